Source: an optimization exercise on an open RTL-to-GDS flow (aim: small area and few clock cycles per item). Production flows keep margins and buffers that such runs may drop.
The RTL was checked by simulation tests, not by an equivalence proof against the original design.
The runs stand in the order in which they began. Some may have run side by side, so a run need not build on the results above it, and the first need not be the original design.
Not every run is shown, and edits may drop behaviour that the tests do not exercise.

==> flow/design.v <==
`default_nettype none
package dtsg_pkg;
    localparam int CFG_INDEX_W = 3;
    localparam int CFG_DATA_W  = 32;
    localparam int STEP_W      = 32;
    localparam int AMP_W       = 15;
    localparam int COUNT_W     = 32;
    localparam int SAMPLE_W    = 16;
    localparam int S_TDATA_W   = 8;
    localparam int M_TDATA_W   = 16;
    localparam logic [CFG_INDEX_W-1:0] REG_PHASE_STEP_A     = 3'd0;
    localparam logic [CFG_INDEX_W-1:0] REG_PHASE_STEP_B     = 3'd1;
    localparam logic [CFG_INDEX_W-1:0] REG_TONE_MODE        = 3'd2;
    localparam logic [CFG_INDEX_W-1:0] REG_AMPLITUDE        = 3'd3;
    localparam logic [CFG_INDEX_W-1:0] REG_DURATION_SAMPLES = 3'd4;
    localparam logic [STEP_W-1:0]  RST_PHASE_STEP_A = 32'd42852282;
    localparam logic [STEP_W-1:0]  RST_PHASE_STEP_B = 32'd34087043;
    localparam logic               RST_TONE_MODE    = 1'b0;
    localparam logic [AMP_W-1:0]   RST_AMPLITUDE    = 15'd16000;
    localparam logic [COUNT_W-1:0] RST_DURATION     = 32'd0;
endpackage
`default_nettype wire
`default_nettype none
module dtsg_sine_rom #(
    parameter int TABLE_DEPTH = 256
) (
    input  wire logic                                   aclk,
    input  wire logic                                   rd_en,
    input  wire logic [$clog2(TABLE_DEPTH)-1:0]         rd_addr_a,
    input  wire logic [$clog2(TABLE_DEPTH)-1:0]         rd_addr_b,
    output logic signed [dtsg_pkg::SAMPLE_W-1:0]        rd_data_a_reg,
    output logic signed [dtsg_pkg::SAMPLE_W-1:0]        rd_data_b_reg
);
    function automatic logic signed [dtsg_pkg::SAMPLE_W-1:0] rom_entry(input logic [7:0] k);
        case (k)
            8'd0: rom_entry = 16'h0000;
            8'd1: rom_entry = 16'h0324;
            8'd2: rom_entry = 16'h0648;
            8'd3: rom_entry = 16'h096a;
            8'd4: rom_entry = 16'h0c8c;
            8'd5: rom_entry = 16'h0fab;
            8'd6: rom_entry = 16'h12c8;
            8'd7: rom_entry = 16'h15e2;
            8'd8: rom_entry = 16'h18f9;
            8'd9: rom_entry = 16'h1c0b;
            8'd10: rom_entry = 16'h1f1a;
            8'd11: rom_entry = 16'h2223;
            8'd12: rom_entry = 16'h2528;
            8'd13: rom_entry = 16'h2826;
            8'd14: rom_entry = 16'h2b1f;
            8'd15: rom_entry = 16'h2e11;
            8'd16: rom_entry = 16'h30fb;
            8'd17: rom_entry = 16'h33df;
            8'd18: rom_entry = 16'h36ba;
            8'd19: rom_entry = 16'h398c;
            8'd20: rom_entry = 16'h3c56;
            8'd21: rom_entry = 16'h3f17;
            8'd22: rom_entry = 16'h41ce;
            8'd23: rom_entry = 16'h447a;
            8'd24: rom_entry = 16'h471c;
            8'd25: rom_entry = 16'h49b4;
            8'd26: rom_entry = 16'h4c3f;
            8'd27: rom_entry = 16'h4ebf;
            8'd28: rom_entry = 16'h5133;
            8'd29: rom_entry = 16'h539b;
            8'd30: rom_entry = 16'h55f5;
            8'd31: rom_entry = 16'h5842;
            8'd32: rom_entry = 16'h5a82;
            8'd33: rom_entry = 16'h5cb3;
            8'd34: rom_entry = 16'h5ed7;
            8'd35: rom_entry = 16'h60eb;
            8'd36: rom_entry = 16'h62f1;
            8'd37: rom_entry = 16'h64e8;
            8'd38: rom_entry = 16'h66cf;
            8'd39: rom_entry = 16'h68a6;
            8'd40: rom_entry = 16'h6a6d;
            8'd41: rom_entry = 16'h6c23;
            8'd42: rom_entry = 16'h6dc9;
            8'd43: rom_entry = 16'h6f5e;
            8'd44: rom_entry = 16'h70e2;
            8'd45: rom_entry = 16'h7254;
            8'd46: rom_entry = 16'h73b5;
            8'd47: rom_entry = 16'h7504;
            8'd48: rom_entry = 16'h7641;
            8'd49: rom_entry = 16'h776b;
            8'd50: rom_entry = 16'h7884;
            8'd51: rom_entry = 16'h7989;
            8'd52: rom_entry = 16'h7a7c;
            8'd53: rom_entry = 16'h7b5c;
            8'd54: rom_entry = 16'h7c29;
            8'd55: rom_entry = 16'h7ce3;
            8'd56: rom_entry = 16'h7d89;
            8'd57: rom_entry = 16'h7e1d;
            8'd58: rom_entry = 16'h7e9c;
            8'd59: rom_entry = 16'h7f09;
            8'd60: rom_entry = 16'h7f61;
            8'd61: rom_entry = 16'h7fa6;
            8'd62: rom_entry = 16'h7fd8;
            8'd63: rom_entry = 16'h7ff5;
            8'd64: rom_entry = 16'h7fff;
            8'd65: rom_entry = 16'h7ff5;
            8'd66: rom_entry = 16'h7fd8;
            8'd67: rom_entry = 16'h7fa6;
            8'd68: rom_entry = 16'h7f61;
            8'd69: rom_entry = 16'h7f09;
            8'd70: rom_entry = 16'h7e9c;
            8'd71: rom_entry = 16'h7e1d;
            8'd72: rom_entry = 16'h7d89;
            8'd73: rom_entry = 16'h7ce3;
            8'd74: rom_entry = 16'h7c29;
            8'd75: rom_entry = 16'h7b5c;
            8'd76: rom_entry = 16'h7a7c;
            8'd77: rom_entry = 16'h7989;
            8'd78: rom_entry = 16'h7884;
            8'd79: rom_entry = 16'h776b;
            8'd80: rom_entry = 16'h7641;
            8'd81: rom_entry = 16'h7504;
            8'd82: rom_entry = 16'h73b5;
            8'd83: rom_entry = 16'h7254;
            8'd84: rom_entry = 16'h70e2;
            8'd85: rom_entry = 16'h6f5e;
            8'd86: rom_entry = 16'h6dc9;
            8'd87: rom_entry = 16'h6c23;
            8'd88: rom_entry = 16'h6a6d;
            8'd89: rom_entry = 16'h68a6;
            8'd90: rom_entry = 16'h66cf;
            8'd91: rom_entry = 16'h64e8;
            8'd92: rom_entry = 16'h62f1;
            8'd93: rom_entry = 16'h60eb;
            8'd94: rom_entry = 16'h5ed7;
            8'd95: rom_entry = 16'h5cb3;
            8'd96: rom_entry = 16'h5a82;
            8'd97: rom_entry = 16'h5842;
            8'd98: rom_entry = 16'h55f5;
            8'd99: rom_entry = 16'h539b;
            8'd100: rom_entry = 16'h5133;
            8'd101: rom_entry = 16'h4ebf;
            8'd102: rom_entry = 16'h4c3f;
            8'd103: rom_entry = 16'h49b4;
            8'd104: rom_entry = 16'h471c;
            8'd105: rom_entry = 16'h447a;
            8'd106: rom_entry = 16'h41ce;
            8'd107: rom_entry = 16'h3f17;
            8'd108: rom_entry = 16'h3c56;
            8'd109: rom_entry = 16'h398c;
            8'd110: rom_entry = 16'h36ba;
            8'd111: rom_entry = 16'h33df;
            8'd112: rom_entry = 16'h30fb;
            8'd113: rom_entry = 16'h2e11;
            8'd114: rom_entry = 16'h2b1f;
            8'd115: rom_entry = 16'h2826;
            8'd116: rom_entry = 16'h2528;
            8'd117: rom_entry = 16'h2223;
            8'd118: rom_entry = 16'h1f1a;
            8'd119: rom_entry = 16'h1c0b;
            8'd120: rom_entry = 16'h18f9;
            8'd121: rom_entry = 16'h15e2;
            8'd122: rom_entry = 16'h12c8;
            8'd123: rom_entry = 16'h0fab;
            8'd124: rom_entry = 16'h0c8c;
            8'd125: rom_entry = 16'h096a;
            8'd126: rom_entry = 16'h0648;
            8'd127: rom_entry = 16'h0324;
            8'd128: rom_entry = 16'h0000;
            8'd129: rom_entry = 16'hfcdc;
            8'd130: rom_entry = 16'hf9b8;
            8'd131: rom_entry = 16'hf696;
            8'd132: rom_entry = 16'hf374;
            8'd133: rom_entry = 16'hf055;
            8'd134: rom_entry = 16'hed38;
            8'd135: rom_entry = 16'hea1e;
            8'd136: rom_entry = 16'he707;
            8'd137: rom_entry = 16'he3f5;
            8'd138: rom_entry = 16'he0e6;
            8'd139: rom_entry = 16'hdddd;
            8'd140: rom_entry = 16'hdad8;
            8'd141: rom_entry = 16'hd7da;
            8'd142: rom_entry = 16'hd4e1;
            8'd143: rom_entry = 16'hd1ef;
            8'd144: rom_entry = 16'hcf05;
            8'd145: rom_entry = 16'hcc21;
            8'd146: rom_entry = 16'hc946;
            8'd147: rom_entry = 16'hc674;
            8'd148: rom_entry = 16'hc3aa;
            8'd149: rom_entry = 16'hc0e9;
            8'd150: rom_entry = 16'hbe32;
            8'd151: rom_entry = 16'hbb86;
            8'd152: rom_entry = 16'hb8e4;
            8'd153: rom_entry = 16'hb64c;
            8'd154: rom_entry = 16'hb3c1;
            8'd155: rom_entry = 16'hb141;
            8'd156: rom_entry = 16'haecd;
            8'd157: rom_entry = 16'hac65;
            8'd158: rom_entry = 16'haa0b;
            8'd159: rom_entry = 16'ha7be;
            8'd160: rom_entry = 16'ha57e;
            8'd161: rom_entry = 16'ha34d;
            8'd162: rom_entry = 16'ha129;
            8'd163: rom_entry = 16'h9f15;
            8'd164: rom_entry = 16'h9d0f;
            8'd165: rom_entry = 16'h9b18;
            8'd166: rom_entry = 16'h9931;
            8'd167: rom_entry = 16'h975a;
            8'd168: rom_entry = 16'h9593;
            8'd169: rom_entry = 16'h93dd;
            8'd170: rom_entry = 16'h9237;
            8'd171: rom_entry = 16'h90a2;
            8'd172: rom_entry = 16'h8f1e;
            8'd173: rom_entry = 16'h8dac;
            8'd174: rom_entry = 16'h8c4b;
            8'd175: rom_entry = 16'h8afc;
            8'd176: rom_entry = 16'h89bf;
            8'd177: rom_entry = 16'h8895;
            8'd178: rom_entry = 16'h877c;
            8'd179: rom_entry = 16'h8677;
            8'd180: rom_entry = 16'h8584;
            8'd181: rom_entry = 16'h84a4;
            8'd182: rom_entry = 16'h83d7;
            8'd183: rom_entry = 16'h831d;
            8'd184: rom_entry = 16'h8277;
            8'd185: rom_entry = 16'h81e3;
            8'd186: rom_entry = 16'h8164;
            8'd187: rom_entry = 16'h80f7;
            8'd188: rom_entry = 16'h809f;
            8'd189: rom_entry = 16'h805a;
            8'd190: rom_entry = 16'h8028;
            8'd191: rom_entry = 16'h800b;
            8'd192: rom_entry = 16'h8001;
            8'd193: rom_entry = 16'h800b;
            8'd194: rom_entry = 16'h8028;
            8'd195: rom_entry = 16'h805a;
            8'd196: rom_entry = 16'h809f;
            8'd197: rom_entry = 16'h80f7;
            8'd198: rom_entry = 16'h8164;
            8'd199: rom_entry = 16'h81e3;
            8'd200: rom_entry = 16'h8277;
            8'd201: rom_entry = 16'h831d;
            8'd202: rom_entry = 16'h83d7;
            8'd203: rom_entry = 16'h84a4;
            8'd204: rom_entry = 16'h8584;
            8'd205: rom_entry = 16'h8677;
            8'd206: rom_entry = 16'h877c;
            8'd207: rom_entry = 16'h8895;
            8'd208: rom_entry = 16'h89bf;
            8'd209: rom_entry = 16'h8afc;
            8'd210: rom_entry = 16'h8c4b;
            8'd211: rom_entry = 16'h8dac;
            8'd212: rom_entry = 16'h8f1e;
            8'd213: rom_entry = 16'h90a2;
            8'd214: rom_entry = 16'h9237;
            8'd215: rom_entry = 16'h93dd;
            8'd216: rom_entry = 16'h9593;
            8'd217: rom_entry = 16'h975a;
            8'd218: rom_entry = 16'h9931;
            8'd219: rom_entry = 16'h9b18;
            8'd220: rom_entry = 16'h9d0f;
            8'd221: rom_entry = 16'h9f15;
            8'd222: rom_entry = 16'ha129;
            8'd223: rom_entry = 16'ha34d;
            8'd224: rom_entry = 16'ha57e;
            8'd225: rom_entry = 16'ha7be;
            8'd226: rom_entry = 16'haa0b;
            8'd227: rom_entry = 16'hac65;
            8'd228: rom_entry = 16'haecd;
            8'd229: rom_entry = 16'hb141;
            8'd230: rom_entry = 16'hb3c1;
            8'd231: rom_entry = 16'hb64c;
            8'd232: rom_entry = 16'hb8e4;
            8'd233: rom_entry = 16'hbb86;
            8'd234: rom_entry = 16'hbe32;
            8'd235: rom_entry = 16'hc0e9;
            8'd236: rom_entry = 16'hc3aa;
            8'd237: rom_entry = 16'hc674;
            8'd238: rom_entry = 16'hc946;
            8'd239: rom_entry = 16'hcc21;
            8'd240: rom_entry = 16'hcf05;
            8'd241: rom_entry = 16'hd1ef;
            8'd242: rom_entry = 16'hd4e1;
            8'd243: rom_entry = 16'hd7da;
            8'd244: rom_entry = 16'hdad8;
            8'd245: rom_entry = 16'hdddd;
            8'd246: rom_entry = 16'he0e6;
            8'd247: rom_entry = 16'he3f5;
            8'd248: rom_entry = 16'he707;
            8'd249: rom_entry = 16'hea1e;
            8'd250: rom_entry = 16'hed38;
            8'd251: rom_entry = 16'hf055;
            8'd252: rom_entry = 16'hf374;
            8'd253: rom_entry = 16'hf696;
            8'd254: rom_entry = 16'hf9b8;
            8'd255: rom_entry = 16'hfcdc;
            default: rom_entry = 16'h0000;
        endcase
    endfunction
    always_ff @(posedge aclk) begin
        if (rd_en) begin
            rd_data_a_reg <= rom_entry(rd_addr_a);
            rd_data_b_reg <= rom_entry(rd_addr_b);
        end
    end
endmodule
`default_nettype wire
`default_nettype none
module dual_tone_sample_generator_top #(
    parameter int TABLE_DEPTH = 256,
    parameter int PHASE_BITS  = 32
) (
    input  wire logic                                aclk,
    input  wire logic                                aresetn,
    input  wire logic                                s_tvalid,
    output logic                                     s_tready,
    input  wire logic [dtsg_pkg::S_TDATA_W-1:0]      s_tdata,    
    output logic                                     m_tvalid,
    input  wire logic                                m_tready,
    output logic [dtsg_pkg::M_TDATA_W-1:0]           m_tdata,    
    output logic [0:0]                               m_tuser,    
    input  wire logic                                cfg_wr_en,
    input  wire logic [dtsg_pkg::CFG_INDEX_W-1:0]    cfg_index,
    input  wire logic [dtsg_pkg::CFG_DATA_W-1:0]     cfg_wdata
);
    localparam int IDX_W   = $clog2(TABLE_DEPTH);
    localparam int SCALE_W = PHASE_BITS + IDX_W;
    logic [dtsg_pkg::STEP_W-1:0]  phase_step_a_reg;
    logic [dtsg_pkg::STEP_W-1:0]  phase_step_b_reg;
    logic                         tone_mode_reg;
    logic [dtsg_pkg::AMP_W-1:0]   amplitude_reg;
    logic [dtsg_pkg::COUNT_W-1:0] duration_reg;
    always_ff @(posedge aclk) begin
        if (!aresetn) begin
            phase_step_a_reg <= dtsg_pkg::RST_PHASE_STEP_A;
            phase_step_b_reg <= dtsg_pkg::RST_PHASE_STEP_B;
            tone_mode_reg    <= dtsg_pkg::RST_TONE_MODE;
            amplitude_reg    <= dtsg_pkg::RST_AMPLITUDE;
            duration_reg     <= dtsg_pkg::RST_DURATION;
        end else if (cfg_wr_en) begin
            case (cfg_index)
                dtsg_pkg::REG_PHASE_STEP_A:     phase_step_a_reg <= cfg_wdata;
                dtsg_pkg::REG_PHASE_STEP_B:     phase_step_b_reg <= cfg_wdata;
                dtsg_pkg::REG_TONE_MODE:        tone_mode_reg    <= cfg_wdata[0];
                dtsg_pkg::REG_AMPLITUDE:        amplitude_reg    <= cfg_wdata[dtsg_pkg::AMP_W-1:0];
                dtsg_pkg::REG_DURATION_SAMPLES: duration_reg     <= cfg_wdata;
                default: ;
            endcase
        end
    end
    logic s1_valid_reg, s2_valid_reg, m_tvalid_reg;
    logic out_adv, s2_adv, s1_adv;
    assign out_adv  = !m_tvalid_reg || m_tready;
    assign s2_adv   = !s2_valid_reg || out_adv;
    assign s1_adv   = !s1_valid_reg || s2_adv;
    assign s_tready = s1_adv;
    logic accept;
    assign accept = s_tvalid && s_tready;
    logic [PHASE_BITS-1:0]        phase_a_reg, phase_b_reg, phase_a_next, phase_b_next;
    logic [dtsg_pkg::COUNT_W-1:0] count_reg, count_next;
    logic [PHASE_BITS-1:0]        pa, pb;
    logic [dtsg_pkg::COUNT_W-1:0] cnt;
    logic                         restart, done0;
    logic [SCALE_W-1:0]           scaled_a, scaled_b;
    logic [IDX_W-1:0]             idx_a, idx_b;
    always_comb begin
        restart  = s_tdata[0];
        pa       = restart ? '0 : phase_a_reg;
        pb       = restart ? '0 : phase_b_reg;
        cnt      = restart ? '0 : count_reg;
        done0    = (duration_reg != '0) && (cnt >= duration_reg);
        scaled_a = {{IDX_W{1'b0}}, pa} * SCALE_W'(TABLE_DEPTH);
        scaled_b = {{IDX_W{1'b0}}, pb} * SCALE_W'(TABLE_DEPTH);
        idx_a    = scaled_a[PHASE_BITS +: IDX_W];
        idx_b    = scaled_b[PHASE_BITS +: IDX_W];
        if (done0) begin
            phase_a_next = pa;
            phase_b_next = pb;
            count_next   = cnt;
        end else begin
            phase_a_next = pa + phase_step_a_reg[PHASE_BITS-1:0];
            phase_b_next = pb + phase_step_b_reg[PHASE_BITS-1:0];
            count_next   = (cnt == '1) ? cnt : cnt + 1'b1;
        end
    end
    always_ff @(posedge aclk) begin
        if (!aresetn) begin
            phase_a_reg <= '0;
            phase_b_reg <= '0;
            count_reg   <= '0;
        end else if (accept) begin
            phase_a_reg <= phase_a_next;
            phase_b_reg <= phase_b_next;
            count_reg   <= count_next;
        end
    end
    logic signed [dtsg_pkg::SAMPLE_W-1:0] rom_a, rom_b;
    logic                                 s1_done_reg;
    dtsg_sine_rom #(
        .TABLE_DEPTH (TABLE_DEPTH)
    ) u_rom (
        .aclk          (aclk),
        .rd_en         (s1_adv),
        .rd_addr_a     (idx_a),
        .rd_addr_b     (idx_b),
        .rd_data_a_reg (rom_a),
        .rd_data_b_reg (rom_b)
    );
    always_ff @(posedge aclk) begin
        if (!aresetn) begin
            s1_valid_reg <= 1'b0;
        end else if (s1_adv) begin
            s1_valid_reg <= s_tvalid;
        end
    end
    always_ff @(posedge aclk) begin
        if (s1_adv) begin
            s1_done_reg <= done0;
        end
    end
    logic signed [dtsg_pkg::SAMPLE_W:0]   operand;
    logic        [dtsg_pkg::AMP_W-1:0]    gain;
    logic signed [2*dtsg_pkg::SAMPLE_W:0] prod_next;
    logic signed [2*dtsg_pkg::SAMPLE_W-1:0] prod_reg;
    logic                                 s2_done_reg;
    always_comb begin
        if (tone_mode_reg) begin
            operand = {rom_a[dtsg_pkg::SAMPLE_W-1], rom_a} + {rom_b[dtsg_pkg::SAMPLE_W-1], rom_b};
            gain    = amplitude_reg >> 1;
        end else begin
            operand = {rom_a[dtsg_pkg::SAMPLE_W-1], rom_a};
            gain    = amplitude_reg;
        end
        prod_next = operand * signed'({1'b0, gain});
    end
    always_ff @(posedge aclk) begin
        if (!aresetn) begin
            s2_valid_reg <= 1'b0;
        end else if (s2_adv) begin
            s2_valid_reg <= s1_valid_reg;
        end
    end
    always_ff @(posedge aclk) begin
        if (s2_adv) begin
            prod_reg    <= prod_next[2*dtsg_pkg::SAMPLE_W-1:0];
            s2_done_reg <= s1_done_reg;
        end
    end
    logic signed [2*dtsg_pkg::SAMPLE_W-1:0] biased;
    logic [dtsg_pkg::M_TDATA_W-1:0]         m_tdata_reg;
    logic                                   m_done_reg;
    assign biased = prod_reg + (prod_reg[2*dtsg_pkg::SAMPLE_W-1] ? 32'sd32767 : 32'sd0);
    always_ff @(posedge aclk) begin
        if (!aresetn) begin
            m_tvalid_reg <= 1'b0;
        end else if (out_adv) begin
            m_tvalid_reg <= s2_valid_reg;
        end
    end
    always_ff @(posedge aclk) begin
        if (out_adv) begin
            m_tdata_reg <= s2_done_reg ? '0 : biased[30:15];
            m_done_reg  <= s2_done_reg;
        end
    end
    assign m_tvalid   = m_tvalid_reg;
    assign m_tdata    = m_tdata_reg;
    assign m_tuser[0] = m_done_reg;
endmodule
`default_nettype wire
==> flow/run.sh <==
#!/bin/bash
# synth_recipe.tcl (not shown) runs the flow's synth.tcl, then flattens the netlist and writes it again
# the make line also repeats each setting of config.mk as NAME=value (left out here)
make -C /OpenROAD-flow-scripts/flow DESIGN_CONFIG=/design/flow/config.mk WORK_HOME=/design/flow/orfs CLKGATE_MAP_FILE= SYNTH_SCRIPT=/design/flow/synth_recipe.tcl finish
==> flow/config.mk <==
export PLATFORM = sky130hd
export DESIGN_NAME = dual_tone_sample_generator_top
export DESIGN_NICKNAME = dual_tone_sample_generator_top
export VERILOG_FILES = /design/flow/design.v
export SDC_FILE = /design/flow/constraint.sdc
export NUM_CORES = 4
export LEC_CHECK = 0
export CAP_MARGIN = 20
export CORE_MARGIN = 2
export CORE_UTILIZATION = 40
export SLEW_MARGIN = 20
==> flow/constraint.sdc <==
create_clock -name core_clock -period 10.0 [get_ports {aclk}]
set_input_delay 2.0000 -clock core_clock [delete_from_list [all_inputs] [get_ports {aclk}]]
set_output_delay 2.0000 -clock core_clock [all_outputs]
set_load 0.01 [all_outputs]
==> impl_metrics.toml, run 1 <==
[run_status]
status = "complete, no violations"

[setup_path]
crit_fanout = 9
timing.rr.end = "prod_reg[31]$_DFFE_PP_"
cpPeakStageDelay_ns = 0.61
crit_path_end_kind = "flip-flop"
r2r_start = "u_rom.rd_data_a_reg[1]$_DFFE_PN_"
crit_top_cell = "fa_1"
critical_path_class = "reg -> reg"
crit_slowest_cell = "a2111oi_0"
cp.arrival_ns = 9.50
worstRegToRegCells = 29
crit_required_ns = 10.32
start_kind = "flip-flop"
reg2reg_slack_ns = 0.82

[timing]
tightest_slew_ns = 1.09
slew_headroom = 0.250
final_max_slew_viol_count = 0
timing.final.ws_setup_ns = 0.817
fin_crit_ns = 9.18
fin_crit_sh = 0.918
setup_viol = 0
clock_skew_ns = 0.0442
fmax_ghz = 0.109
hold_violations = 0
rsz0062_at_grt = "no"
finalSetupTns_ns = 0

[global_routing]
antenna_found_initial = 3
grt_pass1_wl_um = 194000
grt_use_met2 = 0.438
busiest_layer = "met2"
grt_pass1_vias = 32400
grt_usage = 0.277
use_met1 = 0.375
grt_max_degree = 95
met3_usage = 0.0461
grt_overflow = 0

[logic_synthesis]
netlist_instances = 4575
ys.flop_type = "dfxtp_1"
syn_nets = 5123
yosysSeqAreaShare = 0.194
synth_area_um2 = 34600
yosys_warnings = 2
syn_avg_cell_area_um2 = 7.57
synth_cell_types = 89
async_flop_share = 0
synth-edff-count = 83
synth-seq-cells = 294

[min_path]
hp-start = "phase_a_reg[17]$_SDFFE_PN0P_"
hold_end = "phase_a_reg[17]$_SDFFE_PN0P_"
min_path_type = "reg -> reg"
holdPathStages = 2

[clocking]
post_cts_buffers = 0
htree_levels = 2
insertion_delay_ns = 0.60
cts_max_path_buffers = 3
clk_pin_slew_ns = 0.06
clock_sinks = 294
cts-root-buf = "clkbuf_16"
cts_hold_buf = 0
cts_resized = 0
cts_tree = "done"
cts_made_buffers = 36

[die]
io_pins = 67
rows = 107
start_util = 0.405
fp.dieH_um = 298
die_w_um = 298
fp.coreArea_um2 = 85400
dieArea_um2 = 88900

[final_layout]
register_area_um2 = 6720
syn2layout_area_growth_pct = 8.39
fin_nets = 5019
multi_input_area_um2 = 25300
drive_above_1_share = 0.0534
fillers = 8955
final_cells = 5642
num_antenna_cells = 0

[detailed_routing]
drt-total-wl_um = 126000
vias = 33800
wl_per_cell_um = 22.4
antenna_left = 0
first_pass_iters = 9
viasPerCell = 6.00
drcViolationCount = 0
dr.first_iter.drc_count = 4066

[placement]
portBuffers = 59
dp.final_hpwl_um = 89900
placed_cells_incl_taps = 5577
dp_slack_ns = 0.911
gp_congestion = 1.02

[run]
cap_violations = 0
## area by class of cell
type                       count  area share
clock buffer                  45      0.0266
sequential                   294       0.179
clock inverter                20     0.00710
inverter                     397      0.0398
multi-input combinational   3592       0.676
tap                         1144      0.0381
timing repair buffer         150      0.0337
## cell families after synthesis
logic type | Yosys count | synth area share
mux | 61 | 0.0189
fa+ha+maj | 500 | 0.234
compound gates | 1249 | 0.228
buf+inv | 689 | 0.0750
simple gates | 1617 | 0.209
flops | 294 | 0.194
xor+xnor | 165 | 0.0417
## metal layers
metal  up-vias  wire [um]
met1     16100      52700
li1      15600          -
met4         4       5870
met2      1740      55900
met3       351      11700
met5         -         23
## layout by cell type, fill, tap and decap left out, drive strengths merged, types with 24 or more instances in the layout
master         synthesis  final
mux2                  26     26
nor3                  88     88
xor2                  61     61
nor2b                110    110
o21ai                291    291
nor2                 442    442
nand3                104    104
edfxtp                83     83
dfxtp                211    211
o211ai                52     52
ha                   255    255
nand4                 34     34
a21o                  54     54
a22oi                 50     50
o31ai                 27     27
a211oi                49     49
xnor2                104    104
a21oi                397    397
buf                   41     93
inv                  389    392
o22ai                 25     25
a31oi                 55     55
mux2i                 34     34
clkbuf               251     45
nand2                660    660
clkdlybuf4s50          0     57
o311ai                24     24
o221ai                29     29
fa                   245    245
and2                  30     30
nand2b                41     41
## stage by stage
| stage | util | instance area (um2) | hold slack, ns |
|---|---|---|---|
| floorplan | - | 34600 | 0.400 |
| global placement | 0.425 | 36300 | 0.426 |
| detailed placement | 0.425 | 36300 | 0.438 |
| CTS | 0.439 | 37500 | 0.450 |
| global route | 0.439 | 37500 | 0.473 |
| finish | 0.439 | 37500 | 0.445 |
## synthesized netlist by cell type (16+ instances only)
library cell	number	area, um2
o211ai_1	52	390
a21oi_1	397	1990
dfxtp_1	211	4220
o22ai_1	25	156
edfxtp_1	83	2490
and2_1	30	188
a211oi_1	49	368
nand2b_1	41	257
o31ai_1	26	195
o21ai_0	288	1440
nor3_1	88	440
inv_1	388	1460
o21a_1	19	143
nand3_1	103	515
nor2_1	441	1660
o221ai_1	29	254
a31oi_1	55	344
fa_1	245	4900
xnor2_1	104	911
buf_1	34	128
or2_2	21	131
a32oi_1	17	149
and3_1	16	100
nor2b_1	110	688
a21o_1	54	405
ha_1	255	3190
clkbuf_1	251	942
a311oi_1	19	166
nor4_1	18	113
nand4_1	33	206
nand2_1	660	2480
o311ai_0	23	201
mux2_2	25	282
or3_1	19	119
a22oi_1	50	375
mux2i_1	34	340
xor2_1	61	534
a221oi_1	23	201
## how the worst max path moves through the flow
stage | from | endpoint | cells after the start
5_1_grt | u_rom.rd_data_a_reg[1]$_DFFE_PN_ | prod_reg[31]$_DFFE_PP_ | 29
6_report | u_rom.rd_data_a_reg[1]$_DFFE_PN_ | prod_reg[31]$_DFFE_PP_ | 29
2_1_floorplan | u_rom.rd_data_a_reg[1]$_DFFE_PN_ | prod_reg[31]$_DFFE_PP_ | 30
3_5_place_dp | u_rom.rd_data_a_reg[1]$_DFFE_PN_ | prod_reg[31]$_DFFE_PP_ | 29
3_3_place_gp | u_rom.rd_data_a_reg[1]$_DFFE_PN_ | prod_reg[31]$_DFFE_PP_ | 29
4_1_cts | u_rom.rd_data_a_reg[1]$_DFFE_PN_ | prod_reg[31]$_DFFE_PP_ | 29
## critical path: cells and delay by family (launching register included)
family                     cells  cell delay, ns
AOI/OAI and AO/OA             12            3.58
xor gates and xnor gates       1            0.15
adders and majority gates      8            3.48
and+or+nand+nor                5            1.13
DFF                            1            0.41
buffers and inverters          3            0.18
Testbench counts, summed over its fixed seeds: cycles 16,096, items 16,000.
Power of run 1 is not shown: the default activity estimate is doubtful for this run.
==> run 2, diff against run 1 <==
==> flow/design.v (replaced) <==
`default_nettype none
package dtsg_pkg;
    localparam int CFG_INDEX_W = 3;
    localparam int CFG_DATA_W  = 32;
    localparam int STEP_W      = 32;
    localparam int AMP_W       = 15;
    localparam int COUNT_W     = 32;
    localparam int SAMPLE_W    = 16;
    localparam int S_TDATA_W   = 8;
    localparam int M_TDATA_W   = 16;
    localparam logic [CFG_INDEX_W-1:0] REG_PHASE_STEP_A     = 3'd0;
    localparam logic [CFG_INDEX_W-1:0] REG_PHASE_STEP_B     = 3'd1;
    localparam logic [CFG_INDEX_W-1:0] REG_TONE_MODE        = 3'd2;
    localparam logic [CFG_INDEX_W-1:0] REG_AMPLITUDE        = 3'd3;
    localparam logic [CFG_INDEX_W-1:0] REG_DURATION_SAMPLES = 3'd4;
    localparam logic [STEP_W-1:0]  RST_PHASE_STEP_A = 32'd42852282;
    localparam logic [STEP_W-1:0]  RST_PHASE_STEP_B = 32'd34087043;
    localparam logic               RST_TONE_MODE    = 1'b0;
    localparam logic [AMP_W-1:0]   RST_AMPLITUDE    = 15'd16000;
    localparam logic [COUNT_W-1:0] RST_DURATION     = 32'd0;
endpackage
`default_nettype wire
`default_nettype none
module dtsg_sine_rom (
    input  wire logic [7:0]  addr,
    output logic [14:0]      mag,    
    output logic             neg     
);
    logic [6:0] q;
    always_comb begin
        neg = addr[7];
        q   = addr[6] ? 7'd64 - {1'b0, addr[5:0]} : {1'b0, addr[5:0]};
        case (q)
            7'd0: mag = 15'h0000;
            7'd1: mag = 15'h0324;
            7'd2: mag = 15'h0648;
            7'd3: mag = 15'h096a;
            7'd4: mag = 15'h0c8c;
            7'd5: mag = 15'h0fab;
            7'd6: mag = 15'h12c8;
            7'd7: mag = 15'h15e2;
            7'd8: mag = 15'h18f9;
            7'd9: mag = 15'h1c0b;
            7'd10: mag = 15'h1f1a;
            7'd11: mag = 15'h2223;
            7'd12: mag = 15'h2528;
            7'd13: mag = 15'h2826;
            7'd14: mag = 15'h2b1f;
            7'd15: mag = 15'h2e11;
            7'd16: mag = 15'h30fb;
            7'd17: mag = 15'h33df;
            7'd18: mag = 15'h36ba;
            7'd19: mag = 15'h398c;
            7'd20: mag = 15'h3c56;
            7'd21: mag = 15'h3f17;
            7'd22: mag = 15'h41ce;
            7'd23: mag = 15'h447a;
            7'd24: mag = 15'h471c;
            7'd25: mag = 15'h49b4;
            7'd26: mag = 15'h4c3f;
            7'd27: mag = 15'h4ebf;
            7'd28: mag = 15'h5133;
            7'd29: mag = 15'h539b;
            7'd30: mag = 15'h55f5;
            7'd31: mag = 15'h5842;
            7'd32: mag = 15'h5a82;
            7'd33: mag = 15'h5cb3;
            7'd34: mag = 15'h5ed7;
            7'd35: mag = 15'h60eb;
            7'd36: mag = 15'h62f1;
            7'd37: mag = 15'h64e8;
            7'd38: mag = 15'h66cf;
            7'd39: mag = 15'h68a6;
            7'd40: mag = 15'h6a6d;
            7'd41: mag = 15'h6c23;
            7'd42: mag = 15'h6dc9;
            7'd43: mag = 15'h6f5e;
            7'd44: mag = 15'h70e2;
            7'd45: mag = 15'h7254;
            7'd46: mag = 15'h73b5;
            7'd47: mag = 15'h7504;
            7'd48: mag = 15'h7641;
            7'd49: mag = 15'h776b;
            7'd50: mag = 15'h7884;
            7'd51: mag = 15'h7989;
            7'd52: mag = 15'h7a7c;
            7'd53: mag = 15'h7b5c;
            7'd54: mag = 15'h7c29;
            7'd55: mag = 15'h7ce3;
            7'd56: mag = 15'h7d89;
            7'd57: mag = 15'h7e1d;
            7'd58: mag = 15'h7e9c;
            7'd59: mag = 15'h7f09;
            7'd60: mag = 15'h7f61;
            7'd61: mag = 15'h7fa6;
            7'd62: mag = 15'h7fd8;
            7'd63: mag = 15'h7ff5;
            7'd64: mag = 15'h7fff;
            default: mag = 15'h0000;
        endcase
    end
endmodule
`default_nettype wire
`default_nettype none
module dual_tone_sample_generator_top (
    input  wire logic                                aclk,
    input  wire logic                                aresetn,
    input  wire logic                                s_tvalid,
    output logic                                     s_tready,
    input  wire logic [dtsg_pkg::S_TDATA_W-1:0]      s_tdata,    
    output logic                                     m_tvalid,
    input  wire logic                                m_tready,
    output logic [dtsg_pkg::M_TDATA_W-1:0]           m_tdata,    
    output logic [0:0]                               m_tuser,    
    input  wire logic                                cfg_wr_en,
    input  wire logic [dtsg_pkg::CFG_INDEX_W-1:0]    cfg_index,
    input  wire logic [dtsg_pkg::CFG_DATA_W-1:0]     cfg_wdata
);
    logic [dtsg_pkg::STEP_W-1:0]  phase_step_a_reg;
    logic [dtsg_pkg::STEP_W-1:0]  phase_step_b_reg;
    logic                         tone_mode_reg;
    logic [dtsg_pkg::AMP_W-1:0]   amplitude_reg;
    logic [dtsg_pkg::COUNT_W-1:0] duration_reg;
    always_ff @(posedge aclk) begin
        if (!aresetn) begin
            phase_step_a_reg <= dtsg_pkg::RST_PHASE_STEP_A;
            phase_step_b_reg <= dtsg_pkg::RST_PHASE_STEP_B;
            tone_mode_reg    <= dtsg_pkg::RST_TONE_MODE;
            amplitude_reg    <= dtsg_pkg::RST_AMPLITUDE;
            duration_reg     <= dtsg_pkg::RST_DURATION;
        end else if (cfg_wr_en) begin
            case (cfg_index)
                dtsg_pkg::REG_PHASE_STEP_A:     phase_step_a_reg <= cfg_wdata;
                dtsg_pkg::REG_PHASE_STEP_B:     phase_step_b_reg <= cfg_wdata;
                dtsg_pkg::REG_TONE_MODE:        tone_mode_reg    <= cfg_wdata[0];
                dtsg_pkg::REG_AMPLITUDE:        amplitude_reg    <= cfg_wdata[dtsg_pkg::AMP_W-1:0];
                dtsg_pkg::REG_DURATION_SAMPLES: duration_reg     <= cfg_wdata;
                default: ;
            endcase
        end
    end
    logic s1_valid_reg, m_tvalid_reg;
    logic out_adv, s1_adv, accept;
    assign out_adv  = !m_tvalid_reg || m_tready;
    assign s1_adv   = !s1_valid_reg || out_adv;
    assign s_tready = s1_adv;
    assign accept   = s_tvalid && s1_adv;
    logic [31:0]                  phase_a_reg, phase_b_reg, phase_a_next, phase_b_next;
    logic [31:0]                  phase_a_inc, phase_b_inc;
    logic [dtsg_pkg::COUNT_W-1:0] count_reg, count_next, count_inc;
    logic [31:0]                  pa, pb;
    logic                         restart, past_end, done0;
    always_comb begin
        restart  = s_tdata[0];
        past_end = (duration_reg != '0) && (count_reg >= duration_reg);
        done0    = !restart && past_end;
        pa       = restart ? '0 : phase_a_reg;
        pb       = restart ? '0 : phase_b_reg;
        phase_a_inc = phase_a_reg + phase_step_a_reg;
        phase_b_inc = phase_b_reg + phase_step_b_reg;
        count_inc   = (count_reg == '1) ? count_reg : count_reg + 1'b1;
        if (restart) begin
            phase_a_next = phase_step_a_reg;
            phase_b_next = phase_step_b_reg;
            count_next   = 32'd1;
        end else if (past_end) begin
            phase_a_next = phase_a_reg;
            phase_b_next = phase_b_reg;
            count_next   = count_reg;
        end else begin
            phase_a_next = phase_a_inc;
            phase_b_next = phase_b_inc;
            count_next   = count_inc;
        end
    end
    always_ff @(posedge aclk) begin
        if (!aresetn) begin
            phase_a_reg <= '0;
            phase_b_reg <= '0;
            count_reg   <= '0;
        end else if (accept) begin
            phase_a_reg <= phase_a_next;
            phase_b_reg <= phase_b_next;
            count_reg   <= count_next;
        end
    end
    logic [14:0] mag_a, mag_b;
    logic        neg_a, neg_b;
    logic [16:0] diff;
    logic [15:0] mag;
    logic        neg;
    dtsg_sine_rom u_rom_a (.addr(pa[31:24]), .mag(mag_a), .neg(neg_a));
    dtsg_sine_rom u_rom_b (.addr(pb[31:24]), .mag(mag_b), .neg(neg_b));
    always_comb begin
        diff = {2'b00, mag_a} - {2'b00, mag_b};
        if (!tone_mode_reg) begin
            mag = {1'b0, mag_a};
            neg = neg_a;
        end else if (neg_a == neg_b) begin
            mag = {1'b0, mag_a} + {1'b0, mag_b};
            neg = neg_a;
        end else if (diff[16]) begin
            mag = -diff[15:0];
            neg = neg_b;
        end else begin
            mag = diff[15:0];
            neg = neg_a;
        end
        if (done0) mag = '0;
    end
    logic [15:0] s1_mag_reg;
    logic        s1_neg_reg, s1_done_reg;
    always_ff @(posedge aclk) begin
        if (!aresetn) begin
            s1_valid_reg <= 1'b0;
        end else if (s1_adv) begin
            s1_valid_reg <= s_tvalid;
        end
    end
    always_ff @(posedge aclk) begin
        if (s1_adv) begin
            s1_mag_reg  <= mag;
            s1_neg_reg  <= neg;
            s1_done_reg <= done0;
        end
    end
    logic [14:0] gain;
    logic [31:0] scaled;
    logic [dtsg_pkg::M_TDATA_W-1:0] m_tdata_reg;
    logic                           m_done_reg;
    always_comb begin
        gain   = tone_mode_reg ? (amplitude_reg >> 1) : amplitude_reg;
        scaled = s1_mag_reg * gain - {16'd0, s1_neg_reg, 15'd0};
    end
    always_ff @(posedge aclk) begin
        if (!aresetn) begin
            m_tvalid_reg <= 1'b0;
        end else if (out_adv) begin
            m_tvalid_reg <= s1_valid_reg;
        end
    end
    always_ff @(posedge aclk) begin
        if (out_adv) begin
            m_tdata_reg <= scaled[30:15] ^ {16{s1_neg_reg}};
            m_done_reg  <= s1_done_reg;
        end
    end
    assign m_tvalid   = m_tvalid_reg;
    assign m_tdata    = m_tdata_reg;
    assign m_tuser[0] = m_done_reg;
endmodule
`default_nettype wire
--- a/flow/config.mk
+++ b/flow/config.mk
@@ -6,4 +6,6 @@
 export NUM_CORES = 4
 export LEC_CHECK = 0
+export ABC_AREA = 1
+export ABC_CLOCK_PERIOD_IN_PS = 10000
 export CAP_MARGIN = 20
 export CORE_MARGIN = 2
==> impl_metrics.toml, run 2 <==
[global_routing]
grt_pass1_wl_um = 140000
antenna_found_initial = 2
grt_usage = 0.233
grt_overflow = 0
grt_max_degree = 85
grt_pass1_vias = 26200

[timing]
slew_headroom = 0.280
clock_skew_ns = 0.0454
timing.final.ws_setup_ns = 2.52
hold_violations = 0
fin_crit_sh = 0.748
whs_ns = 0.422
tightest_slew_ns = 1.08
final_max_slew_viol_count = 0
setup_viol = 0
fin_crit_ns = 7.48
fmax_ghz = 0.134
rsz0062_at_grt = "no"
finalSetupTns_ns = 0

[detailed_routing]
drcViolationCount = 0
dr.first_iter.drc_count = 2016
vias = 27400
viasPerCell = 5.23
antenna_left = 0
wl_per_cell_um = 16.6
first_pass_iters = 6
drt-total-wl_um = 87000

[setup_path]
crit_path_end_kind = "flip-flop"
crit_fanout = 31
crit_slowest_cell = "o21ai_2"
crit_top_cell = "inv_1"
cp.arrival_ns = 7.83
crit_required_ns = 10.35
cpPeakStageDelay_ns = 0.57
critical_path_class = "in -> reg"
start_kind = "input pin"

[placement]
placed_cells_incl_taps = 5185
dp_slack_ns = 1.96
dp.final_hpwl_um = 66400
gp_congestion = 0.945
portBuffers = 59

[run]
cap_violations = 0

[final_layout]
mostFrequentLayoutCell = "nand2_1"
drive_above_1_share = 0.0390
syn2layout_area_growth_pct = 7.66
final_cells = 5237
fin_nets = 4759
final_cell_mix = "nand2_1 (1082), inv_1 (572), nor2_1 (499)"

[clocking]
cts_made_buffers = 29
cts_tree = "done"
cts_max_path_buffers = 3
post_cts_buffers = 0
htree_levels = 1
cts_hold_buf = 0
insertion_delay_ns = 0.61
cts_resized = 0
clk_pin_slew_ns = 0.06
clock_sinks = 245
cts-root-buf = "clkbuf_16"

[logic_synthesis]
yosysSeqAreaShare = 0.183
yosys_warnings = 2
synth_common_cells = "nand2_1 (1082), inv_1 (574), nor2_1 (501), a21oi_1 (316), nand3_1 (271)"
synth_area_leaders = "dfxtp_1 (15%), nand2_1 (14%), fa_1 (13%), ha_1 (11%), inv_1 (7.5%)"
ys.flop_type = "dfxtp_1"
synth-seq-cells = 245
yosysTopAreaCell = "dfxtp_1"
synth_top_area_share = 0.147
yosysMostFrequentCell = "nand2_1"
synth-edff-count = 35
syn_avg_cell_area_um2 = 6.63
syn_nets = 4814
netlist_instances = 4322
synth_area_um2 = 28700
synth_cell_types = 60
async_flop_share = 0

[die]
dieArea_um2 = 73800
fp.coreArea_um2 = 71200
rows = 98
fp.dieH_um = 272
start_util = 0.402
io_pins = 67
die_w_um = 272

[min_path]
min_path_type = "reg -> reg"

[run_status]
status = "complete, no violations"
run 2: area by class of cell:
cell class	count	area, um2
clock buffers	42	876
diodes	1	2.50
clock inverters	8	138
inverters	613	2310
well taps	950	1190
flip-flops and latches	245	5260
fillers	7483	40400
multi-input cells	3295	20300
repair buffers	83	783
run 2: kinds of logic (layout without fill, tap and decap cells):
kind of cell / Yosys count / in the layout / share of synthesized area
xor gates and xnor gates: 96 / 96 / 0.0296
AOI/OAI and AO/OA: 706 / 706 / 0.134
DFF: 245 / 245 / 0.183
and+or+nand+nor: 2043 / 2043 / 0.298
adders and majority gates: 444 / 444 / 0.244
other: 0 / 1 / 0
muxes: 6 / 6 / 0.00209
buffers and inverters: 782 / 746 / 0.109
run 2: worst max-delay path: cells and delay by family:
kind | cells | cell delay [ns]
AOI/OAI and AO/OA | 7 | 1.68
buffers and inverters | 8 | 1.35
adders and majority gates | 5 | 1.49
and+or+nand+nor | 11 | 1.26
run 2: worst paths after layout:
kind	startpoint	end	slack (ns)	cells after the start
setup / recovery	s_tdata[0]	s1_mag_reg[12]$_SDFFCE_PP0N_	2.52	31
hold / removal	s1_done_reg$_DFFE_PN_	m_done_reg$_DFFE_PP_	0.42	0
hold reg to reg	s1_done_reg$_DFFE_PN_	m_done_reg$_DFFE_PP_	0.42	0
setup reg to reg	tone_mode_reg$_SDFFE_PN0P_	m_tdata_reg[9]$_DFFE_PP_	3.16	23
run 2: metrics by stage:
| stage | area, um2 | util |
|---|---|---|
| 2_1_floorplan | 28700 | - |
| 3_3_place_gp | 29800 | 0.419 |
| 3_5_place_dp | 29800 | 0.419 |
| 4_1_cts | 30800 | 0.433 |
| 5_1_grt | 30900 | 0.433 |
| 6_report | 30900 | 0.433 |
run 2: routing by layer:
| layer | global-route usage | wire length, um | vias up |
|---|---|---|---|
| met4 | 0.0628 | 2320 | 2 |
| met5 | 0 | 12 | - |
| li1 | - | - | 13800 |
| met2 | 0.382 | 39000 | 688 |
| met1 | 0.327 | 41400 | 12800 |
| met3 | 0.0220 | 4300 | 115 |
Testbench counts for the RTL of run 2, summed over its fixed seeds: cycles 16,064, items 16,000.
Power of run 2 is not shown: the default activity estimate is doubtful for this run.
==> run 3, diff against run 2 <==
==> flow/design.v (replaced) <==
`default_nettype none
package dtsg_pkg;
    localparam int CFG_INDEX_W = 3;
    localparam int CFG_DATA_W  = 32;
    localparam int STEP_W      = 32;
    localparam int AMP_W       = 15;
    localparam int COUNT_W     = 32;
    localparam int SAMPLE_W    = 16;
    localparam int S_TDATA_W   = 8;
    localparam int M_TDATA_W   = 16;
    localparam logic [CFG_INDEX_W-1:0] REG_PHASE_STEP_A     = 3'd0;
    localparam logic [CFG_INDEX_W-1:0] REG_PHASE_STEP_B     = 3'd1;
    localparam logic [CFG_INDEX_W-1:0] REG_TONE_MODE        = 3'd2;
    localparam logic [CFG_INDEX_W-1:0] REG_AMPLITUDE        = 3'd3;
    localparam logic [CFG_INDEX_W-1:0] REG_DURATION_SAMPLES = 3'd4;
    localparam logic [STEP_W-1:0]  RST_PHASE_STEP_A = 32'd42852282;
    localparam logic [STEP_W-1:0]  RST_PHASE_STEP_B = 32'd34087043;
    localparam logic               RST_TONE_MODE    = 1'b0;
    localparam logic [AMP_W-1:0]   RST_AMPLITUDE    = 15'd16000;
    localparam logic [COUNT_W-1:0] RST_DURATION     = 32'd0;
endpackage
`default_nettype wire
`default_nettype none
module dtsg_sine_rom (
    input  wire logic [7:0]  addr,
    output logic [14:0]      mag,    
    output logic             neg     
);
    logic [5:0]  idx;
    logic        peak;    
    logic [14:0] q;
    assign neg  = addr[7];
    assign idx  = addr[6] ? 6'd0 - addr[5:0] : addr[5:0];
    assign peak = addr[6] && (addr[5:0] == 6'd0);
    always_comb begin
        case (idx)
            6'd0: q = 15'h0000;
            6'd1: q = 15'h0324;
            6'd2: q = 15'h0648;
            6'd3: q = 15'h096a;
            6'd4: q = 15'h0c8c;
            6'd5: q = 15'h0fab;
            6'd6: q = 15'h12c8;
            6'd7: q = 15'h15e2;
            6'd8: q = 15'h18f9;
            6'd9: q = 15'h1c0b;
            6'd10: q = 15'h1f1a;
            6'd11: q = 15'h2223;
            6'd12: q = 15'h2528;
            6'd13: q = 15'h2826;
            6'd14: q = 15'h2b1f;
            6'd15: q = 15'h2e11;
            6'd16: q = 15'h30fb;
            6'd17: q = 15'h33df;
            6'd18: q = 15'h36ba;
            6'd19: q = 15'h398c;
            6'd20: q = 15'h3c56;
            6'd21: q = 15'h3f17;
            6'd22: q = 15'h41ce;
            6'd23: q = 15'h447a;
            6'd24: q = 15'h471c;
            6'd25: q = 15'h49b4;
            6'd26: q = 15'h4c3f;
            6'd27: q = 15'h4ebf;
            6'd28: q = 15'h5133;
            6'd29: q = 15'h539b;
            6'd30: q = 15'h55f5;
            6'd31: q = 15'h5842;
            6'd32: q = 15'h5a82;
            6'd33: q = 15'h5cb3;
            6'd34: q = 15'h5ed7;
            6'd35: q = 15'h60eb;
            6'd36: q = 15'h62f1;
            6'd37: q = 15'h64e8;
            6'd38: q = 15'h66cf;
            6'd39: q = 15'h68a6;
            6'd40: q = 15'h6a6d;
            6'd41: q = 15'h6c23;
            6'd42: q = 15'h6dc9;
            6'd43: q = 15'h6f5e;
            6'd44: q = 15'h70e2;
            6'd45: q = 15'h7254;
            6'd46: q = 15'h73b5;
            6'd47: q = 15'h7504;
            6'd48: q = 15'h7641;
            6'd49: q = 15'h776b;
            6'd50: q = 15'h7884;
            6'd51: q = 15'h7989;
            6'd52: q = 15'h7a7c;
            6'd53: q = 15'h7b5c;
            6'd54: q = 15'h7c29;
            6'd55: q = 15'h7ce3;
            6'd56: q = 15'h7d89;
            6'd57: q = 15'h7e1d;
            6'd58: q = 15'h7e9c;
            6'd59: q = 15'h7f09;
            6'd60: q = 15'h7f61;
            6'd61: q = 15'h7fa6;
            6'd62: q = 15'h7fd8;
            6'd63: q = 15'h7ff5;
            default: q = 15'h0000;
        endcase
    end
    assign mag = q | {15{peak}};
endmodule
`default_nettype wire
`default_nettype none
module dtsg_fa (
    input  wire logic a,
    input  wire logic b,
    input  wire logic ci,
    output logic      s,
    output logic      co
);
    assign s  = a ^ b ^ ci;
    assign co = (a & b) | (ci & (a ^ b));
endmodule
module dtsg_ha (
    input  wire logic a,
    input  wire logic b,
    output logic      s,
    output logic      co
);
    assign s  = a ^ b;
    assign co = a & b;
endmodule
module dtsg_maj (
    input  wire logic a,
    input  wire logic b,
    input  wire logic ci,
    output logic      co
);
    assign co = (a & b) | (a & ci) | (b & ci);
endmodule
module dual_tone_sample_generator_top (
    input  wire logic                                aclk,
    input  wire logic                                aresetn,
    input  wire logic                                s_tvalid,
    output logic                                     s_tready,
    input  wire logic [dtsg_pkg::S_TDATA_W-1:0]      s_tdata,    
    output logic                                     m_tvalid,
    input  wire logic                                m_tready,
    output logic [dtsg_pkg::M_TDATA_W-1:0]           m_tdata,    
    output logic [0:0]                               m_tuser,    
    input  wire logic                                cfg_wr_en,
    input  wire logic [dtsg_pkg::CFG_INDEX_W-1:0]    cfg_index,
    input  wire logic [dtsg_pkg::CFG_DATA_W-1:0]     cfg_wdata
);
    logic [dtsg_pkg::STEP_W-1:0]  phase_step_a_reg;
    logic [dtsg_pkg::STEP_W-1:0]  phase_step_b_reg;
    logic                         tone_mode_reg;
    logic [dtsg_pkg::AMP_W-1:0]   amplitude_reg;
    logic [dtsg_pkg::COUNT_W-1:0] duration_reg;
    logic [31:0]                  wd0, wd1;
    logic                         wr_step_a, wr_step_b, wr_mode, wr_amp, wr_dur;
    assign wd0 = cfg_wdata & {32{aresetn}};
    assign wd1 = cfg_wdata | {32{!aresetn}};
    function automatic logic [31:0] wsel(input logic [31:0] rst_value);
        wsel = (wd1 & rst_value) | (wd0 & ~rst_value);
    endfunction
    assign wr_step_a = !aresetn || (cfg_wr_en && cfg_index == dtsg_pkg::REG_PHASE_STEP_A);
    assign wr_step_b = !aresetn || (cfg_wr_en && cfg_index == dtsg_pkg::REG_PHASE_STEP_B);
    assign wr_mode   = !aresetn || (cfg_wr_en && cfg_index == dtsg_pkg::REG_TONE_MODE);
    assign wr_amp    = !aresetn || (cfg_wr_en && cfg_index == dtsg_pkg::REG_AMPLITUDE);
    assign wr_dur    = !aresetn || (cfg_wr_en && cfg_index == dtsg_pkg::REG_DURATION_SAMPLES);
    always_ff @(posedge aclk) begin
        if (wr_step_a) phase_step_a_reg <= wsel(dtsg_pkg::RST_PHASE_STEP_A);
        if (wr_step_b) phase_step_b_reg <= wsel(dtsg_pkg::RST_PHASE_STEP_B);
        if (wr_mode)   tone_mode_reg    <= wd0[0];
        if (wr_amp)    amplitude_reg    <= 15'(wsel(32'(dtsg_pkg::RST_AMPLITUDE)));
        if (wr_dur)    duration_reg     <= wd0;
    end
    logic s1_valid_reg;
    logic s1_adv, accept;
    logic m_tvalid_reg, out_adv;
    assign out_adv  = !m_tvalid_reg || m_tready;
    assign s1_adv   = !s1_valid_reg || out_adv;
    assign s_tready = s1_adv;
    assign accept   = s_tvalid && s1_adv;
    logic [31:0] phase_a_reg, phase_b_reg, phase_a_inc, phase_b_inc;
    logic [31:0] count_reg, count_inc;
    logic        phase_zero_reg;
    logic        count_full, count_ge;
    logic        restart, past_end, done0;
    logic        adv_phase, adv_count;
    assign restart   = s_tdata[0] || phase_zero_reg;
    assign past_end  = (duration_reg != '0) && count_ge;
    assign done0     = !restart && past_end;
    assign adv_phase = accept && !done0;
    assign adv_count = accept && (restart || !(past_end || count_full));
    always_ff @(posedge aclk) begin
        if (!aresetn) begin
            phase_zero_reg <= 1'b1;
        end else if (accept) begin
            phase_zero_reg <= 1'b0;
        end
    end
    always_ff @(posedge aclk) begin
        if (adv_phase) begin
            phase_a_reg <= restart ? phase_step_a_reg : phase_a_inc;
            phase_b_reg <= restart ? phase_step_b_reg : phase_b_inc;
        end
        if (adv_count) begin
            count_reg   <= restart ? 32'd1 : count_inc;
        end
    end
    logic [14:0] mag_a, mag_b, rom_mag_b;
    logic        neg_a, neg_b, rom_neg_b;
    logic [16:0] tone_sum;
    dtsg_sine_rom u_rom_a (.addr(phase_a_reg[31:24]), .mag(mag_a),     .neg(neg_a));
    dtsg_sine_rom u_rom_b (.addr(phase_b_reg[31:24]), .mag(rom_mag_b), .neg(rom_neg_b));
    assign mag_b = rom_mag_b & {15{tone_mode_reg}};
    assign neg_b = rom_neg_b & tone_mode_reg;
    logic [16:0] s1_sum_reg;
    logic        s1_e_reg, s1_zero_reg, s1_done_reg;
    always_ff @(posedge aclk) begin
        if (!aresetn) begin
            s1_valid_reg <= 1'b0;
        end else if (s1_adv) begin
            s1_valid_reg <= s_tvalid;
        end
    end
    always_ff @(posedge aclk) begin
        if (s1_adv) begin
            s1_sum_reg  <= tone_sum;
            s1_e_reg    <= neg_b;
            s1_zero_reg <= restart || past_end;
            s1_done_reg <= done0;
        end
    end
    logic [14:0] gain;
    logic [15:0] scaled_n;
    assign gain = tone_mode_reg ? (amplitude_reg >> 1) : amplitude_reg;
    logic x1, x2, x3, x4, x5, x6, x7, x8, x9, x10, x11, x12;
    logic x13, x14, x15, x16, x17, x18, x19, x20, x21, x22, x23, x24;
    logic x25, x26, x27, x28, x29, x30, s31, c32, s33, c34, s35, c36;
    logic s37, c38, s39, c40, s41, c42, s43, c44, s45, c46, s47, c48;
    logic s49, c50, s51, c52, s53, c54, s55, c56, s57, c58, s59, c60;
    logic s61, c62, s63, c64, s65, o66, s67, c68, s69, c70, s71, c72;
    logic s73, c74, s75, c76, s77, c78, s79, c80, m81, m82, m83, m84;
    logic m85, m86, m87, m88, m89, s90, c91, s92, c93, s94, c95, s96;
    logic c97, s98, c99, s100, c101, s102, c103, s104, c105, s106, c107, s108;
    logic c109, s110, c111, s112, c113, s114, c115, s116, c117, s118, c119, s120;
    logic c121, s122, c123, s124, c125, s126, c127, s128, c129, s130, c131, s132;
    logic c133, s134, c135, s136, c137, s138, c139, s140, c141, s142, c143, s144;
    logic c145, s146, c147, s148, c149, s150, c151, s152, c153, x154, a155, x156;
    logic a157, a158, x159, a160, a161, x162, a163, a164, x165, a166, a167, x168;
    logic a169, a170, x171, a172, a173, x174, a175, a176, x177, a178, a179, x180;
    logic a181, a182, x183, a184, a185, x186, a187, a188, x189, a190, a191, x192;
    logic a193, a194, x195, a196, a197, x198, a199, s200, c201, s202, c203, s204;
    logic c205, s206, c207, s208, c209, s210, c211, s212, c213, s214, c215, s216;
    logic c217, s218, c219, s220, c221, s222, c223, s224, c225, s226, c227, s228;
    logic c229, s230, c231, s232, c233, s234, c235, s236, c237, s238, c239, s240;
    logic c241, s242, c243, s244, c245, s246, c247, s248, c249, s250, c251, s252;
    logic c253, s254, c255, s256, c257, s258, c259, s260, c261, s262, c263, x264;
    logic a265, x266, a267, a268, x269, a270, a271, x272, a273, a274, x275, a276;
    logic a277, x278, a279, a280, x281, a282, a283, x284, a285, a286, x287, a288;
    logic a289, x290, a291, a292, x293, a294, a295, x296, a297, a298, x299, a300;
    logic a301, x302, a303, a304, x305, a306, a307, x308, a309, n310, s311, c312;
    logic s313, c314, s315, c316, s317, c318, s319, c320, s321, c322, s323, c324;
    logic s325, c326, s327, c328, s329, c330, s331, c332, s333, c334, s335, c336;
    logic s337, c338, s339, c340, s341, c342, s343, c344, s345, c346, s347, c348;
    logic s349, c350, s351, c352, s353, c354, s355, c356, s357, c358, s359, c360;
    logic s361, c362, s363, c364, s365, c366, s367, c368, s369, c370, s371, c372;
    logic n373, n374, n375, n376, n377, n378, n379, n380, n381, n382, n383, n384;
    logic n385, n386, n387, n388, n389, n390, n391, n392, n393, n394, n395, n396;
    logic n397, n398, n399, n400, n401, n402, n403, n404, o405, c406, c407, c408;
    logic c409, c410, c411, c412, a413, c414, c415, c416, c417, c418, c419, c420;
    logic o421, c422, c423, c424, c425, c426, c427, c428, m429, a430, c431, c432;
    logic c433, c434, c435, c436, c437, o438, c439, c440, c441, c442, c443, c444;
    logic c445, m446, a447, c448, c449, c450, c451, c452, c453, c454, o455, c456;
    logic c457, c458, c459, c460, c461, c462, m463, na464, na465, na466, na467, na468;
    logic na469, na470, na471, na472, na473, na474, na475, na476, na477, na478, na479, na480;
    logic na481, na482, na483, na484, na485, na486, na487, na488, na489, na490, na491, na492;
    logic na493, na494, na495, na496, na497, na498, na499, na500, na501, na502, na503, na504;
    logic na505, na506, na507, na508, na509, na510, na511, na512, na513, na514, na515, na516;
    logic na517, na518, na519, na520, na521, na522, na523, na524, na525, na526, na527, na528;
    logic na529, na530, na531, na532, na533, na534, na535, na536, na537, na538, na539, na540;
    logic na541, na542, na543, na544, na545, na546, na547, na548, na549, na550, na551, na552;
    logic na553, na554, na555, na556, na557, na558, na559, na560, na561, na562, na563, na564;
    logic na565, na566, na567, na568, na569, na570, na571, na572, na573, na574, na575, na576;
    logic na577, na578, na579, na580, na581, na582, na583, na584, na585, na586, na587, na588;
    logic na589, na590, na591, na592, na593, na594, na595, na596, na597, na598, na599, na600;
    logic na601, na602, na603, na604, na605, na606, na607, na608, na609, na610, na611, na612;
    logic na613, na614, na615, na616, na617, na618, na619, na620, na621, na622, na623, na624;
    logic na625, na626, na627, na628, na629, na630, na631, na632, na633, na634, na635, na636;
    logic na637, na638, na639, na640, na641, na642, na643, na644, na645, na646, na647, na648;
    logic na649, na650, na651, na652, na653, na654, na655, na656, na657, na658, na659, na660;
    logic na661, na662, na663, na664, na665, na666, na667, na668, na669, na670, na671, na672;
    logic na673, na674, na675, na676, na677, na678, na679, na680, na681, na682, na683, na684;
    logic na685, na686, na687, na688, na689, na690, na691, na692, na693, na694, na695, na696;
    logic na697, na698, na699, na700, na701, na702, na703, a704, a705, a706, a707, a708;
    logic a709, a710, a711, a712, a713, a714, a715, a716, a717, a718, na719, na720;
    logic na721, na722, na723, na724, na725, na726, na727, na728, na729, na730, na731, na732;
    logic na733, sgn_n734, s735, o736, s737, c738, s739, o740, s741, c742, s743, c744;
    logic s745, o746, s747, c748, s749, c750, s751, c752, s753, o754, s755, c756;
    logic s757, c758, s759, c760, s761, c762, s763, c764, s765, c766, s767, c768;
    logic s769, c770, s771, c772, s773, o774, s775, c776, s777, o778, s779, c780;
    logic s781, c782, s783, o784, s785, c786, s787, c788, s789, c790, s791, o792;
    logic s793, c794, s795, c796, s797, c798, s799, c800, s801, c802, s803, c804;
    logic s805, c806, s807, c808, s809, c810, s811, c812, s813, c814, s815, c816;
    logic s817, c818, s819, c820, s821, c822, s823, c824, s825, c826, s827, c828;
    logic s829, c830, s831, c832, s833, c834, s835, c836, s837, c838, s839, c840;
    logic s841, c842, s843, c844, s845, c846, s847, c848, s849, c850, s851, c852;
    logic s853, c854, s855, c856, s857, c858, s859, c860, s861, c862, s863, c864;
    logic s865, c866, s867, c868, s869, c870, s871, c872, s873, c874, s875, c876;
    logic s877, o878, s879, c880, s881, o882, s883, c884, s885, c886, s887, o888;
    logic s889, c890, s891, c892, s893, c894, s895, c896, s897, c898, s899, c900;
    logic s901, c902, s903, c904, s905, c906, s907, c908, s909, c910, s911, c912;
    logic s913, c914, s915, c916, s917, c918, s919, c920, s921, c922, s923, c924;
    logic s925, c926, s927, c928, s929, c930, s931, c932, s933, c934, s935, c936;
    logic s937, c938, s939, c940, s941, c942, s943, c944, s945, c946, s947, c948;
    logic s949, c950, s951, c952, s953, c954, s955, c956, s957, c958, s959, c960;
    logic s961, c962, s963, c964, s965, c966, s967, c968, s969, c970, s971, c972;
    logic s973, c974, s975, c976, s977, c978, s979, c980, s981, c982, s983, c984;
    logic s985, c986, s987, c988, s989, c990, s991, c992, s993, c994, s995, c996;
    logic s997, o998, s999, c1000, s1001, o1002, s1003, c1004, s1005, c1006, s1007, c1008;
    logic s1009, c1010, s1011, c1012, s1013, c1014, s1015, c1016, s1017, c1018, s1019, c1020;
    logic s1021, c1022, s1023, c1024, s1025, c1026, s1027, c1028, s1029, c1030, s1031, c1032;
    logic s1033, c1034, s1035, c1036, s1037, c1038, s1039, c1040, s1041, c1042, s1043, c1044;
    logic s1045, c1046, s1047, c1048, s1049, c1050, s1051, c1052, s1053, c1054, s1055, c1056;
    logic s1057, c1058, s1059, c1060, s1061, c1062, s1063, c1064, s1065, c1066, s1067, c1068;
    logic s1069, c1070, s1071, c1072, s1073, c1074, s1075, c1076, s1077, c1078, s1079, c1080;
    logic s1081, c1082, s1083, c1084, s1085, c1086, s1087, c1088, s1089, c1090, s1091, c1092;
    logic s1093, c1094, s1095, c1096, s1097, o1098, s1099, c1100, s1101, c1102, s1103, c1104;
    logic s1105, c1106, s1107, c1108, s1109, c1110, s1111, c1112, s1113, c1114, s1115, c1116;
    logic s1117, c1118, s1119, c1120, s1121, c1122, s1123, c1124, s1125, c1126, s1127, c1128;
    logic s1129, c1130, s1131, c1132, s1133, c1134, s1135, c1136, s1137, c1138, s1139, c1140;
    logic s1141, c1142, s1143, c1144, s1145, c1146, s1147, c1148, s1149, c1150, s1151, c1152;
    logic s1153, o1154, s1155, c1156, s1157, c1158, s1159, c1160, s1161, c1162, s1163, c1164;
    logic s1165, c1166, s1167, c1168, s1169, c1170, s1171, c1172, s1173, c1174, s1175, c1176;
    logic s1177, c1178, s1179, c1180, s1181, c1182, s1183, c1184, s1185, c1186, s1187, c1188;
    logic s1189, c1190, s1191, c1192, s1193, c1194, s1195, c1196, s1197, c1198, s1199, c1200;
    logic s1201, c1202, s1203, c1204, s1205, c1206, s1207, c1208, s1209, c1210, s1211, c1212;
    logic o1213, c1214, c1215, c1216, c1217, c1218, c1219, o1220, c1221, c1222, c1223, c1224;
    logic c1225, c1226, c1227, a1228, c1229, c1230, c1231, c1232, c1233, c1234, c1235, m1236;
    logic s1237, o1238, s1239, c1240, s1241, c1242, s1243, c1244, s1245, c1246, s1247, c1248;
    logic s1249, c1250, s1251, c1252, m1253, m1254, m1255, m1256, m1257, s1258, o1259, s1260;
    logic c1261, s1262, c1263, s1264, c1265, s1266, c1267, s1268, c1269, s1270, c1271, s1272;
    logic c1273, m1274, m1275, m1276, m1277, m1278, s1279, o1280, s1281, c1282, s1283, c1284;
    logic s1285, c1286, s1287, c1288, s1289, c1290, s1291, c1292, s1293, c1294, m1295, m1296;
    logic m1297, m1298, m1299, s1300, o1301, s1302, c1303, s1304, c1305, s1306, c1307, s1308;
    logic c1309, s1310, c1311, s1312, c1313, s1314, c1315, m1316, m1317, m1318, m1319, m1320;
    assign x1 = mag_a[0] ^ neg_a;
    assign x2 = mag_a[1] ^ neg_a;
    assign x3 = mag_a[2] ^ neg_a;
    assign x4 = mag_a[3] ^ neg_a;
    assign x5 = mag_a[4] ^ neg_a;
    assign x6 = mag_a[5] ^ neg_a;
    assign x7 = mag_a[6] ^ neg_a;
    assign x8 = mag_a[7] ^ neg_a;
    assign x9 = mag_a[8] ^ neg_a;
    assign x10 = mag_a[9] ^ neg_a;
    assign x11 = mag_a[10] ^ neg_a;
    assign x12 = mag_a[11] ^ neg_a;
    assign x13 = mag_a[12] ^ neg_a;
    assign x14 = mag_a[13] ^ neg_a;
    assign x15 = mag_a[14] ^ neg_a;
    assign x16 = mag_b[0] ^ neg_b;
    assign x17 = mag_b[1] ^ neg_b;
    assign x18 = mag_b[2] ^ neg_b;
    assign x19 = mag_b[3] ^ neg_b;
    assign x20 = mag_b[4] ^ neg_b;
    assign x21 = mag_b[5] ^ neg_b;
    assign x22 = mag_b[6] ^ neg_b;
    assign x23 = mag_b[7] ^ neg_b;
    assign x24 = mag_b[8] ^ neg_b;
    assign x25 = mag_b[9] ^ neg_b;
    assign x26 = mag_b[10] ^ neg_b;
    assign x27 = mag_b[11] ^ neg_b;
    assign x28 = mag_b[12] ^ neg_b;
    assign x29 = mag_b[13] ^ neg_b;
    assign x30 = mag_b[14] ^ neg_b;
    dtsg_fa u_s31 (.a(x1), .b(x16), .ci(neg_a), .s(s31), .co(c32));
    dtsg_fa u_s33 (.a(x2), .b(x17), .ci(c32), .s(s33), .co(c34));
    dtsg_fa u_s35 (.a(x3), .b(x18), .ci(c34), .s(s35), .co(c36));
    dtsg_fa u_s37 (.a(x4), .b(x19), .ci(c36), .s(s37), .co(c38));
    dtsg_fa u_s39 (.a(x5), .b(x20), .ci(c38), .s(s39), .co(c40));
    dtsg_fa u_s41 (.a(x6), .b(x21), .ci(c40), .s(s41), .co(c42));
    dtsg_fa u_s43 (.a(x7), .b(x22), .ci(c42), .s(s43), .co(c44));
    dtsg_fa u_s45 (.a(x8), .b(x23), .ci(c44), .s(s45), .co(c46));
    dtsg_fa u_s47 (.a(x9), .b(x24), .ci(c46), .s(s47), .co(c48));
    dtsg_ha u_s49 (.a(x10), .b(x25), .s(s49), .co(c50));
    dtsg_fa u_s51 (.a(x11), .b(x26), .ci(c50), .s(s51), .co(c52));
    dtsg_fa u_s53 (.a(x12), .b(x27), .ci(c52), .s(s53), .co(c54));
    dtsg_fa u_s55 (.a(x13), .b(x28), .ci(c54), .s(s55), .co(c56));
    dtsg_fa u_s57 (.a(x14), .b(x29), .ci(c56), .s(s57), .co(c58));
    dtsg_fa u_s59 (.a(x15), .b(x30), .ci(c58), .s(s59), .co(c60));
    dtsg_fa u_s61 (.a(neg_a), .b(neg_b), .ci(c60), .s(s61), .co(c62));
    dtsg_fa u_s63 (.a(neg_a), .b(neg_b), .ci(c62), .s(s63), .co(c64));
    assign s65 = ~(x10 ^ x25);
    assign o66 = x10 | x25;
    dtsg_fa u_s67 (.a(x11), .b(x26), .ci(o66), .s(s67), .co(c68));
    dtsg_fa u_s69 (.a(x12), .b(x27), .ci(c68), .s(s69), .co(c70));
    dtsg_fa u_s71 (.a(x13), .b(x28), .ci(c70), .s(s71), .co(c72));
    dtsg_fa u_s73 (.a(x14), .b(x29), .ci(c72), .s(s73), .co(c74));
    dtsg_fa u_s75 (.a(x15), .b(x30), .ci(c74), .s(s75), .co(c76));
    dtsg_fa u_s77 (.a(neg_a), .b(neg_b), .ci(c76), .s(s77), .co(c78));
    dtsg_fa u_s79 (.a(neg_a), .b(neg_b), .ci(c78), .s(s79), .co(c80));
    assign m81 = c48 ? s65 : s49;
    assign m82 = c48 ? s67 : s51;
    assign m83 = c48 ? s69 : s53;
    assign m84 = c48 ? s71 : s55;
    assign m85 = c48 ? s73 : s57;
    assign m86 = c48 ? s75 : s59;
    assign m87 = c48 ? s77 : s61;
    assign m88 = c48 ? s79 : s63;
    assign m89 = c48 ? c80 : c64;
    assign tone_sum[0] = s31;
    assign tone_sum[1] = s33;
    assign tone_sum[2] = s35;
    assign tone_sum[3] = s37;
    assign tone_sum[4] = s39;
    assign tone_sum[5] = s41;
    assign tone_sum[6] = s43;
    assign tone_sum[7] = s45;
    assign tone_sum[8] = s47;
    assign tone_sum[9] = m81;
    assign tone_sum[10] = m82;
    assign tone_sum[11] = m83;
    assign tone_sum[12] = m84;
    assign tone_sum[13] = m85;
    assign tone_sum[14] = m86;
    assign tone_sum[15] = m87;
    assign tone_sum[16] = m88;
    dtsg_ha u_s90 (.a(phase_a_reg[0]), .b(phase_step_a_reg[0]), .s(s90), .co(c91));
    dtsg_fa u_s92 (.a(phase_a_reg[1]), .b(phase_step_a_reg[1]), .ci(c91), .s(s92), .co(c93));
    dtsg_fa u_s94 (.a(phase_a_reg[2]), .b(phase_step_a_reg[2]), .ci(c93), .s(s94), .co(c95));
    dtsg_fa u_s96 (.a(phase_a_reg[3]), .b(phase_step_a_reg[3]), .ci(c95), .s(s96), .co(c97));
    dtsg_fa u_s98 (.a(phase_a_reg[4]), .b(phase_step_a_reg[4]), .ci(c97), .s(s98), .co(c99));
    dtsg_fa u_s100 (.a(phase_a_reg[5]), .b(phase_step_a_reg[5]), .ci(c99), .s(s100), .co(c101));
    dtsg_fa u_s102 (.a(phase_a_reg[6]), .b(phase_step_a_reg[6]), .ci(c101), .s(s102), .co(c103));
    dtsg_fa u_s104 (.a(phase_a_reg[7]), .b(phase_step_a_reg[7]), .ci(c103), .s(s104), .co(c105));
    dtsg_fa u_s106 (.a(phase_a_reg[8]), .b(phase_step_a_reg[8]), .ci(c105), .s(s106), .co(c107));
    dtsg_fa u_s108 (.a(phase_a_reg[9]), .b(phase_step_a_reg[9]), .ci(c107), .s(s108), .co(c109));
    dtsg_fa u_s110 (.a(phase_a_reg[10]), .b(phase_step_a_reg[10]), .ci(c109), .s(s110), .co(c111));
    dtsg_fa u_s112 (.a(phase_a_reg[11]), .b(phase_step_a_reg[11]), .ci(c111), .s(s112), .co(c113));
    dtsg_fa u_s114 (.a(phase_a_reg[12]), .b(phase_step_a_reg[12]), .ci(c113), .s(s114), .co(c115));
    dtsg_fa u_s116 (.a(phase_a_reg[13]), .b(phase_step_a_reg[13]), .ci(c115), .s(s116), .co(c117));
    dtsg_fa u_s118 (.a(phase_a_reg[14]), .b(phase_step_a_reg[14]), .ci(c117), .s(s118), .co(c119));
    dtsg_fa u_s120 (.a(phase_a_reg[15]), .b(phase_step_a_reg[15]), .ci(c119), .s(s120), .co(c121));
    dtsg_ha u_s122 (.a(phase_a_reg[16]), .b(phase_step_a_reg[16]), .s(s122), .co(c123));
    dtsg_fa u_s124 (.a(phase_a_reg[17]), .b(phase_step_a_reg[17]), .ci(c123), .s(s124), .co(c125));
    dtsg_fa u_s126 (.a(phase_a_reg[18]), .b(phase_step_a_reg[18]), .ci(c125), .s(s126), .co(c127));
    dtsg_fa u_s128 (.a(phase_a_reg[19]), .b(phase_step_a_reg[19]), .ci(c127), .s(s128), .co(c129));
    dtsg_fa u_s130 (.a(phase_a_reg[20]), .b(phase_step_a_reg[20]), .ci(c129), .s(s130), .co(c131));
    dtsg_fa u_s132 (.a(phase_a_reg[21]), .b(phase_step_a_reg[21]), .ci(c131), .s(s132), .co(c133));
    dtsg_fa u_s134 (.a(phase_a_reg[22]), .b(phase_step_a_reg[22]), .ci(c133), .s(s134), .co(c135));
    dtsg_fa u_s136 (.a(phase_a_reg[23]), .b(phase_step_a_reg[23]), .ci(c135), .s(s136), .co(c137));
    dtsg_fa u_s138 (.a(phase_a_reg[24]), .b(phase_step_a_reg[24]), .ci(c137), .s(s138), .co(c139));
    dtsg_fa u_s140 (.a(phase_a_reg[25]), .b(phase_step_a_reg[25]), .ci(c139), .s(s140), .co(c141));
    dtsg_fa u_s142 (.a(phase_a_reg[26]), .b(phase_step_a_reg[26]), .ci(c141), .s(s142), .co(c143));
    dtsg_fa u_s144 (.a(phase_a_reg[27]), .b(phase_step_a_reg[27]), .ci(c143), .s(s144), .co(c145));
    dtsg_fa u_s146 (.a(phase_a_reg[28]), .b(phase_step_a_reg[28]), .ci(c145), .s(s146), .co(c147));
    dtsg_fa u_s148 (.a(phase_a_reg[29]), .b(phase_step_a_reg[29]), .ci(c147), .s(s148), .co(c149));
    dtsg_fa u_s150 (.a(phase_a_reg[30]), .b(phase_step_a_reg[30]), .ci(c149), .s(s150), .co(c151));
    dtsg_fa u_s152 (.a(phase_a_reg[31]), .b(phase_step_a_reg[31]), .ci(c151), .s(s152), .co(c153));
    assign x154 = s122 ^ c121;
    assign a155 = c121 & s122;
    assign x156 = s124 ^ a155;
    assign a157 = s122 & s124;
    assign a158 = c121 & a157;
    assign x159 = s126 ^ a158;
    assign a160 = a157 & s126;
    assign a161 = c121 & a160;
    assign x162 = s128 ^ a161;
    assign a163 = a160 & s128;
    assign a164 = c121 & a163;
    assign x165 = s130 ^ a164;
    assign a166 = a163 & s130;
    assign a167 = c121 & a166;
    assign x168 = s132 ^ a167;
    assign a169 = a166 & s132;
    assign a170 = c121 & a169;
    assign x171 = s134 ^ a170;
    assign a172 = a169 & s134;
    assign a173 = c121 & a172;
    assign x174 = s136 ^ a173;
    assign a175 = a172 & s136;
    assign a176 = c121 & a175;
    assign x177 = s138 ^ a176;
    assign a178 = a175 & s138;
    assign a179 = c121 & a178;
    assign x180 = s140 ^ a179;
    assign a181 = a178 & s140;
    assign a182 = c121 & a181;
    assign x183 = s142 ^ a182;
    assign a184 = a181 & s142;
    assign a185 = c121 & a184;
    assign x186 = s144 ^ a185;
    assign a187 = a184 & s144;
    assign a188 = c121 & a187;
    assign x189 = s146 ^ a188;
    assign a190 = a187 & s146;
    assign a191 = c121 & a190;
    assign x192 = s148 ^ a191;
    assign a193 = a190 & s148;
    assign a194 = c121 & a193;
    assign x195 = s150 ^ a194;
    assign a196 = a193 & s150;
    assign a197 = c121 & a196;
    assign x198 = s152 ^ a197;
    assign a199 = a196 & s152;
    assign phase_a_inc[0] = s90;
    assign phase_a_inc[1] = s92;
    assign phase_a_inc[2] = s94;
    assign phase_a_inc[3] = s96;
    assign phase_a_inc[4] = s98;
    assign phase_a_inc[5] = s100;
    assign phase_a_inc[6] = s102;
    assign phase_a_inc[7] = s104;
    assign phase_a_inc[8] = s106;
    assign phase_a_inc[9] = s108;
    assign phase_a_inc[10] = s110;
    assign phase_a_inc[11] = s112;
    assign phase_a_inc[12] = s114;
    assign phase_a_inc[13] = s116;
    assign phase_a_inc[14] = s118;
    assign phase_a_inc[15] = s120;
    assign phase_a_inc[16] = x154;
    assign phase_a_inc[17] = x156;
    assign phase_a_inc[18] = x159;
    assign phase_a_inc[19] = x162;
    assign phase_a_inc[20] = x165;
    assign phase_a_inc[21] = x168;
    assign phase_a_inc[22] = x171;
    assign phase_a_inc[23] = x174;
    assign phase_a_inc[24] = x177;
    assign phase_a_inc[25] = x180;
    assign phase_a_inc[26] = x183;
    assign phase_a_inc[27] = x186;
    assign phase_a_inc[28] = x189;
    assign phase_a_inc[29] = x192;
    assign phase_a_inc[30] = x195;
    assign phase_a_inc[31] = x198;
    dtsg_ha u_s200 (.a(phase_b_reg[0]), .b(phase_step_b_reg[0]), .s(s200), .co(c201));
    dtsg_fa u_s202 (.a(phase_b_reg[1]), .b(phase_step_b_reg[1]), .ci(c201), .s(s202), .co(c203));
    dtsg_fa u_s204 (.a(phase_b_reg[2]), .b(phase_step_b_reg[2]), .ci(c203), .s(s204), .co(c205));
    dtsg_fa u_s206 (.a(phase_b_reg[3]), .b(phase_step_b_reg[3]), .ci(c205), .s(s206), .co(c207));
    dtsg_fa u_s208 (.a(phase_b_reg[4]), .b(phase_step_b_reg[4]), .ci(c207), .s(s208), .co(c209));
    dtsg_fa u_s210 (.a(phase_b_reg[5]), .b(phase_step_b_reg[5]), .ci(c209), .s(s210), .co(c211));
    dtsg_fa u_s212 (.a(phase_b_reg[6]), .b(phase_step_b_reg[6]), .ci(c211), .s(s212), .co(c213));
    dtsg_fa u_s214 (.a(phase_b_reg[7]), .b(phase_step_b_reg[7]), .ci(c213), .s(s214), .co(c215));
    dtsg_fa u_s216 (.a(phase_b_reg[8]), .b(phase_step_b_reg[8]), .ci(c215), .s(s216), .co(c217));
    dtsg_fa u_s218 (.a(phase_b_reg[9]), .b(phase_step_b_reg[9]), .ci(c217), .s(s218), .co(c219));
    dtsg_fa u_s220 (.a(phase_b_reg[10]), .b(phase_step_b_reg[10]), .ci(c219), .s(s220), .co(c221));
    dtsg_fa u_s222 (.a(phase_b_reg[11]), .b(phase_step_b_reg[11]), .ci(c221), .s(s222), .co(c223));
    dtsg_fa u_s224 (.a(phase_b_reg[12]), .b(phase_step_b_reg[12]), .ci(c223), .s(s224), .co(c225));
    dtsg_fa u_s226 (.a(phase_b_reg[13]), .b(phase_step_b_reg[13]), .ci(c225), .s(s226), .co(c227));
    dtsg_fa u_s228 (.a(phase_b_reg[14]), .b(phase_step_b_reg[14]), .ci(c227), .s(s228), .co(c229));
    dtsg_fa u_s230 (.a(phase_b_reg[15]), .b(phase_step_b_reg[15]), .ci(c229), .s(s230), .co(c231));
    dtsg_ha u_s232 (.a(phase_b_reg[16]), .b(phase_step_b_reg[16]), .s(s232), .co(c233));
    dtsg_fa u_s234 (.a(phase_b_reg[17]), .b(phase_step_b_reg[17]), .ci(c233), .s(s234), .co(c235));
    dtsg_fa u_s236 (.a(phase_b_reg[18]), .b(phase_step_b_reg[18]), .ci(c235), .s(s236), .co(c237));
    dtsg_fa u_s238 (.a(phase_b_reg[19]), .b(phase_step_b_reg[19]), .ci(c237), .s(s238), .co(c239));
    dtsg_fa u_s240 (.a(phase_b_reg[20]), .b(phase_step_b_reg[20]), .ci(c239), .s(s240), .co(c241));
    dtsg_fa u_s242 (.a(phase_b_reg[21]), .b(phase_step_b_reg[21]), .ci(c241), .s(s242), .co(c243));
    dtsg_fa u_s244 (.a(phase_b_reg[22]), .b(phase_step_b_reg[22]), .ci(c243), .s(s244), .co(c245));
    dtsg_fa u_s246 (.a(phase_b_reg[23]), .b(phase_step_b_reg[23]), .ci(c245), .s(s246), .co(c247));
    dtsg_fa u_s248 (.a(phase_b_reg[24]), .b(phase_step_b_reg[24]), .ci(c247), .s(s248), .co(c249));
    dtsg_fa u_s250 (.a(phase_b_reg[25]), .b(phase_step_b_reg[25]), .ci(c249), .s(s250), .co(c251));
    dtsg_fa u_s252 (.a(phase_b_reg[26]), .b(phase_step_b_reg[26]), .ci(c251), .s(s252), .co(c253));
    dtsg_fa u_s254 (.a(phase_b_reg[27]), .b(phase_step_b_reg[27]), .ci(c253), .s(s254), .co(c255));
    dtsg_fa u_s256 (.a(phase_b_reg[28]), .b(phase_step_b_reg[28]), .ci(c255), .s(s256), .co(c257));
    dtsg_fa u_s258 (.a(phase_b_reg[29]), .b(phase_step_b_reg[29]), .ci(c257), .s(s258), .co(c259));
    dtsg_fa u_s260 (.a(phase_b_reg[30]), .b(phase_step_b_reg[30]), .ci(c259), .s(s260), .co(c261));
    dtsg_fa u_s262 (.a(phase_b_reg[31]), .b(phase_step_b_reg[31]), .ci(c261), .s(s262), .co(c263));
    assign x264 = s232 ^ c231;
    assign a265 = c231 & s232;
    assign x266 = s234 ^ a265;
    assign a267 = s232 & s234;
    assign a268 = c231 & a267;
    assign x269 = s236 ^ a268;
    assign a270 = a267 & s236;
    assign a271 = c231 & a270;
    assign x272 = s238 ^ a271;
    assign a273 = a270 & s238;
    assign a274 = c231 & a273;
    assign x275 = s240 ^ a274;
    assign a276 = a273 & s240;
    assign a277 = c231 & a276;
    assign x278 = s242 ^ a277;
    assign a279 = a276 & s242;
    assign a280 = c231 & a279;
    assign x281 = s244 ^ a280;
    assign a282 = a279 & s244;
    assign a283 = c231 & a282;
    assign x284 = s246 ^ a283;
    assign a285 = a282 & s246;
    assign a286 = c231 & a285;
    assign x287 = s248 ^ a286;
    assign a288 = a285 & s248;
    assign a289 = c231 & a288;
    assign x290 = s250 ^ a289;
    assign a291 = a288 & s250;
    assign a292 = c231 & a291;
    assign x293 = s252 ^ a292;
    assign a294 = a291 & s252;
    assign a295 = c231 & a294;
    assign x296 = s254 ^ a295;
    assign a297 = a294 & s254;
    assign a298 = c231 & a297;
    assign x299 = s256 ^ a298;
    assign a300 = a297 & s256;
    assign a301 = c231 & a300;
    assign x302 = s258 ^ a301;
    assign a303 = a300 & s258;
    assign a304 = c231 & a303;
    assign x305 = s260 ^ a304;
    assign a306 = a303 & s260;
    assign a307 = c231 & a306;
    assign x308 = s262 ^ a307;
    assign a309 = a306 & s262;
    assign phase_b_inc[0] = s200;
    assign phase_b_inc[1] = s202;
    assign phase_b_inc[2] = s204;
    assign phase_b_inc[3] = s206;
    assign phase_b_inc[4] = s208;
    assign phase_b_inc[5] = s210;
    assign phase_b_inc[6] = s212;
    assign phase_b_inc[7] = s214;
    assign phase_b_inc[8] = s216;
    assign phase_b_inc[9] = s218;
    assign phase_b_inc[10] = s220;
    assign phase_b_inc[11] = s222;
    assign phase_b_inc[12] = s224;
    assign phase_b_inc[13] = s226;
    assign phase_b_inc[14] = s228;
    assign phase_b_inc[15] = s230;
    assign phase_b_inc[16] = x264;
    assign phase_b_inc[17] = x266;
    assign phase_b_inc[18] = x269;
    assign phase_b_inc[19] = x272;
    assign phase_b_inc[20] = x275;
    assign phase_b_inc[21] = x278;
    assign phase_b_inc[22] = x281;
    assign phase_b_inc[23] = x284;
    assign phase_b_inc[24] = x287;
    assign phase_b_inc[25] = x290;
    assign phase_b_inc[26] = x293;
    assign phase_b_inc[27] = x296;
    assign phase_b_inc[28] = x299;
    assign phase_b_inc[29] = x302;
    assign phase_b_inc[30] = x305;
    assign phase_b_inc[31] = x308;
    assign n310 = ~count_reg[0];
    assign count_inc[0] = n310;
    dtsg_ha u_s311 (.a(count_reg[1]), .b(count_reg[0]), .s(s311), .co(c312));
    assign count_inc[1] = s311;
    dtsg_ha u_s313 (.a(count_reg[2]), .b(c312), .s(s313), .co(c314));
    assign count_inc[2] = s313;
    dtsg_ha u_s315 (.a(count_reg[3]), .b(c314), .s(s315), .co(c316));
    assign count_inc[3] = s315;
    dtsg_ha u_s317 (.a(count_reg[4]), .b(c316), .s(s317), .co(c318));
    assign count_inc[4] = s317;
    dtsg_ha u_s319 (.a(count_reg[5]), .b(c318), .s(s319), .co(c320));
    assign count_inc[5] = s319;
    dtsg_ha u_s321 (.a(count_reg[6]), .b(c320), .s(s321), .co(c322));
    assign count_inc[6] = s321;
    dtsg_ha u_s323 (.a(count_reg[7]), .b(c322), .s(s323), .co(c324));
    assign count_inc[7] = s323;
    dtsg_ha u_s325 (.a(count_reg[8]), .b(c324), .s(s325), .co(c326));
    assign count_inc[8] = s325;
    dtsg_ha u_s327 (.a(count_reg[9]), .b(c326), .s(s327), .co(c328));
    assign count_inc[9] = s327;
    dtsg_ha u_s329 (.a(count_reg[10]), .b(c328), .s(s329), .co(c330));
    assign count_inc[10] = s329;
    dtsg_ha u_s331 (.a(count_reg[11]), .b(c330), .s(s331), .co(c332));
    assign count_inc[11] = s331;
    dtsg_ha u_s333 (.a(count_reg[12]), .b(c332), .s(s333), .co(c334));
    assign count_inc[12] = s333;
    dtsg_ha u_s335 (.a(count_reg[13]), .b(c334), .s(s335), .co(c336));
    assign count_inc[13] = s335;
    dtsg_ha u_s337 (.a(count_reg[14]), .b(c336), .s(s337), .co(c338));
    assign count_inc[14] = s337;
    dtsg_ha u_s339 (.a(count_reg[15]), .b(c338), .s(s339), .co(c340));
    assign count_inc[15] = s339;
    dtsg_ha u_s341 (.a(count_reg[16]), .b(c340), .s(s341), .co(c342));
    assign count_inc[16] = s341;
    dtsg_ha u_s343 (.a(count_reg[17]), .b(c342), .s(s343), .co(c344));
    assign count_inc[17] = s343;
    dtsg_ha u_s345 (.a(count_reg[18]), .b(c344), .s(s345), .co(c346));
    assign count_inc[18] = s345;
    dtsg_ha u_s347 (.a(count_reg[19]), .b(c346), .s(s347), .co(c348));
    assign count_inc[19] = s347;
    dtsg_ha u_s349 (.a(count_reg[20]), .b(c348), .s(s349), .co(c350));
    assign count_inc[20] = s349;
    dtsg_ha u_s351 (.a(count_reg[21]), .b(c350), .s(s351), .co(c352));
    assign count_inc[21] = s351;
    dtsg_ha u_s353 (.a(count_reg[22]), .b(c352), .s(s353), .co(c354));
    assign count_inc[22] = s353;
    dtsg_ha u_s355 (.a(count_reg[23]), .b(c354), .s(s355), .co(c356));
    assign count_inc[23] = s355;
    dtsg_ha u_s357 (.a(count_reg[24]), .b(c356), .s(s357), .co(c358));
    assign count_inc[24] = s357;
    dtsg_ha u_s359 (.a(count_reg[25]), .b(c358), .s(s359), .co(c360));
    assign count_inc[25] = s359;
    dtsg_ha u_s361 (.a(count_reg[26]), .b(c360), .s(s361), .co(c362));
    assign count_inc[26] = s361;
    dtsg_ha u_s363 (.a(count_reg[27]), .b(c362), .s(s363), .co(c364));
    assign count_inc[27] = s363;
    dtsg_ha u_s365 (.a(count_reg[28]), .b(c364), .s(s365), .co(c366));
    assign count_inc[28] = s365;
    dtsg_ha u_s367 (.a(count_reg[29]), .b(c366), .s(s367), .co(c368));
    assign count_inc[29] = s367;
    dtsg_ha u_s369 (.a(count_reg[30]), .b(c368), .s(s369), .co(c370));
    assign count_inc[30] = s369;
    dtsg_ha u_s371 (.a(count_reg[31]), .b(c370), .s(s371), .co(c372));
    assign count_inc[31] = s371;
    assign count_full = c372;
    assign n373 = ~duration_reg[0];
    assign n374 = ~duration_reg[1];
    assign n375 = ~duration_reg[2];
    assign n376 = ~duration_reg[3];
    assign n377 = ~duration_reg[4];
    assign n378 = ~duration_reg[5];
    assign n379 = ~duration_reg[6];
    assign n380 = ~duration_reg[7];
    assign n381 = ~duration_reg[8];
    assign n382 = ~duration_reg[9];
    assign n383 = ~duration_reg[10];
    assign n384 = ~duration_reg[11];
    assign n385 = ~duration_reg[12];
    assign n386 = ~duration_reg[13];
    assign n387 = ~duration_reg[14];
    assign n388 = ~duration_reg[15];
    assign n389 = ~duration_reg[16];
    assign n390 = ~duration_reg[17];
    assign n391 = ~duration_reg[18];
    assign n392 = ~duration_reg[19];
    assign n393 = ~duration_reg[20];
    assign n394 = ~duration_reg[21];
    assign n395 = ~duration_reg[22];
    assign n396 = ~duration_reg[23];
    assign n397 = ~duration_reg[24];
    assign n398 = ~duration_reg[25];
    assign n399 = ~duration_reg[26];
    assign n400 = ~duration_reg[27];
    assign n401 = ~duration_reg[28];
    assign n402 = ~duration_reg[29];
    assign n403 = ~duration_reg[30];
    assign n404 = ~duration_reg[31];
    assign o405 = count_reg[0] | n373;
    dtsg_maj u_c406 (.a(count_reg[1]), .b(n374), .ci(o405), .co(c406));
    dtsg_maj u_c407 (.a(count_reg[2]), .b(n375), .ci(c406), .co(c407));
    dtsg_maj u_c408 (.a(count_reg[3]), .b(n376), .ci(c407), .co(c408));
    dtsg_maj u_c409 (.a(count_reg[4]), .b(n377), .ci(c408), .co(c409));
    dtsg_maj u_c410 (.a(count_reg[5]), .b(n378), .ci(c409), .co(c410));
    dtsg_maj u_c411 (.a(count_reg[6]), .b(n379), .ci(c410), .co(c411));
    dtsg_maj u_c412 (.a(count_reg[7]), .b(n380), .ci(c411), .co(c412));
    assign a413 = count_reg[8] & n381;
    dtsg_maj u_c414 (.a(count_reg[9]), .b(n382), .ci(a413), .co(c414));
    dtsg_maj u_c415 (.a(count_reg[10]), .b(n383), .ci(c414), .co(c415));
    dtsg_maj u_c416 (.a(count_reg[11]), .b(n384), .ci(c415), .co(c416));
    dtsg_maj u_c417 (.a(count_reg[12]), .b(n385), .ci(c416), .co(c417));
    dtsg_maj u_c418 (.a(count_reg[13]), .b(n386), .ci(c417), .co(c418));
    dtsg_maj u_c419 (.a(count_reg[14]), .b(n387), .ci(c418), .co(c419));
    dtsg_maj u_c420 (.a(count_reg[15]), .b(n388), .ci(c419), .co(c420));
    assign o421 = count_reg[8] | n381;
    dtsg_maj u_c422 (.a(count_reg[9]), .b(n382), .ci(o421), .co(c422));
    dtsg_maj u_c423 (.a(count_reg[10]), .b(n383), .ci(c422), .co(c423));
    dtsg_maj u_c424 (.a(count_reg[11]), .b(n384), .ci(c423), .co(c424));
    dtsg_maj u_c425 (.a(count_reg[12]), .b(n385), .ci(c424), .co(c425));
    dtsg_maj u_c426 (.a(count_reg[13]), .b(n386), .ci(c425), .co(c426));
    dtsg_maj u_c427 (.a(count_reg[14]), .b(n387), .ci(c426), .co(c427));
    dtsg_maj u_c428 (.a(count_reg[15]), .b(n388), .ci(c427), .co(c428));
    assign m429 = c412 ? c428 : c420;
    assign a430 = count_reg[16] & n389;
    dtsg_maj u_c431 (.a(count_reg[17]), .b(n390), .ci(a430), .co(c431));
    dtsg_maj u_c432 (.a(count_reg[18]), .b(n391), .ci(c431), .co(c432));
    dtsg_maj u_c433 (.a(count_reg[19]), .b(n392), .ci(c432), .co(c433));
    dtsg_maj u_c434 (.a(count_reg[20]), .b(n393), .ci(c433), .co(c434));
    dtsg_maj u_c435 (.a(count_reg[21]), .b(n394), .ci(c434), .co(c435));
    dtsg_maj u_c436 (.a(count_reg[22]), .b(n395), .ci(c435), .co(c436));
    dtsg_maj u_c437 (.a(count_reg[23]), .b(n396), .ci(c436), .co(c437));
    assign o438 = count_reg[16] | n389;
    dtsg_maj u_c439 (.a(count_reg[17]), .b(n390), .ci(o438), .co(c439));
    dtsg_maj u_c440 (.a(count_reg[18]), .b(n391), .ci(c439), .co(c440));
    dtsg_maj u_c441 (.a(count_reg[19]), .b(n392), .ci(c440), .co(c441));
    dtsg_maj u_c442 (.a(count_reg[20]), .b(n393), .ci(c441), .co(c442));
    dtsg_maj u_c443 (.a(count_reg[21]), .b(n394), .ci(c442), .co(c443));
    dtsg_maj u_c444 (.a(count_reg[22]), .b(n395), .ci(c443), .co(c444));
    dtsg_maj u_c445 (.a(count_reg[23]), .b(n396), .ci(c444), .co(c445));
    assign m446 = m429 ? c445 : c437;
    assign a447 = count_reg[24] & n397;
    dtsg_maj u_c448 (.a(count_reg[25]), .b(n398), .ci(a447), .co(c448));
    dtsg_maj u_c449 (.a(count_reg[26]), .b(n399), .ci(c448), .co(c449));
    dtsg_maj u_c450 (.a(count_reg[27]), .b(n400), .ci(c449), .co(c450));
    dtsg_maj u_c451 (.a(count_reg[28]), .b(n401), .ci(c450), .co(c451));
    dtsg_maj u_c452 (.a(count_reg[29]), .b(n402), .ci(c451), .co(c452));
    dtsg_maj u_c453 (.a(count_reg[30]), .b(n403), .ci(c452), .co(c453));
    dtsg_maj u_c454 (.a(count_reg[31]), .b(n404), .ci(c453), .co(c454));
    assign o455 = count_reg[24] | n397;
    dtsg_maj u_c456 (.a(count_reg[25]), .b(n398), .ci(o455), .co(c456));
    dtsg_maj u_c457 (.a(count_reg[26]), .b(n399), .ci(c456), .co(c457));
    dtsg_maj u_c458 (.a(count_reg[27]), .b(n400), .ci(c457), .co(c458));
    dtsg_maj u_c459 (.a(count_reg[28]), .b(n401), .ci(c458), .co(c459));
    dtsg_maj u_c460 (.a(count_reg[29]), .b(n402), .ci(c459), .co(c460));
    dtsg_maj u_c461 (.a(count_reg[30]), .b(n403), .ci(c460), .co(c461));
    dtsg_maj u_c462 (.a(count_reg[31]), .b(n404), .ci(c461), .co(c462));
    assign m463 = m446 ? c462 : c454;
    assign count_ge = m463;
    assign na464 = ~(s1_sum_reg[0] & gain[0]);
    assign na465 = ~(s1_sum_reg[0] & gain[1]);
    assign na466 = ~(s1_sum_reg[0] & gain[2]);
    assign na467 = ~(s1_sum_reg[0] & gain[3]);
    assign na468 = ~(s1_sum_reg[0] & gain[4]);
    assign na469 = ~(s1_sum_reg[0] & gain[5]);
    assign na470 = ~(s1_sum_reg[0] & gain[6]);
    assign na471 = ~(s1_sum_reg[0] & gain[7]);
    assign na472 = ~(s1_sum_reg[0] & gain[8]);
    assign na473 = ~(s1_sum_reg[0] & gain[9]);
    assign na474 = ~(s1_sum_reg[0] & gain[10]);
    assign na475 = ~(s1_sum_reg[0] & gain[11]);
    assign na476 = ~(s1_sum_reg[0] & gain[12]);
    assign na477 = ~(s1_sum_reg[0] & gain[13]);
    assign na478 = ~(s1_sum_reg[0] & gain[14]);
    assign na479 = ~(s1_sum_reg[1] & gain[0]);
    assign na480 = ~(s1_sum_reg[1] & gain[1]);
    assign na481 = ~(s1_sum_reg[1] & gain[2]);
    assign na482 = ~(s1_sum_reg[1] & gain[3]);
    assign na483 = ~(s1_sum_reg[1] & gain[4]);
    assign na484 = ~(s1_sum_reg[1] & gain[5]);
    assign na485 = ~(s1_sum_reg[1] & gain[6]);
    assign na486 = ~(s1_sum_reg[1] & gain[7]);
    assign na487 = ~(s1_sum_reg[1] & gain[8]);
    assign na488 = ~(s1_sum_reg[1] & gain[9]);
    assign na489 = ~(s1_sum_reg[1] & gain[10]);
    assign na490 = ~(s1_sum_reg[1] & gain[11]);
    assign na491 = ~(s1_sum_reg[1] & gain[12]);
    assign na492 = ~(s1_sum_reg[1] & gain[13]);
    assign na493 = ~(s1_sum_reg[1] & gain[14]);
    assign na494 = ~(s1_sum_reg[2] & gain[0]);
    assign na495 = ~(s1_sum_reg[2] & gain[1]);
    assign na496 = ~(s1_sum_reg[2] & gain[2]);
    assign na497 = ~(s1_sum_reg[2] & gain[3]);
    assign na498 = ~(s1_sum_reg[2] & gain[4]);
    assign na499 = ~(s1_sum_reg[2] & gain[5]);
    assign na500 = ~(s1_sum_reg[2] & gain[6]);
    assign na501 = ~(s1_sum_reg[2] & gain[7]);
    assign na502 = ~(s1_sum_reg[2] & gain[8]);
    assign na503 = ~(s1_sum_reg[2] & gain[9]);
    assign na504 = ~(s1_sum_reg[2] & gain[10]);
    assign na505 = ~(s1_sum_reg[2] & gain[11]);
    assign na506 = ~(s1_sum_reg[2] & gain[12]);
    assign na507 = ~(s1_sum_reg[2] & gain[13]);
    assign na508 = ~(s1_sum_reg[2] & gain[14]);
    assign na509 = ~(s1_sum_reg[3] & gain[0]);
    assign na510 = ~(s1_sum_reg[3] & gain[1]);
    assign na511 = ~(s1_sum_reg[3] & gain[2]);
    assign na512 = ~(s1_sum_reg[3] & gain[3]);
    assign na513 = ~(s1_sum_reg[3] & gain[4]);
    assign na514 = ~(s1_sum_reg[3] & gain[5]);
    assign na515 = ~(s1_sum_reg[3] & gain[6]);
    assign na516 = ~(s1_sum_reg[3] & gain[7]);
    assign na517 = ~(s1_sum_reg[3] & gain[8]);
    assign na518 = ~(s1_sum_reg[3] & gain[9]);
    assign na519 = ~(s1_sum_reg[3] & gain[10]);
    assign na520 = ~(s1_sum_reg[3] & gain[11]);
    assign na521 = ~(s1_sum_reg[3] & gain[12]);
    assign na522 = ~(s1_sum_reg[3] & gain[13]);
    assign na523 = ~(s1_sum_reg[3] & gain[14]);
    assign na524 = ~(s1_sum_reg[4] & gain[0]);
    assign na525 = ~(s1_sum_reg[4] & gain[1]);
    assign na526 = ~(s1_sum_reg[4] & gain[2]);
    assign na527 = ~(s1_sum_reg[4] & gain[3]);
    assign na528 = ~(s1_sum_reg[4] & gain[4]);
    assign na529 = ~(s1_sum_reg[4] & gain[5]);
    assign na530 = ~(s1_sum_reg[4] & gain[6]);
    assign na531 = ~(s1_sum_reg[4] & gain[7]);
    assign na532 = ~(s1_sum_reg[4] & gain[8]);
    assign na533 = ~(s1_sum_reg[4] & gain[9]);
    assign na534 = ~(s1_sum_reg[4] & gain[10]);
    assign na535 = ~(s1_sum_reg[4] & gain[11]);
    assign na536 = ~(s1_sum_reg[4] & gain[12]);
    assign na537 = ~(s1_sum_reg[4] & gain[13]);
    assign na538 = ~(s1_sum_reg[4] & gain[14]);
    assign na539 = ~(s1_sum_reg[5] & gain[0]);
    assign na540 = ~(s1_sum_reg[5] & gain[1]);
    assign na541 = ~(s1_sum_reg[5] & gain[2]);
    assign na542 = ~(s1_sum_reg[5] & gain[3]);
    assign na543 = ~(s1_sum_reg[5] & gain[4]);
    assign na544 = ~(s1_sum_reg[5] & gain[5]);
    assign na545 = ~(s1_sum_reg[5] & gain[6]);
    assign na546 = ~(s1_sum_reg[5] & gain[7]);
    assign na547 = ~(s1_sum_reg[5] & gain[8]);
    assign na548 = ~(s1_sum_reg[5] & gain[9]);
    assign na549 = ~(s1_sum_reg[5] & gain[10]);
    assign na550 = ~(s1_sum_reg[5] & gain[11]);
    assign na551 = ~(s1_sum_reg[5] & gain[12]);
    assign na552 = ~(s1_sum_reg[5] & gain[13]);
    assign na553 = ~(s1_sum_reg[5] & gain[14]);
    assign na554 = ~(s1_sum_reg[6] & gain[0]);
    assign na555 = ~(s1_sum_reg[6] & gain[1]);
    assign na556 = ~(s1_sum_reg[6] & gain[2]);
    assign na557 = ~(s1_sum_reg[6] & gain[3]);
    assign na558 = ~(s1_sum_reg[6] & gain[4]);
    assign na559 = ~(s1_sum_reg[6] & gain[5]);
    assign na560 = ~(s1_sum_reg[6] & gain[6]);
    assign na561 = ~(s1_sum_reg[6] & gain[7]);
    assign na562 = ~(s1_sum_reg[6] & gain[8]);
    assign na563 = ~(s1_sum_reg[6] & gain[9]);
    assign na564 = ~(s1_sum_reg[6] & gain[10]);
    assign na565 = ~(s1_sum_reg[6] & gain[11]);
    assign na566 = ~(s1_sum_reg[6] & gain[12]);
    assign na567 = ~(s1_sum_reg[6] & gain[13]);
    assign na568 = ~(s1_sum_reg[6] & gain[14]);
    assign na569 = ~(s1_sum_reg[7] & gain[0]);
    assign na570 = ~(s1_sum_reg[7] & gain[1]);
    assign na571 = ~(s1_sum_reg[7] & gain[2]);
    assign na572 = ~(s1_sum_reg[7] & gain[3]);
    assign na573 = ~(s1_sum_reg[7] & gain[4]);
    assign na574 = ~(s1_sum_reg[7] & gain[5]);
    assign na575 = ~(s1_sum_reg[7] & gain[6]);
    assign na576 = ~(s1_sum_reg[7] & gain[7]);
    assign na577 = ~(s1_sum_reg[7] & gain[8]);
    assign na578 = ~(s1_sum_reg[7] & gain[9]);
    assign na579 = ~(s1_sum_reg[7] & gain[10]);
    assign na580 = ~(s1_sum_reg[7] & gain[11]);
    assign na581 = ~(s1_sum_reg[7] & gain[12]);
    assign na582 = ~(s1_sum_reg[7] & gain[13]);
    assign na583 = ~(s1_sum_reg[7] & gain[14]);
    assign na584 = ~(s1_sum_reg[8] & gain[0]);
    assign na585 = ~(s1_sum_reg[8] & gain[1]);
    assign na586 = ~(s1_sum_reg[8] & gain[2]);
    assign na587 = ~(s1_sum_reg[8] & gain[3]);
    assign na588 = ~(s1_sum_reg[8] & gain[4]);
    assign na589 = ~(s1_sum_reg[8] & gain[5]);
    assign na590 = ~(s1_sum_reg[8] & gain[6]);
    assign na591 = ~(s1_sum_reg[8] & gain[7]);
    assign na592 = ~(s1_sum_reg[8] & gain[8]);
    assign na593 = ~(s1_sum_reg[8] & gain[9]);
    assign na594 = ~(s1_sum_reg[8] & gain[10]);
    assign na595 = ~(s1_sum_reg[8] & gain[11]);
    assign na596 = ~(s1_sum_reg[8] & gain[12]);
    assign na597 = ~(s1_sum_reg[8] & gain[13]);
    assign na598 = ~(s1_sum_reg[8] & gain[14]);
    assign na599 = ~(s1_sum_reg[9] & gain[0]);
    assign na600 = ~(s1_sum_reg[9] & gain[1]);
    assign na601 = ~(s1_sum_reg[9] & gain[2]);
    assign na602 = ~(s1_sum_reg[9] & gain[3]);
    assign na603 = ~(s1_sum_reg[9] & gain[4]);
    assign na604 = ~(s1_sum_reg[9] & gain[5]);
    assign na605 = ~(s1_sum_reg[9] & gain[6]);
    assign na606 = ~(s1_sum_reg[9] & gain[7]);
    assign na607 = ~(s1_sum_reg[9] & gain[8]);
    assign na608 = ~(s1_sum_reg[9] & gain[9]);
    assign na609 = ~(s1_sum_reg[9] & gain[10]);
    assign na610 = ~(s1_sum_reg[9] & gain[11]);
    assign na611 = ~(s1_sum_reg[9] & gain[12]);
    assign na612 = ~(s1_sum_reg[9] & gain[13]);
    assign na613 = ~(s1_sum_reg[9] & gain[14]);
    assign na614 = ~(s1_sum_reg[10] & gain[0]);
    assign na615 = ~(s1_sum_reg[10] & gain[1]);
    assign na616 = ~(s1_sum_reg[10] & gain[2]);
    assign na617 = ~(s1_sum_reg[10] & gain[3]);
    assign na618 = ~(s1_sum_reg[10] & gain[4]);
    assign na619 = ~(s1_sum_reg[10] & gain[5]);
    assign na620 = ~(s1_sum_reg[10] & gain[6]);
    assign na621 = ~(s1_sum_reg[10] & gain[7]);
    assign na622 = ~(s1_sum_reg[10] & gain[8]);
    assign na623 = ~(s1_sum_reg[10] & gain[9]);
    assign na624 = ~(s1_sum_reg[10] & gain[10]);
    assign na625 = ~(s1_sum_reg[10] & gain[11]);
    assign na626 = ~(s1_sum_reg[10] & gain[12]);
    assign na627 = ~(s1_sum_reg[10] & gain[13]);
    assign na628 = ~(s1_sum_reg[10] & gain[14]);
    assign na629 = ~(s1_sum_reg[11] & gain[0]);
    assign na630 = ~(s1_sum_reg[11] & gain[1]);
    assign na631 = ~(s1_sum_reg[11] & gain[2]);
    assign na632 = ~(s1_sum_reg[11] & gain[3]);
    assign na633 = ~(s1_sum_reg[11] & gain[4]);
    assign na634 = ~(s1_sum_reg[11] & gain[5]);
    assign na635 = ~(s1_sum_reg[11] & gain[6]);
    assign na636 = ~(s1_sum_reg[11] & gain[7]);
    assign na637 = ~(s1_sum_reg[11] & gain[8]);
    assign na638 = ~(s1_sum_reg[11] & gain[9]);
    assign na639 = ~(s1_sum_reg[11] & gain[10]);
    assign na640 = ~(s1_sum_reg[11] & gain[11]);
    assign na641 = ~(s1_sum_reg[11] & gain[12]);
    assign na642 = ~(s1_sum_reg[11] & gain[13]);
    assign na643 = ~(s1_sum_reg[11] & gain[14]);
    assign na644 = ~(s1_sum_reg[12] & gain[0]);
    assign na645 = ~(s1_sum_reg[12] & gain[1]);
    assign na646 = ~(s1_sum_reg[12] & gain[2]);
    assign na647 = ~(s1_sum_reg[12] & gain[3]);
    assign na648 = ~(s1_sum_reg[12] & gain[4]);
    assign na649 = ~(s1_sum_reg[12] & gain[5]);
    assign na650 = ~(s1_sum_reg[12] & gain[6]);
    assign na651 = ~(s1_sum_reg[12] & gain[7]);
    assign na652 = ~(s1_sum_reg[12] & gain[8]);
    assign na653 = ~(s1_sum_reg[12] & gain[9]);
    assign na654 = ~(s1_sum_reg[12] & gain[10]);
    assign na655 = ~(s1_sum_reg[12] & gain[11]);
    assign na656 = ~(s1_sum_reg[12] & gain[12]);
    assign na657 = ~(s1_sum_reg[12] & gain[13]);
    assign na658 = ~(s1_sum_reg[12] & gain[14]);
    assign na659 = ~(s1_sum_reg[13] & gain[0]);
    assign na660 = ~(s1_sum_reg[13] & gain[1]);
    assign na661 = ~(s1_sum_reg[13] & gain[2]);
    assign na662 = ~(s1_sum_reg[13] & gain[3]);
    assign na663 = ~(s1_sum_reg[13] & gain[4]);
    assign na664 = ~(s1_sum_reg[13] & gain[5]);
    assign na665 = ~(s1_sum_reg[13] & gain[6]);
    assign na666 = ~(s1_sum_reg[13] & gain[7]);
    assign na667 = ~(s1_sum_reg[13] & gain[8]);
    assign na668 = ~(s1_sum_reg[13] & gain[9]);
    assign na669 = ~(s1_sum_reg[13] & gain[10]);
    assign na670 = ~(s1_sum_reg[13] & gain[11]);
    assign na671 = ~(s1_sum_reg[13] & gain[12]);
    assign na672 = ~(s1_sum_reg[13] & gain[13]);
    assign na673 = ~(s1_sum_reg[13] & gain[14]);
    assign na674 = ~(s1_sum_reg[14] & gain[0]);
    assign na675 = ~(s1_sum_reg[14] & gain[1]);
    assign na676 = ~(s1_sum_reg[14] & gain[2]);
    assign na677 = ~(s1_sum_reg[14] & gain[3]);
    assign na678 = ~(s1_sum_reg[14] & gain[4]);
    assign na679 = ~(s1_sum_reg[14] & gain[5]);
    assign na680 = ~(s1_sum_reg[14] & gain[6]);
    assign na681 = ~(s1_sum_reg[14] & gain[7]);
    assign na682 = ~(s1_sum_reg[14] & gain[8]);
    assign na683 = ~(s1_sum_reg[14] & gain[9]);
    assign na684 = ~(s1_sum_reg[14] & gain[10]);
    assign na685 = ~(s1_sum_reg[14] & gain[11]);
    assign na686 = ~(s1_sum_reg[14] & gain[12]);
    assign na687 = ~(s1_sum_reg[14] & gain[13]);
    assign na688 = ~(s1_sum_reg[14] & gain[14]);
    assign na689 = ~(s1_sum_reg[15] & gain[0]);
    assign na690 = ~(s1_sum_reg[15] & gain[1]);
    assign na691 = ~(s1_sum_reg[15] & gain[2]);
    assign na692 = ~(s1_sum_reg[15] & gain[3]);
    assign na693 = ~(s1_sum_reg[15] & gain[4]);
    assign na694 = ~(s1_sum_reg[15] & gain[5]);
    assign na695 = ~(s1_sum_reg[15] & gain[6]);
    assign na696 = ~(s1_sum_reg[15] & gain[7]);
    assign na697 = ~(s1_sum_reg[15] & gain[8]);
    assign na698 = ~(s1_sum_reg[15] & gain[9]);
    assign na699 = ~(s1_sum_reg[15] & gain[10]);
    assign na700 = ~(s1_sum_reg[15] & gain[11]);
    assign na701 = ~(s1_sum_reg[15] & gain[12]);
    assign na702 = ~(s1_sum_reg[15] & gain[13]);
    assign na703 = ~(s1_sum_reg[15] & gain[14]);
    assign a704 = s1_sum_reg[16] & gain[0];
    assign a705 = s1_sum_reg[16] & gain[1];
    assign a706 = s1_sum_reg[16] & gain[2];
    assign a707 = s1_sum_reg[16] & gain[3];
    assign a708 = s1_sum_reg[16] & gain[4];
    assign a709 = s1_sum_reg[16] & gain[5];
    assign a710 = s1_sum_reg[16] & gain[6];
    assign a711 = s1_sum_reg[16] & gain[7];
    assign a712 = s1_sum_reg[16] & gain[8];
    assign a713 = s1_sum_reg[16] & gain[9];
    assign a714 = s1_sum_reg[16] & gain[10];
    assign a715 = s1_sum_reg[16] & gain[11];
    assign a716 = s1_sum_reg[16] & gain[12];
    assign a717 = s1_sum_reg[16] & gain[13];
    assign a718 = s1_sum_reg[16] & gain[14];
    assign na719 = ~(s1_e_reg & gain[0]);
    assign na720 = ~(s1_e_reg & gain[1]);
    assign na721 = ~(s1_e_reg & gain[2]);
    assign na722 = ~(s1_e_reg & gain[3]);
    assign na723 = ~(s1_e_reg & gain[4]);
    assign na724 = ~(s1_e_reg & gain[5]);
    assign na725 = ~(s1_e_reg & gain[6]);
    assign na726 = ~(s1_e_reg & gain[7]);
    assign na727 = ~(s1_e_reg & gain[8]);
    assign na728 = ~(s1_e_reg & gain[9]);
    assign na729 = ~(s1_e_reg & gain[10]);
    assign na730 = ~(s1_e_reg & gain[11]);
    assign na731 = ~(s1_e_reg & gain[12]);
    assign na732 = ~(s1_e_reg & gain[13]);
    assign na733 = ~(s1_e_reg & gain[14]);
    assign sgn_n734 = ~s1_sum_reg[16];
    assign s735 = ~(na475 ^ na489);
    assign o736 = na475 | na489;
    dtsg_fa u_s737 (.a(na476), .b(na490), .ci(na504), .s(s737), .co(c738));
    assign s739 = ~(na518 ^ na532);
    assign o740 = na518 | na532;
    dtsg_fa u_s741 (.a(na477), .b(na491), .ci(na505), .s(s741), .co(c742));
    dtsg_fa u_s743 (.a(na519), .b(na533), .ci(na547), .s(s743), .co(c744));
    assign s745 = ~(na561 ^ na575);
    assign o746 = na561 | na575;
    dtsg_fa u_s747 (.a(na478), .b(na492), .ci(na506), .s(s747), .co(c748));
    dtsg_fa u_s749 (.a(na520), .b(na534), .ci(na548), .s(s749), .co(c750));
    dtsg_fa u_s751 (.a(na562), .b(na576), .ci(na590), .s(s751), .co(c752));
    assign s753 = ~(na604 ^ na618);
    assign o754 = na604 | na618;
    dtsg_fa u_s755 (.a(na493), .b(na507), .ci(na521), .s(s755), .co(c756));
    dtsg_fa u_s757 (.a(na535), .b(na549), .ci(na563), .s(s757), .co(c758));
    dtsg_fa u_s759 (.a(na577), .b(na591), .ci(na605), .s(s759), .co(c760));
    dtsg_ha u_s761 (.a(na508), .b(na522), .s(s761), .co(c762));
    dtsg_fa u_s763 (.a(na536), .b(na550), .ci(na564), .s(s763), .co(c764));
    dtsg_fa u_s765 (.a(na578), .b(na592), .ci(na606), .s(s765), .co(c766));
    dtsg_fa u_s767 (.a(na523), .b(na537), .ci(na551), .s(s767), .co(c768));
    dtsg_fa u_s769 (.a(na565), .b(na579), .ci(na593), .s(s769), .co(c770));
    dtsg_fa u_s771 (.a(na538), .b(na552), .ci(na566), .s(s771), .co(c772));
    assign s773 = ~(na471 ^ na485);
    assign o774 = na471 | na485;
    dtsg_fa u_s775 (.a(na472), .b(na486), .ci(na500), .s(s775), .co(c776));
    assign s777 = ~(na514 ^ na528);
    assign o778 = na514 | na528;
    dtsg_fa u_s779 (.a(na473), .b(na487), .ci(na501), .s(s779), .co(c780));
    dtsg_fa u_s781 (.a(na515), .b(na529), .ci(na543), .s(s781), .co(c782));
    assign s783 = ~(na557 ^ na571);
    assign o784 = na557 | na571;
    dtsg_fa u_s785 (.a(na474), .b(na488), .ci(na502), .s(s785), .co(c786));
    dtsg_fa u_s787 (.a(na516), .b(na530), .ci(na544), .s(s787), .co(c788));
    dtsg_fa u_s789 (.a(na558), .b(na572), .ci(na586), .s(s789), .co(c790));
    assign s791 = ~(na600 ^ na614);
    assign o792 = na600 | na614;
    dtsg_fa u_s793 (.a(na503), .b(na517), .ci(na531), .s(s793), .co(c794));
    dtsg_fa u_s795 (.a(na545), .b(na559), .ci(na573), .s(s795), .co(c796));
    dtsg_fa u_s797 (.a(na587), .b(na601), .ci(na615), .s(s797), .co(c798));
    dtsg_fa u_s799 (.a(na629), .b(na730), .ci(sgn_n734), .s(s799), .co(c800));
    dtsg_fa u_s801 (.a(na546), .b(na560), .ci(na574), .s(s801), .co(c802));
    dtsg_fa u_s803 (.a(na588), .b(na602), .ci(na616), .s(s803), .co(c804));
    dtsg_fa u_s805 (.a(na630), .b(na644), .ci(na731), .s(s805), .co(c806));
    dtsg_fa u_s807 (.a(sgn_n734), .b(o736), .ci(s739), .s(s807), .co(c808));
    dtsg_fa u_s809 (.a(na589), .b(na603), .ci(na617), .s(s809), .co(c810));
    dtsg_fa u_s811 (.a(na631), .b(na645), .ci(na659), .s(s811), .co(c812));
    dtsg_fa u_s813 (.a(na732), .b(sgn_n734), .ci(o740), .s(s813), .co(c814));
    dtsg_fa u_s815 (.a(s745), .b(c738), .ci(s741), .s(s815), .co(c816));
    dtsg_fa u_s817 (.a(na632), .b(na646), .ci(na660), .s(s817), .co(c818));
    dtsg_fa u_s819 (.a(na674), .b(na733), .ci(sgn_n734), .s(s819), .co(c820));
    dtsg_fa u_s821 (.a(o746), .b(s753), .ci(c742), .s(s821), .co(c822));
    dtsg_fa u_s823 (.a(c744), .b(s747), .ci(s749), .s(s823), .co(c824));
    dtsg_fa u_s825 (.a(na619), .b(na633), .ci(na647), .s(s825), .co(c826));
    dtsg_fa u_s827 (.a(na661), .b(na675), .ci(na689), .s(s827), .co(c828));
    dtsg_fa u_s829 (.a(o754), .b(c748), .ci(c750), .s(s829), .co(c830));
    dtsg_fa u_s831 (.a(c752), .b(s755), .ci(s757), .s(s831), .co(c832));
    dtsg_fa u_s833 (.a(na620), .b(na634), .ci(na648), .s(s833), .co(c834));
    dtsg_fa u_s835 (.a(na662), .b(na676), .ci(na690), .s(s835), .co(c836));
    dtsg_fa u_s837 (.a(a704), .b(c756), .ci(c758), .s(s837), .co(c838));
    dtsg_fa u_s839 (.a(c760), .b(s761), .ci(s763), .s(s839), .co(c840));
    dtsg_fa u_s841 (.a(na607), .b(na621), .ci(na635), .s(s841), .co(c842));
    dtsg_fa u_s843 (.a(na649), .b(na663), .ci(na677), .s(s843), .co(c844));
    dtsg_fa u_s845 (.a(na691), .b(a705), .ci(c762), .s(s845), .co(c846));
    dtsg_fa u_s847 (.a(c764), .b(c766), .ci(s767), .s(s847), .co(c848));
    dtsg_fa u_s849 (.a(na580), .b(na594), .ci(na608), .s(s849), .co(c850));
    dtsg_fa u_s851 (.a(na622), .b(na636), .ci(na650), .s(s851), .co(c852));
    dtsg_fa u_s853 (.a(na664), .b(na678), .ci(na692), .s(s853), .co(c854));
    dtsg_fa u_s855 (.a(a706), .b(c768), .ci(c770), .s(s855), .co(c856));
    dtsg_fa u_s857 (.a(na553), .b(na567), .ci(na581), .s(s857), .co(c858));
    dtsg_fa u_s859 (.a(na595), .b(na609), .ci(na623), .s(s859), .co(c860));
    dtsg_fa u_s861 (.a(na637), .b(na651), .ci(na665), .s(s861), .co(c862));
    dtsg_fa u_s863 (.a(na679), .b(na693), .ci(a707), .s(s863), .co(c864));
    dtsg_fa u_s865 (.a(na568), .b(na582), .ci(na596), .s(s865), .co(c866));
    dtsg_fa u_s867 (.a(na610), .b(na624), .ci(na638), .s(s867), .co(c868));
    dtsg_fa u_s869 (.a(na652), .b(na666), .ci(na680), .s(s869), .co(c870));
    dtsg_fa u_s871 (.a(na583), .b(na597), .ci(na611), .s(s871), .co(c872));
    dtsg_fa u_s873 (.a(na625), .b(na639), .ci(na653), .s(s873), .co(c874));
    dtsg_fa u_s875 (.a(na598), .b(na612), .ci(na626), .s(s875), .co(c876));
    assign s877 = ~(na468 ^ na482);
    assign o878 = na468 | na482;
    dtsg_fa u_s879 (.a(na469), .b(na483), .ci(na497), .s(s879), .co(c880));
    assign s881 = ~(na511 ^ na525);
    assign o882 = na511 | na525;
    dtsg_fa u_s883 (.a(na470), .b(na484), .ci(na498), .s(s883), .co(c884));
    dtsg_fa u_s885 (.a(na512), .b(na526), .ci(na540), .s(s885), .co(c886));
    assign s887 = ~(na554 ^ na725);
    assign o888 = na554 | na725;
    dtsg_fa u_s889 (.a(na499), .b(na513), .ci(na527), .s(s889), .co(c890));
    dtsg_fa u_s891 (.a(na541), .b(na555), .ci(na569), .s(s891), .co(c892));
    dtsg_fa u_s893 (.a(na726), .b(sgn_n734), .ci(s773), .s(s893), .co(c894));
    dtsg_fa u_s895 (.a(na542), .b(na556), .ci(na570), .s(s895), .co(c896));
    dtsg_fa u_s897 (.a(na584), .b(na727), .ci(sgn_n734), .s(s897), .co(c898));
    dtsg_fa u_s899 (.a(o774), .b(s777), .ci(s775), .s(s899), .co(c900));
    dtsg_fa u_s901 (.a(na585), .b(na599), .ci(na728), .s(s901), .co(c902));
    dtsg_fa u_s903 (.a(sgn_n734), .b(o778), .ci(s783), .s(s903), .co(c904));
    dtsg_fa u_s905 (.a(c776), .b(s779), .ci(s781), .s(s905), .co(c906));
    dtsg_fa u_s907 (.a(na729), .b(sgn_n734), .ci(o784), .s(s907), .co(c908));
    dtsg_fa u_s909 (.a(s791), .b(c780), .ci(c782), .s(s909), .co(c910));
    dtsg_fa u_s911 (.a(s785), .b(s787), .ci(s789), .s(s911), .co(c912));
    dtsg_fa u_s913 (.a(o792), .b(s735), .ci(c786), .s(s913), .co(c914));
    dtsg_fa u_s915 (.a(c788), .b(c790), .ci(s793), .s(s915), .co(c916));
    dtsg_fa u_s917 (.a(s795), .b(s797), .ci(s799), .s(s917), .co(c918));
    dtsg_fa u_s919 (.a(c794), .b(c796), .ci(c798), .s(s919), .co(c920));
    dtsg_fa u_s921 (.a(c800), .b(s801), .ci(s803), .s(s921), .co(c922));
    dtsg_fa u_s923 (.a(s805), .b(s737), .ci(s807), .s(s923), .co(c924));
    dtsg_fa u_s925 (.a(c802), .b(c804), .ci(c806), .s(s925), .co(c926));
    dtsg_fa u_s927 (.a(s809), .b(s811), .ci(s743), .s(s927), .co(c928));
    dtsg_fa u_s929 (.a(s813), .b(c808), .ci(s815), .s(s929), .co(c930));
    dtsg_fa u_s931 (.a(c810), .b(c812), .ci(s817), .s(s931), .co(c932));
    dtsg_fa u_s933 (.a(s819), .b(s751), .ci(c814), .s(s933), .co(c934));
    dtsg_fa u_s935 (.a(c816), .b(s821), .ci(s823), .s(s935), .co(c936));
    dtsg_fa u_s937 (.a(c818), .b(c820), .ci(s825), .s(s937), .co(c938));
    dtsg_fa u_s939 (.a(s827), .b(s759), .ci(c822), .s(s939), .co(c940));
    dtsg_fa u_s941 (.a(c824), .b(s829), .ci(s831), .s(s941), .co(c942));
    dtsg_fa u_s943 (.a(c826), .b(c828), .ci(s833), .s(s943), .co(c944));
    dtsg_fa u_s945 (.a(s835), .b(s765), .ci(c830), .s(s945), .co(c946));
    dtsg_fa u_s947 (.a(c832), .b(s837), .ci(s839), .s(s947), .co(c948));
    dtsg_fa u_s949 (.a(c834), .b(c836), .ci(s841), .s(s949), .co(c950));
    dtsg_fa u_s951 (.a(s843), .b(s769), .ci(c838), .s(s951), .co(c952));
    dtsg_fa u_s953 (.a(c840), .b(s845), .ci(s847), .s(s953), .co(c954));
    dtsg_fa u_s955 (.a(c842), .b(c844), .ci(s849), .s(s955), .co(c956));
    dtsg_fa u_s957 (.a(s851), .b(s853), .ci(s771), .s(s957), .co(c958));
    dtsg_fa u_s959 (.a(c846), .b(c848), .ci(s855), .s(s959), .co(c960));
    dtsg_fa u_s961 (.a(c850), .b(c852), .ci(c854), .s(s961), .co(c962));
    dtsg_fa u_s963 (.a(c772), .b(s857), .ci(s859), .s(s963), .co(c964));
    dtsg_fa u_s965 (.a(s861), .b(s863), .ci(c856), .s(s965), .co(c966));
    dtsg_fa u_s967 (.a(na694), .b(a708), .ci(c858), .s(s967), .co(c968));
    dtsg_fa u_s969 (.a(c860), .b(c862), .ci(c864), .s(s969), .co(c970));
    dtsg_fa u_s971 (.a(s865), .b(s867), .ci(s869), .s(s971), .co(c972));
    dtsg_fa u_s973 (.a(na667), .b(na681), .ci(na695), .s(s973), .co(c974));
    dtsg_fa u_s975 (.a(a709), .b(c866), .ci(c868), .s(s975), .co(c976));
    dtsg_fa u_s977 (.a(c870), .b(s871), .ci(s873), .s(s977), .co(c978));
    dtsg_fa u_s979 (.a(na640), .b(na654), .ci(na668), .s(s979), .co(c980));
    dtsg_fa u_s981 (.a(na682), .b(na696), .ci(a710), .s(s981), .co(c982));
    dtsg_fa u_s983 (.a(c872), .b(c874), .ci(s875), .s(s983), .co(c984));
    dtsg_fa u_s985 (.a(na613), .b(na627), .ci(na641), .s(s985), .co(c986));
    dtsg_fa u_s987 (.a(na655), .b(na669), .ci(na683), .s(s987), .co(c988));
    dtsg_fa u_s989 (.a(na697), .b(a711), .ci(c876), .s(s989), .co(c990));
    dtsg_fa u_s991 (.a(na628), .b(na642), .ci(na656), .s(s991), .co(c992));
    dtsg_fa u_s993 (.a(na670), .b(na684), .ci(na698), .s(s993), .co(c994));
    dtsg_fa u_s995 (.a(na643), .b(na657), .ci(na671), .s(s995), .co(c996));
    assign s997 = ~(na466 ^ na480);
    assign o998 = na466 | na480;
    dtsg_fa u_s999 (.a(na467), .b(na481), .ci(na495), .s(s999), .co(c1000));
    assign s1001 = ~(na509 ^ na722);
    assign o1002 = na509 | na722;
    dtsg_fa u_s1003 (.a(na496), .b(na510), .ci(na524), .s(s1003), .co(c1004));
    dtsg_fa u_s1005 (.a(na723), .b(sgn_n734), .ci(s877), .s(s1005), .co(c1006));
    dtsg_fa u_s1007 (.a(na539), .b(na724), .ci(sgn_n734), .s(s1007), .co(c1008));
    dtsg_fa u_s1009 (.a(o878), .b(s881), .ci(s879), .s(s1009), .co(c1010));
    dtsg_fa u_s1011 (.a(sgn_n734), .b(o882), .ci(s887), .s(s1011), .co(c1012));
    dtsg_fa u_s1013 (.a(c880), .b(s883), .ci(s885), .s(s1013), .co(c1014));
    dtsg_fa u_s1015 (.a(o888), .b(c884), .ci(c886), .s(s1015), .co(c1016));
    dtsg_fa u_s1017 (.a(s889), .b(s891), .ci(s893), .s(s1017), .co(c1018));
    dtsg_fa u_s1019 (.a(c890), .b(c892), .ci(s895), .s(s1019), .co(c1020));
    dtsg_fa u_s1021 (.a(s897), .b(c894), .ci(s899), .s(s1021), .co(c1022));
    dtsg_fa u_s1023 (.a(c896), .b(c898), .ci(s901), .s(s1023), .co(c1024));
    dtsg_fa u_s1025 (.a(s903), .b(c900), .ci(s905), .s(s1025), .co(c1026));
    dtsg_fa u_s1027 (.a(c902), .b(s907), .ci(c904), .s(s1027), .co(c1028));
    dtsg_fa u_s1029 (.a(c906), .b(s909), .ci(s911), .s(s1029), .co(c1030));
    dtsg_fa u_s1031 (.a(c908), .b(c910), .ci(c912), .s(s1031), .co(c1032));
    dtsg_fa u_s1033 (.a(s913), .b(s915), .ci(s917), .s(s1033), .co(c1034));
    dtsg_fa u_s1035 (.a(c914), .b(c916), .ci(c918), .s(s1035), .co(c1036));
    dtsg_fa u_s1037 (.a(s919), .b(s921), .ci(s923), .s(s1037), .co(c1038));
    dtsg_fa u_s1039 (.a(c920), .b(c922), .ci(s925), .s(s1039), .co(c1040));
    dtsg_fa u_s1041 (.a(s927), .b(c924), .ci(s929), .s(s1041), .co(c1042));
    dtsg_fa u_s1043 (.a(c926), .b(c928), .ci(s931), .s(s1043), .co(c1044));
    dtsg_fa u_s1045 (.a(s933), .b(c930), .ci(s935), .s(s1045), .co(c1046));
    dtsg_fa u_s1047 (.a(c932), .b(s937), .ci(c934), .s(s1047), .co(c1048));
    dtsg_fa u_s1049 (.a(s939), .b(c936), .ci(s941), .s(s1049), .co(c1050));
    dtsg_fa u_s1051 (.a(c938), .b(s943), .ci(c940), .s(s1051), .co(c1052));
    dtsg_fa u_s1053 (.a(s945), .b(c942), .ci(s947), .s(s1053), .co(c1054));
    dtsg_fa u_s1055 (.a(c944), .b(s949), .ci(c946), .s(s1055), .co(c1056));
    dtsg_fa u_s1057 (.a(s951), .b(c948), .ci(s953), .s(s1057), .co(c1058));
    dtsg_fa u_s1059 (.a(c950), .b(s955), .ci(s957), .s(s1059), .co(c1060));
    dtsg_fa u_s1061 (.a(c952), .b(c954), .ci(s959), .s(s1061), .co(c1062));
    dtsg_fa u_s1063 (.a(c956), .b(c958), .ci(s961), .s(s1063), .co(c1064));
    dtsg_fa u_s1065 (.a(s963), .b(c960), .ci(s965), .s(s1065), .co(c1066));
    dtsg_fa u_s1067 (.a(c962), .b(c964), .ci(s967), .s(s1067), .co(c1068));
    dtsg_fa u_s1069 (.a(s969), .b(s971), .ci(c966), .s(s1069), .co(c1070));
    dtsg_fa u_s1071 (.a(s973), .b(c968), .ci(c970), .s(s1071), .co(c1072));
    dtsg_fa u_s1073 (.a(c972), .b(s975), .ci(s977), .s(s1073), .co(c1074));
    dtsg_fa u_s1075 (.a(c974), .b(s979), .ci(s981), .s(s1075), .co(c1076));
    dtsg_fa u_s1077 (.a(c976), .b(c978), .ci(s983), .s(s1077), .co(c1078));
    dtsg_fa u_s1079 (.a(c980), .b(c982), .ci(s985), .s(s1079), .co(c1080));
    dtsg_fa u_s1081 (.a(s987), .b(c984), .ci(s989), .s(s1081), .co(c1082));
    dtsg_fa u_s1083 (.a(a712), .b(c986), .ci(c988), .s(s1083), .co(c1084));
    dtsg_fa u_s1085 (.a(s991), .b(s993), .ci(c990), .s(s1085), .co(c1086));
    dtsg_fa u_s1087 (.a(na685), .b(na699), .ci(a713), .s(s1087), .co(c1088));
    dtsg_fa u_s1089 (.a(c992), .b(c994), .ci(s995), .s(s1089), .co(c1090));
    dtsg_fa u_s1091 (.a(na658), .b(na672), .ci(na686), .s(s1091), .co(c1092));
    dtsg_fa u_s1093 (.a(na700), .b(a714), .ci(c996), .s(s1093), .co(c1094));
    dtsg_fa u_s1095 (.a(na673), .b(na687), .ci(na701), .s(s1095), .co(c1096));
    assign s1097 = ~(na465 ^ na479);
    assign o1098 = na465 | na479;
    dtsg_fa u_s1099 (.a(na494), .b(na721), .ci(sgn_n734), .s(s1099), .co(c1100));
    dtsg_fa u_s1101 (.a(sgn_n734), .b(o998), .ci(s1001), .s(s1101), .co(c1102));
    dtsg_fa u_s1103 (.a(o1002), .b(c1000), .ci(s1003), .s(s1103), .co(c1104));
    dtsg_fa u_s1105 (.a(c1004), .b(s1007), .ci(c1006), .s(s1105), .co(c1106));
    dtsg_fa u_s1107 (.a(c1008), .b(s1011), .ci(c1010), .s(s1107), .co(c1108));
    dtsg_fa u_s1109 (.a(c1012), .b(c1014), .ci(s1015), .s(s1109), .co(c1110));
    dtsg_fa u_s1111 (.a(c1016), .b(s1019), .ci(c1018), .s(s1111), .co(c1112));
    dtsg_fa u_s1113 (.a(c1020), .b(s1023), .ci(c1022), .s(s1113), .co(c1114));
    dtsg_fa u_s1115 (.a(c1024), .b(s1027), .ci(c1026), .s(s1115), .co(c1116));
    dtsg_fa u_s1117 (.a(c1028), .b(c1030), .ci(s1031), .s(s1117), .co(c1118));
    dtsg_fa u_s1119 (.a(c1032), .b(c1034), .ci(s1035), .s(s1119), .co(c1120));
    dtsg_fa u_s1121 (.a(c1036), .b(s1039), .ci(c1038), .s(s1121), .co(c1122));
    dtsg_fa u_s1123 (.a(c1040), .b(s1043), .ci(c1042), .s(s1123), .co(c1124));
    dtsg_fa u_s1125 (.a(c1044), .b(s1047), .ci(c1046), .s(s1125), .co(c1126));
    dtsg_fa u_s1127 (.a(c1048), .b(s1051), .ci(c1050), .s(s1127), .co(c1128));
    dtsg_fa u_s1129 (.a(c1052), .b(s1055), .ci(c1054), .s(s1129), .co(c1130));
    dtsg_fa u_s1131 (.a(s1059), .b(c1056), .ci(c1058), .s(s1131), .co(c1132));
    dtsg_fa u_s1133 (.a(c1060), .b(s1063), .ci(c1062), .s(s1133), .co(c1134));
    dtsg_fa u_s1135 (.a(c1064), .b(s1067), .ci(c1066), .s(s1135), .co(c1136));
    dtsg_fa u_s1137 (.a(c1068), .b(s1071), .ci(s1073), .s(s1137), .co(c1138));
    dtsg_fa u_s1139 (.a(s1075), .b(c1072), .ci(c1074), .s(s1139), .co(c1140));
    dtsg_fa u_s1141 (.a(c1076), .b(s1079), .ci(c1078), .s(s1141), .co(c1142));
    dtsg_fa u_s1143 (.a(c1080), .b(s1083), .ci(c1082), .s(s1143), .co(c1144));
    dtsg_fa u_s1145 (.a(s1087), .b(c1084), .ci(s1089), .s(s1145), .co(c1146));
    dtsg_fa u_s1147 (.a(c1088), .b(s1091), .ci(c1090), .s(s1147), .co(c1148));
    dtsg_fa u_s1149 (.a(a715), .b(c1092), .ci(s1095), .s(s1149), .co(c1150));
    dtsg_fa u_s1151 (.a(na688), .b(na702), .ci(a716), .s(s1151), .co(c1152));
    assign s1153 = ~(na464 ^ na719);
    assign o1154 = na464 | na719;
    dtsg_fa u_s1155 (.a(na720), .b(sgn_n734), .ci(s1097), .s(s1155), .co(c1156));
    dtsg_fa u_s1157 (.a(o1098), .b(s997), .ci(s1099), .s(s1157), .co(c1158));
    dtsg_fa u_s1159 (.a(c1100), .b(s999), .ci(s1101), .s(s1159), .co(c1160));
    dtsg_fa u_s1161 (.a(c1102), .b(s1005), .ci(s1103), .s(s1161), .co(c1162));
    dtsg_fa u_s1163 (.a(c1104), .b(s1009), .ci(s1105), .s(s1163), .co(c1164));
    dtsg_fa u_s1165 (.a(s1013), .b(c1106), .ci(s1107), .s(s1165), .co(c1166));
    dtsg_fa u_s1167 (.a(s1017), .b(c1108), .ci(s1109), .s(s1167), .co(c1168));
    dtsg_fa u_s1169 (.a(c1110), .b(s1021), .ci(s1111), .s(s1169), .co(c1170));
    dtsg_fa u_s1171 (.a(s1025), .b(c1112), .ci(s1113), .s(s1171), .co(c1172));
    dtsg_fa u_s1173 (.a(s1029), .b(c1114), .ci(s1115), .s(s1173), .co(c1174));
    dtsg_fa u_s1175 (.a(s1033), .b(c1116), .ci(s1117), .s(s1175), .co(c1176));
    dtsg_fa u_s1177 (.a(s1037), .b(c1118), .ci(s1119), .s(s1177), .co(c1178));
    dtsg_fa u_s1179 (.a(c1120), .b(s1041), .ci(s1121), .s(s1179), .co(c1180));
    dtsg_fa u_s1181 (.a(s1045), .b(c1122), .ci(s1123), .s(s1181), .co(c1182));
    dtsg_fa u_s1183 (.a(s1049), .b(c1124), .ci(s1125), .s(s1183), .co(c1184));
    dtsg_fa u_s1185 (.a(s1053), .b(c1126), .ci(s1127), .s(s1185), .co(c1186));
    dtsg_fa u_s1187 (.a(s1057), .b(c1128), .ci(s1129), .s(s1187), .co(c1188));
    dtsg_fa u_s1189 (.a(s1061), .b(c1130), .ci(s1131), .s(s1189), .co(c1190));
    dtsg_fa u_s1191 (.a(s1065), .b(c1132), .ci(s1133), .s(s1191), .co(c1192));
    dtsg_fa u_s1193 (.a(s1069), .b(c1134), .ci(s1135), .s(s1193), .co(c1194));
    dtsg_fa u_s1195 (.a(c1070), .b(s1137), .ci(c1136), .s(s1195), .co(c1196));
    dtsg_fa u_s1197 (.a(s1077), .b(c1138), .ci(s1139), .s(s1197), .co(c1198));
    dtsg_fa u_s1199 (.a(s1081), .b(c1140), .ci(s1141), .s(s1199), .co(c1200));
    dtsg_fa u_s1201 (.a(s1085), .b(c1142), .ci(s1143), .s(s1201), .co(c1202));
    dtsg_fa u_s1203 (.a(c1086), .b(s1145), .ci(c1144), .s(s1203), .co(c1204));
    dtsg_fa u_s1205 (.a(s1093), .b(c1146), .ci(s1147), .s(s1205), .co(c1206));
    dtsg_fa u_s1207 (.a(c1094), .b(s1149), .ci(c1148), .s(s1207), .co(c1208));
    dtsg_fa u_s1209 (.a(c1096), .b(s1151), .ci(c1150), .s(s1209), .co(c1210));
    dtsg_fa u_s1211 (.a(na703), .b(a717), .ci(c1152), .s(s1211), .co(c1212));
    assign o1213 = s1153 | sgn_n734;
    dtsg_maj u_c1214 (.a(o1154), .b(s1155), .ci(o1213), .co(c1214));
    dtsg_maj u_c1215 (.a(c1156), .b(s1157), .ci(c1214), .co(c1215));
    dtsg_maj u_c1216 (.a(c1158), .b(s1159), .ci(c1215), .co(c1216));
    dtsg_maj u_c1217 (.a(c1160), .b(s1161), .ci(c1216), .co(c1217));
    dtsg_maj u_c1218 (.a(c1162), .b(s1163), .ci(c1217), .co(c1218));
    dtsg_maj u_c1219 (.a(c1164), .b(s1165), .ci(c1218), .co(c1219));
    assign o1220 = c1166 | s1167;
    dtsg_maj u_c1221 (.a(c1168), .b(s1169), .ci(o1220), .co(c1221));
    dtsg_maj u_c1222 (.a(c1170), .b(s1171), .ci(c1221), .co(c1222));
    dtsg_maj u_c1223 (.a(c1172), .b(s1173), .ci(c1222), .co(c1223));
    dtsg_maj u_c1224 (.a(c1174), .b(s1175), .ci(c1223), .co(c1224));
    dtsg_maj u_c1225 (.a(c1176), .b(s1177), .ci(c1224), .co(c1225));
    dtsg_maj u_c1226 (.a(c1178), .b(s1179), .ci(c1225), .co(c1226));
    dtsg_maj u_c1227 (.a(c1180), .b(s1181), .ci(c1226), .co(c1227));
    assign a1228 = c1166 & s1167;
    dtsg_maj u_c1229 (.a(c1168), .b(s1169), .ci(a1228), .co(c1229));
    dtsg_maj u_c1230 (.a(c1170), .b(s1171), .ci(c1229), .co(c1230));
    dtsg_maj u_c1231 (.a(c1172), .b(s1173), .ci(c1230), .co(c1231));
    dtsg_maj u_c1232 (.a(c1174), .b(s1175), .ci(c1231), .co(c1232));
    dtsg_maj u_c1233 (.a(c1176), .b(s1177), .ci(c1232), .co(c1233));
    dtsg_maj u_c1234 (.a(c1178), .b(s1179), .ci(c1233), .co(c1234));
    dtsg_maj u_c1235 (.a(c1180), .b(s1181), .ci(c1234), .co(c1235));
    assign m1236 = c1219 ? c1227 : c1235;
    assign s1237 = ~(c1182 ^ s1183);
    assign o1238 = c1182 | s1183;
    dtsg_fa u_s1239 (.a(c1184), .b(s1185), .ci(o1238), .s(s1239), .co(c1240));
    dtsg_fa u_s1241 (.a(c1186), .b(s1187), .ci(c1240), .s(s1241), .co(c1242));
    dtsg_fa u_s1243 (.a(c1188), .b(s1189), .ci(c1242), .s(s1243), .co(c1244));
    dtsg_ha u_s1245 (.a(c1182), .b(s1183), .s(s1245), .co(c1246));
    dtsg_fa u_s1247 (.a(c1184), .b(s1185), .ci(c1246), .s(s1247), .co(c1248));
    dtsg_fa u_s1249 (.a(c1186), .b(s1187), .ci(c1248), .s(s1249), .co(c1250));
    dtsg_fa u_s1251 (.a(c1188), .b(s1189), .ci(c1250), .s(s1251), .co(c1252));
    assign m1253 = m1236 ? s1237 : s1245;
    assign m1254 = m1236 ? s1239 : s1247;
    assign m1255 = m1236 ? s1241 : s1249;
    assign m1256 = m1236 ? s1243 : s1251;
    assign m1257 = m1236 ? c1244 : c1252;
    assign s1258 = ~(c1190 ^ s1191);
    assign o1259 = c1190 | s1191;
    dtsg_fa u_s1260 (.a(c1192), .b(s1193), .ci(o1259), .s(s1260), .co(c1261));
    dtsg_fa u_s1262 (.a(c1194), .b(s1195), .ci(c1261), .s(s1262), .co(c1263));
    dtsg_fa u_s1264 (.a(c1196), .b(s1197), .ci(c1263), .s(s1264), .co(c1265));
    dtsg_ha u_s1266 (.a(c1190), .b(s1191), .s(s1266), .co(c1267));
    dtsg_fa u_s1268 (.a(c1192), .b(s1193), .ci(c1267), .s(s1268), .co(c1269));
    dtsg_fa u_s1270 (.a(c1194), .b(s1195), .ci(c1269), .s(s1270), .co(c1271));
    dtsg_fa u_s1272 (.a(c1196), .b(s1197), .ci(c1271), .s(s1272), .co(c1273));
    assign m1274 = m1257 ? s1258 : s1266;
    assign m1275 = m1257 ? s1260 : s1268;
    assign m1276 = m1257 ? s1262 : s1270;
    assign m1277 = m1257 ? s1264 : s1272;
    assign m1278 = m1257 ? c1265 : c1273;
    assign s1279 = ~(c1198 ^ s1199);
    assign o1280 = c1198 | s1199;
    dtsg_fa u_s1281 (.a(c1200), .b(s1201), .ci(o1280), .s(s1281), .co(c1282));
    dtsg_fa u_s1283 (.a(c1202), .b(s1203), .ci(c1282), .s(s1283), .co(c1284));
    dtsg_fa u_s1285 (.a(c1204), .b(s1205), .ci(c1284), .s(s1285), .co(c1286));
    dtsg_ha u_s1287 (.a(c1198), .b(s1199), .s(s1287), .co(c1288));
    dtsg_fa u_s1289 (.a(c1200), .b(s1201), .ci(c1288), .s(s1289), .co(c1290));
    dtsg_fa u_s1291 (.a(c1202), .b(s1203), .ci(c1290), .s(s1291), .co(c1292));
    dtsg_fa u_s1293 (.a(c1204), .b(s1205), .ci(c1292), .s(s1293), .co(c1294));
    assign m1295 = m1278 ? s1279 : s1287;
    assign m1296 = m1278 ? s1281 : s1289;
    assign m1297 = m1278 ? s1283 : s1291;
    assign m1298 = m1278 ? s1285 : s1293;
    assign m1299 = m1278 ? c1286 : c1294;
    assign s1300 = ~(c1206 ^ s1207);
    assign o1301 = c1206 | s1207;
    dtsg_fa u_s1302 (.a(c1208), .b(s1209), .ci(o1301), .s(s1302), .co(c1303));
    dtsg_fa u_s1304 (.a(c1210), .b(s1211), .ci(c1303), .s(s1304), .co(c1305));
    dtsg_fa u_s1306 (.a(c1212), .b(a718), .ci(c1305), .s(s1306), .co(c1307));
    dtsg_ha u_s1308 (.a(c1206), .b(s1207), .s(s1308), .co(c1309));
    dtsg_fa u_s1310 (.a(c1208), .b(s1209), .ci(c1309), .s(s1310), .co(c1311));
    dtsg_fa u_s1312 (.a(c1210), .b(s1211), .ci(c1311), .s(s1312), .co(c1313));
    dtsg_fa u_s1314 (.a(c1212), .b(a718), .ci(c1313), .s(s1314), .co(c1315));
    assign m1316 = m1299 ? s1300 : s1308;
    assign m1317 = m1299 ? s1302 : s1310;
    assign m1318 = m1299 ? s1304 : s1312;
    assign m1319 = m1299 ? s1306 : s1314;
    assign m1320 = m1299 ? c1307 : c1315;
    assign scaled_n[0] = m1253;
    assign scaled_n[1] = m1254;
    assign scaled_n[2] = m1255;
    assign scaled_n[3] = m1256;
    assign scaled_n[4] = m1274;
    assign scaled_n[5] = m1275;
    assign scaled_n[6] = m1276;
    assign scaled_n[7] = m1277;
    assign scaled_n[8] = m1295;
    assign scaled_n[9] = m1296;
    assign scaled_n[10] = m1297;
    assign scaled_n[11] = m1298;
    assign scaled_n[12] = m1316;
    assign scaled_n[13] = m1317;
    assign scaled_n[14] = m1318;
    assign scaled_n[15] = m1319;
    logic [dtsg_pkg::M_TDATA_W-1:0] m_tdata_reg;
    logic                           m_done_reg;
    always_ff @(posedge aclk) begin
        if (!aresetn) begin
            m_tvalid_reg <= 1'b0;
        end else if (out_adv) begin
            m_tvalid_reg <= s1_valid_reg;
        end
    end
    always_ff @(posedge aclk) begin
        if (out_adv) begin
            m_tdata_reg <= ~(scaled_n | {16{s1_zero_reg}});
            m_done_reg  <= s1_done_reg;
        end
    end
    assign m_tvalid   = m_tvalid_reg;
    assign m_tdata    = m_tdata_reg;
    assign m_tuser[0] = m_done_reg;
endmodule
`default_nettype wire
--- a/flow/config.mk
+++ b/flow/config.mk
@@ -12,2 +12,4 @@
 export CORE_UTILIZATION = 40
 export SLEW_MARGIN = 20
+export SYNTH_HIERARCHICAL = 1
+export SYNTH_MINIMUM_KEEP_SIZE = 0
==> impl_metrics.toml, run 3 <==
[run_status]
status = "complete, no violations"

[logic_synthesis]
syn_avg_cell_area_um2 = 8.88
yosysSeqAreaShare = 0.301
async_flop_share = 0
synth_top_area_share = 0.299
syn_nets = 3241
synth_area_um2 = 24600
synth_area_leaders = "edfxtp_1 (30%), fa_1 (27%), nand2_1 (17%), ha_1 (4.6%), inv_1 (4.3%)"
netlist_instances = 2772
synth_common_cells = "nand2_1 (1094), fa_1 (330), inv_1 (281), edfxtp_1 (245), nand3_1 (196)"
synth-edff-count = 245
synth-seq-cells = 248
synth_cell_types = 43
yosys_warnings = 8
ys.flop_type = "edfxtp_1"
yosysMostFrequentCell = "nand2_1"
yosysTopAreaCell = "edfxtp_1"

[final_layout]
final_cell_mix = "nand2_1 (1094), fa_1 (330), inv_1 (280)"
syn2layout_area_growth_pct = 9.43
num_antenna_cells = 0
drive_above_1_share = 0.0813
fin_nets = 3242
mostFrequentLayoutCell = "nand2_1"

[die]
dieArea_um2 = 63500
io_pins = 67
fp.coreArea_um2 = 60600
die_w_um = 252
fp.dieH_um = 252
start_util = 0.406
rows = 90

[run]
cap_violations = 0

[setup_path]
crit_required_ns = 10.33
cp.arrival_ns = 8.18
start_kind = "flip-flop"
critical_path_class = "reg -> reg"
worstRegToRegCells = 25
crit_fanout = 5
timing.rr.end = "phase_b_reg[28]$_DFFE_PP_"
crit_path_end_kind = "flip-flop"
r2r_start = "phase_step_b_reg[0]$_DFFE_PP_"
reg2reg_slack_ns = 2.14

[min_path]
holdPathStages = 0
min_path_type = "reg -> reg"
hold_end = "m_done_reg$_DFFE_PP_"
hp-start = "s1_done_reg$_DFFE_PN_"

[placement]
dp.final_hpwl_um = 45900
portBuffers = 59
gp_congestion = 0.908

[timing]
slew_headroom = 0.364
finalSetupTns_ns = 0
fmax_ghz = 0.127
hold_violations = 0
tightest_slew_ns = 0.954
fin_crit_sh = 0.786
final_max_slew_viol_count = 0
rsz0062_at_grt = "no"
setup_viol = 0
fin_crit_ns = 7.86
clock_skew_ns = 0.0300

[detailed_routing]
drt-total-wl_um = 61700
vias = 18600
dr.first_iter.drc_count = 1377
viasPerCell = 5.19
wl_per_cell_um = 17.3
antenna_left = 0
drcViolationCount = 0
first_pass_iters = 6

[clocking]
htree_levels = 1
cts-root-buf = "clkbuf_16"
cts_max_path_buffers = 3
cts_hold_buf = 0
cts_resized = 0
insertion_delay_ns = 0.59
post_cts_buffers = 0
cts_made_buffers = 30
clk_pin_slew_ns = 0.06
cts_tree = "done"
clock_sinks = 248

[global_routing]
grt_max_degree = 65
grt_pass1_wl_um = 102000
antenna_found_initial = 1
grt_overflow = 0
grt_usage = 0.200
grt_pass1_vias = 19600
## run 3: worst max-delay path by stage
stage                                             start                         end  slack, ns  cells past startpoint
after floorplan              count_reg[1]$_SDFFCE_PN0P_  count_reg[0]$_SDFFCE_PN1P_       2.39                     34
after global placement    phase_step_b_reg[0]$_DFFE_PP_   phase_b_reg[28]$_DFFE_PP_       2.20                     25
after detailed placement       phase_b_reg[0]$_DFFE_PP_   phase_b_reg[28]$_DFFE_PP_       2.12                     25
after CTS                      phase_b_reg[0]$_DFFE_PP_   phase_b_reg[28]$_DFFE_PP_       2.06                     25
after global routing      phase_step_b_reg[0]$_DFFE_PP_   phase_b_reg[24]$_DFFE_PP_       1.83                     25
final                     phase_step_b_reg[0]$_DFFE_PP_   phase_b_reg[28]$_DFFE_PP_       2.14                     25
## run 3: worst max-delay path, stage by stage, from the launching register on
cell and delay (ns):
edfxtp_1 0.39, ha_1 0.24, fa_1 0.40, fa_1 0.40
fa_1 0.40, fa_1 0.40, fa_1 0.40, fa_1 0.40
fa_1 0.39, fa_1 0.39, fa_1 0.40, fa_1 0.42
fa_1 0.42, fa_1 0.42, fa_1 0.41, fa_1 0.40
fa_1 0.42, nand3_2 0.13, nor2_4 0.05, nand4_2 0.11
nor2_4 0.06, nand4_4 0.09, nor3_4 0.06, or2_2 0.27
nand3_1 0.07, nand2_1 0.05
## run 3: cells by family after synthesis
family / share of synthesized area
AND/OR/NAND/NOR: 0.283
adder cells (fa/ha/maj): 0.315
buffers and inverters: 0.0674
flip-flops: 0.301
AO/OA/AOI/OAI: 0.0182
XOR/XNOR: 0.0117
multiplexers: 0.00361
## run 3: final cells by class
type / instances / area [um2]
fillers: 5897 / 33600
multi-input cells: 2119 / 15600
flip-flops and latches: 248 / 7420
inverters: 296 / 1110
well taps: 782 / 978
repair buffers: 78 / 756
clock buffers: 31 / 754
clock inverters: 21 / 325
## run 3: per-module statistics from Yosys, one instance, submodules excluded
module	flops+latches	area, um2	times used	cells inside
dtsg_maj	0	21.3	69	4
dtsg_sine_rom	0	1790	2	379
dtsg_fa	0	20.0	330	1
dual_tone_sample_generator_top	248	12400	1	1367
dtsg_ha	0	12.5	41	1
## run 3: per-stage QoR
step                instance area [um2]  hold WS (ns)  cells  setup slack, ns  utilization
floorplan                         24600         0.400   2772             2.39            -
global placement                  25800         0.409   3521             2.20        0.426
detailed placement                25800         0.430   3521             2.12        0.426
CTS                               26900         0.441   3573             2.06        0.444
global route                      26900         0.438   3575             1.83        0.445
finish                            26900         0.440   3575             2.14        0.445
## run 3: layer usage
layer / vias up / GRT usage / wire length, um
met5: - / 0 / 0
met4: 0 / 0.0634 / 1690
met3: 127 / 0.0327 / 4080
met2: 607 / 0.342 / 30100
met1: 9098 / 0.261 / 25900
li1: 8729 / - / -
Testbench counts for the RTL of run 3, summed over its fixed seeds: cycles 16,064, items 16,000.
Power of run 3 is not shown: default switching activity piles up to over one toggle a cycle in this logic, so the estimate is an artifact.
==> run 4, diff against run 3 <==
--- a/flow/design.v
+++ b/flow/design.v
@@ -173,7 +173,5 @@
     logic s1_valid_reg;
     logic s1_adv, accept;
-    logic m_tvalid_reg, out_adv;
-    assign out_adv  = !m_tvalid_reg || m_tready;
-    assign s1_adv   = !s1_valid_reg || out_adv;
+    assign s1_adv   = !s1_valid_reg || m_tready;
     assign s_tready = s1_adv;
     assign accept   = s_tvalid && s1_adv;
@@ -1422,22 +1420,7 @@
     assign scaled_n[14] = m1318;
     assign scaled_n[15] = m1319;
-    logic [dtsg_pkg::M_TDATA_W-1:0] m_tdata_reg;
-    logic                           m_done_reg;
-    always_ff @(posedge aclk) begin
-        if (!aresetn) begin
-            m_tvalid_reg <= 1'b0;
-        end else if (out_adv) begin
-            m_tvalid_reg <= s1_valid_reg;
-        end
-    end
-    always_ff @(posedge aclk) begin
-        if (out_adv) begin
-            m_tdata_reg <= ~(scaled_n | {16{s1_zero_reg}});
-            m_done_reg  <= s1_done_reg;
-        end
-    end
-    assign m_tvalid   = m_tvalid_reg;
-    assign m_tdata    = m_tdata_reg;
-    assign m_tuser[0] = m_done_reg;
+    assign m_tvalid   = s1_valid_reg;
+    assign m_tdata    = ~(scaled_n | {16{s1_zero_reg}});
+    assign m_tuser[0] = s1_done_reg;
 endmodule
 `default_nettype wire
==> impl_metrics.toml, run 4 <==
[run_status]
status = "complete, no violations"

[timing]
clock_skew_ns = 0.0171
fin_crit_sh = 0.961
finalSetupTns_ns = 0
final_max_slew_viol_count = 0
tightest_slew_ns = 0.924
fin_crit_ns = 9.61
timing.final.ws_setup_ns = 0.394
rsz0062_at_grt = "no"
fmax_ghz = 0.104
slew_headroom = 0.384
hold_violations = 0
setup_viol = 0

[die]
die_w_um = 249
io_pins = 67
fp.coreArea_um2 = 59200
rows = 89
fp.dieH_um = 249
dieArea_um2 = 62100
start_util = 0.406

[clocking]
htree_levels = 1
cts_made_buffers = 26
cts_hold_buf = 0
cts_max_path_buffers = 3
cts-root-buf = "clkbuf_16"
clock_sinks = 230
cts_tree = "done"
insertion_delay_ns = 0.54
clk_pin_slew_ns = 0.06

[detailed_routing]
dr.first_iter.drc_count = 1431
drt-total-wl_um = 60600
vias = 18400
wl_per_cell_um = 17.0
drcViolationCount = 0
first_pass_iters = 5
antenna_left = 0
viasPerCell = 5.17

[logic_synthesis]
synth_cell_types = 44
yosysTopAreaCell = "edfxtp_1"
yosys_warnings = 8
ys.flop_type = "edfxtp_1"
synth_area_um2 = 24100
syn_nets = 3222
synth-edff-count = 228
synth_area_leaders = "edfxtp_1 (28%), fa_1 (27%), nand2_1 (17%), ha_1 (4.7%), inv_1 (4.3%)"
synth_top_area_share = 0.285
syn_avg_cell_area_um2 = 8.74
yosysMostFrequentCell = "nand2_1"
synth-seq-cells = 230
synth_common_cells = "nand2_1 (1097), fa_1 (330), inv_1 (276), edfxtp_1 (228), nand3_1 (201)"
async_flop_share = 0
yosysSeqAreaShare = 0.286
netlist_instances = 2753

[final_layout]
num_antenna_cells = 0
final_cell_mix = "nand2_1 (1097), fa_1 (330), inv_1 (271)"
drive_above_1_share = 0.0852
fillers = 5710
fin_nets = 3231
mostFrequentLayoutCell = "nand2_1"
finish.utilization = 0.444
syn2layout_area_growth_pct = 9.35

[setup_path]
crit_fanout = 13
crit_path_end_kind = "output pin"
critical_path_class = "reg -> out"
start_kind = "flip-flop"
cp.arrival_ns = 7.61
crit_required_ns = 8.00

[placement]
dp.final_hpwl_um = 45400
dp_slack_ns = 0.824
gp_congestion = 0.938
portBuffers = 59

[global_routing]
antenna_found_initial = 0
grt_pass1_vias = 19200
grt_pass1_wl_um = 101000
grt_max_degree = 81
grt_usage = 0.198
grt_overflow = 0

[min_path]
min_path_type = "reg -> reg"

[run]
cap_violations = 0
==> run 4: cell types whose count changed in the layout (fill, tap and decap cells not counted), moves of 4 or more <==
cell,delta
nand3_1,+5
nor4_1,-4
edfxtp_1,-17
clkbuf_16,-4
nand4_1,+4
buf_4,+11
inv_1,-9
clkinv_2,+7
==> run 4: per-stage QoR <==
step           instance area, um2  hold WS [ns]  std cells
2_1_floorplan               24100         0.420       2753
3_3_place_gp                25300         0.468       3504
3_5_place_dp                25400         0.486       3505
4_1_cts                     26200         0.495       3553
5_1_grt                     26300         0.506       3555
6_report                    26300         0.491       3555
==> run 4: cells by family after synthesis <==
family,share of synthesized area
AND/OR/NAND/NOR,0.290
adder cells (fa/ha/maj),0.322
buffers and inverters,0.0682
flip-flops,0.286
AO/OA/AOI/OAI,0.0183
XOR/XNOR,0.0117
multiplexers,0.00369
==> run 4: final cells by class <==
type,count,area (um2),share of cell area
multi-input combinational,2123,15600,0.593
sequential,230,6890,0.262
inverter,291,1110,0.0423
tap,773,967,0.0368
timing repair buffer,90,862,0.0328
clock buffer,31,689,0.0262
clock inverter,17,195,0.00742
==> run 4: layer usage <==
| layer | wire (um) | vias up | global-route usage |
|---|---|---|---|
| met5 | 0 | - | 0 |
| met4 | 1290 | 0 | 0.0499 |
| met3 | 3630 | 95 | 0.0270 |
| met2 | 29900 | 609 | 0.346 |
| met1 | 25700 | 9010 | 0.261 |
| li1 | - | 8676 | - |
==> run 4: worst paths after layout <==
check,slack (ns),start,end,depth (start not counted)
worst max-delay path,0.39,tone_mode_reg$_DFFE_PP_,m_tdata[12],24
worst min-delay path,0.49,phase_zero_reg$_SDFFE_PN1P_,phase_zero_reg$_SDFFE_PN1P_,2
worst max register to register,2.15,phase_step_a_reg[0]$_DFFE_PP_,phase_a_reg[28]$_DFFE_PP_,25
worst min register to register,0.49,phase_zero_reg$_SDFFE_PN1P_,phase_zero_reg$_SDFFE_PN1P_,2
==> run 4: Yosys stat by module (local to each module, per instance) <==
module | times used | flops+latches | cells
dtsg_maj | 69 | 0 | 4
dual_tone_sample_generator_top | 1 | 230 | 1348
dtsg_fa | 330 | 0 | 1
dtsg_sine_rom | 2 | 0 | 379
dtsg_ha | 41 | 0 | 1
==> run 4: timing repair <==
action,in CTS,in global routing
setup endpoints to repair,0,4
setup buffers,0,1
gates resized for setup,0,6
==> run 4: worst max-delay path, cell delays in order, from the launching register on <==
cell and delay, ns:
edfxtp_1 0.42, clkinvlp_4 0.24, nand2_1 0.11, nand2_1 0.15
inv_1 0.21, buf_4 0.26, nand2_1 0.10, fa_1 0.60
fa_1 0.45, fa_1 0.49, fa_1 0.40, fa_1 0.50
fa_1 0.48, fa_1 0.44, fa_1 0.40, fa_1 0.38
nand2_2 0.10, o21ai_4 0.08, inv_4 0.09, nand2_1 0.07
o21a_4 0.16, o21ai_2 0.20, o21ai_0 0.11, nor2_1 0.10
clkdlybuf4s50_1 0.55
Testbench counts for the RTL of run 4, summed over its fixed seeds: cycles 16,032, items 16,000.
Power of run 4 is left out for the same reason.
## Run 5: large edit since run 4, in outline
flow/design.v: 1426 -> 1970 lines; modules unchanged: 3
  dual_tone_sample_generator_top: edited, 1291 -> 1843 lines, shown in part
  removed: dtsg_maj
==> module dual_tone_sample_generator_top, changes in run 5, first 44 of 2970 lines <==
@@ -39,5 +39,7 @@
     logic s1_valid_reg;
     logic s1_adv, accept;
-    assign s1_adv   = !s1_valid_reg || m_tready;
+    logic m_tvalid_reg, out_adv;
+    assign out_adv  = !m_tvalid_reg || m_tready;
+    assign s1_adv   = !s1_valid_reg || out_adv;
     assign s_tready = s1_adv;
     assign accept   = s_tvalid && s1_adv;
@@ -71,11 +73,14 @@
     logic [14:0] mag_a, mag_b, rom_mag_b;
     logic        neg_a, neg_b, rom_neg_b;
-    logic [16:0] tone_sum;
+    logic [15:0] tone_mag;
+    logic        tone_neg, zero0;
+    logic        sdiff, sel_inv, sel_inc;
     dtsg_sine_rom u_rom_a (.addr(phase_a_reg[31:24]), .mag(mag_a),     .neg(neg_a));
     dtsg_sine_rom u_rom_b (.addr(phase_b_reg[31:24]), .mag(rom_mag_b), .neg(rom_neg_b));
     assign mag_b = rom_mag_b & {15{tone_mode_reg}};
     assign neg_b = rom_neg_b & tone_mode_reg;
-    logic [16:0] s1_sum_reg;
-    logic        s1_e_reg, s1_zero_reg, s1_done_reg;
+    assign zero0 = restart || past_end;
+    logic [15:0] s1_mag_reg;
+    logic        s1_neg_reg, s1_done_reg;
     always_ff @(posedge aclk) begin
         if (!aresetn) begin
@@ -87,1205 +92,1752 @@
     always_ff @(posedge aclk) begin
         if (s1_adv) begin
-            s1_sum_reg  <= tone_sum;
-            s1_e_reg    <= neg_b;
-            s1_zero_reg <= restart || past_end;
+            s1_mag_reg  <= tone_mag & {16{!zero0}};
+            s1_neg_reg  <= tone_neg && !zero0;
             s1_done_reg <= done0;
         end
     end
     logic [14:0] gain;
-    logic [15:0] scaled_n;
+    logic [15:0] scaled;
     assign gain = tone_mode_reg ? (amplitude_reg >> 1) : amplitude_reg;
-    logic x1, x2, x3, x4, x5, x6, x7, x8, x9, x10, x11, x12;
-    logic x13, x14, x15, x16, x17, x18, x19, x20, x21, x22, x23, x24;
==> impl_metrics.toml, run 5 <==
[final_layout]
register_area_um2 = 7360
drive_above_1_share = 0.0506
num_antenna_cells = 0
final_cell_mix = "nand2_1 (1044), inv_1 (296), fa_1 (287)"
finish.utilization = 0.439
fillers = 5559
syn2layout_area_growth_pct = 8.72
fin_nets = 3137
mostFrequentLayoutCell = "nand2_1"
multi_input_area_um2 = 14200

[timing]
slew_headroom = 0.328
setup_viol = 0
finalSetupTns_ns = 0
tightest_slew_ns = 1.01
rsz0062_at_grt = "no"
fin_crit_sh = 0.760
fmax_ghz = 0.132
final_max_slew_viol_count = 0
hold_violations = 0
clock_skew_ns = 0.0179
fin_crit_ns = 7.60

[logic_synthesis]
syn_nets = 3140
synth_area_um2 = 23300
yosysSeqAreaShare = 0.316
synthMuxAreaShare = 0
syn_avg_cell_area_um2 = 8.53
synth_cell_types = 52
synth-compound-area-share = 0.0399
ys.flop_type = "edfxtp_1"
yosys.area_share.simple = 0.268
yosysTopAreaCell = "edfxtp_1"
yosysMostFrequentCell = "nand2_1"
synth_xor_area_frac = 0.0117
synth_area_leaders = "edfxtp_1 (31%), fa_1 (25%), nand2_1 (17%), inv_1 (4.8%), nand3_1 (4.4%)"
synth-seq-cells = 246
synth_fa_ha_area_frac = 0.289
synth_common_cells = "nand2_1 (1044), inv_1 (297), fa_1 (287), edfxtp_1 (243), nand3_1 (206)"
synth-edff-count = 243
async_flop_share = 0
synth_comb_area_leader = "adder cells"
synth_top_area_share = 0.314
netlist_instances = 2727
yosys_warnings = 8

[detailed_routing]
dr.first_iter.drc_count = 1377
first_pass_iters = 7
vias = 18200
drt-total-wl_um = 60700
antenna_left = 0
drcViolationCount = 0
viasPerCell = 5.19
wl_per_cell_um = 17.3

[setup_path]
worstRegToRegCells = 35
startpoint = "count_reg[1]$_SDFFCE_PN0P_"
cpPeakStageDelay_ns = 0.62
crit_fanout = 20
critical_path_class = "reg -> reg"
crit_top_cell = "ha_1"
crit_slowest_cell = "nor2_2"
r2r_start = "count_reg[1]$_SDFFCE_PN0P_"
timing.rr.end = "count_reg[27]$_SDFFCE_PN0P_"
crit_path_end_kind = "flip-flop"
crit_required_ns = 10.22
cp.arrival_ns = 7.82
reg2reg_slack_ns = 2.40
crit_path_end = "count_reg[27]$_SDFFCE_PN0P_"
start_kind = "flip-flop"

[clocking]
cts_resized = 0
clk_pin_slew_ns = 0.06
cts_tree = "done"
clock_sinks = 246
post_cts_buffers = 0
cts_made_buffers = 29
cts-root-buf = "clkbuf_16"
cts_hold_buf = 0
htree_levels = 1
cts_max_path_buffers = 3
insertion_delay_ns = 0.55

[placement]
dp.final_hpwl_um = 44300
gp_congestion = 0.922
portBuffers = 59

[die]
fp.dieH_um = 245
io_pins = 67
die_w_um = 245
start_util = 0.404
fp.coreArea_um2 = 57600
rows = 88
dieArea_um2 = 60100

[global_routing]
grt_overflow = 0
grt_pass1_vias = 18600
grt_max_degree = 85
grt_pass1_wl_um = 99100
grt_usage = 0.207
antenna_found_initial = 0

[min_path]
min_path_type = "reg -> reg"

[run]
cap_violations = 0

[run_status]
status = "complete, no violations"
## run 5: worst min-delay path by stage
stage,slack [ns],to,start,cells after the start
after detailed placement,0.44,m_tvalid_reg$_SDFFE_PN0P_,s1_valid_reg$_SDFFE_PN0N_,2
after CTS,0.45,m_tvalid_reg$_SDFFE_PN0P_,s1_valid_reg$_SDFFE_PN0N_,2
final,0.45,m_tvalid_reg$_SDFFE_PN0P_,s1_valid_reg$_SDFFE_PN0N_,2
after global placement,0.43,m_done_reg$_DFFE_PP_,s1_done_reg$_DFFE_PN_,0
after floorplan,0.40,m_done_reg$_DFFE_PP_,s1_done_reg$_DFFE_PN_,0
after global routing,0.48,m_done_reg$_DFFE_PP_,s1_done_reg$_DFFE_PN_,0
## run 5: modules after synthesis, one instance, submodules excluded
module | cells inside | flip-flops and latches | times used | area (um2)
dual_tone_sample_generator_top | 1647 | 246 | 1 | 13500
dtsg_sine_rom | 379 | 0 | 2 | 1790
dtsg_fa | 1 | 0 | 287 | 20.0
dtsg_ha | 1 | 0 | 35 | 12.5
## run 5: kinds of logic (layout without fill, tap and decap cells)
kind of cell | Yosys count | after routing
simple gates | 1511 | 1511
buf+inv | 421 | 439
fa+ha+maj | 366 | 366
flops | 246 | 246
compound gates | 157 | 157
xor+xnor | 26 | 26
## run 5: worst max-delay path, delay by kind of cell, from the launching register on
kind | cells | cell delay, ns
adders and majority gates | 31 | 5.75
and+or+nand+nor | 2 | 0.66
buffers and inverters | 2 | 0.46
DFF | 1 | 0.42
## run 5: metal layers
| layer | vias up | track usage | wire length (um) |
|---|---|---|---|
| li1 | 8590 | - | - |
| met2 | 632 | 0.343 | 29100 |
| met1 | 8891 | 0.286 | 26200 |
| met3 | 90 | 0.0291 | 4040 |
| met5 | - | 0 | 0 |
| met4 | 0 | 0.0525 | 1410 |
## run 5: cell type report
cell class / count / area share
multi-input combinational: 2060 / 0.562
sequential: 246 / 0.291
tap: 765 / 0.0379
inverter: 312 / 0.0464
timing repair buffer: 75 / 0.0279
clock inverter: 16 / 0.00485
clock buffer: 36 / 0.0297
## run 5: per-stage QoR
step	hold WS, ns	cell area, um2	setup slack, ns	std cells
2_1_floorplan	0.400	23300	2.38	2727
3_3_place_gp	0.434	24400	2.43	3458
3_5_place_dp	0.443	24400	2.38	3458
4_1_cts	0.452	25300	2.35	3510
5_1_grt	0.482	25300	1.90	3510
6_report	0.453	25300	2.40	3510
Testbench counts for the RTL of run 5, summed over its fixed seeds: cycles 16,064, items 16,000.
Power of run 5 is not shown: the default activity estimate is doubtful for this run.
==> run 6, diff against run 5 <==
--- a/flow/design.v
+++ b/flow/design.v
@@ -165,7 +165,5 @@
     logic s1_valid_reg;
     logic s1_adv, accept;
-    logic m_tvalid_reg, out_adv;
-    assign out_adv  = !m_tvalid_reg || m_tready;
-    assign s1_adv   = !s1_valid_reg || out_adv;
+    assign s1_adv   = !s1_valid_reg || m_tready;
     assign s_tready = s1_adv;
     assign accept   = s_tvalid && s1_adv;
@@ -367,10 +365,10 @@
     logic a1669, n1670, o1671, n1672, a1673, n1674, o1675, n1676, a1677, n1678, o1679, n1680;
     logic a1681, n1682, o1683, n1684, a1685, n1686, a1687, o1688, a1689, a1690, o1691, a1692;
-    logic a1693, o1694, a1695, a1696, o1697, a1698, o1699, a1700, a1701, o1702, a1703, a1704;
-    logic o1705, a1706, a1707, o1708, a1709, o1710, a1711, a1712, o1713, a1714, a1715, o1716;
-    logic a1717, a1718, o1719, a1720, o1721, a1722, a1723, o1724, a1725, a1726, o1727, a1728;
-    logic a1729, o1730, n1731, s1732, c1733, s1734, c1735, s1736, c1737, s1738, c1739, n1740;
-    logic s1741, c1742, s1743, c1744, s1745, c1746, s1747, c1748, n1749, s1750, c1751, s1752;
-    logic c1753, s1754, c1755, s1756, c1757, n1758, s1759, c1760, s1761, c1762, s1763, c1764;
+    logic a1693, o1694, a1695, o1696, a1697, a1698, o1699, a1700, a1701, o1702, a1703, o1704;
+    logic a1705, a1706, o1707, a1708, a1709, o1710, a1711, o1712, a1713, a1714, o1715, a1716;
+    logic a1717, o1718, a1719, o1720, a1721, a1722, o1723, a1724, o1725, a1726, a1727, o1728;
+    logic n1729, s1730, c1731, s1732, c1733, s1734, c1735, n1736, s1737, c1738, s1739, c1740;
+    logic s1741, c1742, n1743, s1744, c1745, s1746, c1747, s1748, c1749, n1750, s1751, c1752;
+    logic s1753, c1754, s1755, c1756, n1757, s1758, c1759, s1760, c1761, n1762, s1763, c1764;
     logic s1765, c1766;
     assign sdiff1 = neg_a ^ neg_b;
@@ -1875,96 +1873,81 @@
     assign o1691 = n1632 | a1690;
     assign a1692 = a1689 & n1634;
-    assign a1693 = n1638 & o1691;
-    assign o1694 = n1636 | a1693;
-    assign a1695 = a1692 & n1638;
-    assign a1696 = a1695 & o1622;
-    assign o1697 = o1694 | a1696;
-    assign a1698 = n1646 & n1640;
+    assign a1693 = a1692 & o1622;
+    assign o1694 = o1691 | a1693;
+    assign a1695 = n1642 & n1636;
+    assign o1696 = n1640 | a1695;
+    assign a1697 = n1638 & n1642;
+    assign a1698 = n1646 & o1696;
     assign o1699 = n1644 | a1698;
-    assign a1700 = n1642 & n1646;
-    assign a1701 = n1650 & o1699;
-    assign o1702 = n1648 | a1701;
-    assign a1703 = a1700 & n1650;
-    assign a1704 = n1654 & o1702;
-    assign o1705 = n1652 | a1704;
-    assign a1706 = a1703 & n1654;
-    assign a1707 = a1706 & o1697;
-    assign o1708 = o1705 | a1707;
-    assign a1709 = n1662 & n1656;
-    assign o1710 = n1660 | a1709;
-    assign a1711 = n1658 & n1662;
-    assign a1712 = n1666 & o1710;
-    assign o1713 = n1664 | a1712;
-    assign a1714 = a1711 & n1666;
-    assign a1715 = n1670 & o1713;
-    assign o1716 = n1668 | a1715;
-    assign a1717 = a1714 & n1670;
-    assign a1718 = a1717 & o1708;
-    assign o1719 = o1716 | a1718;
-    assign a1720 = n1678 & n1672;
-    assign o1721 = n1676 | a1720;
-    assign a1722 = n1674 & n1678;
-    assign a1723 = n1682 & o1721;
-    assign o1724 = n1680 | a1723;
-    assign a1725 = a1722 & n1682;
-    assign a1726 = n1686 & o1724;
-    assign o1727 = n1684 | a1726;
-    assign a1728 = a1725 & n1686;
-    assign a1729 = a1728 & o1719;
-    assign o1730 = o1727 | a1729;
-    assign n1731 = ~o1622;
-    dtsg_fa u_s1732 (.a(c1498), .b(s1499), .ci(n1731), .s(s1732), .co(c1733));
-    dtsg_fa u_s1734 (.a(c1500), .b(s1501), .ci(c1733), .s(s1734), .co(c1735));
-    dtsg_fa u_s1736 (.a(c1502), .b(s1503), .ci(c1735), .s(s1736), .co(c1737));
-    dtsg_fa u_s1738 (.a(c1504), .b(s1505), .ci(c1737), .s(s1738), .co(c1739));
-    assign n1740 = ~o1697;
-    dtsg_fa u_s1741 (.a(c1506), .b(s1507), .ci(n1740), .s(s1741), .co(c1742));
-    dtsg_fa u_s1743 (.a(c1508), .b(s1509), .ci(c1742), .s(s1743), .co(c1744));
-    dtsg_fa u_s1745 (.a(c1510), .b(s1511), .ci(c1744), .s(s1745), .co(c1746));
-    dtsg_fa u_s1747 (.a(c1512), .b(s1513), .ci(c1746), .s(s1747), .co(c1748));
-    assign n1749 = ~o1708;
-    dtsg_fa u_s1750 (.a(c1514), .b(s1515), .ci(n1749), .s(s1750), .co(c1751));
-    dtsg_fa u_s1752 (.a(c1516), .b(s1517), .ci(c1751), .s(s1752), .co(c1753));
-    dtsg_fa u_s1754 (.a(c1518), .b(s1519), .ci(c1753), .s(s1754), .co(c1755));
-    dtsg_fa u_s1756 (.a(c1520), .b(s1521), .ci(c1755), .s(s1756), .co(c1757));
-    assign n1758 = ~o1719;
-    dtsg_fa u_s1759 (.a(c1522), .b(s1523), .ci(n1758), .s(s1759), .co(c1760));
-    dtsg_fa u_s1761 (.a(c1524), .b(s1525), .ci(c1760), .s(s1761), .co(c1762));
-    dtsg_fa u_s1763 (.a(c1526), .b(s1527), .ci(c1762), .s(s1763), .co(c1764));
+    assign a1700 = a1697 & n1646;
+    assign a1701 = a1700 & o1694;
+    assign o1702 = o1699 | a1701;
+    assign a1703 = n1654 & n1648;
+    assign o1704 = n1652 | a1703;
+    assign a1705 = n1650 & n1654;
+    assign a1706 = n1658 & o1704;
+    assign o1707 = n1656 | a1706;
+    assign a1708 = a1705 & n1658;
+    assign a1709 = a1708 & o1702;
+    assign o1710 = o1707 | a1709;
+    assign a1711 = n1666 & n1660;
+    assign o1712 = n1664 | a1711;
+    assign a1713 = n1662 & n1666;
+    assign a1714 = n1670 & o1712;
+    assign o1715 = n1668 | a1714;
+    assign a1716 = a1713 & n1670;
+    assign a1717 = a1716 & o1710;
+    assign o1718 = o1715 | a1717;
+    assign a1719 = n1678 & n1672;
+    assign o1720 = n1676 | a1719;
+    assign a1721 = n1674 & n1678;
+    assign a1722 = a1721 & o1718;
+    assign o1723 = o1720 | a1722;
+    assign a1724 = n1686 & n1680;
+    assign o1725 = n1684 | a1724;
+    assign a1726 = n1682 & n1686;
+    assign a1727 = a1726 & o1723;
+    assign o1728 = o1725 | a1727;
+    assign n1729 = ~o1622;
+    dtsg_fa u_s1730 (.a(c1498), .b(s1499), .ci(n1729), .s(s1730), .co(c1731));
+    dtsg_fa u_s1732 (.a(c1500), .b(s1501), .ci(c1731), .s(s1732), .co(c1733));
+    dtsg_fa u_s1734 (.a(c1502), .b(s1503), .ci(c1733), .s(s1734), .co(c1735));
+    assign n1736 = ~o1694;
+    dtsg_fa u_s1737 (.a(c1504), .b(s1505), .ci(n1736), .s(s1737), .co(c1738));
+    dtsg_fa u_s1739 (.a(c1506), .b(s1507), .ci(c1738), .s(s1739), .co(c1740));
+    dtsg_fa u_s1741 (.a(c1508), .b(s1509), .ci(c1740), .s(s1741), .co(c1742));
+    assign n1743 = ~o1702;
+    dtsg_fa u_s1744 (.a(c1510), .b(s1511), .ci(n1743), .s(s1744), .co(c1745));
+    dtsg_fa u_s1746 (.a(c1512), .b(s1513), .ci(c1745), .s(s1746), .co(c1747));
+    dtsg_fa u_s1748 (.a(c1514), .b(s1515), .ci(c1747), .s(s1748), .co(c1749));
+    assign n1750 = ~o1710;
+    dtsg_fa u_s1751 (.a(c1516), .b(s1517), .ci(n1750), .s(s1751), .co(c1752));
+    dtsg_fa u_s1753 (.a(c1518), .b(s1519), .ci(c1752), .s(s1753), .co(c1754));
+    dtsg_fa u_s1755 (.a(c1520), .b(s1521), .ci(c1754), .s(s1755), .co(c1756));
+    assign n1757 = ~o1718;
+    dtsg_fa u_s1758 (.a(c1522), .b(s1523), .ci(n1757), .s(s1758), .co(c1759));
+    dtsg_fa u_s1760 (.a(c1524), .b(s1525), .ci(c1759), .s(s1760), .co(c1761));
+    assign n1762 = ~o1723;
+    dtsg_fa u_s1763 (.a(c1526), .b(s1527), .ci(n1762), .s(s1763), .co(c1764));
     dtsg_fa u_s1765 (.a(c1528), .b(sgn_n1108), .ci(c1764), .s(s1765), .co(c1766));
-    assign scaled[0] = ~(s1732 ^ s1_neg_reg);
-    assign scaled[1] = ~(s1734 ^ s1_neg_reg);
-    assign scaled[2] = ~(s1736 ^ s1_neg_reg);
-    assign scaled[3] = ~(s1738 ^ s1_neg_reg);
-    assign scaled[4] = ~(s1741 ^ s1_neg_reg);
-    assign scaled[5] = ~(s1743 ^ s1_neg_reg);
-    assign scaled[6] = ~(s1745 ^ s1_neg_reg);
-    assign scaled[7] = ~(s1747 ^ s1_neg_reg);
-    assign scaled[8] = ~(s1750 ^ s1_neg_reg);
-    assign scaled[9] = ~(s1752 ^ s1_neg_reg);
-    assign scaled[10] = ~(s1754 ^ s1_neg_reg);
-    assign scaled[11] = ~(s1756 ^ s1_neg_reg);
-    assign scaled[12] = ~(s1759 ^ s1_neg_reg);
-    assign scaled[13] = ~(s1761 ^ s1_neg_reg);
+    assign scaled[0] = ~(s1730 ^ s1_neg_reg);
+    assign scaled[1] = ~(s1732 ^ s1_neg_reg);
+    assign scaled[2] = ~(s1734 ^ s1_neg_reg);
+    assign scaled[3] = ~(s1737 ^ s1_neg_reg);
+    assign scaled[4] = ~(s1739 ^ s1_neg_reg);
+    assign scaled[5] = ~(s1741 ^ s1_neg_reg);
+    assign scaled[6] = ~(s1744 ^ s1_neg_reg);
+    assign scaled[7] = ~(s1746 ^ s1_neg_reg);
+    assign scaled[8] = ~(s1748 ^ s1_neg_reg);
+    assign scaled[9] = ~(s1751 ^ s1_neg_reg);
+    assign scaled[10] = ~(s1753 ^ s1_neg_reg);
+    assign scaled[11] = ~(s1755 ^ s1_neg_reg);
+    assign scaled[12] = ~(s1758 ^ s1_neg_reg);
+    assign scaled[13] = ~(s1760 ^ s1_neg_reg);
     assign scaled[14] = ~(s1763 ^ s1_neg_reg);
     assign scaled[15] = ~(s1765 ^ s1_neg_reg);
-    logic [dtsg_pkg::M_TDATA_W-1:0] m_tdata_reg;
-    logic                           m_done_reg;
-    always_ff @(posedge aclk) begin
-        if (!aresetn) begin
-            m_tvalid_reg <= 1'b0;
-        end else if (out_adv) begin
-            m_tvalid_reg <= s1_valid_reg;
-        end
-    end
-    always_ff @(posedge aclk) begin
-        if (out_adv) begin
-            m_tdata_reg <= scaled;
-            m_done_reg  <= s1_done_reg;
-        end
-    end
-    assign m_tvalid   = m_tvalid_reg;
-    assign m_tdata    = m_tdata_reg;
-    assign m_tuser[0] = m_done_reg;
+    assign m_tvalid   = s1_valid_reg;
+    assign m_tdata    = scaled;
+    assign m_tuser[0] = s1_done_reg;
 endmodule
 `default_nettype wire
==> impl_metrics.toml, run 6 <==
[timing]
finalSetupTns_ns = 0
rsz0062_at_grt = "no"
clock_skew_ns = 0.0221
setup_viol = 0
tightest_slew_ns = 0.979
final_max_slew_viol_count = 0
fin_crit_ns = 9.54
hold_violations = 0
whs_ns = 0.487
fmax_ghz = 0.105
slew_headroom = 0.345
fin_crit_sh = 0.954
timing.final.ws_setup_ns = 0.458

[final_layout]
finish.utilization = 0.443
mostFrequentLayoutCell = "nand2_1"
syn2layout_area_growth_pct = 9.89
drive_above_1_share = 0.0601
fin_nets = 3121
final_cell_mix = "nand2_1 (1052), fa_1 (287), inv_1 (270)"
num_antenna_cells = 0

[detailed_routing]
drcViolationCount = 0
antenna_left = 0
viasPerCell = 5.20
dr.first_iter.drc_count = 1479
wl_per_cell_um = 17.1
vias = 18100
first_pass_iters = 5
drt-total-wl_um = 59600

[global_routing]
grt_usage = 0.206
grt_max_degree = 65
grt_pass1_vias = 18500
grt_pass1_wl_um = 97500
grt_overflow = 0
antenna_found_initial = 1

[setup_path]
crit_path_end_kind = "output pin"
critical_path_class = "reg -> out"
crit_top_cell = "nand2_1"
cpPeakStageDelay_ns = 0.55
start_kind = "flip-flop"
crit_fanout = 13
crit_required_ns = 8.00
cp.arrival_ns = 7.54
crit_slowest_cell = "fa_1"

[placement]
portBuffers = 59
dp_slack_ns = 0.651
gp_congestion = 0.900
dp.final_hpwl_um = 44000

[logic_synthesis]
yosysSeqAreaShare = 0.301
synth_area_um2 = 22600
yosysMostFrequentCell = "nand2_1"
yosys_warnings = 8
synth-edff-count = 226
synth_top_area_share = 0.300
ys.flop_type = "edfxtp_1"
synth-seq-cells = 228
synth_area_leaders = "edfxtp_1 (30%), fa_1 (25%), nand2_1 (17%), inv_1 (4.5%), nand3_1 (4.5%)"
syn_avg_cell_area_um2 = 8.42
synth_cell_types = 49
synth_common_cells = "nand2_1 (1052), fa_1 (287), inv_1 (274), edfxtp_1 (226), nand3_1 (203)"
yosysTopAreaCell = "edfxtp_1"
syn_nets = 3103
async_flop_share = 0
netlist_instances = 2690

[clocking]
htree_levels = 1
cts-root-buf = "clkbuf_16"
clock_sinks = 228
cts_made_buffers = 25
cts_hold_buf = 0
cts_max_path_buffers = 3
clk_pin_slew_ns = 0.06
insertion_delay_ns = 0.55
cts_tree = "done"

[die]
die_w_um = 242
fp.dieH_um = 242
fp.coreArea_um2 = 56200
start_util = 0.403
rows = 87
dieArea_um2 = 58500
io_pins = 67

[run]
cap_violations = 0

[run_status]
status = "complete, no violations"

[min_path]
min_path_type = "reg -> reg"
-- run 6: layer usage --
metal / vias to the layer above / part of all wire / GRT usage
met1: 8923 / 0.44 / 0.284
met5: - / 0 / 0
met3: 97 / 0.055 / 0.0203
met4: 0 / 0.023 / 0.0503
met2: 573 / 0.48 / 0.349
li1: 8523 / - / -
-- run 6: final timing paths --
kind	start	slack, ns	endpoint	cells after the start
worst max register to register	count_reg[0]$_SDFFCE_PN1P_	2.83	count_reg[10]$_SDFFCE_PN0P_	35
worst max-delay path	tone_mode_reg$_DFFE_PP_	0.46	m_tdata[11]	27
worst min register to register	phase_zero_reg$_SDFFE_PN1P_	0.49	phase_zero_reg$_SDFFE_PN1P_	2
worst min-delay path	phase_zero_reg$_SDFFE_PN1P_	0.49	phase_zero_reg$_SDFFE_PN1P_	2
-- run 6: modules after synthesis, one instance, submodules excluded --
module	flops+latches	cell area, um2	cells
dtsg_fa	0	20.0	1
dtsg_ha	0	12.5	1
dual_tone_sample_generator_top	228	12900	1610
dtsg_sine_rom	0	1790	379
-- run 6: metrics by stage --
stage | cells | instance area (um2)
after floorplan | 2690 | 22600
after global placement | 3421 | 23900
after detailed placement | 3421 | 23900
after CTS | 3467 | 24700
after global routing | 3483 | 24900
final | 3483 | 24900
-- run 6: final cells by class --
cell class	instances	area, um2
Fill cell	5617	31300
Multi-Input combinational cell	2065	14200
Sequential cell	228	6830
Inverter	289	1090
Tap cell	756	946
Timing Repair Buffer	99	906
Clock buffer	25	626
Clock inverter	21	248
-- run 6: logic make-up (layout without fill, tap and decap cells) --
kind of cell    count (synthesis)  after routing  share of synthesized area
buf+inv                       397            434                     0.0719
fa+ha+maj                     365            365                      0.297
xor+xnor                       32             32                     0.0150
compound gates                153            153                     0.0402
simple gates                 1515           1515                      0.275
flops                         228            228                      0.301
-- run 6: worst max-delay path: cells and delay by family (launching register included) --
kind	cells	cell delay, ns
flops	1	0.54
simple gates	13	1.30
fa+ha+maj	8	3.70
compound gates	1	0.07
buf+inv	4	1.29
xor+xnor	1	0.12
-- run 6: repair_timing --
action | 4_1_cts | 5_1_grt
setup buffers | 0 | 15
resized for setup | 0 | 4
endpoints found under the setup margin | 0 | 7
Testbench counts for the RTL of run 6, summed over its fixed seeds: cycles 16,032, items 16,000.
Power of run 6 is not shown: the default activity estimate is doubtful for this run.
==> run 7, diff against run 6 <==
--- a/flow/config.mk
+++ b/flow/config.mk
@@ -11,4 +11,5 @@
 export CORE_MARGIN = 2
 export CORE_UTILIZATION = 40
+export CTS_BUF_LIST = sky130_fd_sc_hd__clkbuf_4
 export SLEW_MARGIN = 20
 export SYNTH_HIERARCHICAL = 1
==> impl_metrics.toml, run 7 <==
[detailed_routing]
first_pass_iters = 5
viasPerCell = 5.15
wl_per_cell_um = 16.9
drt-total-wl_um = 60100
vias = 18300
drcViolationCount = 0
dr.first_iter.drc_count = 1469
antenna_left = 0

[placement]
dp.final_hpwl_um = 44000
gp_congestion = 0.900
placed_cells_incl_taps = 3421
portBuffers = 59

[logic_synthesis]
synth-edff-count = 226
syn_nets = 3103
synth-seq-cells = 228
async_flop_share = 0
synth_area_um2 = 22600
yosysSeqAreaShare = 0.301
synth_common_cells = "nand2_1 (1052), fa_1 (287), inv_1 (274), edfxtp_1 (226), nand3_1 (203)"
yosys_warnings = 8
synth_area_leaders = "edfxtp_1 (30%), fa_1 (25%), nand2_1 (17%), inv_1 (4.5%), nand3_1 (4.5%)"
synth_cell_types = 49
ys.flop_type = "edfxtp_1"
yosysTopAreaCell = "edfxtp_1"
syn_avg_cell_area_um2 = 8.42
yosysMostFrequentCell = "nand2_1"
synth_top_area_share = 0.300
netlist_instances = 2690

[global_routing]
antenna_found_initial = 2
grt_pass1_wl_um = 97700
grt_pass1_vias = 18800
grt_max_degree = 65
grt_usage = 0.207
grt_overflow = 0

[setup_path]
crit_top_cell = "nand2_1"
critical_path_class = "reg -> out"
crit_path_end_kind = "output pin"
start_kind = "flip-flop"
crit_family = "adder cells"
crit_slowest_cell = "clkdlybuf4s50_1"
cp_num_buf_inv = 5
crit_fanout = 14
cp.arrival_ns = 7.58
crit_required_ns = 8.00
startpoint = "tone_mode_reg$_DFFE_PP_"
cpPeakStageDelay_ns = 0.55
r2r_start = "count_reg[0]$_SDFFCE_PN1P_"

[timing]
fin_crit_ns = 9.58
final_max_slew_viol_count = 0
whs_ns = 0.487
setup_viol = 0
hold_violations = 0
fin_crit_sh = 0.958
finalSetupTns_ns = 0
clock_skew_ns = 0.0814
slew_headroom = 0.345
fmax_ghz = 0.104
tightest_slew_ns = 0.980

[clocking]
cts-root-buf = "clkbuf_4"
cts_max_path_buffers = 3
cts_made_buffers = 57
insertion_delay_ns = 0.74
cts_tree = "done"
clock_sinks = 228
cts_hold_buf = 0
htree_levels = 2
clk_pin_slew_ns = 0.06

[final_layout]
mostFrequentLayoutCell = "nand2_1"
syn2layout_area_growth_pct = 10.3
finish.utilization = 0.445
final_cells = 3558
drive_above_1_share = 0.0836
final_cell_mix = "nand2_1 (1051), fa_1 (285), inv_1 (264)"
fillers = 5628
fin_nets = 3173

[die]
rows = 87
die_w_um = 242
start_util = 0.403
fp.dieH_um = 242
fp.coreArea_um2 = 56200
dieArea_um2 = 58500
io_pins = 67

[min_path]
min_path_type = "reg -> reg"
hp-start = "phase_zero_reg$_SDFFE_PN1P_"

[run]
cap_violations = 0

[run_status]
status = "complete, no violations"
run 7: changes by cell type in the layout (fill, tap and decap cells not counted), sizes merged:
| cell | before | now |
|---|---|---|
| inv | 290 | 281 |
| buf | 41 | 60 |
| diode | 0 | 2 |
| bufinv | 5 | 2 |
| clkbuf | 25 | 78 |
| clkinv | 9 | 19 |
| clkinvlp | 6 | 9 |
run 7: layout make-up:
type	count	area [um2]	share of cell area
clock buffers	77	578	0.0232
clock inverters	22	144	0.00576
flip-flops and latches	228	6830	0.273
well taps	756	946	0.0379
inverters	289	1110	0.0447
multi-input cells	2065	14300	0.571
diodes	2	5.00	0.000200
repair buffers	119	1100	0.0441
run 7: final timing paths:
kind                                 endpoint  slack [ns]  cells after the start
hold reg to reg   phase_zero_reg$_SDFFE_PN1P_        0.49                      2
setup / recovery                  m_tdata[11]        0.42                     28
hold / removal    phase_zero_reg$_SDFFE_PN1P_        0.49                      2
setup reg to reg  count_reg[11]$_SDFFCE_PN0P_        2.83                     35
run 7: kinds of logic after synthesis:
logic type	synth area share
AND/OR/NAND/NOR	0.275
buffers and inverters	0.0719
adder cells (fa/ha/maj)	0.297
flip-flops	0.301
AO/OA/AOI/OAI	0.0402
XOR/XNOR	0.0150
run 7: per-module statistics from Yosys, one instance, submodules excluded:
module,flip-flops and latches,copies in the design
dtsg_fa,0,287
dtsg_ha,0,35
dtsg_sine_rom,0,2
dual_tone_sample_generator_top,228,1
run 7: worst register-to-register path: cells and delay by family (launching register included):
kind	cells	cell delay [ns]
adder cells (fa/ha/maj)	31	5.74
flip-flops	1	0.43
AND/OR/NAND/NOR	2	0.16
buffers and inverters	2	0.45
run 7: per-stage QoR:
step | setup slack (ns) | instance area (um2)
2_1_floorplan | 1.42 | 22600
3_3_place_gp | 0.735 | 23900
3_5_place_dp | 0.651 | 23900
4_1_cts | 0.0245 | 24600
5_1_grt | -0.0272 | 25000
6_report | 0.422 | 25000
run 7: repair_timing:
action | CTS | global route
setup buffers | 0 | 35
endpoints found under the setup margin | 1 | 7
gates resized for setup | 5 | 12
run 7: layer usage:
layer,vias to the layer above,track usage,wire (um)
li1,8659,-,-
met1,8949,0.280,26100
met2,618,0.350,29000
met3,104,0.0256,3650
met4,0,0.0581,1370
met5,-,0,0
Power of run 7 is not shown: the default activity estimate is doubtful for this run.
==> run 8, diff against run 7 <==
--- a/flow/config.mk
+++ b/flow/config.mk
@@ -11,5 +11,5 @@
 export CORE_MARGIN = 2
 export CORE_UTILIZATION = 40
-export CTS_BUF_LIST = sky130_fd_sc_hd__clkbuf_4
+export CTS_BUF_LIST = sky130_fd_sc_hd__clkbuf_8
 export SLEW_MARGIN = 20
 export SYNTH_HIERARCHICAL = 1
==> impl_metrics.toml, run 8 <==
[run_status]
status = "complete, no violations"

[detailed_routing]
viasPerCell = 5.17
dr.first_iter.drc_count = 1387
antenna_left = 0
first_pass_iters = 5
drt-total-wl_um = 59700
drcViolationCount = 0
vias = 18100
wl_per_cell_um = 17.0

[logic_synthesis]
synth_xor_area_frac = 0.0150
synth_area_leaders = "edfxtp_1 (30%), fa_1 (25%), nand2_1 (17%), inv_1 (4.5%), nand3_1 (4.5%)"
synth-compound-area-share = 0.0402
synth_area_um2 = 22600
yosysTopAreaCell = "edfxtp_1"
yosys.area_share.simple = 0.275
synth-edff-count = 226
synth_common_cells = "nand2_1 (1052), fa_1 (287), inv_1 (274), edfxtp_1 (226), nand3_1 (203)"
synth_cell_types = 49
syn_nets = 3103
yosys_warnings = 8
synth-seq-cells = 228
netlist_instances = 2690
ys.flop_type = "edfxtp_1"
synth_top_area_share = 0.300
synth_fa_ha_area_frac = 0.297
synth_comb_area_leader = "adder cells"
async_flop_share = 0
yosysSeqAreaShare = 0.301
syn_avg_cell_area_um2 = 8.42
yosysMostFrequentCell = "nand2_1"
synthMuxAreaShare = 0

[die]
fp.dieH_um = 242
start_util = 0.403
fp.coreArea_um2 = 56200
rows = 87
die_w_um = 242
io_pins = 67
dieArea_um2 = 58500

[clocking]
clk_pin_slew_ns = 0.06
cts-root-buf = "clkbuf_8"
htree_levels = 2
cts_tree = "done"
cts_hold_buf = 0
clock_sinks = 228
cts_made_buffers = 38
cts_max_path_buffers = 3
insertion_delay_ns = 0.55

[timing]
tightest_slew_ns = 0.979
fmax_ghz = 0.105
finalSetupTns_ns = 0
final_max_slew_viol_count = 0
setup_viol = 0
fin_crit_ns = 9.56
slew_headroom = 0.346
clock_skew_ns = 0.0198
hold_violations = 0
rsz0062_at_grt = "no"
fin_crit_sh = 0.956

[setup_path]
crit_slowest_cell = "clkdlybuf4s50_1"
cp.arrival_ns = 7.56
crit_family = "adder cells"
crit_required_ns = 8.00
start_kind = "flip-flop"
cpPeakStageDelay_ns = 0.55
cp_num_buf_inv = 4
critical_path_class = "reg -> out"
crit_fanout = 13
crit_path_end_kind = "output pin"
crit_top_cell = "nand2_1"

[final_layout]
drive_above_1_share = 0.0640
fin_nets = 3134
fillers = 5636
design_area_um2 = 24700
final_cells = 3507
num_antenna_cells = 0
syn2layout_area_growth_pct = 9.12
multi_input_area_um2 = 14200
final_cell_mix = "nand2_1 (1052), fa_1 (287), inv_1 (275)"
register_area_um2 = 6830
mostFrequentLayoutCell = "nand2_1"

[global_routing]
grt_pass1_wl_um = 97400
grt_overflow = 0
grt_pass1_vias = 18600
grt_max_degree = 65
antenna_found_initial = 1
grt_usage = 0.206

[placement]
portBuffers = 59
placed_area_um2 = 23900
placed_cells_incl_taps = 3421
dp.final_hpwl_um = 44000
gp_congestion = 0.900

[min_path]
min_path_type = "reg -> reg"

[run]
cap_violations = 0
==> run 8: through the flow <==
stage / util / setup WS (ns) / hold slack (ns)
2_1_floorplan: - / 1.42 / 0.420
3_3_place_gp: 0.425 / 0.735 / 0.473
3_5_place_dp: 0.425 / 0.651 / 0.480
4_1_cts: 0.437 / 0.0648 / 0.489
5_1_grt: 0.440 / 0.0111 / 0.509
6_report: 0.440 / 0.439 / 0.487
==> run 8: logic make-up (layout without fill, tap and decap cells) <==
family | Yosys count | after routing
simple gates | 1515 | 1515
buf+inv | 397 | 458
fa+ha+maj | 365 | 365
flops | 228 | 228
compound gates | 153 | 153
xor+xnor | 32 | 32
==> run 8: cell type report <==
cell class                 count  area share
tap                          756      0.0383
inverter                     289      0.0442
sequential                   228       0.276
clock buffer                  38      0.0212
clock inverter                32     0.00714
timing repair buffer          99      0.0367
multi-input combinational   2065       0.576
==> run 8: worst register-to-register path: cells and delay by family, from the launching register on <==
family	cells	cell delay, ns
adder cells (fa/ha/maj)	31	5.75
AND/OR/NAND/NOR	2	0.16
flip-flops	1	0.43
buffers and inverters	2	0.45
==> run 8: worst paths after layout <==
| path | start | end | slack, ns | cells past startpoint |
|---|---|---|---|---|
| setup / recovery | tone_mode_reg$_DFFE_PP_ | m_tdata[11] | 0.44 | 27 |
| hold / removal | phase_zero_reg$_SDFFE_PN1P_ | phase_zero_reg$_SDFFE_PN1P_ | 0.49 | 2 |
| setup reg to reg | count_reg[0]$_SDFFCE_PN1P_ | count_reg[11]$_SDFFCE_PN0P_ | 2.84 | 35 |
| hold reg to reg | phase_zero_reg$_SDFFE_PN1P_ | phase_zero_reg$_SDFFE_PN1P_ | 0.49 | 2 |
==> run 8: what timing repair did <==
action / CTS / global route
hold endpoints to repair: 0 / 0
gates resized for setup: 0 / 4
setup buffers: 0 / 15
endpoints found under the setup margin: 0 / 7
==> run 8: per-module statistics from Yosys (local to each module, per instance) <==
module,cells inside,flops+latches
dual_tone_sample_generator_top,1610,228
dtsg_sine_rom,379,0
dtsg_fa,1,0
dtsg_ha,1,0
==> run 8: per-layer routing <==
| metal | GRT usage | part of all wire |
|---|---|---|
| met1 | 0.282 | 0.44 |
| met2 | 0.348 | 0.48 |
| met5 | 0 | 0 |
| met4 | 0.0536 | 0.021 |
| met3 | 0.0243 | 0.058 |
Power of run 8 is not shown: the default activity estimate is doubtful for this run.
==> run 9, diff against run 8 <==
--- a/flow/config.mk
+++ b/flow/config.mk
@@ -11,5 +11,7 @@
 export CORE_MARGIN = 2
 export CORE_UTILIZATION = 40
-export CTS_BUF_LIST = sky130_fd_sc_hd__clkbuf_8
+export CTS_BUF_LIST = sky130_fd_sc_hd__clkbuf_16
+export CTS_CLUSTER_DIAMETER = 80
+export CTS_CLUSTER_SIZE = 30
 export SLEW_MARGIN = 20
 export SYNTH_HIERARCHICAL = 1
==> impl_metrics.toml, run 9 <==
[logic_synthesis]
syn_nets = 3103
synth_common_cells = "nand2_1 (1052), fa_1 (287), inv_1 (274), edfxtp_1 (226), nand3_1 (203)"
synth_cell_types = 49
synth_top_area_share = 0.300
synth_area_um2 = 22600
ys.flop_type = "edfxtp_1"
yosysSeqAreaShare = 0.301
yosys_warnings = 8
synth-edff-count = 226
synth-seq-cells = 228
yosysTopAreaCell = "edfxtp_1"
syn_avg_cell_area_um2 = 8.42
async_flop_share = 0
yosysMostFrequentCell = "nand2_1"
synth_area_leaders = "edfxtp_1 (30%), fa_1 (25%), nand2_1 (17%), inv_1 (4.5%), nand3_1 (4.5%)"
netlist_instances = 2690

[final_layout]
syn2layout_area_growth_pct = 7.91
register_area_um2 = 6830
final_cell_mix = "nand2_1 (1052), fa_1 (287), inv_1 (271)"
fillers = 5644
fin_nets = 3106
drive_above_1_share = 0.0511
final_cells = 3454
num_antenna_cells = 0
finish.utilization = 0.435
mostFrequentLayoutCell = "nand2_1"
multi_input_area_um2 = 14200

[setup_path]
crit_required_ns = 8.00
start_kind = "flip-flop"
cpPeakStageDelay_ns = 0.55
crit_fanout = 15
crit_top_cell = "nand2_1"
startpoint = "tone_mode_reg$_DFFE_PP_"
r2r_start = "count_reg[0]$_SDFFCE_PN1P_"
worstRegToRegCells = 35
crit_family = "adder cells"
cp.arrival_ns = 7.51
reg2reg_slack_ns = 2.81
cp_num_buf_inv = 4
timing.rr.end = "count_reg[9]$_SDFFCE_PN0P_"
crit_path_end_kind = "output pin"
crit_path_end = "m_tdata[11]"
crit_slowest_cell = "clkdlybuf4s50_1"
cp.depth = 26
critical_path_class = "reg -> out"

[die]
dieArea_um2 = 58500
fp.coreArea_um2 = 56200
rows = 87
fp.dieH_um = 242
start_util = 0.403
die_w_um = 242
io_pins = 67

[min_path]
min_path_type = "reg -> reg"

[timing]
rsz0062_at_grt = "no"
finalSetupTns_ns = 0
final_max_slew_viol_count = 0
hold_violations = 0
whs_ns = 0.496
setup_viol = 0
tightest_slew_ns = 0.969
clock_skew_ns = 0.0342
fin_crit_ns = 9.51
fin_crit_sh = 0.951
fmax_ghz = 0.105
slew_headroom = 0.353

[global_routing]
grt_overflow = 0
grt_usage = 0.203
grt_max_degree = 65
grt_pass1_wl_um = 96300
grt_pass1_vias = 18300
antenna_found_initial = 1

[run]
cap_violations = 0

[placement]
gp_congestion = 0.900
dp.final_hpwl_um = 44000
placed_cells_incl_taps = 3421
portBuffers = 59

[run_status]
status = "complete, no violations"

[detailed_routing]
viasPerCell = 5.19
first_pass_iters = 5
drt-total-wl_um = 59000
antenna_left = 0
drcViolationCount = 0
vias = 17900
wl_per_cell_um = 17.1
dr.first_iter.drc_count = 1346

[clocking]
htree_levels = 1
cts_made_buffers = 13
clock_sinks = 228
cts-root-buf = "clkbuf_16"
insertion_delay_ns = 0.50
cts_max_path_buffers = 3
clk_pin_slew_ns = 0.11
cts_tree = "done"
==> run 9: cell counts after synthesis <==
No cell type changed its count.
==> run 9: how the worst min path moves through the flow <==
stage	cells past startpoint	start	endpoint
floorplan	2	phase_zero_reg$_SDFFE_PN1P_	phase_zero_reg$_SDFFE_PN1P_
global placement	2	phase_zero_reg$_SDFFE_PN1P_	phase_zero_reg$_SDFFE_PN1P_
detailed placement	2	phase_zero_reg$_SDFFE_PN1P_	phase_zero_reg$_SDFFE_PN1P_
CTS	2	phase_zero_reg$_SDFFE_PN1P_	phase_zero_reg$_SDFFE_PN1P_
global route	2	phase_zero_reg$_SDFFE_PN1P_	phase_zero_reg$_SDFFE_PN1P_
finish	2	phase_zero_reg$_SDFFE_PN1P_	phase_zero_reg$_SDFFE_PN1P_
==> run 9: cell families (layout without fill, tap and decap cells) <==
| logic type | Yosys count | in the layout | share of synthesized area |
|---|---|---|---|
| fa+ha+maj | 365 | 365 | 0.297 |
| buf+inv | 397 | 405 | 0.0719 |
| simple gates | 1515 | 1515 | 0.275 |
| flops | 228 | 228 | 0.301 |
| compound gates | 153 | 153 | 0.0402 |
| xor+xnor | 32 | 32 | 0.0150 |
==> run 9: layer usage <==
| layer | up-vias | wire length, um | GRT usage |
|---|---|---|---|
| li1 | 8476 | - | - |
| met1 | 8804 | 26000 | 0.281 |
| met2 | 573 | 28600 | 0.346 |
| met3 | 78 | 3190 | 0.0183 |
| met4 | 0 | 1270 | 0.0487 |
| met5 | - | 0 | 0 |
==> run 9: layout make-up <==
| cell class | instances | area share |
|---|---|---|
| multi-input combinational | 2065 | 0.583 |
| sequential | 228 | 0.279 |
| inverter | 289 | 0.0447 |
| tap | 756 | 0.0387 |
| timing repair buffer | 96 | 0.0362 |
| clock buffer | 13 | 0.0133 |
| clock inverter | 7 | 0.00497 |
==> run 9: worst reg2reg max path: cells and delay by family, from the launching register on <==
family / cells / cell delay, ns
AND/OR/NAND/NOR: 2 / 0.16
flip-flops: 1 / 0.45
buffers and inverters: 2 / 0.46
adder cells (fa/ha/maj): 31 / 5.77
==> run 9: stage by stage <==
| step | area (um2) | setup slack [ns] |
|---|---|---|
| 6_report | 24400 | 0.486 |
| 5_1_grt | 24400 | 0.00262 |
| 4_1_cts | 24300 | 0.106 |
| 2_1_floorplan | 22600 | 1.42 |
| 3_3_place_gp | 23900 | 0.735 |
| 3_5_place_dp | 23900 | 0.651 |
==> run 9: what timing repair did <==
item | in CTS | in global routing
setup endpoints to repair | 0 | 7
hold buffers | 0 | 0
setup buffers | 0 | 12
resized for setup | 0 | 4
==> run 9: Yosys stat by module, one instance, submodules excluded <==
module | flops+latches | cells
dual_tone_sample_generator_top | 228 | 1610
dtsg_sine_rom | 0 | 379
dtsg_fa | 0 | 1
dtsg_ha | 0 | 1
Power of run 9 is not shown: the default activity estimate is doubtful for this run.
==> run 10, diff against run 9 <==
--- a/flow/config.mk
+++ b/flow/config.mk
@@ -11,7 +11,7 @@
 export CORE_MARGIN = 2
 export CORE_UTILIZATION = 40
-export CTS_BUF_LIST = sky130_fd_sc_hd__clkbuf_16
-export CTS_CLUSTER_DIAMETER = 80
-export CTS_CLUSTER_SIZE = 30
+export CTS_BUF_LIST = sky130_fd_sc_hd__clkbuf_8
+export CTS_CLUSTER_DIAMETER = 60
+export CTS_CLUSTER_SIZE = 20
 export SLEW_MARGIN = 20
 export SYNTH_HIERARCHICAL = 1
==> impl_metrics.toml, run 10 <==
[run_status]
status = "complete, no violations"

[final_layout]
register_area_um2 = 6830
fin_nets = 3115
drive_above_1_share = 0.0571
mostFrequentLayoutCell = "nand2_1"
num_antenna_cells = 0
multi_input_area_um2 = 14200
fillers = 5638
syn2layout_area_growth_pct = 8.09
final_cell_mix = "nand2_1 (1052), fa_1 (287), inv_1 (272)"

[clocking]
cts_made_buffers = 19
cts-root-buf = "clkbuf_8"
htree_levels = 1
cts_max_path_buffers = 3
insertion_delay_ns = 0.57
clk_pin_slew_ns = 0.12
clock_sinks = 228
cts_hold_buf = 0
cts_tree = "done"

[setup_path]
crit_path_end_kind = "output pin"
crit_required_ns = 8.00
critical_path_class = "reg -> out"
start_kind = "flip-flop"
cp.arrival_ns = 7.55
cpPeakStageDelay_ns = 0.55
crit_slowest_cell = "fa_1"
crit_top_cell = "nand2_1"
crit_fanout = 13

[timing]
setup_viol = 0
fin_crit_ns = 9.55
rsz0062_at_grt = "no"
fin_crit_sh = 0.955
hold_violations = 0
final_max_slew_viol_count = 0
fmax_ghz = 0.105
clock_skew_ns = 0.0467
slew_headroom = 0.354
tightest_slew_ns = 0.967
finalSetupTns_ns = 0
timing.final.ws_setup_ns = 0.445

[detailed_routing]
wl_met1_um = 26500
drt-total-wl_um = 59200
drcViolationCount = 0
viasPerCell = 5.20
antenna_left = 0
wl_met3_um = 2990
dr.first_iter.drc_count = 1424
first_pass_iters = 5
routed.top_layer = "met4"
routed-wl-met2_um = 28500
vias = 18000
wl_per_cell_um = 17.0

[die]
rows = 87
dieArea_um2 = 58500
start_util = 0.403
io_pins = 67
die_w_um = 242
fp.coreArea_um2 = 56200
fp.dieH_um = 242

[logic_synthesis]
netlist_instances = 2690
yosysMostFrequentCell = "nand2_1"
synth_area_um2 = 22600
synth-edff-count = 226
synth_cell_types = 49
syn_nets = 3103
yosys_warnings = 8
synth_top_area_share = 0.300
synth_area_leaders = "edfxtp_1 (30%), fa_1 (25%), nand2_1 (17%), inv_1 (4.5%), nand3_1 (4.5%)"
yosysTopAreaCell = "edfxtp_1"
ys.flop_type = "edfxtp_1"
synth-seq-cells = 228
async_flop_share = 0
synth_common_cells = "nand2_1 (1052), fa_1 (287), inv_1 (274), edfxtp_1 (226), nand3_1 (203)"
yosysSeqAreaShare = 0.301
syn_avg_cell_area_um2 = 8.42

[global_routing]
antenna_found_initial = 1
grt_max_degree = 65
grt_usage = 0.204
grt_pass1_vias = 18300
grt_overflow = 0
grt_pass1_wl_um = 96700

[placement]
gp_congestion = 0.900
dp.final_hpwl_um = 44000
portBuffers = 59
dp_slack_ns = 0.651

[run]
cap_violations = 0

[min_path]
min_path_type = "reg -> reg"
[run 10: cell count changes in the layout (fill, tap and decap cells not counted)]
| cell | delta |
|---|---|
| clkinv_16 | -2 |
| clkinv_1 | -1 |
| clkbuf_16 | -13 |
| clkinv_8 | +1 |
| bufinv_16 | +2 |
| clkinv_2 | +1 |
| inv_8 | +4 |
| clkinv_4 | +2 |
| clkbuf_8 | +19 |
| buf_4 | +3 |
| inv_1 | +1 |
[run 10: stage by stage]
step	std cells	hold WS (ns)	area, um2	utilization
after floorplan	2690	0.420	22600	-
after global placement	3421	0.473	23900	0.425
after detailed placement	3421	0.480	23900	0.425
after CTS	3455	0.498	24300	0.433
after global routing	3471	0.518	24500	0.436
final	3471	0.497	24500	0.436
[run 10: metal layers]
| layer | vias up | track usage |
|---|---|---|
| met5 | - | 0 |
| met4 | 0 | 0.0488 |
| met2 | 543 | 0.345 |
| met1 | 8922 | 0.283 |
| li1 | 8501 | - |
| met3 | 75 | 0.0187 |
[run 10: worst max-delay path, delay by kind of cell, from the launching register on]
family / cells / cell delay (ns)
simple gates: 13 / 1.30
compound gates: 1 / 0.07
flops: 1 / 0.53
buf+inv: 4 / 1.27
xor+xnor: 1 / 0.12
fa+ha+maj: 8 / 3.70
[run 10: Yosys stat by module (local to each module, per instance)]
module,cells inside,times used
dual_tone_sample_generator_top,1610,1
dtsg_sine_rom,379,2
dtsg_fa,1,287
dtsg_ha,1,35
[run 10: logic make-up after synthesis]
logic type	Yosys count	synth area share
compound gates	153	0.0402
fa+ha+maj	365	0.297
buf+inv	397	0.0719
flops	228	0.301
simple gates	1515	0.275
xor+xnor	32	0.0150
[run 10: worst paths after layout]
path                                                   from                          end  slack (ns)  cells past startpoint
worst max-delay path                tone_mode_reg$_DFFE_PP_                  m_tdata[11]        0.45                     27
worst min-delay path            phase_zero_reg$_SDFFE_PN1P_  phase_zero_reg$_SDFFE_PN1P_        0.50                      2
worst max register to register   count_reg[0]$_SDFFCE_PN1P_  count_reg[16]$_SDFFCE_PN0P_        2.82                     35
worst min register to register  phase_zero_reg$_SDFFE_PN1P_  phase_zero_reg$_SDFFE_PN1P_        0.50                      2
[run 10: layout make-up]
cell class / instances / area share
inverters: 289 / 0.0446
clock buffers: 19 / 0.0107
multi-input cells: 2065 / 0.582
clock inverters: 15 / 0.00838
repair buffers: 99 / 0.0370
well taps: 756 / 0.0386
flip-flops and latches: 228 / 0.279
[run 10: timing repair]
action,in CTS,in global routing
endpoints found under the setup margin,0,7
gates resized for setup,0,4
setup buffers,0,15
Power of run 10 is not shown: the default activity estimate is doubtful for this run.
==> run 11, diff against run 10 <==
--- a/flow/design.v
+++ b/flow/design.v
@@ -29,78 +29,291 @@
     logic [5:0]  idx;
     logic        peak;    
-    logic [14:0] q;
+    logic [14:0] q;       
     assign neg  = addr[7];
     assign idx  = addr[6] ? 6'd0 - addr[5:0] : addr[5:0];
     assign peak = addr[6] && (addr[5:0] == 6'd0);
-    always_comb begin
-        case (idx)
-            6'd0: q = 15'h0000;
-            6'd1: q = 15'h0324;
-            6'd2: q = 15'h0648;
-            6'd3: q = 15'h096a;
-            6'd4: q = 15'h0c8c;
-            6'd5: q = 15'h0fab;
-            6'd6: q = 15'h12c8;
-            6'd7: q = 15'h15e2;
-            6'd8: q = 15'h18f9;
-            6'd9: q = 15'h1c0b;
-            6'd10: q = 15'h1f1a;
-            6'd11: q = 15'h2223;
-            6'd12: q = 15'h2528;
-            6'd13: q = 15'h2826;
-            6'd14: q = 15'h2b1f;
-            6'd15: q = 15'h2e11;
-            6'd16: q = 15'h30fb;
-            6'd17: q = 15'h33df;
-            6'd18: q = 15'h36ba;
-            6'd19: q = 15'h398c;
-            6'd20: q = 15'h3c56;
-            6'd21: q = 15'h3f17;
-            6'd22: q = 15'h41ce;
-            6'd23: q = 15'h447a;
-            6'd24: q = 15'h471c;
-            6'd25: q = 15'h49b4;
-            6'd26: q = 15'h4c3f;
-            6'd27: q = 15'h4ebf;
-            6'd28: q = 15'h5133;
-            6'd29: q = 15'h539b;
-            6'd30: q = 15'h55f5;
-            6'd31: q = 15'h5842;
-            6'd32: q = 15'h5a82;
-            6'd33: q = 15'h5cb3;
-            6'd34: q = 15'h5ed7;
-            6'd35: q = 15'h60eb;
-            6'd36: q = 15'h62f1;
-            6'd37: q = 15'h64e8;
-            6'd38: q = 15'h66cf;
-            6'd39: q = 15'h68a6;
-            6'd40: q = 15'h6a6d;
-            6'd41: q = 15'h6c23;
-            6'd42: q = 15'h6dc9;
-            6'd43: q = 15'h6f5e;
-            6'd44: q = 15'h70e2;
-            6'd45: q = 15'h7254;
-            6'd46: q = 15'h73b5;
-            6'd47: q = 15'h7504;
-            6'd48: q = 15'h7641;
-            6'd49: q = 15'h776b;
-            6'd50: q = 15'h7884;
-            6'd51: q = 15'h7989;
-            6'd52: q = 15'h7a7c;
-            6'd53: q = 15'h7b5c;
-            6'd54: q = 15'h7c29;
-            6'd55: q = 15'h7ce3;
-            6'd56: q = 15'h7d89;
-            6'd57: q = 15'h7e1d;
-            6'd58: q = 15'h7e9c;
-            6'd59: q = 15'h7f09;
-            6'd60: q = 15'h7f61;
-            6'd61: q = 15'h7fa6;
-            6'd62: q = 15'h7fd8;
-            6'd63: q = 15'h7ff5;
-            default: q = 15'h0000;
-        endcase
-    end
     assign mag = q | {15{peak}};
+    logic n22, n23, n24, n25, n27, n28, n29, n30, n31, n32, n33, n34;
+    logic n35, n36, n37, n38, n39, n40, n41, n42, n43, n45, n46, n47;
+    logic n48, n49, n50, n51, n52, n53, n54, n55, n57, n58, n59, n60;
+    logic n61, n62, n63, n64, n65, n66, n67, n68, n69, n70, n71, n72;
+    logic n73, n74, n75, n76, n77, n78, n79, n80, n81, n82, n83, n84;
+    logic n85, n86, n87, n88, n89, n90, n92, n93, n94, n95, n96, n97;
+    logic n98, n99, n100, n101, n102, n103, n104, n105, n106, n107, n108, n109;
+    logic n110, n111, n113, n114, n115, n116, n117, n118, n119, n120, n121, n122;
+    logic n123, n124, n125, n126, n127, n128, n129, n130, n131, n132, n134, n135;
+    logic n136, n137, n138, n139, n140, n141, n142, n143, n144, n145, n146, n147;
+    logic n148, n149, n151, n152, n153, n154, n155, n156, n157, n158, n159, n160;
+    logic n161, n162, n163, n164, n165, n166, n167, n168, n169, n170, n171, n172;
+    logic n173, n174, n176, n177, n178, n179, n180, n181, n182, n183, n184, n185;
+    logic n186, n187, n188, n189, n190, n191, n192, n194, n195, n196, n197, n198;
+    logic n199, n200, n201, n202, n203, n204, n205, n206, n207, n208, n209, n210;
+    logic n211, n212, n213, n214, n215, n216, n218, n219, n220, n221, n222, n223;
+    logic n224, n225, n226, n227, n228, n229, n230, n232, n233, n234, n235, n236;
+    logic n237, n238, n239, n241, n242, n243, n244, n245, n246, n247, n248, n249;
+    logic n250, n251, n252, n253, n254, n255, n257, n258, n259, n260, n261, n262;
+    logic n263, n264, n265, n266, n267, n268, n269, n270, n272, n273, n274, n275;
+    logic n276, n277, n278, n279, n280, n281;
+    assign n22 = ~idx[3] & ~idx[2];
+    assign n23 = ~idx[3] & ~idx[1];
+    assign n24 = idx[4] & ~n23;
+    assign n25 = ~n22 & n24;
+    assign q[14] = idx[5] | n25;
+    assign n27 = ~idx[3] & ~idx[0];
+    assign n28 = ~n23 & ~n27;
+    assign n29 = ~idx[2] & ~n28;
+    assign n30 = idx[5] & ~n29;
+    assign n31 = idx[3] & ~idx[0];
+    assign n32 = idx[4] & ~idx[1];
+    assign n33 = ~n31 & n32;
+    assign n34 = idx[3] & idx[2];
+    assign n35 = ~n22 & ~n34;
+    assign n36 = n33 & n35;
+    assign n37 = idx[3] & idx[1];
+    assign n38 = ~idx[4] & idx[0];
+    assign n39 = n37 & n38;
+    assign n40 = ~n36 & ~n39;
+    assign n41 = ~idx[4] & ~n34;
+    assign n42 = n40 & n41;
+    assign n43 = ~n25 & ~n42;
+    assign q[13] = n30 | n43;
+    assign n45 = idx[5] & idx[4];
+    assign n46 = n35 & ~n45;
+    assign n47 = q[14] & n46;
+    assign n48 = ~idx[5] & ~idx[4];
+    assign n49 = ~n35 & n48;
+    assign n50 = idx[2] & ~idx[1];
+    assign n51 = ~idx[2] & idx[0];
+    assign n52 = idx[1] & n51;
+    assign n53 = ~n50 & ~n52;
+    assign n54 = n41 & ~n53;
+    assign n55 = ~n49 & ~n54;
+    assign q[12] = ~n47 & n55;
+    assign n57 = ~idx[2] & ~idx[1];
+    assign n58 = idx[5] & n57;
+    assign n59 = idx[5] & idx[1];
+    assign n60 = ~idx[3] & ~n53;
+    assign n61 = n59 & ~n60;
+    assign n62 = ~n58 & ~n61;
+    assign n63 = n41 & ~n62;
+    assign n64 = ~idx[3] & n57;
+    assign n65 = idx[5] & ~idx[4];
+    assign n66 = ~n64 & ~n65;
+    assign n67 = ~n63 & ~n66;
+    assign n68 = idx[4] & idx[3];
+    assign n69 = ~idx[1] & ~n68;
+    assign n70 = ~idx[5] & ~n69;
+    assign n71 = ~n37 & n70;
+    assign n72 = ~n51 & n71;
+    assign n73 = idx[2] & ~n68;
+    assign n74 = idx[4] & ~idx[2];
+    assign n75 = idx[1] & n74;
+    assign n76 = ~n73 & ~n75;
+    assign n77 = n70 & n76;
+    assign n78 = ~n59 & ~n74;
+    assign n79 = ~idx[3] & ~n45;
+    assign n80 = ~n78 & n79;
+    assign n81 = ~idx[4] & ~idx[1];
+    assign n82 = n34 & n81;
+    assign n83 = ~n80 & ~n82;
+    assign n84 = ~n77 & n83;
+    assign n85 = idx[2] & idx[0];
+    assign n86 = ~idx[2] & ~idx[0];
+    assign n87 = ~n85 & ~n86;
+    assign n88 = ~n71 & n87;
+    assign n89 = ~n84 & n88;
+    assign n90 = ~n72 & ~n89;
+    assign q[11] = ~n67 & n90;
+    assign n92 = idx[2] & n32;
+    assign n93 = ~idx[0] & ~n92;
+    assign n94 = ~n84 & ~n93;
+    assign n95 = n45 & ~n57;
+    assign n96 = idx[2] & idx[1];
+    assign n97 = ~n58 & ~n96;
+    assign n98 = ~idx[4] & n31;
+    assign n99 = ~n97 & n98;
+    assign n100 = ~n95 & ~n99;
+    assign n101 = ~n25 & ~n100;
+    assign n102 = idx[0] & ~n64;
+    assign n103 = ~idx[5] & ~n37;
+    assign n104 = ~n102 & n103;
+    assign n105 = ~n64 & ~n96;
+    assign n106 = n104 & ~n105;
+    assign n107 = ~idx[5] & n50;
+    assign n108 = n81 & ~n107;
+    assign n109 = ~idx[0] & n108;
+    assign n110 = ~n106 & ~n109;
+    assign n111 = ~n101 & n110;
+    assign q[10] = ~n94 & n111;
+    assign n113 = idx[5] & idx[2];
+    assign n114 = idx[0] & n113;
+    assign n115 = ~idx[1] & ~n114;
+    assign n116 = ~n53 & ~n115;
+    assign n117 = n100 & ~n116;
+    assign n118 = idx[3] & ~n117;
+    assign n119 = n71 & n86;
+    assign n120 = ~idx[4] & n27;
+    assign n121 = ~n33 & ~n120;
+    assign n122 = idx[5] & ~n121;
+    assign n123 = ~idx[4] & idx[1];
+    assign n124 = ~idx[5] & idx[0];
+    assign n125 = ~n123 & ~n124;
+    assign n126 = ~n28 & ~n125;
+    assign n127 = idx[0] & n92;
+    assign n128 = n37 & n48;
+    assign n129 = ~n127 & ~n128;
+    assign n130 = ~n126 & n129;
+    assign n131 = ~n122 & n130;
+    assign n132 = ~n119 & n131;
+    assign q[9] = n118 | ~n132;
+    assign n134 = ~idx[3] & idx[0];
+    assign n135 = ~n48 & ~n74;
+    assign n136 = n134 & ~n135;
+    assign n137 = ~idx[5] & idx[4];
+    assign n138 = idx[1] & n137;
+    assign n139 = idx[2] & ~idx[0];
+    assign n140 = n138 & n139;
+    assign n141 = ~n127 & ~n140;
+    assign n142 = ~n136 & n141;
+    assign n143 = idx[3] & idx[0];
+    assign n144 = ~n37 & n137;
+    assign n145 = ~n59 & ~n144;
+    assign n146 = n143 & ~n145;
+    assign n147 = n31 & ~n75;
+    assign n148 = ~n108 & n147;
+    assign n149 = ~n146 & ~n148;
+    assign q[8] = ~n142 | ~n149;
+    assign n151 = idx[5] & ~idx[3];
+    assign n152 = ~idx[2] & ~n151;
+    assign n153 = n32 & ~n152;
+    assign n154 = ~idx[2] & n137;
+    assign n155 = ~n107 & ~n154;
+    assign n156 = idx[3] & ~n155;
+    assign n157 = ~n153 & ~n156;
+    assign n158 = ~n143 & ~n157;
+    assign n159 = idx[3] & ~idx[2];
+    assign n160 = idx[0] & n159;
+    assign n161 = n157 & n160;
+    assign n162 = ~idx[5] & idx[1];
+    assign n163 = ~idx[0] & ~n162;
+    assign n164 = ~n58 & n163;
+    assign n165 = ~idx[4] & idx[3];
+    assign n166 = ~n164 & n165;
+    assign n167 = idx[2] & n45;
+    assign n168 = n27 & n167;
+    assign n169 = n22 & n48;
+    assign n170 = n85 & n138;
+    assign n171 = ~n169 & ~n170;
+    assign n172 = ~n168 & n171;
+    assign n173 = ~n166 & n172;
+    assign n174 = ~n161 & n173;
+    assign q[7] = ~n158 & n174;
+    assign n176 = idx[4] & n27;
+    assign n177 = ~n85 & ~n124;
+    assign n178 = n41 & ~n177;
+    assign n179 = ~n176 & ~n178;
+    assign n180 = n59 & ~n179;
+    assign n181 = idx[2] & n37;
+    assign n182 = ~n64 & ~n181;
+    assign n183 = ~idx[4] & ~n182;
+    assign n184 = ~idx[1] & idx[0];
+    assign n185 = ~n74 & ~n184;
+    assign n186 = ~n69 & ~n185;
+    assign n187 = ~n162 & ~n184;
+    assign n188 = n159 & ~n187;
+    assign n189 = n107 & ~n176;
+    assign n190 = ~n188 & ~n189;
+    assign n191 = ~n186 & n190;
+    assign n192 = ~n183 & n191;
+    assign q[6] = ~n180 & n192;
+    assign n194 = n51 & n162;
+    assign n195 = ~n154 & ~n167;
+    assign n196 = ~n194 & n195;
+    assign n197 = ~n134 & ~n196;
+    assign n198 = ~n31 & ~n197;
+    assign n199 = ~idx[4] & n113;
+    assign n200 = ~q[10] & n199;
+    assign n201 = n86 & n151;
+    assign n202 = ~n59 & n68;
+    assign n203 = n139 & n202;
+    assign n204 = ~n201 & ~n203;
+    assign n205 = ~n200 & n204;
+    assign n206 = n31 & ~n81;
+    assign n207 = ~n138 & n206;
+    assign n208 = n205 & n207;
+    assign n209 = ~n198 & ~n208;
+    assign n210 = ~idx[5] & ~n85;
+    assign n211 = n115 & ~n210;
+    assign n212 = ~q[12] & n211;
+    assign n213 = ~n75 & ~n154;
+    assign n214 = ~n92 & n134;
+    assign n215 = n213 & n214;
+    assign n216 = ~n212 & ~n215;
+    assign q[5] = n209 | ~n216;
+    assign n218 = idx[3] & ~n210;
+    assign n219 = ~q[9] & n218;
+    assign n220 = idx[3] & n53;
+    assign n221 = n45 & ~n60;
+    assign n222 = ~n220 & n221;
+    assign n223 = idx[1] & n87;
+    assign n224 = ~n48 & ~n223;
+    assign n225 = ~idx[3] & ~n224;
+    assign n226 = ~n58 & ~n107;
+    assign n227 = n93 & ~n226;
+    assign n228 = ~n178 & ~n227;
+    assign n229 = ~n225 & n228;
+    assign n230 = ~n222 & n229;
+    assign q[4] = ~n219 & n230;
+    assign n232 = ~n23 & n85;
+    assign n233 = ~idx[4] & n64;
+    assign n234 = ~n232 & ~n233;
+    assign n235 = ~n144 & ~n234;
+    assign n236 = n65 & n188;
+    assign n237 = ~idx[5] & ~n40;
+    assign n238 = ~n236 & ~n237;
+    assign n239 = ~n235 & n238;
+    assign q[3] = n205 & n239;
+    assign n241 = n34 & ~n123;
+    assign n242 = ~n137 & n241;
+    assign n243 = ~n106 & ~n242;
+    assign n244 = idx[0] & ~n243;
+    assign n245 = ~n38 & n159;
+    assign n246 = ~n167 & ~n245;
+    assign n247 = n61 & n246;
+    assign n248 = n27 & n107;
+    assign n249 = ~n36 & ~n140;
+    assign n250 = ~n248 & n249;
+    assign n251 = ~n31 & ~n124;
+    assign n252 = ~n213 & ~n251;
+    assign n253 = ~n99 & ~n252;
+    assign n254 = n250 & n253;
+    assign n255 = ~n247 & n254;
+    assign q[2] = n244 | ~n255;
+    assign n257 = idx[4] & ~idx[0];
+    assign n258 = ~n104 & ~n257;
+    assign n259 = ~n137 & ~n258;
+    assign n260 = n50 & n251;
+    assign n261 = idx[5] & ~n186;
+    assign n262 = n260 & n261;
+    assign n263 = ~n38 & ~n257;
+    assign n264 = ~idx[5] & n263;
+    assign n265 = n181 & ~n264;
+    assign n266 = ~n162 & n245;
+    assign n267 = n75 & n134;
+    assign n268 = ~n266 & ~n267;
+    assign n269 = ~n265 & n268;
+    assign n270 = ~n262 & n269;
+    assign q[1] = ~n259 & n270;
+    assign n272 = ~n168 & ~n263;
+    assign n273 = n61 & n272;
+    assign n274 = n78 & n86;
+    assign n275 = ~n266 & n274;
+    assign n276 = ~n82 & n171;
+    assign n277 = ~n275 & n276;
+    assign n278 = ~n109 & n260;
+    assign n279 = ~n50 & n71;
+    assign n280 = ~n278 & ~n279;
+    assign n281 = n277 & n280;
+    assign q[0] = ~n273 & n281;
 endmodule
 `default_nettype wire
--- a/flow/config.mk
+++ b/flow/config.mk
@@ -11,7 +11,7 @@
 export CORE_MARGIN = 2
 export CORE_UTILIZATION = 40
-export CTS_BUF_LIST = sky130_fd_sc_hd__clkbuf_8
+export CTS_BUF_LIST = sky130_fd_sc_hd__clkbuf_16
 export CTS_CLUSTER_DIAMETER = 60
-export CTS_CLUSTER_SIZE = 20
+export CTS_CLUSTER_SIZE = 24
 export SLEW_MARGIN = 20
 export SYNTH_HIERARCHICAL = 1
==> impl_metrics.toml, run 11 <==
[logic_synthesis]
syn_nets = 2837
syn_avg_cell_area_um2 = 8.99
yosys.area_share.simple = 0.235
async_flop_share = 0
synth-compound-area-share = 0.0692
synth_comb_area_leader = "adder cells"
synth_common_cells = "nand2_1 (811), fa_1 (287), inv_1 (273), edfxtp_1 (226), nor2_1 (196)"
synth_xor_area_frac = 0.0155
yosysMostFrequentCell = "nand2_1"
netlist_instances = 2438
synth_cell_types = 62
synth_fa_ha_area_frac = 0.299
synth_area_leaders = "edfxtp_1 (31%), fa_1 (26%), nand2_1 (14%), inv_1 (4.7%), ha_1 (3.7%)"
yosys_warnings = 7
synthMuxAreaShare = 0
ys.flop_type = "edfxtp_1"
synth_area_um2 = 21900
synth-seq-cells = 228
yosysTopAreaCell = "edfxtp_1"
synth_top_area_share = 0.310
yosysSeqAreaShare = 0.312
synth-edff-count = 226

[detailed_routing]
wl_per_cell_um = 17.3
first_pass_iters = 6
viasPerCell = 5.15
vias = 16400
antenna_left = 0
drt-total-wl_um = 55000
drcViolationCount = 0
dr.first_iter.drc_count = 1112

[global_routing]
grt_overflow = 0
grt_max_degree = 58
grt_pass1_wl_um = 90800
grt_use_met2 = 0.338
busiest_layer = "met2"
met3_usage = 0.0217
grt_usage = 0.201
antenna_found_initial = 0
grt_pass1_vias = 17100
use_met1 = 0.281

[timing]
fin_crit_ns = 9.46
clock_skew_ns = 0.0414
fin_crit_sh = 0.946
slew_headroom = 0.408
final_max_slew_viol_count = 0
setup_viol = 0
rsz0062_at_grt = "no"
tightest_slew_ns = 0.887
finalSetupTns_ns = 0
fmax_ghz = 0.106
hold_violations = 0

[final_layout]
num_antenna_cells = 0
mostFrequentLayoutCell = "nand2_1"
final_cell_mix = "nand2_1 (811), fa_1 (287), inv_1 (268)"
syn2layout_area_growth_pct = 9.90
fin_nets = 2872
fillers = 5209
drive_above_1_share = 0.0896
register_area_um2 = 6830
multi_input_area_um2 = 13600

[die]
rows = 85
io_pins = 67
fp.coreArea_um2 = 54000
start_util = 0.406
dieArea_um2 = 56700
die_w_um = 238
fp.dieH_um = 238

[placement]
portBuffers = 59
dp.final_hpwl_um = 42200
gp_congestion = 0.949

[clocking]
cts_max_path_buffers = 3
clk_pin_slew_ns = 0.07
clock_sinks = 228
cts_tree = "done"
htree_levels = 1
cts_hold_buf = 0
cts-root-buf = "clkbuf_16"
insertion_delay_ns = 0.54
cts_made_buffers = 22

[setup_path]
reg2reg_slack_ns = 2.24
crit_top_cell = "nand2_1"
crit_required_ns = 8.00
crit_slowest_cell = "clkdlybuf4s50_1"
cpPeakStageDelay_ns = 0.55
timing.rr.end = "count_reg[2]$_SDFFCE_PN0P_"
start_kind = "flip-flop"
worstRegToRegCells = 35
crit_fanout = 15
crit_path_end_kind = "output pin"
r2r_start = "count_reg[1]$_SDFFCE_PN0P_"
critical_path_class = "reg -> out"
cp.arrival_ns = 7.46

[min_path]
hp-start = "phase_zero_reg$_SDFFE_PN1P_"
hold_end = "phase_zero_reg$_SDFFE_PN1P_"
min_path_type = "reg -> reg"
holdPathStages = 2

[run]
cap_violations = 0

[run_status]
status = "complete, no violations"
## run 11: cell types whose count changed in the layout (fill, tap and decap cells not counted), moves of 16 or more
cell / delta
nand2_1: -241
nand3_1: -135
o21ai_0: +28
nor2_1: +26
clkbuf_16: +23
clkbuf_8: -19
a21oi_1: +16
## run 11: kinds of logic after synthesis
family                     count (synthesis)
AOI/OAI and AO/OA                        236
xor gates and xnor gates                  32
adders and majority gates                351
buffers and inverters                    375
DFF                                      228
and+or+nand+nor                         1216
## run 11: per-layer routing
| layer | share of wire | vias to the layer above |
|---|---|---|
| li1 | - | 7810 |
| met1 | 0.45 | 7978 |
| met2 | 0.47 | 532 |
| met3 | 0.057 | 88 |
| met4 | 0.022 | 0 |
| met5 | 0 | - |
## run 11: modules after synthesis, one instance, submodules excluded
module | flops+latches | copies in the design
dtsg_sine_rom | 0 | 2
dtsg_ha | 0 | 35
dual_tone_sample_generator_top | 228 | 1
dtsg_fa | 0 | 287
## run 11: metrics by stage
step                cells  area, um2  hold WS, ns  utilization  setup slack, ns
floorplan            2438      21900        0.420            -             1.41
global placement     3138      23200        0.474        0.429            0.639
detailed placement   3138      23200        0.480        0.429            0.557
CTS                  3179      24000        0.491        0.444            0.189
global route         3185      24100        0.514        0.446            0.128
finish               3185      24100        0.488        0.446            0.543
## run 11: how the worst max path moves through the flow
stage | slack [ns] | from | cells past startpoint | endpoint
global placement | 0.64 | tone_mode_reg$_DFFE_PP_ | 26 | m_tdata[11]
global route | 0.13 | tone_mode_reg$_DFFE_PP_ | 26 | m_tdata[11]
finish | 0.54 | tone_mode_reg$_DFFE_PP_ | 26 | m_tdata[11]
CTS | 0.19 | tone_mode_reg$_DFFE_PP_ | 26 | m_tdata[11]
floorplan | 1.41 | tone_mode_reg$_DFFE_PP_ | 27 | m_tdata[11]
detailed placement | 0.56 | tone_mode_reg$_DFFE_PP_ | 26 | m_tdata[11]
## run 11: timing repair
item                                    in CTS  in global routing
gates resized for setup                      0                  4
endpoints found under the setup margin       1                  5
endpoints found under the hold margin        0                  0
setup buffers                                1                  5
## run 11: layout make-up
class	count	area share
clock buffers	23	0.0239
clock inverters	17	0.00966
inverters	293	0.0463
multi-input cells	1835	0.565
flip-flops and latches	228	0.284
well taps	696	0.0362
repair buffers	93	0.0356
## run 11: worst max-delay path, delay by kind of cell (launching register included)
family          cells  cell delay (ns)
flops               1             0.49
simple gates       11             1.09
xor+xnor            1             0.11
buf+inv             4             1.11
fa+ha+maj           9             4.06
compound gates      1             0.06
Testbench counts for the RTL of run 11, summed over its fixed seeds: cycles 16,032, items 16,000.
Power of run 11 is not shown: the default activity estimate is doubtful for this run.
==> run 12, diff against run 11 <==
--- a/flow/config.mk
+++ b/flow/config.mk
@@ -13,5 +13,5 @@
 export CTS_BUF_LIST = sky130_fd_sc_hd__clkbuf_16
 export CTS_CLUSTER_DIAMETER = 60
-export CTS_CLUSTER_SIZE = 24
+export CTS_CLUSTER_SIZE = 30
 export SLEW_MARGIN = 20
 export SYNTH_HIERARCHICAL = 1
==> impl_metrics.toml, run 12 <==
[logic_synthesis]
synth_area_um2 = 21900
syn_nets = 2837
yosys_warnings = 7
yosysMostFrequentCell = "nand2_1"
synth_cell_types = 62
ys.flop_type = "edfxtp_1"
synth_area_leaders = "edfxtp_1 (31%), fa_1 (26%), nand2_1 (14%), inv_1 (4.7%), ha_1 (3.7%)"
yosysTopAreaCell = "edfxtp_1"
synth-edff-count = 226
synth_top_area_share = 0.310
synth_common_cells = "nand2_1 (811), fa_1 (287), inv_1 (273), edfxtp_1 (226), nor2_1 (196)"
netlist_instances = 2438
syn_avg_cell_area_um2 = 8.99
async_flop_share = 0
synth-seq-cells = 228
yosysSeqAreaShare = 0.312

[timing]
finalSetupTns_ns = 0
tightest_slew_ns = 0.887
rsz0062_at_grt = "no"
fin_crit_sh = 0.946
timing.final.ws_setup_ns = 0.543
slew_headroom = 0.408
hold_violations = 0
setup_viol = 0
fmax_ghz = 0.106
final_max_slew_viol_count = 0
clock_skew_ns = 0.0414
fin_crit_ns = 9.46

[die]
fp.coreArea_um2 = 54000
io_pins = 67
start_util = 0.406
rows = 85
dieArea_um2 = 56700
die_w_um = 238
fp.dieH_um = 238

[placement]
portBuffers = 59
dp.final_hpwl_um = 42200
gp_congestion = 0.949
dp_slack_ns = 0.557

[setup_path]
crit_path_end_kind = "output pin"
crit_required_ns = 8.00
crit_slowest_cell = "clkdlybuf4s50_1"
cp.arrival_ns = 7.46
critical_path_class = "reg -> out"
start_kind = "flip-flop"
crit_fanout = 15
crit_top_cell = "nand2_1"
reg2reg_slack_ns = 2.24
cpPeakStageDelay_ns = 0.55

[clocking]
cts_made_buffers = 22
cts_max_path_buffers = 3
cts_hold_buf = 0
clk_pin_slew_ns = 0.07
cts-root-buf = "clkbuf_16"
insertion_delay_ns = 0.54
cts_tree = "done"
htree_levels = 1
clock_sinks = 228

[detailed_routing]
drt-total-wl_um = 55000
dr.first_iter.drc_count = 1112
vias = 16400
antenna_left = 0
viasPerCell = 5.15
drcViolationCount = 0
wl_per_cell_um = 17.3
first_pass_iters = 6

[global_routing]
grt_pass1_wl_um = 90800
antenna_found_initial = 0
grt_max_degree = 58
grt_usage = 0.201
grt_overflow = 0
grt_pass1_vias = 17100

[min_path]
min_path_type = "reg -> reg"

[final_layout]
mostFrequentLayoutCell = "nand2_1"
drive_above_1_share = 0.0896
final_cell_mix = "nand2_1 (811), fa_1 (287), inv_1 (268)"
finish.utilization = 0.446
fillers = 5209
num_antenna_cells = 0
syn2layout_area_growth_pct = 9.90
fin_nets = 2872

[run]
cap_violations = 0

[run_status]
status = "complete, no violations"
==> run 12: cell counts in the layout (fill, tap and decap cells not counted) <==
Identical to the previous run, type by type.
==> run 12: critical path, delay by kind of cell, from the launching register on <==
family	cells	cell delay [ns]
DFF	1	0.49
and+or+nand+nor	11	1.09
xor gates and xnor gates	1	0.11
AOI/OAI and AO/OA	1	0.06
buffers and inverters	4	1.11
adders and majority gates	9	4.06
==> run 12: final timing paths <==
kind	from	cells after the start	to
worst min register to register	phase_zero_reg$_SDFFE_PN1P_	2	phase_zero_reg$_SDFFE_PN1P_
worst max register to register	count_reg[1]$_SDFFCE_PN0P_	35	count_reg[2]$_SDFFCE_PN0P_
worst min-delay path	phase_zero_reg$_SDFFE_PN1P_	2	phase_zero_reg$_SDFFE_PN1P_
worst max-delay path	tone_mode_reg$_DFFE_PP_	26	m_tdata[11]
==> run 12: stage by stage <==
step	hold WS (ns)	instances	cell area (um2)
after floorplan	0.420	2438	21900
after global placement	0.474	3138	23200
after detailed placement	0.480	3138	23200
after CTS	0.491	3179	24000
after global routing	0.514	3185	24100
final	0.488	3185	24100
==> run 12: logic make-up after synthesis <==
family                   count (synthesis)  synth area share
adder cells (fa/ha/maj)                351             0.299
buffers and inverters                  375            0.0701
AO/OA/AOI/OAI                          236            0.0692
flip-flops                             228             0.312
XOR/XNOR                                32            0.0155
AND/OR/NAND/NOR                       1216             0.235
==> run 12: timing repair <==
item | in CTS | in global routing
pin swaps | 0 | 0
setup buffers | 1 | 5
setup endpoints to repair | 1 | 5
gates cloned | 0 | 0
hold endpoints to repair | 0 | 0
resized for setup | 0 | 4
==> run 12: metal layers <==
metal | vias up | track usage | routed length [um]
met3 | 88 | 0.0217 | 3140
li1 | 7810 | - | -
met1 | 7978 | 0.281 | 24600
met4 | 0 | 0.0479 | 1220
met5 | - | 0 | 0
met2 | 532 | 0.338 | 26100
==> run 12: area by class of cell <==
class | count | area [um2] | area share
Clock inverter | 17 | 233 | 0.00966
Multi-Input combinational cell | 1835 | 13600 | 0.565
Inverter | 293 | 1120 | 0.0463
Tap cell | 696 | 871 | 0.0362
Sequential cell | 228 | 6830 | 0.284
Timing Repair Buffer | 93 | 858 | 0.0356
Clock buffer | 23 | 576 | 0.0239
==> run 12: modules after synthesis, one instance, submodules excluded <==
module | cells inside | copies in the design | cell area (um2) | flip-flops and latches
dtsg_fa | 1 | 287 | 20.0 | 0
dtsg_ha | 1 | 35 | 12.5 | 0
dtsg_sine_rom | 257 | 2 | 1420 | 0
dual_tone_sample_generator_top | 1602 | 1 | 12900 | 228
Power of run 12 is not shown: the default activity estimate is doubtful for this run.
==> run 13, diff against run 12 <==
==> flow/flow/run.sh (new file) <==
#!/bin/bash
# Standard layout, with the port buffers made of the smallest buffer cell.
export BUFFER_PORTS_ARGS="-buffer_cell sky130_fd_sc_hd__buf_1"
cp standard.sh standard.sh.txt
bash standard.sh > standard.log 2>&1
==> flow/standard.sh (new file) <==
#!/bin/bash
# synth_recipe.tcl (not shown) runs the flow's synth.tcl, then flattens the netlist and writes it again
# the make line also repeats each setting of config.mk as NAME=value (left out here)
make -C /OpenROAD-flow-scripts/flow DESIGN_CONFIG=/design/flow/config.mk WORK_HOME=/design/flow/orfs CLKGATE_MAP_FILE= SYNTH_SCRIPT=/design/flow/synth_recipe.tcl "${@:-finish}"
--- a/flow/config.mk
+++ b/flow/config.mk
@@ -13,5 +13,5 @@
 export CTS_BUF_LIST = sky130_fd_sc_hd__clkbuf_16
 export CTS_CLUSTER_DIAMETER = 60
-export CTS_CLUSTER_SIZE = 30
+export CTS_CLUSTER_SIZE = 24
 export SLEW_MARGIN = 20
 export SYNTH_HIERARCHICAL = 1
removed: flow/run.sh
==> impl_metrics.toml, run 13 <==
[run_status]
status = "complete, no violations"

[detailed_routing]
first_pass_iters = 5
drcViolationCount = 0
viasPerCell = 5.21
vias = 16600
antenna_left = 0
drt-total-wl_um = 56100
dr.first_iter.drc_count = 1272
wl_per_cell_um = 17.6

[setup_path]
start_kind = "flip-flop"
crit_fanout = 16
crit_path_end_kind = "output pin"
crit_required_ns = 8.00
r2r_start = "count_reg[1]$_SDFFCE_PN0P_"
crit_slowest_cell = "edfxtp_1"
crit_family = "adder cells"
cp.arrival_ns = 7.41
critical_path_class = "reg -> out"
cpPeakStageDelay_ns = 0.62
cp_num_buf_inv = 4
crit_top_cell = "nand2_1"
startpoint = "tone_mode_reg$_DFFE_PP_"

[run]
cap_violations = 0

[timing]
tightest_slew_ns = 0.942
hold_violations = 0
fin_crit_ns = 9.41
clock_skew_ns = 0.0220
setup_viol = 0
fin_crit_sh = 0.941
final_max_slew_viol_count = 0
fmax_ghz = 0.106
rsz0062_at_grt = "no"
finalSetupTns_ns = 0
slew_headroom = 0.372
whs_ns = 0.501

[clocking]
insertion_delay_ns = 0.54
cts_hold_buf = 0
cts_tree = "done"
cts_made_buffers = 24
htree_levels = 1
clk_pin_slew_ns = 0.07
cts-root-buf = "clkbuf_16"
clock_sinks = 228
post_cts_buffers = 0
cts_max_path_buffers = 3
cts_resized = 0

[die]
fp.dieH_um = 238
dieArea_um2 = 56700
die_w_um = 238
io_pins = 67
fp.coreArea_um2 = 54000
rows = 85
start_util = 0.406

[logic_synthesis]
synth_xor_area_frac = 0.0155
ys.flop_type = "edfxtp_1"
synth-edff-count = 226
synth-compound-area-share = 0.0692
synth_top_area_share = 0.310
netlist_instances = 2438
yosys_warnings = 7
syn_nets = 2837
synth_cell_types = 62
synth_comb_area_leader = "adder cells"
yosysSeqAreaShare = 0.312
yosys.area_share.simple = 0.235
syn_avg_cell_area_um2 = 8.99
synth_common_cells = "nand2_1 (811), fa_1 (287), inv_1 (273), edfxtp_1 (226), nor2_1 (196)"
yosysTopAreaCell = "edfxtp_1"
synth-seq-cells = 228
synth_area_um2 = 21900
synth_area_leaders = "edfxtp_1 (31%), fa_1 (26%), nand2_1 (14%), inv_1 (4.7%), ha_1 (3.7%)"
synth_fa_ha_area_frac = 0.299
async_flop_share = 0
synthMuxAreaShare = 0
yosysMostFrequentCell = "nand2_1"

[global_routing]
use_met1 = 0.279
grt_use_met2 = 0.333
grt_usage = 0.201
grt_pass1_wl_um = 90200
grt_max_degree = 78
grt_pass1_vias = 16900
antenna_found_initial = 0
busiest_layer = "met2"
grt_overflow = 0
met3_usage = 0.0237

[placement]
dp.final_hpwl_um = 42800
portBuffers = 59
placed_cells_incl_taps = 3138
gp_congestion = 0.943

[final_layout]
fin_nets = 2868
drive_above_1_share = 0.0861
final_cells = 3182
num_antenna_cells = 0
mostFrequentLayoutCell = "nand2_1"
final_cell_mix = "nand2_1 (811), fa_1 (287), inv_1 (272)"
syn2layout_area_growth_pct = 8.04

[min_path]
min_path_type = "reg -> reg"
hp-start = "phase_zero_reg$_SDFFE_PN1P_"
run 13: final cells by class:
class | instances | area (um2)
Clock buffer | 24 | 601
Clock inverter | 19 | 216
Fill cell | 5290 | 30400
Inverter | 293 | 1100
Multi-Input combinational cell | 1835 | 13600
Sequential cell | 228 | 6830
Tap cell | 696 | 871
Timing Repair Buffer | 87 | 453
run 13: through the flow:
step                      area (um2)  setup slack (ns)   util
after floorplan                21900              1.41      -
after global placement         22800              1.20  0.423
after detailed placement       22800              1.14  0.423
after CTS                      23600             0.546  0.438
after global routing           23700            0.0136  0.438
final                          23700             0.592  0.438
run 13: metal layers:
| metal | up-vias | part of all wire |
|---|---|---|
| met2 | 544 | 0.48 |
| met4 | 0 | 0.026 |
| met1 | 8151 | 0.44 |
| li1 | 7816 | - |
| met3 | 76 | 0.062 |
| met5 | - | 0 |
run 13: final timing paths:
path,end,slack (ns),cells after the start
worst min-delay path,phase_zero_reg$_SDFFE_PN1P_,0.50,2
worst max register to register,count_reg[21]$_SDFFCE_PN0P_,2.78,35
worst min register to register,phase_zero_reg$_SDFFE_PN1P_,0.50,2
worst max-delay path,m_tdata[11],0.59,26
run 13: kinds of logic (layout without fill, tap and decap cells):
logic type / count (synthesis) / in the layout
buffers and inverters: 375 / 423
flip-flops: 228 / 228
AO/OA/AOI/OAI: 236 / 236
adder cells (fa/ha/maj): 351 / 351
XOR/XNOR: 32 / 32
AND/OR/NAND/NOR: 1216 / 1216
run 13: per-module statistics from Yosys (local to each module, per instance):
| module | area (um2) | flops+latches |
|---|---|---|
| dual_tone_sample_generator_top | 12900 | 228 |
| dtsg_sine_rom | 1420 | 0 |
| dtsg_ha | 12.5 | 0 |
| dtsg_fa | 20.0 | 0 |
run 13: tightest hold or removal path, stage by stage, from the launching register on:
cell	delay, ns
dfxtp_1	0.34
nand2_1	0.07
nand2_1	0.04
Power of run 13 is not shown: the default activity estimate is doubtful for this run.
==> run 14, diff against run 13 <==
==> flow/run.sh (new file) <==
#!/bin/bash
# synth_recipe.tcl (not shown) runs the flow's synth.tcl, then flattens the netlist and writes it again
# the make line also repeats each setting of config.mk as NAME=value (left out here)
make -C /OpenROAD-flow-scripts/flow DESIGN_CONFIG=/design/flow/config.mk WORK_HOME=/design/flow/orfs CLKGATE_MAP_FILE= SYNTH_SCRIPT=/design/flow/synth_recipe.tcl finish
--- a/flow/config.mk
+++ b/flow/config.mk
@@ -12,6 +12,6 @@
 export CORE_UTILIZATION = 40
 export CTS_BUF_LIST = sky130_fd_sc_hd__clkbuf_16
-export CTS_CLUSTER_DIAMETER = 60
-export CTS_CLUSTER_SIZE = 24
+export CTS_CLUSTER_DIAMETER = 70
+export CTS_CLUSTER_SIZE = 30
 export SLEW_MARGIN = 20
 export SYNTH_HIERARCHICAL = 1
removed: flow/flow/run.sh
removed: flow/standard.sh
==> impl_metrics.toml, run 14 <==
[logic_synthesis]
yosys_warnings = 7
yosysSeqAreaShare = 0.312
async_flop_share = 0
synth_area_um2 = 21900
syn_nets = 2837
ys.flop_type = "edfxtp_1"
synth_top_area_share = 0.310
synth_area_leaders = "edfxtp_1 (31%), fa_1 (26%), nand2_1 (14%), inv_1 (4.7%), ha_1 (3.7%)"
synth-edff-count = 226
netlist_instances = 2438
syn_avg_cell_area_um2 = 8.99
synth-seq-cells = 228
synth_cell_types = 62
synth_common_cells = "nand2_1 (811), fa_1 (287), inv_1 (273), edfxtp_1 (226), nor2_1 (196)"
yosysMostFrequentCell = "nand2_1"
yosysTopAreaCell = "edfxtp_1"

[setup_path]
crit_slowest_cell = "fa_1"
crit_family = "adder cells"
crit_path_end = "m_tdata[11]"
worstRegToRegCells = 35
cpPeakStageDelay_ns = 0.58
timing.rr.end = "count_reg[1]$_SDFFCE_PN0P_"
start_kind = "flip-flop"
crit_path_end_kind = "output pin"
r2r_start = "count_reg[1]$_SDFFCE_PN0P_"
cp_num_buf_inv = 4
reg2reg_slack_ns = 2.27
cp.arrival_ns = 7.46
cp.depth = 27
crit_top_cell = "nand2_1"
critical_path_class = "reg -> out"
crit_fanout = 11
crit_required_ns = 8.00
startpoint = "tone_mode_reg$_DFFE_PP_"

[run]
cap_violations = 0

[global_routing]
grt_usage = 0.201
antenna_found_initial = 0
grt_max_degree = 58
grt_overflow = 0
grt_pass1_wl_um = 90700
grt_pass1_vias = 17000

[detailed_routing]
wl_per_cell_um = 17.3
drcViolationCount = 0
first_pass_iters = 5
vias = 16300
dr.first_iter.drc_count = 1047
antenna_left = 0
viasPerCell = 5.14
drt-total-wl_um = 54900

[timing]
rsz0062_at_grt = "no"
finalSetupTns_ns = 0
fin_crit_sh = 0.946
setup_viol = 0
tightest_slew_ns = 0.890
final_max_slew_viol_count = 0
fmax_ghz = 0.106
timing.final.ws_setup_ns = 0.539
hold_violations = 0
clock_skew_ns = 0.0379
slew_headroom = 0.406
fin_crit_ns = 9.46

[clocking]
insertion_delay_ns = 0.53
clk_pin_slew_ns = 0.10
cts_tree = "done"
htree_levels = 1
cts-root-buf = "clkbuf_16"
cts_made_buffers = 19
clock_sinks = 228
cts_max_path_buffers = 3

[die]
fp.dieH_um = 238
dieArea_um2 = 56700
die_w_um = 238
io_pins = 67
start_util = 0.406
fp.coreArea_um2 = 54000
rows = 85

[placement]
placed_cells_incl_taps = 3138
gp_congestion = 0.949
dp_slack_ns = 0.557
dp.final_hpwl_um = 42200
portBuffers = 59

[final_layout]
fin_nets = 2869
mostFrequentLayoutCell = "nand2_1"
syn2layout_area_growth_pct = 9.53
final_cell_mix = "nand2_1 (811), fa_1 (287), inv_1 (267)"
final_cells = 3178
drive_above_1_share = 0.0870
num_antenna_cells = 0

[run_status]
status = "complete, no violations"

[min_path]
holdPathStages = 2
min_path_type = "reg -> reg"
run 14: how the worst min path moves through the flow:
stage	start	slack [ns]	end
after global routing	phase_zero_reg$_SDFFE_PN1P_	0.52	phase_zero_reg$_SDFFE_PN1P_
final	phase_zero_reg$_SDFFE_PN1P_	0.49	phase_zero_reg$_SDFFE_PN1P_
after CTS	phase_zero_reg$_SDFFE_PN1P_	0.50	phase_zero_reg$_SDFFE_PN1P_
after detailed placement	phase_zero_reg$_SDFFE_PN1P_	0.48	phase_zero_reg$_SDFFE_PN1P_
after global placement	phase_zero_reg$_SDFFE_PN1P_	0.47	phase_zero_reg$_SDFFE_PN1P_
after floorplan	phase_zero_reg$_SDFFE_PN1P_	0.42	phase_zero_reg$_SDFFE_PN1P_
run 14: cell type report:
cell class,instances,area (um2)
Fill cell,5210,30000
Multi-Input combinational cell,1835,13600
Sequential cell,228,6830
Inverter,293,1120
Tap cell,696,871
Timing Repair Buffer,93,858
Clock buffer,19,475
Clock inverter,14,251
run 14: what timing repair did:
action                                  in CTS  in global routing
setup buffers                                1                  5
endpoints found under the setup margin       1                  5
hold buffers                                 0                  0
resized for setup                            0                  4
run 14: kinds of logic after synthesis:
kind of cell | after synthesis | share of synthesized area
compound gates | 236 | 0.0692
xor+xnor | 32 | 0.0155
flops | 228 | 0.312
fa+ha+maj | 351 | 0.299
buf+inv | 375 | 0.0701
simple gates | 1216 | 0.235
run 14: Yosys stat by module (local to each module, per instance):
module                          cell area, um2  flip-flops and latches  copies in the design  cells
dtsg_sine_rom                             1420                       0                     2    257
dtsg_ha                                   12.5                       0                    35      1
dtsg_fa                                   20.0                       0                   287      1
dual_tone_sample_generator_top           12900                     228                     1   1602
run 14: per-stage QoR:
step	hold slack, ns	area (um2)	utilization
after CTS	0.496	23900	0.443
after global placement	0.474	23200	0.429
after global routing	0.519	24000	0.444
after detailed placement	0.480	23200	0.429
after floorplan	0.420	21900	-
final	0.492	24000	0.444
run 14: routing by layer:
layer / share of wire / global-route usage / vias to the layer above
met5: 0 / 0 / -
met4: 0.020 / 0.0491 / 0
met3: 0.053 / 0.0219 / 83
met2: 0.48 / 0.338 / 466
met1: 0.45 / 0.280 / 7999
li1: - / - / 7800
run 14: worst register-to-register path: cells and delay by family, from the launching register on:
| kind | cells | cell delay [ns] |
|---|---|---|
| adder cells (fa/ha/maj) | 31 | 5.77 |
| flip-flops | 1 | 0.42 |
| AND/OR/NAND/NOR | 2 | 0.76 |
| buffers and inverters | 2 | 0.46 |
Power of run 14 is not shown: the default activity estimate is doubtful for this run.
==> run 15, diff against run 14 <==
==> flow/flow/run.sh (new file) <==
#!/bin/bash
# The standard layout (standard.sh), with two changes:
#  - the port buffers are the smallest buffer cell (buf_1)
#  - clock tree synthesis without dummy loads
export BUFFER_PORTS_ARGS="-buffer_cell sky130_fd_sc_hd__buf_1"
export CTS_ARGS="-sink_clustering_enable -repair_clock_nets -sink_clustering_size 24 -sink_clustering_max_diameter 60 -buf_list sky130_fd_sc_hd__clkbuf_16 -dont_use_dummy_load"
bash standard.sh > standard.log 2>&1
==> flow/standard.sh (new file) <==
#!/bin/bash
# synth_recipe.tcl (not shown) runs the flow's synth.tcl, then flattens the netlist and writes it again
# the make line also repeats each setting of config.mk as NAME=value (left out here)
make -C /OpenROAD-flow-scripts/flow DESIGN_CONFIG=/design/flow/config.mk WORK_HOME=/design/flow/orfs CLKGATE_MAP_FILE= SYNTH_SCRIPT=/design/flow/synth_recipe.tcl "${@:-finish}"
--- a/flow/config.mk
+++ b/flow/config.mk
@@ -12,6 +12,6 @@
 export CORE_UTILIZATION = 40
 export CTS_BUF_LIST = sky130_fd_sc_hd__clkbuf_16
-export CTS_CLUSTER_DIAMETER = 70
-export CTS_CLUSTER_SIZE = 30
+export CTS_CLUSTER_DIAMETER = 60
+export CTS_CLUSTER_SIZE = 24
 export SLEW_MARGIN = 20
 export SYNTH_HIERARCHICAL = 1
removed: flow/run.sh
==> impl_metrics.toml, run 15 <==
[clocking]
cts_max_path_buffers = 3
clk_pin_slew_ns = 0.07
cts_resized = 0
cts-root-buf = "clkbuf_16"
cts_hold_buf = 0
clock_sinks = 228
htree_levels = 1
insertion_delay_ns = 0.54
cts_tree = "done"
cts_made_buffers = 24
post_cts_buffers = 0

[final_layout]
final_cell_mix = "nand2_1 (811), fa_1 (287), inv_1 (271)"
drive_above_1_share = 0.0803
num_antenna_cells = 0
fin_nets = 2868
syn2layout_area_growth_pct = 7.05
fillers = 5291
mostFrequentLayoutCell = "nand2_1"
register_area_um2 = 6830
multi_input_area_um2 = 13600

[logic_synthesis]
yosys.area_share.simple = 0.235
synth_area_leaders = "edfxtp_1 (31%), fa_1 (26%), nand2_1 (14%), inv_1 (4.7%), ha_1 (3.7%)"
yosysMostFrequentCell = "nand2_1"
synth_comb_area_leader = "adder cells"
async_flop_share = 0
synth_fa_ha_area_frac = 0.299
yosysSeqAreaShare = 0.312
synth_area_um2 = 21900
ys.flop_type = "edfxtp_1"
synthMuxAreaShare = 0
synth_cell_types = 62
yosys_warnings = 7
synth_top_area_share = 0.310
synth-seq-cells = 228
synth_xor_area_frac = 0.0155
synth_common_cells = "nand2_1 (811), fa_1 (287), inv_1 (273), edfxtp_1 (226), nor2_1 (196)"
yosysTopAreaCell = "edfxtp_1"
synth-compound-area-share = 0.0692
synth-edff-count = 226
netlist_instances = 2438
syn_avg_cell_area_um2 = 8.99
syn_nets = 2837

[die]
rows = 85
fp.coreArea_um2 = 54000
start_util = 0.406
dieArea_um2 = 56700
io_pins = 67
fp.dieH_um = 238
die_w_um = 238

[placement]
portBuffers = 59
dp.final_hpwl_um = 42800
gp_congestion = 0.943

[timing]
finalSetupTns_ns = 0
final_max_slew_viol_count = 0
tightest_slew_ns = 0.947
hold_violations = 0
rsz0062_at_grt = "no"
clock_skew_ns = 0.0594
fin_crit_ns = 9.41
fmax_ghz = 0.106
fin_crit_sh = 0.941
slew_headroom = 0.369
setup_viol = 0
whs_ns = 0.504

[global_routing]
grt_pass1_vias = 16800
grt_pass1_wl_um = 90100
grt_max_degree = 78
grt_usage = 0.200
antenna_found_initial = 0
grt_overflow = 0

[setup_path]
crit_path_end_kind = "output pin"
crit_required_ns = 8.00
critical_path_class = "reg -> out"
start_kind = "flip-flop"
crit_fanout = 16
cp.arrival_ns = 7.41

[detailed_routing]
wl_per_cell_um = 17.7
vias = 16600
drcViolationCount = 0
first_pass_iters = 5
dr.first_iter.drc_count = 1233
viasPerCell = 5.23
antenna_left = 0
drt-total-wl_um = 56000

[run]
cap_violations = 0

[min_path]
min_path_type = "reg -> reg"

[run_status]
status = "complete, no violations"
run 15: cell counts after synthesis:
No cell type changed its count.
run 15: kinds of logic (layout without fill, tap and decap cells):
kind of cell,count (synthesis),in the layout
xor gates and xnor gates,32,32
AOI/OAI and AO/OA,236,236
and+or+nand+nor,1216,1216
buffers and inverters,375,404
adders and majority gates,351,351
DFF,228,228
run 15: routing by layer:
| metal | wire length, um | vias up | GRT usage |
|---|---|---|---|
| li1 | - | 7789 | - |
| met1 | 24400 | 8121 | 0.277 |
| met2 | 26600 | 555 | 0.333 |
| met3 | 3420 | 85 | 0.0239 |
| met4 | 1500 | 0 | 0.0563 |
| met5 | 0 | - | 0 |
run 15: per-module statistics from Yosys, one instance, submodules excluded:
module | flops+latches | cell area (um2) | times used
dtsg_ha | 0 | 12.5 | 35
dtsg_sine_rom | 0 | 1420 | 2
dual_tone_sample_generator_top | 228 | 12900 | 1
dtsg_fa | 0 | 20.0 | 287
run 15: worst paths after layout:
| path | endpoint | depth (start not counted) | slack, ns | startpoint |
|---|---|---|---|---|
| setup / recovery | m_tdata[11] | 26 | 0.59 | tone_mode_reg$_DFFE_PP_ |
| hold / removal | phase_zero_reg$_SDFFE_PN1P_ | 2 | 0.50 | phase_zero_reg$_SDFFE_PN1P_ |
| setup reg to reg | count_reg[21]$_SDFFCE_PN0P_ | 35 | 2.75 | count_reg[1]$_SDFFCE_PN0P_ |
| hold reg to reg | phase_zero_reg$_SDFFE_PN1P_ | 2 | 0.50 | phase_zero_reg$_SDFFE_PN1P_ |
run 15: layout make-up:
type	count	share of cell area
multi-input combinational	1835	0.580
timing repair buffer	87	0.0193
clock buffer	24	0.0256
sequential	228	0.291
inverter	293	0.0471
tap	696	0.0371
run 15: critical path: stages, from the launching register on:
cell      delay (ns)
edfxtp_1        0.62
inv_1           0.26
nand2_1         0.11
nand2_1         0.08
inv_1           0.42
nand2_1         0.14
fa_1            0.53
fa_1            0.43
fa_1            0.47
fa_1            0.40
fa_1            0.51
fa_1            0.47
nand2_1         0.11
nand2_1         0.07
nor3_1          0.13
a211oi_1        0.06
nand2_1         0.11
nand2_1         0.06
nand2_1         0.11
nand2_1         0.07
nand2_1         0.09
inv_1           0.06
fa_1            0.37
fa_1            0.39
fa_1            0.51
xnor2_1         0.12
buf_1           0.16
run 15: through the flow:
step           std cells  cell area, um2  setup slack (ns)  utilization
6_report            3163           23500             0.592        0.434
5_1_grt             3163           23500            0.0155        0.434
4_1_cts             3162           23400             0.547        0.434
3_5_place_dp        3138           22800              1.14        0.423
3_3_place_gp        3138           22800              1.20        0.423
2_1_floorplan       2438           21900              1.41            -
Power of run 15 is not shown: the default activity estimate is doubtful for this run.
==> run 16, diff against run 15 <==
==> flow/flow/run.sh (replaced) <==
#!/bin/bash
# The standard layout (standard.sh), with two changes:
#  - the port buffers are the smallest buffer cell (buf_1)
#  - clock tree synthesis without dummy loads
export BUFFER_PORTS_ARGS="-buffer_cell sky130_fd_sc_hd__buf_1"
export CTS_ARGS="-sink_clustering_enable -repair_clock_nets -sink_clustering_size 30 -sink_clustering_max_diameter 70 -buf_list sky130_fd_sc_hd__clkbuf_16 -dont_use_dummy_load"
bash standard.sh > standard.log 2>&1
==> impl_metrics.toml, run 16 <==
[clocking]
insertion_delay_ns = 0.54
cts_tree = "done"
clk_pin_slew_ns = 0.08
clock_sinks = 228
cts_hold_buf = 0
htree_levels = 1
post_cts_buffers = 0
cts-root-buf = "clkbuf_16"
cts_made_buffers = 19
cts_max_path_buffers = 3
cts_resized = 0

[timing]
clock_skew_ns = 0.0765
tightest_slew_ns = 0.939
finalSetupTns_ns = 0
fin_crit_ns = 9.39
slew_headroom = 0.374
final_max_slew_viol_count = 0
setup_viol = 0
rsz0062_at_grt = "no"
timing.final.ws_setup_ns = 0.609
fmax_ghz = 0.106
fin_crit_sh = 0.939
hold_violations = 0

[die]
start_util = 0.406
fp.dieH_um = 238
dieArea_um2 = 56700
fp.coreArea_um2 = 54000
io_pins = 67
rows = 85
die_w_um = 238

[final_layout]
syn2layout_area_growth_pct = 6.48
mostFrequentLayoutCell = "nand2_1"
finish.utilization = 0.432
final_cell_mix = "nand2_1 (811), fa_1 (287), inv_1 (271)"
drive_above_1_share = 0.0784
num_antenna_cells = 0
fin_nets = 2863
fillers = 5304

[setup_path]
crit_path_end_kind = "output pin"
cp.arrival_ns = 7.39
start_kind = "flip-flop"
crit_top_cell = "nand2_1"
crit_required_ns = 8.00
crit_fanout = 16
cpPeakStageDelay_ns = 0.62
critical_path_class = "reg -> out"
crit_slowest_cell = "edfxtp_1"

[logic_synthesis]
synth-edff-count = 226
synth_area_leaders = "edfxtp_1 (31%), fa_1 (26%), nand2_1 (14%), inv_1 (4.7%), ha_1 (3.7%)"
synth-seq-cells = 228
yosys_warnings = 7
synth_top_area_share = 0.310
synth_cell_types = 62
syn_avg_cell_area_um2 = 8.99
synth_area_um2 = 21900
yosysTopAreaCell = "edfxtp_1"
yosysMostFrequentCell = "nand2_1"
async_flop_share = 0
netlist_instances = 2438
synth_common_cells = "nand2_1 (811), fa_1 (287), inv_1 (273), edfxtp_1 (226), nor2_1 (196)"
ys.flop_type = "edfxtp_1"
yosysSeqAreaShare = 0.312
syn_nets = 2837

[placement]
gp_congestion = 0.943
dp.final_hpwl_um = 42800
dp_slack_ns = 1.14
portBuffers = 59

[detailed_routing]
routed.top_layer = "met4"
antenna_left = 0
wl_met3_um = 3390
vias = 16500
drt-total-wl_um = 55900
dr.first_iter.drc_count = 1240
routed-wl-met2_um = 26500
wl_met1_um = 24400
drcViolationCount = 0
viasPerCell = 5.24
wl_per_cell_um = 17.7
first_pass_iters = 7

[global_routing]
antenna_found_initial = 0
grt_pass1_wl_um = 89800
grt_max_degree = 78
grt_overflow = 0
grt_usage = 0.200
grt_pass1_vias = 16700

[run]
cap_violations = 0

[run_status]
status = "complete, no violations"

[min_path]
min_path_type = "reg -> reg"
-- run 16: cell counts after synthesis --
Identical to the previous run, type by type.
-- run 16: critical path: cells and delay by family, from the launching register on --
kind	cells	cell delay (ns)
xor+xnor	1	0.12
flops	1	0.62
fa+ha+maj	9	4.08
compound gates	1	0.06
buf+inv	4	0.90
simple gates	11	1.08
-- run 16: cell type report --
type / count / area [um2] / share of cell area
inverter: 293 / 1100 / 0.0474
tap: 696 / 871 / 0.0373
clock buffer: 19 / 475 / 0.0204
multi-input combinational: 1835 / 13600 / 0.583
timing repair buffer: 87 / 453 / 0.0194
sequential: 228 / 6830 / 0.293
-- run 16: per-layer routing --
metal / global-route usage / up-vias
met5: 0 / -
met4: 0.0568 / 0
met2: 0.332 / 556
met3: 0.0229 / 99
met1: 0.277 / 8110
li1: - / 7778
-- run 16: logic make-up after synthesis --
logic type,count (synthesis),synth area share
simple gates,1216,0.235
buf+inv,375,0.0701
fa+ha+maj,351,0.299
compound gates,236,0.0692
flops,228,0.312
xor+xnor,32,0.0155
-- run 16: metrics by stage --
stage | hold WS (ns) | std cells | area (um2)
3_3_place_gp | 0.474 | 3138 | 22800
4_1_cts | 0.508 | 3157 | 23300
2_1_floorplan | 0.420 | 2438 | 21900
5_1_grt | 0.534 | 3158 | 23300
6_report | 0.506 | 3158 | 23300
3_5_place_dp | 0.496 | 3138 | 22800
-- run 16: final timing paths --
check / start / cells past startpoint / end / slack, ns
hold reg to reg: phase_zero_reg$_SDFFE_PN1P_ / 2 / phase_zero_reg$_SDFFE_PN1P_ / 0.51
setup reg to reg: count_reg[1]$_SDFFCE_PN0P_ / 35 / count_reg[21]$_SDFFCE_PN0P_ / 2.73
setup / recovery: tone_mode_reg$_DFFE_PP_ / 26 / m_tdata[11] / 0.61
hold / removal: phase_zero_reg$_SDFFE_PN1P_ / 2 / phase_zero_reg$_SDFFE_PN1P_ / 0.51
-- run 16: modules after synthesis (local to each module, per instance) --
module,copies in the design,cells inside,area [um2]
dual_tone_sample_generator_top,1,1602,12900
dtsg_sine_rom,2,257,1420
dtsg_fa,287,1,20.0
dtsg_ha,35,1,12.5
Power of run 16 is not shown: the default activity estimate is doubtful for this run.
==> run 17, diff against run 16 <==
--- a/flow/config.mk
+++ b/flow/config.mk
@@ -10,5 +10,5 @@
 export CAP_MARGIN = 20
 export CORE_MARGIN = 2
-export CORE_UTILIZATION = 40
+export CORE_UTILIZATION = 60
 export CTS_BUF_LIST = sky130_fd_sc_hd__clkbuf_16
 export CTS_CLUSTER_DIAMETER = 60
==> impl_metrics.toml, run 17 <==
[detailed_routing]
antenna_left = 0
drcViolationCount = 0
drt-total-wl_um = 52900
first_pass_iters = 6
vias = 16600
viasPerCell = 5.71
dr.first_iter.drc_count = 1359
wl_per_cell_um = 18.2

[die]
dieArea_um2 = 38100
die_w_um = 195
rows = 69
fp.dieH_um = 195
start_util = 0.613
fp.coreArea_um2 = 35700
io_pins = 67

[timing]
rsz0062_at_grt = "no"
fin_crit_sh = 0.950
setup_viol = 0
fmax_ghz = 0.105
finalSetupTns_ns = 0
hold_violations = 0
fin_crit_ns = 9.50
clock_skew_ns = 0.0818
slew_headroom = 0.291
final_max_slew_viol_count = 0
tightest_slew_ns = 1.06
whs_ns = 0.489

[clocking]
cts_max_path_buffers = 3
clock_sinks = 228
insertion_delay_ns = 0.55
cts_resized = 0
htree_levels = 1
cts_tree = "done"
cts_made_buffers = 21
cts-root-buf = "clkbuf_16"
post_cts_buffers = 0
clk_pin_slew_ns = 0.06
cts_hold_buf = 0

[run_status]
status = "complete, no violations"

[placement]
portBuffers = 59
gp_congestion = 0.901
placed_cells_incl_taps = 2888
dp.final_hpwl_um = 39900

[setup_path]
crit_required_ns = 8.00
crit_top_cell = "nand2_1"
cp.depth = 26
crit_slowest_cell = "edfxtp_1"
startpoint = "tone_mode_reg$_DFFE_PP_"
cp_num_buf_inv = 4
cpPeakStageDelay_ns = 0.59
crit_path_end_kind = "output pin"
crit_family = "adder cells"
timing.rr.end = "count_reg[19]$_SDFFCE_PN0P_"
start_kind = "flip-flop"
critical_path_class = "reg -> out"
reg2reg_slack_ns = 2.18
crit_path_end = "m_tdata[11]"
r2r_start = "count_reg[1]$_SDFFCE_PN0P_"
crit_fanout = 15
cp.arrival_ns = 7.50
worstRegToRegCells = 35

[global_routing]
grt_pass1_vias = 17000
grt_max_degree = 73
grt_usage = 0.290
antenna_found_initial = 0
grt_overflow = 0
grt_pass1_wl_um = 87700

[logic_synthesis]
yosys_warnings = 7
synth_cell_types = 62
yosysTopAreaCell = "edfxtp_1"
synth-seq-cells = 228
async_flop_share = 0
syn_nets = 2837
yosysMostFrequentCell = "nand2_1"
synth-edff-count = 226
yosysSeqAreaShare = 0.312
syn_avg_cell_area_um2 = 8.99
synth_area_leaders = "edfxtp_1 (31%), fa_1 (26%), nand2_1 (14%), inv_1 (4.7%), ha_1 (3.7%)"
synth_area_um2 = 21900
synth_common_cells = "nand2_1 (811), fa_1 (287), inv_1 (273), edfxtp_1 (226), nor2_1 (196)"
netlist_instances = 2438
synth_top_area_share = 0.310
ys.flop_type = "edfxtp_1"

[final_layout]
final_cell_mix = "nand2_1 (811), fa_1 (287), inv_1 (271)"
num_antenna_cells = 0
fin_nets = 2850
final_cells = 2910
drive_above_1_share = 0.0735
mostFrequentLayoutCell = "nand2_1"
syn2layout_area_growth_pct = 4.85
finish.utilization = 0.643

[min_path]
min_path_type = "reg -> reg"
hp-start = "phase_zero_reg$_SDFFE_PN1P_"

[run]
cap_violations = 0
## run 17: worst register-to-register path, delay by kind of cell, from the launching register on
kind                     cells  cell delay, ns
flip-flops                   1            0.42
AND/OR/NAND/NOR              2            0.81
adder cells (fa/ha/maj)     31            5.82
buffers and inverters        2            0.44
## run 17: how the worst min path moves through the flow
stage	to	cells after the start
2_1_floorplan	phase_zero_reg$_SDFFE_PN1P_	2
3_3_place_gp	phase_zero_reg$_SDFFE_PN1P_	2
3_5_place_dp	phase_zero_reg$_SDFFE_PN1P_	2
4_1_cts	phase_zero_reg$_SDFFE_PN1P_	2
5_1_grt	phase_zero_reg$_SDFFE_PN1P_	2
6_report	phase_zero_reg$_SDFFE_PN1P_	2
## run 17: final cells by class
class,count,area (um2)
Timing Repair Buffer,72,340
Sequential cell,228,6830
Clock buffer,21,526
Fill cell,3001,12800
Inverter,293,1100
Multi-Input combinational cell,1835,13600
Tap cell,461,577
## run 17: modules after synthesis (local to each module, per instance)
module                          flops+latches  times used  cells inside
dtsg_sine_rom                               0           2           257
dtsg_fa                                     0         287             1
dtsg_ha                                     0          35             1
dual_tone_sample_generator_top            228           1          1602
## run 17: kinds of logic after synthesis
group	synth area share
adder cells (fa/ha/maj)	0.299
flip-flops	0.312
buffers and inverters	0.0701
XOR/XNOR	0.0155
AND/OR/NAND/NOR	0.235
AO/OA/AOI/OAI	0.0692
## run 17: stage by stage
step / setup WS (ns) / area [um2]
finish: 0.500 / 23000
global route: 0.113 / 23000
global placement: 1.24 / 22400
detailed placement: 1.03 / 22400
CTS: 0.502 / 22900
floorplan: 1.41 / 21900
## run 17: layer usage
layer	vias up	wire, um	global-route usage
met4	0	1290	0.0735
met5	-	0	0
met2	673	25300	0.483
li1	7753	-	-
met3	96	4030	0.0409
met1	8100	22300	0.405
Power of run 17 is not shown: the default activity estimate is doubtful for this run.
--- run 18: outline of the changes from run 17 ---
flow/design.v: 2166 -> 2166 lines; modules unchanged: 3
  dual_tone_sample_generator_top: edited, 1826 -> 1826 lines, shown in part
==> module dual_tone_sample_generator_top, changes in run 18, first 29 of 2951 lines <==
@@ -60,8 +60,11 @@
         end
     end
+    logic [31:0] phase_a_base, phase_b_base;
+    assign phase_a_base = phase_a_reg & {32{!restart}};
+    assign phase_b_base = phase_b_reg & {32{!restart}};
     always_ff @(posedge aclk) begin
         if (adv_phase) begin
-            phase_a_reg <= restart ? phase_step_a_reg : phase_a_inc;
-            phase_b_reg <= restart ? phase_step_b_reg : phase_b_inc;
+            phase_a_reg <= phase_a_inc;
+            phase_b_reg <= phase_b_inc;
         end
         if (adv_count) begin
@@ -122,40 +125,40 @@
     logic a265, a266, o267, a268, a269, o270, a271, a272, o273, a274, a275, o276;
     logic a277, a278, o279, a280, a281, o282, a283, a284, o285, a286, a287, o288;
-    logic a289, a290, o291, a292, a293, o294, a295, a296, o297, a298, a299, o300;
-    logic a301, a302, o303, a304, a305, o306, a307, a308, o309, a310, o311, a312;
-    logic a313, o314, a315, a316, o317, a318, a319, o320, a321, a322, o323, a324;
-    logic a325, o326, a327, a328, o329, a330, a331, o332, a333, a334, o335, a336;
-    logic a337, o338, s339, c340, s341, c342, s343, c344, s345, c346, s347, c348;
-    logic s349, c350, s351, c352, s353, c354, s355, c356, s357, c358, s359, c360;
-    logic s361, c362, s363, c364, s365, c366, s367, c368, s369, c370, s371, c372;
-    logic s373, c374, s375, c376, s377, c378, s379, c380, s381, c382, s383, c384;
-    logic s385, c386, s387, c388, s389, c390, s391, c392, s393, c394, s395, c396;
-    logic s397, c398, s399, c400, s401, c402, a403, o404, a405, o406, a407, o408;
-    logic a409, o410, a411, o412, a413, o414, a415, o416, a417, o418, a419, o420;
-    logic a421, o422, a423, o424, a425, o426, a427, o428, a429, o430, a431, o432;
==> impl_metrics.toml, run 18 <==
[timing]
fmax_ghz = 0.108
fin_crit_ns = 9.25
fin_crit_sh = 0.925
whs_ns = 0.553
hold_violations = 0
setup_viol = 0
slew_headroom = 0.417
tightest_slew_ns = 0.874
rsz0062_at_grt = "no"
final_max_slew_viol_count = 0
timing.final.ws_setup_ns = 0.754
finalSetupTns_ns = 0
clock_skew_ns = 0.0721

[detailed_routing]
vias = 16000
first_pass_iters = 5
drcViolationCount = 0
wl_per_cell_um = 17.9
antenna_left = 0
dr.first_iter.drc_count = 1241
viasPerCell = 5.60
drt-total-wl_um = 51200

[clocking]
clock_sinks = 228
cts-root-buf = "clkbuf_16"
cts_hold_buf = 0
cts_max_path_buffers = 3
insertion_delay_ns = 0.52
cts_made_buffers = 19
cts_tree = "done"
htree_levels = 1
clk_pin_slew_ns = 0.09

[logic_synthesis]
synth-seq-cells = 228
synth_cell_types = 63
yosys.area_share.simple = 0.215
yosysSeqAreaShare = 0.314
synth_area_um2 = 21700
ys.flop_type = "edfxtp_1"
yosysTopAreaCell = "edfxtp_1"
syn_nets = 2781
synth_fa_ha_area_frac = 0.301
synth-edff-count = 226
syn_avg_cell_area_um2 = 9.12
netlist_instances = 2382
synth_top_area_share = 0.312
yosysMostFrequentCell = "nand2_1"
synth_area_leaders = "edfxtp_1 (31%), fa_1 (26%), nand2_1 (11%), inv_1 (5.9%), nor2_1 (4.2%)"
synthMuxAreaShare = 0
async_flop_share = 0
synth_common_cells = "nand2_1 (621), inv_1 (342), fa_1 (286), nor2_1 (241), edfxtp_1 (226)"
synth_xor_area_frac = 0.0153
synth-compound-area-share = 0.0732
yosys_warnings = 7
synth_comb_area_leader = "adder cells"

[run_status]
status = "complete, no violations"

[final_layout]
fin_nets = 2803
final_cell_mix = "nand2_1 (620), inv_1 (340), fa_1 (286)"
syn2layout_area_growth_pct = 5.07
mostFrequentLayoutCell = "nand2_1"
final_cells = 2863
drive_above_1_share = 0.0762
num_antenna_cells = 0

[placement]
dp_slack_ns = 0.981
gp_congestion = 0.931
placed_cells_incl_taps = 2839
portBuffers = 59
dp.final_hpwl_um = 39200

[setup_path]
crit_required_ns = 8.00
crit_top_cell = "nand2_1"
crit_slowest_cell = "fa_1"
reg2reg_slack_ns = 2.33
cpPeakStageDelay_ns = 0.55
start_kind = "flip-flop"
crit_family = "adder cells"
cp_num_buf_inv = 4
timing.rr.end = "count_reg[6]$_SDFFCE_PP0P_"
critical_path_class = "reg -> out"
cp.arrival_ns = 7.25
crit_path_end_kind = "output pin"
worstRegToRegCells = 35
crit_fanout = 15
r2r_start = "count_reg[1]$_SDFFCE_PP0P_"

[die]
fp.dieH_um = 194
fp.coreArea_um2 = 35600
dieArea_um2 = 37700
rows = 69
io_pins = 67
start_util = 0.611
die_w_um = 194

[global_routing]
grt_pass1_wl_um = 84400
grt_pass1_vias = 16300
grt_usage = 0.279
grt_overflow = 0
antenna_found_initial = 0
grt_max_degree = 73

[min_path]
min_path_type = "reg -> reg"
hold_end = "phase_zero_reg$_SDFFE_PN1P_"
holdPathStages = 2
hp-start = "phase_zero_reg$_SDFFE_PN1P_"

[run]
cap_violations = 0
-- run 18: cell types whose count changed after synthesis, sizes merged, moves of 4 or more --
| cell | delta |
|---|---|
| nor2 | +45 |
| inv | +66 |
| nand2 | -188 |
| buf | +7 |
| a21oi | +10 |
| clkbuf | -12 |
| o22a | -7 |
| o22ai | +14 |
| nor3 | +4 |
| a31oi | +5 |
| o21ai | -6 |
-- run 18: worst max path at each step --
| stage | startpoint | endpoint | slack (ns) | cells past startpoint |
|---|---|---|---|---|
| 6_report | tone_mode_reg$_DFFE_PP_ | m_tdata[11] | 0.75 | 26 |
| 4_1_cts | tone_mode_reg$_DFFE_PP_ | m_tdata[11] | 0.42 | 26 |
| 2_1_floorplan | tone_mode_reg$_DFFE_PP_ | m_tdata[11] | 1.56 | 29 |
| 3_5_place_dp | tone_mode_reg$_DFFE_PP_ | m_tdata[11] | 0.98 | 26 |
| 5_1_grt | tone_mode_reg$_DFFE_PP_ | m_tdata[11] | 0.34 | 26 |
| 3_3_place_gp | tone_mode_reg$_DFFE_PP_ | m_tdata[11] | 1.18 | 26 |
-- run 18: area by class of cell --
cell class	instances	area [um2]
Multi-Input combinational cell	1718	13200
Tap cell	461	577
Sequential cell	228	6830
Fill cell	3021	12700
Timing Repair Buffer	78	405
Inverter	359	1360
Clock buffer	19	475
-- run 18: metrics by stage --
step,utilization,instance area [um2]
floorplan,-,21700
global placement,0.626,22300
detailed placement,0.626,22300
CTS,0.639,22700
global route,0.642,22800
finish,0.642,22800
-- run 18: repair_timing --
action,4_1_cts,5_1_grt
gates resized for setup,0,1
setup buffers,0,3
endpoints found under the setup margin,0,1
-- run 18: kinds of logic (layout without fill, tap and decap cells) --
logic type                 count (synthesis)  in the layout
adders and majority gates                352            352
xor gates and xnor gates                  31             31
and+or+nand+nor                         1083           1083
AOI/OAI and AO/OA                        252            252
buffers and inverters                    436            456
DFF                                      228            228
-- run 18: per-module statistics from Yosys, one instance, submodules excluded --
| module | cell area (um2) | cells |
|---|---|---|
| dtsg_fa | 20.0 | 1 |
| dtsg_ha | 12.5 | 1 |
| dtsg_sine_rom | 1420 | 257 |
| dual_tone_sample_generator_top | 12700 | 1547 |
-- run 18: routing by layer --
| layer | wire (um) | GRT usage |
|---|---|---|
| met1 | 22000 | 0.395 |
| met2 | 24200 | 0.454 |
| met3 | 3640 | 0.0430 |
| met4 | 1290 | 0.0749 |
| met5 | 0 | 0 |
-- run 18: tightest hold or removal path, cell delays in order, from the launching register on --
cell     delay [ns]
dfxtp_1        0.32
inv_1          0.10
o21ai_0        0.09
Testbench counts for the RTL of run 18, summed over its fixed seeds: cycles 16,032, items 16,000.
Power of run 18 is not shown: the default activity estimate is doubtful for this run.
==> run 19, diff against run 18 <==
==> flow/flow/run.sh (replaced) <==
#!/bin/bash
# The standard layout (standard.sh), with two changes:
#  - the port buffers are the smallest buffer cell (buf_1)
#  - clock tree synthesis without dummy loads
export BUFFER_PORTS_ARGS="-buffer_cell sky130_fd_sc_hd__buf_1"
export CTS_ARGS="-sink_clustering_enable -repair_clock_nets -sink_clustering_size 20 -sink_clustering_max_diameter 50 -root_buf sky130_fd_sc_hd__clkbuf_16 -buf_list sky130_fd_sc_hd__clkbuf_8 -dont_use_dummy_load"
bash standard.sh > standard.log 2>&1
==> impl_metrics.toml, run 19 <==
[detailed_routing]
antenna_left = 0
vias = 16100
first_pass_iters = 5
drt-total-wl_um = 51200
viasPerCell = 5.60
drcViolationCount = 0
wl_per_cell_um = 17.8
dr.first_iter.drc_count = 1360

[die]
dieArea_um2 = 37700
fp.coreArea_um2 = 35600
io_pins = 67
rows = 69
fp.dieH_um = 194
start_util = 0.611
die_w_um = 194

[setup_path]
crit_fanout = 15
crit_family = "adder cells"
cpPeakStageDelay_ns = 0.54
cp.arrival_ns = 7.26
crit_top_cell = "nand2_1"
r2r_start = "count_reg[1]$_SDFFCE_PP0P_"
crit_slowest_cell = "inv_1"
cp_num_buf_inv = 4
start_kind = "flip-flop"
crit_path_end_kind = "output pin"
crit_required_ns = 8.00
critical_path_class = "reg -> out"
startpoint = "tone_mode_reg$_DFFE_PP_"

[logic_synthesis]
netlist_instances = 2382
synth-seq-cells = 228
syn_avg_cell_area_um2 = 9.12
yosysMostFrequentCell = "nand2_1"
synth_area_um2 = 21700
yosysTopAreaCell = "edfxtp_1"
syn_nets = 2781
yosys_warnings = 7
yosysSeqAreaShare = 0.314
synth-edff-count = 226
synth_top_area_share = 0.312
synth_cell_types = 63
async_flop_share = 0
synth_area_leaders = "edfxtp_1 (31%), fa_1 (26%), nand2_1 (11%), inv_1 (5.9%), nor2_1 (4.2%)"
synth_common_cells = "nand2_1 (621), inv_1 (342), fa_1 (286), nor2_1 (241), edfxtp_1 (226)"
ys.flop_type = "edfxtp_1"

[timing]
final_max_slew_viol_count = 0
fmax_ghz = 0.108
slew_headroom = 0.421
fin_crit_ns = 9.26
rsz0062_at_grt = "no"
tightest_slew_ns = 0.869
clock_skew_ns = 0.0676
fin_crit_sh = 0.926
setup_viol = 0
hold_violations = 0
finalSetupTns_ns = 0

[placement]
portBuffers = 59
gp_congestion = 0.931
dp.final_hpwl_um = 39200

[clocking]
cts_max_path_buffers = 3
htree_levels = 1
cts_made_buffers = 24
cts_tree = "done"
cts-root-buf = "clkbuf_16"
clock_sinks = 228
cts_hold_buf = 0
clk_pin_slew_ns = 0.08
insertion_delay_ns = 0.52

[global_routing]
grt_pass1_vias = 16300
antenna_found_initial = 0
grt_usage = 0.279
grt_overflow = 0
grt_pass1_wl_um = 84100
grt_max_degree = 73

[final_layout]
mostFrequentLayoutCell = "nand2_1"
final_cell_mix = "nand2_1 (620), inv_1 (340), fa_1 (286)"
fillers = 3050
drive_above_1_share = 0.0781
syn2layout_area_growth_pct = 4.56
num_antenna_cells = 0
fin_nets = 2808

[run]
cap_violations = 0

[min_path]
min_path_type = "reg -> reg"
hp-start = "phase_zero_reg$_SDFFE_PN1P_"

[run_status]
status = "complete, no violations"
## run 19: cell counts after synthesis
Identical to the previous run, type by type.
## run 19: final cells by class
cell class                      instances  area, um2  area share
Timing Repair Buffer                   78        405      0.0178
Tap cell                              461        577      0.0254
Clock buffer                           24        364      0.0160
Multi-Input combinational cell       1718      13200       0.580
Inverter                              359       1360      0.0597
Sequential cell                       228       6830       0.301
## run 19: final timing paths
path	to	slack, ns	cells after the start
worst max-delay path	m_tdata[11]	0.74	26
worst max register to register	count_reg[10]$_SDFFCE_PP0P_	2.35	35
worst min register to register	phase_zero_reg$_SDFFE_PN1P_	0.56	2
worst min-delay path	phase_zero_reg$_SDFFE_PN1P_	0.56	2
## run 19: Yosys stat by module (local to each module, per instance)
| module | cell area, um2 | cells inside | flops+latches | copies in the design |
|---|---|---|---|---|
| dual_tone_sample_generator_top | 12700 | 1547 | 228 | 1 |
| dtsg_ha | 12.5 | 1 | 0 | 35 |
| dtsg_sine_rom | 1420 | 257 | 0 | 2 |
| dtsg_fa | 20.0 | 1 | 0 | 286 |
## run 19: cell families (layout without fill, tap and decap cells)
logic type,after synthesis,in the layout,share of synthesized area
flops,228,228,0.314
compound gates,252,252,0.0732
fa+ha+maj,352,352,0.301
simple gates,1083,1083,0.215
xor+xnor,31,31,0.0153
buf+inv,436,461,0.0812
## run 19: repair_timing
item | CTS | global route
endpoints found under the setup margin | 0 | 1
gates resized for setup | 0 | 1
setup buffers | 0 | 3
## run 19: stage by stage
| stage | util | instances | worst slack (ns) | hold slack (ns) | instance area (um2) |
|---|---|---|---|---|---|
| global route | 0.639 | 2868 | 0.359 | 0.621 | 22700 |
| CTS | 0.636 | 2863 | 0.432 | 0.553 | 22600 |
| global placement | 0.626 | 2839 | 1.18 | 0.528 | 22300 |
| detailed placement | 0.626 | 2839 | 0.981 | 0.547 | 22300 |
| finish | 0.639 | 2868 | 0.739 | 0.557 | 22700 |
| floorplan | - | 2382 | 1.56 | 0.461 | 21700 |
## run 19: metal layers
layer	share of wire	track usage	wire length, um
met1	0.43	0.393	22100
met2	0.47	0.453	24100
met3	0.072	0.0447	3700
met4	0.024	0.0777	1250
met5	0	0	0
## run 19: worst register-to-register path, delay by kind of cell (launching register included)
kind | cells | cell delay (ns)
adders and majority gates | 31 | 5.74
and+or+nand+nor | 2 | 0.73
buffers and inverters | 2 | 0.44
DFF | 1 | 0.43
Power of run 19 is not shown: the default activity estimate is doubtful for this run.
==> run 20, diff against run 19 <==
--- a/flow/config.mk
+++ b/flow/config.mk
@@ -10,8 +10,5 @@
 export CAP_MARGIN = 20
 export CORE_MARGIN = 2
-export CORE_UTILIZATION = 60
-export CTS_BUF_LIST = sky130_fd_sc_hd__clkbuf_16
-export CTS_CLUSTER_DIAMETER = 60
-export CTS_CLUSTER_SIZE = 24
+export CORE_UTILIZATION = 70
 export SLEW_MARGIN = 20
 export SYNTH_HIERARCHICAL = 1
==> impl_metrics.toml, run 20 <==
[timing]
rsz0062_at_grt = "no"
final_max_slew_viol_count = 0
clock_skew_ns = 0.0679
fin_crit_sh = 0.925
fmax_ghz = 0.108
finalSetupTns_ns = 0
tightest_slew_ns = 1.07
setup_viol = 0
whs_ns = 0.573
hold_violations = 0
slew_headroom = 0.287
fin_crit_ns = 9.25

[clocking]
clock_sinks = 228
clk_pin_slew_ns = 0.10
cts_hold_buf = 0
htree_levels = 1
cts-root-buf = "clkbuf_16"
cts_tree = "done"
cts_max_path_buffers = 3
insertion_delay_ns = 0.52
cts_made_buffers = 24

[logic_synthesis]
yosysMostFrequentCell = "nand2_1"
synth_common_cells = "nand2_1 (621), inv_1 (342), fa_1 (286), nor2_1 (241), edfxtp_1 (226)"
synth_area_um2 = 21700
async_flop_share = 0
synth_area_leaders = "edfxtp_1 (31%), fa_1 (26%), nand2_1 (11%), inv_1 (5.9%), nor2_1 (4.2%)"
yosysTopAreaCell = "edfxtp_1"
ys.flop_type = "edfxtp_1"
netlist_instances = 2382
synth-edff-count = 226
syn_nets = 2781
yosysSeqAreaShare = 0.314
syn_avg_cell_area_um2 = 9.12
yosys_warnings = 7
synth-seq-cells = 228
synth_top_area_share = 0.312
synth_cell_types = 63

[setup_path]
startpoint = "tone_mode_reg$_DFFE_PP_"
r2r_start = "count_reg[1]$_SDFFCE_PP0P_"
crit_family = "adder cells"
cp_num_buf_inv = 4
cp.arrival_ns = 7.25
reg2reg_slack_ns = 2.70
crit_top_cell = "nand2_1"
cpPeakStageDelay_ns = 0.54
start_kind = "flip-flop"
crit_slowest_cell = "fa_1"
crit_fanout = 15
crit_required_ns = 8.00
critical_path_class = "reg -> out"
crit_path_end_kind = "output pin"

[final_layout]
num_antenna_cells = 0
syn2layout_area_growth_pct = 3.93
final_cells = 2799
fin_nets = 2804
mostFrequentLayoutCell = "nand2_1"
design_area_um2 = 22600
final_cell_mix = "nand2_1 (620), inv_1 (341), fa_1 (286)"
drive_above_1_share = 0.0762

[placement]
portBuffers = 59
placed_area_um2 = 22200
gp_congestion = 0.951
placed_cells_incl_taps = 2771
dp.final_hpwl_um = 39300

[min_path]
hp-start = "phase_zero_reg$_SDFFE_PN1P_"
min_path_type = "reg -> reg"

[global_routing]
grt_pass1_vias = 17300
grt_max_degree = 79
antenna_found_initial = 0
grt_pass1_wl_um = 85600
grt_usage = 0.327
grt_overflow = 0

[detailed_routing]
drcViolationCount = 0
dr.first_iter.drc_count = 1707
vias = 16600
first_pass_iters = 6
antenna_left = 0
drt-total-wl_um = 51300
viasPerCell = 5.93
wl_per_cell_um = 18.3

[die]
rows = 64
fp.dieH_um = 180
io_pins = 67
dieArea_um2 = 32500
die_w_um = 180
fp.coreArea_um2 = 30600
start_util = 0.710

[run_status]
status = "complete, no violations"

[run]
cap_violations = 0
-- run 20: cell counts after synthesis --
Identical to the previous run, type by type.
-- run 20: cell type report --
class	count	area [um2]
timing repair buffer	74	355
clock buffer	24	364
fill	2170	8010
tap	396	495
sequential	228	6830
inverter	359	1350
multi-input combinational	1718	13200
-- run 20: path summary, 6_finish.rpt --
kind / endpoint / cells past startpoint
setup / recovery: m_tdata[11] / 26
hold / removal: phase_zero_reg$_SDFFE_PN1P_ / 2
setup reg to reg: count_reg[10]$_SDFFCE_PP0P_ / 35
hold reg to reg: phase_zero_reg$_SDFFE_PN1P_ / 2
-- run 20: kinds of logic (layout without fill, tap and decap cells) --
group,Yosys count,count (layout),synth area share
flip-flops,228,228,0.314
AO/OA/AOI/OAI,252,252,0.0732
XOR/XNOR,31,31,0.0153
adder cells (fa/ha/maj),352,352,0.301
AND/OR/NAND/NOR,1083,1083,0.215
buffers and inverters,436,457,0.0812
-- run 20: routing by layer --
metal,share of wire,GRT usage,wire length [um]
met5,0,0,0
met4,0.039,0.118,1980
met3,0.087,0.0481,4480
met2,0.49,0.551,25100
met1,0.39,0.438,19800
-- run 20: timing repair --
item | in CTS | in global routing
setup endpoints to repair | 0 | 1
resized for setup | 0 | 0
setup buffers | 0 | 3
-- run 20: worst reg2reg max path, delay by kind of cell, from the launching register on --
kind	cells	cell delay, ns
buf+inv	2	0.43
flops	1	0.44
simple gates	2	0.18
fa+ha+maj	31	5.90
-- run 20: modules after synthesis, one instance, submodules excluded --
module / copies in the design / cells / flops+latches
dtsg_fa: 286 / 1 / 0
dtsg_sine_rom: 2 / 257 / 0
dual_tone_sample_generator_top: 1 / 1547 / 228
dtsg_ha: 35 / 1 / 0
-- run 20: metrics by stage --
stage,util,setup WS (ns)
floorplan,-,1.56
finish,0.738,0.747
CTS,0.736,0.512
global placement,0.725,1.17
global route,0.738,0.180
detailed placement,0.725,1.06
Power of run 20 is not shown: the default activity estimate is doubtful for this run.
==> run 21: too many edits to list; what changed since run 20 <==
flow/design.v: 2166 -> 2275 lines; modules unchanged: 2
  dtsg_sine_rom: edited, 295 -> 291 lines, not shown
  dual_tone_sample_generator_top: edited, 1826 -> 1939 lines, shown in part
==> module dual_tone_sample_generator_top, changes in run 21, first 35 of 3194 lines <==
@@ -13,9 +13,9 @@
     input  wire logic [dtsg_pkg::CFG_DATA_W-1:0]     cfg_wdata
 );
-    logic [dtsg_pkg::STEP_W-1:0]  phase_step_a_reg;
-    logic [dtsg_pkg::STEP_W-1:0]  phase_step_b_reg;
+    logic [dtsg_pkg::STEP_W-1:0]  phase_step_a_n_reg;    
+    logic [dtsg_pkg::STEP_W-1:0]  phase_step_b_n_reg;    
     logic                         tone_mode_reg;
     logic [dtsg_pkg::AMP_W-1:0]   amplitude_reg;
-    logic [dtsg_pkg::COUNT_W-1:0] duration_reg;
+    logic [dtsg_pkg::COUNT_W-1:0] duration_n_reg;    
     logic [31:0]                  wd0, wd1;
     logic                         wr_step_a, wr_step_b, wr_mode, wr_amp, wr_dur;
@@ -31,9 +31,9 @@
     assign wr_dur    = !aresetn || (cfg_wr_en && cfg_index == dtsg_pkg::REG_DURATION_SAMPLES);
     always_ff @(posedge aclk) begin
-        if (wr_step_a) phase_step_a_reg <= wsel(dtsg_pkg::RST_PHASE_STEP_A);
-        if (wr_step_b) phase_step_b_reg <= wsel(dtsg_pkg::RST_PHASE_STEP_B);
+        if (wr_step_a) phase_step_a_n_reg <= ~wsel(dtsg_pkg::RST_PHASE_STEP_A);
+        if (wr_step_b) phase_step_b_n_reg <= ~wsel(dtsg_pkg::RST_PHASE_STEP_B);
         if (wr_mode)   tone_mode_reg    <= wd0[0];
         if (wr_amp)    amplitude_reg    <= 15'(wsel(32'(dtsg_pkg::RST_AMPLITUDE)));
-        if (wr_dur)    duration_reg     <= wd0;
+        if (wr_dur)    duration_n_reg   <= ~wd0;
     end
     logic s1_valid_reg;
@@ -42,5 +42,5 @@
     assign s_tready = s1_adv;
     assign accept   = s_tvalid && s1_adv;
-    logic [31:0] phase_a_reg, phase_b_reg, phase_a_inc, phase_b_inc;
+    logic [31:0] phase_a_n_reg, phase_b_n_reg, phase_a_inc_n, phase_b_inc_n;
     logic [31:0] count_reg, count_inc;
     logic        phase_zero_reg;
@@ -49,5 +49,5 @@
     logic        adv_phase, adv_count;
--- a/flow/config.mk
+++ b/flow/config.mk
@@ -10,5 +10,5 @@
 export CAP_MARGIN = 20
 export CORE_MARGIN = 2
-export CORE_UTILIZATION = 70
+export CORE_UTILIZATION = 60
 export SLEW_MARGIN = 20
 export SYNTH_HIERARCHICAL = 1
==> impl_metrics.toml, run 21 <==
[run_status]
status = "complete, no violations"

[clocking]
cts_made_buffers = 23
clk_pin_slew_ns = 0.11
cts_hold_buf = 0
htree_levels = 1
cts_resized = 0
insertion_delay_ns = 0.52
cts_tree = "done"
cts_max_path_buffers = 3
post_cts_buffers = 0
cts-root-buf = "clkbuf_16"
clock_sinks = 228

[min_path]
hp-start = "phase_zero_reg$_SDFFE_PN1P_"
holdPathStages = 2
min_path_type = "reg -> reg"

[timing]
whs_ns = 0.474
fin_crit_sh = 0.932
hold_violations = 0
final_max_slew_viol_count = 0
tightest_slew_ns = 0.980
fin_crit_ns = 9.32
setup_viol = 0
rsz0062_at_grt = "no"
clock_skew_ns = 0.0925
finalSetupTns_ns = 0
slew_headroom = 0.347
fmax_ghz = 0.107

[die]
dieArea_um2 = 36800
rows = 68
die_w_um = 192
start_util = 0.612
fp.coreArea_um2 = 34600
io_pins = 67
fp.dieH_um = 192

[final_layout]
fin_nets = 2744
drive_above_1_share = 0.0626
num_antenna_cells = 0
syn2layout_area_growth_pct = 4.59
fillers = 2897
final_cell_mix = "nand2_1 (702), fa_1 (286), inv_1 (279)"
finish.utilization = 0.640
register_area_um2 = 6830
final_cells = 2802
mostFrequentLayoutCell = "nand2_1"
multi_input_area_um2 = 12900

[logic_synthesis]
synth_cell_types = 54
synth_top_area_share = 0.320
yosysMostFrequentCell = "nand2_1"
syn_nets = 2725
synth_area_leaders = "edfxtp_1 (32%), fa_1 (27%), nand2_1 (12%), inv_1 (5.0%), nor2_1 (3.8%)"
synth-seq-cells = 228
netlist_instances = 2330
yosysTopAreaCell = "edfxtp_1"
syn_avg_cell_area_um2 = 9.09
synth-edff-count = 226
yosysSeqAreaShare = 0.322
async_flop_share = 0
synth_area_um2 = 21200
ys.flop_type = "edfxtp_1"
synth_common_cells = "nand2_1 (702), fa_1 (286), inv_1 (281), edfxtp_1 (226), nor2_1 (213)"
yosys_warnings = 7

[placement]
placed_cells_incl_taps = 2777
gp_congestion = 0.964
dp.final_hpwl_um = 39100
portBuffers = 59

[global_routing]
grt_max_degree = 71
antenna_found_initial = 0
grt_usage = 0.288
grt_pass1_wl_um = 83000
grt_overflow = 0
grt_pass1_vias = 16200

[detailed_routing]
viasPerCell = 5.69
dr.first_iter.drc_count = 1372
drcViolationCount = 0
antenna_left = 0
first_pass_iters = 8
drt-total-wl_um = 50600
vias = 15900
wl_per_cell_um = 18.1

[setup_path]
crit_fanout = 27
critical_path_class = "reg -> out"
cp.arrival_ns = 7.32
r2r_start = "count_reg[1]$_SDFFCE_PP0P_"
crit_required_ns = 8.00
startpoint = "tone_mode_reg$_DFFE_PP_"
start_kind = "flip-flop"
worstRegToRegCells = 35
crit_path_end_kind = "output pin"
reg2reg_slack_ns = 2.59

[run]
cap_violations = 0
run 21: layout make-up:
type                            instances  area share
Sequential cell                       228       0.308
Tap cell                              455      0.0257
Inverter                              292      0.0495
Multi-Input combinational cell       1729       0.584
Timing Repair Buffer                   75      0.0173
Clock buffer                           23      0.0158
run 21: cells by family after synthesis:
logic type / share of synthesized area
compound gates: 0.0553
xor+xnor: 0.0166
fa+ha+maj: 0.306
buf+inv: 0.0694
flops: 0.322
simple gates: 0.230
run 21: worst paths after layout:
check | end
setup / recovery | m_tdata[11]
hold / removal | phase_zero_reg$_SDFFE_PN1P_
hold reg to reg | phase_zero_reg$_SDFFE_PN1P_
setup reg to reg | count_reg[18]$_SDFFCE_PP0P_
run 21: per-module statistics from Yosys, one instance, submodules excluded:
module	cells inside	flops+latches	copies in the design	area (um2)
dtsg_fa	1	0	286	20.0
dual_tone_sample_generator_top	1489	228	1	12500
dtsg_ha	1	0	33	12.5
dtsg_sine_rom	261	0	2	1280
run 21: worst max-delay path: stages, from the launching register on:
cell and delay, ns:
edfxtp_1 0.52, buf_4 0.28, nand2_1 0.10, nand2_1 0.07
inv_1 0.43, nand2_1 0.16, fa_1 0.47, fa_1 0.53
fa_1 0.45, fa_1 0.43, fa_1 0.51, fa_1 0.47
nand2_1 0.11, nand2_1 0.07, nor3_1 0.13, a211oi_1 0.07
nand2_1 0.10, nand2_1 0.06, nand2_1 0.09, nand2_1 0.07
nand2_1 0.09, inv_1 0.06, fa_1 0.37, fa_1 0.39
fa_1 0.51, xnor2_1 0.12, buf_1 0.17
run 21: per-stage QoR:
stage	instance area, um2	setup WS (ns)
2_1_floorplan	21200	1.54
3_3_place_gp	21800	1.30
3_5_place_dp	21800	1.22
4_1_cts	22100	0.677
5_1_grt	22200	0.208
6_report	22200	0.684
run 21: per-layer routing:
layer,vias up,wire (um),share of wire,track usage
li1,7451,-,-,-
met1,7761,21500,0.43,0.403
met2,624,24000,0.47,0.475
met3,99,3540,0.070,0.0342
met4,0,1550,0.031,0.0882
met5,-,0,0,0
Testbench counts for the RTL of run 21, summed over its fixed seeds: cycles 16,032, items 16,000.
Power of run 21 is not shown: the default activity estimate is doubtful for this run.
==> run 22, diff against run 21 <==
--- a/flow/design.v
+++ b/flow/design.v
@@ -407,13 +407,11 @@
         end
     end
-    logic [14:0] mag_a, mag_b, rom_mag_b;
-    logic        neg_a, neg_b, rom_neg_b;
+    logic [14:0] mag_a, mag_b;
+    logic        neg_a, neg_b;
     logic [15:0] tone_mag;
     logic        tone_neg, zero0;
     logic        sdiff, sel_inv, sel_inc;
-    dtsg_sine_rom u_rom_a (.addr(~phase_a_n_reg[31:24]), .mag(mag_a),     .neg(neg_a));
-    dtsg_sine_rom u_rom_b (.addr(~phase_b_n_reg[31:24]), .mag(rom_mag_b), .neg(rom_neg_b));
-    assign mag_b = rom_mag_b & {15{tone_mode_reg}};
-    assign neg_b = rom_neg_b & tone_mode_reg;
+    dtsg_sine_rom u_rom_a (.addr(~phase_a_n_reg[31:24]), .mag(mag_a), .neg(neg_a));
+    dtsg_sine_rom u_rom_b (.addr(~phase_b_n_reg[31:24] & {8{tone_mode_reg}}), .mag(mag_b), .neg(neg_b));
     assign zero0 = restart || past_end;
     logic [15:0] s1_mag_reg;
==> impl_metrics.toml, run 22 <==
[logic_synthesis]
synth_cell_types = 55
synth_area_leaders = "edfxtp_1 (32%), fa_1 (27%), nand2_1 (12%), inv_1 (4.9%), nor2_1 (3.9%)"
yosysTopAreaCell = "edfxtp_1"
synth_area_um2 = 21200
yosys_warnings = 7
synth-seq-cells = 228
syn_avg_cell_area_um2 = 9.14
syn_nets = 2718
netlist_instances = 2323
synth_common_cells = "nand2_1 (678), fa_1 (286), inv_1 (276), edfxtp_1 (226), nor2_1 (218)"
synth_top_area_share = 0.320
async_flop_share = 0
yosysMostFrequentCell = "nand2_1"
yosysSeqAreaShare = 0.322
synth-edff-count = 226
ys.flop_type = "edfxtp_1"

[final_layout]
finish.utilization = 0.642
syn2layout_area_growth_pct = 4.94
drive_above_1_share = 0.0749
final_cells = 2804
final_cell_mix = "nand2_1 (678), fa_1 (286), inv_1 (273)"
mostFrequentLayoutCell = "nand2_1"
fin_nets = 2746
num_antenna_cells = 0

[setup_path]
cp.arrival_ns = 7.28
worstRegToRegCells = 35
crit_fanout = 15
crit_slowest_cell = "fa_1"
start_kind = "flip-flop"
crit_top_cell = "nand2_1"
startpoint = "tone_mode_reg$_DFFE_PP_"
cp_num_buf_inv = 4
crit_path_end_kind = "output pin"
cpPeakStageDelay_ns = 0.56
cp.depth = 26
r2r_start = "count_reg[0]$_SDFFCE_PP1P_"
crit_family = "adder cells"
critical_path_class = "reg -> out"
crit_required_ns = 8.00

[run]
cap_violations = 0

[clocking]
cts_hold_buf = 0
insertion_delay_ns = 0.53
cts_tree = "done"
cts_max_path_buffers = 3
clock_sinks = 228
clk_pin_slew_ns = 0.09
htree_levels = 1
cts_made_buffers = 25
cts-root-buf = "clkbuf_16"

[detailed_routing]
vias = 16100
antenna_left = 0
first_pass_iters = 6
wl_per_cell_um = 18.2
drcViolationCount = 0
dr.first_iter.drc_count = 1330
viasPerCell = 5.72
drt-total-wl_um = 50900

[timing]
fin_crit_sh = 0.928
rsz0062_at_grt = "no"
clock_skew_ns = 0.0807
timing.final.ws_setup_ns = 0.721
fmax_ghz = 0.108
finalSetupTns_ns = 0
final_max_slew_viol_count = 0
slew_headroom = 0.396
setup_viol = 0
tightest_slew_ns = 0.907
fin_crit_ns = 9.28
hold_violations = 0

[min_path]
holdPathStages = 2
min_path_type = "reg -> reg"
hp-start = "phase_zero_reg$_SDFFE_PN1P_"

[placement]
portBuffers = 59
dp.final_hpwl_um = 39000
gp_congestion = 0.923
dp_slack_ns = 0.852
placed_cells_incl_taps = 2770

[global_routing]
antenna_found_initial = 0
grt_pass1_vias = 16200
grt_max_degree = 65
grt_usage = 0.288
grt_overflow = 0
grt_pass1_wl_um = 83300

[run_status]
status = "complete, no violations"

[die]
io_pins = 67
fp.dieH_um = 192
fp.coreArea_um2 = 34700
start_util = 0.612
die_w_um = 192
dieArea_um2 = 36900
rows = 68
==> run 22: changes by cell type in the layout (fill, tap and decap cells not counted), moves of 6 or more <==
cell     change
buf_4        +7
inv_1        -6
nand2_1     -24
xor2_1      -10
or2_2        +6
nor2_1       +6
a21oi_1      +7
==> run 22: path summary, 6_finish.rpt <==
kind	to	slack, ns
setup / recovery	m_tdata[11]	0.72
hold / removal	phase_zero_reg$_SDFFE_PN1P_	0.49
setup reg to reg	count_reg[3]$_SDFFCE_PP0P_	2.36
hold reg to reg	phase_zero_reg$_SDFFE_PN1P_	0.49
==> run 22: cells by family (layout without fill, tap and decap cells) <==
group | Yosys count | in the layout | share of synthesized area
AO/OA/AOI/OAI | 201 | 201 | 0.0584
buffers and inverters | 370 | 396 | 0.0700
adder cells (fa/ha/maj) | 347 | 347 | 0.306
XOR/XNOR | 32 | 32 | 0.0155
flip-flops | 228 | 228 | 0.322
AND/OR/NAND/NOR | 1145 | 1145 | 0.229
==> run 22: area by class of cell <==
cell class,instances,area (um2)
clock buffer,25,378
sequential,228,6830
tap,455,569
timing repair inverter,1,7.51
inverter,287,1080
timing repair buffer,83,455
fill,2844,12400
multi-input combinational,1725,13000
==> run 22: worst register-to-register path, delay by kind of cell (launching register included) <==
family | cells | cell delay, ns
adders and majority gates | 31 | 5.74
buffers and inverters | 2 | 0.46
DFF | 1 | 0.43
and+or+nand+nor | 2 | 0.67
==> run 22: what timing repair did <==
| action | CTS | global route |
|---|---|---|
| resized for setup | 0 | 2 |
| setup buffers | 0 | 6 |
| setup endpoints to repair | 0 | 3 |
==> run 22: modules after synthesis (local to each module, per instance) <==
| module | flops+latches | copies in the design | cells inside | cell area [um2] |
|---|---|---|---|---|
| dtsg_fa | 0 | 286 | 1 | 20.0 |
| dual_tone_sample_generator_top | 228 | 1 | 1482 | 12500 |
| dtsg_sine_rom | 0 | 2 | 261 | 1280 |
| dtsg_ha | 0 | 33 | 1 | 12.5 |
==> run 22: layer usage <==
metal	vias up	part of all wire	track usage
met5	-	0	0
met4	0	0.033	0.101
met3	144	0.072	0.0334
met2	672	0.48	0.477
met1	7792	0.41	0.397
li1	7443	-	-
==> run 22: per-stage QoR <==
| step | hold WS (ns) | cell area (um2) |
|---|---|---|
| 2_1_floorplan | 0.437 | 21200 |
| 3_3_place_gp | 0.471 | 21800 |
| 3_5_place_dp | 0.474 | 21800 |
| 4_1_cts | 0.487 | 22200 |
| 5_1_grt | 0.527 | 22300 |
| 6_report | 0.486 | 22300 |
Testbench counts for the RTL of run 22, summed over its fixed seeds: cycles 16,032, items 16,000.
Power of run 22 is not shown: the default activity estimate is doubtful for this run.
==> run 23, diff against run 22 <==
--- a/flow/config.mk
+++ b/flow/config.mk
@@ -10,5 +10,5 @@
 export CAP_MARGIN = 20
 export CORE_MARGIN = 2
-export CORE_UTILIZATION = 60
+export CORE_UTILIZATION = 70
 export SLEW_MARGIN = 20
 export SYNTH_HIERARCHICAL = 1
==> impl_metrics.toml, run 23 <==
[run_status]
status = "complete, no violations"

[setup_path]
crit_fanout = 17
crit_family = "adder cells"
crit_slowest_cell = "fa_1"
cp_num_buf_inv = 6
start_kind = "flip-flop"
cp.arrival_ns = 7.29
critical_path_class = "reg -> out"
cp.depth = 27
crit_path_end_kind = "output pin"
cpPeakStageDelay_ns = 0.58
worstRegToRegCells = 40
crit_top_cell = "nand2_1"
crit_required_ns = 8.00

[die]
dieArea_um2 = 31700
die_w_um = 178
rows = 63
fp.dieH_um = 178
fp.coreArea_um2 = 29700
io_pins = 67
start_util = 0.714

[run]
cap_violations = 0

[detailed_routing]
drcViolationCount = 0
first_pass_iters = 6
viasPerCell = 6.05
vias = 16500
drt-total-wl_um = 51700
dr.first_iter.drc_count = 1479
antenna_left = 0
wl_per_cell_um = 18.9

[timing]
final_max_slew_viol_count = 0
fin_crit_sh = 0.929
tightest_slew_ns = 0.963
fmax_ghz = 0.108
fin_crit_ns = 9.29
setup_viol = 0
finalSetupTns_ns = 0
rsz0062_at_grt = "no"
hold_violations = 0
slew_headroom = 0.358
clock_skew_ns = 0.0630

[global_routing]
antenna_found_initial = 0
grt_usage = 0.335
grt_max_degree = 63
grt_pass1_vias = 17300
grt_overflow = 0
grt_pass1_wl_um = 83300

[final_layout]
fin_nets = 2739
final_cell_mix = "nand2_1 (678), fa_1 (286), inv_1 (273)"
drive_above_1_share = 0.0722
num_antenna_cells = 0
mostFrequentLayoutCell = "nand2_1"
syn2layout_area_growth_pct = 4.06

[logic_synthesis]
yosysSeqAreaShare = 0.322
async_flop_share = 0
synth-seq-cells = 228
synth_top_area_share = 0.320
synth_cell_types = 55
netlist_instances = 2323
syn_avg_cell_area_um2 = 9.14
synth_area_leaders = "edfxtp_1 (32%), fa_1 (27%), nand2_1 (12%), inv_1 (4.9%), nor2_1 (3.9%)"
ys.flop_type = "edfxtp_1"
synth-edff-count = 226
yosysMostFrequentCell = "nand2_1"
yosysTopAreaCell = "edfxtp_1"
synth_common_cells = "nand2_1 (678), fa_1 (286), inv_1 (276), edfxtp_1 (226), nor2_1 (218)"
yosys_warnings = 7
synth_area_um2 = 21200
syn_nets = 2718

[clocking]
clock_sinks = 228
cts_made_buffers = 23
clk_pin_slew_ns = 0.09
insertion_delay_ns = 0.51
htree_levels = 1
cts_max_path_buffers = 3
cts-root-buf = "clkbuf_16"
cts_tree = "done"
cts_hold_buf = 0

[placement]
gp_congestion = 0.953
portBuffers = 59
dp.final_hpwl_um = 39600

[min_path]
holdPathStages = 2
min_path_type = "reg -> reg"
-- run 23: cell counts after synthesis --
Identical to the previous run, type by type.
-- run 23: cells by family (layout without fill, tap and decap cells) --
logic type                 count (synthesis)  after routing  share of synthesized area
AOI/OAI and AO/OA                        201            201                     0.0584
xor gates and xnor gates                  32             32                     0.0155
adders and majority gates                347            347                      0.306
buffers and inverters                    370            389                     0.0700
DFF                                      228            228                      0.322
and+or+nand+nor                         1145           1145                      0.229
-- run 23: what timing repair did --
item,CTS,global route
resized for setup,0,2
endpoints found under the hold margin,0,0
endpoints found under the setup margin,0,4
setup buffers,0,1
-- run 23: per-module statistics from Yosys, one instance, submodules excluded --
module | cells inside | flops+latches | copies in the design | cell area, um2
dual_tone_sample_generator_top | 1482 | 228 | 1 | 12500
dtsg_ha | 1 | 0 | 33 | 12.5
dtsg_fa | 1 | 0 | 286 | 20.0
dtsg_sine_rom | 261 | 0 | 2 | 1280
-- run 23: routing by layer --
metal,global-route usage,wire (um)
met1,0.426,19100
met2,0.563,25000
met3,0.0554,5080
met4,0.165,2490
met5,0,0
-- run 23: path summary, 6_finish.rpt --
path	from	endpoint	slack (ns)
min	phase_zero_reg$_SDFFE_PN1P_	phase_zero_reg$_SDFFE_PN1P_	0.53
max reg2reg	tone_mode_reg$_DFFE_PP_	s1_mag_reg[15]$_DFFE_PN_	2.24
min reg2reg	phase_zero_reg$_SDFFE_PN1P_	phase_zero_reg$_SDFFE_PN1P_	0.53
max	tone_mode_reg$_DFFE_PP_	m_tdata[11]	0.71
-- run 23: through the flow --
| stage | hold WS [ns] | cells | area, um2 | utilization | worst slack [ns] |
|---|---|---|---|---|---|
| global route | 0.530 | 2732 | 22100 | 0.744 | 0.374 |
| detailed placement | 0.501 | 2706 | 21700 | 0.730 | 0.815 |
| global placement | 0.467 | 2706 | 21700 | 0.730 | 0.977 |
| finish | 0.527 | 2732 | 22100 | 0.744 | 0.714 |
| floorplan | 0.437 | 2323 | 21200 | - | 1.54 |
| CTS | 0.516 | 2729 | 22000 | 0.742 | 0.291 |
-- run 23: final cells by class --
cell class | instances | area [um2]
multi-input combinational | 1725 | 13000
fill | 2035 | 7620
sequential | 228 | 6830
inverter | 287 | 1080
tap | 390 | 488
timing repair buffer | 78 | 385
clock buffer | 23 | 350
timing repair inverter | 1 | 7.51
-- run 23: tightest hold or removal path: stages (launching register included) --
cell and delay [ns]:
dfxtp_1 0.35, nand2_1 0.08, nand2_1 0.05
Power of run 23 is not shown: the default activity estimate is doubtful for this run.
==> run 24, diff against run 23 <==
==> flow/flow/run.sh (replaced) <==
#!/bin/bash
# The standard layout (standard.sh), with three changes:
#  - synthesis maps the logic for area only (flow/synth.tcl)
#  - the port buffers are the smallest buffer cell (buf_1)
#  - clock tree synthesis without dummy loads
set -euo pipefail
export FLOW_FLOW_DIR="$PWD/flow"
export BUFFER_PORTS_ARGS="-buffer_cell sky130_fd_sc_hd__buf_1"
export CTS_ARGS="-sink_clustering_enable -repair_clock_nets -sink_clustering_size 20 -sink_clustering_max_diameter 50 -root_buf sky130_fd_sc_hd__clkbuf_16 -buf_list sky130_fd_sc_hd__clkbuf_8 -dont_use_dummy_load"
sed "s#SYNTH_SCRIPT=[^ ]*#SYNTH_SCRIPT=$PWD/flow/synth.tcl#" standard.sh > standard_area_synth.sh
grep -q "SYNTH_SCRIPT=$PWD/flow/synth.tcl" standard_area_synth.sh
bash standard_area_synth.sh > standard.log 2>&1
==> flow/flow/abc_map_area.script (new file) <==
strash
dch
map -a
topo
dnsize -c
==> flow/flow/synth.tcl (new file) <==
# The standard flow's synthesis script (synth_recipe.tcl), unchanged except that the
# final technology mapping uses flow/abc_map_area.script: area-only mapping,
# without ABC's buffering and upsizing (the layout's repair steps size and
# buffer for timing and slew instead).
proc synth {args} { yosys synth -nofsm -noshare {*}$args }
proc abc {args} {
  set i [lsearch -exact $args -script]
  if { $i >= 0 } {
    lset args [expr { $i + 1 }] $::env(FLOW_FLOW_DIR)/abc_map_area.script
  }
  yosys abc {*}$args
}
source $::env(SCRIPTS_DIR)/synth.tcl
# left out here: clear keep_hierarchy, flatten, clean up, hide names made inside functions, write 1_2_yosys.v
==> impl_metrics.toml, run 24 <==
[run_status]
status = "complete, no violations"

[logic_synthesis]
ys.flop_type = "edfxtp_1"
synth_area_leaders = "edfxtp_1 (34%), fa_1 (29%), nand2_1 (7.4%), clkinv_1 (4.8%), nor2_1 (4.7%)"
synth_cell_types = 45
syn_avg_cell_area_um2 = 10.0
syn_nets = 2389
netlist_instances = 1994
synth_area_um2 = 20000
synth-edff-count = 226
async_flop_share = 0
yosysMostFrequentCell = "nand2_1"
synth_top_area_share = 0.339
synth_common_cells = "nand2_1 (397), fa_1 (286), clkinv_1 (258), nor2_1 (252), edfxtp_1 (226)"
yosysTopAreaCell = "edfxtp_1"
synth-seq-cells = 228
yosys_warnings = 7
yosysSeqAreaShare = 0.341

[placement]
gp_congestion = 0.936
portBuffers = 59
dp.final_hpwl_um = 38600

[final_layout]
drive_above_1_share = 0.0630
fillers = 1822
final_cell_mix = "nand2_1 (397), fa_1 (286), clkinv_1 (250), nor2_1 (250), edfxtp_1 (226)"
multi_input_area_um2 = 12300
num_antenna_cells = 0
register_area_um2 = 6830
syn2layout_area_growth_pct = 6.23
mostFrequentLayoutCell = "nand2_1"
fin_nets = 2492

[global_routing]
grt_overflow = 0
grt_max_degree = 63
busiest_layer = "met2"
grt_pass1_vias = 16500
antenna_found_initial = 0
grt_pass1_wl_um = 83600
use_met1 = 0.466
grt_usage = 0.349
met3_usage = 0.0526
grt_use_met2 = 0.583

[die]
fp.coreArea_um2 = 27900
fp.dieH_um = 173
io_pins = 67
die_w_um = 173
start_util = 0.716
rows = 61
dieArea_um2 = 30000

[timing]
hold_violations = 0
setup_viol = 0
tightest_slew_ns = 1.06
rsz0062_at_grt = "no"
clock_skew_ns = 0.0797
fmax_ghz = 0.102
finalSetupTns_ns = 0
final_max_slew_viol_count = 0
fin_crit_ns = 9.80
fin_crit_sh = 0.980
whs_ns = 0.473
slew_headroom = 0.285

[detailed_routing]
drcViolationCount = 0
drt-total-wl_um = 50400
vias = 15700
dr.first_iter.drc_count = 1673
viasPerCell = 6.33
wl_per_cell_um = 20.4
antenna_left = 0
first_pass_iters = 5

[setup_path]
start_kind = "flip-flop"
cp.arrival_ns = 7.80
crit_path_end_kind = "output pin"
crit_fanout = 16
crit_required_ns = 8.00
critical_path_class = "reg -> out"

[clocking]
clk_pin_slew_ns = 0.11
clock_sinks = 228
cts_tree = "done"
cts_max_path_buffers = 3
insertion_delay_ns = 0.52
cts-root-buf = "clkbuf_16"
post_cts_buffers = 0
htree_levels = 1
cts_made_buffers = 21

[run]
cap_violations = 0

[min_path]
min_path_type = "reg -> reg"
[run 24: cell types whose count changed after synthesis, moves of 19 or more]
cell,change
nand2_1,-281
inv_1,-276
clkinv_1,+258
nand3_1,-68
clkbuf_1,-58
o21ai_0,+49
nor2_1,+34
a22oi_1,+23
nand2_2,-20
or2_2,+19
[run 24: repair_timing]
action,in CTS,in global routing
setup endpoints to repair,0,4
gates resized for setup,0,7
hold buffers,0,0
[run 24: cell families (layout without fill, tap and decap cells)]
kind of cell               after synthesis  after routing  share of synthesized area
adders and majority gates              352            352                      0.327
xor gates and xnor gates                49             49                     0.0214
buffers and inverters                  260            361                     0.0491
and+or+nand+nor                        807            807                      0.169
AOI/OAI and AO/OA                      298            298                     0.0930
DFF                                    228            228                      0.341
[run 24: critical path, cell delays in order (launching register included)]
cell	delay, ns
edfxtp_1	0.43
buf_4	0.20
o21ai_0	0.62
clkinv_1	0.58
nand2_1	0.23
fa_1	0.44
fa_1	0.46
fa_1	0.41
fa_1	0.53
fa_1	0.44
a22oi_1	0.24
nand2_1	0.07
o21ai_0	0.08
a31oi_1	0.11
o221a_2	0.31
o221a_2	0.28
o221a_2	0.26
fa_1	0.41
fa_1	0.42
fa_1	0.52
xnor2_1	0.12
buf_1	0.17
[run 24: final timing paths]
kind | cells past startpoint | from | endpoint | slack, ns
max | 21 | tone_mode_reg$_DFFE_PP_ | m_tdata[11] | 0.20
min reg2reg | 2 | phase_zero_reg$_SDFFE_PN1P_ | phase_zero_reg$_SDFFE_PN1P_ | 0.47
max reg2reg | 43 | tone_mode_reg$_DFFE_PP_ | s1_mag_reg[15]$_DFFE_PN_ | 1.08
min | 2 | phase_zero_reg$_SDFFE_PN1P_ | phase_zero_reg$_SDFFE_PN1P_ | 0.47
[run 24: area by class of cell]
cell class                 count  share of cell area
clock buffer                  21              0.0152
inverter                     258              0.0456
timing repair buffer          82              0.0186
tap                          378              0.0222
multi-input combinational   1506               0.577
sequential                   228               0.321
[run 24: layer usage]
layer	vias to the layer above	share of wire
met2	992	0.49
li1	6864	-
met4	0	0.045
met5	-	0
met3	201	0.090
met1	7598	0.37
[run 24: Yosys stat by module (local to each module, per instance)]
module	flops+latches	copies in the design	cells
dual_tone_sample_generator_top	228	1	1217
dtsg_sine_rom	0	2	229
dtsg_ha	0	33	1
dtsg_fa	0	286	1
[run 24: through the flow]
| step | setup slack, ns | std cells | utilization | area [um2] |
|---|---|---|---|---|
| after floorplan | 0.463 | 1994 | - | 20000 |
| after global placement | 0.777 | 2452 | 0.749 | 20900 |
| after detailed placement | 0.622 | 2452 | 0.749 | 20900 |
| after CTS | 0.0559 | 2473 | 0.761 | 21300 |
| after global routing | 0.0176 | 2473 | 0.761 | 21300 |
| final | 0.198 | 2473 | 0.761 | 21300 |
Power of run 24 is not shown: the default activity estimate is doubtful for this run.
==> run 25, diff against run 24 <==
--- a/flow/config.mk
+++ b/flow/config.mk
@@ -11,4 +11,5 @@
 export CORE_MARGIN = 2
 export CORE_UTILIZATION = 70
+export SETUP_SLACK_MARGIN = 0.2
 export SLEW_MARGIN = 20
 export SYNTH_HIERARCHICAL = 1
==> impl_metrics.toml, run 25 <==
[final_layout]
mostFrequentLayoutCell = "nand2_1"
fin_nets = 2495
num_antenna_cells = 0
finish.utilization = 0.763
syn2layout_area_growth_pct = 6.55
drive_above_1_share = 0.0672
final_cell_mix = "nand2_1 (397), fa_1 (286), nor2_1 (250)"

[placement]
portBuffers = 59
gp_congestion = 0.936
dp.final_hpwl_um = 38600

[global_routing]
grt_pass1_vias = 16500
grt_overflow = 0
grt_max_degree = 63
antenna_found_initial = 0
grt_usage = 0.349
grt_pass1_wl_um = 83600

[logic_synthesis]
syn_nets = 2389
synth_xor_area_frac = 0.0214
synth-compound-area-share = 0.0930
ys.flop_type = "edfxtp_1"
syn_avg_cell_area_um2 = 10.0
synth-seq-cells = 228
synth_comb_area_leader = "adder cells"
synth_common_cells = "nand2_1 (397), fa_1 (286), clkinv_1 (258), nor2_1 (252), edfxtp_1 (226)"
synth_area_um2 = 20000
synth_fa_ha_area_frac = 0.327
synth_cell_types = 45
synthMuxAreaShare = 0
synth-edff-count = 226
synth_area_leaders = "edfxtp_1 (34%), fa_1 (29%), nand2_1 (7.4%), clkinv_1 (4.8%), nor2_1 (4.7%)"
yosysSeqAreaShare = 0.341
yosys.area_share.simple = 0.169
synth_top_area_share = 0.339
async_flop_share = 0
netlist_instances = 1994
yosysMostFrequentCell = "nand2_1"
yosysTopAreaCell = "edfxtp_1"
yosys_warnings = 7

[clocking]
clock_sinks = 228
cts_tree = "done"
cts_max_path_buffers = 3
htree_levels = 1
cts-root-buf = "clkbuf_16"
clk_pin_slew_ns = 0.11
cts_hold_buf = 0
insertion_delay_ns = 0.52
cts_made_buffers = 21

[min_path]
min_path_type = "reg -> reg"
hold_end = "phase_zero_reg$_SDFFE_PN1P_"
holdPathStages = 2
hp-start = "phase_zero_reg$_SDFFE_PN1P_"

[run]
cap_violations = 0

[die]
fp.coreArea_um2 = 27900
fp.dieH_um = 173
dieArea_um2 = 30000
start_util = 0.716
die_w_um = 173
rows = 61
io_pins = 67

[setup_path]
start_kind = "flip-flop"
crit_path_end_kind = "output pin"
crit_path_cell_trace = "inv_2, buf_4, or2_2, o21ai_0, clkinv_1, buf_4, nand2_1, fa_1, fa_1, fa_1, fa_1, fa_1, fa_1, nand2_1, o211ai_1, o221a_2, o221a_2, o221a_2, fa_1, fa_1, fa_1, xnor2_1, buf_1"
worstRegToRegCells = 43
crit_slowest_cell = "fa_1"
reg2reg_slack_ns = 1.14
timing.rr.end = "s1_mag_reg[15]$_DFFE_PN_"
critical_path_class = "reg -> out"
cp_num_buf_inv = 5
cpPeakStageDelay_ns = 0.53
crit_family = "adder cells"
crit_top_cell = "fa_1"
cp.arrival_ns = 7.49
crit_required_ns = 8.00
crit_fanout = 15
r2r_start = "tone_mode_reg$_DFFE_PP_"

[timing]
setup_viol = 0
rsz0062_at_grt = "no"
fin_crit_ns = 9.49
finalSetupTns_ns = 0
clock_skew_ns = 0.0767
fin_crit_sh = 0.949
slew_headroom = 0.283
fmax_ghz = 0.105
final_max_slew_viol_count = 0
hold_violations = 0
tightest_slew_ns = 1.06

[detailed_routing]
drcViolationCount = 0
dr.first_iter.drc_count = 1797
wl_per_cell_um = 20.4
antenna_left = 0
drt-total-wl_um = 50500
vias = 15800
first_pass_iters = 8
viasPerCell = 6.38

[run_status]
status = "complete, no violations"
[run 25: cell counts after synthesis]
Identical to the previous run, type by type.
[run 25: area by class of cell]
cell class	instances	area, um2
clock buffer	21	323
fill	1806	6610
inverter	258	1010
multi-input combinational	1506	12300
sequential	228	6830
tap	378	473
timing repair buffer	85	418
[run 25: layer usage]
metal / vias up / track usage / wire length (um)
met1: 7685 / 0.466 / 18700
met3: 230 / 0.0526 / 4600
met5: - / 0 / 0
li1: 6870 / - / -
met2: 1006 / 0.583 / 24700
met4: 0 / 0.142 / 2370
[run 25: stage by stage]
| step | hold slack, ns | instances | instance area, um2 | setup slack [ns] |
|---|---|---|---|---|
| 2_1_floorplan | 0.420 | 1994 | 20000 | 0.463 |
| 3_3_place_gp | 0.446 | 2452 | 20900 | 0.777 |
| 3_5_place_dp | 0.458 | 2452 | 20900 | 0.622 |
| 4_1_cts | 0.475 | 2473 | 21300 | 0.215 |
| 5_1_grt | 0.512 | 2476 | 21300 | 0.253 |
| 6_report | 0.471 | 2476 | 21300 | 0.509 |
[run 25: repair_timing]
action / 4_1_cts / 5_1_grt
setup buffers: 0 / 3
setup endpoints to repair: 2 / 5
resized for setup: 4 / 12
[run 25: worst min-delay path: stages (launching register included)]
cell and delay, ns:
dfxtp_1 0.33, nand2_1 0.06, nand2_1 0.04
[run 25: Yosys stat by module, one instance, submodules excluded]
| module | cells inside | times used |
|---|---|---|
| dtsg_ha | 1 | 33 |
| dtsg_fa | 1 | 286 |
| dual_tone_sample_generator_top | 1217 | 1 |
| dtsg_sine_rom | 229 | 2 |
[run 25: cells by family after synthesis]
kind of cell | after synthesis
adders and majority gates | 352
and+or+nand+nor | 807
DFF | 228
xor gates and xnor gates | 49
buffers and inverters | 260
AOI/OAI and AO/OA | 298
[run 25: worst max-delay path by stage]
stage	from	end	slack (ns)	depth (start not counted)
finish	tone_mode_reg$_DFFE_PP_	m_tdata[11]	0.51	23
global route	tone_mode_reg$_DFFE_PP_	m_tdata[11]	0.25	23
CTS	tone_mode_reg$_DFFE_PP_	m_tdata[11]	0.22	23
detailed placement	tone_mode_reg$_DFFE_PP_	m_tdata[11]	0.62	23
global placement	tone_mode_reg$_DFFE_PP_	m_tdata[15]	0.78	25
floorplan	s_tdata[0]	phase_a_n_reg[31]$_DFFE_PP_	0.46	23
Power of run 25 is not shown: the default activity estimate is doubtful for this run.
==> run 26, diff against run 25 <==
--- a/flow/flow/run.sh
+++ b/flow/flow/run.sh
@@ -7,5 +7,5 @@
 export FLOW_FLOW_DIR="$PWD/flow"
 export BUFFER_PORTS_ARGS="-buffer_cell sky130_fd_sc_hd__buf_1"
-export CTS_ARGS="-sink_clustering_enable -repair_clock_nets -sink_clustering_size 20 -sink_clustering_max_diameter 50 -root_buf sky130_fd_sc_hd__clkbuf_16 -buf_list sky130_fd_sc_hd__clkbuf_8 -dont_use_dummy_load"
+export CTS_ARGS="-sink_clustering_enable -repair_clock_nets -sink_clustering_size 30 -sink_clustering_max_diameter 70 -buf_list sky130_fd_sc_hd__clkbuf_16 -dont_use_dummy_load"
 sed "s#SYNTH_SCRIPT=[^ ]*#SYNTH_SCRIPT=$PWD/flow/synth.tcl#" standard.sh > standard_area_synth.sh
 grep -q "SYNTH_SCRIPT=$PWD/flow/synth.tcl" standard_area_synth.sh
--- a/flow/config.mk
+++ b/flow/config.mk
@@ -11,5 +11,5 @@
 export CORE_MARGIN = 2
 export CORE_UTILIZATION = 70
-export SETUP_SLACK_MARGIN = 0.2
+export SETUP_SLACK_MARGIN = 0.3
 export SLEW_MARGIN = 20
 export SYNTH_HIERARCHICAL = 1
==> impl_metrics.toml, run 26 <==
[detailed_routing]
drt-total-wl_um = 50600
drcViolationCount = 0
wl_per_cell_um = 20.5
antenna_left = 0
vias = 15700
viasPerCell = 6.38
first_pass_iters = 6
dr.first_iter.drc_count = 1812

[logic_synthesis]
synth_top_area_share = 0.339
synth_common_cells = "nand2_1 (397), fa_1 (286), clkinv_1 (258), nor2_1 (252), edfxtp_1 (226)"
synth-edff-count = 226
synth_cell_types = 45
yosys_warnings = 7
synth_area_um2 = 20000
syn_avg_cell_area_um2 = 10.0
synth-compound-area-share = 0.0930
synth-seq-cells = 228
yosys.area_share.simple = 0.169
synth_comb_area_leader = "adder cells"
syn_nets = 2389
synth_xor_area_frac = 0.0214
synthMuxAreaShare = 0
synth_area_leaders = "edfxtp_1 (34%), fa_1 (29%), nand2_1 (7.4%), clkinv_1 (4.8%), nor2_1 (4.7%)"
yosysTopAreaCell = "edfxtp_1"
yosysSeqAreaShare = 0.341
async_flop_share = 0
synth_fa_ha_area_frac = 0.327
yosysMostFrequentCell = "nand2_1"
ys.flop_type = "edfxtp_1"
netlist_instances = 1994

[timing]
setup_viol = 0
slew_headroom = 0.246
fin_crit_sh = 0.953
rsz0062_at_grt = "no"
fin_crit_ns = 9.53
hold_violations = 0
final_max_slew_viol_count = 0
finalSetupTns_ns = 0
clock_skew_ns = 0.0668
fmax_ghz = 0.105
tightest_slew_ns = 1.13

[final_layout]
syn2layout_area_growth_pct = 6.84
num_antenna_cells = 0
drive_above_1_share = 0.0655
fin_nets = 2488
mostFrequentLayoutCell = "nand2_1"
fillers = 1786
final_cell_mix = "nand2_1 (397), fa_1 (285), nor2_1 (250)"

[global_routing]
antenna_found_initial = 0
grt_overflow = 0
grt_pass1_wl_um = 83200
grt_usage = 0.347
grt_pass1_vias = 16400
grt_max_degree = 63

[setup_path]
crit_family = "adder cells"
crit_top_cell = "fa_1"
cpPeakStageDelay_ns = 0.57
cp_num_buf_inv = 4
crit_required_ns = 8.00
critical_path_class = "reg -> out"
timing.rr.end = "s1_mag_reg[15]$_DFFE_PN_"
r2r_start = "tone_mode_reg$_DFFE_PP_"
cp.arrival_ns = 7.53
crit_fanout = 15
start_kind = "flip-flop"
crit_path_end_kind = "output pin"
crit_path_cell_trace = "inv_2, buf_6, or2_2, o21ai_0, bufinv_8, nand2_1, fa_1, fa_1, fa_1, fa_1, fa_1, fa_2, nand2_1, nand3_1, o21ai_0, nand2_1, o221a_2, o221a_2, o221a_2, fa_1, fa_1, fa_1, xnor2_1, clkbuf_2"
worstRegToRegCells = 43
crit_slowest_cell = "fa_1"
reg2reg_slack_ns = 1.09

[clocking]
insertion_delay_ns = 0.50
clk_pin_slew_ns = 0.11
cts_hold_buf = 0
cts_max_path_buffers = 3
cts-root-buf = "clkbuf_16"
cts_made_buffers = 13
cts_tree = "done"
htree_levels = 1
clock_sinks = 228

[run]
cap_violations = 0

[run_status]
status = "complete, no violations"

[min_path]
holdPathStages = 2
min_path_type = "reg -> reg"
hp-start = "phase_zero_reg$_SDFFE_PN1P_"
hold_end = "phase_zero_reg$_SDFFE_PN1P_"

[die]
fp.coreArea_um2 = 27900
rows = 61
die_w_um = 173
dieArea_um2 = 30000
fp.dieH_um = 173
io_pins = 67
start_util = 0.716

[placement]
dp.final_hpwl_um = 38600
portBuffers = 59
gp_congestion = 0.936
run 26: cell counts after synthesis:
No cell type changed its count.
run 26: logic make-up after synthesis:
kind of cell               Yosys count
adders and majority gates          352
xor gates and xnor gates            49
DFF                                228
AOI/OAI and AO/OA                  298
buffers and inverters              260
and+or+nand+nor                    807
run 26: worst max-delay path by stage:
stage	start	endpoint	depth (start not counted)
final	tone_mode_reg$_DFFE_PP_	m_tdata[11]	24
after global routing	tone_mode_reg$_DFFE_PP_	m_tdata[11]	24
after CTS	tone_mode_reg$_DFFE_PP_	m_tdata[11]	22
after detailed placement	tone_mode_reg$_DFFE_PP_	m_tdata[11]	23
after global placement	tone_mode_reg$_DFFE_PP_	m_tdata[15]	25
after floorplan	s_tdata[0]	phase_a_n_reg[31]$_DFFE_PP_	23
run 26: per-module statistics from Yosys, one instance, submodules excluded:
module / cells / cell area, um2 / flip-flops and latches / copies in the design
dtsg_fa: 1 / 20.0 / 0 / 286
dual_tone_sample_generator_top: 1217 / 11600 / 228 / 1
dtsg_ha: 1 / 12.5 / 0 / 33
dtsg_sine_rom: 229 / 1120 / 0 / 2
run 26: timing repair:
action,CTS,global route
pin swaps,0,0
endpoints found under the setup margin,2,6
setup buffers,4,0
hold endpoints to repair,0,0
cloned,0,0
gates resized for setup,8,18
run 26: tightest hold or removal path, delay by kind of cell (launching register included):
kind | cells | cell delay (ns)
simple gates | 2 | 0.10
flops | 1 | 0.34
run 26: area by class of cell:
class / instances / area [um2] / share of cell area
Tap cell: 378 / 473 / 0.0221
Inverter: 258 / 1040 / 0.0487
Timing Repair Buffer: 86 / 434 / 0.0203
Sequential cell: 228 / 6830 / 0.319
Clock buffer: 13 / 325 / 0.0152
Multi-Input combinational cell: 1506 / 12300 / 0.574
run 26: per-stage QoR:
| step | util | std cells | setup slack (ns) | area, um2 | hold slack (ns) |
|---|---|---|---|---|---|
| 6_report | 0.765 | 2469 | 0.468 | 21400 | 0.473 |
| 2_1_floorplan | - | 1994 | 0.463 | 20000 | 0.420 |
| 3_5_place_dp | 0.749 | 2452 | 0.622 | 20900 | 0.458 |
| 3_3_place_gp | 0.749 | 2452 | 0.777 | 20900 | 0.446 |
| 5_1_grt | 0.765 | 2469 | 0.215 | 21400 | 0.512 |
| 4_1_cts | 0.762 | 2469 | 0.304 | 21300 | 0.474 |
run 26: layer usage:
metal,GRT usage,vias to the layer above,wire length [um]
met5,0,-,0
met4,0.141,0,2250
met3,0.0526,230,4690
met2,0.581,972,24800
met1,0.462,7689,18800
li1,-,6853,-
Power of run 26 is not shown: the default activity estimate is doubtful for this run.
==> run 27, diff against run 26 <==
--- a/flow/flow/run.sh
+++ b/flow/flow/run.sh
@@ -7,5 +7,5 @@
 export FLOW_FLOW_DIR="$PWD/flow"
 export BUFFER_PORTS_ARGS="-buffer_cell sky130_fd_sc_hd__buf_1"
-export CTS_ARGS="-sink_clustering_enable -repair_clock_nets -sink_clustering_size 30 -sink_clustering_max_diameter 70 -buf_list sky130_fd_sc_hd__clkbuf_16 -dont_use_dummy_load"
+export CTS_ARGS="-sink_clustering_enable -repair_clock_nets -sink_clustering_size 20 -sink_clustering_max_diameter 50 -root_buf sky130_fd_sc_hd__clkbuf_16 -buf_list sky130_fd_sc_hd__clkbuf_8 -dont_use_dummy_load"
 sed "s#SYNTH_SCRIPT=[^ ]*#SYNTH_SCRIPT=$PWD/flow/synth.tcl#" standard.sh > standard_area_synth.sh
 grep -q "SYNTH_SCRIPT=$PWD/flow/synth.tcl" standard_area_synth.sh
==> flow/flow/abc_map_area.script (replaced) <==
strash
dch -f
map -a
mfs2 -a
strash
dch
map -a
topo
dnsize -c
--- a/flow/config.mk
+++ b/flow/config.mk
@@ -8,9 +8,9 @@
 export ABC_AREA = 1
 export ABC_CLOCK_PERIOD_IN_PS = 10000
-export CAP_MARGIN = 20
+export CAP_MARGIN = 5
 export CORE_MARGIN = 2
 export CORE_UTILIZATION = 70
-export SETUP_SLACK_MARGIN = 0.3
-export SLEW_MARGIN = 20
+export SETUP_SLACK_MARGIN = 0.2
+export SLEW_MARGIN = 5
 export SYNTH_HIERARCHICAL = 1
 export SYNTH_MINIMUM_KEEP_SIZE = 0
==> impl_metrics.toml, run 27 <==
[detailed_routing]
first_pass_iters = 6
drcViolationCount = 0
wl_per_cell_um = 20.4
antenna_left = 0
viasPerCell = 6.36
vias = 15800
drt-total-wl_um = 50800
dr.first_iter.drc_count = 1586

[setup_path]
reg2reg_slack_ns = 1.23
crit_top_cell = "fa_1"
crit_family = "adder cells"
start_kind = "flip-flop"
crit_path_end_kind = "output pin"
crit_required_ns = 8.00
cpPeakStageDelay_ns = 0.52
critical_path_class = "reg -> out"
cp.arrival_ns = 7.45
crit_slowest_cell = "fa_1"
cp_num_buf_inv = 5
crit_fanout = 17

[clocking]
cts_made_buffers = 22
htree_levels = 1
cts_max_path_buffers = 3
insertion_delay_ns = 0.51
clk_pin_slew_ns = 0.09
clock_sinks = 228
cts-root-buf = "clkbuf_16"
cts_tree = "done"

[timing]
finalSetupTns_ns = 0
rsz0062_at_grt = "no"
setup_viol = 0
fin_crit_ns = 9.45
fin_crit_sh = 0.945
slew_headroom = 0.116
clock_skew_ns = 0.0711
tightest_slew_ns = 1.29
hold_violations = 0
final_max_slew_viol_count = 0
fmax_ghz = 0.106

[die]
dieArea_um2 = 29800
start_util = 0.715
die_w_um = 173
fp.coreArea_um2 = 27900
rows = 61
io_pins = 67
fp.dieH_um = 173

[global_routing]
grt_overflow = 0
grt_usage = 0.350
grt_pass1_wl_um = 83200
antenna_found_initial = 0
grt_max_degree = 65
grt_pass1_vias = 16500

[final_layout]
drive_above_1_share = 0.0654
final_cell_mix = "nand2_1 (340), nor2_1 (306), fa_1 (286)"
fin_nets = 2508
design_area_um2 = 21400
num_antenna_cells = 0
finish.utilization = 0.769
fillers = 1836
mostFrequentLayoutCell = "nand2_1"
final_cells = 2489
syn2layout_area_growth_pct = 7.60

[placement]
dp.final_hpwl_um = 38600
placed_area_um2 = 21100
placed_cells_incl_taps = 2466
gp_congestion = 0.987
portBuffers = 59

[logic_synthesis]
yosysMostFrequentCell = "nand2_1"
synth-seq-cells = 228
synth_area_leaders = "edfxtp_1 (34%), fa_1 (29%), nand2_1 (6.4%), nor2_1 (5.8%), clkinv_1 (4.9%)"
synth_common_cells = "nand2_1 (340), nor2_1 (308), fa_1 (286), clkinv_1 (262), edfxtp_1 (226)"
synth_area_um2 = 19900
synth_cell_types = 47
yosysSeqAreaShare = 0.343
synth_top_area_share = 0.341
async_flop_share = 0
yosys_warnings = 7
syn_nets = 2371
synth-edff-count = 226
syn_avg_cell_area_um2 = 10.1
yosysTopAreaCell = "edfxtp_1"
netlist_instances = 1976
ys.flop_type = "edfxtp_1"

[min_path]
min_path_type = "reg -> reg"

[run]
cap_violations = 0

[run_status]
status = "complete, no violations"
[run 27: worst paths after layout]
check	from	endpoint	depth (start not counted)
worst max-delay path	tone_mode_reg$_DFFE_PP_	m_tdata[15]	28
worst min-delay path	phase_zero_reg$_SDFFE_PN1P_	phase_zero_reg$_SDFFE_PN1P_	2
worst max register to register	phase_a_n_reg[24]$_DFFE_PP_	s1_mag_reg[15]$_DFFE_PN_	35
worst min register to register	phase_zero_reg$_SDFFE_PN1P_	phase_zero_reg$_SDFFE_PN1P_	2
[run 27: cells by family after synthesis]
kind of cell | count (synthesis) | share of synthesized area
compound gates | 307 | 0.0984
xor+xnor | 46 | 0.0202
fa+ha+maj | 352 | 0.328
buf+inv | 264 | 0.0501
flops | 228 | 0.343
simple gates | 779 | 0.160
[run 27: final cells by class]
cell class | instances | area, um2 | share of cell area
Clock buffer | 22 | 337 | 0.0157
Multi-Input combinational cell | 1484 | 12200 | 0.568
Tap cell | 378 | 473 | 0.0221
Sequential cell | 228 | 6830 | 0.319
Timing Repair Buffer | 115 | 643 | 0.0300
Inverter | 262 | 983 | 0.0459
[run 27: repair_timing]
action / in CTS / in global routing
hold buffers: 0 / 0
endpoints found under the hold margin: 0 / 0
gates resized for setup: 1 / 4
setup buffers: 1 / 0
endpoints found under the setup margin: 6 / 7
[run 27: tightest hold or removal path: stages, from the launching register on]
cell and delay, ns:
dfxtp_1 0.32, nand2_1 0.06, nand2_1 0.05
[run 27: metal layers]
| layer | wire (um) | up-vias | part of all wire | global-route usage |
|---|---|---|---|---|
| met3 | 4660 | 286 | 0.092 | 0.0477 |
| met4 | 2770 | 0 | 0.054 | 0.158 |
| met1 | 18500 | 7645 | 0.36 | 0.460 |
| met5 | 0 | - | 0 | 0 |
| li1 | - | 6874 | - | - |
| met2 | 24900 | 1020 | 0.49 | 0.590 |
[run 27: per-module statistics from Yosys (local to each module, per instance)]
module	copies in the design	cells	flip-flops and latches
dtsg_ha	33	1	0
dual_tone_sample_generator_top	1	1227	228
dtsg_sine_rom	2	215	0
dtsg_fa	286	1	0
[run 27: through the flow]
stage | setup WS (ns) | hold WS [ns]
2_1_floorplan | 0.414 | 0.420
3_3_place_gp | 0.490 | 0.431
3_5_place_dp | 0.273 | 0.468
4_1_cts | 0.238 | 0.480
5_1_grt | 0.181 | 0.563
6_report | 0.553 | 0.473
Power of run 27 is not shown: the default activity estimate is doubtful for this run.
==> run 28, diff against run 27 <==
--- a/flow/config.mk
+++ b/flow/config.mk
@@ -8,9 +8,9 @@
 export ABC_AREA = 1
 export ABC_CLOCK_PERIOD_IN_PS = 10000
-export CAP_MARGIN = 5
+export CAP_MARGIN = 20
 export CORE_MARGIN = 2
 export CORE_UTILIZATION = 70
 export SETUP_SLACK_MARGIN = 0.2
-export SLEW_MARGIN = 5
+export SLEW_MARGIN = 20
 export SYNTH_HIERARCHICAL = 1
 export SYNTH_MINIMUM_KEEP_SIZE = 0
==> impl_metrics.toml, run 28 <==
[run_status]
status = "complete, no violations"

[detailed_routing]
wl_per_cell_um = 20.4
drt-total-wl_um = 50900
dr.first_iter.drc_count = 1748
drcViolationCount = 0
viasPerCell = 6.35
antenna_left = 0
first_pass_iters = 5
vias = 15800

[setup_path]
cp.arrival_ns = 7.49
worstRegToRegCells = 36
critical_path_class = "reg -> out"
crit_required_ns = 8.00
crit_fanout = 17
crit_path_end_kind = "output pin"
start_kind = "flip-flop"

[global_routing]
antenna_found_initial = 0
grt_max_degree = 65
grt_pass1_vias = 16700
grt_overflow = 0
grt_usage = 0.345
grt_pass1_wl_um = 82200

[die]
start_util = 0.715
dieArea_um2 = 29800
rows = 61
io_pins = 67
fp.dieH_um = 173
fp.coreArea_um2 = 27900
die_w_um = 173

[timing]
fmax_ghz = 0.105
setup_viol = 0
final_max_slew_viol_count = 0
clock_skew_ns = 0.0691
slew_headroom = 0.212
finalSetupTns_ns = 0
hold_violations = 0
rsz0062_at_grt = "yes"
fin_crit_sh = 0.949
tightest_slew_ns = 1.15
fin_crit_ns = 9.49

[final_layout]
fin_nets = 2510
finish.utilization = 0.771
final_cell_mix = "nand2_1 (339), nor2_1 (306), fa_1 (286)"
mostFrequentLayoutCell = "nand2_1"
drive_above_1_share = 0.0672
syn2layout_area_growth_pct = 7.93
num_antenna_cells = 0

[logic_synthesis]
yosysMostFrequentCell = "nand2_1"
synth_cell_types = 47
ys.flop_type = "edfxtp_1"
yosys_warnings = 7
yosysTopAreaCell = "edfxtp_1"
synth_top_area_share = 0.341
yosysSeqAreaShare = 0.343
async_flop_share = 0
syn_nets = 2371
netlist_instances = 1976
synth-edff-count = 226
synth_area_um2 = 19900
synth_common_cells = "nand2_1 (340), nor2_1 (308), fa_1 (286), clkinv_1 (262), edfxtp_1 (226)"
synth_area_leaders = "edfxtp_1 (34%), fa_1 (29%), nand2_1 (6.4%), nor2_1 (5.8%), clkinv_1 (4.9%)"
synth-seq-cells = 228
syn_avg_cell_area_um2 = 10.1

[clocking]
clk_pin_slew_ns = 0.09
cts_max_path_buffers = 3
cts_tree = "done"
clock_sinks = 228
cts_hold_buf = 0
insertion_delay_ns = 0.50
cts-root-buf = "clkbuf_16"
htree_levels = 1
cts_made_buffers = 22

[min_path]
min_path_type = "reg -> reg"
holdPathStages = 2

[run]
cap_violations = 0

[placement]
gp_congestion = 0.987
portBuffers = 59
dp.final_hpwl_um = 38600
run 28: layout make-up:
cell class                 instances  area (um2)
multi-input combinational       1484       12200
sequential                       228        6830
fill                            1812        6370
inverter                         262         983
timing repair buffer             117         698
tap                              378         473
clock buffer                      22         337
run 28: path summary, 6_finish.rpt:
check | slack, ns | to | start
worst max-delay path | 0.51 | m_tdata[15] | tone_mode_reg$_DFFE_PP_
worst min-delay path | 0.48 | phase_zero_reg$_SDFFE_PN1P_ | phase_zero_reg$_SDFFE_PN1P_
worst max register to register | 1.23 | s1_mag_reg[15]$_DFFE_PN_ | tone_mode_reg$_DFFE_PP_
worst min register to register | 0.48 | phase_zero_reg$_SDFFE_PN1P_ | phase_zero_reg$_SDFFE_PN1P_
run 28: modules after synthesis (local to each module, per instance):
module | flops+latches | times used
dtsg_sine_rom | 0 | 2
dual_tone_sample_generator_top | 228 | 1
dtsg_ha | 0 | 33
dtsg_fa | 0 | 286
run 28: critical path: stages, from the launching register on:
cell      delay [ns]
edfxtp_1        0.44
clkinv_1        0.11
buf_4           0.25
nor2_1          0.11
nor2_4          0.27
clkinv_1        0.17
nor2_1          0.12
ha_1            0.14
clkinv_1        0.08
fa_1            0.57
fa_1            0.46
fa_1            0.40
fa_1            0.47
fa_1            0.56
nand2_1         0.11
a31oi_2         0.29
nand2_1         0.13
a211oi_2        0.34
nand2_1         0.14
a31oi_2         0.23
a211oi_1        0.15
o221ai_1        0.16
nand2_1         0.10
o22ai_1         0.19
fa_1            0.23
fa_1            0.43
xnor2_1         0.16
buf_1           0.16
run 28: kinds of logic (layout without fill, tap and decap cells):
kind of cell,count (synthesis),after routing,share of synthesized area
AOI/OAI and AO/OA,307,307,0.0984
xor gates and xnor gates,46,46,0.0202
adders and majority gates,352,352,0.328
buffers and inverters,264,401,0.0501
DFF,228,228,0.343
and+or+nand+nor,779,779,0.160
run 28: per-layer routing:
metal / vias to the layer above / track usage / routed length (um)
met4: 2 / 0.186 / 2990
met3: 287 / 0.0484 / 4590
met2: 1056 / 0.573 / 24700
li1: 6892 / - / -
met1: 7590 / 0.448 / 18500
met5: - / 0 / 34
run 28: metrics by stage:
| step | hold slack, ns | cells | instance area (um2) | worst slack [ns] |
|---|---|---|---|---|
| global placement | 0.431 | 2466 | 21100 | 0.490 |
| global route | 0.539 | 2491 | 21500 | 0.0916 |
| detailed placement | 0.467 | 2466 | 21100 | 0.258 |
| CTS | 0.479 | 2489 | 21400 | 0.373 |
| finish | 0.476 | 2491 | 21500 | 0.512 |
| floorplan | 0.420 | 1976 | 19900 | 0.414 |
run 28: what timing repair did:
action,CTS,global route
endpoints found under the hold margin,0,0
resized for setup,2,5
setup buffers,1,0
endpoints found under the setup margin,6,4
Power of run 28 is not shown: the default activity estimate is doubtful for this run.
==> run 29, diff against run 28 <==
--- a/flow/flow/run.sh
+++ b/flow/flow/run.sh
@@ -7,5 +7,5 @@
 export FLOW_FLOW_DIR="$PWD/flow"
 export BUFFER_PORTS_ARGS="-buffer_cell sky130_fd_sc_hd__buf_1"
-export CTS_ARGS="-sink_clustering_enable -repair_clock_nets -sink_clustering_size 20 -sink_clustering_max_diameter 50 -root_buf sky130_fd_sc_hd__clkbuf_16 -buf_list sky130_fd_sc_hd__clkbuf_8 -dont_use_dummy_load"
+export CTS_ARGS="-sink_clustering_enable -repair_clock_nets -sink_clustering_size 16 -sink_clustering_max_diameter 45 -root_buf sky130_fd_sc_hd__clkbuf_16 -buf_list sky130_fd_sc_hd__clkbuf_8 -dont_use_dummy_load"
 sed "s#SYNTH_SCRIPT=[^ ]*#SYNTH_SCRIPT=$PWD/flow/synth.tcl#" standard.sh > standard_area_synth.sh
 grep -q "SYNTH_SCRIPT=$PWD/flow/synth.tcl" standard_area_synth.sh
==> flow/flow/abc_map_area.script (replaced) <==
strash
dch
map -a
topo
dnsize -c
==> impl_metrics.toml, run 29 <==
[run_status]
status = "complete, no violations"

[timing]
setup_viol = 0
final_max_slew_viol_count = 0
fin_crit_ns = 9.50
tightest_slew_ns = 1.08
slew_headroom = 0.270
rsz0062_at_grt = "no"
clock_skew_ns = 0.0805
fin_crit_sh = 0.950
finalSetupTns_ns = 0
timing.final.ws_setup_ns = 0.502
fmax_ghz = 0.105
hold_violations = 0

[logic_synthesis]
yosys_warnings = 7
netlist_instances = 1994
async_flop_share = 0
syn_nets = 2389
ys.flop_type = "edfxtp_1"
yosysSeqAreaShare = 0.341
synth_area_leaders = "edfxtp_1 (34%), fa_1 (29%), nand2_1 (7.4%), clkinv_1 (4.8%), nor2_1 (4.7%)"
yosysTopAreaCell = "edfxtp_1"
synth_top_area_share = 0.339
synth_area_um2 = 20000
synth-edff-count = 226
synth_cell_types = 45
synth-seq-cells = 228
yosysMostFrequentCell = "nand2_1"
synth_common_cells = "nand2_1 (397), fa_1 (286), clkinv_1 (258), nor2_1 (252), edfxtp_1 (226)"
syn_avg_cell_area_um2 = 10.0

[clocking]
cts_made_buffers = 26
cts-root-buf = "clkbuf_16"
cts_tree = "done"
clock_sinks = 228
clk_pin_slew_ns = 0.09
insertion_delay_ns = 0.52
cts_max_path_buffers = 3
cts_hold_buf = 0
htree_levels = 1

[setup_path]
cp.depth = 23
worstRegToRegCells = 43
crit_fanout = 16
crit_required_ns = 8.00
crit_top_cell = "fa_1"
cp_num_buf_inv = 5
crit_family = "adder cells"
start_kind = "flip-flop"
cp.arrival_ns = 7.50
crit_slowest_cell = "fa_1"
critical_path_class = "reg -> out"
crit_path_cell_trace = "inv_2, buf_4, or2_2, o21ai_0, clkinv_1, buf_4, nand2_1, fa_1, fa_1, fa_1, fa_1, fa_1, fa_1, nand2_1, o211ai_1, o221a_2, o221a_2, o221a_2, fa_1, fa_1, fa_1, xnor2_1, buf_1"
cpPeakStageDelay_ns = 0.53
crit_path_end_kind = "output pin"

[final_layout]
mostFrequentLayoutCell = "nand2_1"
final_cell_mix = "nand2_1 (397), fa_1 (286), nor2_1 (250)"
design_area_um2 = 21400
drive_above_1_share = 0.0694
final_cells = 2483
syn2layout_area_growth_pct = 6.92
fin_nets = 2500

[detailed_routing]
antenna_left = 0
first_pass_iters = 5
vias = 15900
drt-total-wl_um = 50500
wl_per_cell_um = 20.3
dr.first_iter.drc_count = 1806
drcViolationCount = 0
viasPerCell = 6.40

[placement]
dp.final_hpwl_um = 38600
portBuffers = 59
placed_cells_incl_taps = 2452
dp_slack_ns = 0.622
gp_congestion = 0.936
placed_area_um2 = 20900

[global_routing]
met3_usage = 0.0545
grt_max_degree = 63
busiest_layer = "met2"
grt_overflow = 0
grt_use_met2 = 0.578
antenna_found_initial = 0
grt_pass1_vias = 16500
use_met1 = 0.467
grt_usage = 0.349
grt_pass1_wl_um = 83500

[run]
cap_violations = 0

[die]
fp.dieH_um = 173
fp.coreArea_um2 = 27900
start_util = 0.716
io_pins = 67
dieArea_um2 = 30000
die_w_um = 173
rows = 61

[min_path]
min_path_type = "reg -> reg"
holdPathStages = 2
==> run 29: cell types whose count changed after synthesis, moves of 5 or more <==
cell	delta
o211ai_1	+6
a21oi_1	+6
o2111ai_1	-6
a22oi_1	-8
a221oi_1	-5
nor2_1	-56
nor4_1	+6
o311ai_0	-6
or2_2	+25
nor3_1	-7
nand2_1	+57
nand4_1	+8
==> run 29: Yosys stat by module, one instance, submodules excluded <==
module / cells inside / area [um2] / flip-flops and latches
dtsg_fa: 1 / 20.0 / 0
dual_tone_sample_generator_top: 1217 / 11600 / 228
dtsg_ha: 1 / 12.5 / 0
dtsg_sine_rom: 229 / 1120 / 0
==> run 29: layout make-up <==
cell class	count	area [um2]
inverters	258	1010
multi-input cells	1506	12300
well taps	378	473
diodes	2	5.00
fillers	1802	6540
flip-flops and latches	228	6830
clock buffers	26	392
repair buffers	85	418
==> run 29: kinds of logic after synthesis <==
family | synth area share
AO/OA/AOI/OAI | 0.0930
AND/OR/NAND/NOR | 0.169
XOR/XNOR | 0.0214
buffers and inverters | 0.0491
flip-flops | 0.341
adder cells (fa/ha/maj) | 0.327
==> run 29: metrics by stage <==
stage,util,hold WS [ns]
3_5_place_dp,0.749,0.458
2_1_floorplan,-,0.420
3_3_place_gp,0.749,0.446
4_1_cts,0.763,0.470
5_1_grt,0.766,0.508
6_report,0.766,0.468
==> run 29: metal layers <==
layer / up-vias / part of all wire
li1: 6876 / -
met1: 7696 / 0.37
met2: 1053 / 0.48
met3: 255 / 0.093
met4: 0 / 0.050
met5: - / 0
==> run 29: worst paths after layout <==
check / startpoint / to / slack [ns]
setup reg to reg: tone_mode_reg$_DFFE_PP_ / s1_mag_reg[15]$_DFFE_PN_ / 1.20
hold reg to reg: phase_zero_reg$_SDFFE_PN1P_ / phase_zero_reg$_SDFFE_PN1P_ / 0.47
hold / removal: phase_zero_reg$_SDFFE_PN1P_ / phase_zero_reg$_SDFFE_PN1P_ / 0.47
setup / recovery: tone_mode_reg$_DFFE_PP_ / m_tdata[11] / 0.50
==> run 29: worst min-delay path: stages, from the launching register on <==
cell and delay, ns:
dfxtp_1 0.32, nand2_1 0.06, nand2_1 0.04
==> run 29: timing repair <==
action	CTS	global route
hold endpoints to repair	0	0
setup endpoints to repair	2	5
setup buffers	0	3
gates resized for setup	4	12
pin swaps	0	0
Power of run 29 is not shown: the default activity estimate is doubtful for this run.
==> run 30, diff against run 29 <==
--- a/flow/design.v
+++ b/flow/design.v
@@ -411,5 +411,4 @@
     logic [15:0] tone_mag;
     logic        tone_neg, zero0;
-    logic        sdiff, sel_inv, sel_inc;
     dtsg_sine_rom u_rom_a (.addr(~phase_a_n_reg[31:24]), .mag(mag_a), .neg(neg_a));
     dtsg_sine_rom u_rom_b (.addr(~phase_b_n_reg[31:24] & {8{tone_mode_reg}}), .mag(mag_b), .neg(neg_b));
--- a/flow/flow/run.sh
+++ b/flow/flow/run.sh
@@ -1,7 +1,13 @@
 #!/bin/bash
-# The standard layout (standard.sh), with three changes:
-#  - synthesis maps the logic for area only (flow/synth.tcl)
+# The standard layout (standard.sh, the same ORFS make targets and
+# settings), with three changes:
+#  - synthesis maps the logic for area only: flow/synth.tcl is the standard flow's
+#    synthesis script with flow/abc_map_area.script as ABC's mapping script
+#    (no buffering or upsizing in ABC; the layout's repair steps do that)
 #  - the port buffers are the smallest buffer cell (buf_1)
-#  - clock tree synthesis without dummy loads
+#  - clock tree: clkbuf_16 root, clkbuf_8 sink buffers for clusters of up
+#    to 16 flip-flops, and no dummy loads
+# make's output goes to standard.log; each ORFS step writes its own log
+# under orfs/logs/.
 set -euo pipefail
 export FLOW_FLOW_DIR="$PWD/flow"
==> impl_metrics.toml, run 30 <==
[clocking]
htree_levels = 1
insertion_delay_ns = 0.52
clk_pin_slew_ns = 0.09
cts_tree = "done"
clock_sinks = 228
cts-root-buf = "clkbuf_16"
cts_made_buffers = 26
cts_max_path_buffers = 3

[final_layout]
syn2layout_area_growth_pct = 6.92
drive_above_1_share = 0.0694
fillers = 1802
fin_nets = 2500
mostFrequentLayoutCell = "nand2_1"
finish.utilization = 0.766
final_cell_mix = "nand2_1 (397), fa_1 (286), nor2_1 (250)"

[logic_synthesis]
synth_area_leaders = "edfxtp_1 (34%), fa_1 (29%), nand2_1 (7.4%), clkinv_1 (4.8%), nor2_1 (4.7%)"
syn_nets = 2389
yosysMostFrequentCell = "nand2_1"
synth-edff-count = 226
async_flop_share = 0
synth_top_area_share = 0.339
yosys_warnings = 7
netlist_instances = 1994
yosysSeqAreaShare = 0.341
synth_common_cells = "nand2_1 (397), fa_1 (286), clkinv_1 (258), nor2_1 (252), edfxtp_1 (226)"
synth-seq-cells = 228
synth_cell_types = 45
yosysTopAreaCell = "edfxtp_1"
ys.flop_type = "edfxtp_1"
synth_area_um2 = 20000
syn_avg_cell_area_um2 = 10.0

[detailed_routing]
vias = 15900
drt-total-wl_um = 50500
viasPerCell = 6.40
dr.first_iter.drc_count = 1806
antenna_left = 0
drcViolationCount = 0
first_pass_iters = 5
wl_per_cell_um = 20.3

[timing]
fin_crit_ns = 9.50
slew_headroom = 0.270
whs_ns = 0.468
clock_skew_ns = 0.0805
fin_crit_sh = 0.950
fmax_ghz = 0.105
hold_violations = 0
finalSetupTns_ns = 0
final_max_slew_viol_count = 0
tightest_slew_ns = 1.08
rsz0062_at_grt = "no"
setup_viol = 0

[min_path]
hp-start = "phase_zero_reg$_SDFFE_PN1P_"
holdPathStages = 2
min_path_type = "reg -> reg"

[setup_path]
worstRegToRegCells = 43
critical_path_class = "reg -> out"
startpoint = "tone_mode_reg$_DFFE_PP_"
r2r_start = "tone_mode_reg$_DFFE_PP_"
crit_path_end_kind = "output pin"
cp.arrival_ns = 7.50
crit_fanout = 16
crit_required_ns = 8.00
start_kind = "flip-flop"

[placement]
dp.final_hpwl_um = 38600
gp_congestion = 0.936
portBuffers = 59

[die]
die_w_um = 173
dieArea_um2 = 30000
rows = 61
fp.coreArea_um2 = 27900
io_pins = 67
start_util = 0.716
fp.dieH_um = 173

[global_routing]
grt_max_degree = 63
grt_overflow = 0
grt_pass1_vias = 16500
antenna_found_initial = 0
grt_pass1_wl_um = 83500
grt_usage = 0.349

[run_status]
status = "complete, no violations"

[run]
cap_violations = 0
[run 30: cell counts in the layout (fill, tap and decap cells not counted)]
No cell type changed its count.
[run 30: worst paths after layout]
kind,end,slack [ns]
worst max-delay path,m_tdata[11],0.50
worst min-delay path,phase_zero_reg$_SDFFE_PN1P_,0.47
worst max register to register,s1_mag_reg[15]$_DFFE_PN_,1.20
worst min register to register,phase_zero_reg$_SDFFE_PN1P_,0.47
[run 30: modules after synthesis (local to each module, per instance)]
module                          area [um2]  copies in the design  flip-flops and latches  cells
dtsg_fa                               20.0                   286                       0      1
dtsg_ha                               12.5                    33                       0      1
dtsg_sine_rom                         1120                     2                       0    229
dual_tone_sample_generator_top       11600                     1                     228   1217
[run 30: metrics by stage]
stage	setup slack (ns)	cell area, um2	std cells
after floorplan	0.463	20000	1994
after global placement	0.777	20900	2452
after detailed placement	0.622	20900	2452
after CTS	0.208	21300	2478
after global routing	0.239	21400	2481
final	0.502	21400	2483
[run 30: repair_timing]
action	in CTS	in global routing
gates resized for setup	4	12
cloned	0	0
hold buffers	0	0
setup buffers	0	3
endpoints found under the hold margin	0	0
endpoints found under the setup margin	2	5
[run 30: area by class of cell]
cell class	count	area, um2	area share
Timing Repair Buffer	85	418	0.0195
Sequential cell	228	6830	0.319
Clock buffer	26	392	0.0183
Inverter	258	1010	0.0472
Antenna cell	2	5.00	0.000234
Tap cell	378	473	0.0221
Multi-Input combinational cell	1506	12300	0.574
[run 30: kinds of logic after synthesis]
kind of cell | count (synthesis) | share of synthesized area
AO/OA/AOI/OAI | 298 | 0.0930
AND/OR/NAND/NOR | 807 | 0.169
XOR/XNOR | 49 | 0.0214
adder cells (fa/ha/maj) | 352 | 0.327
flip-flops | 228 | 0.341
buffers and inverters | 260 | 0.0491
[run 30: routing by layer]
metal,part of all wire,vias up,global-route usage
met5,0,-,0
met4,0.050,0,0.145
met3,0.093,255,0.0545
met2,0.48,1053,0.578
met1,0.37,7696,0.467
li1,-,6876,-
[run 30: worst max-delay path, cell delays in order (launching register included)]
cell and delay [ns]:
edfxtp_1 0.43, inv_2 0.13, buf_4 0.23, or2_2 0.13, o21ai_0 0.12, clkinv_1 0.07
buf_4 0.24, nand2_1 0.11, fa_1 0.42, fa_1 0.53, fa_1 0.46, fa_1 0.42
fa_1 0.51, fa_1 0.48, nand2_1 0.14, o211ai_1 0.11, o221a_2 0.30, o221a_2 0.28
o221a_2 0.26, fa_1 0.41, fa_1 0.42, fa_1 0.52, xnor2_1 0.12, buf_1 0.17
Testbench counts for the RTL of run 30, summed over its fixed seeds: cycles 16,032, items 16,000.
Power of run 30 is not shown: the default activity estimate is doubtful for this run.
==> run 31, diff against run 30 <==
--- a/flow/flow/run.sh
+++ b/flow/flow/run.sh
@@ -13,5 +13,5 @@
 export FLOW_FLOW_DIR="$PWD/flow"
 export BUFFER_PORTS_ARGS="-buffer_cell sky130_fd_sc_hd__buf_1"
-export CTS_ARGS="-sink_clustering_enable -repair_clock_nets -sink_clustering_size 16 -sink_clustering_max_diameter 45 -root_buf sky130_fd_sc_hd__clkbuf_16 -buf_list sky130_fd_sc_hd__clkbuf_8 -dont_use_dummy_load"
+export CTS_ARGS="-sink_clustering_enable -repair_clock_nets -sink_clustering_size 20 -sink_clustering_max_diameter 45 -root_buf sky130_fd_sc_hd__clkbuf_16 -buf_list sky130_fd_sc_hd__clkbuf_8 -dont_use_dummy_load"
 sed "s#SYNTH_SCRIPT=[^ ]*#SYNTH_SCRIPT=$PWD/flow/synth.tcl#" standard.sh > standard_area_synth.sh
 grep -q "SYNTH_SCRIPT=$PWD/flow/synth.tcl" standard_area_synth.sh
==> impl_metrics.toml, run 31 <==
[logic_synthesis]
synth-edff-count = 226
synth_cell_types = 45
synth_top_area_share = 0.339
yosysTopAreaCell = "edfxtp_1"
synth_area_um2 = 20000
netlist_instances = 1994
yosys_warnings = 7
syn_nets = 2389
async_flop_share = 0
ys.flop_type = "edfxtp_1"
synth-seq-cells = 228
yosysSeqAreaShare = 0.341
syn_avg_cell_area_um2 = 10.0
yosysMostFrequentCell = "nand2_1"
synth_common_cells = "nand2_1 (397), fa_1 (286), clkinv_1 (258), nor2_1 (252), edfxtp_1 (226)"
synth_area_leaders = "edfxtp_1 (34%), fa_1 (29%), nand2_1 (7.4%), clkinv_1 (4.8%), nor2_1 (4.7%)"

[global_routing]
grt_pass1_vias = 16500
antenna_found_initial = 0
grt_usage = 0.349
grt_max_degree = 63
grt_overflow = 0
grt_pass1_wl_um = 83500

[run]
cap_violations = 0

[setup_path]
cp_num_buf_inv = 5
crit_family = "adder cells"
crit_path_cell_trace = "inv_2, buf_4, or2_2, o21ai_0, clkinv_1, buf_4, nand2_1, fa_1, fa_1, fa_1, fa_1, fa_1, fa_1, nand2_1, o211ai_1, o221a_2, o221a_2, o221a_2, fa_1, fa_1, fa_1, xnor2_1, buf_1"
cp.arrival_ns = 7.50
critical_path_class = "reg -> out"
crit_slowest_cell = "fa_1"
crit_required_ns = 8.00
crit_fanout = 15
start_kind = "flip-flop"
crit_path_end_kind = "output pin"
cpPeakStageDelay_ns = 0.53
crit_top_cell = "fa_1"

[placement]
dp.final_hpwl_um = 38600
gp_congestion = 0.936
portBuffers = 59

[die]
dieArea_um2 = 30000
fp.dieH_um = 173
start_util = 0.716
rows = 61
io_pins = 67
fp.coreArea_um2 = 27900
die_w_um = 173

[detailed_routing]
dr.first_iter.drc_count = 1739
wl_per_cell_um = 20.4
viasPerCell = 6.36
vias = 15800
first_pass_iters = 6
drt-total-wl_um = 50600
antenna_left = 0
drcViolationCount = 0

[timing]
clock_skew_ns = 0.0823
fmax_ghz = 0.105
rsz0062_at_grt = "no"
setup_viol = 0
final_max_slew_viol_count = 0
hold_violations = 0
finalSetupTns_ns = 0
slew_headroom = 0.273
fin_crit_sh = 0.950
fin_crit_ns = 9.50
tightest_slew_ns = 1.08

[final_layout]
fillers = 1800
drive_above_1_share = 0.0694
num_antenna_cells = 0
final_cell_mix = "nand2_1 (397), fa_1 (286), nor2_1 (250)"
multi_input_area_um2 = 12300
register_area_um2 = 6830
syn2layout_area_growth_pct = 6.90
fin_nets = 2500
mostFrequentLayoutCell = "nand2_1"

[clocking]
cts_max_path_buffers = 3
clock_sinks = 228
cts_hold_buf = 0
clk_pin_slew_ns = 0.09
insertion_delay_ns = 0.52
htree_levels = 1
cts-root-buf = "clkbuf_16"
cts_made_buffers = 26
cts_tree = "done"

[run_status]
status = "complete, no violations"

[min_path]
min_path_type = "reg -> reg"
-- run 31: metal layers --
metal | part of all wire | wire length (um) | vias up | track usage
li1 | - | - | 6868 | -
met1 | 0.37 | 18700 | 7622 | 0.467
met2 | 0.48 | 24500 | 1024 | 0.577
met3 | 0.097 | 4890 | 254 | 0.0543
met4 | 0.049 | 2480 | 0 | 0.148
met5 | 0 | 0 | - | 0
-- run 31: worst paths after layout --
check / slack [ns] / cells past startpoint / startpoint / end
worst min-delay path: 0.47 / 2 / phase_zero_reg$_SDFFE_PN1P_ / phase_zero_reg$_SDFFE_PN1P_
worst min register to register: 0.47 / 2 / phase_zero_reg$_SDFFE_PN1P_ / phase_zero_reg$_SDFFE_PN1P_
worst max-delay path: 0.50 / 23 / tone_mode_reg$_DFFE_PP_ / m_tdata[11]
worst max register to register: 1.13 / 43 / tone_mode_reg$_DFFE_PP_ / s1_mag_reg[15]$_DFFE_PN_
-- run 31: cell type report --
type | count | area share
clock buffers | 26 | 0.0183
multi-input cells | 1506 | 0.574
flip-flops and latches | 228 | 0.319
repair buffers | 85 | 0.0195
inverters | 258 | 0.0473
well taps | 378 | 0.0221
-- run 31: kinds of logic (layout without fill, tap and decap cells) --
group                      after synthesis  after routing  synth area share
adders and majority gates              352            352             0.327
buffers and inverters                  260            369            0.0491
xor gates and xnor gates                49             49            0.0214
DFF                                    228            228             0.341
and+or+nand+nor                        807            807             0.169
AOI/OAI and AO/OA                      298            298            0.0930
-- run 31: stage by stage --
stage	setup WS (ns)	cells	utilization	hold WS [ns]	area (um2)
2_1_floorplan	0.463	1994	-	0.420	20000
5_1_grt	0.240	2481	0.766	0.508	21400
6_report	0.502	2481	0.766	0.468	21400
3_5_place_dp	0.622	2452	0.749	0.458	20900
3_3_place_gp	0.777	2452	0.749	0.446	20900
4_1_cts	0.202	2478	0.763	0.470	21300
-- run 31: what timing repair did --
action                     4_1_cts  5_1_grt
resized for setup                4       12
setup endpoints to repair        2        5
setup buffers                    0        3
gates cloned                     0        0
-- run 31: per-module statistics from Yosys, one instance, submodules excluded --
module / area, um2 / copies in the design
dtsg_sine_rom: 1120 / 2
dtsg_ha: 12.5 / 33
dtsg_fa: 20.0 / 286
dual_tone_sample_generator_top: 11600 / 1
-- run 31: worst register-to-register path, delay by kind of cell, from the launching register on --
| family | cells | cell delay [ns] |
|---|---|---|
| buffers and inverters | 12 | 1.86 |
| and+or+nand+nor | 16 | 2.09 |
| AOI/OAI and AO/OA | 7 | 1.27 |
| DFF | 1 | 0.39 |
| xor gates and xnor gates | 2 | 0.40 |
| adders and majority gates | 6 | 2.55 |
Power of run 31 is not shown: the default activity estimate is doubtful for this run.
==> run 32, diff against run 31 <==
--- a/flow/flow/run.sh
+++ b/flow/flow/run.sh
@@ -13,5 +13,5 @@
 export FLOW_FLOW_DIR="$PWD/flow"
 export BUFFER_PORTS_ARGS="-buffer_cell sky130_fd_sc_hd__buf_1"
-export CTS_ARGS="-sink_clustering_enable -repair_clock_nets -sink_clustering_size 20 -sink_clustering_max_diameter 45 -root_buf sky130_fd_sc_hd__clkbuf_16 -buf_list sky130_fd_sc_hd__clkbuf_8 -dont_use_dummy_load"
+export CTS_ARGS="-sink_clustering_enable -repair_clock_nets -sink_clustering_size 8 -sink_clustering_max_diameter 30 -root_buf sky130_fd_sc_hd__clkbuf_16 -buf_list sky130_fd_sc_hd__clkbuf_4 -dont_use_dummy_load"
 sed "s#SYNTH_SCRIPT=[^ ]*#SYNTH_SCRIPT=$PWD/flow/synth.tcl#" standard.sh > standard_area_synth.sh
 grep -q "SYNTH_SCRIPT=$PWD/flow/synth.tcl" standard_area_synth.sh
==> impl_metrics.toml, run 32 <==
[timing]
fin_crit_ns = 9.55
final_max_slew_viol_count = 0
tightest_slew_ns = 1.06
slew_headroom = 0.285
fmax_ghz = 0.105
setup_viol = 0
clock_skew_ns = 0.0673
finalSetupTns_ns = 0
fin_crit_sh = 0.955
rsz0062_at_grt = "no"
hold_violations = 0

[detailed_routing]
antenna_left = 0
wl_met3_um = 4950
vias = 15800
wl_per_cell_um = 20.3
routed.top_layer = "met4"
viasPerCell = 6.35
routed-wl-met2_um = 24600
drcViolationCount = 0
drt-total-wl_um = 50500
dr.first_iter.drc_count = 1575
first_pass_iters = 5
wl_met1_um = 18500

[logic_synthesis]
synth_common_cells = "nand2_1 (397), fa_1 (286), clkinv_1 (258), nor2_1 (252), edfxtp_1 (226)"
synth_cell_types = 45
yosys.area_share.simple = 0.169
yosysMostFrequentCell = "nand2_1"
synth-edff-count = 226
synth_top_area_share = 0.339
async_flop_share = 0
syn_nets = 2389
synth_fa_ha_area_frac = 0.327
synth_area_leaders = "edfxtp_1 (34%), fa_1 (29%), nand2_1 (7.4%), clkinv_1 (4.8%), nor2_1 (4.7%)"
yosys_warnings = 7
synth-seq-cells = 228
synth_comb_area_leader = "adder cells"
yosysSeqAreaShare = 0.341
yosysTopAreaCell = "edfxtp_1"
synth-compound-area-share = 0.0930
syn_avg_cell_area_um2 = 10.0
netlist_instances = 1994
ys.flop_type = "edfxtp_1"
synth_xor_area_frac = 0.0214
synthMuxAreaShare = 0
synth_area_um2 = 20000

[setup_path]
crit_fanout = 15
cpPeakStageDelay_ns = 0.53
crit_path_end_kind = "output pin"
startpoint = "tone_mode_reg$_DFFE_PP_"
crit_top_cell = "fa_1"
crit_path_end = "m_tdata[11]"
critical_path_class = "reg -> out"
cp.arrival_ns = 7.55
r2r_start = "tone_mode_reg$_DFFE_PP_"
start_kind = "flip-flop"
crit_required_ns = 8.00
timing.rr.end = "s1_mag_reg[15]$_DFFE_PN_"
reg2reg_slack_ns = 1.12
worstRegToRegCells = 43
crit_path_cell_trace = "inv_2, buf_4, or2_2, o21ai_0, inv_2, nand2_1, fa_1, fa_1, fa_1, fa_1, fa_1, fa_1, nand2_1, o211ai_1, o221a_2, o221a_2, o221a_2, fa_1, fa_1, fa_1, xnor2_1, buf_1"
cp_num_buf_inv = 4
crit_slowest_cell = "fa_1"
crit_family = "adder cells"
cp.depth = 22

[global_routing]
grt_usage = 0.351
grt_overflow = 0
grt_pass1_wl_um = 83800
antenna_found_initial = 0
grt_pass1_vias = 16700
grt_max_degree = 63

[clocking]
cts_max_path_buffers = 3
cts_tree = "done"
clk_pin_slew_ns = 0.09
cts_hold_buf = 0
htree_levels = 2
cts-root-buf = "clkbuf_16"
clock_sinks = 228
insertion_delay_ns = 0.49
cts_made_buffers = 42

[die]
start_util = 0.716
die_w_um = 173
fp.coreArea_um2 = 27900
dieArea_um2 = 30000
rows = 61
fp.dieH_um = 173
io_pins = 67

[final_layout]
fin_nets = 2513
finish.utilization = 0.765
num_antenna_cells = 0
final_cells = 2494
design_area_um2 = 21400
fillers = 1825
drive_above_1_share = 0.0751
syn2layout_area_growth_pct = 6.84
final_cell_mix = "nand2_1 (397), fa_1 (286), nor2_1 (250)"
mostFrequentLayoutCell = "nand2_1"

[placement]
dp.final_hpwl_um = 38600
placed_area_um2 = 20900
gp_congestion = 0.936
placed_cells_incl_taps = 2452
portBuffers = 59

[min_path]
min_path_type = "reg -> reg"
holdPathStages = 2

[run_status]
status = "complete, no violations"

[run]
cap_violations = 0
-- run 32: cell counts after synthesis --
Identical to the previous run, type by type.
-- run 32: cell type report --
class | instances | area [um2] | area share
tap | 378 | 473 | 0.0221
clock buffer | 42 | 403 | 0.0188
inverter | 258 | 1010 | 0.0473
multi-input combinational | 1506 | 12300 | 0.574
timing repair buffer | 82 | 395 | 0.0185
sequential | 228 | 6830 | 0.319
-- run 32: logic make-up (layout without fill, tap and decap cells) --
| group | Yosys count | count (layout) |
|---|---|---|
| compound gates | 298 | 298 |
| simple gates | 807 | 807 |
| buf+inv | 260 | 382 |
| xor+xnor | 49 | 49 |
| fa+ha+maj | 352 | 352 |
| flops | 228 | 228 |
-- run 32: worst min-delay path by stage --
stage,slack (ns),from,end
6_report,0.47,phase_zero_reg$_SDFFE_PN1P_,phase_zero_reg$_SDFFE_PN1P_
2_1_floorplan,0.42,phase_zero_reg$_SDFFE_PN1P_,phase_zero_reg$_SDFFE_PN1P_
3_3_place_gp,0.45,phase_zero_reg$_SDFFE_PN1P_,phase_zero_reg$_SDFFE_PN1P_
3_5_place_dp,0.46,phase_zero_reg$_SDFFE_PN1P_,phase_zero_reg$_SDFFE_PN1P_
5_1_grt,0.51,phase_zero_reg$_SDFFE_PN1P_,phase_zero_reg$_SDFFE_PN1P_
4_1_cts,0.47,phase_zero_reg$_SDFFE_PN1P_,phase_zero_reg$_SDFFE_PN1P_
-- run 32: per-module statistics from Yosys (local to each module, per instance) --
module | copies in the design | area, um2
dtsg_ha | 33 | 12.5
dtsg_fa | 286 | 20.0
dtsg_sine_rom | 2 | 1120
dual_tone_sample_generator_top | 1 | 11600
-- run 32: routing by layer --
layer  up-vias  GRT usage
met5         -          0
met4         0      0.159
met3       250     0.0620
met2      1041      0.579
met1      7627      0.462
li1       6915          -
-- run 32: repair_timing --
action | in CTS | in global routing
setup buffers | 0 | 0
gates resized for setup | 4 | 12
endpoints found under the setup margin | 2 | 4
hold endpoints to repair | 0 | 0
-- run 32: through the flow --
step | setup slack, ns | hold slack [ns]
CTS | 0.224 | 0.470
detailed placement | 0.622 | 0.458
finish | 0.453 | 0.469
global placement | 0.777 | 0.446
global route | 0.208 | 0.508
floorplan | 0.463 | 0.420
-- run 32: worst min-delay path: cells and delay by family, from the launching register on --
kind | cells | cell delay [ns]
flops | 1 | 0.32
simple gates | 2 | 0.10
Power of run 32 is not shown: the default activity estimate is doubtful for this run.
==> run 33, diff against run 32 <==
--- a/flow/flow/run.sh
+++ b/flow/flow/run.sh
@@ -13,5 +13,5 @@
 export FLOW_FLOW_DIR="$PWD/flow"
 export BUFFER_PORTS_ARGS="-buffer_cell sky130_fd_sc_hd__buf_1"
-export CTS_ARGS="-sink_clustering_enable -repair_clock_nets -sink_clustering_size 8 -sink_clustering_max_diameter 30 -root_buf sky130_fd_sc_hd__clkbuf_16 -buf_list sky130_fd_sc_hd__clkbuf_4 -dont_use_dummy_load"
+export CTS_ARGS="-sink_clustering_enable -repair_clock_nets -sink_clustering_size 10 -sink_clustering_max_diameter 35 -root_buf sky130_fd_sc_hd__clkbuf_16 -buf_list sky130_fd_sc_hd__clkbuf_4 -dont_use_dummy_load"
 sed "s#SYNTH_SCRIPT=[^ ]*#SYNTH_SCRIPT=$PWD/flow/synth.tcl#" standard.sh > standard_area_synth.sh
 grep -q "SYNTH_SCRIPT=$PWD/flow/synth.tcl" standard_area_synth.sh
==> impl_metrics.toml, run 33 <==
[run_status]
status = "complete, no violations"

[timing]
clock_skew_ns = 0.0969
slew_headroom = 0.264
timing.final.ws_setup_ns = 0.504
rsz0062_at_grt = "no"
fmax_ghz = 0.105
hold_violations = 0
finalSetupTns_ns = 0
fin_crit_sh = 0.950
fin_crit_ns = 9.50
setup_viol = 0
tightest_slew_ns = 1.09
final_max_slew_viol_count = 0

[clocking]
insertion_delay_ns = 0.51
clock_sinks = 228
cts_tree = "done"
cts_hold_buf = 0
cts_made_buffers = 35
clk_pin_slew_ns = 0.11
htree_levels = 2
cts_max_path_buffers = 3
cts-root-buf = "clkbuf_16"

[setup_path]
reg2reg_slack_ns = 1.12
worstRegToRegCells = 43
crit_required_ns = 8.00
crit_path_end_kind = "output pin"
r2r_start = "tone_mode_reg$_DFFE_PP_"
timing.rr.end = "s1_mag_reg[15]$_DFFE_PN_"
start_kind = "flip-flop"
critical_path_class = "reg -> out"
crit_fanout = 15
cp.arrival_ns = 7.50

[global_routing]
grt_overflow = 0
grt_pass1_wl_um = 83900
grt_max_degree = 63
grt_pass1_vias = 16600
grt_usage = 0.352
antenna_found_initial = 0

[logic_synthesis]
syn_avg_cell_area_um2 = 10.0
netlist_instances = 1994
synth_comb_area_leader = "adder cells"
yosys_warnings = 7
ys.flop_type = "edfxtp_1"
synthMuxAreaShare = 0
synth_area_leaders = "edfxtp_1 (34%), fa_1 (29%), nand2_1 (7.4%), clkinv_1 (4.8%), nor2_1 (4.7%)"
synth-edff-count = 226
synth_area_um2 = 20000
synth_top_area_share = 0.339
yosysMostFrequentCell = "nand2_1"
synth_cell_types = 45
synth_fa_ha_area_frac = 0.327
yosysSeqAreaShare = 0.341
async_flop_share = 0
syn_nets = 2389
synth-compound-area-share = 0.0930
yosys.area_share.simple = 0.169
synth_common_cells = "nand2_1 (397), fa_1 (286), clkinv_1 (258), nor2_1 (252), edfxtp_1 (226)"
yosysTopAreaCell = "edfxtp_1"
synth-seq-cells = 228
synth_xor_area_frac = 0.0214

[min_path]
hold_end = "phase_zero_reg$_SDFFE_PN1P_"
min_path_type = "reg -> reg"
holdPathStages = 2
hp-start = "phase_zero_reg$_SDFFE_PN1P_"

[final_layout]
drive_above_1_share = 0.0734
num_antenna_cells = 0
final_cells = 2490
final_cell_mix = "nand2_1 (397), fa_1 (286), nor2_1 (250)"
finish.utilization = 0.764
fin_nets = 2509
mostFrequentLayoutCell = "nand2_1"
syn2layout_area_growth_pct = 6.69

[die]
io_pins = 67
fp.dieH_um = 173
start_util = 0.716
die_w_um = 173
dieArea_um2 = 30000
fp.coreArea_um2 = 27900
rows = 61

[detailed_routing]
drcViolationCount = 0
drt-total-wl_um = 50800
viasPerCell = 6.35
dr.first_iter.drc_count = 1752
vias = 15800
antenna_left = 0
wl_per_cell_um = 20.4
first_pass_iters = 6

[placement]
gp_congestion = 0.936
dp.final_hpwl_um = 38600
dp_slack_ns = 0.622
placed_cells_incl_taps = 2452
portBuffers = 59

[run]
cap_violations = 0
run 33: cell counts after synthesis:
No cell type changed its count.
run 33: final cells by class:
class / count / area, um2
fill: 1826 / 6580
multi-input combinational: 1506 / 12300
sequential: 228 / 6830
tap: 378 / 473
timing repair buffer: 85 / 418
clock buffer: 35 / 350
inverter: 258 / 1010
run 33: worst max path at each step:
stage / startpoint / end / depth (start not counted)
global route: tone_mode_reg$_DFFE_PP_ / m_tdata[11] / 23
detailed placement: tone_mode_reg$_DFFE_PP_ / m_tdata[11] / 23
CTS: tone_mode_reg$_DFFE_PP_ / m_tdata[11] / 23
floorplan: s_tdata[0] / phase_a_n_reg[31]$_DFFE_PP_ / 23
global placement: tone_mode_reg$_DFFE_PP_ / m_tdata[15] / 25
finish: tone_mode_reg$_DFFE_PP_ / m_tdata[11] / 23
run 33: worst max-delay path: stages, from the launching register on:
cell	delay, ns
edfxtp_1	0.43
inv_2	0.13
buf_4	0.22
or2_2	0.13
o21ai_0	0.12
clkinv_1	0.07
buf_4	0.24
nand2_1	0.11
fa_1	0.42
fa_1	0.53
fa_1	0.45
fa_1	0.42
fa_1	0.51
fa_1	0.48
nand2_1	0.14
o211ai_1	0.11
o221a_2	0.30
o221a_2	0.28
o221a_2	0.26
fa_1	0.41
fa_1	0.42
fa_1	0.52
xnor2_1	0.12
buf_1	0.17
run 33: modules after synthesis (local to each module, per instance):
module / flip-flops and latches / cells inside / times used
dual_tone_sample_generator_top: 228 / 1217 / 1
dtsg_sine_rom: 0 / 229 / 2
dtsg_fa: 0 / 1 / 286
dtsg_ha: 0 / 1 / 33
run 33: per-stage QoR:
step	cell area (um2)	hold WS (ns)
after floorplan	20000	0.420
after global placement	20900	0.446
after detailed placement	20900	0.458
after CTS	21300	0.474
after global routing	21400	0.512
final	21400	0.471
run 33: layer usage:
layer	GRT usage	share of wire	up-vias
met4	0.160	0.050	0
met5	0	0	-
met1	0.464	0.37	7688
met3	0.0598	0.095	254
li1	-	-	6905
met2	0.580	0.49	972
run 33: logic make-up after synthesis:
logic type | Yosys count
adders and majority gates | 352
and+or+nand+nor | 807
AOI/OAI and AO/OA | 298
buffers and inverters | 260
DFF | 228
xor gates and xnor gates | 49
run 33: what timing repair did:
item	CTS	global route
setup buffers	0	3
cloned	0	0
resized for setup	4	12
setup endpoints to repair	2	4
Power of run 33 is not shown: the default activity estimate is doubtful for this run.
## Run 34: large edit since run 33, in outline
flow/design.v: 2272 -> 2234 lines; modules unchanged: 3
  dual_tone_sample_generator_top: edited, 1936 -> 1898 lines, shown in part
==> module dual_tone_sample_generator_top, changes in run 34, first 17 of 1436 lines <==
@@ -196,17 +196,17 @@
     logic na1153, na1154, na1155, na1156, na1157, na1158, na1159, na1160, na1161, na1162, na1163, na1164;
     logic na1165, na1166, na1167, na1168, na1169, na1170, na1171, na1172, na1173, na1174, na1175, na1176;
-    logic na1177, na1178, na1179, na1180, na1181, na1182, na1183, na1184, na1185, na1186, na1187, na1188;
-    logic na1189, na1190, na1191, na1192, na1193, na1194, na1195, na1196, na1197, na1198, na1199, na1200;
-    logic na1201, na1202, na1203, na1204, na1205, na1206, sgn_n1207, s1208, o1209, s1210, c1211, s1212;
-    logic o1213, s1214, c1215, s1216, c1217, s1218, o1219, s1220, c1221, s1222, c1223, s1224;
-    logic o1225, s1226, c1227, s1228, c1229, s1230, c1231, s1232, o1233, s1234, c1235, s1236;
-    logic o1237, s1238, c1239, s1240, c1241, s1242, o1243, s1244, c1245, s1246, c1247, s1248;
-    logic c1249, s1250, o1251, s1252, c1253, s1254, c1255, s1256, c1257, s1258, c1259, s1260;
+    logic na1177, na1178, pp1179, pp1180, pp1181, pp1182, pp1183, pp1184, pp1185, pp1186, pp1187, pp1188;
+    logic pp1189, pp1190, pp1191, pp1192, sgn_n1193, s1194, o1195, s1196, c1197, s1198, o1199, s1200;
+    logic c1201, s1202, c1203, s1204, c1205, s1206, o1207, s1208, c1209, s1210, o1211, s1212;
+    logic c1213, s1214, o1215, s1216, c1217, s1218, c1219, s1220, o1221, s1222, c1223, s1224;
+    logic c1225, s1226, c1227, s1228, o1229, s1230, c1231, s1232, c1233, s1234, c1235, s1236;
+    logic c1237, s1238, c1239, s1240, c1241, s1242, c1243, s1244, c1245, s1246, c1247, s1248;
+    logic c1249, s1250, c1251, s1252, c1253, s1254, c1255, s1256, c1257, s1258, c1259, s1260;
--- a/flow/flow/run.sh
+++ b/flow/flow/run.sh
@@ -13,5 +13,5 @@
 export FLOW_FLOW_DIR="$PWD/flow"
 export BUFFER_PORTS_ARGS="-buffer_cell sky130_fd_sc_hd__buf_1"
-export CTS_ARGS="-sink_clustering_enable -repair_clock_nets -sink_clustering_size 10 -sink_clustering_max_diameter 35 -root_buf sky130_fd_sc_hd__clkbuf_16 -buf_list sky130_fd_sc_hd__clkbuf_4 -dont_use_dummy_load"
+export CTS_ARGS="-sink_clustering_enable -repair_clock_nets -sink_clustering_size 16 -sink_clustering_max_diameter 45 -root_buf sky130_fd_sc_hd__clkbuf_16 -buf_list sky130_fd_sc_hd__clkbuf_8 -dont_use_dummy_load"
 sed "s#SYNTH_SCRIPT=[^ ]*#SYNTH_SCRIPT=$PWD/flow/synth.tcl#" standard.sh > standard_area_synth.sh
 grep -q "SYNTH_SCRIPT=$PWD/flow/synth.tcl" standard_area_synth.sh
==> impl_metrics.toml, run 34 <==
[run_status]
status = "complete, no violations"

[final_layout]
multi_input_area_um2 = 11900
fin_nets = 2466
syn2layout_area_growth_pct = 7.28
drive_above_1_share = 0.0686
mostFrequentLayoutCell = "nand2_1"
num_antenna_cells = 0
final_cells = 2463
final_cell_mix = "nand2_1 (379), fa_1 (270), clkinv_1 (257)"
fillers = 1726
register_area_um2 = 6830

[clocking]
htree_levels = 1
cts_hold_buf = 0
cts_max_path_buffers = 3
cts-root-buf = "clkbuf_16"
clk_pin_slew_ns = 0.09
clock_sinks = 228
insertion_delay_ns = 0.52
cts_made_buffers = 23
cts_tree = "done"

[logic_synthesis]
syn_nets = 2357
syn_avg_cell_area_um2 = 9.97
async_flop_share = 0
synth_top_area_share = 0.344
synth_area_leaders = "edfxtp_1 (34%), fa_1 (28%), nand2_1 (7.3%), clkinv_1 (5.1%), nor2_1 (4.8%)"
yosysMostFrequentCell = "nand2_1"
synth-seq-cells = 228
yosys_warnings = 7
ys.flop_type = "edfxtp_1"
synth-edff-count = 226
netlist_instances = 1978
synth_common_cells = "nand2_1 (381), fa_1 (272), clkinv_1 (268), nor2_1 (252), edfxtp_1 (226)"
yosysSeqAreaShare = 0.346
yosysTopAreaCell = "edfxtp_1"
synth_cell_types = 41
synth_area_um2 = 19700

[setup_path]
start_kind = "flip-flop"
reg2reg_slack_ns = 1.26
cp.arrival_ns = 7.55
timing.rr.end = "s1_mag_reg[15]$_DFFE_PN_"
worstRegToRegCells = 42
crit_required_ns = 8.00
crit_fanout = 19
critical_path_class = "reg -> out"
crit_path_end_kind = "output pin"
r2r_start = "tone_mode_reg$_DFFE_PP_"

[detailed_routing]
dr.first_iter.drc_count = 1764
antenna_left = 0
first_pass_iters = 7
drt-total-wl_um = 50600
wl_per_cell_um = 20.5
viasPerCell = 6.40
vias = 15800
drcViolationCount = 0

[placement]
placed_cells_incl_taps = 2439
portBuffers = 59
dp.final_hpwl_um = 38200
gp_congestion = 0.963
dp_slack_ns = 0.591

[global_routing]
grt_usage = 0.352
grt_pass1_wl_um = 80800
grt_overflow = 0
grt_pass1_vias = 16600
grt_max_degree = 75
antenna_found_initial = 0

[timing]
fin_crit_sh = 0.955
setup_viol = 0
slew_headroom = 0.372
finalSetupTns_ns = 0
clock_skew_ns = 0.0469
rsz0062_at_grt = "no"
tightest_slew_ns = 0.942
fmax_ghz = 0.105
final_max_slew_viol_count = 0
whs_ns = 0.516
hold_violations = 0
timing.final.ws_setup_ns = 0.449
fin_crit_ns = 9.55

[run]
cap_violations = 0

[die]
dieArea_um2 = 29500
fp.dieH_um = 172
rows = 61
fp.coreArea_um2 = 27800
die_w_um = 172
io_pins = 67
start_util = 0.710

[min_path]
hold_end = "phase_zero_reg$_SDFFE_PN1P_"
hp-start = "phase_zero_reg$_SDFFE_PN1P_"
holdPathStages = 2
min_path_type = "reg -> reg"
## run 34: cell count changes after synthesis, moves of 2 or more
| cell | delta |
|---|---|
| a221oi_1 | +3 |
| a22o_1 | -2 |
| a22oi_1 | +11 |
| clkinv_1 | +10 |
| fa_1 | -14 |
| ha_1 | -2 |
| nand2_1 | -16 |
| nor3_1 | +3 |
| o21ai_0 | +2 |
| o221ai_1 | -2 |
| o22ai_1 | +2 |
| or2_2 | -2 |
## run 34: area by class of cell
cell class | instances | share of cell area
flip-flops and latches | 228 | 0.323
inverters | 268 | 0.0529
repair buffers | 86 | 0.0207
well taps | 378 | 0.0224
multi-input cells | 1480 | 0.565
clock buffers | 23 | 0.0166
## run 34: worst max-delay path by stage
stage | from | endpoint | slack [ns] | depth (start not counted)
floorplan | s_tdata[0] | phase_a_n_reg[31]$_DFFE_PP_ | 0.40 | 23
global placement | tone_mode_reg$_DFFE_PP_ | m_tdata[11] | 0.80 | 24
detailed placement | tone_mode_reg$_DFFE_PP_ | m_tdata[11] | 0.59 | 24
CTS | tone_mode_reg$_DFFE_PP_ | m_tdata[11] | 0.29 | 24
global route | tone_mode_reg$_DFFE_PP_ | m_tdata[11] | 0.21 | 24
finish | tone_mode_reg$_DFFE_PP_ | m_tdata[11] | 0.45 | 24
## run 34: per-stage QoR
step	instance area, um2	util
floorplan	19700	-
global placement	20700	0.744
detailed placement	20700	0.744
CTS	21000	0.757
global route	21200	0.762
finish	21200	0.762
## run 34: per-module statistics from Yosys (local to each module, per instance)
module                          cells inside  times used
dtsg_sine_rom                            229           2
dual_tone_sample_generator_top          1215           1
dtsg_ha                                    1          33
dtsg_fa                                    1         272
## run 34: repair_timing
action	in CTS	in global routing
setup buffers	0	1
pin swaps	0	2
gates resized for setup	8	19
endpoints found under the setup margin	3	4
## run 34: layer usage
metal,routed length [um],GRT usage,up-vias
met5,0,0,-
met4,2510,0.175,0
met3,4750,0.0561,267
met2,24800,0.588,1069
met1,18500,0.452,7600
li1,-,-,6832
## run 34: kinds of logic (layout without fill, tap and decap cells)
logic type	count (synthesis)	after routing	share of synthesized area
AND/OR/NAND/NOR	787	787	0.167
adder cells (fa/ha/maj)	336	336	0.316
AO/OA/AOI/OAI	310	310	0.0986
buffers and inverters	270	377	0.0518
flip-flops	228	228	0.346
XOR/XNOR	47	47	0.0209
## run 34: worst max-delay path: stages, from the launching register on
cell and delay, ns:
edfxtp_1 0.35, buf_6 0.16, clkinv_1 0.09, buf_6 0.17, or2_2 0.27, o21ai_0 0.12
clkinv_1 0.12, buf_6 0.17, nand2_1 0.09, fa_1 0.45, fa_1 0.54, fa_1 0.46
fa_1 0.41, fa_1 0.58, fa_2 0.48, nand2_2 0.09, o211ai_1 0.11, o221a_2 0.30
o221a_2 0.28, o221a_2 0.27, fa_1 0.39, fa_1 0.39, fa_1 0.51, xnor2_1 0.12
buf_2 0.16
Testbench counts for the RTL of run 34, summed over its fixed seeds: cycles 16,032, items 16,000.
Power of run 34 is not shown: the default activity estimate is doubtful for this run.
==> run 35, diff against run 34 <==
--- a/flow/design.v
+++ b/flow/design.v
@@ -35,24 +35,24 @@
     assign mag = q | {15{peak}};
     logic n22, n23, n24, n25, n27, n28, n29, n30, n31, n32, n33, n34;
-    logic n35, n37, n38, n39, n40, n41, n42, n43, n44, n45, n46, n47;
-    logic n48, n49, n50, n51, n52, n53, n54, n55, n56, n57, n58, n59;
-    logic n60, n61, n62, n63, n64, n65, n66, n67, n68, n69, n70, n71;
-    logic n73, n74, n75, n76, n77, n78, n79, n80, n81, n83, n84, n85;
-    logic n86, n87, n88, n89, n90, n91, n92, n93, n94, n95, n96, n97;
+    logic n35, n36, n38, n39, n40, n41, n42, n43, n44, n46, n47, n48;
+    logic n49, n50, n51, n52, n53, n54, n55, n56, n57, n58, n59, n60;
+    logic n61, n62, n63, n64, n65, n66, n67, n68, n69, n70, n71, n72;
+    logic n73, n74, n75, n76, n77, n78, n79, n80, n81, n82, n83, n84;
+    logic n85, n86, n87, n89, n90, n91, n92, n93, n94, n95, n96, n97;
     logic n98, n99, n100, n101, n102, n103, n104, n105, n106, n107, n108, n109;
-    logic n110, n111, n112, n113, n114, n115, n116, n118, n119, n120, n121, n122;
-    logic n123, n124, n125, n126, n127, n128, n129, n130, n131, n132, n133, n134;
-    logic n135, n136, n137, n138, n139, n140, n142, n143, n144, n145, n146, n147;
-    logic n149, n150, n151, n152, n153, n154, n155, n156, n157, n158, n159, n160;
-    logic n161, n162, n163, n164, n165, n167, n168, n169, n170, n171, n172, n173;
-    logic n174, n175, n176, n177, n178, n179, n181, n182, n183, n184, n185, n186;
-    logic n187, n188, n189, n190, n191, n192, n193, n194, n195, n196, n197, n198;
-    logic n199, n200, n202, n203, n204, n205, n206, n207, n208, n209, n210, n211;
-    logic n212, n213, n214, n215, n216, n217, n218, n219, n220, n221, n222, n224;
-    logic n225, n226, n227, n228, n229, n230, n231, n232, n233, n234, n235, n237;
-    logic n238, n239, n240, n241, n242, n243, n244, n245, n246, n247, n248, n249;
-    logic n250, n251, n253, n254, n255, n256, n257, n258, n259, n260, n261, n262;
-    logic n264, n265, n266, n267, n268, n269, n270, n271, n272, n273, n274, n275;
-    logic n276, n277;
+    logic n110, n111, n112, n113, n114, n115, n116, n117, n118, n119, n120, n121;
+    logic n122, n123, n124, n125, n126, n128, n129, n130, n131, n132, n133, n134;
+    logic n135, n136, n137, n138, n139, n141, n142, n143, n144, n145, n146, n147;
+    logic n148, n149, n150, n151, n152, n153, n154, n155, n156, n158, n159, n160;
+    logic n161, n162, n163, n164, n165, n166, n167, n168, n169, n170, n172, n173;
+    logic n174, n175, n176, n177, n178, n179, n180, n181, n182, n183, n184, n185;
+    logic n186, n187, n188, n189, n190, n191, n193, n194, n195, n196, n197, n198;
+    logic n199, n200, n201, n202, n203, n204, n205, n207, n208, n209, n210, n211;
+    logic n212, n213, n214, n215, n216, n217, n218, n219, n220, n221, n222, n223;
+    logic n224, n226, n227, n228, n229, n230, n231, n232, n233, n234, n235, n236;
+    logic n237, n238, n239, n241, n242, n243, n244, n245, n246, n247, n248, n249;
+    logic n251, n252, n253, n254, n255, n256, n257, n258, n259, n260, n261, n262;
+    logic n263, n265, n266, n267, n268, n269, n270, n271, n272, n273, n274, n275;
+    logic n276;
     assign n22 = ~idx[5] & ~idx[4];
     assign n23 = idx[2] & idx[1];
@@ -60,256 +60,255 @@
     assign n25 = ~n23 & n24;
     assign q[14] = ~n22 & ~n25;
-    assign n27 = idx[4] & ~n23;
-    assign n28 = ~idx[3] & n27;
-    assign n29 = idx[5] & idx[3];
-    assign n30 = ~idx[4] & idx[3];
-    assign n31 = ~idx[5] & ~n30;
-    assign n32 = idx[1] & idx[0];
-    assign n33 = ~idx[2] & ~n32;
-    assign n34 = ~n31 & ~n33;
-    assign n35 = ~n29 & ~n34;
-    assign q[13] = n28 | ~n35;
-    assign n37 = ~idx[5] & idx[4];
-    assign n38 = ~idx[2] & n37;
-    assign n39 = ~n24 & ~n38;
-    assign n40 = q[14] & ~n39;
-    assign n41 = ~n24 & ~n29;
-    assign n42 = ~idx[2] & n41;
-    assign n43 = ~idx[2] & ~idx[1];
-    assign n44 = ~n23 & ~n43;
-    assign n45 = ~n24 & ~n28;
-    assign n46 = ~n44 & ~n45;
-    assign n47 = idx[5] & idx[2];
-    assign n48 = ~idx[4] & ~idx[1];
-    assign n49 = ~n24 & ~n30;
-    assign n50 = ~n48 & n49;
-    assign n51 = n47 & ~n50;
-    assign n52 = ~idx[3] & ~idx[0];
-    assign n53 = ~idx[5] & idx[2];
-    assign n54 = n52 & ~n53;
-    assign n55 = idx[5] & idx[4];
-    assign n56 = idx[5] & ~idx[2];
-    assign n57 = ~n55 & ~n56;
-    assign n58 = n54 & n57;
-    assign n59 = ~idx[0] & n23;
-    assign n60 = n37 & n59;
-    assign n61 = ~n58 & ~n60;
-    assign n62 = ~n51 & n61;
-    assign n63 = ~n46 & n62;
-    assign n64 = ~idx[4] & n32;
-    assign n65 = n42 & n64;
-    assign n66 = n63 & ~n65;
-    assign n67 = n42 & n66;
-    assign n68 = idx[2] & ~n41;
-    assign n69 = ~n63 & n68;
-    assign n70 = ~idx[4] & ~n69;
-    assign n71 = ~n67 & n70;
-    assign q[12] = ~n40 & ~n71;
-    assign n73 = ~idx[4] & idx[0];
-    assign n74 = idx[3] & ~n73;
-    assign n75 = idx[2] & ~idx[1];
-    assign n76 = ~idx[5] & n75;
-    assign n77 = n74 & n76;
-    assign n78 = idx[3] & ~idx[0];
-    assign n79 = n37 & n43;
-    assign n80 = n78 & n79;
-    assign n81 = ~n77 & ~n80;
-    assign q[11] = n66 & n81;
-    assign n83 = ~idx[5] & ~idx[2];
-    assign n84 = idx[4] & idx[1];
-    assign n85 = n31 & ~n84;
-    assign n86 = n29 & ~n43;
-    assign n87 = ~n48 & n86;
-    assign n88 = ~n28 & ~n87;
-    assign n89 = ~n85 & n88;
-    assign n90 = idx[0] & ~n89;
-    assign n91 = ~n64 & ~n90;
-    assign n92 = n83 & ~n91;
-    assign n93 = n30 & n75;
-    assign n94 = ~n44 & ~n73;
-    assign n95 = ~idx[4] & ~n23;
-    assign n96 = ~idx[3] & ~n95;
-    assign n97 = ~n94 & n96;
-    assign n98 = ~n93 & ~n97;
-    assign n99 = idx[5] & ~n98;
-    assign n100 = ~idx[5] & n78;
-    assign n101 = n84 & n100;
-    assign n102 = n37 & n39;
-    assign n103 = ~n101 & n102;
-    assign n104 = ~idx[2] & idx[1];
-    assign n105 = ~n76 & ~n104;
-    assign n106 = ~n50 & n105;
-    assign n107 = ~idx[0] & n106;
-    assign n108 = ~idx[3] & idx[0];
-    assign n109 = n104 & n108;
-    assign n110 = idx[3] & idx[0];
-    assign n111 = idx[2] & n110;
-    assign n112 = n48 & n111;
-    assign n113 = ~n109 & ~n112;
-    assign n114 = ~n107 & n113;
-    assign n115 = ~n103 & n114;
-    assign n116 = ~n99 & n115;
-    assign q[10] = ~n92 & n116;
-    assign n118 = n52 & ~n84;
-    assign n119 = ~n58 & ~n110;
-    assign n120 = n44 & ~n119;
-    assign n121 = ~n118 & ~n120;
-    assign n122 = ~idx[5] & ~idx[1];
-    assign n123 = ~n121 & ~n122;
-    assign n124 = ~idx[4] & n23;
-    assign n125 = ~idx[0] & ~n48;
-    assign n126 = n56 & ~n125;
-    assign n127 = ~n73 & ~n126;
-    assign n128 = ~n124 & n127;
-    assign n129 = n78 & ~n128;
-    assign n130 = ~idx[5] & n30;
-    assign n131 = idx[1] & n130;
-    assign n132 = ~n80 & ~n131;
-    assign n133 = idx[4] & n86;
-    assign n134 = n132 & ~n133;
-    assign n135 = idx[4] & ~n83;
-    assign n136 = ~n24 & ~n135;
-    assign n137 = ~idx[1] & idx[0];
-    assign n138 = ~n136 & n137;
-    assign n139 = n134 & ~n138;
-    assign n140 = ~n129 & n139;
-    assign q[9] = n123 | ~n140;
-    assign n142 = ~idx[0] & n104;
-    assign n143 = n49 & n142;
-    assign n144 = n48 & ~n53;
-    assign n145 = n78 & ~n144;
-    assign n146 = ~n143 & n145;
-    assign n147 = ~n60 & ~n146;
-    assign q[8] = n90 | ~n147;
-    assign n149 = idx[3] & ~n127;
-    assign n150 = idx[4] & n52;
-    assign n151 = n47 & n150;
-    assign n152 = n44 & n100;
+    assign n27 = idx[4] & ~idx[3];
+    assign n28 = ~n23 & n27;
+    assign n29 = ~idx[3] & ~idx[2];
+    assign n30 = idx[5] & ~n29;
+    assign n31 = ~n28 & ~n30;
+    assign n32 = idx[4] & idx[3];
+    assign n33 = ~n24 & ~n32;
+    assign n34 = idx[1] & idx[0];
+    assign n35 = ~idx[2] & ~n34;
+    assign n36 = n33 & ~n35;
+    assign q[13] = ~n31 | n36;
+    assign n38 = ~idx[4] & ~q[13];
+    assign n39 = ~n25 & n38;
+    assign n40 = idx[3] & idx[2];
+    assign n41 = ~idx[4] & ~n40;
+    assign n42 = ~n31 & ~n41;
+    assign n43 = idx[4] & n40;
+    assign n44 = ~n42 & ~n43;
+    assign q[12] = n39 | ~n44;
+    assign n46 = idx[5] & idx[0];
+    assign n47 = idx[1] & n46;
+    assign n48 = idx[3] & ~n34;
+    assign n49 = ~idx[1] & ~idx[0];
+    assign n50 = n48 & ~n49;
+    assign n51 = ~n47 & ~n50;
+    assign n52 = ~idx[2] & ~idx[1];
+    assign n53 = ~n23 & ~n52;
+    assign n54 = idx[3] & n53;
+    assign n55 = n51 & n54;
+    assign n56 = ~idx[0] & n23;
+    assign n57 = ~n47 & ~n56;
+    assign n58 = ~idx[3] & ~n57;
+    assign n59 = idx[2] & ~idx[1];
+    assign n60 = ~idx[5] & n59;
+    assign n61 = idx[0] & n23;
+    assign n62 = ~n60 & ~n61;
+    assign n63 = n58 & n62;
+    assign n64 = ~n55 & ~n63;
+    assign n65 = ~idx[4] & ~n64;
+    assign n66 = idx[3] & idx[1];
+    assign n67 = ~idx[0] & ~n66;
+    assign n68 = ~idx[1] & ~n32;
+    assign n69 = n67 & ~n68;
+    assign n70 = ~n29 & ~n43;
+    assign n71 = ~idx[1] & ~n70;
+    assign n72 = ~n69 & ~n71;
+    assign n73 = ~idx[5] & ~n72;
+    assign n74 = ~n59 & ~n66;
+    assign n75 = idx[5] & ~idx[4];
+    assign n76 = ~n74 & n75;
+    assign n77 = n23 & n24;
+    assign n78 = ~n76 & ~n77;
+    assign n79 = idx[2] & ~n78;
+    assign n80 = ~idx[5] & ~idx[0];
+    assign n81 = idx[4] & idx[2];
+    assign n82 = n80 & n81;
+    assign n83 = idx[1] & n82;
+    assign n84 = n27 & n52;
+    assign n85 = ~n83 & ~n84;
+    assign n86 = ~n79 & n85;
+    assign n87 = ~n73 & n86;
+    assign q[11] = ~n65 & n87;
+    assign n89 = idx[4] & idx[0];
+    assign n90 = ~idx[5] & ~idx[2];
+    assign n91 = idx[4] & n90;
+    assign n92 = idx[3] & ~idx[0];
+    assign n93 = n91 & ~n92;
+    assign n94 = ~n82 & ~n93;
+    assign n95 = n48 & ~n94;
+    assign n96 = ~n27 & ~n92;
+    assign n97 = idx[3] & n22;
+    assign n98 = ~idx[2] & n68;
+    assign n99 = ~n97 & n98;
+    assign n100 = n22 & n66;
+    assign n101 = ~n61 & ~n100;
+    assign n102 = ~n99 & n101;
+    assign n103 = n96 & ~n102;
+    assign n104 = ~n95 & ~n103;
+    assign n105 = n89 & ~n104;
+    assign n106 = ~n71 & ~n105;
+    assign n107 = ~idx[5] & ~n106;
+    assign n108 = idx[5] & ~idx[2];
+    assign n109 = idx[0] & ~n108;
+    assign n110 = n53 & ~n109;
+    assign n111 = idx[0] & ~n53;
+    assign n112 = ~idx[4] & idx[3];
+    assign n113 = ~n111 & n112;
+    assign n114 = ~n110 & n113;
+    assign n115 = n89 & ~n90;
+    assign n116 = ~idx[3] & ~n80;
+    assign n117 = ~n46 & n116;
+    assign n118 = ~n115 & ~n117;
+    assign n119 = n58 & n118;
+    assign n120 = n49 & n75;
+    assign n121 = n53 & ~n75;
+    assign n122 = ~n60 & n116;
+    assign n123 = n121 & n122;
+    assign n124 = ~n120 & ~n123;
+    assign n125 = ~n119 & n124;
+    assign n126 = ~n114 & n125;
+    assign q[10] = ~n107 & n126;
+    assign n128 = idx[4] & ~n74;
+    assign n129 = ~n114 & ~n128;
+    assign n130 = idx[5] & ~n129;
+    assign n131 = ~idx[1] & ~n118;
+    assign n132 = n34 & n54;
+    assign n133 = idx[5] & ~idx[0];
+    assign n134 = idx[4] & n133;
+    assign n135 = ~n81 & ~n134;
+    assign n136 = n69 & n135;
+    assign n137 = ~n100 & ~n136;
+    assign n138 = ~n132 & n137;
+    assign n139 = ~n131 & n138;
+    assign q[9] = n130 | ~n139;
+    assign n141 = ~n33 & ~n49;
+    assign n142 = n35 & n141;
+    assign n143 = ~idx[5] & idx[0];
+    assign n144 = ~idx[5] & n40;
+    assign n145 = ~n66 & ~n144;
+    assign n146 = ~n143 & ~n145;
+    assign n147 = ~n142 & n146;
+    assign n148 = ~n29 & ~n59;
+    assign n149 = n89 & ~n148;
+    assign n150 = ~idx[4] & ~idx[3];
+    assign n151 = n143 & n150;
+    assign n152 = n32 & n49;
     assign n153 = ~n151 & ~n152;
-    assign n154 = n132 & n153;
-    assign n155 = idx[3] & ~idx[2];
-    assign n156 = ~idx[1] & ~n155;
-    assign n157 = ~n111 & n156;
-    assign n158 = n135 & n157;
-    assign n159 = idx[2] & n32;
-    assign n160 = n37 & n159;
-    assign n161 = ~idx[4] & ~idx[2];
-    assign n162 = n24 & n161;
-    assign n163 = ~n160 & ~n162;
-    assign n164 = ~n158 & n163;
-    assign n165 = n154 & n164;
-    assign q[7] = ~n149 & n165;
-    assign n167 = ~n27 & ~n151;
-    assign n168 = ~n157 & ~n167;
-    assign n169 = ~idx[1] & ~idx[0];
-    assign n170 = ~n150 & ~n169;
-    assign n171 = n130 & n170;
-    assign n172 = ~n24 & ~n52;
-    assign n173 = n124 & n172;
-    assign n174 = n76 & ~n150;
-    assign n175 = ~idx[4] & n43;
-    assign n176 = ~n78 & n175;
-    assign n177 = ~n174 & ~n176;
-    assign n178 = ~n173 & n177;
-    assign n179 = ~n171 & n178;
-    assign q[6] = ~n168 & n179;
-    assign n181 = idx[3] & ~n71;
-    assign n182 = idx[0] & n43;
-    assign n183 = ~n37 & n182;
-    assign n184 = ~n181 & n183;
-    assign n185 = n47 & n107;
-    assign n186 = ~n60 & ~n158;
-    assign n187 = idx[3] & ~n186;
-    assign n188 = ~n185 & ~n187;
-    assign n189 = ~n30 & ~n47;
-    assign n190 = ~n170 & ~n189;
-    assign n191 = ~n27 & n108;
-    assign n192 = ~n101 & ~n191;
-    assign n193 = ~n65 & n192;
-    assign n194 = ~n190 & n193;
-    assign n195 = ~n37 & n111;
-    assign n196 = ~n106 & n195;
-    assign n197 = n38 & ~n119;
-    assign n198 = ~n196 & ~n197;
-    assign n199 = n194 & n198;
-    assign n200 = n188 & n199;
-    assign q[5] = n184 | ~n200;
-    assign n202 = ~idx[4] & idx[2];
-    assign n203 = ~q[9] & n202;
-    assign n204 = ~n121 & ~n134;
-    assign n205 = idx[5] & ~idx[0];
-    assign n206 = ~n137 & ~n205;
-    assign n207 = n155 & ~n206;
-    assign n208 = ~n24 & ~n207;
-    assign n209 = ~idx[4] & ~n208;
-    assign n210 = ~n74 & n75;
-    assign n211 = n74 & ~n75;
-    assign n212 = ~n210 & ~n211;
-    assign n213 = n55 & n212;
-    assign n214 = ~n24 & n160;
-    assign n215 = n56 & n169;
-    assign n216 = n23 & n52;
-    assign n217 = ~n109 & ~n216;
-    assign n218 = ~n215 & n217;
-    assign n219 = ~n214 & n218;
-    assign n220 = ~n213 & n219;
-    assign n221 = ~n209 & n220;
-    assign n222 = ~n204 & n221;
-    assign q[4] = ~n203 & n222;
-    assign n224 = n188 & ~n195;
-    assign n225 = ~n28 & ~n182;
-    assign n226 = ~n212 & ~n225;
-    assign n227 = ~idx[5] & n226;
-    assign n228 = n52 & n56;
-    assign n229 = idx[3] & n65;
+    assign n154 = ~n83 & n153;
+    assign n155 = ~n149 & n154;
+    assign n156 = ~n95 & n155;
+    assign q[8] = n147 | ~n156;
+    assign n158 = ~n93 & ~n112;
+    assign n159 = n67 & ~n158;
+    assign n160 = n38 & n159;
+    assign n161 = n32 & n108;
+    assign n162 = n78 & ~n161;
+    assign n163 = ~idx[0] & ~n162;
+    assign n164 = ~n51 & n81;
+    assign n165 = idx[1] & n29;
+    assign n166 = ~n150 & ~n165;
+    assign n167 = ~n90 & ~n166;
+    assign n168 = ~n93 & ~n167;
+    assign n169 = ~n164 & n168;
+    assign n170 = ~n163 & n169;
+    assign q[7] = n160 | ~n170;
+    assign n172 = ~idx[0] & ~n31;
+    assign n173 = idx[5] & idx[2];
+    assign n174 = n71 & n173;
+    assign n175 = n23 & n75;
+    assign n176 = ~n60 & ~n175;
+    assign n177 = ~n174 & n176;
+    assign n178 = ~n172 & ~n177;
+    assign n179 = idx[4] & ~idx[2];
+    assign n180 = idx[1] & ~n112;
+    assign n181 = ~idx[0] & ~n180;
+    assign n182 = idx[4] & ~n48;
+    assign n183 = ~n181 & ~n182;
+    assign n184 = idx[2] & n133;
+    assign n185 = ~n183 & n184;
+    assign n186 = ~n179 & ~n185;
+    assign n187 = idx[1] & ~n186;
+    assign n188 = n68 & ~n96;
+    assign n189 = ~n52 & ~n97;
+    assign n190 = ~n188 & ~n189;
+    assign n191 = ~n187 & ~n190;
+    assign q[6] = ~n178 & n191;
+    assign n193 = ~n90 & ~n173;
+    assign n194 = idx[4] & ~n193;
+    assign n195 = idx[3] & ~n194;
+    assign n196 = ~n28 & ~n195;
+    assign n197 = n68 & n193;
+    assign n198 = ~n128 & n197;
+    assign n199 = ~n196 & ~n198;
+    assign n200 = idx[0] & ~n199;
+    assign n201 = idx[4] & n80;
+    assign n202 = n66 & n201;
+    assign n203 = ~n55 & ~n202;
+    assign n204 = ~n159 & ~n185;
+    assign n205 = n203 & n204;
+    assign q[5] = n200 | ~n205;
+    assign n207 = ~n47 & ~n59;
+    assign n208 = n112 & ~n207;
+    assign n209 = ~n108 & ~n208;
+    assign n210 = ~n183 & ~n209;
+    assign n211 = ~n108 & n150;
+    assign n212 = ~idx[0] & ~n211;
+    assign n213 = n52 & n112;
+    assign n214 = ~n165 & ~n213;
+    assign n215 = n144 & n180;
+    assign n216 = n22 & ~n23;
+    assign n217 = ~n215 & ~n216;
+    assign n218 = n214 & n217;
+    assign n219 = ~n212 & ~n218;
+    assign n220 = ~n175 & ~n211;
+    assign n221 = idx[0] & ~n220;
+    assign n222 = ~n58 & ~n221;
+    assign n223 = ~n174 & n222;
+    assign n224 = ~n219 & n223;
+    assign q[4] = ~n210 & n224;
+    assign n226 = ~n32 & ~n92;
+    assign n227 = n59 & n226;
+    assign n228 = ~n83 & ~n227;
+    assign n229 = ~n80 & n150;
     assign n230 = ~n228 & ~n229;
-    assign n231 = ~n40 & n159;
-    assign n232 = ~n171 & n176;
-    assign n233 = ~n231 & ~n232;
-    assign n234 = n230 & n233;
-    assign n235 = ~n227 & n234;
-    assign q[3] = n224 & n235;
-    assign n237 = idx[5] & n124;
-    assign n238 = ~n60 & ~n143;
-    assign n239 = ~n237 & n238;
-    assign n240 = ~n30 & ~n52;
-    assign n241 = n83 & n240;
-    assign n242 = ~n64 & n241;
-    assign n243 = ~n131 & n195;
-    assign n244 = ~n242 & ~n243;
-    assign n245 = n239 & n244;
-    assign n246 = n52 & n53;
-    assign n247 = n29 & n64;
-    assign n248 = ~n246 & ~n247;
-    assign n249 = ~n23 & ~n248;
-    assign n250 = ~n226 & ~n249;
-    assign n251 = n245 & n250;
-    assign q[2] = n129 | ~n251;
-    assign n253 = idx[1] & ~n224;
-    assign n254 = idx[0] & ~n43;
-    assign n255 = n22 & ~n254;
-    assign n256 = ~n171 & n255;
-    assign n257 = ~idx[5] & ~n43;
-    assign n258 = ~n212 & ~n257;
-    assign n259 = ~n109 & ~n205;
-    assign n260 = idx[4] & ~n259;
-    assign n261 = ~n258 & ~n260;
-    assign n262 = ~n256 & n261;
-    assign q[1] = ~n253 & n262;
-    assign n264 = ~n90 & ~n98;
-    assign n265 = n52 & n175;
-    assign n266 = n47 & n137;
-    assign n267 = ~n265 & ~n266;
-    assign n268 = n163 & n267;
-    assign n269 = n55 & n78;
-    assign n270 = ~n24 & ~n269;
-    assign n271 = idx[1] & ~n270;
-    assign n272 = n248 & ~n271;
-    assign n273 = n79 & n270;
-    assign n274 = ~idx[4] & n152;
-    assign n275 = ~n273 & ~n274;
-    assign n276 = n272 & n275;
-    assign n277 = n268 & n276;
-    assign q[0] = ~n264 & n277;
+    assign n231 = n133 & ~n148;
+    assign n232 = ~n230 & n231;
+    assign n233 = ~n31 & ~n62;
+    assign n234 = n40 & n46;
+    assign n235 = idx[2] & ~n80;
+    assign n236 = n112 & n235;
+    assign n237 = ~n234 & ~n236;
+    assign n238 = ~n233 & n237;
+    assign n239 = ~n232 & n238;
+    assign q[3] = n104 & n239;
+    assign n241 = ~idx[0] & ~n32;
+    assign n242 = ~n91 & ~n142;
+    assign n243 = ~n241 & ~n242;
+    assign n244 = n133 & ~n214;
+    assign n245 = ~n57 & n112;
+    assign n246 = ~n175 & ~n234;
+    assign n247 = ~n245 & n246;
+    assign n248 = ~n244 & n247;
+    assign n249 = ~n230 & n248;
+    assign q[2] = n243 | ~n249;
+    assign n251 = ~n211 & n226;
+    assign n252 = n52 & ~n251;
+    assign n253 = n22 & n67;
+    assign n254 = n89 & n165;
+    assign n255 = ~n134 & ~n254;
+    assign n256 = ~n253 & n255;
+    assign n257 = ~n252 & n256;
+    assign n258 = idx[1] & ~n226;
+    assign n259 = ~n227 & ~n258;
+    assign n260 = idx[5] & ~n259;
+    assign n261 = idx[1] & n40;
+    assign n262 = n183 & n261;
+    assign n263 = ~n260 & ~n262;
+    assign q[1] = n257 & n263;
+    assign n265 = ~n68 & n74;
+    assign n266 = ~n105 & ~n265;
+    assign n267 = ~idx[5] & ~n266;
+    assign n268 = ~n120 & ~n211;
+    assign n269 = n103 & ~n268;
+    assign n270 = n121 & n241;
+    assign n271 = n66 & n134;
+    assign n272 = n46 & n59;
+    assign n273 = ~n271 & ~n272;
+    assign n274 = ~n208 & n273;
+    assign n275 = ~n270 & n274;
+    assign n276 = ~n269 & n275;
+    assign q[0] = ~n267 & n276;
 endmodule
 `default_nettype wire
==> impl_metrics.toml, run 35 <==
[placement]
gp_congestion = 1.02
dp_slack_ns = 0.713
portBuffers = 59
dp.final_hpwl_um = 36400

[die]
die_w_um = 172
dieArea_um2 = 29500
fp.dieH_um = 172
io_pins = 67
start_util = 0.710
fp.coreArea_um2 = 27700
rows = 61

[timing]
hold_violations = 0
fmax_ghz = 0.105
fin_crit_ns = 9.50
rsz0062_at_grt = "no"
finalSetupTns_ns = 0
timing.final.ws_setup_ns = 0.500
clock_skew_ns = 0.0539
slew_headroom = 0.366
tightest_slew_ns = 0.938
final_max_slew_viol_count = 0
setup_viol = 0
fin_crit_sh = 0.950

[detailed_routing]
antenna_left = 0
vias = 15200
viasPerCell = 6.21
drt-total-wl_um = 47800
dr.first_iter.drc_count = 1458
drcViolationCount = 0
first_pass_iters = 7
wl_per_cell_um = 19.5

[final_layout]
syn2layout_area_growth_pct = 6.94
fin_nets = 2450
final_cell_mix = "nand2_1 (369), fa_1 (272), nor2_1 (255)"
drive_above_1_share = 0.0678
finish.utilization = 0.760
mostFrequentLayoutCell = "nand2_1"
fillers = 1835

[logic_synthesis]
synth_comb_area_leader = "adder cells"
synth_common_cells = "nand2_1 (369), fa_1 (272), clkinv_1 (262), nor2_1 (256), edfxtp_1 (226)"
synth-edff-count = 226
synth_top_area_share = 0.345
async_flop_share = 0
yosysTopAreaCell = "edfxtp_1"
syn_avg_cell_area_um2 = 10.1
yosys_warnings = 7
syn_nets = 2341
synth_xor_area_frac = 0.0200
synth_area_um2 = 19700
synth-compound-area-share = 0.107
yosysSeqAreaShare = 0.347
synth_fa_ha_area_frac = 0.319
synthMuxAreaShare = 0
synth-seq-cells = 228
yosysMostFrequentCell = "nand2_1"
synth_area_leaders = "edfxtp_1 (34%), fa_1 (28%), nand2_1 (7.0%), clkinv_1 (5.0%), nor2_1 (4.9%)"
synth_cell_types = 44
netlist_instances = 1958
ys.flop_type = "edfxtp_1"
yosys.area_share.simple = 0.157

[clocking]
htree_levels = 1
cts_tree = "done"
cts_max_path_buffers = 3
cts-root-buf = "clkbuf_16"
cts_made_buffers = 24
insertion_delay_ns = 0.50
clk_pin_slew_ns = 0.10
clock_sinks = 228

[setup_path]
crit_fanout = 19
crit_path_end_kind = "output pin"
critical_path_class = "reg -> out"
start_kind = "flip-flop"
cp.arrival_ns = 7.50
crit_required_ns = 8.00

[global_routing]
grt_max_degree = 71
antenna_found_initial = 1
grt_pass1_vias = 15900
grt_usage = 0.336
grt_pass1_wl_um = 77200
grt_overflow = 0

[min_path]
min_path_type = "reg -> reg"

[run]
cap_violations = 0

[run_status]
status = "complete, no violations"
-- run 35: cell count changes in the layout (fill, tap and decap cells not counted), sizes merged, moves of 6 or more --
cell	before	now
nand2	381	369
a21oi	64	76
o22ai	40	46
o21ai	91	79
o2111ai	3	9
nor4	15	5
inv	2	8
nor3	31	21
clkinv	257	249
a32oi	0	6
nand4	20	14
-- run 35: worst paths after layout --
path,depth (start not counted),from,endpoint,slack (ns)
setup / recovery,24,tone_mode_reg$_DFFE_PP_,m_tdata[11],0.50
hold reg to reg,2,phase_zero_reg$_SDFFE_PN1P_,phase_zero_reg$_SDFFE_PN1P_,0.45
hold / removal,2,phase_zero_reg$_SDFFE_PN1P_,phase_zero_reg$_SDFFE_PN1P_,0.45
setup reg to reg,38,tone_mode_reg$_DFFE_PP_,s1_mag_reg[15]$_DFFE_PN_,1.23
-- run 35: modules after synthesis, one instance, submodules excluded --
module	flops+latches	copies in the design	cell area, um2	cells inside
dtsg_fa	0	272	20.0	1
dtsg_ha	0	33	12.5	1
dtsg_sine_rom	0	2	1100	219
dual_tone_sample_generator_top	228	1	11600	1215
-- run 35: cell type report --
| cell class | count | area, um2 | area share |
|---|---|---|---|
| Inverter | 262 | 1040 | 0.0495 |
| Multi-Input combinational cell | 1466 | 11900 | 0.566 |
| Antenna cell | 1 | 2.50 | 0.000119 |
| Timing Repair Buffer | 85 | 418 | 0.0199 |
| Sequential cell | 228 | 6830 | 0.324 |
| Clock buffer | 24 | 364 | 0.0173 |
| Tap cell | 378 | 473 | 0.0225 |
-- run 35: per-stage QoR --
step / hold WS, ns / instance area [um2] / cells
3_3_place_gp: 0.430 / 20600 / 2416
2_1_floorplan: 0.420 / 19700 / 1958
4_1_cts: 0.456 / 21000 / 2440
3_5_place_dp: 0.443 / 20600 / 2416
5_1_grt: 0.483 / 21000 / 2443
6_report: 0.454 / 21100 / 2444
-- run 35: kinds of logic (layout without fill, tap and decap cells) --
group | count (synthesis) | after routing
and+or+nand+nor | 751 | 751
adders and majority gates | 340 | 340
AOI/OAI and AO/OA | 330 | 330
buffers and inverters | 264 | 371
DFF | 228 | 228
xor gates and xnor gates | 45 | 45
other | 0 | 1
-- run 35: what timing repair did --
action,CTS,global route
setup endpoints to repair,1,6
pin swaps,0,0
hold buffers,0,0
setup buffers,0,3
gates resized for setup,4,13
-- run 35: critical path, cell delays in order, from the launching register on --
cell      delay, ns
edfxtp_1       0.33
buf_4          0.20
clkinv_1       0.09
buf_4          0.21
or2_2          0.30
o21ai_1        0.21
bufinv_8       0.29
nand2_1        0.09
fa_1           0.45
fa_1           0.46
fa_1           0.42
fa_1           0.58
fa_1           0.46
o22ai_1        0.18
nand3_1        0.09
o21ai_0        0.08
a41oi_1        0.13
o221a_2        0.33
o221a_2        0.29
o221a_2        0.27
fa_1           0.38
fa_1           0.38
fa_1           0.51
xnor2_1        0.11
buf_1          0.17
-- run 35: metal layers --
metal	track usage	vias to the layer above	routed length (um)
li1	-	6773	-
met1	0.440	7341	18200
met2	0.557	874	23000
met3	0.0568	200	4310
met4	0.152	0	2200
met5	0	-	0
Testbench counts for the RTL of run 35, summed over its fixed seeds: cycles 16,032, items 16,000.
Power of run 35 is not shown: the default activity estimate is doubtful for this run.

[separate check: timing with driven ports]
Ports are ideal in the flow. The routed layouts listed here were re-timed in OpenROAD. Step 1 (the two cells are an assumption about what drives the block):
set clk [get_ports {aclk}]
set_driving_cell -lib_cell sky130_fd_sc_hd__clkbuf_16 $clk
set_driving_cell -lib_cell sky130_fd_sc_hd__buf_2 [delete_from_list [all_inputs] $clk]
Step 2, shift: input delay + t, output delay - t, t = (earliest + latest rising clock arrival at the registers) / 2. This alone moves slack from input paths to output paths. Slacks: ideal ports / drivers / drivers and shift; pairs: ideal ports / drivers.
| run | t, ns | setup WS [ns] | worst setup path at the end | clock arrival spread, ns | worst data-port slew with drivers (ns) |
|---|---|---|---|---|---|
| run 1 | 0.645 | 0.817 / 0.817 / 0.817 | register to register | 0.047 / 0.047 | 0.04 |
| run 2 | 0.647 | 2.517 / 2.539 / 1.892 | input to register | 0.046 / 0.046 | 0.07 |
| run 3 | 0.629 | 2.142 / 2.142 / 2.142 | register to register | 0.032 / 0.032 | 0.05 |
| run 4 | 0.579 | 0.394 / 0.344 / 0.923 | register to output | 0.018 / 0.018 | 0.04 |
| run 5 | 0.598 | 2.404 / 2.404 / 2.404 | register to register | 0.018 / 0.018 | 0.10 |
| run 6 | 0.585 | 0.458 / 0.408 / 0.993 | register to output | 0.022 / 0.023 | 0.06 |
| run 7 | 0.746 | 0.422 / 0.375 / 1.122 | register to output | 0.081 / 0.081 | 0.06 |
| run 8 | 0.585 | 0.439 / 0.391 / 0.977 | register to output | 0.020 / 0.021 | 0.06 |
| run 9 | 0.533 | 0.486 / 0.434 / 0.967 | register to output | 0.034 / 0.034 | 0.06 |
| run 10 | 0.597 | 0.445 / 0.399 / 0.995 | register to output | 0.047 / 0.047 | 0.06 |
| run 11 | 0.566 | 0.543 / 0.492 / 1.057 | register to output | 0.041 / 0.041 | 0.06 |
| run 12 | 0.566 | 0.543 / 0.492 / 1.057 | register to output | 0.041 / 0.041 | 0.06 |
| run 13 | 0.588 | 0.592 / 0.537 / 1.125 | register to output | 0.022 / 0.022 | 0.06 |
| run 14 | 0.561 | 0.539 / 0.488 / 1.049 | register to output | 0.038 / 0.038 | 0.06 |
| run 15 | 0.564 | 0.592 / 0.539 / 1.103 | register to output | 0.059 / 0.059 | 0.06 |
| run 16 | 0.550 | 0.609 / 0.558 / 1.108 | register to output | 0.077 / 0.076 | 0.05 |
| run 17 | 0.569 | 0.500 / 0.444 / 1.012 | register to output | 0.082 / 0.081 | 0.04 |
| run 18 | 0.533 | 0.754 / 0.700 / 1.233 | register to output | 0.072 / 0.072 | 0.04 |
| run 19 | 0.535 | 0.739 / 0.686 / 1.221 | register to output | 0.068 / 0.068 | 0.04 |
| run 20 | 0.536 | 0.747 / 0.694 / 1.230 | register to output | 0.068 / 0.068 | 0.05 |
| run 21 | 0.522 | 0.684 / 0.631 / 1.154 | register to output | 0.093 / 0.093 | 0.04 |
| run 22 | 0.539 | 0.721 / 0.669 / 1.209 | register to output | 0.080 / 0.081 | 0.04 |
| run 23 | 0.524 | 0.714 / 0.665 / 1.189 | register to output | 0.063 / 0.063 | 0.04 |
| run 24 | 0.533 | 0.198 / 0.149 / 0.682 | register to output | 0.079 / 0.079 | 0.04 |
| run 25 | 0.535 | 0.509 / 0.459 / 0.994 | register to output | 0.077 / 0.076 | 0.04 |
| run 26 | 0.518 | 0.468 / 0.419 / 0.937 | register to output | 0.067 / 0.067 | 0.04 |
| run 27 | 0.520 | 0.553 / 0.503 / 1.020 | input to register | 0.072 / 0.071 | 0.04 |
| run 28 | 0.520 | 0.512 / 0.461 / 0.969 | input to register | 0.069 / 0.069 | 0.04 |
| run 29 | 0.526 | 0.502 / 0.452 / 0.979 | register to output | 0.081 / 0.081 | 0.04 |
| run 30 | 0.526 | 0.502 / 0.452 / 0.979 | register to output | 0.081 / 0.081 | 0.04 |
| run 31 | 0.527 | 0.502 / 0.453 / 0.980 | register to output | 0.082 / 0.082 | 0.04 |
| run 32 | 0.504 | 0.453 / 0.403 / 0.907 | register to output | 0.068 / 0.067 | 0.04 |
| run 33 | 0.507 | 0.504 / 0.455 / 0.933 | input to register | 0.098 / 0.097 | 0.04 |
| run 34 | 0.533 | 0.449 / 0.400 / 0.826 | input to register | 0.067 / 0.066 | 0.05 |
| run 35 | 0.525 | 0.500 / 0.449 / 0.974 | register to output | 0.054 / 0.054 | 0.09 |
After both steps every run listed still meets setup and hold. The setup slack of run 2, which loses most, moves by +0.022 ns with the drivers and by -0.625 ns with both steps.
